Context: an optimization exercise on an open-source flow, tuned for small area, a short achievable clock period and few clock cycles per item. The choices shown serve that exercise and are no tape-out recipe. Where RTL was checked, it was by simulation tests only, not by an equivalence proof against the original. Runs are listed by start time; runs that overlapped did not see each other's results, and the first one shown may already differ from the original design. Not every run is shown, and edits may drop behaviour that the tests do not exercise. Only the layout flow was run in runs 3 to 15 and 18 to 21; the RTL was not checked for function there. Power is estimated from default activity; no workload was simulated.

==> flow/design.v <==
package asgr_pkg;
    localparam logic [7:0] CHAR_BEL  = 8'h07;
    localparam logic [7:0] CHAR_LF   = 8'h0A;
    localparam logic [7:0] CHAR_CR   = 8'h0D;
    localparam logic [7:0] CHAR_ESC  = 8'h1B;
    localparam logic [7:0] CHAR_SEMI = 8'h3B;
    localparam logic [7:0] CHAR_LBRK = 8'h5B;
    localparam logic [7:0] CHAR_RBRK = 8'h5D;
    localparam logic [7:0] CHAR_SGR  = 8'h6D;   
    localparam logic [7:0] CHAR_0    = 8'h30;
    localparam logic [7:0] CHAR_9    = 8'h39;
    localparam logic [6:0] PARAM_MAX = 7'd127;
    typedef enum logic [1:0] {
        KIND_TEXT  = 2'd0,
        KIND_ERASE = 2'd1,
        KIND_STYLE = 2'd2
    } kind_t;
    localparam int CFG_IDX_W  = 3;
    localparam int CFG_DATA_W = 24;
    localparam logic [CFG_IDX_W-1:0] CFG_TEXT_RGB  = 3'd0;
    localparam logic [CFG_IDX_W-1:0] CFG_BACK_RGB  = 3'd1;
    localparam logic [CFG_IDX_W-1:0] CFG_WEIGHT    = 3'd2;
    localparam logic [CFG_IDX_W-1:0] CFG_ITALIC    = 3'd3;
    localparam logic [CFG_IDX_W-1:0] CFG_UNDERLINE = 3'd4;
    typedef struct packed {
        logic [23:0] text_rgb;
        logic [23:0] back_rgb;
        logic [1:0]  weight;
        logic        italic;
        logic        underline;
    } style_t;
    localparam style_t RESET_STYLE = {24'hCCCCCC, 24'h000000, 2'd0, 1'b0, 1'b0};
    typedef struct packed {
        kind_t      kind;
        logic [7:0] char_code;
        style_t     style;
        logic       last;
    } result_t;
    typedef struct packed {
        logic [1:0] n;
        result_t    r0;
        result_t    r1;
    } push_t;
    localparam int OQ_DEPTH = 4;
    localparam int OQ_PTR_W = $clog2(OQ_DEPTH);
    localparam int OQ_CNT_W = $clog2(OQ_DEPTH + 1);
    typedef struct packed {
        logic [OQ_CNT_W-1:0] count;
    } oq_stat_t;
endpackage
import asgr_pkg::*;
module asgr_parse (
    input  logic       aclk,
    input  logic       aresetn,
    input  logic       accept,
    input  logic [7:0] byte_in,
    input  asgr_pkg::style_t     defaults,
    output asgr_pkg::push_t      push
);
    typedef enum logic [4:0] {
        MODE_NORMAL = 5'b00001,
        MODE_CR     = 5'b00010,
        MODE_ESC    = 5'b00100,
        MODE_OSC    = 5'b01000,
        MODE_CSI    = 5'b10000
    } mode_t;
    mode_t      mode_reg,  mode_next;
    logic [6:0] pv_reg,    pv_next;
    logic       digit_reg, digit_next;
    logic       bad_reg,   bad_next;
    asgr_pkg::style_t     pend_reg,  pend_next;
    asgr_pkg::style_t     cur_reg,   cur_next;
    logic       lf_reg,    lf_next;
    logic [10:0] pv_prod;
    logic [6:0]  pv_sat;
    asgr_pkg::style_t      tok_style;
    asgr_pkg::push_t       res;
    function automatic logic [23:0] palette(input logic [3:0] idx);
        logic [23:0] c;
        case (idx)
            4'd0:  c = 24'h010101;
            4'd1:  c = 24'hDE382B;
            4'd2:  c = 24'h39B54A;
            4'd3:  c = 24'hFFC706;
            4'd4:  c = 24'h006FB8;
            4'd5:  c = 24'h762671;
            4'd6:  c = 24'h2CB5E9;
            4'd7:  c = 24'hCCCCCC;
            4'd8:  c = 24'h808080;
            4'd9:  c = 24'hFF0000;
            4'd10: c = 24'h00FF00;
            4'd11: c = 24'hFFFF00;
            4'd12: c = 24'h0000FF;
            4'd13: c = 24'hFF00FF;
            4'd14: c = 24'h00FFFF;
            default: c = 24'hFFFFFF;
        endcase
        palette = c;
    endfunction
    function automatic logic is_final(input logic [7:0] b);
        is_final = (b >= 8'h41 && b <= 8'h48) || b == 8'h4A || b == 8'h4B ||
               b == 8'h53 || b == 8'h54 || b == 8'h66 || b == 8'h69 ||
               b == 8'h6E || b == 8'h75 || b == 8'h73;
    endfunction
    function automatic asgr_pkg::result_t make_result(input asgr_pkg::kind_t k, input logic [7:0] ch,
                                            input asgr_pkg::style_t s, input logic last);
        asgr_pkg::result_t r;
        r.kind      = k;
        r.char_code = ch;
        r.style     = s;
        r.last      = last;
        make_result = r;
    endfunction
    function automatic asgr_pkg::style_t apply_sgr(input asgr_pkg::style_t s, input logic [6:0] v,
                                         input asgr_pkg::style_t dflt);
        asgr_pkg::style_t o;
        logic [6:0] d;
        o = s;
        d = '0;
        if (v == 7'd0) begin
            o = dflt;
        end else if (v == 7'd1) begin
            o.weight = 2'd1;
        end else if (v == 7'd2) begin
            o.weight = 2'd2;
        end else if (v == 7'd3) begin
            o.italic = 1'b1;
        end else if (v == 7'd4) begin
            o.underline = 1'b1;
        end else if (v >= 7'd30 && v <= 7'd37) begin
            d = v - 7'd30;
            o.text_rgb = palette(d[3:0]);
        end else if (v >= 7'd90 && v <= 7'd97) begin
            d = v - 7'd82;
            o.text_rgb = palette(d[3:0]);
        end else if (v >= 7'd40 && v <= 7'd47) begin
            d = v - 7'd40;
            o.back_rgb = palette(d[3:0]);
        end else if (v >= 7'd100 && v <= 7'd107) begin
            d = v - 7'd92;
            o.back_rgb = palette(d[3:0]);
        end
        apply_sgr = o;
    endfunction
    assign pv_prod = ({4'b0, pv_reg} << 3) + ({4'b0, pv_reg} << 1) + {7'b0, byte_in[3:0]};
    assign pv_sat  = (pv_prod > {4'b0, PARAM_MAX}) ? PARAM_MAX : pv_prod[6:0];
    assign tok_style = (digit_reg && !bad_reg) ? apply_sgr(pend_reg, pv_reg, defaults)
                                               : pend_reg;
    always_comb begin
        mode_next  = mode_reg;
        pv_next    = pv_reg;
        digit_next = digit_reg;
        bad_next   = bad_reg;
        pend_next  = pend_reg;
        cur_next   = cur_reg;
        lf_next    = lf_reg;
        res        = '0;
        unique case (mode_reg)
            MODE_CR: begin
                mode_next = MODE_NORMAL;
                if (byte_in == CHAR_LF) begin
                    res.n  = 2'd2;
                    res.r0 = make_result(KIND_TEXT, CHAR_CR, cur_reg, 1'b0);
                    res.r1 = make_result(KIND_TEXT, CHAR_LF, cur_reg, 1'b1);
                    lf_next = 1'b1;
                end else if (lf_reg) begin
                    res.n  = 2'd2;
                    res.r0 = make_result(KIND_ERASE, 8'd0, cur_reg, 1'b0);
                    res.r1 = make_result(KIND_TEXT, byte_in, cur_reg, 1'b1);
                end else begin
                    res.n  = 2'd1;
                    res.r0 = make_result(KIND_ERASE, 8'd0, cur_reg, 1'b1);
                end
            end
            MODE_ESC: begin
                if (byte_in == CHAR_LBRK) begin
                    mode_next  = MODE_CSI;
                    pv_next    = '0;
                    digit_next = 1'b0;
                    bad_next   = 1'b0;
                    pend_next  = defaults;
                end else if (byte_in == CHAR_RBRK) begin
                    mode_next = MODE_OSC;
                end
            end
            MODE_OSC: begin
                if (byte_in == CHAR_BEL) begin
                    mode_next = MODE_NORMAL;
                end
            end
            MODE_CSI: begin
                if (is_final(byte_in)) begin
                    mode_next = MODE_NORMAL;
                end else if (byte_in == CHAR_SGR) begin
                    pv_next    = '0;
                    digit_next = 1'b0;
                    bad_next   = 1'b0;
                    pend_next  = tok_style;
                    cur_next   = tok_style;
                    res.n      = 2'd1;
                    res.r0     = make_result(KIND_STYLE, 8'd0, tok_style, 1'b1);
                    mode_next  = MODE_NORMAL;
                end else if (byte_in == CHAR_SEMI) begin
                    pv_next    = '0;
                    digit_next = 1'b0;
                    bad_next   = 1'b0;
                    pend_next  = tok_style;
                end else if (byte_in >= CHAR_0 && byte_in <= CHAR_9) begin
                    pv_next    = pv_sat;
                    digit_next = 1'b1;
                end else begin
                    bad_next = 1'b1;
                end
            end
            default: begin
                mode_next = MODE_NORMAL;
                if (byte_in == CHAR_ESC) begin
                    lf_next   = 1'b0;
                    mode_next = MODE_ESC;
                end else if (byte_in == CHAR_CR) begin
                    mode_next = MODE_CR;
                end else begin
                    res.n  = 2'd1;
                    res.r0 = make_result(KIND_TEXT, byte_in, cur_reg, 1'b1);
                    if (byte_in == CHAR_LF) begin
                        lf_next = 1'b1;
                    end
                end
            end
        endcase
    end
    always_ff @(posedge aclk) begin
        if (!aresetn) begin
            mode_reg  <= MODE_NORMAL;
            pv_reg    <= '0;
            digit_reg <= 1'b0;
            bad_reg   <= 1'b0;
            pend_reg  <= RESET_STYLE;
            cur_reg   <= RESET_STYLE;
            lf_reg    <= 1'b0;
        end else if (accept) begin
            mode_reg  <= mode_next;
            pv_reg    <= pv_next;
            digit_reg <= digit_next;
            bad_reg   <= bad_next;
            pend_reg  <= pend_next;
            cur_reg   <= cur_next;
            lf_reg    <= lf_next;
        end
    end
    always_comb begin
        push   = res;
        push.n = accept ? res.n : 2'd0;
    end
endmodule
import asgr_pkg::*;
module asgr_outq (
    input  logic     aclk,
    input  logic     aresetn,
    input  asgr_pkg::push_t    push,
    input  logic     pop,
    output logic     can_take,
    output logic     head_valid,
    output asgr_pkg::result_t  head,
    output asgr_pkg::oq_stat_t stat
);
    logic [62:0]         entry_reg [OQ_DEPTH];   
    logic [OQ_PTR_W-1:0] wr_ptr_reg, wr_ptr_next;
    logic [OQ_PTR_W-1:0] rd_ptr_reg, rd_ptr_next;
    logic [OQ_CNT_W-1:0] count_reg,  count_next;
    logic [OQ_PTR_W-1:0] wr_ptr_p1;
    assign wr_ptr_p1  = wr_ptr_reg + OQ_PTR_W'(1);
    assign head_valid = (count_reg != '0);
    assign head       = entry_reg[rd_ptr_reg];
    assign can_take   = (count_reg <= OQ_CNT_W'(OQ_DEPTH - 2));
    assign stat.count = count_reg;
    always_comb begin
        wr_ptr_next = wr_ptr_reg + OQ_PTR_W'(push.n);
        rd_ptr_next = rd_ptr_reg + OQ_PTR_W'(pop);
        count_next  = count_reg + OQ_CNT_W'(push.n) - OQ_CNT_W'(pop);
    end
    always_ff @(posedge aclk) begin
        if (!aresetn) begin
            wr_ptr_reg <= '0;
            rd_ptr_reg <= '0;
            count_reg  <= '0;
        end else begin
            wr_ptr_reg <= wr_ptr_next;
            rd_ptr_reg <= rd_ptr_next;
            count_reg  <= count_next;
        end
    end
    always_ff @(posedge aclk) begin
        if (push.n != 2'd0) begin
            entry_reg[wr_ptr_reg] <= push.r0;
        end
        if (push.n == 2'd2) begin
            entry_reg[wr_ptr_p1] <= push.r1;
        end
    end
endmodule
import asgr_pkg::*;
module ansi_escape_sgr_parser (
    input  logic                  aclk,
    input  logic                  aresetn,
    input  logic                  cfg_wr_en,
    input  logic [CFG_IDX_W-1:0]  cfg_index,
    input  logic [CFG_DATA_W-1:0] cfg_wr_data,
    input  logic                  s_valid,
    output logic                  s_ready,
    input  logic [7:0]            s_byte_in,
    output logic                  m_valid,
    input  logic                  m_ready,
    output logic [1:0]            m_result_kind,
    output logic [7:0]            m_char_code,
    output logic [23:0]           m_text_rgb,
    output logic [23:0]           m_back_rgb,
    output logic [1:0]            m_weight,
    output logic                  m_italic,
    output logic                  m_underline,
    output logic                  m_last
);
    asgr_pkg::style_t   dflt_reg;
    logic     in_accept;
    logic     out_pop;
    asgr_pkg::push_t    push;
    asgr_pkg::result_t  head;
    asgr_pkg::oq_stat_t q_stat;
    always_ff @(posedge aclk) begin
        if (!aresetn) begin
            dflt_reg <= RESET_STYLE;
        end else if (cfg_wr_en) begin
            unique case (cfg_index)
                CFG_TEXT_RGB:  dflt_reg.text_rgb  <= cfg_wr_data[23:0];
                CFG_BACK_RGB:  dflt_reg.back_rgb  <= cfg_wr_data[23:0];
                CFG_WEIGHT:    dflt_reg.weight    <= cfg_wr_data[1:0];
                CFG_ITALIC:    dflt_reg.italic    <= cfg_wr_data[0];
                CFG_UNDERLINE: dflt_reg.underline <= cfg_wr_data[0];
                default: ;      
            endcase
        end
    end
    assign in_accept = s_valid && s_ready;
    assign out_pop   = m_valid && m_ready;
    asgr_parse u_parse (
        .aclk     (aclk),
        .aresetn  (aresetn),
        .accept   (in_accept),
        .byte_in  (s_byte_in),
        .defaults (dflt_reg),
        .push     (push)
    );
    asgr_outq u_outq (
        .aclk       (aclk),
        .aresetn    (aresetn),
        .push       (push),
        .pop        (out_pop),
        .can_take   (s_ready),
        .head_valid (m_valid),
        .head       (head),
        .stat       (q_stat)
    );
    assign m_result_kind = head.kind;
    assign m_char_code   = head.char_code;
    assign m_text_rgb    = head.style.text_rgb;
    assign m_back_rgb    = head.style.back_rgb;
    assign m_weight      = head.style.weight;
    assign m_italic      = head.style.italic;
    assign m_underline   = head.style.underline;
    assign m_last        = head.last;
endmodule
==> flow/run.sh <==
#!/bin/bash
# synth_recipe.tcl (not shown) runs the flow's synth.tcl, then flattens the netlist and writes it again
# the make line also repeats each setting of config.mk as NAME=value (left out here)
make -C /OpenROAD-flow-scripts/flow DESIGN_CONFIG=/design/flow/config.mk WORK_HOME=/design/flow/orfs CLKGATE_MAP_FILE= SYNTH_SCRIPT=/design/flow/synth_recipe.tcl finish
==> flow/config.mk <==
export PLATFORM = sky130hd
export DESIGN_NAME = ansi_escape_sgr_parser
export DESIGN_NICKNAME = ansi_escape_sgr_parser
export VERILOG_FILES = /design/flow/design.v
export SDC_FILE = /design/flow/constraint.sdc
export NUM_CORES = 4
export LEC_CHECK = 0
export CAP_MARGIN = 20
export CORE_MARGIN = 2
export CORE_UTILIZATION = 40
export SLEW_MARGIN = 20
==> flow/constraint.sdc <==
create_clock -name core_clock -period 5.0 [get_ports {aclk}]
set_input_delay 1.0000 -clock core_clock [delete_from_list [all_inputs] [get_ports {aclk}]]
set_output_delay 1.0000 -clock core_clock [all_outputs]
set_load 0.01 [all_outputs]
==> reports/results.env, run 1 <==
TOTAL_CONGESTION_OVERFLOW=0
CLK_PIN_SLEW_WORST_PATHS_PS=60
CTS_SINKS=430
FINAL_CORE_UTILIZATION_PCT=46.9
PERIOD_MINUS_SLACK_PS=4150
ENDPOINT_ARRIVAL_TIME_ON_THE_CRITICAL_PATH_PS=4610
WORSTHOLDPATHTYPE='flop to flop'
LARGEST_REGISTER_FF_COUNT=252
PROPORTION_OF_LAYOUT_CELLS_WITH_A_DRIVE_SUFFIX_ABOVE_1_PCT=12.8
SITE_ROWS=87
POWER_PER_CELL_AREA_nW_PER_UM2=372
FINAL-HOLD-VIOLATION-COUNT=0
GRT_SETUP_UNREPAIRED='false'
SYNTH_ASYNC_SR_FLOP_SHARE_PCT=0
DRT-INITIAL-DRC-COUNT=2226
POSTCTSHOLDBUFS=0
DRT-TOTAL-WL_UM=77000
WORST_EP_REQUIRED_TIME_PS=5460
HOLDWS_PS=460
MAX-CLOCK-PATH-BUFFERS=3
HOLD_DEPTH=2
FLOORPLAN.DIE_AREA_SQ_UM=58900
START_UTIL_PCT=40.4
HTREEDEPTH=2
CTS_TREE='built'
CHIPWIDTH_UM=243
SYN-MEAN-INSTANCE-AREA_SQ_UM=9.98
FIRST_GLOBAL_VIAS=18300
REGTOREGENDPOINT='u_outq.entry_reg[0][32]'
SYNTHESIZED_INSTANCE_COUNT=2283
FINAL_ANTENNA_NET_COUNT=0
CRITICAL_PATH.REG2REG.STARTPOINT='u_parse.pv_reg[0]'
START_POINT_OF_THE_WORST_HOLD_PATH='u_outq.entry_reg[1][62]'
CRITICALPATHCATEGORY='flop to flop'
GLOBAL_ROUTE.USAGE.TOTAL_PCT=25.7
LAYOUT_WORST_PATH_CYCLE_SHARE_PCT=83.0
AREAGROWTHSYNTHTOFINISH_PCT=16.0
SYN-NUM-NETS=2361
FINALWEIGHTEDCONGESTION=0.913
DP.FINAL_HPWL_UM=51800
FINAL_NETS=2421
CLOCKROOTBUFFER='clkbuf_16'
TOP_LEVEL_PORTS=105
WIRE_LENGTH_OF_THE_FIRST_GLOBAL_ROUTING_PASS_UM=117000
CRITICAL_PATH.ENDPOINT_TYPE='flop'
TIGHTEST_SLEW_PS=1040
NUMBER_OF_I_O_PORT_BUFFERS=104
DETAIL_ROUTE.DRC_VIOLATIONS=0
NETLIST_AREA_SQ_UM=22800
DESIGN.CORE.AREA_SQ_UM=56400
FINAL_CELL_AREA_SQ_UM=26400
TIMING.MAX_SLEW.REL_SLACK_PCT=30.9
SEQ_TOTAL_AREA_YOSYS_PCT=48.5
WORSTSKEWPAIRLATENCY_PS=610
LARGEST_NET_DEGREE_AT_THE_START_OF_GLOBAL_ROUTING=55
FINAL.SETUP.TNS_PS=0
TIMING.MAX_CAP.VIOLATIONS=0
VIAS=19400
STATUS='no timing/DRC/antenna violations'
SETUP_VIOL_COUNT_FINAL=0
WORSTHOLDENDPOINT='u_outq.entry_reg[1][62]'
REG2REG_SETUP_SLACK_PS=850
SYNTH-MAIN-FF-CELL='edfxtp_1'
WL_PER_CELL_UM=24.5
SYNTH_EDF_COUNT=244
CRIT_PATH_MAX_FANOUT=12
FP.DIEH_UM=243
VIAS_PER_CELL=6.18
ANTENNA_FOUND_INITIAL=1
INSERTEDDIODECOUNT=0
TIMING.REG2REG.WORST_PATH_DEPTH=9
CELL_AREA_AFTER_PLACEMENT_SQ_UM=24800
PLACED_CELL_COUNT=3049
CTS_RESIZED=0
STARTPOINT_TYPE='flop'
POSTCTSSETUPREPAIRBUFS=0
SYNTH.FF_LATCH_COUNT=430
VDD_IR_DROP_MAX_V=0.000252
INSTANCES_NO_FILL=3139
DETAIL_ROUTE.FIRST_PASS.ITERATIONS=6
DRV_SLEW=0
SYNTHDISTINCTLIBCELLS=105
MAXCLOCKFREQUENCY_MHz=241
CTS_INSERTED_BUFFERS=48
YS.WARNINGS.COUNT=3
WORST_CLOCK_SKEW_ON_THE_FINAL_LAYOUT_PS=20.8
LEAKAGE_nW=8.83
## Yosys cell counts, drive strengths merged (11+ instances only)
master	instances	area [sq um]
nor3	36	195
clkbuf	119	447
a211oi	15	130
or3	12	80.1
nand2b	15	93.8
xnor2	12	105
edfxtp	244	7330
ha	35	438
and3	18	113
a221oi	13	150
dfxtp	186	3720
a31oi	22	144
o21ai	198	1000
nor2b	18	113
nand4	15	93.8
and2	27	169
o221ai	11	121
a21oi	141	706
a211o	11	96.3
o22ai	44	314
a22o	91	797
mux4	63	1420
o211ai	33	248
o21a	14	105
o22a	12	105
nor2	142	548
inv	30	113
nand2	366	1380
a22oi	16	120
buf	79	415
nand3	79	395
## through the flow
stage                     total power [mW]  worst slack (ps)
final                                 9.82               851
after global routing                  10.2               785
after CTS                             9.90              1000
after detailed placement              6.33               548
after global placement                6.32               679
after floorplan                       5.31               944
## cells in the final DEF, fill, tap and decap left out, drive strengths merged, types with 9 or more instances in the layout
| master | n |
|---|---|
| nand2 | 366 |
| edfxtp | 244 |
| o21ai | 198 |
| dfxtp | 186 |
| nor2 | 142 |
| a21oi | 141 |
| buf | 105 |
| clkdlybuf4s50 | 103 |
| a22o | 91 |
| nand3 | 79 |
| clkbuf | 71 |
| mux4 | 63 |
| o22ai | 44 |
| nor3 | 36 |
| ha | 35 |
| o211ai | 33 |
| inv | 33 |
| and2 | 27 |
| a31oi | 22 |
| and3 | 18 |
| nor2b | 18 |
| a22oi | 16 |
| nand2b | 15 |
| nand4 | 15 |
| a211oi | 15 |
| o21a | 14 |
| a221oi | 13 |
| xnor2 | 12 |
| o22a | 12 |
| or3 | 12 |
| clkinv | 12 |
| a211o | 11 |
| o221ai | 11 |
| o2bb2ai | 10 |
| a2bb2oi | 10 |
| a21o | 9 |
## worst max-delay path, stage by stage (launching register included)
cell and delay, ps:
dfxtp_1 770, inv_2 300, ha_1 420, a22oi_1 320, nor3_1 120, nor2_1 650, a311oi_1 220, a2111oi_0 690
a221o_1 350, a22o_1 170
## kinds of logic after synthesis
logic type,share of synthesized area (%)
XOR/XNOR,0.615
AO/OA/AOI/OAI,22.2
adder cells (fa/ha/maj),2.19
flip-flops,48.5
buffers and inverters,4.28
multiplexers,6.58
AND/OR/NAND/NOR,15.6
## report_power, final
group / internal [mW] / leakage, nW / switching [mW]
registers: 4.03 / 3.73 / 0.153
clock network: 2.09 / 0.774 / 1.50
logic: 1.04 / 4.32 / 1.01
## area by class of cell
class	instances	area (sq um)
Fill cell	5279	30000
Timing Repair Buffer	208	1920
Tap cell	756	946
Clock inverter	19	234
Sequential cell	430	11100
Multi-Input combinational cell	1625	10800
Clock buffer	71	1350
Inverter	30	114
## worst max-delay path by stage
stage                               from                 endpoint  cells after the start
global placement            s_byte_in[4]      u_outq.count_reg[1]                     12
detailed placement          s_byte_in[4]      u_outq.count_reg[1]                     12
floorplan                   s_byte_in[0]   u_outq.entry_reg[2][0]                      8
CTS                 u_outq.rd_ptr_reg[0]           m_text_rgb[14]                      3
finish                 u_parse.pv_reg[0]  u_outq.entry_reg[0][32]                      9
global route           u_parse.pv_reg[0]  u_outq.entry_reg[0][32]                      9
## metal layers
layer / share of wire, % / up-vias / global-route usage [%]
li1: - / 8733 / -
met1: 44 / 9565 / 37.3
met2: 46 / 1008 / 40.2
met3: 8.7 / 97 / 3.80
met4: 2.0 / 2 / 6.68
met5: 0.012 / - / 0
Testbench counts, summed over its fixed seeds: cycles 25,114, items 24,000.
==> inputs of run 2 (changes only) <==
==> flow/design.v (replaced) <==
package asgr_pkg;
    localparam logic [7:0] CHAR_BEL  = 8'h07;
    localparam logic [7:0] CHAR_LF   = 8'h0A;
    localparam logic [7:0] CHAR_CR   = 8'h0D;
    localparam logic [7:0] CHAR_ESC  = 8'h1B;
    localparam logic [7:0] CHAR_SEMI = 8'h3B;
    localparam logic [7:0] CHAR_LBRK = 8'h5B;
    localparam logic [7:0] CHAR_RBRK = 8'h5D;
    localparam logic [7:0] CHAR_SGR  = 8'h6D;   
    localparam logic [1:0] KIND_TEXT  = 2'd0;
    localparam logic [1:0] KIND_ERASE = 2'd1;
    localparam logic [1:0] KIND_STYLE = 2'd2;
    localparam int CFG_IDX_W  = 3;
    localparam int CFG_DATA_W = 24;
    localparam logic [51:0] RESET_STYLE = {24'hCCCCCC, 24'h000000, 2'd0, 1'b0, 1'b0};
endpackage
import asgr_pkg::*;
module ansi_escape_sgr_parser #(
    parameter int QD     = 3,    
    parameter bit POPFWD = 0     
) (
    input  logic                  aclk,
    input  logic                  aresetn,
    input  logic                  cfg_wr_en,
    input  logic [CFG_IDX_W-1:0]  cfg_index,
    input  logic [CFG_DATA_W-1:0] cfg_wr_data,
    input  logic                  s_valid,
    output logic                  s_ready,
    input  logic [7:0]            s_byte_in,
    output logic                  m_valid,
    input  logic                  m_ready,
    output logic [1:0]            m_result_kind,
    output logic [7:0]            m_char_code,
    output logic [23:0]           m_text_rgb,
    output logic [23:0]           m_back_rgb,
    output logic [1:0]            m_weight,
    output logic                  m_italic,
    output logic                  m_underline,
    output logic                  m_last
);
    logic [23:0] dflt_text, dflt_back;
    logic [1:0]  dflt_w;
    logic        dflt_i, dflt_u;
    always_ff @(posedge aclk) begin
        if (!aresetn) begin
            {dflt_text, dflt_back, dflt_w, dflt_i, dflt_u} <= RESET_STYLE;
        end else if (cfg_wr_en) begin
            case (cfg_index)
                3'd0: dflt_text <= cfg_wr_data[23:0];
                3'd1: dflt_back <= cfg_wr_data[23:0];
                3'd2: dflt_w    <= cfg_wr_data[1:0];
                3'd3: dflt_i    <= cfg_wr_data[0];
                3'd4: dflt_u    <= cfg_wr_data[0];
                default: ;
            endcase
        end
    end
    function automatic logic [23:0] palette(input logic [3:0] idx);
        logic [23:0] c;
        case (idx)
            4'd0:  c = 24'h010101;
            4'd1:  c = 24'hDE382B;
            4'd2:  c = 24'h39B54A;
            4'd3:  c = 24'hFFC706;
            4'd4:  c = 24'h006FB8;
            4'd5:  c = 24'h762671;
            4'd6:  c = 24'h2CB5E9;
            4'd7:  c = 24'hCCCCCC;
            4'd8:  c = 24'h808080;
            4'd9:  c = 24'hFF0000;
            4'd10: c = 24'h00FF00;
            4'd11: c = 24'hFFFF00;
            4'd12: c = 24'h0000FF;
            4'd13: c = 24'hFF00FF;
            4'd14: c = 24'h00FFFF;
            default: c = 24'hFFFFFF;
        endcase
        palette = c;
    endfunction
    logic [7:0] ib;
    logic       ib_m;
    assign ib   = s_byte_in;
    assign ib_m = (s_byte_in == CHAR_SGR);
    logic m_nrm, m_cr, m_esc, m_osc, m_csi;    
    logic lf;
    logic c_emp, c_zero, c_one, c_two, c_three, c_four, c_nine, c_ten, c_fg, c_bg;
    logic [3:0] c_idx;
    logic [23:0] pend_text, pend_back, cur_text, cur_back;
    logic [1:0]  pend_w, cur_w;
    logic        pend_i, pend_u, cur_i, cur_u;
    logic [QD-1:0] qv;
    logic [1:0]    qk [QD];
    logic          qp [QD];          
    logic [7:0]    qc [QD];
    logic ok_nopop, ok_pop, deq, proc;
    assign deq      = qv[0] & m_ready & ~qp[0];
    assign ok_nopop = m_esc | m_osc | (m_csi & ~qv[0]) |
                      ((m_nrm | m_cr) & ~qv[QD-1]);
    generate
        if (POPFWD) begin : g_pf
            if (QD > 1) begin : g_d
                assign ok_pop = deq & ((m_csi & ~qv[1]) | m_nrm | m_cr);
            end else begin : g_s
                assign ok_pop = deq & (m_csi | m_nrm | m_cr);
            end
        end else begin : g_npf
            assign ok_pop = 1'b0;
        end
    endgenerate
    assign s_ready = ok_nopop | ok_pop;
    assign proc    = s_valid & s_ready;
    logic is_lf, is_cr, is_esc, is_lbrk, is_rbrk, is_bel, is_semi, is_digit, is_final;
    assign is_lf    = (ib == CHAR_LF);
    assign is_cr    = (ib == CHAR_CR);
    assign is_esc   = (ib == CHAR_ESC);
    assign is_lbrk  = (ib == CHAR_LBRK);
    assign is_rbrk  = (ib == CHAR_RBRK);
    assign is_bel   = (ib == CHAR_BEL);
    assign is_semi  = (ib == CHAR_SEMI);
    assign is_digit = (ib[7:4] == 4'h3) && (ib[3:0] <= 4'd9);
    assign is_final = (ib >= 8'h41 && ib <= 8'h48) || ib == 8'h4A || ib == 8'h4B ||
                      ib == 8'h53 || ib == 8'h54 || ib == 8'h66 || ib == 8'h69 ||
                      ib == 8'h6E || ib == 8'h75 || ib == 8'h73;
    logic [23:0] tok_text, tok_back;
    logic [1:0]  tok_w;
    logic        tok_i, tok_u;
    logic [23:0] pal;
    assign pal      = palette(c_idx);
    assign tok_text = c_zero ? dflt_text : c_fg ? pal : pend_text;
    assign tok_back = c_zero ? dflt_back : c_bg ? pal : pend_back;
    assign tok_w    = c_zero ? dflt_w : c_one ? 2'd1 : c_two ? 2'd2 : pend_w;
    assign tok_i    = c_zero ? dflt_i : (c_three | pend_i);
    assign tok_u    = c_zero ? dflt_u : (c_four | pend_u);
    logic       push;
    logic [1:0] push_k;
    logic       push_p;
    logic [7:0] push_c;
    logic n_nrm, n_cr, n_esc, n_osc, n_csi, n_lf;
    logic ld_pend_dflt, ld_pend_tok, ld_cur, cls_clr, cls_dig, cls_bad;
    always_comb begin
        n_nrm = m_nrm; n_cr = m_cr; n_esc = m_esc; n_osc = m_osc; n_csi = m_csi;
        n_lf  = lf;
        push  = 1'b0; push_k = KIND_TEXT; push_p = 1'b0; push_c = ib;
        ld_pend_dflt = 1'b0; ld_pend_tok = 1'b0; ld_cur = 1'b0;
        cls_clr = 1'b0; cls_dig = 1'b0; cls_bad = 1'b0;
        if (m_nrm) begin
            if (is_esc) begin
                n_lf = 1'b0; n_nrm = 1'b0; n_esc = 1'b1;
            end else if (is_cr) begin
                n_nrm = 1'b0; n_cr = 1'b1;
            end else begin
                push = 1'b1;
                if (is_lf) n_lf = 1'b1;
            end
        end
        if (m_cr) begin
            n_cr = 1'b0; n_nrm = 1'b1;
            push = 1'b1;
            if (is_lf) begin
                push_p = 1'b1; n_lf = 1'b1;
            end else if (lf) begin
                push_k = KIND_ERASE; push_p = 1'b1;
            end else begin
                push_k = KIND_ERASE; push_c = 8'd0;
            end
        end
        if (m_esc) begin
            if (is_lbrk) begin
                n_esc = 1'b0; n_csi = 1'b1; ld_pend_dflt = 1'b1; cls_clr = 1'b1;
            end else if (is_rbrk) begin
                n_esc = 1'b0; n_osc = 1'b1;
            end
        end
        if (m_osc) begin
            if (is_bel) begin
                n_osc = 1'b0; n_nrm = 1'b1;
            end
        end
        if (m_csi) begin
            if (is_final) begin
                n_csi = 1'b0; n_nrm = 1'b1;
            end else if (ib_m) begin
                n_csi = 1'b0; n_nrm = 1'b1; ld_cur = 1'b1;
                push = 1'b1; push_k = KIND_STYLE; push_c = 8'd0;
            end else if (is_semi) begin
                ld_pend_tok = 1'b1; cls_clr = 1'b1;
            end else if (is_digit) begin
                cls_dig = 1'b1;
            end else begin
                cls_bad = 1'b1;
            end
        end
    end
    always_ff @(posedge aclk) begin
        if (!aresetn) begin
            m_nrm <= 1'b1; m_cr <= 1'b0; m_esc <= 1'b0; m_osc <= 1'b0; m_csi <= 1'b0;
            lf    <= 1'b0;
            {cur_text, cur_back, cur_w, cur_i, cur_u} <= RESET_STYLE;
        end else if (proc) begin
            m_nrm <= n_nrm; m_cr <= n_cr; m_esc <= n_esc; m_osc <= n_osc; m_csi <= n_csi;
            lf    <= n_lf;
            if (ld_cur) begin
                cur_text <= tok_text; cur_back <= tok_back;
                cur_w <= tok_w; cur_i <= tok_i; cur_u <= tok_u;
            end
        end
    end
    always_ff @(posedge aclk) begin
        if (proc) begin
            if (ld_pend_dflt) begin
                pend_text <= dflt_text; pend_back <= dflt_back;
                pend_w <= dflt_w; pend_i <= dflt_i; pend_u <= dflt_u;
            end else if (ld_pend_tok) begin
                pend_text <= tok_text; pend_back <= tok_back;
                pend_w <= tok_w; pend_i <= tok_i; pend_u <= tok_u;
            end
            if (cls_clr) begin
                {c_emp, c_zero, c_one, c_two, c_three, c_four, c_nine, c_ten, c_fg, c_bg}
                    <= 10'b10_0000_0000;
            end else if (cls_bad) begin
                {c_emp, c_zero, c_one, c_two, c_three, c_four, c_nine, c_ten, c_fg, c_bg}
                    <= 10'b0;
            end else if (cls_dig) begin
                c_emp   <= 1'b0;
                c_zero  <= (c_emp | c_zero) & (ib[3:0] == 4'd0);
                c_one   <= (c_emp | c_zero) & (ib[3:0] == 4'd1);
                c_two   <= (c_emp | c_zero) & (ib[3:0] == 4'd2);
                c_three <= (c_emp | c_zero) & (ib[3:0] == 4'd3);
                c_four  <= (c_emp | c_zero) & (ib[3:0] == 4'd4);
                c_nine  <= (c_emp | c_zero) & (ib[3:0] == 4'd9);
                c_ten   <= c_one & (ib[3:0] == 4'd0);
                c_fg    <= (c_three | c_nine) & ~ib[3];
                c_bg    <= (c_four | c_ten) & ~ib[3];
                c_idx   <= {c_nine | c_ten, ib[2:0]};
            end
        end
    end
    logic          pop;
    logic          dopush;
    logic [QD:0]   va;             
    assign pop    = qv[0] & m_ready;
    assign dopush = proc & push;
    always_comb begin
        for (int i = 0; i <= QD; i++) begin
            if (i == QD)          va[i] = 1'b0;
            else if (deq)         va[i] = (i + 1 < QD) ? qv[(i + 1) % QD] : 1'b0;
            else                  va[i] = qv[i];
        end
    end
    always_ff @(posedge aclk) begin
        if (!aresetn) begin
            qv <= '0;
        end else begin
            for (int i = 0; i < QD; i++) begin
                qv[i] <= va[i] | (dopush & ~va[i] & (i == 0 || va[(i + QD - 1) % QD]));
            end
        end
    end
    always_ff @(posedge aclk) begin
        for (int i = 0; i < QD; i++) begin
            if (dopush & ~va[i] & (i == 0 || va[(i + QD - 1) % QD])) begin
                qk[i] <= push_k; qp[i] <= push_p; qc[i] <= push_c;
            end else if (deq) begin
                if (i + 1 < QD) begin
                    qk[i] <= qk[(i + 1) % QD]; qp[i] <= qp[(i + 1) % QD]; qc[i] <= qc[(i + 1) % QD];
                end
            end else if (i == 0 && pop) begin
                qk[i] <= KIND_TEXT; qp[i] <= 1'b0;
            end
        end
    end
    logic f0d;
    assign f0d           = (qk[0] == KIND_TEXT);
    assign m_valid       = qv[0];
    assign m_result_kind = qk[0];
    assign m_char_code   = qp[0] ? {4'b0, f0d, f0d, 1'b0, f0d} : qc[0];
    assign m_last        = ~qp[0];
    assign m_text_rgb    = cur_text;
    assign m_back_rgb    = cur_back;
    assign m_weight      = cur_w;
    assign m_italic      = cur_i;
    assign m_underline   = cur_u;
endmodule
==> reports/results.env, run 2 <==
STATUS='no timing/DRC/antenna violations'  # unchanged
INSERTEDDIODECOUNT=0  # unchanged
TOP_LIBRARY_CELLS_BY_USAGE_IN_THE_LAYOUT_FILL_AND_TAPS_ASIDE='nand2_1, dfxtp_1, nor2_1'  # was nand2_1, edfxtp_1, dfxtp_1
NUMBER_OF_I_O_PORT_BUFFERS=104  # unchanged
FINAL_NETS=1294  # was 2421
LEAKAGE_nW=4.83  # was 8.83 nW
FP.DIEH_UM=170  # was 243 um
STARTPOINT_TYPE='input pin'  # was flop
FLOORPLAN.DIE_AREA_SQ_UM=28800  # was 58900 sq um
SETUP_VIOL_COUNT_FINAL=0  # unchanged
VIAS=8558  # was 19.4k
SYNTH_ASYNC_SR_FLOP_SHARE_PCT=0  # unchanged
WIRE_LENGTH_OF_THE_FIRST_GLOBAL_ROUTING_PASS_UM=45300  # was 117000 um
CELL_INTERNAL_PWR_mW=3.32  # was 7.16 mW
SYN-MEAN-INSTANCE-AREA_SQ_UM=9.31  # was 9.98 sq um
DESIGN.CORE.AREA_SQ_UM=27000  # was 56400 sq um
YOSYS.AREA.TOP_TYPE='edfxtp_1'  # unchanged
DRV_SLEW=0  # unchanged
DETAIL_ROUTE.DRC_VIOLATIONS=0  # unchanged
GRT_USE_MET3_PCT=2.87  # was 3.80%
WORST_CLOCK_SKEW_ON_THE_FINAL_LAYOUT_PS=15.1  # was 20.8 ps
WORSTSKEWPAIRLATENCY_PS=530  # was 610 ps
FINAL_CELL_AREA_SQ_UM=13100  # was 26400 sq um
AREAGROWTHSYNTHTOFINISH_PCT=19.8  # was 16.0%
FINAL_ANTENNA_NET_COUNT=0  # unchanged
DRT-INITIAL-DRC-COUNT=671  # was 2226
DRT-TOTAL-WL_UM=28800  # was 77000 um
TOP_LEVEL_PORTS=105  # unchanged
SYNTH.FF_LATCH_COUNT=236  # was 430
POWER.SEQUENTIAL.FRACTION_PCT=48.4  # was 42.6%
CTS_SINKS=236  # was 430
CELL_AREA_AFTER_PLACEMENT_SQ_UM=12300  # was 24800 sq um
VDD_IR_DROP_MAX_V=0.000307  # was 0.000252 V
SITE_ROWS=60  # was 87
CTS_TREE='built'  # unchanged
FINAL.SETUP.TNS_PS=0  # unchanged
SYNTH_COMMONEST_CELLS='nand2_1, dfxtp_1, nor2_1, a21oi_1, edfxtp_1'  # was nand2_1, edfxtp_1, dfxtp_1, a21oi_1, nor2_1
SEQ_TOTAL_AREA_YOSYS_PCT=52.1  # was 48.5%
SYNTH-MAIN-FF-CELL='dfxtp_1'  # was edfxtp_1
LAYOUT_WORST_PATH_CYCLE_SHARE_PCT=75.3  # was 83.0%
TOTAL_CONGESTION_OVERFLOW=0  # unchanged
POSTCTSSETUPREPAIRBUFS=0  # unchanged
MOSTFREQUENTLAYOUTCELL='nand2_1'  # unchanged
START_UTIL_PCT=40.7  # was 40.4%
WORST_EP_REQUIRED_TIME_PS=5400  # was 5460 ps
POST-ROUTE-WORST-SETUP-SLACK_PS=1240  # was 851 ps
FF_LATCH_AREA_SQ_UM=5720  # was 11100 sq um
PLACE_WORST_SETUP_SLACK_PS=809  # was 548 ps
SYNTH.MOST_COMMON_CELL='nand2_1'  # unchanged
GR-USAGE-MET1_PCT=27.9  # was 37.3%
WORSTHOLDPATHTYPE='flop to flop'  # unchanged
SYN-NUM-NETS=1226  # was 2361
CHIPWIDTH_UM=170  # was 243 um
CTS_INSERTED_BUFFERS=26  # was 48
GRT_USE_MET2_PCT=31.8  # was 40.2%
YOSYSTOPAREACELLSHARE_PCT=27.1  # was 32.2%
CLK_PIN_SLEW_WORST_PATHS_PS=60  # about the same
SYNTH_AREA_LEADERS='edfxtp_1, dfxtp_1, nand2_1, a21oi_1, mux2i_1'  # was edfxtp_1, dfxtp_1, mux4_2, nand2_1, a22o_1
SYNTH_EDF_COUNT=99  # was 244
CTS_RESIZED=0  # unchanged
TIGHTEST_SLEW_PS=1070  # was 1040 ps
DETAIL_ROUTE.FIRST_PASS.ITERATIONS=5  # was 6
GRT-BUSIEST-LAYER='met2'  # unchanged
FINALWEIGHTEDCONGESTION=0.841  # was 0.913
TIMING.MAX_CAP.VIOLATIONS=0  # unchanged
FILLERINSTANCES=2555  # was 5279
POSTCTSHOLDBUFS=0  # unchanged
ENDPOINT_ARRIVAL_TIME_ON_THE_CRITICAL_PATH_PS=4160  # was 4610 ps
WL_PER_CELL_UM=17.9  # was 24.5 um
SYNTHDISTINCTLIBCELLS=72  # was 105
CLOCKROOTBUFFER='clkbuf_16'  # unchanged
POWER_PER_CELL_AREA_nW_PER_UM2=323  # was 372 nW/um^2
NET-SWITCHING-POWER_mW=0.922  # was 2.66 mW
CRIT_PATH_MAX_FANOUT=15  # was 12
SYNTHESIZED_INSTANCE_COUNT=1178  # was 2283
TIMING.MAX_SLEW.REL_SLACK_PCT=29.0  # was 30.9%
CRITICALPATHCATEGORY='input pin to flop'  # was flop to flop
GRT_SETUP_UNREPAIRED='false'  # unchanged
SHARE_COMB_OF_TOTAL_POWER_PCT=5.5  # was 20.8%
DP.FINAL_HPWL_UM=19100  # was 51800 um
MAXCLOCKFREQUENCY_MHz=266  # was 241 MHz
VIAS_PER_CELL=5.33  # was 6.18
CLOCK_POWER_SHARE_PCT=46.1  # was 36.6%
CRITICAL_PATH.ENDPOINT_TYPE='flop'  # unchanged
MAX-CLOCK-PATH-BUFFERS=3  # unchanged
HTREEDEPTH=1  # was 2
FIRST_GLOBAL_VIAS=8107  # was 18.3k
LARGEST_NET_DEGREE_AT_THE_START_OF_GLOBAL_ROUTING=106  # was 55
FINAL-HOLD-VIOLATION-COUNT=0  # unchanged
ANTENNA_FOUND_INITIAL=0  # was 1
FINAL_CORE_UTILIZATION_PCT=48.8  # was 46.9%
YS.WARNINGS.COUNT=4  # was 3
PROPORTION_OF_LAYOUT_CELLS_WITH_A_DRIVE_SUFFIX_ABOVE_1_PCT=8.21  # was 12.8%
NETLIST_AREA_SQ_UM=11000  # was 22800 sq um
TOTAL_AREA_OF_MULTI_INPUT_COMBINATIONAL_CELLS_SQ_UM=4850  # was 10800 sq um
PERIOD_MINUS_SLACK_PS=3760  # was 4150 ps
GLOBAL_ROUTE.USAGE.TOTAL_PCT=19.8  # was 25.7%
POWER_SWITCHING_SHARE_PCT=21.7  # was 27.1%
==> run 2: per-stage QoR <==
stage | hold slack, ps | total power, mW | cells
after global placement | 443 | 2.32 | 1559
after CTS | 459 | 4.28 | 1607
after detailed placement | 448 | 2.33 | 1559
after floorplan | 450 | 2.22 | 1178
final | 455 | 4.24 | 1607
after global routing | 480 | 4.40 | 1607
==> run 2: worst paths after layout <==
path,to,depth (start not counted),slack (ps),startpoint
worst max-delay path,pal[21],8,1240,s_byte_in[5]
worst min-delay path,cur_w[1],2,450,cur_w[1]
worst max register to register,pal[21],7,2040,qv[0]
worst min register to register,cur_w[1],2,450,cur_w[1]
==> run 2: critical path, cell delays in order <==
cell and delay [ps]:
clkdlybuf4s50_1 710, and4bb_2 330, and3_1 550, nand3_1 240, and2_0 360, ha_1 430
a21o_1 210, a311o_1 330
==> run 2: final cells by class <==
cell class / instances / share of cell area, %
multi-input cells: 839 / 36.9
well taps: 341 / 3.25
inverters: 21 / 0.600
repair buffers: 122 / 9.01
flip-flops and latches: 236 / 43.5
clock inverters: 10 / 0.781
clock buffers: 38 / 5.92
==> run 2: per-layer routing <==
layer / up-vias / wire length [um] / part of all wire, %
met4: 0 / 807 / 2.8
met3: 47 / 1190 / 4.1
met2: 209 / 13100 / 45
met5: - / 0 / 0
li1: 4271 / - / -
met1: 4031 / 13700 / 48
==> run 2: kinds of logic (layout without fill, tap and decap cells) <==
| family | count (synthesis) | in the layout | synth area share [%] |
|---|---|---|---|
| AND/OR/NAND/NOR | 452 | 452 | 18.9 |
| AO/OA/AOI/OAI | 298 | 298 | 16.6 |
| flip-flops | 236 | 236 | 52.1 |
| buffers and inverters | 103 | 191 | 3.87 |
| multiplexers | 80 | 80 | 7.54 |
| adder cells (fa/ha/maj) | 8 | 8 | 0.912 |
| XOR/XNOR | 1 | 1 | 0.0798 |
==> run 2: power by group through the flow <==
stage                     clock, mW  sequential, mW  combinational (mW)
after CTS                      1.99            2.05               0.237
after floorplan                   0            2.09               0.131
after detailed placement          0            2.09               0.236
final                          1.95            2.05               0.235
after global placement            0            2.09               0.234
after global routing           2.09            2.05               0.256
Testbench counts for the RTL of run 2, summed over its fixed seeds: cycles 25,307, items 24,000.
==> inputs of run 3 (changes only) <==
--- a/flow/design.v
+++ b/flow/design.v
@@ -18,4 +18,3 @@
 module ansi_escape_sgr_parser #(
-    parameter int QD     = 3,    
-    parameter bit POPFWD = 0     
+    parameter int QD = 3         
 ) (
@@ -57,24 +56,2 @@
     end
-    function automatic logic [23:0] palette(input logic [3:0] idx);
-        logic [23:0] c;
-        case (idx)
-            4'd0:  c = 24'h010101;
-            4'd1:  c = 24'hDE382B;
-            4'd2:  c = 24'h39B54A;
-            4'd3:  c = 24'hFFC706;
-            4'd4:  c = 24'h006FB8;
-            4'd5:  c = 24'h762671;
-            4'd6:  c = 24'h2CB5E9;
-            4'd7:  c = 24'hCCCCCC;
-            4'd8:  c = 24'h808080;
-            4'd9:  c = 24'hFF0000;
-            4'd10: c = 24'h00FF00;
-            4'd11: c = 24'hFFFF00;
-            4'd12: c = 24'h0000FF;
-            4'd13: c = 24'hFF00FF;
-            4'd14: c = 24'h00FFFF;
-            default: c = 24'hFFFFFF;
-        endcase
-        palette = c;
-    endfunction
     logic [7:0] ib;
@@ -94,3 +71,3 @@
     logic [7:0]    qc [QD];
-    logic ok_nopop, ok_pop, deq, proc;
+    logic ok_nopop, deq, proc;
     assign deq      = qv[0] & m_ready & ~qp[0];
@@ -98,14 +75,3 @@
                       ((m_nrm | m_cr) & ~qv[QD-1]);
-    generate
-        if (POPFWD) begin : g_pf
-            if (QD > 1) begin : g_d
-                assign ok_pop = deq & ((m_csi & ~qv[1]) | m_nrm | m_cr);
-            end else begin : g_s
-                assign ok_pop = deq & (m_csi | m_nrm | m_cr);
-            end
-        end else begin : g_npf
-            assign ok_pop = 1'b0;
-        end
-    endgenerate
-    assign s_ready = ok_nopop | ok_pop;
+    assign s_ready = ok_nopop;
     assign proc    = s_valid & s_ready;
@@ -127,3 +93,23 @@
     logic [23:0] pal;
-    assign pal      = palette(c_idx);
+    logic [15:0] c_dec;
+    assign c_dec = 16'd1 << c_idx;
+    always_comb begin
+        pal = '0;
+        if (c_dec[0]) pal = pal | 24'h010101;
+        if (c_dec[1]) pal = pal | 24'hDE382B;
+        if (c_dec[2]) pal = pal | 24'h39B54A;
+        if (c_dec[3]) pal = pal | 24'hFFC706;
+        if (c_dec[4]) pal = pal | 24'h006FB8;
+        if (c_dec[5]) pal = pal | 24'h762671;
+        if (c_dec[6]) pal = pal | 24'h2CB5E9;
+        if (c_dec[7]) pal = pal | 24'hCCCCCC;
+        if (c_dec[8]) pal = pal | 24'h808080;
+        if (c_dec[9]) pal = pal | 24'hFF0000;
+        if (c_dec[10]) pal = pal | 24'h00FF00;
+        if (c_dec[11]) pal = pal | 24'hFFFF00;
+        if (c_dec[12]) pal = pal | 24'h0000FF;
+        if (c_dec[13]) pal = pal | 24'hFF00FF;
+        if (c_dec[14]) pal = pal | 24'h00FFFF;
+        if (c_dec[15]) pal = pal | 24'hFFFFFF;
+    end
     assign tok_text = c_zero ? dflt_text : c_fg ? pal : pend_text;
--- a/flow/config.mk
+++ b/flow/config.mk
@@ -7,2 +7,3 @@
 export LEC_CHECK = 0
+export ABC_AREA = 1
 export CAP_MARGIN = 20
@@ -10,2 +11,3 @@
 export CORE_UTILIZATION = 40
+export SETUP_SLACK_MARGIN = 2.5
 export SLEW_MARGIN = 20
==> reports/results.env, run 3 <==
SYN-MEAN-INSTANCE-AREA_SQ_UM=8.08  # was 9.31 sq um
CRITICAL-PATH-TOP-DELAY-FAMILY='buffers and inverters'  # was simple AND/OR/NAND/NOR gates
WORST_CLOCK_SKEW_ON_THE_FINAL_LAYOUT_PS=13.2  # was 15.1 ps
SITE_ROWS=57  # was 60
DP.FINAL_HPWL_UM=16600  # was 19100 um
NETLIST_AREA_SQ_UM=9780  # was 11000 sq um
FILLERINSTANCES=2287  # was 2555
INSERTEDDIODECOUNT=0  # unchanged
WORST_EP_REQUIRED_TIME_PS=4000  # was 5400 ps
CTS_TREE='built'  # unchanged
CELL_INTERNAL_PWR_mW=3.00  # was 3.32 mW
PATH_CELLS='clkdlybuf4s50_1'  # was clkdlybuf4s50_1 -> and4bb_2 -> and3_1 -> nand3_1 -> and2_0 -> ha_1 -> a21o_1 -> a311o_1
CRITPATHBUFINV=1  # unchanged
WL_PER_CELL_UM=16.7  # was 17.9 um
SYNTH_EDF_COUNT=99  # unchanged
SEQ_TOTAL_AREA_YOSYS_PCT=53.5  # was 52.1%
MAX-CLOCK-PATH-BUFFERS=3  # unchanged
NET-SWITCHING-POWER_mW=0.909  # was 0.922 mW
POSTCTSHOLDBUFS=0  # unchanged
POWER_SWITCHING_SHARE_PCT=23.2  # was 21.7%
ANTENNA_FOUND_INITIAL=0  # unchanged
CRITICAL_PATH.REG2REG.STARTPOINT='c_fg'  # was qv[0]
FINAL_NETS=1345  # was 1294
TIMING.MAX_SLEW.REL_SLACK_PCT=37.2  # was 29.0%
FIRST_GLOBAL_VIAS=8143  # was 8107
GRT_SETUP_UNREPAIRED='false'  # unchanged
SYNTHESIZED_INSTANCE_COUNT=1210  # was 1178
FINAL_ANTENNA_NET_COUNT=0  # unchanged
SYNTH_COMMONEST_CELLS='nand2_1, o21ai_0, nor2_1, dfxtp_1, a21oi_1'  # was nand2_1, dfxtp_1, nor2_1, a21oi_1, edfxtp_1
SYNTH_COMB_AREA_LEADER='simple AND/OR/NAND/NOR gates'  # unchanged
CRITICAL-PATH-SLOWEST-CELL='clkdlybuf4s50_1'  # unchanged
CHIPWIDTH_UM=160  # was 170 um
WORSTSKEWPAIRLATENCY_PS=520  # was 530 ps
VDD_IR_DROP_MAX_V=0.000198  # was 0.000307 V
SYNTH.MOST_COMMON_CELL='nand2_1'  # unchanged
STARTPOINT_TYPE='flop'  # was input pin
TOP_LIBRARY_CELLS_BY_USAGE_IN_THE_LAYOUT_FILL_AND_TAPS_ASIDE='nand2_1, o21ai_0, nor2_1'  # was nand2_1, dfxtp_1, nor2_1
SYNTH_ADDER_AREA_SHARE_PCT=0  # was 0.912%
CLOCKROOTBUFFER='clkbuf_16'  # unchanged
DRT-INITIAL-DRC-COUNT=727  # was 671
LAYOUT_WORST_PATH_CYCLE_SHARE_PCT=49.1  # was 75.3%
CRIT_PATH_MAX_FANOUT=2  # was 15
YOSYS-MUX-AREA-FRACTION_PCT=0  # was 7.54%
DRV_SLEW=0  # unchanged
FP.DIEH_UM=160  # was 170 um
MOSTFREQUENTLAYOUTCELL='nand2_1'  # unchanged
FINAL.SETUP.TNS_PS=0  # unchanged
CRITICALPATHCATEGORY='flop to output port'  # was input pin to flop
FINALWEIGHTEDCONGESTION=0.898  # was 0.841
SETUP.WORST_PATH.START='cur_back[18]'  # was s_byte_in[5]
AREAGROWTHSYNTHTOFINISH_PCT=25.1  # was 19.8%
CLK_PIN_SLEW_WORST_PATHS_PS=60  # about the same
CRITICAL_PATH.ENDPOINT_TYPE='output port'  # was flop
FINAL-HOLD-VIOLATION-COUNT=0  # unchanged
CTS_SINKS=212  # was 236
DETAIL_ROUTE.FIRST_PASS.ITERATIONS=6  # was 5
TOTAL_CONGESTION_OVERFLOW=0  # unchanged
GLOBAL_ROUTE.USAGE.TOTAL_PCT=20.9  # was 19.8%
POWER.SEQUENTIAL.FRACTION_PCT=48.0  # was 48.4%
PROPORTION_OF_LAYOUT_CELLS_WITH_A_DRIVE_SUFFIX_ABOVE_1_PCT=10.7  # was 8.21%
SYNTH_ASYNC_SR_FLOP_SHARE_PCT=0  # unchanged
NUMBER_OF_I_O_PORT_BUFFERS=104  # unchanged
STATUS='no timing/DRC/antenna violations'  # unchanged
FINAL_CORE_UTILIZATION_PCT=50.6  # was 48.8%
WORSTHOLDPATHTYPE='flop to flop'  # unchanged
ENDPOINT_ARRIVAL_TIME_ON_THE_CRITICAL_PATH_PS=1450  # was 4160 ps
FLOORPLAN.DIE_AREA_SQ_UM=25700  # was 28800 sq um
LEAKAGE_nW=4.91  # was 4.83 nW
SYNTH_AREA_LEADERS='edfxtp_1, dfxtp_1, nand2_1, o21ai_0, nor2_1'  # was edfxtp_1, dfxtp_1, nand2_1, a21oi_1, mux2i_1
TIGHTEST_SLEW_PS=943  # was 1070 ps
SYNTH_COMPOUND_GATE_AREA_SHARE_PCT=18.0  # was 16.6%
DRT-TOTAL-WL_UM=27500  # was 28800 um
YOSYS.AREA.TOP_TYPE='edfxtp_1'  # unchanged
SYNTH-MAIN-FF-CELL='dfxtp_1'  # unchanged
SYNTH-XOR-AREA-SHARE_PCT=0  # was 0.0798%
VIAS_PER_CELL=5.22  # was 5.33
SETUP_VIOL_COUNT_FINAL=0  # unchanged
LARGEST_NET_DEGREE_AT_THE_START_OF_GLOBAL_ROUTING=88  # was 106
SYNTHDISTINCTLIBCELLS=37  # was 72
YOSYSTOPAREACELLSHARE_PCT=30.4  # was 27.1%
VIAS=8591  # was 8558
MAX_STAGE_DELAY_PS=560  # was 710 ps
POWER_PER_CELL_AREA_nW_PER_UM2=320  # was 323 nW/um^2
DETAIL_ROUTE.DRC_VIOLATIONS=0  # unchanged
SYNTHSIMPLEGATEAREAFRAC_PCT=21.7  # was 18.9%
CLOCK_POWER_SHARE_PCT=44.1  # was 46.1%
TOP_LEVEL_PORTS=105  # unchanged
WIRE_LENGTH_OF_THE_FIRST_GLOBAL_ROUTING_PASS_UM=43400  # was 45300 um
SHARE_COMB_OF_TOTAL_POWER_PCT=7.9  # was 5.5%
HTREEDEPTH=1  # unchanged
CTS_INSERTED_BUFFERS=24  # was 26
PERIOD_MINUS_SLACK_PS=2450  # was 3760 ps
YS.WARNINGS.COUNT=4  # unchanged
SYN-NUM-NETS=1250  # was 1226
DESIGN.CORE.AREA_SQ_UM=24200  # was 27000 sq um
SYNTH.FF_LATCH_COUNT=212  # was 236
START_POINT_OF_THE_WORST_HOLD_PATH='dflt_w[1]'  # was cur_w[1]
MAXCLOCKFREQUENCY_MHz=408  # was 266 MHz
TIMING.MAX_CAP.VIOLATIONS=0  # unchanged
START_UTIL_PCT=40.5  # was 40.7%
## run 3: routing by layer
metal / global-route usage (%) / wire length (um) / vias to the layer above
li1: - / - / 4285
met1: 29.7 / 12700 / 3965
met2: 33.1 / 12400 / 296
met3: 3.18 / 1680 / 45
met4: 6.43 / 734 / 0
met5: 0 / 0 / -
## run 3: logic make-up (layout without fill, tap and decap cells)
logic type / Yosys count / count (layout)
AOI/OAI and AO/OA: 335 / 335
buffers and inverters: 152 / 263
and+or+nand+nor: 511 / 513
DFF: 212 / 212
## run 3: cell type report
type	instances	area (sq um)	share of cell area, %
Clock buffer	38	747	6.11
Multi-Input combinational cell	848	4080	33.4
Sequential cell	212	5240	42.9
Clock inverter	6	31.3	0.256
Inverter	80	367	3.00
Timing Repair inverter	2	15.0	0.123
Timing Repair Buffer	137	1340	11.0
Tap cell	324	405	3.31
## run 3: what timing repair did
item	4_1_cts	5_1_grt
resized for setup	61	35
setup endpoints to repair	260	209
gates cloned	5	0
setup buffers	21	3
pin swaps	9	5
## run 3: power groups by stage
stage          logic [mW]  clock network (mW)  registers, mW
2_1_floorplan       0.163                   0           1.91
3_3_place_gp        0.265                   0           1.92
3_5_place_dp        0.267                   0           1.92
4_1_cts             0.302                1.75           1.88
5_1_grt             0.343                1.82           1.88
6_report            0.309                1.72           1.88
## run 3: metrics by stage
step	cell area [sq um]	hold WS, ps	setup slack (ps)	instances	total power [mW]
after floorplan	9820	440	2230	1210	2.08
after global routing	12200	497	2500	1647	4.04
final	12200	469	2550	1647	3.91
after CTS	12200	477	2460	1644	3.93
after detailed placement	11000	461	1010	1574	2.18
after global placement	11000	458	1070	1574	2.18
## run 3: final timing paths
| path | cells after the start | endpoint | slack, ps |
|---|---|---|---|
| setup / recovery | 1 | m_back_rgb[18] | 2550 |
| hold / removal | 2 | dflt_w[1] | 470 |
| setup reg to reg | 5 | pend_text[17] | 2680 |
| hold reg to reg | 2 | dflt_w[1] | 470 |
## run 3: worst register-to-register path, stage by stage, from the launching register on
cell and delay [ps]:
edfxtp_1 770, clkinv_2 620, a21oi_1 290, o21ai_0 100, o21ai_0 150, o21ai_0 130
==> inputs of run 4 (changes only) <==
--- a/flow/config.mk
+++ b/flow/config.mk
@@ -7,3 +7,2 @@
 export LEC_CHECK = 0
-export ABC_AREA = 1
 export CAP_MARGIN = 20
==> reports/results.env, run 4 <==
STATUS='no timing/DRC/antenna violations'  # unchanged
CRIT_END='s_ready'  # was m_back_rgb[18]
DETAIL_ROUTE.DRC_VIOLATIONS=0  # unchanged
ANTENNA_FOUND_INITIAL=0  # unchanged
SETUP_VIOL_COUNT_FINAL=0  # unchanged
POWER_PER_CELL_AREA_nW_PER_UM2=312  # was 320 nW/um^2
SYNTH_COMMONEST_CELLS='nand2_1, nor2_1, a21oi_1, dfxtp_1, edfxtp_1'  # was nand2_1, o21ai_0, nor2_1, dfxtp_1, a21oi_1
FINAL_NETS=1254  # was 1345
LARGEST_NET_DEGREE_AT_THE_START_OF_GLOBAL_ROUTING=50  # was 88
STARTPOINT_TYPE='flop'  # unchanged
GRT-BUSIEST-LAYER='met2'  # unchanged
FLOORPLAN.DIE_AREA_SQ_UM=26100  # was 25700 sq um
WL_PER_CELL_UM=18.8  # was 16.7 um
SEQ_TOTAL_AREA_YOSYS_PCT=52.7  # was 53.5%
PROPORTION_OF_LAYOUT_CELLS_WITH_A_DRIVE_SUFFIX_ABOVE_1_PCT=17.2  # was 10.7%
REGTOREGENDPOINT='cur_text[13]'  # was pend_text[17]
CRIT_PATH_MAX_FANOUT=2  # unchanged
START_UTIL_PCT=40.8  # was 40.5%
NUMBER_OF_I_O_PORT_BUFFERS=104  # unchanged
FINALWEIGHTEDCONGESTION=0.823  # was 0.898
SETUP.WORST_PATH.START='qv[0]'  # was cur_back[18]
LEAKAGE_nW=4.65  # was 4.91 nW
WORSTHOLDPATHTYPE='flop to flop'  # unchanged
GRT_USE_MET3_PCT=3.11  # was 3.18%
FINAL.SETUP.TNS_PS=0  # unchanged
CRITICAL_PATH.ENDPOINT_TYPE='output port'  # unchanged
ENDPOINT_ARRIVAL_TIME_ON_THE_CRITICAL_PATH_PS=1610  # was 1450 ps
WORSTSKEWPAIRLATENCY_PS=520  # about the same
HTREEDEPTH=1  # unchanged
REG2REG_SETUP_SLACK_PS=2690  # was 2680 ps
WORST_EP_REQUIRED_TIME_PS=4000  # about the same
SYNTH_AREA_LEADERS='edfxtp_1, dfxtp_1, a21oi_1, nand2_1, nor2_1'  # was edfxtp_1, dfxtp_1, nand2_1, o21ai_0, nor2_1
TOP_LIBRARY_CELLS_BY_USAGE_IN_THE_LAYOUT_FILL_AND_TAPS_ASIDE='nand2_1, nor2_1, a21oi_1'  # was nand2_1, o21ai_0, nor2_1
DRT-TOTAL-WL_UM=29300  # was 27500 um
WIRE_LENGTH_OF_THE_FIRST_GLOBAL_ROUTING_PASS_UM=44900  # was 43400 um
TIMING.MAX_SLEW.REL_SLACK_PCT=37.7  # was 37.2%
VIAS=8499  # was 8591
POSTCTSHOLDBUFS=0  # unchanged
SYN-MEAN-INSTANCE-AREA_SQ_UM=8.95  # was 8.08 sq um
DESIGN.CORE.AREA_SQ_UM=24300  # was 24200 sq um
DETAIL_ROUTE.FIRST_PASS.ITERATIONS=5  # was 6
CRITICAL_PATH.REG2REG.STARTPOINT='c_idx[3]'  # was c_fg
TIGHTEST_SLEW_PS=935  # was 943 ps
POWER_mW=4.00  # was 3.91 mW
GR-USAGE-MET1_PCT=30.3  # was 29.7%
SYNTH.FF_LATCH_COUNT=212  # unchanged
SYNTH_ASYNC_SR_FLOP_SHARE_PCT=0  # unchanged
TIMING.MAX_CAP.VIOLATIONS=0  # unchanged
SYNTH_EDF_COUNT=99  # unchanged
NETLIST_AREA_SQ_UM=9930  # was 9780 sq um
FINAL_ANTENNA_NET_COUNT=0  # unchanged
CTS_SINKS=212  # unchanged
MAX-CLOCK-PATH-BUFFERS=3  # unchanged
DRV_SLEW=0  # unchanged
TOTAL_CONGESTION_OVERFLOW=0  # unchanged
MOSTFREQUENTLAYOUTCELL='nand2_1'  # unchanged
MAXCLOCKFREQUENCY_MHz=384  # was 408 MHz
FILLERINSTANCES=2229  # was 2287
LAYOUT_WORST_PATH_CYCLE_SHARE_PCT=52.1  # was 49.1%
FP.DIEH_UM=162  # was 160 um
TIMING.REG2REG.WORST_PATH_DEPTH=5  # unchanged
CHIPWIDTH_UM=162  # was 160 um
CTS_INSERTED_BUFFERS=24  # unchanged
SITE_ROWS=57  # unchanged
YS.WARNINGS.COUNT=4  # unchanged
SYN-NUM-NETS=1150  # was 1250
AREAGROWTHSYNTHTOFINISH_PCT=29.3  # was 25.1%
CLOCKROOTBUFFER='clkbuf_16'  # unchanged
GLOBAL_ROUTE.USAGE.TOTAL_PCT=21.7  # was 20.9%
GRT_SETUP_UNREPAIRED='true'  # was false
DP.FINAL_HPWL_UM=17600  # was 16600 um
INSERTEDDIODECOUNT=0  # unchanged
CLK_PIN_SLEW_WORST_PATHS_PS=60  # about the same
CTS_TREE='built'  # unchanged
SYNTHDISTINCTLIBCELLS=62  # was 37
SYNTHESIZED_INSTANCE_COUNT=1110  # was 1210
FIRST_GLOBAL_VIAS=8116  # was 8143
GRT_USE_MET2_PCT=35.4  # was 33.1%
DRT-INITIAL-DRC-COUNT=623  # was 727
VDD_IR_DROP_MAX_V=0.000198  # about the same
FINAL-HOLD-VIOLATION-COUNT=0  # unchanged
VIAS_PER_CELL=5.46  # was 5.22
SYNTH-MAIN-FF-CELL='dfxtp_1'  # unchanged
SYNTH.MOST_COMMON_CELL='nand2_1'  # unchanged
PERIOD_MINUS_SLACK_PS=2610  # was 2450 ps
TOP_LEVEL_PORTS=105  # unchanged
WORST_CLOCK_SKEW_ON_THE_FINAL_LAYOUT_PS=9.09  # was 13.2 ps
CRITICALPATHCATEGORY='flop to output port'  # unchanged
YOSYSTOPAREACELLSHARE_PCT=29.9  # was 30.4%
YOSYS.AREA.TOP_TYPE='edfxtp_1'  # unchanged
run 4: repair_timing:
action	CTS	global route
setup endpoints to repair	253	145
resized for setup	130	42
pin swaps	19	16
setup buffers	21	12
cloned	4	1
run 4: worst min-delay path by stage:
stage / start / endpoint / cells after the start
floorplan: dflt_back[10] / dflt_back[10] / 2
global placement: cur_text[4] / cur_text[4] / 2
detailed placement: cur_text[4] / cur_text[4] / 2
CTS: cur_text[4] / cur_text[4] / 2
global route: cur_text[13] / cur_text[13] / 2
finish: cur_text[4] / cur_text[4] / 2
run 4: layer usage:
metal  vias up  routed length, um
met4         0                826
met5         -                  0
met1      3979              13300
li1       4163                  -
met3        59               1700
met2       298              13400
run 4: stage by stage:
stage	hold WS (ps)	instance area (sq um)	setup slack, ps	util [%]	instances
floorplan	446	10100	2140	-	1110
global placement	440	11300	1150	46.6	1473
detailed placement	444	11400	1090	46.7	1474
CTS	451	12700	2370	52.1	1543
global route	469	12800	2360	52.8	1556
finish	449	12800	2390	52.8	1556
run 4: power breakdown:
part | switching, mW | leakage [nW] | internal (mW)
registers | 0.0148 | 1.82 | 1.84
logic | 0.147 | 2.40 | 0.119
clock network | 0.714 | 0.428 | 1.17
run 4: final cells by class:
class / instances / area (sq um) / share of cell area, %
repair buffers: 154 / 1480 / 11.5
well taps: 324 / 405 / 3.16
flip-flops and latches: 212 / 5250 / 40.9
inverters: 18 / 67.6 / 0.526
clock inverters: 10 / 128 / 0.994
multi-input cells: 804 / 4780 / 37.2
clock buffers: 34 / 731 / 5.69
run 4: cells by family after synthesis:
logic type | count (synthesis) | synth area share, %
AND/OR/NAND/NOR | 463 | 21.2
AO/OA/AOI/OAI | 301 | 18.4
flip-flops | 212 | 52.7
buffers and inverters | 99 | 3.85
multiplexers | 35 | 3.83
run 4: worst max-delay path: stages, from the launching register on:
cell and delay (ps):
dfxtp_4 340, and2b_2 210, or3_4 400, buf_6 130
==> inputs of run 5 (changes only) <==
--- a/flow/design.v
+++ b/flow/design.v
@@ -68,11 +68,12 @@
     logic [QD-1:0] qv;
-    logic [1:0]    qk [QD];
+    logic [1:0]    qk [QD];          
     logic          qp [QD];          
     logic [7:0]    qc [QD];
-    logic ok_nopop, deq, proc;
-    assign deq      = qv[0] & m_ready & ~qp[0];
-    assign ok_nopop = m_esc | m_osc | (m_csi & ~qv[0]) |
-                      ((m_nrm | m_cr) & ~qv[QD-1]);
-    assign s_ready = ok_nopop;
-    assign proc    = s_valid & s_ready;
+    logic [1:0]    q0_kind;          
+    logic [7:0]    q0_char, q0_sec;
+    logic          q0_last;
+    logic deq, proc, rdy;
+    assign deq     = qv[0] & m_ready & q0_last;
+    assign s_ready = rdy;
+    assign proc    = s_valid & rdy;
     logic is_lf, is_cr, is_esc, is_lbrk, is_rbrk, is_bel, is_semi, is_digit, is_final;
@@ -226,2 +227,4 @@
     logic [QD:0]   va;             
+    logic [QD-1:0] wr;
+    logic [QD-1:0] qvn;
     assign pop    = qv[0] & m_ready;
@@ -234,15 +237,25 @@
         end
-    end
+        for (int i = 0; i < QD; i++) begin
+            wr[i]  = dopush & ~va[i] & (i == 0 || va[(i + QD - 1) % QD]);
+            qvn[i] = va[i] | wr[i];
+        end
+    end
+    logic nm_nrm, nm_cr, nm_esc, nm_osc, nm_csi;
+    assign nm_nrm = proc ? n_nrm : m_nrm;
+    assign nm_cr  = proc ? n_cr  : m_cr;
+    assign nm_esc = proc ? n_esc : m_esc;
+    assign nm_osc = proc ? n_osc : m_osc;
+    assign nm_csi = proc ? n_csi : m_csi;
     always_ff @(posedge aclk) begin
         if (!aresetn) begin
-            qv <= '0;
+            qv  <= '0;
+            rdy <= 1'b1;
         end else begin
-            for (int i = 0; i < QD; i++) begin
-                qv[i] <= va[i] | (dopush & ~va[i] & (i == 0 || va[(i + QD - 1) % QD]));
-            end
-        end
-    end
-    always_ff @(posedge aclk) begin
-        for (int i = 0; i < QD; i++) begin
-            if (dopush & ~va[i] & (i == 0 || va[(i + QD - 1) % QD])) begin
+            qv  <= qvn;
+            rdy <= nm_esc | nm_osc | (nm_csi & ~qvn[0]) | ((nm_nrm | nm_cr) & ~qvn[QD-1]);
+        end
+    end
+    always_ff @(posedge aclk) begin
+        for (int i = 1; i < QD; i++) begin
+            if (wr[i]) begin
                 qk[i] <= push_k; qp[i] <= push_p; qc[i] <= push_c;
@@ -252,13 +265,31 @@
                 end
-            end else if (i == 0 && pop) begin
-                qk[i] <= KIND_TEXT; qp[i] <= 1'b0;
-            end
-        end
-    end
-    logic f0d;
-    assign f0d           = (qk[0] == KIND_TEXT);
+            end
+        end
+    end
+    logic [1:0] h_k;
+    logic       h_p;
+    logic [7:0] h_c;
+    always_comb begin
+        if (wr[0]) begin
+            h_k = push_k; h_p = push_p; h_c = push_c;
+        end else begin
+            h_k = qk[1 % QD]; h_p = qp[1 % QD]; h_c = qc[1 % QD];
+        end
+    end
+    always_ff @(posedge aclk) begin
+        if (wr[0] | deq) begin
+            q0_kind <= h_k;
+            q0_last <= ~h_p;
+            q0_char <= h_p ? {4'b0, h_k == KIND_TEXT, h_k == KIND_TEXT, 1'b0, h_k == KIND_TEXT} : h_c;
+            q0_sec  <= h_c;
+        end else if (pop) begin
+            q0_kind <= KIND_TEXT;
+            q0_last <= 1'b1;
+            q0_char <= q0_sec;
+        end
+    end
     assign m_valid       = qv[0];
-    assign m_result_kind = qk[0];
-    assign m_char_code   = qp[0] ? {4'b0, f0d, f0d, 1'b0, f0d} : qc[0];
-    assign m_last        = ~qp[0];
+    assign m_result_kind = q0_kind;
+    assign m_char_code   = q0_char;
+    assign m_last        = q0_last;
     assign m_text_rgb    = cur_text;
--- a/flow/config.mk
+++ b/flow/config.mk
@@ -7,2 +7,3 @@
 export LEC_CHECK = 0
+export ABC_AREA = 1
 export CAP_MARGIN = 20
@@ -10,3 +11,3 @@
 export CORE_UTILIZATION = 40
-export SETUP_SLACK_MARGIN = 2.5
+export SETUP_SLACK_MARGIN = 3.2
 export SLEW_MARGIN = 20
==> reports/results.env, run 5 <==
STATUS='no timing/DRC/antenna violations'  # unchanged
GLOBAL_ROUTE.USAGE.TOTAL_PCT=25.2  # was 21.7%
SYNTH_COMMONEST_CELLS='nand2_1, o21ai_0, nor2_1, dfxtp_1, edfxtp_1'  # was nand2_1, nor2_1, a21oi_1, dfxtp_1, edfxtp_1
WIRE_LENGTH_OF_THE_FIRST_GLOBAL_ROUTING_PASS_UM=52000  # was 44900 um
VIAS_PER_CELL=5.58  # was 5.46
DRT-TOTAL-WL_UM=36900  # was 29300 um
FIRST_GLOBAL_VIAS=9381  # was 8116
NETLIST_AREA_SQ_UM=10000  # was 9930 sq um
LARGEST_NET_DEGREE_AT_THE_START_OF_GLOBAL_ROUTING=85  # was 50
MOSTFREQUENTLAYOUTCELL='nand2_1'  # unchanged
WORSTHOLDPATHTYPE='flop to flop'  # unchanged
SYNTH.FF_LATCH_COUNT=221  # was 212
PROPORTION_OF_LAYOUT_CELLS_WITH_A_DRIVE_SUFFIX_ABOVE_1_PCT=40.8  # was 17.2%
SEQ_TOTAL_AREA_YOSYS_PCT=54.9  # was 52.7%
PLACED_CELL_COUNT=1588  # was 1474
REGTOREGENDPOINT='pend_back[5]'  # was cur_text[13]
MAX_STAGE_DELAY_PS=220  # was 400 ps
DRT-INITIAL-DRC-COUNT=1070  # was 623
WORST_EP_REQUIRED_TIME_PS=5250  # was 4000 ps
NET-SWITCHING-POWER_mW=1.09  # was 0.876 mW
HTREEDEPTH=1  # unchanged
SITE_ROWS=57  # unchanged
LEAKAGE_nW=6.38  # was 4.65 nW
WL_PER_CELL_UM=20.5  # was 18.8 um
HOLDWS_PS=472  # was 449 ps
CLK_PIN_SLEW_WORST_PATHS_PS=60  # about the same
DESIGN.CORE.AREA_SQ_UM=24500  # was 24300 sq um
POWER.SEQUENTIAL.FRACTION_PCT=46.0  # was 46.3%
SYNTH_ASYNC_SR_FLOP_SHARE_PCT=0  # unchanged
TOP_LIBRARY_CELLS_BY_USAGE_IN_THE_LAYOUT_FILL_AND_TAPS_ASIDE='nand2_1, edfxtp_1, buf_6'  # was nand2_1, nor2_1, a21oi_1
MAXCLOCKFREQUENCY_MHz=443  # was 384 MHz
POWER_mW=4.31  # was 4.00 mW
TIMING.MAX_SLEW.REL_SLACK_PCT=68.8  # was 37.7%
FF_LATCH_AREA_SQ_UM=5570  # was 5250 sq um
DETAIL_ROUTE.DRC_VIOLATIONS=0  # unchanged
SHARE_COMB_OF_TOTAL_POWER_PCT=12.6  # was 6.7%
TOP_LEVEL_PORTS=105  # unchanged
TOTAL_AREA_OF_MULTI_INPUT_COMBINATIONAL_CELLS_SQ_UM=5130  # was 4780 sq um
PATH_CELLS='buf_12 -> inv_16 -> nand2_8 -> nor2_4 -> inv_2 -> nor3_4 -> buf_12 -> inv_8 -> a21oi_4 -> buf_6 -> buf_6 -> buf_8 -> buf_16'  # was and2b_2 -> or3_4 -> buf_6
CTS_SINKS=221  # was 212
CELL_INTERNAL_PWR_mW=3.23  # was 3.13 mW
FP.DIEH_UM=162  # about the same
SYNTHESIZED_INSTANCE_COUNT=1213  # was 1110
FINAL_CELL_AREA_SQ_UM=15700  # was 12800 sq um
YOSYSTOPAREACELLSHARE_PCT=32.1  # was 29.9%
CRITICALPATHCATEGORY='input pin to flop'  # was flop to output port
TIGHTEST_SLEW_PS=464  # was 935 ps
HOLD_DEPTH=2  # unchanged
START_POINT_OF_THE_WORST_HOLD_PATH='cur_u'  # was cur_text[4]
LAYOUT_WORST_PATH_CYCLE_SHARE_PCT=45.1  # was 52.1%
CRITICAL_PATH.ENDPOINT_TYPE='flop'  # was output port
CRIT_PATH_MAX_FANOUT=7  # was 2
STARTPOINT_TYPE='input pin'  # was flop
INSERTEDDIODECOUNT=0  # unchanged
AREAGROWTHSYNTHTOFINISH_PCT=56.4  # was 29.3%
FILLERINSTANCES=1915  # was 2229
NUMBER_OF_I_O_PORT_BUFFERS=104  # unchanged
VIAS=10000  # was 8499
SETUP_VIOL_COUNT_FINAL=0  # unchanged
GRT_SETUP_UNREPAIRED='true'  # unchanged
WORSTHOLDENDPOINT='cur_u'  # was cur_text[4]
FLOORPLAN.DIE_AREA_SQ_UM=26300  # was 26100 sq um
DP.FINAL_HPWL_UM=17800  # was 17600 um
WORST_CLOCK_SKEW_ON_THE_FINAL_LAYOUT_PS=11.4  # was 9.09 ps
YOSYS.AREA.TOP_TYPE='edfxtp_1'  # unchanged
REG2REG_SETUP_SLACK_PS=2800  # was 2690 ps
WORSTSKEWPAIRLATENCY_PS=530  # was 520 ps
CLOCKROOTBUFFER='clkbuf_16'  # unchanged
CELL_AREA_AFTER_PLACEMENT_SQ_UM=11500  # was 11400 sq um
VDD_IR_DROP_MAX_V=0.000205  # was 0.000198 V
YS.WARNINGS.COUNT=4  # unchanged
TIMING.MAX_CAP.VIOLATIONS=0  # unchanged
ENDPOINT_ARRIVAL_TIME_ON_THE_CRITICAL_PATH_PS=2500  # was 1610 ps
SYNTH_EDF_COUNT=107  # was 99
CHIPWIDTH_UM=162  # about the same
DRV_SLEW=0  # unchanged
FINALWEIGHTEDCONGESTION=0.874  # was 0.823
FINAL.SETUP.TNS_PS=0  # unchanged
DETAIL_ROUTE.FIRST_PASS.ITERATIONS=8  # was 5
POWER_SWITCHING_SHARE_PCT=25.2  # was 21.9%
FINAL_ANTENNA_NET_COUNT=0  # unchanged
FINAL-HOLD-VIOLATION-COUNT=0  # unchanged
SYN-MEAN-INSTANCE-AREA_SQ_UM=8.26  # was 8.95 sq um
INSTANCES_NO_FILL=1799  # was 1556
CRITICAL_PATH.REG2REG.STARTPOINT='m_esc'  # was c_idx[3]
SYNTH.MOST_COMMON_CELL='nand2_1'  # unchanged
CRITICAL-PATH-SLOWEST-CELL='nor3_4'  # was or3_4
TOTAL_CONGESTION_OVERFLOW=0  # unchanged
FINAL_NETS=1496  # was 1254
TIMING.REG2REG.WORST_PATH_DEPTH=9  # was 5
CTS_INSERTED_BUFFERS=25  # was 24
MAX-CLOCK-PATH-BUFFERS=3  # unchanged
CLOCK_POWER_SHARE_PCT=41.4  # was 47.1%
SYNTH_AREA_LEADERS='edfxtp_1, dfxtp_1, nand2_1, o21ai_0, nor2_1'  # was edfxtp_1, dfxtp_1, a21oi_1, nand2_1, nor2_1
SYNTH-MAIN-FF-CELL='dfxtp_1'  # unchanged
START_UTIL_PCT=41.0  # was 40.8%
SYN-NUM-NETS=1253  # was 1150
CTS_TREE='built'  # unchanged
SYNTHDISTINCTLIBCELLS=35  # was 62
POSTCTSHOLDBUFS=0  # unchanged
ANTENNA_FOUND_INITIAL=0  # unchanged
POWER_PER_CELL_AREA_nW_PER_UM2=275  # was 312 nW/um^2
PERIOD_MINUS_SLACK_PS=2260  # was 2610 ps
run 5: cell count changes after synthesis, moves of 14 or more:
cell      change
nand3_1      +21
inv_1        +80
a21oi_1      -35
nor2b_1      -25
mux2_2       -24
a22oi_1      +26
nand2_1      +93
clkbuf_1     -14
a211oi_1     -26
and2_1       -18
o21ai_0     +122
run 5: cells by family after synthesis:
logic type      synth area share, %
buf+inv                        6.67
flops                          54.9
compound gates                 19.0
simple gates                   19.5
run 5: what timing repair did:
item	4_1_cts	5_1_grt
pin swaps	33	71
resized for setup	634	283
cloned	29	14
setup endpoints to repair	385	350
setup buffers	86	36
run 5: per-layer routing:
layer / up-vias / global-route usage, % / wire length [um]
met5: - / 0 / 0
met4: 0 / 9.21 / 1550
met3: 116 / 4.49 / 2990
met2: 474 / 42.3 / 17800
met1: 4810 / 32.7 / 14600
li1: 4632 / - / -
run 5: worst max-delay path, delay by kind of cell:
family	cells	cell delay, ps
compound gates	1	170
simple gates	3	390
buf+inv	9	920
run 5: worst max path at each step:
| stage | from | end | cells after the start |
|---|---|---|---|
| after detailed placement | s_byte_in[2] | qc[1][0] | 10 |
| final | s_byte_in[5] | pend_back[5] | 13 |
| after global routing | s_byte_in[2] | q0_char[2] | 14 |
| after floorplan | s_byte_in[5] | pend_back[0] | 7 |
| after global placement | s_byte_in[2] | qp[1] | 10 |
| after CTS | q0_last | m_last | 1 |
run 5: area by class of cell:
cell class                 instances  area share, %
sequential                       221           35.6
multi-input combinational        833           32.7
timing repair buffer             261           19.9
clock buffer                      40           4.81
inverter                         107           3.65
tap                              324           2.59
timing repair inverter             7          0.447
clock inverter                     6          0.256
run 5: power by group through the flow:
stage	Clock, mW	Combinational, mW	Sequential, mW
floorplan	0	0.196	2.02
global placement	0	0.321	2.02
detailed placement	0	0.326	2.02
CTS	1.79	0.423	1.98
global route	1.87	0.579	1.99
finish	1.78	0.544	1.98
run 5: stage by stage:
| step | setup WS [ps] | utilization (%) |
|---|---|---|
| 3_3_place_gp | 1190 | 47.2 |
| 5_1_grt | 2710 | 64.0 |
| 2_1_floorplan | 2110 | - |
| 4_1_cts | 2870 | 58.4 |
| 3_5_place_dp | 1110 | 47.2 |
| 6_report | 2740 | 64.0 |
==> inputs of run 6 (changes only) <==
--- a/flow/config.mk
+++ b/flow/config.mk
@@ -11,3 +11,3 @@
 export CORE_UTILIZATION = 40
-export SETUP_SLACK_MARGIN = 3.2
+export SETUP_SLACK_MARGIN = 2.5
 export SLEW_MARGIN = 20
==> reports/results.env, run 6 <==
STATUS='no timing/DRC/antenna violations'  # unchanged
TIMING.MAX_SLEW.REL_SLACK_PCT=52.6  # was 68.8%
CTS_INSERTED_BUFFERS=25  # unchanged
GLOBAL_ROUTE.USAGE.TOTAL_PCT=20.6  # was 25.2%
NUMBER_OF_I_O_PORT_BUFFERS=104  # unchanged
SYNTH.FF_LATCH_COUNT=221  # unchanged
CTS_SINKS=221  # unchanged
FILLERINSTANCES=2292  # was 1915
MAXCLOCKFREQUENCY_MHz=401  # was 443 MHz
TIMING.MAX_CAP.VIOLATIONS=0  # unchanged
FINAL_CELL_AREA_SQ_UM=12800  # was 15700 sq um
PERIOD_MINUS_SLACK_PS=2490  # was 2260 ps
ENDPOINT_ARRIVAL_TIME_ON_THE_CRITICAL_PATH_PS=1490  # was 2500 ps
CRITPATHBUFINV=1  # was 9
WORSTHOLDPATHTYPE='flop to flop'  # unchanged
SYN-NUM-NETS=1253  # unchanged
SYNTHDISTINCTLIBCELLS=35  # unchanged
FINAL.SETUP.TNS_PS=0  # unchanged
VIAS_PER_CELL=5.21  # was 5.58
CLK_PIN_SLEW_WORST_PATHS_PS=60  # about the same
SETUP_VIOL_COUNT_FINAL=0  # unchanged
CRITICAL_PATH.ENDPOINT_TYPE='output port'  # was flop
FIRST_GLOBAL_VIAS=8082  # was 9381
START_UTIL_PCT=41.0  # unchanged
FINAL_ANTENNA_NET_COUNT=0  # unchanged
LEAKAGE_nW=5.11  # was 6.38 nW
DRV_SLEW=0  # unchanged
TOTAL_CONGESTION_OVERFLOW=0  # unchanged
DESIGN.CORE.AREA_SQ_UM=24500  # unchanged
SYNTH_COMMONEST_CELLS='nand2_1, o21ai_0, nor2_1, dfxtp_1, edfxtp_1'  # unchanged
AREAGROWTHSYNTHTOFINISH_PCT=27.9  # was 56.4%
GRT_SETUP_UNREPAIRED='true'  # unchanged
LARGEST_NET_DEGREE_AT_THE_START_OF_GLOBAL_ROUTING=84  # was 85
VDD_IR_DROP_MAX_V=0.000236  # was 0.000205 V
POSTCTSHOLDBUFS=0  # unchanged
SYNTH.MOST_COMMON_CELL='nand2_1'  # unchanged
DP.FINAL_HPWL_UM=17900  # was 17800 um
MAX_STAGE_DELAY_PS=570  # was 220 ps
SYNTH_AREA_LEADERS='edfxtp_1, dfxtp_1, nand2_1, o21ai_0, nor2_1'  # unchanged
INSERTEDDIODECOUNT=0  # unchanged
CRITICAL-PATH-TOP-DELAY-FAMILY='buffers and inverters'  # unchanged
CELL_AREA_AFTER_PLACEMENT_SQ_UM=11400  # was 11500 sq um
MAX-CLOCK-PATH-BUFFERS=3  # unchanged
NETLIST_AREA_SQ_UM=10000  # unchanged
MOSTFREQUENTLAYOUTCELL='nand2_1'  # unchanged
DRT-INITIAL-DRC-COUNT=731  # was 1070
CRITICALPATHCATEGORY='flop to output port'  # was input pin to flop
SYNTH-MAIN-FF-CELL='dfxtp_1'  # unchanged
FINAL-HOLD-VIOLATION-COUNT=0  # unchanged
FINALWEIGHTEDCONGESTION=0.908  # was 0.874
PATH_CELLS='clkdlybuf4s50_1'  # was buf_12 -> inv_16 -> nand2_8 -> nor2_4 -> inv_2 -> nor3_4 -> buf_12 -> inv_8 -> a21oi_4 -> buf_6 -> buf_6 -> buf_8 -> buf_16
REG2REG_SETUP_SLACK_PS=2610  # was 2800 ps
VIAS=8709  # was 10.0k
SYNTHESIZED_INSTANCE_COUNT=1213  # unchanged
STARTPOINT_TYPE='flop'  # was input pin
DETAIL_ROUTE.FIRST_PASS.ITERATIONS=5  # was 8
WORST_CLOCK_SKEW_ON_THE_FINAL_LAYOUT_PS=18.2  # was 11.4 ps
YOSYSTOPAREACELLSHARE_PCT=32.1  # unchanged
HTREEDEPTH=1  # unchanged
SYNTH_ASYNC_SR_FLOP_SHARE_PCT=0  # unchanged
CLOCKROOTBUFFER='clkbuf_16'  # unchanged
PROPORTION_OF_LAYOUT_CELLS_WITH_A_DRIVE_SUFFIX_ABOVE_1_PCT=11.7  # was 40.8%
WORST_EP_REQUIRED_TIME_PS=4000  # was 5250 ps
CRIT_PATH_MAX_FANOUT=2  # was 7
CRITICAL-PATH-SLOWEST-CELL='clkdlybuf4s50_1'  # was nor3_4
DETAIL_ROUTE.DRC_VIOLATIONS=0  # unchanged
FLOORPLAN.DIE_AREA_SQ_UM=26300  # unchanged
LAYOUT_WORST_PATH_CYCLE_SHARE_PCT=49.9  # was 45.1%
SITE_ROWS=57  # unchanged
ANTENNA_FOUND_INITIAL=0  # unchanged
SEQ_TOTAL_AREA_YOSYS_PCT=54.9  # unchanged
CTS_TREE='built'  # unchanged
WIRE_LENGTH_OF_THE_FIRST_GLOBAL_ROUTING_PASS_UM=43300  # was 52000 um
CHIPWIDTH_UM=162  # unchanged
SYNTH_EDF_COUNT=107  # unchanged
TOP_LIBRARY_CELLS_BY_USAGE_IN_THE_LAYOUT_FILL_AND_TAPS_ASIDE='nand2_1, o21ai_0, nor2_1'  # was nand2_1, edfxtp_1, buf_6
WL_PER_CELL_UM=16.9  # was 20.5 um
DRT-TOTAL-WL_UM=28200  # was 36900 um
SYN-MEAN-INSTANCE-AREA_SQ_UM=8.26  # unchanged
YOSYS.AREA.TOP_TYPE='edfxtp_1'  # unchanged
TOP_LEVEL_PORTS=105  # unchanged
HOLDWS_PS=475  # was 472 ps
TIGHTEST_SLEW_PS=710  # was 464 ps
YS.WARNINGS.COUNT=4  # unchanged
WORSTSKEWPAIRLATENCY_PS=530  # about the same
FP.DIEH_UM=162  # unchanged
POWER_PER_CELL_AREA_nW_PER_UM2=325  # was 275 nW/um^2
FINAL_NETS=1369  # was 1496
-- run 6: changes by cell type in the layout (fill, tap and decap cells not counted), sizes merged, moves of 2 or more --
| cell | previous run | this run |
|---|---|---|
| buf | 226 | 45 |
| clkdlybuf4s50 | 24 | 94 |
| inv | 110 | 103 |
| nand2 | 278 | 272 |
| clkbuf | 46 | 42 |
| nand3 | 55 | 51 |
| clkinv | 5 | 8 |
| clkdlybuf4s15 | 0 | 2 |
| clkinvlp | 4 | 2 |
| dlygate4sd2 | 3 | 5 |
-- run 6: repair_timing --
| action | in CTS | in global routing |
|---|---|---|
| gates cloned | 5 | 2 |
| pin swaps | 7 | 7 |
| setup buffers | 19 | 11 |
| setup endpoints to repair | 254 | 114 |
| gates resized for setup | 47 | 18 |
-- run 6: report_power, final --
group	switching (mW)	total (mW)	internal [mW]
combinational	0.208	0.354	0.146
clock	0.723	1.83	1.11
sequential	0.0201	1.98	1.96
-- run 6: kinds of logic after synthesis --
family	after synthesis	share of synthesized area (%)
buffers and inverters	172	6.67
AOI/OAI and AO/OA	345	19.0
and+or+nand+nor	475	19.5
DFF	221	54.9
-- run 6: final cells by class --
cell class	instances	area (sq um)	area share (%)
Clock buffer	39	771	6.01
Timing Repair Buffer	152	1580	12.4
Clock inverter	6	53.8	0.420
Sequential cell	221	5500	42.9
Multi-Input combinational cell	821	4050	31.6
Tap cell	324	405	3.16
Inverter	107	452	3.52
Timing Repair inverter	1	7.51	0.0586
-- run 6: metrics by stage --
step / setup slack [ps] / std cells / total power, mW / util (%)
global placement: 847 / 1589 / 2.32 / 46.7
global route: 2460 / 1671 / 4.30 / 52.4
finish: 2510 / 1671 / 4.16 / 52.4
detailed placement: 821 / 1589 / 2.33 / 46.7
floorplan: 2110 / 1213 / 2.20 / -
CTS: 2510 / 1658 / 4.18 / 51.8
-- run 6: final timing paths --
kind / depth (start not counted) / start / to
worst max register to register: 4 / c_zero / pend_back[7]
worst min-delay path: 2 / dflt_u / dflt_u
worst max-delay path: 1 / cur_text[3] / m_text_rgb[3]
worst min register to register: 2 / dflt_u / dflt_u
-- run 6: per-layer routing --
layer | vias up | part of all wire, % | track usage, %
met1 | 4071 | 45 | 28.1
met3 | 36 | 5.7 | 2.30
met5 | - | 0 | 0
met2 | 258 | 48 | 34.8
met4 | 0 | 2.2 | 5.95
li1 | 4344 | - | -
-- run 6: tightest hold or removal path, stage by stage, from the launching register on --
cell	delay, ps
dfxtp_1	300
inv_1	70
a21oi_1	60
==> inputs of run 7 (changes only) <==
--- a/flow/design.v
+++ b/flow/design.v
@@ -62,4 +62,17 @@
     logic lf;
-    logic c_emp, c_zero, c_one, c_two, c_three, c_four, c_nine, c_ten, c_fg, c_bg;
+    localparam logic [3:0] C_EMPTY = 4'd5;
+    localparam logic [3:0] C_OTHER = 4'd6;
+    logic [1:0] c_col;
     logic [3:0] c_idx;
+    logic c_emp, c_zero, c_one, c_two, c_three, c_four, c_nine, c_ten, c_fg, c_bg;
+    assign c_fg    = c_col[0];
+    assign c_bg    = c_col[1];
+    assign c_emp   = (c_col == 2'd0) && (c_idx == C_EMPTY);
+    assign c_zero  = (c_col == 2'd0) && (c_idx == 4'd0);
+    assign c_one   = (c_col == 2'd0) && (c_idx == 4'd1);
+    assign c_two   = (c_col == 2'd0) && (c_idx == 4'd2);
+    assign c_three = (c_col == 2'd0) && (c_idx == 4'd3);
+    assign c_four  = (c_col == 2'd0) && (c_idx == 4'd4);
+    assign c_nine  = (c_col == 2'd0) && (c_idx == 4'd9);
+    assign c_ten   = (c_col == 2'd0) && (c_idx == 4'd10);
     logic [23:0] pend_text, pend_back, cur_text, cur_back;
@@ -204,19 +217,17 @@
             if (cls_clr) begin
-                {c_emp, c_zero, c_one, c_two, c_three, c_four, c_nine, c_ten, c_fg, c_bg}
-                    <= 10'b10_0000_0000;
+                c_col <= 2'd0; c_idx <= C_EMPTY;
             end else if (cls_bad) begin
-                {c_emp, c_zero, c_one, c_two, c_three, c_four, c_nine, c_ten, c_fg, c_bg}
-                    <= 10'b0;
+                c_col <= 2'd0; c_idx <= C_OTHER;
             end else if (cls_dig) begin
-                c_emp   <= 1'b0;
-                c_zero  <= (c_emp | c_zero) & (ib[3:0] == 4'd0);
-                c_one   <= (c_emp | c_zero) & (ib[3:0] == 4'd1);
-                c_two   <= (c_emp | c_zero) & (ib[3:0] == 4'd2);
-                c_three <= (c_emp | c_zero) & (ib[3:0] == 4'd3);
-                c_four  <= (c_emp | c_zero) & (ib[3:0] == 4'd4);
-                c_nine  <= (c_emp | c_zero) & (ib[3:0] == 4'd9);
-                c_ten   <= c_one & (ib[3:0] == 4'd0);
-                c_fg    <= (c_three | c_nine) & ~ib[3];
-                c_bg    <= (c_four | c_ten) & ~ib[3];
-                c_idx   <= {c_nine | c_ten, ib[2:0]};
+                if (c_emp | c_zero) begin
+                    c_col <= 2'd0;
+                    c_idx <= (ib[3:0] >= 4'd5 && ib[3:0] <= 4'd8) ? C_OTHER : ib[3:0];
+                end else if (c_one & (ib[3:0] == 4'd0)) begin
+                    c_col <= 2'd0; c_idx <= 4'd10;
+                end else if ((c_three | c_nine | c_four | c_ten) & ~ib[3]) begin
+                    c_col <= {c_four | c_ten, c_three | c_nine};
+                    c_idx <= {c_nine | c_ten, ib[2:0]};
+                end else begin
+                    c_col <= 2'd0; c_idx <= C_OTHER;
+                end
             end
--- a/flow/config.mk
+++ b/flow/config.mk
@@ -11,3 +11,3 @@
 export CORE_UTILIZATION = 40
-export SETUP_SLACK_MARGIN = 2.5
+export SETUP_SLACK_MARGIN = 3.2
 export SLEW_MARGIN = 20
==> reports/results.env, run 7 <==
STATUS='no timing/DRC/antenna violations'  # unchanged
PERIOD_MINUS_SLACK_PS=2160  # was 2490 ps
SYN-MEAN-INSTANCE-AREA_SQ_UM=7.92  # was 8.26 sq um
WORST_EP_REQUIRED_TIME_PS=5230  # was 4000 ps
CRITPATHBUFINV=7  # was 1
SEQ_TOTAL_AREA_YOSYS_PCT=53.1  # was 54.9%
WL_PER_CELL_UM=21.4  # was 16.9 um
DRT-INITIAL-DRC-COUNT=1145  # was 731
CTS_TREE='built'  # unchanged
CRITICALPATHCATEGORY='input pin to flop'  # was flop to output port
ANTENNA_FOUND_INITIAL=1  # was 0
FINAL_ANTENNA_NET_COUNT=0  # unchanged
PATH_CELLS='buf_8 -> clkinv_8 -> nand2_8 -> buf_6 -> nor2_4 -> nand3_4 -> a21oi_4 -> buf_4 -> buf_6 -> buf_8 -> buf_16'  # was clkdlybuf4s50_1
SYNTH.FF_LATCH_COUNT=213  # was 221
YOSYS.AREA.TOP_TYPE='edfxtp_1'  # unchanged
NUMBER_OF_I_O_PORT_BUFFERS=104  # unchanged
SETUP_VIOL_COUNT_FINAL=0  # unchanged
FILLERINSTANCES=1808  # was 2292
AREAGROWTHSYNTHTOFINISH_PCT=65.2  # was 27.9%
START_UTIL_PCT=40.7  # was 41.0%
SYNTH_ADDER_AREA_SHARE_PCT=0  # unchanged
MAXCLOCKFREQUENCY_MHz=463  # was 401 MHz
POWER_PER_CELL_AREA_nW_PER_UM2=258  # was 325 nW/um^2
FINALWEIGHTEDCONGESTION=0.872  # was 0.908
SYNTH-MAIN-FF-CELL='dfxtp_1'  # unchanged
SYNTH.MOST_COMMON_CELL='nand2_1'  # unchanged
MAX-CLOCK-PATH-BUFFERS=3  # unchanged
TOP_LIBRARY_CELLS_BY_USAGE_IN_THE_LAYOUT_FILL_AND_TAPS_ASIDE='nand2_1, nor2_1, buf_4'  # was nand2_1, o21ai_0, nor2_1
CRIT_PATH_MAX_FANOUT=7  # was 2
CLK_PIN_SLEW_WORST_PATHS_PS=60  # about the same
FP.DIEH_UM=161  # was 162 um
DESIGN.CORE.AREA_SQ_UM=24300  # was 24500 sq um
DETAIL_ROUTE.FIRST_PASS.ITERATIONS=5  # unchanged
MAX_STAGE_DELAY_PS=250  # was 570 ps
TOP_LEVEL_PORTS=105  # unchanged
SYNTH_COMB_AREA_LEADER='simple AND/OR/NAND/NOR gates'  # unchanged
CHIPWIDTH_UM=161  # was 162 um
CRITICAL-PATH-SLOWEST-CELL='a21oi_4'  # was clkdlybuf4s50_1
TIMING.MAX_SLEW.REL_SLACK_PCT=60.7  # was 52.6%
POWER.SEQUENTIAL.FRACTION_PCT=45.4  # was 47.6%
YOSYSTOPAREACELLSHARE_PCT=30.0  # was 32.1%
MOSTFREQUENTLAYOUTCELL='nand2_1'  # unchanged
FLOORPLAN.DIE_AREA_SQ_UM=26000  # was 26300 sq um
SYNTH_COMPOUND_GATE_AREA_SHARE_PCT=17.0  # was 19.0%
CRITICAL-PATH-TOP-DELAY-FAMILY='buffers and inverters'  # unchanged
POWER_SWITCHING_SHARE_PCT=25.5  # was 22.8%
VDD_IR_DROP_MAX_V=0.000223  # was 0.000236 V
WORST_CLOCK_SKEW_ON_THE_FINAL_LAYOUT_PS=19.5  # was 18.2 ps
NETLIST_AREA_SQ_UM=9900  # was 10000 sq um
TIGHTEST_SLEW_PS=584  # was 710 ps
WIRE_LENGTH_OF_THE_FIRST_GLOBAL_ROUTING_PASS_UM=57200  # was 43300 um
VIAS_PER_CELL=5.65  # was 5.21
DETAIL_ROUTE.DRC_VIOLATIONS=0  # unchanged
VIAS=10500  # was 8709
GLOBAL_ROUTE.USAGE.TOTAL_PCT=28.5  # was 20.6%
WORSTHOLDPATHTYPE='flop to flop'  # unchanged
YOSYS-MUX-AREA-FRACTION_PCT=0  # unchanged
CELL_INTERNAL_PWR_mW=3.14  # was 3.21 mW
CTS_SINKS=213  # was 221
FINAL_NETS=1563  # was 1369
STARTPOINT_TYPE='input pin'  # was flop
YS.WARNINGS.COUNT=4  # unchanged
CELL_AREA_AFTER_PLACEMENT_SQ_UM=11400  # about the same
SHARE_COMB_OF_TOTAL_POWER_PCT=13.2  # was 8.5%
DRT-TOTAL-WL_UM=40000  # was 28200 um
SYNTH_EDF_COUNT=99  # was 107
SYNTH_COMMONEST_CELLS='nand2_1, o21ai_0, nor2_1, dfxtp_1, edfxtp_1'  # unchanged
SYNTH_ASYNC_SR_FLOP_SHARE_PCT=0  # unchanged
CTS_INSERTED_BUFFERS=24  # was 25
ENDPOINT_ARRIVAL_TIME_ON_THE_CRITICAL_PATH_PS=2390  # was 1490 ps
SYNTHSIMPLEGATEAREAFRAC_PCT=23.4  # was 19.5%
HTREEDEPTH=1  # unchanged
FINAL_CELL_AREA_SQ_UM=16400  # was 12800 sq um
GRT_SETUP_UNREPAIRED='true'  # unchanged
PROPORTION_OF_LAYOUT_CELLS_WITH_A_DRIVE_SUFFIX_ABOVE_1_PCT=42.2  # was 11.7%
LARGEST_NET_DEGREE_AT_THE_START_OF_GLOBAL_ROUTING=57  # was 84
SYNTH-XOR-AREA-SHARE_PCT=0  # unchanged
FINAL-HOLD-VIOLATION-COUNT=0  # unchanged
SITE_ROWS=57  # unchanged
SYNTH_AREA_LEADERS='edfxtp_1, dfxtp_1, nand2_1, o21ai_0, nor2_1'  # unchanged
CLOCKROOTBUFFER='clkbuf_16'  # unchanged
POWER_mW=4.21  # was 4.16 mW
CRITICAL_PATH.ENDPOINT_TYPE='flop'  # was output port
HOLDWS_PS=470  # was 475 ps
CLOCK_POWER_SHARE_PCT=41.4  # was 43.9%
TOTAL_CONGESTION_OVERFLOW=0  # unchanged
SYNTHESIZED_INSTANCE_COUNT=1250  # was 1213
TIMING.MAX_CAP.VIOLATIONS=0  # unchanged
FINAL.SETUP.TNS_PS=0  # unchanged
LAYOUT_WORST_PATH_CYCLE_SHARE_PCT=43.2  # was 49.9%
SYN-NUM-NETS=1290  # was 1253
DRV_SLEW=0  # unchanged
DP.FINAL_HPWL_UM=18100  # was 17900 um
LEAKAGE_nW=6.73  # was 5.11 nW
NET-SWITCHING-POWER_mW=1.08  # was 0.951 mW
FIRST_GLOBAL_VIAS=9975  # was 8082
SYNTHDISTINCTLIBCELLS=33  # was 35
WORSTSKEWPAIRLATENCY_PS=540  # was 530 ps
==> run 7: cell count changes after synthesis, moves of 8 or more <==
cell      previous run  this run
nand2_1            267       321
a21oi_1             97        70
a22oi_1             34         0
o211ai_1            16        24
buf_2                3        15
inv_1               98        75
clkbuf_1            57        45
edfxtp_1           107        99
nor2_1             136       154
nand3_1             48        61
a31oi_1              3        17
==> run 7: cell type report <==
type                       instances  area [sq um]  area share (%)
multi-input combinational        886          5590            34.2
sequential                       213          5330            32.6
timing repair buffer             300          3640            22.3
clock buffer                      42           761            4.65
inverter                          91           526            3.21
tap                              324           405            2.48
timing repair inverter             7          72.6           0.444
clock inverter                     2          21.3           0.130
antenna                            1          2.50          0.0153
==> run 7: final timing paths <==
| path | end | slack [ps] | start | cells after the start |
|---|---|---|---|---|
| max reg2reg | pend_text[22] | 2910 | c_idx[1] | 10 |
| min | cur_text[19] | 470 | cur_text[19] | 2 |
| max | pend_text[20] | 2840 | s_byte_in[7] | 11 |
| min reg2reg | cur_text[19] | 470 | cur_text[19] | 2 |
==> run 7: stage by stage <==
step | setup slack, ps | util [%] | instances
floorplan | 2200 | - | 1250
global placement | 1270 | 46.9 | 1620
detailed placement | 1170 | 46.9 | 1620
CTS | 2850 | 61.9 | 1816
global route | 2790 | 67.2 | 1866
finish | 2840 | 67.2 | 1866
==> run 7: timing repair <==
action                                  4_1_cts  5_1_grt
setup buffers                               111       42
endpoints found under the setup margin      376      340
pin swaps                                    69       60
cloned                                       41        7
hold buffers                                  0        0
resized for setup                           723      234
==> run 7: logic make-up after synthesis <==
family / count (synthesis)
simple gates: 564
compound gates: 313
flops: 213
buf+inv: 160
==> run 7: tightest hold or removal path, cell delays in order, from the launching register on <==
cell,delay [ps]
dfxtp_2,340
nand2_1,60
nand3_2,50
==> run 7: power by group through the flow <==
stage / clock network [mW] / registers [mW] / logic [mW]
2_1_floorplan: 0 / 1.95 / 0.212
3_3_place_gp: 0 / 1.95 / 0.344
3_5_place_dp: 0 / 1.95 / 0.347
4_1_cts: 1.75 / 1.91 / 0.463
5_1_grt: 1.83 / 1.92 / 0.590
6_report: 1.75 / 1.91 / 0.555
==> run 7: routing by layer <==
| layer | global-route usage [%] | routed length, um | part of all wire (%) |
|---|---|---|---|
| met1 | 35.9 | 15200 | 38 |
| met2 | 49.0 | 19500 | 49 |
| met3 | 4.57 | 3450 | 8.6 |
| met4 | 11.3 | 1920 | 4.8 |
| met5 | 0 | 0 | 0 |
==> inputs of run 8 (changes only) <==
--- a/flow/config.mk
+++ b/flow/config.mk
@@ -11,3 +11,3 @@
 export CORE_UTILIZATION = 40
-export SETUP_SLACK_MARGIN = 3.2
+export SETUP_SLACK_MARGIN = 2.5
 export SLEW_MARGIN = 20
==> reports/results.env, run 8 <==
SYNTH_AREA_LEADERS='edfxtp_1, dfxtp_1, nand2_1, o21ai_0, nor2_1'  # unchanged
DRT-INITIAL-DRC-COUNT=791  # was 1145
FP.DIEH_UM=161  # unchanged
FINAL-HOLD-VIOLATION-COUNT=0  # unchanged
YS.WARNINGS.COUNT=4  # unchanged
SYNTH.FF_LATCH_COUNT=213  # unchanged
TIMING.MAX_CAP.VIOLATIONS=0  # unchanged
WORST_EP_REQUIRED_TIME_PS=4000  # was 5230 ps
DRT-TOTAL-WL_UM=28500  # was 40000 um
DRV_SLEW=0  # unchanged
SYNTH_COMB_AREA_LEADER='simple AND/OR/NAND/NOR gates'  # unchanged
NUMBER_OF_I_O_PORT_BUFFERS=104  # unchanged
PERIOD_MINUS_SLACK_PS=2450  # was 2160 ps
MAX-CLOCK-PATH-BUFFERS=3  # unchanged
FINAL_NETS=1400  # was 1563
DP.FINAL_HPWL_UM=17900  # was 18100 um
PLACE_WORST_SETUP_SLACK_PS=892  # was 1170 ps
POWER.SEQUENTIAL.FRACTION_PCT=46.7  # was 45.4%
INSERTEDDIODECOUNT=0  # was 1
CLOCK_POWER_SHARE_PCT=44.2  # was 41.4%
POWER_mW=4.09  # was 4.21 mW
SHARE_COMB_OF_TOTAL_POWER_PCT=9.1  # was 13.2%
MOSTFREQUENTLAYOUTCELL='nand2_1'  # unchanged
WORSTHOLDPATHTYPE='flop to flop'  # unchanged
CRITICAL-PATH-SLOWEST-CELL='clkdlybuf4s50_1'  # was a21oi_4
GLOBAL_ROUTE.USAGE.TOTAL_PCT=21.6  # was 28.5%
ENDPOINT_ARRIVAL_TIME_ON_THE_CRITICAL_PATH_PS=1450  # was 2390 ps
SYNTH-MAIN-FF-CELL='dfxtp_1'  # unchanged
WIRE_LENGTH_OF_THE_FIRST_GLOBAL_ROUTING_PASS_UM=45300  # was 57200 um
FLOORPLAN.DIE_AREA_SQ_UM=26000  # unchanged
CLK_PIN_SLEW_WORST_PATHS_PS=60  # about the same
YOSYS.AREA.TOP_TYPE='edfxtp_1'  # unchanged
SYN-NUM-NETS=1290  # unchanged
SITE_ROWS=57  # unchanged
SYNTH_COMPOUND_GATE_AREA_SHARE_PCT=17.0  # unchanged
POSTCTSHOLDBUFS=0  # unchanged
STARTPOINT_TYPE='flop'  # was input pin
VIAS=8791  # was 10.5k
FINALWEIGHTEDCONGESTION=0.905  # was 0.872
SYNTHDISTINCTLIBCELLS=33  # unchanged
CTS_SINKS=213  # unchanged
LARGEST_NET_DEGREE_AT_THE_START_OF_GLOBAL_ROUTING=74  # was 57
DETAIL_ROUTE.DRC_VIOLATIONS=0  # unchanged
HTREEDEPTH=1  # unchanged
YOSYSTOPAREACELLSHARE_PCT=30.0  # unchanged
NET-SWITCHING-POWER_mW=0.973  # was 1.08 mW
INSTANCES_NO_FILL=1702  # was 1866
TOTAL_CONGESTION_OVERFLOW=0  # unchanged
SYNTH-XOR-AREA-SHARE_PCT=0  # unchanged
SYNTH_ADDER_AREA_SHARE_PCT=0  # unchanged
FIRST_GLOBAL_VIAS=8476  # was 9975
CELL_INTERNAL_PWR_mW=3.12  # was 3.14 mW
POST-ROUTE-WORST-SETUP-SLACK_PS=2550  # was 2840 ps
SEQ_TOTAL_AREA_YOSYS_PCT=53.1  # unchanged
ANTENNA_FOUND_INITIAL=0  # was 1
TOP_LIBRARY_CELLS_BY_USAGE_IN_THE_LAYOUT_FILL_AND_TAPS_ASIDE='nand2_1, o21ai_0, nor2_1'  # was nand2_1, nor2_1, buf_4
SYNTHSIMPLEGATEAREAFRAC_PCT=23.4  # unchanged
PLACED_CELL_COUNT=1622  # was 1620
TIMING.MAX_SLEW.REL_SLACK_PCT=38.6  # was 60.7%
DETAIL_ROUTE.FIRST_PASS.ITERATIONS=6  # was 5
STATUS='no timing/DRC/antenna violations'  # unchanged
PROPORTION_OF_LAYOUT_CELLS_WITH_A_DRIVE_SUFFIX_ABOVE_1_PCT=12.3  # was 42.2%
CHIPWIDTH_UM=161  # unchanged
SYN-MEAN-INSTANCE-AREA_SQ_UM=7.92  # unchanged
WORST_CLOCK_SKEW_ON_THE_FINAL_LAYOUT_PS=15.0  # was 19.5 ps
CLOCKROOTBUFFER='clkbuf_16'  # unchanged
TIGHTEST_SLEW_PS=920  # was 584 ps
SYNTH_COMMONEST_CELLS='nand2_1, o21ai_0, nor2_1, dfxtp_1, edfxtp_1'  # unchanged
CRITICAL_PATH.ENDPOINT_TYPE='output port'  # was flop
SYNTH_EDF_COUNT=99  # unchanged
SETUP_VIOL_COUNT_FINAL=0  # unchanged
CRITICALPATHCATEGORY='flop to output port'  # was input pin to flop
START_UTIL_PCT=40.7  # unchanged
CTS_TREE='built'  # unchanged
LAYOUT_WORST_PATH_CYCLE_SHARE_PCT=49.1  # was 43.2%
CRIT_PATH_MAX_FANOUT=2  # was 7
GRT_SETUP_UNREPAIRED='true'  # unchanged
PATH_CELLS='clkdlybuf4s50_1'  # was buf_8 -> clkinv_8 -> nand2_8 -> buf_6 -> nor2_4 -> nand3_4 -> a21oi_4 -> buf_4 -> buf_6 -> buf_8 -> buf_16
DESIGN.CORE.AREA_SQ_UM=24300  # unchanged
YOSYS-MUX-AREA-FRACTION_PCT=0  # unchanged
VDD_IR_DROP_MAX_V=0.000220  # was 0.000223 V
CTS_INSERTED_BUFFERS=24  # unchanged
VIAS_PER_CELL=5.17  # was 5.65
SYNTHESIZED_INSTANCE_COUNT=1250  # unchanged
CRITPATHBUFINV=1  # was 7
POWER_SWITCHING_SHARE_PCT=23.8  # was 25.5%
LEAKAGE_nW=5.11  # was 6.73 nW
POWER_PER_CELL_AREA_nW_PER_UM2=325  # was 258 nW/um^2
NETLIST_AREA_SQ_UM=9900  # unchanged
AREAGROWTHSYNTHTOFINISH_PCT=27.0  # was 65.2%
TOP_LEVEL_PORTS=105  # unchanged
WL_PER_CELL_UM=16.7  # was 21.4 um
SYNTH_ASYNC_SR_FLOP_SHARE_PCT=0  # unchanged
SYNTH.MOST_COMMON_CELL='nand2_1'  # unchanged
HOLDWS_PS=465  # was 470 ps
CRITICAL-PATH-TOP-DELAY-FAMILY='buffers and inverters'  # unchanged
WORSTSKEWPAIRLATENCY_PS=520  # was 540 ps
FINAL_ANTENNA_NET_COUNT=0  # unchanged
MAXCLOCKFREQUENCY_MHz=408  # was 463 MHz
FINAL.SETUP.TNS_PS=0  # unchanged
MAX_STAGE_DELAY_PS=550  # was 250 ps
-- run 8: cell counts after synthesis --
No cell type changed its count.
-- run 8: power groups by stage --
stage | Clock [mW] | Sequential, mW | Combinational (mW)
2_1_floorplan | 0 | 1.95 | 0.187
3_3_place_gp | 0 | 1.95 | 0.315
3_5_place_dp | 0 | 1.95 | 0.320
4_1_cts | 1.83 | 1.91 | 0.352
5_1_grt | 1.90 | 1.91 | 0.410
6_report | 1.81 | 1.91 | 0.371
-- run 8: final cells by class --
type	instances	area (sq um)
inverters	91	393
well taps	324	405
clock inverters	6	70.1
multi-input cells	881	4270
flip-flops and latches	213	5260
clock buffers	38	753
fillers	2345	11700
repair buffers	148	1420
repair inverters	1	7.51
-- run 8: path summary, 6_finish.rpt --
| check | from | end | slack [ps] | depth (start not counted) |
|---|---|---|---|---|
| max | rdy | s_ready | 2550 | 1 |
| min | dflt_back[16] | dflt_back[16] | 460 | 2 |
| max reg2reg | c_idx[1] | pend_back[3] | 2660 | 9 |
| min reg2reg | dflt_back[16] | dflt_back[16] | 460 | 2 |
-- run 8: kinds of logic after synthesis --
kind of cell	after synthesis
compound gates	313
buf+inv	160
flops	213
simple gates	564
-- run 8: per-layer routing --
layer / wire length, um / vias to the layer above / GRT usage [%]
li1: - / 4415 / -
met1: 13000 / 4057 / 30.2
met2: 13300 / 277 / 35.8
met3: 1680 / 42 / 3.00
met4: 494 / 0 / 4.59
met5: 0 / - / 0
-- run 8: through the flow --
step	instance area, sq um	util (%)
after global routing	12600	51.7
after CTS	12300	50.7
after detailed placement	11200	46.1
after global placement	11200	46.1
after floorplan	9970	-
final	12600	51.7
-- run 8: repair_timing --
item	in CTS	in global routing
gates resized for setup	45	48
setup buffers	17	14
cloned	3	2
pin swaps	12	14
endpoints found under the setup margin	224	106
hold endpoints to repair	0	0
==> inputs of run 9 (changes only) <==
--- a/flow/config.mk
+++ b/flow/config.mk
@@ -11,3 +11,4 @@
 export CORE_UTILIZATION = 40
-export SETUP_SLACK_MARGIN = 2.5
+export SETUP_SLACK_MARGIN = 3.2
 export SLEW_MARGIN = 20
+export TNS_END_PERCENT = 0
==> reports/results.env, run 9 <==
SYNTH_EDF_COUNT=99  # unchanged
SYNTH_COMMONEST_CELLS='nand2_1, o21ai_0, nor2_1, dfxtp_1, edfxtp_1'  # unchanged
YS.WARNINGS.COUNT=4  # unchanged
GLOBAL_ROUTE.USAGE.TOTAL_PCT=22.2  # was 21.6%
WIRE_LENGTH_OF_THE_FIRST_GLOBAL_ROUTING_PASS_UM=46300  # was 45300 um
FINAL.SETUP.TNS_PS=0  # unchanged
CTS_TREE='built'  # unchanged
SYN-NUM-NETS=1290  # unchanged
TOTAL_CONGESTION_OVERFLOW=0  # unchanged
MAX-CLOCK-PATH-BUFFERS=3  # unchanged
REGTOREGENDPOINT='pend_back[19]'  # was pend_back[3]
POST-ROUTE-WORST-SETUP-SLACK_PS=2840  # was 2550 ps
LEAKAGE_nW=5.62  # was 5.11 nW
VIAS=9213  # was 8791
WORSTSKEWPAIRLATENCY_PS=510  # was 520 ps
CTS_INSERTED_BUFFERS=23  # was 24
SYNTHESIZED_INSTANCE_COUNT=1250  # unchanged
SYNTHDISTINCTLIBCELLS=33  # unchanged
CRIT_END='q0_char[4]'  # was s_ready
CLK_PIN_SLEW_WORST_PATHS_PS=60  # about the same
CLOCKROOTBUFFER='clkbuf_16'  # unchanged
DETAIL_ROUTE.DRC_VIOLATIONS=0  # unchanged
SYNTH_AREA_LEADERS='edfxtp_1, dfxtp_1, nand2_1, o21ai_0, nor2_1'  # unchanged
ANTENNA_FOUND_INITIAL=1  # was 0
PERIOD_MINUS_SLACK_PS=2160  # was 2450 ps
SITE_ROWS=57  # unchanged
WORSTHOLDPATHTYPE='flop to flop'  # unchanged
FINAL_CELL_AREA_SQ_UM=13300  # was 12600 sq um
DRV_SLEW=0  # unchanged
SYNTH_ASYNC_SR_FLOP_SHARE_PCT=0  # unchanged
SYN-MEAN-INSTANCE-AREA_SQ_UM=7.92  # unchanged
NETLIST_AREA_SQ_UM=9900  # unchanged
FINAL-HOLD-VIOLATION-COUNT=0  # unchanged
CHIPWIDTH_UM=161  # unchanged
WORST_EP_REQUIRED_TIME_PS=5370  # was 4000 ps
DETAIL_ROUTE.FIRST_PASS.ITERATIONS=6  # unchanged
SYNTH.FF_LATCH_COUNT=213  # unchanged
SETUP_VIOL_COUNT_FINAL=0  # unchanged
ENDPOINT_ARRIVAL_TIME_ON_THE_CRITICAL_PATH_PS=2530  # was 1450 ps
INSERTEDDIODECOUNT=0  # unchanged
DRT-TOTAL-WL_UM=30400  # was 28500 um
CRITICAL_PATH.REG2REG.STARTPOINT='c_col[1]'  # was c_idx[1]
POWER_PER_CELL_AREA_nW_PER_UM2=302  # was 325 nW/um^2
PLACE_WORST_SETUP_SLACK_PS=1200  # was 892 ps
NUMBER_OF_I_O_PORT_BUFFERS=104  # unchanged
SYNTH-MAIN-FF-CELL='dfxtp_1'  # unchanged
TIMING.MAX_CAP.VIOLATIONS=0  # unchanged
DP.FINAL_HPWL_UM=17600  # was 17900 um
FINAL_NETS=1461  # was 1400
STATUS='no timing/DRC/antenna violations'  # unchanged
STARTPOINT_TYPE='input pin'  # was flop
START_UTIL_PCT=40.7  # unchanged
YOSYS.AREA.TOP_TYPE='edfxtp_1'  # unchanged
TOP_LIBRARY_CELLS_BY_USAGE_IN_THE_LAYOUT_FILL_AND_TAPS_ASIDE='nand2_1, o21ai_0, nor2_1'  # unchanged
VDD_IR_DROP_MAX_V=0.000236  # was 0.000220 V
WORST_CLOCK_SKEW_ON_THE_FINAL_LAYOUT_PS=12.7  # was 15.0 ps
POWER_mW=4.03  # was 4.09 mW
FILLERINSTANCES=2213  # was 2345
CELL_AREA_AFTER_PLACEMENT_SQ_UM=11200  # about the same
CTS_SINKS=213  # unchanged
FIRST_GLOBAL_VIAS=8493  # was 8476
LAYOUT_WORST_PATH_CYCLE_SHARE_PCT=43.2  # was 49.1%
MAXCLOCKFREQUENCY_MHz=463  # was 408 MHz
VIAS_PER_CELL=5.23  # was 5.17
CRITICALPATHCATEGORY='input pin to flop'  # was flop to output port
SYNTH.MOST_COMMON_CELL='nand2_1'  # unchanged
FINAL_ANTENNA_NET_COUNT=0  # unchanged
LARGEST_NET_DEGREE_AT_THE_START_OF_GLOBAL_ROUTING=77  # was 74
PROPORTION_OF_LAYOUT_CELLS_WITH_A_DRIVE_SUFFIX_ABOVE_1_PCT=22.1  # was 12.3%
GRT_SETUP_UNREPAIRED='true'  # unchanged
FINALWEIGHTEDCONGESTION=0.895  # was 0.905
WL_PER_CELL_UM=17.3  # was 16.7 um
REG2REG_SETUP_SLACK_PS=2990  # was 2660 ps
MOSTFREQUENTLAYOUTCELL='nand2_1'  # unchanged
CRIT_PATH_MAX_FANOUT=8  # was 2
AREAGROWTHSYNTHTOFINISH_PCT=34.8  # was 27.0%
POSTCTSHOLDBUFS=0  # unchanged
CRITICAL_PATH.ENDPOINT_TYPE='flop'  # was output port
FLOORPLAN.DIE_AREA_SQ_UM=26000  # unchanged
DRT-INITIAL-DRC-COUNT=918  # was 791
TIMING.MAX_SLEW.REL_SLACK_PCT=51.9  # was 38.6%
TIGHTEST_SLEW_PS=714  # was 920 ps
TIMING.REG2REG.WORST_PATH_DEPTH=10  # was 9
YOSYSTOPAREACELLSHARE_PCT=30.0  # unchanged
SEQ_TOTAL_AREA_YOSYS_PCT=53.1  # unchanged
FP.DIEH_UM=161  # unchanged
TOP_LEVEL_PORTS=105  # unchanged
HTREEDEPTH=1  # unchanged
DESIGN.CORE.AREA_SQ_UM=24300  # unchanged
SETUP.WORST_PATH.START='s_byte_in[1]'  # was rdy
[run 9: cell count changes in the layout (fill, tap and decap cells not counted), sizes merged]
cell           change
dlygate4sd2        +6
clkinv             +2
dlymetal6s2s       -2
inv                -2
clkinvlp           +2
buf               +68
clkbuf            +18
clkdlybuf4s15     +33
clkdlybuf4s50     -66
[run 9: how the worst min path moves through the flow]
stage             startpoint       endpoint  slack [ps]  cells after the start
2_1_floorplan         dflt_u         dflt_u         440                      2
3_3_place_gp   dflt_text[16]  dflt_text[16]         450                      2
3_5_place_dp   dflt_back[19]  dflt_back[19]         460                      2
4_1_cts        dflt_back[19]  dflt_back[19]         470                      2
5_1_grt        dflt_text[16]  dflt_text[16]         490                      2
6_report        dflt_back[4]   dflt_back[4]         470                      2
[run 9: area by class of cell]
cell class	count	area, sq um	share of cell area [%]
Clock buffer	34	677	5.07
Multi-Input combinational cell	881	4580	34.3
Timing Repair Buffer	209	1930	14.4
Tap cell	324	405	3.04
Clock inverter	7	58.8	0.441
Inverter	91	428	3.21
Timing Repair inverter	2	15.0	0.112
Sequential cell	213	5260	39.4
[run 9: worst max-delay path, stage by stage]
cell and delay (ps):
buf_6 110, inv_4 60, nand2_4 60, nor2_4 150, nand2_4 90, nor2_8 140, nand2_8 90, buf_12 130
buf_4 160, a21oi_1 190, nand2_1 100, nand2_1 100, nand3_1 70, nand2_1 60
[run 9: power by group]
group	switching [mW]	internal, mW
sequential	0.0237	1.89
clock	0.687	0.984
combinational	0.267	0.178
total	0.977	3.05
[run 9: per-stage QoR]
step	std cells	utilization, %	hold WS [ps]
2_1_floorplan	1250	-	438
3_3_place_gp	1624	46.1	453
3_5_place_dp	1624	46.1	457
4_1_cts	1737	52.9	466
5_1_grt	1761	54.9	488
6_report	1761	54.9	465
[run 9: cells by family (layout without fill, tap and decap cells)]
| family | Yosys count | count (layout) | synth area share [%] |
|---|---|---|---|
| flip-flops | 213 | 213 | 53.1 |
| buffers and inverters | 160 | 343 | 6.48 |
| AO/OA/AOI/OAI | 313 | 313 | 17.0 |
| AND/OR/NAND/NOR | 564 | 568 | 23.4 |
[run 9: routing by layer]
metal | share of wire [%] | track usage (%)
met5 | 0 | 0
met4 | 2.0 | 5.07
met3 | 6.5 | 3.34
met2 | 47 | 36.4
met1 | 45 | 31.0
[run 9: timing repair]
action                                  in CTS  in global routing
gates resized for setup                    260                162
cloned                                       7                  4
endpoints found under the setup margin     376                372
pin swaps                                   31                 36
setup buffers                               65                 20
==> inputs of run 10 (changes only) <==
--- a/flow/config.mk
+++ b/flow/config.mk
@@ -11,3 +11,3 @@
 export CORE_UTILIZATION = 40
-export SETUP_SLACK_MARGIN = 3.2
+export SETUP_SLACK_MARGIN = 3.6
 export SLEW_MARGIN = 20
==> reports/results.env, run 10 <==
HTREEDEPTH=1  # unchanged
DP.FINAL_HPWL_UM=17600  # unchanged
START_UTIL_PCT=40.7  # unchanged
CHIPWIDTH_UM=161  # unchanged
CRITICAL_PATH.ENDPOINT_TYPE='flop'  # unchanged
YS.WARNINGS.COUNT=4  # unchanged
REG2REG_SETUP_SLACK_PS=2990  # about the same
ANTENNA_FOUND_INITIAL=1  # unchanged
HOLD_DEPTH=2  # unchanged
FINAL_NETS=1461  # unchanged
POSTCTSHOLDBUFS=0  # unchanged
CTS_INSERTED_BUFFERS=23  # unchanged
LARGEST_NET_DEGREE_AT_THE_START_OF_GLOBAL_ROUTING=77  # unchanged
PLACED_CELL_COUNT=1624  # unchanged
WIRE_LENGTH_OF_THE_FIRST_GLOBAL_ROUTING_PASS_UM=46300  # unchanged
DRT-INITIAL-DRC-COUNT=918  # unchanged
WORSTSKEWPAIRLATENCY_PS=510  # about the same
TOP_LIBRARY_CELLS_BY_USAGE_IN_THE_LAYOUT_FILL_AND_TAPS_ASIDE='nand2_1, o21ai_0, nor2_1'  # unchanged
FINALWEIGHTEDCONGESTION=0.895  # unchanged
POWER_mW=4.03  # unchanged
VIAS_PER_CELL=5.23  # unchanged
GLOBAL_ROUTE.USAGE.TOTAL_PCT=22.2  # unchanged
SYNTHESIZED_INSTANCE_COUNT=1250  # unchanged
SYNTH_COMMONEST_CELLS='nand2_1, o21ai_0, nor2_1, dfxtp_1, edfxtp_1'  # unchanged
FINAL.SETUP.TNS_PS=0  # unchanged
VDD_IR_DROP_MAX_V=0.000236  # unchanged
GRT_SETUP_UNREPAIRED='true'  # unchanged
DRV_SLEW=0  # unchanged
STARTPOINT_TYPE='input pin'  # unchanged
INSERTEDDIODECOUNT=0  # unchanged
YOSYS-MUX-AREA-FRACTION_PCT=0  # unchanged
PATH_CELLS='buf_6 -> inv_4 -> nand2_4 -> nor2_4 -> nand2_4 -> nor2_8 -> nand2_8 -> buf_12 -> buf_4 -> a21oi_1 -> nand2_1 -> nand2_1 -> nand3_1 -> nand2_1'  # unchanged
CRITICALPATHCATEGORY='input pin to flop'  # unchanged
SYNTH.MOST_COMMON_CELL='nand2_1'  # unchanged
YOSYS.AREA.TOP_TYPE='edfxtp_1'  # unchanged
TOP_LEVEL_PORTS=105  # unchanged
SHARE_COMB_OF_TOTAL_POWER_PCT=11.0  # about the same
MOSTFREQUENTLAYOUTCELL='nand2_1'  # unchanged
PLACE_WORST_SETUP_SLACK_PS=1200  # unchanged
CRITICAL-PATH-SLOWEST-CELL='a21oi_1'  # unchanged
NUMBER_OF_I_O_PORT_BUFFERS=104  # unchanged
YOSYSTOPAREACELLSHARE_PCT=30.0  # unchanged
CLOCK_POWER_SHARE_PCT=41.5  # about the same
SEQ_TOTAL_AREA_YOSYS_PCT=53.1  # unchanged
FP.DIEH_UM=161  # unchanged
WORST_CLOCK_SKEW_ON_THE_FINAL_LAYOUT_PS=12.7  # unchanged
CTS_SINKS=213  # unchanged
CRIT_PATH_MAX_FANOUT=8  # unchanged
FINAL-HOLD-VIOLATION-COUNT=0  # unchanged
POWER.SEQUENTIAL.FRACTION_PCT=47.5  # about the same
SYNTH_ASYNC_SR_FLOP_SHARE_PCT=0  # unchanged
SYN-NUM-NETS=1290  # unchanged
CTS_TREE='built'  # unchanged
REGTOREGENDPOINT='pend_back[19]'  # unchanged
WORSTHOLDENDPOINT='dflt_back[4]'  # unchanged
SYN-MEAN-INSTANCE-AREA_SQ_UM=7.92  # unchanged
SYNTH_EDF_COUNT=99  # unchanged
SYNTHDISTINCTLIBCELLS=33  # unchanged
MAXCLOCKFREQUENCY_MHz=463  # unchanged
POWER_SWITCHING_SHARE_PCT=24.3  # unchanged
PROPORTION_OF_LAYOUT_CELLS_WITH_A_DRIVE_SUFFIX_ABOVE_1_PCT=22.1  # unchanged
SYNTH_COMB_AREA_LEADER='simple AND/OR/NAND/NOR gates'  # unchanged
DETAIL_ROUTE.FIRST_PASS.ITERATIONS=6  # unchanged
HOLDWS_PS=465  # unchanged
ENDPOINT_ARRIVAL_TIME_ON_THE_CRITICAL_PATH_PS=2530  # about the same
SYNTH_AREA_LEADERS='edfxtp_1, dfxtp_1, nand2_1, o21ai_0, nor2_1'  # unchanged
FINAL_ANTENNA_NET_COUNT=0  # unchanged
CRITICAL-PATH-TOP-DELAY-FAMILY='simple AND/OR/NAND/NOR gates'  # unchanged
START_POINT_OF_THE_WORST_HOLD_PATH='dflt_back[4]'  # unchanged
WORST_EP_REQUIRED_TIME_PS=5370  # about the same
AREAGROWTHSYNTHTOFINISH_PCT=34.8  # unchanged
SYNTHSIMPLEGATEAREAFRAC_PCT=23.4  # unchanged
DETAIL_ROUTE.DRC_VIOLATIONS=0  # unchanged
SYNTH-XOR-AREA-SHARE_PCT=0  # unchanged
FIRST_GLOBAL_VIAS=8493  # unchanged
MAX-CLOCK-PATH-BUFFERS=3  # unchanged
SYNTH.FF_LATCH_COUNT=213  # unchanged
CRITICAL_PATH.REG2REG.STARTPOINT='c_col[1]'  # unchanged
SITE_ROWS=57  # unchanged
WORSTHOLDPATHTYPE='flop to flop'  # unchanged
FLOORPLAN.DIE_AREA_SQ_UM=26000  # unchanged
SYNTH-MAIN-FF-CELL='dfxtp_1'  # unchanged
FINAL_CELL_AREA_SQ_UM=13300  # unchanged
DRT-TOTAL-WL_UM=30400  # unchanged
DESIGN.CORE.AREA_SQ_UM=24300  # unchanged
POST-ROUTE-WORST-SETUP-SLACK_PS=2840  # unchanged
CLK_PIN_SLEW_WORST_PATHS_PS=60  # about the same
CRITPATHBUFINV=4  # unchanged
PERIOD_MINUS_SLACK_PS=2160  # unchanged
STATUS='no timing/DRC/antenna violations'  # unchanged
INSTANCES_NO_FILL=1761  # unchanged
POWER_PER_CELL_AREA_nW_PER_UM2=302  # unchanged
SETUP_VIOL_COUNT_FINAL=0  # unchanged
TOTAL_CONGESTION_OVERFLOW=0  # unchanged
TIMING.MAX_SLEW.REL_SLACK_PCT=51.9  # unchanged
CELL_AREA_AFTER_PLACEMENT_SQ_UM=11200  # unchanged
PATH_COMMON_CELL='nand2_1'  # unchanged
FINAL_CORE_UTILIZATION_PCT=54.9  # unchanged
SYNTH_COMPOUND_GATE_AREA_SHARE_PCT=17.0  # unchanged
CELL_INTERNAL_PWR_mW=3.05  # unchanged
TIMING.MAX_CAP.VIOLATIONS=0  # unchanged
TIGHTEST_SLEW_PS=714  # unchanged
VIAS=9213  # unchanged
TIMING.REG2REG.WORST_PATH_DEPTH=10  # unchanged
LAYOUT_WORST_PATH_CYCLE_SHARE_PCT=43.2  # unchanged
NET-SWITCHING-POWER_mW=0.977  # unchanged
WL_PER_CELL_UM=17.3  # unchanged
LEAKAGE_nW=5.62  # unchanged
MAX_STAGE_DELAY_PS=190  # about the same
NETLIST_AREA_SQ_UM=9900  # unchanged
FILLERINSTANCES=2213  # unchanged
SYNTH_ADDER_AREA_SHARE_PCT=0  # unchanged
CLOCKROOTBUFFER='clkbuf_16'  # unchanged
run 10: cell counts after synthesis:
No cell type changed its count.
run 10: cell type report:
type                    count  area [sq um]  share of cell area, %
clock buffers              34           677                   5.07
flip-flops and latches    213          5260                   39.4
repair inverters            2          15.0                  0.112
repair buffers            209          1930                   14.4
clock inverters             7          58.8                  0.441
multi-input cells         881          4580                   34.3
well taps                 324           405                   3.04
inverters                  91           428                   3.21
run 10: timing repair:
| action | CTS | global route |
|---|---|---|
| pin swaps | 31 | 36 |
| gates resized for setup | 260 | 162 |
| setup buffers | 65 | 20 |
| endpoints found under the hold margin | 0 | 0 |
| gates cloned | 7 | 4 |
| setup endpoints to repair | 377 | 377 |
run 10: how the worst max path moves through the flow:
stage	from	endpoint	cells past startpoint
2_1_floorplan	s_byte_in[6]	pend_back[0]	5
3_3_place_gp	s_byte_in[6]	qc[1][6]	10
3_5_place_dp	s_byte_in[6]	qc[1][1]	10
4_1_cts	s_byte_in[7]	q0_char[7]	14
5_1_grt	s_byte_in[1]	q0_char[4]	14
6_report	s_byte_in[1]	q0_char[4]	14
run 10: cells by family after synthesis:
logic type | after synthesis
DFF | 213
buffers and inverters | 160
AOI/OAI and AO/OA | 313
and+or+nand+nor | 564
run 10: worst reg2reg max path, cell delays in order, from the launching register on:
cell and delay [ps]:
edfxtp_1 420, buf_12 200, nor2_4 150, nand2_2 100
nor2_4 150, inv_4 120, buf_12 190, o211ai_1 120
o21ai_0 150, nand2_1 80, o21ai_0 70
run 10: routing by layer:
metal / GRT usage (%) / up-vias / wire length (um)
met5: 0 / - / 0
met4: 5.07 / 0 / 593
met3: 3.34 / 43 / 1980
met2: 36.4 / 305 / 14300
met1: 31.0 / 4316 / 13600
li1: - / 4549 / -
run 10: power by group through the flow:
| stage | Combinational (mW) | Clock, mW | Sequential (mW) |
|---|---|---|---|
| after floorplan | 0.183 | 0 | 1.95 |
| after global placement | 0.319 | 0 | 1.95 |
| after detailed placement | 0.321 | 0 | 1.95 |
| after CTS | 0.403 | 1.70 | 1.91 |
| after global routing | 0.483 | 1.77 | 1.91 |
| final | 0.445 | 1.67 | 1.91 |
==> inputs of run 11 (changes only) <==
==> flow/flow/run.sh (new file) <==
#!/bin/bash
# Standard layout, with the port buffers made from a plain buffer cell.
set -euo pipefail
export BUFFER_PORTS_ARGS="-buffer_cell sky130_fd_sc_hd__buf_2"
bash standard.sh > standard.log 2>&1
==> flow/standard.sh (new file) <==
#!/bin/bash
# synth_recipe.tcl (not shown) runs the flow's synth.tcl, then flattens the netlist and writes it again
# the make line also repeats each setting of config.mk as NAME=value (left out here)
make -C /OpenROAD-flow-scripts/flow DESIGN_CONFIG=/design/flow/config.mk WORK_HOME=/design/flow/orfs CLKGATE_MAP_FILE= SYNTH_SCRIPT=/design/flow/synth_recipe.tcl "${@:-finish}"
--- a/flow/config.mk
+++ b/flow/config.mk
@@ -11,3 +11,3 @@
 export CORE_UTILIZATION = 40
-export SETUP_SLACK_MARGIN = 3.6
+export SETUP_SLACK_MARGIN = 3.2
 export SLEW_MARGIN = 20
removed: flow/run.sh
==> reports/results.env, run 11 <==
CTS_TREE='built'  # unchanged
FP.DIEH_UM=161  # unchanged
LARGEST_NET_DEGREE_AT_THE_START_OF_GLOBAL_ROUTING=71  # was 77
FINAL_CELL_AREA_SQ_UM=12700  # was 13300 sq um
TIMING.MAX_SLEW.REL_SLACK_PCT=52.9  # was 51.9%
CELL_AREA_AFTER_PLACEMENT_SQ_UM=10700  # was 11200 sq um
DRT-TOTAL-WL_UM=29800  # was 30400 um
MOSTFREQUENTLAYOUTCELL='nand2_1'  # unchanged
SYNTH.MOST_COMMON_CELL='nand2_1'  # unchanged
HTREEDEPTH=1  # unchanged
TIMING.MAX_CAP.VIOLATIONS=0  # unchanged
LEAKAGE_nW=5.43  # was 5.62 nW
SETUP_VIOL_COUNT_FINAL=0  # unchanged
POST-ROUTE-WORST-SETUP-SLACK_PS=2850  # was 2840 ps
WORSTSKEWPAIRLATENCY_PS=520  # was 510 ps
SYNTH_ASYNC_SR_FLOP_SHARE_PCT=0  # unchanged
SEQ_TOTAL_AREA_YOSYS_PCT=53.1  # unchanged
AREAGROWTHSYNTHTOFINISH_PCT=28.2  # was 34.8%
FINALWEIGHTEDCONGESTION=0.868  # was 0.895
FINAL-HOLD-VIOLATION-COUNT=0  # unchanged
WL_PER_CELL_UM=17.3  # about the same
MAXCLOCKFREQUENCY_MHz=465  # was 463 MHz
SYNTH.FF_LATCH_COUNT=213  # unchanged
CRITICAL-PATH-SLOWEST-CELL='clkbuf_4'  # was a21oi_1
DETAIL_ROUTE.DRC_VIOLATIONS=0  # unchanged
SYNTHDISTINCTLIBCELLS=33  # unchanged
STATUS='no timing/DRC/antenna violations'  # unchanged
CRITICAL-PATH-TOP-DELAY-FAMILY='simple AND/OR/NAND/NOR gates'  # unchanged
WORST_EP_REQUIRED_TIME_PS=5380  # was 5370 ps
YOSYS.AREA.TOP_TYPE='edfxtp_1'  # unchanged
SYNTHESIZED_INSTANCE_COUNT=1250  # unchanged
CLK_PIN_SLEW_WORST_PATHS_PS=60  # about the same
INSTANCES_NO_FILL=1729  # was 1761
NUMBER_OF_I_O_PORT_BUFFERS=104  # unchanged
ANTENNA_FOUND_INITIAL=0  # was 1
CRIT_PATH_MAX_FANOUT=8  # unchanged
TOP_LEVEL_PORTS=105  # unchanged
DETAIL_ROUTE.FIRST_PASS.ITERATIONS=5  # was 6
TOP_LIBRARY_CELLS_BY_USAGE_IN_THE_LAYOUT_FILL_AND_TAPS_ASIDE='nand2_1, o21ai_0, nor2_1'  # unchanged
FINAL_ANTENNA_NET_COUNT=0  # unchanged
DESIGN.CORE.AREA_SQ_UM=24300  # unchanged
SYNTH_AREA_LEADERS='edfxtp_1, dfxtp_1, nand2_1, o21ai_0, nor2_1'  # unchanged
CHIPWIDTH_UM=161  # unchanged
CRITICAL_PATH.ENDPOINT_TYPE='flop'  # unchanged
PLACED_CELL_COUNT=1623  # was 1624
SYNTH_COMMONEST_CELLS='nand2_1, o21ai_0, nor2_1, dfxtp_1, edfxtp_1'  # unchanged
VIAS=9075  # was 9213
POWER.SEQUENTIAL.FRACTION_PCT=46.7  # was 47.5%
WIRE_LENGTH_OF_THE_FIRST_GLOBAL_ROUTING_PASS_UM=46800  # was 46300 um
FILLERINSTANCES=2298  # was 2213
WORST_CLOCK_SKEW_ON_THE_FINAL_LAYOUT_PS=12.9  # was 12.7 ps
SYNTH_EDF_COUNT=99  # unchanged
PATH_CELLS='clkbuf_4 -> nand2_2 -> nor2_4 -> nand2_4 -> nor2_8 -> nand2_8 -> nand2_8 -> nand2_8 -> nand2_2 -> nand2_1 -> nor2_2 -> nand2_2 -> nand3_1'  # was buf_6 -> inv_4 -> nand2_4 -> nor2_4 -> nand2_4 -> nor2_8 -> nand2_8 -> buf_12 -> buf_4 -> a21oi_1 -> nand2_1 -> nand2_1 -> nand3_1 -> nand2_1
CELL_INTERNAL_PWR_mW=3.10  # was 3.05 mW
POWER_SWITCHING_SHARE_PCT=24.2  # was 24.3%
PROPORTION_OF_LAYOUT_CELLS_WITH_A_DRIVE_SUFFIX_ABOVE_1_PCT=22.9  # was 22.1%
SYNTH-MAIN-FF-CELL='dfxtp_1'  # unchanged
FIRST_GLOBAL_VIAS=8646  # was 8493
VDD_IR_DROP_MAX_V=0.000237  # was 0.000236 V
PERIOD_MINUS_SLACK_PS=2150  # was 2160 ps
STARTPOINT_TYPE='input pin'  # unchanged
LAYOUT_WORST_PATH_CYCLE_SHARE_PCT=43.0  # was 43.2%
TOTAL_CONGESTION_OVERFLOW=0  # unchanged
DRT-INITIAL-DRC-COUNT=743  # was 918
SHARE_COMB_OF_TOTAL_POWER_PCT=9.8  # was 11.0%
TIGHTEST_SLEW_PS=707  # was 714 ps
NETLIST_AREA_SQ_UM=9900  # unchanged
CLOCK_POWER_SHARE_PCT=43.5  # was 41.5%
ENDPOINT_ARRIVAL_TIME_ON_THE_CRITICAL_PATH_PS=2530  # about the same
DRV_SLEW=0  # unchanged
CRITPATHBUFINV=1  # was 4
DP.FINAL_HPWL_UM=18000  # was 17600 um
START_UTIL_PCT=40.7  # unchanged
FINAL.SETUP.TNS_PS=0  # unchanged
CTS_SINKS=213  # unchanged
CTS_INSERTED_BUFFERS=24  # was 23
FINAL_NETS=1427  # was 1461
YOSYSTOPAREACELLSHARE_PCT=30.0  # unchanged
NET-SWITCHING-POWER_mW=0.989  # was 0.977 mW
GLOBAL_ROUTE.USAGE.TOTAL_PCT=22.4  # was 22.2%
FLOORPLAN.DIE_AREA_SQ_UM=26000  # unchanged
YS.WARNINGS.COUNT=4  # unchanged
MAX_STAGE_DELAY_PS=170  # was 190 ps
CRITICALPATHCATEGORY='input pin to flop'  # unchanged
POWER_PER_CELL_AREA_nW_PER_UM2=322  # was 302 nW/um^2
CLOCKROOTBUFFER='clkbuf_16'  # unchanged
SYN-MEAN-INSTANCE-AREA_SQ_UM=7.92  # unchanged
FF_LATCH_AREA_SQ_UM=5260  # about the same
SYN-NUM-NETS=1290  # unchanged
SITE_ROWS=57  # unchanged
TOTAL_AREA_OF_MULTI_INPUT_COMBINATIONAL_CELLS_SQ_UM=4510  # was 4580 sq um
WORSTHOLDPATHTYPE='flop to flop'  # unchanged
REG2REG_SETUP_SLACK_PS=2900  # was 2990 ps
MAX-CLOCK-PATH-BUFFERS=3  # unchanged
GRT_SETUP_UNREPAIRED='true'  # unchanged
VIAS_PER_CELL=5.25  # was 5.23
PLACE_WORST_SETUP_SLACK_PS=1270  # was 1200 ps
[run 11: cell count changes in the layout (fill, tap and decap cells not counted), sizes merged]
cell / previous run / this run
a21oi: 70 / 71
buf: 113 / 169
bufinv: 1 / 2
clkbuf: 58 / 33
clkdlybuf4s15: 35 / 0
clkdlybuf4s50: 28 / 0
clkinv: 10 / 15
clkinvlp: 5 / 3
diode: 0 / 1
dlygate4sd2: 9 / 0
inv: 84 / 85
nand3: 61 / 63
[run 11: power by group through the flow]
stage               combinational [mW]  sequential [mW]  clock [mW]
floorplan                        0.183             1.95           0
finish                           0.399             1.91        1.78
global placement                 0.284             1.95           0
detailed placement               0.287             1.95           0
global route                     0.437             1.92        1.87
CTS                              0.381             1.91        1.80
[run 11: metrics by stage]
step | power (mW) | util [%] | hold slack, ps
finish | 4.09 | 52.2 | 466
global route | 4.23 | 52.2 | 488
floorplan | 2.13 | - | 438
global placement | 2.23 | 43.9 | 452
detailed placement | 2.23 | 43.9 | 457
CTS | 4.10 | 50.6 | 467
[run 11: routing by layer]
layer	wire length, um	vias to the layer above	GRT usage, %	part of all wire, %
li1	-	4495	-	-
met1	13400	4201	31.8	45
met2	13900	339	36.2	47
met3	2020	40	3.26	6.8
met4	504	0	5.76	1.7
met5	0	-	0	0
[run 11: cell type report]
class | instances | share of cell area (%)
sequential | 213 | 41.4
multi-input combinational | 884 | 35.5
timing repair buffer | 172 | 10.2
clock buffer | 30 | 5.40
inverter | 91 | 3.36
tap | 324 | 3.19
clock inverter | 13 | 0.897
timing repair inverter | 1 | 0.0591
antenna | 1 | 0.0197
[run 11: kinds of logic (layout without fill, tap and decap cells)]
kind of cell           after synthesis  count (layout)  synth area share, %
flip-flops                         213             213                 53.1
AO/OA/AOI/OAI                      313             314                 17.0
other                                0               1                    0
AND/OR/NAND/NOR                    564             570                 23.4
buffers and inverters              160             307                 6.48
[run 11: path summary, 6_finish.rpt]
kind | cells after the start | end | startpoint
worst min-delay path | 2 | dflt_back[15] | dflt_back[15]
worst max-delay path | 13 | q0_char[3] | s_byte_in[3]
worst max register to register | 11 | c_idx[3] | c_idx[3]
worst min register to register | 2 | dflt_back[15] | dflt_back[15]
[run 11: worst min-delay path, cell delays in order, from the launching register on]
cell and delay, ps:
dfxtp_1 310, inv_1 60, a21oi_1 50
[run 11: repair_timing]
action	CTS	global route
setup endpoints to repair	366	359
gates cloned	10	2
hold buffers	0	0
resized for setup	119	55
endpoints found under the hold margin	0	0
setup buffers	31	19
pin swaps	20	18
==> inputs of run 12 (changes only) <==
--- a/flow/design.v
+++ b/flow/design.v
@@ -208,26 +208,26 @@
     always_ff @(posedge aclk) begin
-        if (proc) begin
-            if (ld_pend_dflt) begin
-                pend_text <= dflt_text; pend_back <= dflt_back;
-                pend_w <= dflt_w; pend_i <= dflt_i; pend_u <= dflt_u;
-            end else if (ld_pend_tok) begin
-                pend_text <= tok_text; pend_back <= tok_back;
-                pend_w <= tok_w; pend_i <= tok_i; pend_u <= tok_u;
-            end
-            if (cls_clr) begin
-                c_col <= 2'd0; c_idx <= C_EMPTY;
-            end else if (cls_bad) begin
+        if (m_esc) begin
+            pend_text <= dflt_text; pend_back <= dflt_back;
+            pend_w <= dflt_w; pend_i <= dflt_i; pend_u <= dflt_u;
+        end else if (proc & ld_pend_tok) begin
+            pend_text <= tok_text; pend_back <= tok_back;
+            pend_w <= tok_w; pend_i <= tok_i; pend_u <= tok_u;
+        end
+    end
+    always_ff @(posedge aclk) begin
+        if (m_esc | (proc & cls_clr)) begin
+            c_col <= 2'd0; c_idx <= C_EMPTY;
+        end else if (proc & cls_bad) begin
+            c_col <= 2'd0; c_idx <= C_OTHER;
+        end else if (proc & cls_dig) begin
+            if (c_emp | c_zero) begin
+                c_col <= 2'd0;
+                c_idx <= (ib[3:0] >= 4'd5 && ib[3:0] <= 4'd8) ? C_OTHER : ib[3:0];
+            end else if (c_one & (ib[3:0] == 4'd0)) begin
+                c_col <= 2'd0; c_idx <= 4'd10;
+            end else if ((c_three | c_nine | c_four | c_ten) & ~ib[3]) begin
+                c_col <= {c_four | c_ten, c_three | c_nine};
+                c_idx <= {c_nine | c_ten, ib[2:0]};
+            end else begin
                 c_col <= 2'd0; c_idx <= C_OTHER;
-            end else if (cls_dig) begin
-                if (c_emp | c_zero) begin
-                    c_col <= 2'd0;
-                    c_idx <= (ib[3:0] >= 4'd5 && ib[3:0] <= 4'd8) ? C_OTHER : ib[3:0];
-                end else if (c_one & (ib[3:0] == 4'd0)) begin
-                    c_col <= 2'd0; c_idx <= 4'd10;
-                end else if ((c_three | c_nine | c_four | c_ten) & ~ib[3]) begin
-                    c_col <= {c_four | c_ten, c_three | c_nine};
-                    c_idx <= {c_nine | c_ten, ib[2:0]};
-                end else begin
-                    c_col <= 2'd0; c_idx <= C_OTHER;
-                end
             end
@@ -238,3 +238,3 @@
     logic [QD:0]   va;             
-    logic [QD-1:0] wr;
+    logic [QD-1:0] wr;             
     logic [QD-1:0] qvn;
@@ -249,4 +249,4 @@
         for (int i = 0; i < QD; i++) begin
-            wr[i]  = dopush & ~va[i] & (i == 0 || va[(i + QD - 1) % QD]);
-            qvn[i] = va[i] | wr[i];
+            wr[i]  = ~va[i] & (i == 0 || va[(i + QD - 1) % QD]);
+            qvn[i] = va[i] | (wr[i] & dopush);
         end
--- a/flow/config.mk
+++ b/flow/config.mk
@@ -11,2 +11,4 @@
 export CORE_UTILIZATION = 40
+export CTS_CLUSTER_DIAMETER = 100
+export CTS_CLUSTER_SIZE = 30
 export SETUP_SLACK_MARGIN = 3.2
==> reports/results.env, run 12 <==
STATUS='no timing/DRC/antenna violations'  # unchanged
SEQ_TOTAL_AREA_YOSYS_PCT=52.8  # was 53.1%
CTS_TREE='built'  # unchanged
CRITICAL-PATH-TOP-DELAY-FAMILY='flip-flops'  # was simple AND/OR/NAND/NOR gates
FINAL.SETUP.TNS_PS=0  # unchanged
START_POINT_OF_THE_WORST_HOLD_PATH='dflt_back[18]'  # was dflt_back[15]
SYNTH_ASYNC_SR_FLOP_SHARE_PCT=0  # unchanged
MAX-CLOCK-PATH-BUFFERS=3  # unchanged
TIGHTEST_SLEW_PS=653  # was 707 ps
INSERTEDDIODECOUNT=0  # was 1
POWER_mW=3.37  # was 4.09 mW
TIMING.MAX_CAP.VIOLATIONS=0  # unchanged
CTS_INSERTED_BUFFERS=11  # was 24
WORSTSKEWPAIRLATENCY_PS=480  # was 520 ps
CRITICAL-PATH-SLOWEST-CELL='edfxtp_1'  # was clkbuf_4
CTS_SINKS=213  # unchanged
SYNTH.FF_LATCH_COUNT=213  # unchanged
SETUP_VIOL_COUNT_FINAL=0  # unchanged
SYNTHESIZED_INSTANCE_COUNT=1247  # was 1250
MAXCLOCKFREQUENCY_MHz=491  # was 465 MHz
FP.DIEH_UM=161  # about the same
INSTANCES_NO_FILL=1675  # was 1729
VIAS=8833  # was 9075
SYNTH-MAIN-FF-CELL='dfxtp_1'  # unchanged
CRITICAL_PATH.ENDPOINT_TYPE='output port'  # was flop
WORSTHOLDPATHTYPE='flop to flop'  # unchanged
GRT_SETUP_UNREPAIRED='true'  # unchanged
SYNTH_EDF_COUNT=93  # was 99
CRITICALPATHCATEGORY='flop to output port'  # was input pin to flop
YS.WARNINGS.COUNT=4  # unchanged
TOTAL_CONGESTION_OVERFLOW=0  # unchanged
HTREEDEPTH=1  # unchanged
PERIOD_MINUS_SLACK_PS=2040  # was 2150 ps
WL_PER_CELL_UM=17.4  # was 17.3 um
YOSYS.AREA.TOP_TYPE='edfxtp_1'  # unchanged
LARGEST_NET_DEGREE_AT_THE_START_OF_GLOBAL_ROUTING=85  # was 71
FLOORPLAN.DIE_AREA_SQ_UM=25900  # was 26000 sq um
YOSYSTOPAREACELLSHARE_PCT=28.4  # was 30.0%
ANTENNA_FOUND_INITIAL=0  # unchanged
DESIGN.CORE.AREA_SQ_UM=24200  # was 24300 sq um
START_UTIL_PCT=40.6  # was 40.7%
POWER_PER_CELL_AREA_nW_PER_UM2=288  # was 322 nW/um^2
TOP_LEVEL_PORTS=105  # unchanged
MAX_STAGE_DELAY_PS=410  # was 170 ps
TOP_LIBRARY_CELLS_BY_USAGE_IN_THE_LAYOUT_FILL_AND_TAPS_ASIDE='nand2_1, o21ai_0, nor2_1'  # unchanged
PROPORTION_OF_LAYOUT_CELLS_WITH_A_DRIVE_SUFFIX_ABOVE_1_PCT=19.5  # was 22.9%
VIAS_PER_CELL=5.27  # was 5.25
FINALWEIGHTEDCONGESTION=0.915  # was 0.868
TIMING.MAX_SLEW.REL_SLACK_PCT=56.4  # was 52.9%
CRITPATHBUFINV=1  # unchanged
CRITICAL_PATH.REG2REG.STARTPOINT='c_idx[1]'  # was c_idx[3]
SYN-NUM-NETS=1287  # was 1290
GLOBAL_ROUTE.USAGE.TOTAL_PCT=22.3  # was 22.4%
CRIT_PATH_MAX_FANOUT=1  # was 8
DRT-INITIAL-DRC-COUNT=894  # was 743
CLK_PIN_SLEW_WORST_PATHS_PS=120  # was 60 ps
ENDPOINT_ARRIVAL_TIME_ON_THE_CRITICAL_PATH_PS=1040  # was 2530 ps
PATH_CELLS='buf_2'  # was clkbuf_4 -> nand2_2 -> nor2_4 -> nand2_4 -> nor2_8 -> nand2_8 -> nand2_8 -> nand2_8 -> nand2_2 -> nand2_1 -> nor2_2 -> nand2_2 -> nand3_1
CLOCKROOTBUFFER='clkbuf_16'  # unchanged
SITE_ROWS=57  # unchanged
FIRST_GLOBAL_VIAS=8273  # was 8646
SYNTH.MOST_COMMON_CELL='nand2_1'  # unchanged
WORST_EP_REQUIRED_TIME_PS=4000  # was 5380 ps
NUMBER_OF_I_O_PORT_BUFFERS=104  # unchanged
SETUP.WORST_PATH.START='q0_char[2]'  # was s_byte_in[3]
LEAKAGE_nW=4.94  # was 5.43 nW
FINAL-HOLD-VIOLATION-COUNT=0  # unchanged
SYNTHDISTINCTLIBCELLS=40  # was 33
PLACED_CELL_COUNT=1615  # was 1623
DETAIL_ROUTE.DRC_VIOLATIONS=0  # unchanged
SYNTH_AREA_LEADERS='edfxtp_1, dfxtp_1, nand2_1, o21ai_0, nor2_1'  # unchanged
DRV_SLEW=0  # unchanged
SYNTH_COMMONEST_CELLS='nand2_1, o21ai_0, nor2_1, dfxtp_1, edfxtp_1'  # unchanged
STARTPOINT_TYPE='flop'  # was input pin
WIRE_LENGTH_OF_THE_FIRST_GLOBAL_ROUTING_PASS_UM=46000  # was 46800 um
DP.FINAL_HPWL_UM=18000  # about the same
NETLIST_AREA_SQ_UM=9840  # was 9900 sq um
VDD_IR_DROP_MAX_V=0.000183  # was 0.000237 V
MOSTFREQUENTLAYOUTCELL='nand2_1'  # unchanged
FINAL_NETS=1387  # was 1427
FINAL_ANTENNA_NET_COUNT=0  # unchanged
DETAIL_ROUTE.FIRST_PASS.ITERATIONS=5  # unchanged
AREAGROWTHSYNTHTOFINISH_PCT=18.6  # was 28.2%
LAYOUT_WORST_PATH_CYCLE_SHARE_PCT=40.7  # was 43.0%
WORST_CLOCK_SKEW_ON_THE_FINAL_LAYOUT_PS=20.8  # was 12.9 ps
DRT-TOTAL-WL_UM=29100  # was 29800 um
CHIPWIDTH_UM=161  # about the same
SYN-MEAN-INSTANCE-AREA_SQ_UM=7.89  # was 7.92 sq um
-- run 12: cell count changes after synthesis, sizes merged, moves of 6 or more --
cell | previous run | this run
a21oi | 70 | 59
a31oi | 17 | 8
dfxtp | 114 | 120
edfxtp | 99 | 93
inv | 87 | 79
nand2 | 330 | 340
nand3 | 61 | 69
nor3 | 11 | 3
o21ai | 190 | 203
-- run 12: what timing repair did --
action	4_1_cts	5_1_grt
cloned	10	0
setup buffers	24	9
hold buffers	0	0
resized for setup	84	47
setup endpoints to repair	340	347
hold endpoints to repair	0	0
pin swaps	12	9
-- run 12: cell families after synthesis --
family / synth area share (%)
buffers and inverters: 6.72
xor gates and xnor gates: 0.0890
DFF: 52.8
and+or+nand+nor: 23.8
AOI/OAI and AO/OA: 16.6
-- run 12: path summary, 6_finish.rpt --
path	cells after the start	to	slack, ps
setup / recovery	1	m_char_code[2]	2960
hold / removal	2	dflt_back[18]	480
setup reg to reg	7	pend_text[16]	3000
hold reg to reg	2	dflt_back[18]	480
-- run 12: final cells by class --
| class | instances | area, sq um |
|---|---|---|
| clock buffer | 14 | 287 |
| tap | 324 | 405 |
| sequential | 213 | 5210 |
| timing repair inverter | 5 | 40.0 |
| fill | 2426 | 12600 |
| timing repair buffer | 150 | 1050 |
| clock inverter | 3 | 31.3 |
| multi-input combinational | 886 | 4300 |
| inverter | 80 | 348 |
-- run 12: layer usage --
| metal | track usage [%] | vias up | part of all wire [%] |
|---|---|---|---|
| met1 | 31.8 | 4161 | 46 |
| met5 | 0 | - | 0 |
| met3 | 2.38 | 42 | 5.7 |
| met4 | 4.91 | 0 | 1.8 |
| met2 | 36.7 | 272 | 47 |
| li1 | - | 4358 | - |
-- run 12: where the power goes --
| part | internal (mW) | switching, mW | leakage, nW | total (mW) |
|---|---|---|---|---|
| Sequential | 1.91 | 0.0357 | 1.85 | 1.95 |
| Clock | 0.426 | 0.588 | 0.154 | 1.01 |
| Combinational | 0.126 | 0.276 | 2.93 | 0.402 |
| Total | 2.47 | 0.900 | 4.94 | 3.37 |
-- run 12: through the flow --
stage / hold slack (ps) / setup slack (ps) / utilization (%) / cell area (sq um)
6_report: 477 / 2960 / 48.2 / 11700
5_1_grt: 512 / 2880 / 48.2 / 11700
4_1_cts: 476 / 2950 / 47.1 / 11400
3_5_place_dp: 456 / 1410 / 43.5 / 10600
3_3_place_gp: 456 / 1500 / 43.5 / 10600
2_1_floorplan: 439 / 2310 / - / 9900
-- run 12: tightest hold or removal path, cell delays in order (launching register included) --
cell and delay [ps]:
dfxtp_1 320, inv_1 70, a21oi_1 60
==> inputs of run 13 (changes only) <==
--- a/flow/config.mk
+++ b/flow/config.mk
@@ -11,4 +11,2 @@
 export CORE_UTILIZATION = 40
-export CTS_CLUSTER_DIAMETER = 100
-export CTS_CLUSTER_SIZE = 30
 export SETUP_SLACK_MARGIN = 3.2
==> reports/results.env, run 13 <==
STATUS='no timing/DRC/antenna violations'  # unchanged
FLOORPLAN.DIE_AREA_SQ_UM=25900  # unchanged
STARTPOINT_TYPE='flop'  # unchanged
GRT_USE_MET2_PCT=36.0  # was 36.7%
FINAL_ANTENNA_NET_COUNT=0  # unchanged
LARGEST_NET_DEGREE_AT_THE_START_OF_GLOBAL_ROUTING=85  # unchanged
MAXCLOCKFREQUENCY_MHz=481  # was 491 MHz
YS.WARNINGS.COUNT=4  # unchanged
MOSTFREQUENTLAYOUTCELL='nand2_1'  # unchanged
CLK_PIN_SLEW_WORST_PATHS_PS=60  # was 120 ps
WORST_CLOCK_SKEW_ON_THE_FINAL_LAYOUT_PS=11.4  # was 20.8 ps
WORSTHOLDPATHTYPE='flop to flop'  # unchanged
HOLD_DEPTH=2  # unchanged
CLOCKROOTBUFFER='clkbuf_16'  # unchanged
CLOCK_POWER_SHARE_PCT=41.5  # was 30.1%
DETAIL_ROUTE.FIRST_PASS.ITERATIONS=5  # unchanged
FP.DIEH_UM=161  # unchanged
SYNTH-MAIN-FF-CELL='dfxtp_1'  # unchanged
CHIPWIDTH_UM=161  # unchanged
CTS_TREE='built'  # unchanged
WORSTSKEWPAIRLATENCY_PS=520  # was 480 ps
NET-SWITCHING-POWER_mW=1.02  # was 0.900 mW
FILLERINSTANCES=2415  # was 2426
FINALWEIGHTEDCONGESTION=0.915  # unchanged
SYNTHDISTINCTLIBCELLS=40  # unchanged
LAYOUT_WORST_PATH_CYCLE_SHARE_PCT=41.6  # was 40.7%
PLACE_WORST_SETUP_SLACK_PS=1410  # unchanged
VIAS_PER_CELL=5.23  # was 5.27
WIRE_LENGTH_OF_THE_FIRST_GLOBAL_ROUTING_PASS_UM=46000  # about the same
CRIT_PATH_MAX_FANOUT=2  # was 1
DRT-TOTAL-WL_UM=29600  # was 29100 um
WL_PER_CELL_UM=17.4  # about the same
SYN-MEAN-INSTANCE-AREA_SQ_UM=7.89  # unchanged
DETAIL_ROUTE.DRC_VIOLATIONS=0  # unchanged
YOSYS.AREA.TOP_TYPE='edfxtp_1'  # unchanged
YOSYSTOPAREACELLSHARE_PCT=28.4  # unchanged
SYNTH_AREA_LEADERS='edfxtp_1, dfxtp_1, nand2_1, o21ai_0, nor2_1'  # unchanged
DESIGN.CORE.AREA_SQ_UM=24200  # unchanged
SITE_ROWS=57  # unchanged
REGTOREGENDPOINT='pend_text[16]'  # unchanged
WORSTHOLDENDPOINT='dflt_u'  # was dflt_back[18]
FINAL.SETUP.TNS_PS=0  # unchanged
ENDPOINT_ARRIVAL_TIME_ON_THE_CRITICAL_PATH_PS=1080  # was 1040 ps
GRT_USE_MET3_PCT=3.54  # was 2.38%
SYNTH_ASYNC_SR_FLOP_SHARE_PCT=0  # unchanged
FIRST_GLOBAL_VIAS=8349  # was 8273
TOP_LEVEL_PORTS=105  # unchanged
CRITICAL_PATH.ENDPOINT_TYPE='output port'  # unchanged
TIGHTEST_SLEW_PS=659  # was 653 ps
TIMING.REG2REG.WORST_PATH_DEPTH=7  # unchanged
NETLIST_AREA_SQ_UM=9840  # unchanged
CTS_INSERTED_BUFFERS=23  # was 11
CRITICAL-PATH-SLOWEST-CELL='dfxtp_1'  # was edfxtp_1
GLOBAL_ROUTE.USAGE.TOTAL_PCT=22.3  # about the same
CELL_INTERNAL_PWR_mW=2.99  # was 2.47 mW
CRITICAL-PATH-TOP-DELAY-FAMILY='flip-flops'  # unchanged
FINAL_CORE_UTILIZATION_PCT=49.5  # was 48.2%
TOP_LIBRARY_CELLS_BY_USAGE_IN_THE_LAYOUT_FILL_AND_TAPS_ASIDE='nand2_1, o21ai_0, nor2_1'  # unchanged
POWER.SEQUENTIAL.FRACTION_PCT=48.7  # was 57.9%
START_UTIL_PCT=40.6  # unchanged
VDD_IR_DROP_MAX_V=0.000237  # was 0.000183 V
TIMING.MAX_SLEW.REL_SLACK_PCT=56.0  # was 56.4%
FINAL_NETS=1397  # was 1387
GRT-BUSIEST-LAYER='met2'  # unchanged
CRITICALPATHCATEGORY='flop to output port'  # unchanged
SYN-NUM-NETS=1287  # unchanged
SYNTHESIZED_INSTANCE_COUNT=1247  # unchanged
TOTAL_CONGESTION_OVERFLOW=0  # unchanged
DRV_SLEW=0  # unchanged
POWER_SWITCHING_SHARE_PCT=25.4  # was 26.7%
POST-ROUTE-WORST-SETUP-SLACK_PS=2920  # was 2960 ps
HTREEDEPTH=1  # unchanged
GRT_SETUP_UNREPAIRED='true'  # unchanged
CTS_SINKS=213  # unchanged
FINAL-HOLD-VIOLATION-COUNT=0  # unchanged
PROPORTION_OF_LAYOUT_CELLS_WITH_A_DRIVE_SUFFIX_ABOVE_1_PCT=19.8  # was 19.5%
PERIOD_MINUS_SLACK_PS=2080  # was 2040 ps
VIAS=8878  # was 8833
SETUP_VIOL_COUNT_FINAL=0  # unchanged
CRITPATHBUFINV=1  # unchanged
ANTENNA_FOUND_INITIAL=0  # unchanged
INSERTEDDIODECOUNT=0  # unchanged
SYNTH.FF_LATCH_COUNT=213  # unchanged
HOLDWS_PS=466  # was 477 ps
CRITICAL_PATH.REG2REG.STARTPOINT='c_idx[2]'  # was c_idx[1]
DRT-INITIAL-DRC-COUNT=858  # was 894
REG2REG_SETUP_SLACK_PS=2940  # was 3000 ps
GR-USAGE-MET1_PCT=31.2  # was 31.8%
NUMBER_OF_I_O_PORT_BUFFERS=104  # unchanged
PATH_CELLS='buf_2'  # unchanged
DP.FINAL_HPWL_UM=18000  # unchanged
POWER_PER_CELL_AREA_nW_PER_UM2=334  # was 288 nW/um^2
CELL_AREA_AFTER_PLACEMENT_SQ_UM=10600  # unchanged
TIMING.MAX_CAP.VIOLATIONS=0  # unchanged
START_POINT_OF_THE_WORST_HOLD_PATH='dflt_u'  # was dflt_back[18]
SYNTH_EDF_COUNT=93  # unchanged
SYNTH.MOST_COMMON_CELL='nand2_1'  # unchanged
SYNTH_COMMONEST_CELLS='nand2_1, o21ai_0, nor2_1, dfxtp_1, edfxtp_1'  # unchanged
SHARE_COMB_OF_TOTAL_POWER_PCT=9.8  # was 12.0%
MAX-CLOCK-PATH-BUFFERS=3  # unchanged
LEAKAGE_nW=5.12  # was 4.94 nW
SEQ_TOTAL_AREA_YOSYS_PCT=52.8  # unchanged
AREAGROWTHSYNTHTOFINISH_PCT=21.9  # was 18.6%
FINAL_CELL_AREA_SQ_UM=12000  # was 11700 sq um
MAX_STAGE_DELAY_PS=400  # was 410 ps
WORST_EP_REQUIRED_TIME_PS=4000  # about the same
-- run 13: per-stage QoR --
stage               total power, mW  cells
finish                         4.01   1698
global route                   4.16   1698
detailed placement             2.34   1615
floorplan                      2.21   1247
CTS                            4.02   1684
global placement               2.34   1615
-- run 13: layout make-up --
| type | instances | area (sq um) | share of cell area [%] |
|---|---|---|---|
| Sequential cell | 213 | 5210 | 43.4 |
| Timing Repair inverter | 5 | 42.5 | 0.354 |
| Multi-Input combinational cell | 886 | 4260 | 35.5 |
| Timing Repair Buffer | 148 | 1020 | 8.50 |
| Clock buffer | 30 | 643 | 5.36 |
| Inverter | 80 | 343 | 2.86 |
| Tap cell | 324 | 405 | 3.38 |
| Clock inverter | 12 | 80.1 | 0.667 |
-- run 13: kinds of logic after synthesis --
group | Yosys count | share of synthesized area [%]
AOI/OAI and AO/OA | 303 | 16.6
xor gates and xnor gates | 1 | 0.0890
buffers and inverters | 151 | 6.72
DFF | 213 | 52.8
and+or+nand+nor | 579 | 23.8
-- run 13: what timing repair did --
item | 4_1_cts | 5_1_grt
hold buffers | 0 | 0
resized for setup | 64 | 46
pin swaps | 6 | 11
setup buffers | 19 | 12
setup endpoints to repair | 337 | 346
gates cloned | 8 | 2
-- run 13: power by group through the flow --
stage	Clock (mW)	Sequential [mW]	Combinational, mW
after CTS	1.69	1.95	0.377
after detailed placement	0	1.99	0.354
after global routing	1.76	1.96	0.437
after floorplan	0	1.99	0.224
final	1.67	1.95	0.392
after global placement	0	1.99	0.350
-- run 13: worst max path at each step --
| stage | start | end | depth (start not counted) |
|---|---|---|---|
| floorplan | s_byte_in[6] | pend_back[0] | 5 |
| global placement | s_byte_in[7] | cur_back[5] | 11 |
| detailed placement | s_byte_in[7] | cur_back[5] | 11 |
| CTS | q0_char[2] | m_char_code[2] | 1 |
| global route | s_byte_in[6] | q0_char[3] | 12 |
| finish | cur_w[1] | m_weight[1] | 1 |
-- run 13: routing by layer --
layer / wire [um] / part of all wire (%) / up-vias
li1: - / - / 4389
met1: 13500 / 46 / 4161
met2: 13800 / 47 / 296
met3: 1830 / 6.2 / 32
met4: 465 / 1.6 / 0
met5: 0 / 0 / -
==> inputs of run 14 (changes only) <==
--- a/flow/config.mk
+++ b/flow/config.mk
@@ -11,3 +11,5 @@
 export CORE_UTILIZATION = 40
-export SETUP_SLACK_MARGIN = 3.2
+export CTS_CLUSTER_DIAMETER = 100
+export CTS_CLUSTER_SIZE = 30
+export SETUP_SLACK_MARGIN = 2.9
 export SLEW_MARGIN = 20
==> reports/results.env, run 14 <==
FILLERINSTANCES=2492  # was 2415
POWER_SWITCHING_SHARE_PCT=26.5  # was 25.4%
CRIT_PATH_MAX_FANOUT=36  # was 2
FINAL_CORE_UTILIZATION_PCT=46.0  # was 49.5%
SITE_ROWS=57  # unchanged
MAXCLOCKFREQUENCY_MHz=452  # was 481 MHz
LARGEST_NET_DEGREE_AT_THE_START_OF_GLOBAL_ROUTING=85  # unchanged
ANTENNA_FOUND_INITIAL=0  # unchanged
INSTANCES_NO_FILL=1645  # was 1698
SYNTH.MOST_COMMON_CELL='nand2_1'  # unchanged
WIRE_LENGTH_OF_THE_FIRST_GLOBAL_ROUTING_PASS_UM=43700  # was 46000 um
DRT-TOTAL-WL_UM=27800  # was 29600 um
GRT_SETUP_UNREPAIRED='true'  # unchanged
POWER_mW=3.33  # was 4.01 mW
YOSYS.AREA.TOP_TYPE='edfxtp_1'  # unchanged
CHIPWIDTH_UM=161  # unchanged
SYNTH_COMB_AREA_LEADER='simple AND/OR/NAND/NOR gates'  # unchanged
CTS_TREE='built'  # unchanged
STARTPOINT_TYPE='input pin'  # was flop
POSTCTSHOLDBUFS=0  # unchanged
NET-SWITCHING-POWER_mW=0.883  # was 1.02 mW
GLOBAL_ROUTE.USAGE.TOTAL_PCT=20.9  # was 22.3%
SHARE_COMB_OF_TOTAL_POWER_PCT=11.2  # was 9.8%
ENDPOINT_ARRIVAL_TIME_ON_THE_CRITICAL_PATH_PS=2630  # was 1080 ps
YS.WARNINGS.COUNT=4  # unchanged
DETAIL_ROUTE.FIRST_PASS.ITERATIONS=5  # unchanged
POST-ROUTE-WORST-SETUP-SLACK_PS=2790  # was 2920 ps
MAX_STAGE_DELAY_PS=250  # was 400 ps
LEAKAGE_nW=4.71  # was 5.12 nW
FINAL-HOLD-VIOLATION-COUNT=0  # unchanged
FLOORPLAN.DIE_AREA_SQ_UM=25900  # unchanged
INSERTEDDIODECOUNT=0  # unchanged
SETUP_VIOL_COUNT_FINAL=0  # unchanged
NUMBER_OF_I_O_PORT_BUFFERS=104  # unchanged
YOSYS-MUX-AREA-FRACTION_PCT=0  # unchanged
TOTAL_CONGESTION_OVERFLOW=0  # unchanged
DETAIL_ROUTE.DRC_VIOLATIONS=0  # unchanged
SEQ_TOTAL_AREA_YOSYS_PCT=52.8  # unchanged
FIRST_GLOBAL_VIAS=7977  # was 8349
DRT-INITIAL-DRC-COUNT=874  # was 858
CELL_INTERNAL_PWR_mW=2.45  # was 2.99 mW
FINAL.SETUP.TNS_PS=0  # unchanged
SYNTH_ASYNC_SR_FLOP_SHARE_PCT=0  # unchanged
HTREEDEPTH=1  # unchanged
SYNTHDISTINCTLIBCELLS=40  # unchanged
TIMING.MAX_CAP.VIOLATIONS=0  # unchanged
FINAL_ANTENNA_NET_COUNT=0  # unchanged
TIMING.MAX_SLEW.REL_SLACK_PCT=54.5  # was 56.0%
PROPORTION_OF_LAYOUT_CELLS_WITH_A_DRIVE_SUFFIX_ABOVE_1_PCT=15.2  # was 19.8%
CLK_PIN_SLEW_WORST_PATHS_PS=120  # was 60 ps
DESIGN.CORE.AREA_SQ_UM=24200  # unchanged
TOP_LEVEL_PORTS=105  # unchanged
DP.FINAL_HPWL_UM=18000  # unchanged
CLOCK_POWER_SHARE_PCT=30.3  # was 41.5%
LAYOUT_WORST_PATH_CYCLE_SHARE_PCT=44.3  # was 41.6%
NETLIST_AREA_SQ_UM=9840  # unchanged
PERIOD_MINUS_SLACK_PS=2210  # was 2080 ps
VDD_IR_DROP_MAX_V=0.000185  # was 0.000237 V
SYNTH_ADDER_AREA_SHARE_PCT=0  # unchanged
SYNTHESIZED_INSTANCE_COUNT=1247  # unchanged
CRITICAL-PATH-TOP-DELAY-FAMILY='simple AND/OR/NAND/NOR gates'  # was flip-flops
CRITICAL_PATH.ENDPOINT_TYPE='flop'  # was output port
SYN-MEAN-INSTANCE-AREA_SQ_UM=7.89  # unchanged
PLACED_CELL_COUNT=1615  # unchanged
CRITPATHBUFINV=4  # was 1
CRITICALPATHCATEGORY='input pin to flop'  # was flop to output port
SYNTHSIMPLEGATEAREAFRAC_PCT=23.8  # unchanged
SYNTH-XOR-AREA-SHARE_PCT=0.0890  # unchanged
DRV_SLEW=0  # unchanged
WORST_CLOCK_SKEW_ON_THE_FINAL_LAYOUT_PS=20.9  # was 11.4 ps
SYNTH.FF_LATCH_COUNT=213  # unchanged
POWER.SEQUENTIAL.FRACTION_PCT=58.5  # was 48.7%
SYN-NUM-NETS=1287  # unchanged
SYNTH-MAIN-FF-CELL='dfxtp_1'  # unchanged
CTS_SINKS=213  # unchanged
YOSYSTOPAREACELLSHARE_PCT=28.4  # unchanged
AREAGROWTHSYNTHTOFINISH_PCT=13.3  # was 21.9%
CTS_INSERTED_BUFFERS=11  # was 23
WL_PER_CELL_UM=16.9  # was 17.4 um
SYNTH_COMPOUND_GATE_AREA_SHARE_PCT=16.6  # unchanged
TOP_LIBRARY_CELLS_BY_USAGE_IN_THE_LAYOUT_FILL_AND_TAPS_ASIDE='nand2_1, o21ai_0, nor2_1'  # unchanged
FP.DIEH_UM=161  # unchanged
FINALWEIGHTEDCONGESTION=0.915  # unchanged
TIGHTEST_SLEW_PS=682  # was 659 ps
START_UTIL_PCT=40.6  # unchanged
FINAL_NETS=1357  # was 1397
SYNTH_COMMONEST_CELLS='nand2_1, o21ai_0, nor2_1, dfxtp_1, edfxtp_1'  # unchanged
VIAS=8557  # was 8878
MOSTFREQUENTLAYOUTCELL='nand2_1'  # unchanged
PLACE_WORST_SETUP_SLACK_PS=1410  # unchanged
WORST_EP_REQUIRED_TIME_PS=5420  # was 4000 ps
CRITICAL-PATH-SLOWEST-CELL='nor2_4'  # was dfxtp_1
SYNTH_EDF_COUNT=93  # unchanged
VIAS_PER_CELL=5.20  # was 5.23
POWER_PER_CELL_AREA_nW_PER_UM2=299  # was 334 nW/um^2
SYNTH_AREA_LEADERS='edfxtp_1, dfxtp_1, nand2_1, o21ai_0, nor2_1'  # unchanged
CLOCKROOTBUFFER='clkbuf_16'  # unchanged
PATH_COMMON_CELL='nor2_4'
MAX-CLOCK-PATH-BUFFERS=3  # unchanged
WORSTSKEWPAIRLATENCY_PS=480  # was 520 ps
STATUS='no timing/DRC/antenna violations'  # unchanged
WORSTHOLDPATHTYPE='flop to flop'  # unchanged
PATH_CELLS='buf_2 -> inv_2 -> nand2_1 -> nor2_4 -> nand2_2 -> nor2_4 -> nand2_8 -> clkinv_16 -> buf_16 -> o21ai_0 -> a21oi_1'  # was buf_2
[run 14: cell types whose count changed in the layout (fill, tap and decap cells not counted), sizes merged]
cell / previous run / this run
clkbuf: 33 / 15
bufinv: 1 / 0
nand2: 343 / 342
bufbuf: 1 / 0
clkinvlp: 7 / 4
clkinv: 11 / 3
buf: 144 / 123
[run 14: power groups by stage]
stage / Clock (mW) / Combinational, mW / Sequential [mW]
floorplan: 0 / 0.224 / 1.99
global placement: 0 / 0.350 / 1.99
detailed placement: 0 / 0.354 / 1.99
CTS: 1.03 / 0.367 / 1.95
global route: 1.09 / 0.419 / 1.96
finish: 1.01 / 0.373 / 1.95
[run 14: final timing paths]
path / to / from / depth (start not counted) / slack (ps)
min reg2reg: dflt_back[18] / dflt_back[18] / 2 / 470
min: dflt_back[18] / dflt_back[18] / 2 / 470
max reg2reg: pend_back[3] / c_idx[1] / 7 / 2820
max: cur_back[5] / s_byte_in[1] / 11 / 2790
[run 14: cell families (layout without fill, tap and decap cells)]
| family | count (synthesis) | in the layout |
|---|---|---|
| flip-flops | 213 | 213 |
| XOR/XNOR | 1 | 1 |
| AO/OA/AOI/OAI | 303 | 303 |
| buffers and inverters | 151 | 223 |
| AND/OR/NAND/NOR | 579 | 581 |
[run 14: layout make-up]
type	count	area (sq um)	share of cell area [%]
flip-flops and latches	213	5200	46.6
repair buffers	124	728	6.53
inverters	80	342	3.06
repair inverters	2	16.3	0.146
clock buffers	14	287	2.57
well taps	324	405	3.63
multi-input cells	885	4140	37.1
clock inverters	3	31.3	0.280
[run 14: layer usage]
layer / routed length (um) / GRT usage [%] / share of wire (%) / vias to the layer above
met5: 0 / 0 / 0 / -
li1: - / - / - / 4282
met4: 389 / 4.30 / 1.4 / 0
met3: 1430 / 2.48 / 5.2 / 33
met1: 13000 / 30.1 / 47 / 4015
met2: 12900 / 34.2 / 46 / 227
[run 14: timing repair]
| action | CTS | global route |
|---|---|---|
| gates resized for setup | 31 | 18 |
| setup buffers | 6 | 2 |
| pin swaps | 2 | 4 |
| gates cloned | 2 | 2 |
| setup endpoints to repair | 245 | 224 |
[run 14: metrics by stage]
| stage | cell area (sq um) | hold WS [ps] |
|---|---|---|
| finish | 11200 | 474 |
| global route | 11200 | 513 |
| CTS | 11000 | 478 |
| detailed placement | 10600 | 456 |
| global placement | 10600 | 456 |
| floorplan | 9900 | 439 |
[run 14: worst reg2reg max path: stages (launching register included)]
cell	delay (ps)
dfxtp_2	410
inv_2	150
nand2_1	170
nor2_4	240
nand2_8	160
buf_16	240
o21ai_0	430
o21ai_0	130
==> inputs of run 15 (changes only) <==
--- a/flow/config.mk
+++ b/flow/config.mk
@@ -12,4 +12,4 @@
 export CTS_CLUSTER_DIAMETER = 100
-export CTS_CLUSTER_SIZE = 30
-export SETUP_SLACK_MARGIN = 2.9
+export CTS_CLUSTER_SIZE = 24
+export SETUP_SLACK_MARGIN = 3.2
 export SLEW_MARGIN = 20
==> reports/results.env, run 15 <==
SYN-MEAN-INSTANCE-AREA_SQ_UM=7.89  # unchanged
INSERTEDDIODECOUNT=0  # unchanged
PROPORTION_OF_LAYOUT_CELLS_WITH_A_DRIVE_SUFFIX_ABOVE_1_PCT=20.0  # was 15.2%
FINAL_NETS=1391  # was 1357
FINAL_ANTENNA_NET_COUNT=0  # unchanged
FINAL.SETUP.TNS_PS=0  # unchanged
WORSTHOLDPATHTYPE='flop to flop'  # unchanged
WORST_CLOCK_SKEW_ON_THE_FINAL_LAYOUT_PS=24.3  # was 20.9 ps
POWER.SEQUENTIAL.FRACTION_PCT=57.1  # was 58.5%
YS.WARNINGS.COUNT=4  # unchanged
YOSYSTOPAREACELLSHARE_PCT=28.4  # unchanged
STARTPOINT_TYPE='flop'  # was input pin
CHIPWIDTH_UM=161  # unchanged
DRV_SLEW=0  # unchanged
CTS_TREE='built'  # unchanged
SYNTH.FF_LATCH_COUNT=213  # unchanged
STATUS='no timing/DRC/antenna violations'  # unchanged
WORST_EP_REQUIRED_TIME_PS=4000  # was 5420 ps
NUMBER_OF_I_O_PORT_BUFFERS=104  # unchanged
FP.DIEH_UM=161  # unchanged
CLOCK_POWER_SHARE_PCT=30.9  # was 30.3%
FLOORPLAN.DIE_AREA_SQ_UM=25900  # unchanged
SYN-NUM-NETS=1287  # unchanged
CRITICALPATHCATEGORY='flop to output port'  # was input pin to flop
SYNTH_COMMONEST_CELLS='nand2_1, o21ai_0, nor2_1, dfxtp_1, edfxtp_1'  # unchanged
SYNTH.MOST_COMMON_CELL='nand2_1'  # unchanged
START_UTIL_PCT=40.6  # unchanged
WIRE_LENGTH_OF_THE_FIRST_GLOBAL_ROUTING_PASS_UM=46100  # was 43700 um
VDD_IR_DROP_MAX_V=0.000170  # was 0.000185 V
POSTCTSHOLDBUFS=0  # unchanged
LEAKAGE_nW=4.99  # was 4.71 nW
DP.FINAL_HPWL_UM=18000  # unchanged
GLOBAL_ROUTE.USAGE.TOTAL_PCT=22.4  # was 20.9%
CELL_INTERNAL_PWR_mW=2.53  # was 2.45 mW
SYNTH_COMPOUND_GATE_AREA_SHARE_PCT=16.6  # unchanged
FINALWEIGHTEDCONGESTION=0.915  # unchanged
TIMING.MAX_SLEW.REL_SLACK_PCT=54.9  # was 54.5%
YOSYS.AREA.TOP_TYPE='edfxtp_1'  # unchanged
DETAIL_ROUTE.FIRST_PASS.ITERATIONS=5  # unchanged
VIAS=8904  # was 8557
POWER_SWITCHING_SHARE_PCT=26.0  # was 26.5%
TOP_LIBRARY_CELLS_BY_USAGE_IN_THE_LAYOUT_FILL_AND_TAPS_ASIDE='nand2_1, o21ai_0, nor2_1'  # unchanged
NET-SWITCHING-POWER_mW=0.886  # was 0.883 mW
FIRST_GLOBAL_VIAS=8305  # was 7977
FINAL-HOLD-VIOLATION-COUNT=0  # unchanged
SYNTH_ASYNC_SR_FLOP_SHARE_PCT=0  # unchanged
CRIT_PATH_MAX_FANOUT=1  # was 36
CRITICAL-PATH-TOP-DELAY-FAMILY='flip-flops'  # was simple AND/OR/NAND/NOR gates
NETLIST_AREA_SQ_UM=9840  # unchanged
CLK_PIN_SLEW_WORST_PATHS_PS=100  # was 120 ps
CTS_INSERTED_BUFFERS=12  # was 11
DRT-TOTAL-WL_UM=29900  # was 27800 um
ANTENNA_FOUND_INITIAL=0  # unchanged
SEQ_TOTAL_AREA_YOSYS_PCT=52.8  # unchanged
SHARE_COMB_OF_TOTAL_POWER_PCT=12.0  # was 11.2%
SYNTH_ADDER_AREA_SHARE_PCT=0  # unchanged
CLOCKROOTBUFFER='clkbuf_16'  # unchanged
SITE_ROWS=57  # unchanged
TOTAL_CONGESTION_OVERFLOW=0  # unchanged
MAX_STAGE_DELAY_PS=410  # was 250 ps
DETAIL_ROUTE.DRC_VIOLATIONS=0  # unchanged
SYNTH_AREA_LEADERS='edfxtp_1, dfxtp_1, nand2_1, o21ai_0, nor2_1'  # unchanged
SYNTH-MAIN-FF-CELL='dfxtp_1'  # unchanged
PATH_CELLS='buf_2'  # was buf_2 -> inv_2 -> nand2_1 -> nor2_4 -> nand2_2 -> nor2_4 -> nand2_8 -> clkinv_16 -> buf_16 -> o21ai_0 -> a21oi_1
SYNTH_COMB_AREA_LEADER='simple AND/OR/NAND/NOR gates'  # unchanged
CRITPATHBUFINV=1  # was 4
MAXCLOCKFREQUENCY_MHz=491  # was 452 MHz
FILLERINSTANCES=2429  # was 2492
CTS_SINKS=213  # unchanged
YOSYS-MUX-AREA-FRACTION_PCT=0  # unchanged
ENDPOINT_ARRIVAL_TIME_ON_THE_CRITICAL_PATH_PS=1040  # was 2630 ps
LAYOUT_WORST_PATH_CYCLE_SHARE_PCT=40.8  # was 44.3%
TOP_LEVEL_PORTS=105  # unchanged
POWER_PER_CELL_AREA_nW_PER_UM2=289  # was 299 nW/um^2
HTREEDEPTH=1  # unchanged
SYNTHDISTINCTLIBCELLS=40  # unchanged
SYNTH-XOR-AREA-SHARE_PCT=0.0890  # unchanged
PERIOD_MINUS_SLACK_PS=2040  # was 2210 ps
DRT-INITIAL-DRC-COUNT=912  # was 874
CELL_AREA_AFTER_PLACEMENT_SQ_UM=10600  # unchanged
CRITICAL-PATH-SLOWEST-CELL='edfxtp_1'  # was nor2_4
TIGHTEST_SLEW_PS=675  # was 682 ps
SETUP_VIOL_COUNT_FINAL=0  # unchanged
FINAL_CELL_AREA_SQ_UM=11800  # was 11200 sq um
MOSTFREQUENTLAYOUTCELL='nand2_1'  # unchanged
GRT_SETUP_UNREPAIRED='true'  # unchanged
TIMING.MAX_CAP.VIOLATIONS=0  # unchanged
SYNTHSIMPLEGATEAREAFRAC_PCT=23.8  # unchanged
WL_PER_CELL_UM=17.8  # was 16.9 um
LARGEST_NET_DEGREE_AT_THE_START_OF_GLOBAL_ROUTING=85  # unchanged
SYNTH_EDF_COUNT=93  # unchanged
VIAS_PER_CELL=5.30  # was 5.20
DESIGN.CORE.AREA_SQ_UM=24200  # unchanged
SYNTHESIZED_INSTANCE_COUNT=1247  # unchanged
AREAGROWTHSYNTHTOFINISH_PCT=19.9  # was 13.3%
CRITICAL_PATH.ENDPOINT_TYPE='output port'  # was flop
MAX-CLOCK-PATH-BUFFERS=3  # unchanged
WORSTSKEWPAIRLATENCY_PS=490  # was 480 ps
run 15: changes by cell type in the layout (fill, tap and decap cells not counted), sizes merged:
cell / change
clkbuf: +9
bufbuf: +2
clkinv: -1
inv: -1
buf: +22
nand2: +1
clkinvlp: +3
run 15: cell families after synthesis:
group | Yosys count
compound gates | 303
xor+xnor | 1
buf+inv | 151
flops | 213
simple gates | 579
run 15: repair_timing:
| action | 4_1_cts | 5_1_grt |
|---|---|---|
| resized for setup | 95 | 53 |
| gates cloned | 10 | 2 |
| pin swaps | 11 | 9 |
| endpoints found under the setup margin | 340 | 346 |
| setup buffers | 27 | 7 |
run 15: area by class of cell:
class                           instances  area (sq um)  area share (%)
Clock buffer                           18           344            2.92
Clock inverter                          1          3.75          0.0318
Inverter                               80           343            2.91
Multi-Input combinational cell        886          4350            36.8
Sequential cell                       213          5210            44.2
Tap cell                              324           405            3.44
Timing Repair Buffer                  153          1100            9.34
Timing Repair inverter                  5          42.5           0.361
run 15: per-layer routing:
layer | share of wire [%] | GRT usage, % | vias up
li1 | - | - | 4361
met1 | 45 | 31.5 | 4194
met2 | 47 | 37.2 | 324
met3 | 6.2 | 2.58 | 25
met4 | 1.4 | 5.07 | 0
met5 | 0 | 0 | -
run 15: through the flow:
stage	instances	hold slack, ps	setup WS, ps	utilization [%]	total power, mW
3_3_place_gp	1615	456	1500	43.5	2.34
6_report	1680	471	2960	48.7	3.41
5_1_grt	1680	509	2920	48.7	3.55
3_5_place_dp	1615	456	1410	43.5	2.34
2_1_floorplan	1247	439	2310	-	2.21
4_1_cts	1671	473	2950	47.5	3.42
run 15: power by group through the flow:
stage               combinational (mW)  clock (mW)  sequential [mW]
floorplan                        0.224           0             1.99
global placement                 0.350           0             1.99
detailed placement               0.354           0             1.99
CTS                              0.388        1.08             1.95
global route                     0.455        1.14             1.96
finish                           0.409        1.05             1.95
run 15: final timing paths:
check | startpoint | end | slack (ps) | cells past startpoint
hold reg to reg | dflt_back[18] | dflt_back[18] | 470 | 2
hold / removal | dflt_back[18] | dflt_back[18] | 470 | 2
setup / recovery | q0_char[2] | m_char_code[2] | 2960 | 1
setup reg to reg | c_idx[2] | pend_back[3] | 3010 | 7
==> inputs of run 16 (changes only) <==
--- a/flow/design.v
+++ b/flow/design.v
@@ -62,2 +62,4 @@
     logic lf;
+    logic sty;                       
+    logic sty_done;                  
     localparam logic [3:0] C_EMPTY = 4'd5;
@@ -182,4 +184,3 @@
             end else if (ib_m) begin
-                n_csi = 1'b0; n_nrm = 1'b1; ld_cur = 1'b1;
-                push = 1'b1; push_k = KIND_STYLE; push_c = 8'd0;
+                n_csi = 1'b0; n_nrm = 1'b1; ld_cur = 1'b1; ld_pend_tok = 1'b1;
             end else if (is_semi) begin
@@ -197,9 +198,8 @@
             lf    <= 1'b0;
-            {cur_text, cur_back, cur_w, cur_i, cur_u} <= RESET_STYLE;
-        end else if (proc) begin
-            m_nrm <= n_nrm; m_cr <= n_cr; m_esc <= n_esc; m_osc <= n_osc; m_csi <= n_csi;
-            lf    <= n_lf;
-            if (ld_cur) begin
-                cur_text <= tok_text; cur_back <= tok_back;
-                cur_w <= tok_w; cur_i <= tok_i; cur_u <= tok_u;
+            sty   <= 1'b0;
+        end else begin
+            sty <= (proc & ld_cur) | (sty & ~sty_done);
+            if (proc) begin
+                m_nrm <= n_nrm; m_cr <= n_cr; m_esc <= n_esc; m_osc <= n_osc; m_csi <= n_csi;
+                lf    <= n_lf;
             end
@@ -208,2 +208,10 @@
     always_ff @(posedge aclk) begin
+        if (!aresetn) begin
+            {cur_text, cur_back, cur_w, cur_i, cur_u} <= RESET_STYLE;
+        end else if (sty_done) begin
+            cur_text <= pend_text; cur_back <= pend_back;
+            cur_w <= pend_w; cur_i <= pend_i; cur_u <= pend_u;
+        end
+    end
+    always_ff @(posedge aclk) begin
         if (m_esc) begin
@@ -241,2 +249,3 @@
     assign pop    = qv[0] & m_ready;
+    assign sty_done = sty & ~(deq ? qv[1 % QD] & (QD > 1) : qv[0]);
     assign dopush = proc & push;
@@ -245,4 +254,4 @@
             if (i == QD)          va[i] = 1'b0;
-            else if (deq)         va[i] = (i + 1 < QD) ? qv[(i + 1) % QD] : 1'b0;
-            else                  va[i] = qv[i];
+            else if (deq)         va[i] = ((i + 1 < QD) ? qv[(i + 1) % QD] : 1'b0) | ((i == 0) & sty_done);
+            else                  va[i] = qv[i] | ((i == 0) & sty_done);
         end
@@ -265,3 +274,4 @@
             qv  <= qvn;
-            rdy <= nm_esc | nm_osc | (nm_csi & ~qvn[0]) | ((nm_nrm | nm_cr) & ~qvn[QD-1]);
+            if ((proc & ld_cur) | (sty & ~sty_done)) rdy <= ~qvn[0];
+            else rdy <= nm_esc | nm_osc | nm_csi | ((nm_nrm | nm_cr) & ~qvn[QD-1]);
         end
@@ -290,3 +300,7 @@
     always_ff @(posedge aclk) begin
-        if (wr[0] | deq) begin
+        if (sty_done) begin
+            q0_kind <= KIND_STYLE;
+            q0_last <= 1'b1;
+            q0_char <= 8'd0;
+        end else if (wr[0] | deq) begin
             q0_kind <= h_k;
--- a/flow/config.mk
+++ b/flow/config.mk
@@ -10,3 +10,3 @@
 export CORE_MARGIN = 2
-export CORE_UTILIZATION = 40
+export CORE_UTILIZATION = 60
 export CTS_CLUSTER_DIAMETER = 100
==> reports/results.env, run 16 <==
PATH_COMMON_CELL='nor2_4'
SYNTHESIZED_INSTANCE_COUNT=1106  # was 1247
TIMING.REG2REG.WORST_PATH_DEPTH=8  # was 7
WORSTSKEWPAIRLATENCY_PS=460  # was 490 ps
FINALWEIGHTEDCONGESTION=0.911  # was 0.915
SYNTH.MOST_COMMON_CELL='nand2_1'  # unchanged
STATUS='no timing/DRC/antenna violations'  # unchanged
TIMING.MAX_CAP.VIOLATIONS=0  # unchanged
MAX_STAGE_DELAY_PS=250  # was 410 ps
NUMBER_OF_I_O_PORT_BUFFERS=104  # unchanged
HTREEDEPTH=1  # unchanged
VDD_IR_DROP_MAX_V=0.000246  # was 0.000170 V
GLOBAL_ROUTE.USAGE.TOTAL_PCT=28.3  # was 22.4%
FINAL-HOLD-VIOLATION-COUNT=0  # unchanged
INSERTEDDIODECOUNT=0  # unchanged
LARGEST_NET_DEGREE_AT_THE_START_OF_GLOBAL_ROUTING=63  # was 85
MAXCLOCKFREQUENCY_MHz=496  # was 491 MHz
SYNTH-MAIN-FF-CELL='dfxtp_1'  # unchanged
START_UTIL_PCT=61.4  # was 40.6%
DETAIL_ROUTE.WIRELENGTH.MET1_UM=10800  # was 13500 um
ENDPOINT_ARRIVAL_TIME_ON_THE_CRITICAL_PATH_PS=2190  # was 1040 ps
PROPORTION_OF_LAYOUT_CELLS_WITH_A_DRIVE_SUFFIX_ABOVE_1_PCT=19.6  # was 20.0%
VIAS=7666  # was 8904
DETAIL_ROUTE.DRC_VIOLATIONS=0  # unchanged
FINAL_CORE_UTILIZATION_PCT=71.9  # was 48.7%
LAYOUT_WORST_PATH_CYCLE_SHARE_PCT=40.3  # was 40.8%
YOSYSTOPAREACELLSHARE_PCT=29.6  # was 28.4%
TIGHTEST_SLEW_PS=507  # was 675 ps
DESIGN.CORE.AREA_SQ_UM=14500  # was 24200 sq um
CLOCKROOTBUFFER='clkbuf_16'  # unchanged
FIRST_GLOBAL_VIAS=6888  # was 8305
START_POINT_OF_THE_WORST_HOLD_PATH='cur_text[11]'  # was dflt_back[18]
CRIT_PATH_MAX_FANOUT=6  # was 1
TIMING.MAX_SLEW.REL_SLACK_PCT=66.1  # was 54.9%
CRITICAL_PATH.REG2REG.STARTPOINT='c_idx[0]'  # was c_idx[2]
HOLD_DEPTH=2  # unchanged
WORST_EP_REQUIRED_TIME_PS=5170  # was 4000 ps
FLOORPLAN.DIE_AREA_SQ_UM=15900  # was 25900 sq um
CTS_SINKS=212  # was 213
WORST_CLOCK_SKEW_ON_THE_FINAL_LAYOUT_PS=10.6  # was 24.3 ps
SITE_ROWS=44  # was 57
CRITICAL_PATH.ENDPOINT_TYPE='flop'  # was output port
WIRE_LENGTH_OF_THE_FIRST_GLOBAL_ROUTING_PASS_UM=36100  # was 46100 um
VIAS_PER_CELL=5.45  # was 5.30
DRV_SLEW=0  # unchanged
PLACE_WORST_SETUP_SLACK_PS=1860  # was 1410 ps
WL_PER_CELL_UM=15.9  # was 17.8 um
GRT_SETUP_UNREPAIRED='true'  # unchanged
SYNTH.FF_LATCH_COUNT=212  # was 213
STARTPOINT_TYPE='input pin'  # was flop
YOSYS.AREA.TOP_TYPE='dfxtp_1'  # was edfxtp_1
MOSTFREQUENTLAYOUTCELL='nand2_1'  # unchanged
TOTAL_CONGESTION_OVERFLOW=0  # unchanged
TOP_LEVEL_PORTS=105  # unchanged
YS.WARNINGS.COUNT=4  # unchanged
PERIOD_MINUS_SLACK_PS=2020  # was 2040 ps
MAX-CLOCK-PATH-BUFFERS=3  # unchanged
CTS_TREE='built'  # unchanged
SYN-MEAN-INSTANCE-AREA_SQ_UM=8.07  # was 7.89 sq um
AREAGROWTHSYNTHTOFINISH_PCT=17.1  # was 19.9%
SYNTH_ASYNC_SR_FLOP_SHARE_PCT=0  # unchanged
CLK_PIN_SLEW_WORST_PATHS_PS=90  # was 100 ps
SYNTH_AREA_LEADERS='dfxtp_1, edfxtp_1, nand2_1, nor2_1, o21ai_0'  # was edfxtp_1, dfxtp_1, nand2_1, o21ai_0, nor2_1
SYNTH_COMMONEST_CELLS='nand2_1, nor2_1, dfxtp_1, o21ai_0, edfxtp_1'  # was nand2_1, o21ai_0, nor2_1, dfxtp_1, edfxtp_1
POWER_PER_CELL_AREA_nW_PER_UM2=343  # was 289 nW/um^2
DRT-TOTAL-WL_UM=22300  # was 29900 um
CRITICALPATHCATEGORY='input pin to flop'  # was flop to output port
SEQ_TOTAL_AREA_YOSYS_PCT=56.5  # was 52.8%
DRT-INITIAL-DRC-COUNT=850  # was 912
SETUP_VIOL_COUNT_FINAL=0  # unchanged
WORSTHOLDPATHTYPE='flop to flop'  # unchanged
FP.DIEH_UM=126  # was 161 um
MAXUSEDROUTINGLAYER='met4'  # unchanged
POSTCTSHOLDBUFS=0  # unchanged
NETLIST_AREA_SQ_UM=8920  # was 9840 sq um
SYNTH_EDF_COUNT=80  # was 93
FINAL_ANTENNA_NET_COUNT=0  # unchanged
DETAIL_ROUTE.FIRST_PASS.ITERATIONS=5  # unchanged
CTS_INSERTED_BUFFERS=12  # unchanged
TOP_LIBRARY_CELLS_BY_USAGE_IN_THE_LAYOUT_FILL_AND_TAPS_ASIDE='nand2_1, nor2_1, dfxtp_1'  # was nand2_1, o21ai_0, nor2_1
REGTOREGENDPOINT='pend_w[0]'  # was pend_back[3]
MET3WIRELENGTH_UM=1800  # was 1860 um
LEAKAGE_nW=4.71  # was 4.99 nW
REG2REG_SETUP_SLACK_PS=3040  # was 3010 ps
CRITICAL-PATH-SLOWEST-CELL='or2_4'  # was edfxtp_1
FINAL_NETS=1256  # was 1391
FINAL.SETUP.TNS_PS=0  # unchanged
CHIPWIDTH_UM=126  # was 161 um
MET2_WIRELENGTH_UM=9340  # was 14200 um
DP.FINAL_HPWL_UM=14900  # was 18000 um
SYN-NUM-NETS=1146  # was 1287
SYNTHDISTINCTLIBCELLS=37  # was 40
WORSTHOLDENDPOINT='cur_text[11]'  # was dflt_back[18]
ANTENNA_FOUND_INITIAL=0  # unchanged
PATH_CELLS='buf_6 -> inv_6 -> nor2_4 -> nand3_2 -> or2_4 -> nor2_4 -> inv_2 -> nand3_4 -> o21ai_4 -> inv_4'  # was buf_2
POST-ROUTE-WORST-SETUP-SLACK_PS=2980  # was 2960 ps
## run 16: cell count changes after synthesis, sizes merged, moves of 11 or more
cell    delta
a21oi     -36
buf       -11
clkbuf    -11
dfxtp     +12
edfxtp    -13
inv       -11
nand2     -25
nand3     -20
nor2      +59
o211ai    -15
o21ai     -74
## run 16: power by group
part / total (mW) / leakage [nW] / switching [mW] / internal (mW)
sequential: 1.99 / 1.80 / 0.0534 / 1.94
clock: 1.05 / 0.180 / 0.533 / 0.517
combinational: 0.547 / 2.73 / 0.363 / 0.184
total: 3.59 / 4.71 / 0.949 / 2.64
## run 16: logic make-up after synthesis
family          after synthesis  synth area share, %
simple gates                604                 27.7
flops                       212                 56.5
compound gates              172                 10.3
buf+inv                     118                 5.46
## run 16: worst max-delay path: cells and delay by family
family | cells | cell delay (ps)
AOI/OAI and AO/OA | 1 | 170
and+or+nand+nor | 5 | 640
buffers and inverters | 4 | 380
## run 16: metrics by stage
step	area [sq um]	total power, mW	hold slack (ps)	cells
2_1_floorplan	8960	2.35	430	1106
3_3_place_gp	9520	2.50	434	1350
3_5_place_dp	9520	2.51	439	1350
4_1_cts	10400	3.59	462	1405
5_1_grt	10500	3.75	484	1406
6_report	10500	3.59	463	1406
## run 16: routing by layer
| metal | GRT usage (%) | vias to the layer above |
|---|---|---|
| met2 | 40.9 | 307 |
| met4 | 5.95 | 0 |
| met3 | 2.72 | 28 |
| li1 | - | 3805 |
| met5 | 0 | - |
| met1 | 46.3 | 3526 |
## run 16: worst max path at each step
stage                  from             to  slack (ps)  cells past startpoint
2_1_floorplan  s_byte_in[1]   pend_back[0]        2570                      9
3_3_place_gp        m_ready     q0_char[6]        1940                     11
3_5_place_dp        m_ready     q0_char[7]        1860                     11
4_1_cts        s_byte_in[4]  pend_text[15]        3020                      9
5_1_grt        s_byte_in[7]  pend_text[11]        2930                      9
6_report       s_byte_in[0]  pend_text[21]        2980                     10
## run 16: cell type report
cell class	instances	area, sq um
timing repair buffer	137	837
clock buffer	20	373
inverter	69	320
tap	184	230
timing repair inverter	7	51.3
fill	1197	4080
sequential	212	5060
multi-input combinational	777	3580
## run 16: repair_timing
item	4_1_cts	5_1_grt
setup buffers	27	1
pin swaps	9	4
cloned	8	0
setup endpoints to repair	340	324
gates resized for setup	80	19
Testbench counts for the RTL of run 16, summed over its fixed seeds: cycles 25,402, items 24,000.
==> inputs of run 17 (changes only) <==
--- a/flow/config.mk
+++ b/flow/config.mk
@@ -10,3 +10,3 @@
 export CORE_MARGIN = 2
-export CORE_UTILIZATION = 60
+export CORE_UTILIZATION = 40
 export CTS_CLUSTER_DIAMETER = 100
==> reports/results.env, run 17 <==
WL_PER_CELL_UM=15.5  # was 15.9 um
DRT-TOTAL-WL_UM=23400  # was 22300 um
FLOORPLAN.DIE_AREA_SQ_UM=23500  # was 15900 sq um
GRT_SETUP_UNREPAIRED='true'  # unchanged
TIGHTEST_SLEW_PS=634  # was 507 ps
SYNTH_AREA_LEADERS='dfxtp_1, edfxtp_1, nand2_1, nor2_1, o21ai_0'  # unchanged
CLOCKROOTBUFFER='clkbuf_16'  # unchanged
FINAL_NETS=1258  # was 1256
ENDPOINT_ARRIVAL_TIME_ON_THE_CRITICAL_PATH_PS=2190  # about the same
SYNTH-MAIN-FF-CELL='dfxtp_1'  # unchanged
DESIGN.CORE.AREA_SQ_UM=21900  # was 14500 sq um
REG2REG_SETUP_SLACK_PS=3070  # was 3040 ps
DETAIL_ROUTE.FIRST_PASS.ITERATIONS=5  # unchanged
SYNTH.FF_LATCH_COUNT=212  # unchanged
CTS_TREE='built'  # unchanged
REGTOREGENDPOINT='pend_text[11]'  # was pend_w[0]
PERIOD_MINUS_SLACK_PS=2010  # was 2020 ps
MAXCLOCKFREQUENCY_MHz=499  # was 496 MHz
LARGEST_NET_DEGREE_AT_THE_START_OF_GLOBAL_ROUTING=64  # was 63
CTS_SINKS=212  # unchanged
POWER_PER_CELL_AREA_nW_PER_UM2=339  # was 343 nW/um^2
STATUS='no timing/DRC/antenna violations'  # unchanged
SYNTHESIZED_INSTANCE_COUNT=1106  # unchanged
CRIT_PATH_MAX_FANOUT=6  # unchanged
FINALWEIGHTEDCONGESTION=0.923  # was 0.911
CRITICAL-PATH-SLOWEST-CELL='or2_4'  # unchanged
VIAS=7444  # was 7666
PLACE_WORST_SETUP_SLACK_PS=1740  # was 1860 ps
ANTENNA_FOUND_INITIAL=0  # unchanged
HOLD_DEPTH=2  # unchanged
DP.FINAL_HPWL_UM=16200  # was 14900 um
STARTPOINT_TYPE='input pin'  # unchanged
AREAGROWTHSYNTHTOFINISH_PCT=19.8  # was 17.1%
SYNTH_ASYNC_SR_FLOP_SHARE_PCT=0  # unchanged
WORST_EP_REQUIRED_TIME_PS=5180  # was 5170 ps
FINAL-HOLD-VIOLATION-COUNT=0  # unchanged
SYNTHDISTINCTLIBCELLS=37  # unchanged
TIMING.MAX_SLEW.REL_SLACK_PCT=57.7  # was 66.1%
CRITICAL_PATH.REG2REG.STARTPOINT='c_col[1]'  # was c_idx[0]
WORSTSKEWPAIRLATENCY_PS=460  # about the same
POST-ROUTE-WORST-SETUP-SLACK_PS=2990  # was 2980 ps
WORSTHOLDENDPOINT='cur_text[19]'  # was cur_text[11]
PROPORTION_OF_LAYOUT_CELLS_WITH_A_DRIVE_SUFFIX_ABOVE_1_PCT=21.4  # was 19.6%
INSERTEDDIODECOUNT=0  # unchanged
NUMBER_OF_I_O_PORT_BUFFERS=104  # unchanged
FINAL_ANTENNA_NET_COUNT=0  # unchanged
VDD_IR_DROP_MAX_V=0.000229  # was 0.000246 V
MOSTFREQUENTLAYOUTCELL='nand2_1'  # unchanged
SYNTH_EDF_COUNT=80  # unchanged
NETLIST_AREA_SQ_UM=8920  # unchanged
DRV_SLEW=0  # unchanged
PATH_COMMON_CELL='nor2_4'  # unchanged
YOSYS.AREA.TOP_TYPE='dfxtp_1'  # unchanged
WORSTHOLDPATHTYPE='flop to flop'  # unchanged
POSTCTSHOLDBUFS=0  # unchanged
FINAL_CORE_UTILIZATION_PCT=48.8  # was 71.9%
FILLERINSTANCES=2182  # was 1197
YS.WARNINGS.COUNT=4  # unchanged
CRITICALPATHCATEGORY='input pin to flop'  # unchanged
CRITICAL_PATH.ENDPOINT_TYPE='flop'  # unchanged
HTREEDEPTH=1  # unchanged
CTS_INSERTED_BUFFERS=12  # unchanged
CHIPWIDTH_UM=153  # was 126 um
START_UTIL_PCT=40.8  # was 61.4%
TIMING.REG2REG.WORST_PATH_DEPTH=6  # was 8
TOTAL_CONGESTION_OVERFLOW=0  # unchanged
SETUP_VIOL_COUNT_FINAL=0  # unchanged
MAX-CLOCK-PATH-BUFFERS=3  # unchanged
SYNTH_COMMONEST_CELLS='nand2_1, nor2_1, dfxtp_1, o21ai_0, edfxtp_1'  # unchanged
TOP_LEVEL_PORTS=105  # unchanged
TOTAL_AREA_OF_MULTI_INPUT_COMBINATIONAL_CELLS_SQ_UM=3590  # was 3580 sq um
YOSYSTOPAREACELLSHARE_PCT=29.6  # unchanged
LAYOUT_WORST_PATH_CYCLE_SHARE_PCT=40.1  # was 40.3%
CLK_PIN_SLEW_WORST_PATHS_PS=90  # about the same
DETAIL_ROUTE.DRC_VIOLATIONS=0  # unchanged
FP.DIEH_UM=153  # was 126 um
DRT-INITIAL-DRC-COUNT=581  # was 850
TIMING.MAX_CAP.VIOLATIONS=0  # unchanged
SYN-NUM-NETS=1146  # unchanged
START_POINT_OF_THE_WORST_HOLD_PATH='cur_text[19]'  # was cur_text[11]
LEAKAGE_nW=4.75  # was 4.71 nW
SEQ_TOTAL_AREA_YOSYS_PCT=56.5  # unchanged
SYNTH.MOST_COMMON_CELL='nand2_1'  # unchanged
WIRE_LENGTH_OF_THE_FIRST_GLOBAL_ROUTING_PASS_UM=37300  # was 36100 um
VIAS_PER_CELL=4.95  # was 5.45
FF_LATCH_AREA_SQ_UM=5090  # was 5060 sq um
FINAL.SETUP.TNS_PS=0  # unchanged
TOP_LIBRARY_CELLS_BY_USAGE_IN_THE_LAYOUT_FILL_AND_TAPS_ASIDE='nand2_1, nor2_1, o21ai_0'  # was nand2_1, nor2_1, dfxtp_1
PATH_CELLS='buf_12 -> inv_8 -> nor2_4 -> nand3_2 -> or2_4 -> nor2_4 -> inv_2 -> nand3_4 -> o21ai_4 -> inv_4'  # was buf_6 -> inv_6 -> nor2_4 -> nand3_2 -> or2_4 -> nor2_4 -> inv_2 -> nand3_4 -> o21ai_4 -> inv_4
WORST_CLOCK_SKEW_ON_THE_FINAL_LAYOUT_PS=8.93  # was 10.6 ps
GLOBAL_ROUTE.USAGE.TOTAL_PCT=19.5  # was 28.3%
SYN-MEAN-INSTANCE-AREA_SQ_UM=8.07  # unchanged
MAX_STAGE_DELAY_PS=270  # was 250 ps
SITE_ROWS=54  # was 44
FIRST_GLOBAL_VIAS=6889  # was 6888
## run 17: cell counts after synthesis
No cell type changed its count.
## run 17: kinds of logic after synthesis
group / share of synthesized area (%)
DFF: 56.5
AOI/OAI and AO/OA: 10.3
buffers and inverters: 5.46
and+or+nand+nor: 27.7
## run 17: per-layer routing
metal	vias to the layer above	part of all wire, %	global-route usage, %
met5	-	0	0
met4	0	0.95	3.10
met3	16	4.3	2.01
met2	168	44	30.5
met1	3454	51	29.9
li1	3806	-	-
## run 17: report_power, final
part | switching (mW) | total (mW) | internal [mW] | leakage, nW
Clock | 0.548 | 1.08 | 0.537 | 0.181
Combinational | 0.359 | 0.548 | 0.189 | 2.76
Sequential | 0.0533 | 1.99 | 1.94 | 1.80
## run 17: worst max-delay path by stage
| stage | from | depth (start not counted) | slack [ps] | endpoint |
|---|---|---|---|---|
| floorplan | s_byte_in[1] | 9 | 2570 | pend_back[0] |
| global placement | m_ready | 11 | 1810 | q0_char[5] |
| detailed placement | m_ready | 11 | 1740 | q0_char[4] |
| CTS | cur_text[3] | 1 | 3020 | m_text_rgb[3] |
| global route | s_byte_in[2] | 13 | 2930 | rdy |
| finish | s_byte_in[0] | 10 | 2990 | pend_back[13] |
## run 17: what timing repair did
item                                   4_1_cts  5_1_grt
setup buffers                               25        5
gates cloned                                 8        0
setup endpoints to repair                  343      327
resized for setup                           99       33
pin swaps                                    9       10
endpoints found under the hold margin        0        0
## run 17: cell type report
type / count / share of cell area, %
Clock inverter: 1 / 0.281
Tap cell: 280 / 3.28
Multi-Input combinational cell: 776 / 33.6
Sequential cell: 212 / 47.6
Clock buffer: 19 / 3.26
Timing Repair inverter: 8 / 0.539
Timing Repair Buffer: 139 / 8.34
Inverter: 69 / 3.11
## run 17: stage by stage
step / power (mW) / hold slack [ps] / cells / area (sq um)
after floorplan: 2.35 / 430 / 1106 / 8960
after global placement: 2.51 / 434 / 1446 / 9640
after detailed placement: 2.52 / 437 / 1446 / 9640
after CTS: 3.64 / 460 / 1499 / 10500
after global routing: 3.80 / 478 / 1504 / 10700
final: 3.62 / 455 / 1504 / 10700
## run 17: critical path, delay by kind of cell
family / cells / cell delay [ps]
buffers and inverters: 4 / 340
AND/OR/NAND/NOR: 5 / 670
AO/OA/AOI/OAI: 1 / 160
==> inputs of run 18 (changes only) <==
--- a/flow/design.v
+++ b/flow/design.v
@@ -105,5 +105,2 @@
                       ib == 8'h6E || ib == 8'h75 || ib == 8'h73;
-    logic [23:0] tok_text, tok_back;
-    logic [1:0]  tok_w;
-    logic        tok_i, tok_u;
     logic [23:0] pal;
@@ -130,7 +127,2 @@
     end
-    assign tok_text = c_zero ? dflt_text : c_fg ? pal : pend_text;
-    assign tok_back = c_zero ? dflt_back : c_bg ? pal : pend_back;
-    assign tok_w    = c_zero ? dflt_w : c_one ? 2'd1 : c_two ? 2'd2 : pend_w;
-    assign tok_i    = c_zero ? dflt_i : (c_three | pend_i);
-    assign tok_u    = c_zero ? dflt_u : (c_four | pend_u);
     logic       push;
@@ -215,10 +207,12 @@
     end
+    logic ld_tok, dsel;
+    assign ld_tok = proc & ld_pend_tok;
+    assign dsel   = m_esc | c_zero;
     always_ff @(posedge aclk) begin
-        if (m_esc) begin
-            pend_text <= dflt_text; pend_back <= dflt_back;
-            pend_w <= dflt_w; pend_i <= dflt_i; pend_u <= dflt_u;
-        end else if (proc & ld_pend_tok) begin
-            pend_text <= tok_text; pend_back <= tok_back;
-            pend_w <= tok_w; pend_i <= tok_i; pend_u <= tok_u;
-        end
+        if (m_esc | (ld_tok & (c_zero | c_fg))) pend_text <= dsel ? dflt_text : pal;
+        if (m_esc | (ld_tok & (c_zero | c_bg))) pend_back <= dsel ? dflt_back : pal;
+        if (m_esc | (ld_tok & (c_zero | c_one | c_two)))
+            pend_w <= dsel ? dflt_w : {c_two, c_one};
+        if (m_esc | (ld_tok & (c_zero | c_three))) pend_i <= dsel ? dflt_i : 1'b1;
+        if (m_esc | (ld_tok & (c_zero | c_four)))  pend_u <= dsel ? dflt_u : 1'b1;
     end
==> reports/results.env, run 18 <==
STATUS='no timing/DRC/antenna violations'  # unchanged
SYNTH_EDF_COUNT=80  # unchanged
MAXCLOCKFREQUENCY_MHz=469  # was 499 MHz
ANTENNA_FOUND_INITIAL=0  # unchanged
STARTPOINT_TYPE='input pin'  # unchanged
INSERTEDDIODECOUNT=0  # unchanged
LARGEST_NET_DEGREE_AT_THE_START_OF_GLOBAL_ROUTING=68  # was 64
POSTCTSHOLDBUFS=0  # unchanged
NETLIST_AREA_SQ_UM=8800  # was 8920 sq um
WL_PER_CELL_UM=15.9  # was 15.5 um
CTS_INSERTED_BUFFERS=12  # unchanged
DRV_SLEW=0  # unchanged
DETAIL_ROUTE.FIRST_PASS.ITERATIONS=5  # unchanged
MET3WIRELENGTH_UM=1260  # was 1010 um
SYNTH_COMPOUND_GATE_AREA_SHARE_PCT=10.6  # was 10.3%
CTS_TREE='built'  # unchanged
CLOCK_POWER_SHARE_PCT=30.2  # was 29.9%
SYNTH_COMMONEST_CELLS='nand2_1, nor2_1, dfxtp_1, o21ai_0, edfxtp_1'  # unchanged
DETAIL_ROUTE.WIRELENGTH.MET1_UM=11900  # was 11800 um
WORST_CLOCK_SKEW_ON_THE_FINAL_LAYOUT_PS=13.3  # was 8.93 ps
FINAL_ANTENNA_NET_COUNT=0  # unchanged
MET2_WIRELENGTH_UM=10100  # was 10300 um
YOSYS-MUX-AREA-FRACTION_PCT=0.114  # was 0%
MAXUSEDROUTINGLAYER='met4'  # unchanged
SYNTH.FF_LATCH_COUNT=212  # unchanged
CRITICAL_PATH.ENDPOINT_TYPE='flop'  # unchanged
INSTANCES_NO_FILL=1493  # was 1504
CHIPWIDTH_UM=152  # was 153 um
GLOBAL_ROUTE.USAGE.TOTAL_PCT=20.0  # was 19.5%
SYN-MEAN-INSTANCE-AREA_SQ_UM=8.04  # was 8.07 sq um
ENDPOINT_ARRIVAL_TIME_ON_THE_CRITICAL_PATH_PS=2320  # was 2190 ps
DP.FINAL_HPWL_UM=16300  # was 16200 um
SYNTHSIMPLEGATEAREAFRAC_PCT=26.9  # was 27.7%
PROPORTION_OF_LAYOUT_CELLS_WITH_A_DRIVE_SUFFIX_ABOVE_1_PCT=19.5  # was 21.4%
FP.DIEH_UM=152  # was 153 um
SYNTHESIZED_INSTANCE_COUNT=1094  # was 1106
VDD_IR_DROP_MAX_V=0.000204  # was 0.000229 V
SYNTHDISTINCTLIBCELLS=36  # was 37
PERIOD_MINUS_SLACK_PS=2130  # was 2010 ps
FINAL_NETS=1249  # was 1258
YS.WARNINGS.COUNT=4  # unchanged
TOP_LEVEL_PORTS=105  # unchanged
SYNTH_ADDER_AREA_SHARE_PCT=0  # unchanged
GRT_SETUP_UNREPAIRED='true'  # unchanged
TIMING.MAX_CAP.VIOLATIONS=0  # unchanged
SITE_ROWS=54  # unchanged
FINAL_CELL_AREA_SQ_UM=10600  # was 10700 sq um
POWER_SWITCHING_SHARE_PCT=26.4  # was 26.5%
WORST_EP_REQUIRED_TIME_PS=5180  # about the same
SYNTH_COMB_AREA_LEADER='simple AND/OR/NAND/NOR gates'  # unchanged
HTREEDEPTH=1  # unchanged
PLACED_CELL_COUNT=1436  # was 1446
CRITICALPATHCATEGORY='input pin to flop'  # unchanged
DRT-INITIAL-DRC-COUNT=567  # was 581
FIRST_GLOBAL_VIAS=7037  # was 6889
DETAIL_ROUTE.DRC_VIOLATIONS=0  # unchanged
WORSTSKEWPAIRLATENCY_PS=470  # was 460 ps
SYNTH-MAIN-FF-CELL='dfxtp_1'  # unchanged
CLK_PIN_SLEW_WORST_PATHS_PS=90  # about the same
WIRE_LENGTH_OF_THE_FIRST_GLOBAL_ROUTING_PASS_UM=37800  # was 37300 um
TIMING.REG2REG.WORST_PATH_DEPTH=9  # was 6
VIAS_PER_CELL=5.01  # was 4.95
CRIT_PATH_MAX_FANOUT=6  # unchanged
LEAKAGE_nW=4.66  # was 4.75 nW
SETUP_VIOL_COUNT_FINAL=0  # unchanged
TOP_LIBRARY_CELLS_BY_USAGE_IN_THE_LAYOUT_FILL_AND_TAPS_ASIDE='nand2_1, nor2_1, dfxtp_1'  # was nand2_1, nor2_1, o21ai_0
TIMING.MAX_SLEW.REL_SLACK_PCT=65.3  # was 57.7%
FINAL.SETUP.TNS_PS=0  # unchanged
VIAS=7475  # was 7444
SYNTH-XOR-AREA-SHARE_PCT=0.199  # was 0%
NET-SWITCHING-POWER_mW=0.923  # was 0.960 mW
DESIGN.CORE.AREA_SQ_UM=21700  # was 21900 sq um
LAYOUT_WORST_PATH_CYCLE_SHARE_PCT=42.7  # was 40.1%
SYNTH_AREA_LEADERS='dfxtp_1, edfxtp_1, nand2_1, nor2_1, o21ai_0'  # unchanged
YOSYS.AREA.TOP_TYPE='dfxtp_1'  # unchanged
TIGHTEST_SLEW_PS=519  # was 634 ps
CTS_SINKS=212  # unchanged
MOSTFREQUENTLAYOUTCELL='nand2_1'  # unchanged
SYNTH_ASYNC_SR_FLOP_SHARE_PCT=0  # unchanged
START_UTIL_PCT=40.6  # was 40.8%
POWER_mW=3.49  # was 3.62 mW
TOTAL_CONGESTION_OVERFLOW=0  # unchanged
DRT-TOTAL-WL_UM=23700  # was 23400 um
CELL_AREA_AFTER_PLACEMENT_SQ_UM=9570  # was 9640 sq um
FILLERINSTANCES=2147  # was 2182
SEQ_TOTAL_AREA_YOSYS_PCT=57.3  # was 56.5%
WORSTHOLDPATHTYPE='flop to flop'  # unchanged
SHARE_COMB_OF_TOTAL_POWER_PCT=14.1  # was 15.1%
POWER.SEQUENTIAL.FRACTION_PCT=55.7  # was 54.9%
AREAGROWTHSYNTHTOFINISH_PCT=20.5  # was 19.8%
HOLD_DEPTH=2  # unchanged
YOSYSTOPAREACELLSHARE_PCT=30.0  # was 29.6%
MAX-CLOCK-PATH-BUFFERS=3  # unchanged
FLOORPLAN.DIE_AREA_SQ_UM=23200  # was 23500 sq um
SYN-NUM-NETS=1134  # was 1146
FINAL-HOLD-VIOLATION-COUNT=0  # unchanged
POWER_PER_CELL_AREA_nW_PER_UM2=330  # was 339 nW/um^2
CLOCKROOTBUFFER='clkbuf_16'  # unchanged
HOLDWS_PS=462  # was 455 ps
CELL_INTERNAL_PWR_mW=2.57  # was 2.66 mW
NUMBER_OF_I_O_PORT_BUFFERS=104  # unchanged
SYNTH.MOST_COMMON_CELL='nand2_1'  # unchanged
FINALWEIGHTEDCONGESTION=0.897  # was 0.923
[run 18: kinds of logic (layout without fill, tap and decap cells)]
kind of cell	after synthesis	count (layout)
AO/OA/AOI/OAI	175	177
buffers and inverters	111	228
AND/OR/NAND/NOR	593	593
XOR/XNOR	2	2
flip-flops	212	212
multiplexers	1	1
[run 18: worst paths after layout]
path	startpoint	to	slack, ps
worst min-delay path	cur_text[23]	cur_text[23]	460
worst max register to register	c_col[1]	pend_text[8]	2940
worst min register to register	cur_text[23]	cur_text[23]	460
worst max-delay path	s_byte_in[0]	pend_text[23]	2870
[run 18: final cells by class]
cell class              count  area (sq um)  share of cell area [%]
multi-input cells         773          3540                    33.4
flip-flops and latches    212          5050                    47.6
repair inverters            3          22.5                   0.212
repair buffers            143           993                    9.37
clock buffers              18           365                    3.45
inverters                  64           282                    2.65
well taps                 280           350                    3.30
[run 18: per-stage QoR]
stage | worst slack (ps) | util (%)
6_report | 2870 | 48.9
5_1_grt | 2830 | 48.9
4_1_cts | 2950 | 48.2
3_5_place_dp | 1810 | 44.1
3_3_place_gp | 1880 | 44.1
2_1_floorplan | 2470 | -
[run 18: critical path, cell delays in order]
cell	delay (ps)
buf_12	100
inv_12	30
nor3_4	200
inv_2	70
nor2_4	120
inv_2	60
o21ai_4	70
a21oi_4	90
buf_6	150
buf_12	120
a21oi_4	140
buf_6	160
[run 18: per-layer routing]
metal  up-vias  track usage [%]
li1       3781                -
met1      3435             30.4
met2       225             30.3
met3        34             2.59
met4         0             4.54
met5         -                0
[run 18: repair_timing]
item                                   in CTS  in global routing
setup endpoints to repair                 338                325
gates cloned                                6                  1
setup buffers                              24                  8
pin swaps                                  15                  9
endpoints found under the hold margin       0                  0
gates resized for setup                    68                 26
[run 18: power groups by stage]
stage,sequential [mW],clock (mW),combinational (mW)
after global placement,1.98,0,0.448
final,1.95,1.06,0.492
after global routing,1.96,1.14,0.551
after CTS,1.95,1.08,0.476
after detailed placement,1.98,0,0.450
after floorplan,1.98,0,0.286
==> inputs of run 19 (changes only) <==
--- a/flow/design.v
+++ b/flow/design.v
@@ -83,10 +83,7 @@
     logic [QD-1:0] qv;
-    logic [1:0]    qk [QD];          
-    logic          qp [QD];          
+    logic [1:0]    qk [QD];
     logic [7:0]    qc [QD];
-    logic [1:0]    q0_kind;          
-    logic [7:0]    q0_char, q0_sec;
-    logic          q0_last;
+    logic          ql [QD];
     logic deq, proc, rdy;
-    assign deq     = qv[0] & m_ready & q0_last;
+    assign deq     = qv[0] & m_ready;
     assign s_ready = rdy;
@@ -127,6 +124,6 @@
     end
-    logic       push;
+    logic       push, push2;
     logic [1:0] push_k;
-    logic       push_p;
     logic [7:0] push_c;
+    logic       push_l;
     logic n_nrm, n_cr, n_esc, n_osc, n_csi, n_lf;
@@ -136,3 +133,3 @@
         n_lf  = lf;
-        push  = 1'b0; push_k = KIND_TEXT; push_p = 1'b0; push_c = ib;
+        push  = 1'b0; push2 = 1'b0; push_k = KIND_TEXT; push_c = ib; push_l = 1'b1;
         ld_pend_dflt = 1'b0; ld_pend_tok = 1'b0; ld_cur = 1'b0;
@@ -153,7 +150,5 @@
             if (is_lf) begin
-                push_p = 1'b1; n_lf = 1'b1;
-            end else if (lf) begin
-                push_k = KIND_ERASE; push_p = 1'b1;
+                push2 = 1'b1; push_c = CHAR_CR; push_l = 1'b0; n_lf = 1'b1;
             end else begin
-                push_k = KIND_ERASE; push_c = 8'd0;
+                push2 = lf; push_k = KIND_ERASE; push_c = 8'd0; push_l = ~lf;
             end
@@ -238,9 +233,7 @@
     logic          pop;
-    logic          dopush;
     logic [QD:0]   va;             
-    logic [QD-1:0] wr;             
+    logic [QD-1:0] wr0, wr1;       
     logic [QD-1:0] qvn;
-    assign pop    = qv[0] & m_ready;
-    assign sty_done = sty & ~(deq ? qv[1 % QD] & (QD > 1) : qv[0]);
-    assign dopush = proc & push;
+    assign pop      = qv[0] & m_ready;
+    assign sty_done = sty & ~(deq ? qv[1] : qv[0]);
     always_comb begin
@@ -252,4 +245,5 @@
         for (int i = 0; i < QD; i++) begin
-            wr[i]  = ~va[i] & (i == 0 || va[(i + QD - 1) % QD]);
-            qvn[i] = va[i] | (wr[i] & dopush);
+            wr0[i] = ~va[i] & (i == 0 || va[(i + QD - 1) % QD]);
+            wr1[i] = (i > 0) && wr0[(i + QD - 1) % QD];
+            qvn[i] = va[i] | (wr0[i] & proc & push) | (wr1[i] & proc & push2);
         end
@@ -269,3 +263,3 @@
             if ((proc & ld_cur) | (sty & ~sty_done)) rdy <= ~qvn[0];
-            else rdy <= nm_esc | nm_osc | nm_csi | ((nm_nrm | nm_cr) & ~qvn[QD-1]);
+            else rdy <= nm_esc | nm_osc | nm_csi | (nm_nrm & ~qvn[QD-1]) | (nm_cr & ~qvn[QD-2]);
         end
@@ -273,8 +267,12 @@
     always_ff @(posedge aclk) begin
-        for (int i = 1; i < QD; i++) begin
-            if (wr[i]) begin
-                qk[i] <= push_k; qp[i] <= push_p; qc[i] <= push_c;
+        for (int i = 0; i < QD; i++) begin
+            if (i == 0 && sty_done) begin
+                qk[i] <= KIND_STYLE; qc[i] <= 8'd0; ql[i] <= 1'b1;
+            end else if (wr0[i]) begin
+                qk[i] <= push_k; qc[i] <= push_c; ql[i] <= push_l;
+            end else if (wr1[i]) begin
+                qk[i] <= KIND_TEXT; qc[i] <= ib; ql[i] <= 1'b1;
             end else if (deq) begin
                 if (i + 1 < QD) begin
-                    qk[i] <= qk[(i + 1) % QD]; qp[i] <= qp[(i + 1) % QD]; qc[i] <= qc[(i + 1) % QD];
+                    qk[i] <= qk[(i + 1) % QD]; qc[i] <= qc[(i + 1) % QD]; ql[i] <= ql[(i + 1) % QD];
                 end
@@ -283,32 +281,6 @@
     end
-    logic [1:0] h_k;
-    logic       h_p;
-    logic [7:0] h_c;
-    always_comb begin
-        if (wr[0]) begin
-            h_k = push_k; h_p = push_p; h_c = push_c;
-        end else begin
-            h_k = qk[1 % QD]; h_p = qp[1 % QD]; h_c = qc[1 % QD];
-        end
-    end
-    always_ff @(posedge aclk) begin
-        if (sty_done) begin
-            q0_kind <= KIND_STYLE;
-            q0_last <= 1'b1;
-            q0_char <= 8'd0;
-        end else if (wr[0] | deq) begin
-            q0_kind <= h_k;
-            q0_last <= ~h_p;
-            q0_char <= h_p ? {4'b0, h_k == KIND_TEXT, h_k == KIND_TEXT, 1'b0, h_k == KIND_TEXT} : h_c;
-            q0_sec  <= h_c;
-        end else if (pop) begin
-            q0_kind <= KIND_TEXT;
-            q0_last <= 1'b1;
-            q0_char <= q0_sec;
-        end
-    end
     assign m_valid       = qv[0];
-    assign m_result_kind = q0_kind;
-    assign m_char_code   = q0_char;
-    assign m_last        = q0_last;
+    assign m_result_kind = qk[0];
+    assign m_char_code   = qc[0];
+    assign m_last        = ql[0];
     assign m_text_rgb    = cur_text;
==> reports/results.env, run 19 <==
FINAL_ANTENNA_NET_COUNT=0  # unchanged
LEAKAGE_nW=4.36  # was 4.66 nW
SYN-NUM-NETS=1117  # was 1134
SYNTH_ASYNC_SR_FLOP_SHARE_PCT=0  # unchanged
WIRE_LENGTH_OF_THE_FIRST_GLOBAL_ROUTING_PASS_UM=37500  # was 37800 um
START_UTIL_PCT=41.0  # was 40.6%
VIAS=7402  # was 7475
TIMING.MAX_CAP.VIOLATIONS=0  # unchanged
WORST_CLOCK_SKEW_ON_THE_FINAL_LAYOUT_PS=12.3  # was 13.3 ps
CTS_INSERTED_BUFFERS=12  # unchanged
FINAL.SETUP.TNS_PS=0  # unchanged
TIGHTEST_SLEW_PS=600  # was 519 ps
YS.WARNINGS.COUNT=4  # unchanged
CTS_SINKS=204  # was 212
PLACED_CELL_COUNT=1413  # was 1436
GRT_SETUP_UNREPAIRED='true'  # unchanged
SEQ_TOTAL_AREA_YOSYS_PCT=55.6  # was 57.3%
DETAIL_ROUTE.WIRELENGTH.MET1_UM=11800  # was 11900 um
VDD_IR_DROP_MAX_V=0.000221  # was 0.000204 V
CTS_TREE='built'  # unchanged
SYNTH_AREA_LEADERS='dfxtp_1, edfxtp_1, nand2_1, nor2_1, o21ai_0'  # unchanged
CELL_AREA_AFTER_PLACEMENT_SQ_UM=9380  # was 9570 sq um
FINAL_CELL_AREA_SQ_UM=10300  # was 10600 sq um
STARTPOINT_TYPE='input pin'  # unchanged
DETAIL_ROUTE.FIRST_PASS.ITERATIONS=5  # unchanged
CLOCKROOTBUFFER='clkbuf_16'  # unchanged
DETAIL_ROUTE.DRC_VIOLATIONS=0  # unchanged
LARGEST_NET_DEGREE_AT_THE_START_OF_GLOBAL_ROUTING=65  # was 68
CRITICAL_PATH.ENDPOINT_TYPE='flop'  # unchanged
TOTAL_CONGESTION_OVERFLOW=0  # unchanged
SYNTH_COMMONEST_CELLS='nand2_1, nor2_1, dfxtp_1, o21ai_0, edfxtp_1'  # unchanged
MET2_WIRELENGTH_UM=10600  # was 10100 um
TOP_LEVEL_PORTS=105  # unchanged
WL_PER_CELL_UM=16.8  # was 15.9 um
DP.FINAL_HPWL_UM=16800  # was 16300 um
HTREEDEPTH=1  # unchanged
DESIGN.CORE.AREA_SQ_UM=21100  # was 21700 sq um
YOSYSTOPAREACELLSHARE_PCT=30.6  # was 30.0%
MAXUSEDROUTINGLAYER='met4'  # unchanged
PERIOD_MINUS_SLACK_PS=2070  # was 2130 ps
INSERTEDDIODECOUNT=0  # unchanged
LAYOUT_WORST_PATH_CYCLE_SHARE_PCT=41.5  # was 42.7%
DRV_SLEW=0  # unchanged
TIMING.MAX_SLEW.REL_SLACK_PCT=60.0  # was 65.3%
HOLDWS_PS=450  # was 462 ps
SYNTHESIZED_INSTANCE_COUNT=1077  # was 1094
POSTCTSHOLDBUFS=0  # unchanged
ANTENNA_FOUND_INITIAL=0  # unchanged
SYNTH.MOST_COMMON_CELL='nand2_1'  # unchanged
WORSTHOLDPATHTYPE='flop to flop'  # unchanged
ENDPOINT_ARRIVAL_TIME_ON_THE_CRITICAL_PATH_PS=2270  # was 2320 ps
PROPORTION_OF_LAYOUT_CELLS_WITH_A_DRIVE_SUFFIX_ABOVE_1_PCT=20.3  # was 19.5%
DRT-TOTAL-WL_UM=24500  # was 23700 um
SYN-MEAN-INSTANCE-AREA_SQ_UM=8.03  # was 8.04 sq um
AREAGROWTHSYNTHTOFINISH_PCT=19.2  # was 20.5%
DRT-INITIAL-DRC-COUNT=668  # was 567
GLOBAL_ROUTE.USAGE.TOTAL_PCT=21.2  # was 20.0%
NETLIST_AREA_SQ_UM=8640  # was 8800 sq um
WORST_EP_REQUIRED_TIME_PS=5200  # was 5180 ps
SYNTH.FF_LATCH_COUNT=204  # was 212
TOP_LIBRARY_CELLS_BY_USAGE_IN_THE_LAYOUT_FILL_AND_TAPS_ASIDE='nand2_1, nor2_1, dfxtp_1'  # unchanged
MET3WIRELENGTH_UM=1390  # was 1260 um
CHIPWIDTH_UM=151  # was 152 um
SETUP_VIOL_COUNT_FINAL=0  # unchanged
FINAL_CORE_UTILIZATION_PCT=48.9  # about the same
WORSTSKEWPAIRLATENCY_PS=470  # about the same
CLK_PIN_SLEW_WORST_PATHS_PS=90  # about the same
FLOORPLAN.DIE_AREA_SQ_UM=22800  # was 23200 sq um
FINAL_NETS=1220  # was 1249
SYNTH-MAIN-FF-CELL='dfxtp_1'  # unchanged
INSTANCES_NO_FILL=1461  # was 1493
POWER_PER_CELL_AREA_nW_PER_UM2=314  # was 330 nW/um^2
FIRST_GLOBAL_VIAS=6797  # was 7037
SITE_ROWS=53  # was 54
MAX-CLOCK-PATH-BUFFERS=3  # unchanged
FINAL-HOLD-VIOLATION-COUNT=0  # unchanged
CRIT_PATH_MAX_FANOUT=7  # was 6
NUMBER_OF_I_O_PORT_BUFFERS=104  # unchanged
FP.DIEH_UM=151  # was 152 um
FINALWEIGHTEDCONGESTION=0.916  # was 0.897
CRITICALPATHCATEGORY='input pin to flop'  # unchanged
SYNTH_EDF_COUNT=72  # was 80
STATUS='no timing/DRC/antenna violations'  # unchanged
VIAS_PER_CELL=5.07  # was 5.01
SYNTHDISTINCTLIBCELLS=36  # unchanged
MOSTFREQUENTLAYOUTCELL='nand2_1'  # unchanged
MAXCLOCKFREQUENCY_MHz=482  # was 469 MHz
YOSYS.AREA.TOP_TYPE='dfxtp_1'  # unchanged
run 19: cell count changes after synthesis, moves of 3 or more:
cell / delta
a22oi_1: +3
a31oi_1: +3
buf_4: +3
clkbuf_1: -3
edfxtp_1: -8
inv_1: +7
nand2_1: -31
nand3_1: +4
nand3_2: +4
nand4_1: -3
nor2_2: +4
o211ai_1: +12
o21ai_0: -7
o21ai_1: -6
run 19: final timing paths:
path | cells after the start | slack [ps] | end | start
max | 11 | 2930 | pend_text[8] | s_byte_in[1]
min | 2 | 450 | cur_text[19] | pend_text[19]
max reg2reg | 8 | 3000 | pend_text[8] | c_idx[3]
min reg2reg | 2 | 450 | cur_text[19] | pend_text[19]
run 19: per-layer routing:
metal,up-vias,track usage [%]
met2,229,32.1
met1,3407,31.8
met3,41,2.44
met5,-,0
met4,0,6.45
li1,3725,-
run 19: final cells by class:
cell class | instances | area [sq um]
fill | 2108 | 10800
sequential | 204 | 4820
multi-input combinational | 758 | 3610
timing repair buffer | 130 | 845
clock buffer | 18 | 344
tap | 275 | 344
inverter | 72 | 309
clock inverter | 2 | 15.0
timing repair inverter | 2 | 15.0
run 19: kinds of logic (layout without fill, tap and decap cells):
kind of cell / Yosys count / in the layout / share of synthesized area [%]
AND/OR/NAND/NOR: 574 / 577 / 27.5
flip-flops: 204 / 204 / 55.6
AO/OA/AOI/OAI: 179 / 181 / 11.3
buffers and inverters: 120 / 224 / 5.62
run 19: timing repair:
action	in CTS	in global routing
gates resized for setup	47	44
hold endpoints to repair	0	0
pin swaps	5	10
gates cloned	6	2
endpoints found under the setup margin	333	319
setup buffers	8	12
run 19: report_power, final:
| group | leakage [nW] | switching, mW | internal (mW) | total, mW |
|---|---|---|---|---|
| clock network | 0.175 | 0.548 | 0.488 | 1.04 |
| registers | 1.72 | 0.0344 | 1.79 | 1.82 |
| logic | 2.47 | 0.256 | 0.115 | 0.371 |
run 19: through the flow:
step | power, mW | setup WS [ps]
floorplan | 2.07 | 2480
global placement | 2.20 | 2020
detailed placement | 2.19 | 1990
CTS | 3.22 | 2980
global route | 3.36 | 2890
finish | 3.23 | 2930
run 19: critical path, cell delays in order:
cell	delay, ps
buf_6	120
nand2_2	90
inv_2	80
nand2_1	70
nor2_2	130
nor2_1	70
inv_2	70
a21oi_4	60
buf_12	160
a21oi_4	210
clkbuf_16	200
==> inputs of run 20 (changes only) <==
--- a/flow/design.v
+++ b/flow/design.v
@@ -202,29 +202,38 @@
     end
-    logic ld_tok, dsel;
-    assign ld_tok = proc & ld_pend_tok;
+    logic nm_nrm, nm_cr, nm_esc, nm_osc, nm_csi;
+    assign nm_nrm = proc ? n_nrm : m_nrm;
+    assign nm_cr  = proc ? n_cr  : m_cr;
+    assign nm_esc = proc ? n_esc : m_esc;
+    assign nm_osc = proc ? n_osc : m_osc;
+    assign nm_csi = proc ? n_csi : m_csi;
+    logic f_text, f_back, f_w, f_i, f_u;
+    logic is_tok, dsel;
+    assign is_tok = (ib == CHAR_SEMI) | (ib == CHAR_SGR);
     assign dsel   = m_esc | c_zero;
     always_ff @(posedge aclk) begin
-        if (m_esc | (ld_tok & (c_zero | c_fg))) pend_text <= dsel ? dflt_text : pal;
-        if (m_esc | (ld_tok & (c_zero | c_bg))) pend_back <= dsel ? dflt_back : pal;
-        if (m_esc | (ld_tok & (c_zero | c_one | c_two)))
-            pend_w <= dsel ? dflt_w : {c_two, c_one};
-        if (m_esc | (ld_tok & (c_zero | c_three))) pend_i <= dsel ? dflt_i : 1'b1;
-        if (m_esc | (ld_tok & (c_zero | c_four)))  pend_u <= dsel ? dflt_u : 1'b1;
+        if (m_esc | (s_valid & is_tok & f_text)) pend_text <= dsel ? dflt_text : pal;
+        if (m_esc | (s_valid & is_tok & f_back)) pend_back <= dsel ? dflt_back : pal;
+        if (m_esc | (s_valid & is_tok & f_w))    pend_w <= dsel ? dflt_w : {c_two, c_one};
+        if (m_esc | (s_valid & is_tok & f_i))    pend_i <= dsel ? dflt_i : 1'b1;
+        if (m_esc | (s_valid & is_tok & f_u))    pend_u <= dsel ? dflt_u : 1'b1;
     end
-    always_ff @(posedge aclk) begin
+    logic [1:0] c_col_n;
+    logic [3:0] c_idx_n;
+    always_comb begin
+        c_col_n = c_col; c_idx_n = c_idx;
         if (m_esc | (proc & cls_clr)) begin
-            c_col <= 2'd0; c_idx <= C_EMPTY;
+            c_col_n = 2'd0; c_idx_n = C_EMPTY;
         end else if (proc & cls_bad) begin
-            c_col <= 2'd0; c_idx <= C_OTHER;
+            c_col_n = 2'd0; c_idx_n = C_OTHER;
         end else if (proc & cls_dig) begin
             if (c_emp | c_zero) begin
-                c_col <= 2'd0;
-                c_idx <= (ib[3:0] >= 4'd5 && ib[3:0] <= 4'd8) ? C_OTHER : ib[3:0];
+                c_col_n = 2'd0;
+                c_idx_n = (ib[3:0] >= 4'd5 && ib[3:0] <= 4'd8) ? C_OTHER : ib[3:0];
             end else if (c_one & (ib[3:0] == 4'd0)) begin
-                c_col <= 2'd0; c_idx <= 4'd10;
+                c_col_n = 2'd0; c_idx_n = 4'd10;
             end else if ((c_three | c_nine | c_four | c_ten) & ~ib[3]) begin
-                c_col <= {c_four | c_ten, c_three | c_nine};
-                c_idx <= {c_nine | c_ten, ib[2:0]};
+                c_col_n = {c_four | c_ten, c_three | c_nine};
+                c_idx_n = {c_nine | c_ten, ib[2:0]};
             end else begin
-                c_col <= 2'd0; c_idx <= C_OTHER;
+                c_col_n = 2'd0; c_idx_n = C_OTHER;
             end
@@ -232,2 +241,18 @@
     end
+    logic n_small, n_zero;
+    assign n_small = (c_col_n == 2'd0);
+    assign n_zero  = n_small & (c_idx_n == 4'd0);
+    always_ff @(posedge aclk) begin
+        c_col <= c_col_n;
+        c_idx <= c_idx_n;
+        if (!aresetn) begin
+            {f_text, f_back, f_w, f_i, f_u} <= 5'b0;
+        end else begin
+            f_text <= nm_csi & (n_zero | c_col_n[0]);
+            f_back <= nm_csi & (n_zero | c_col_n[1]);
+            f_w    <= nm_csi & (n_zero | (n_small & (c_idx_n == 4'd1 || c_idx_n == 4'd2)));
+            f_i    <= nm_csi & (n_zero | (n_small & (c_idx_n == 4'd3)));
+            f_u    <= nm_csi & (n_zero | (n_small & (c_idx_n == 4'd4)));
+        end
+    end
     logic          pop;
@@ -250,8 +275,2 @@
     end
-    logic nm_nrm, nm_cr, nm_esc, nm_osc, nm_csi;
-    assign nm_nrm = proc ? n_nrm : m_nrm;
-    assign nm_cr  = proc ? n_cr  : m_cr;
-    assign nm_esc = proc ? n_esc : m_esc;
-    assign nm_osc = proc ? n_osc : m_osc;
-    assign nm_csi = proc ? n_csi : m_csi;
     always_ff @(posedge aclk) begin
==> reports/results.env, run 20 <==
TOP_LEVEL_PORTS=105  # unchanged
PERIOD_MINUS_SLACK_PS=2010  # was 2070 ps
SYNTH.FF_LATCH_COUNT=209  # was 204
TOP_LIBRARY_CELLS_BY_USAGE_IN_THE_LAYOUT_FILL_AND_TAPS_ASIDE='nand2_1, nor2_1, dfxtp_1'  # unchanged
PATH_CELLS='buf_6 -> inv_2 -> nand2_2 -> nor2_4 -> nand2_2 -> nand2_4 -> nor2_4 -> nand4_1 -> nand2_2 -> nor2_2 -> buf_4 -> inv_1 -> a21oi_2'  # was buf_6 -> nand2_2 -> inv_2 -> nand2_1 -> nor2_2 -> nor2_1 -> inv_2 -> a21oi_4 -> buf_12 -> a21oi_4 -> clkbuf_16
HTREEDEPTH=1  # unchanged
VIAS_PER_CELL=5.00  # was 5.07
VIAS=7497  # was 7402
YOSYSTOPAREACELLSHARE_PCT=31.1  # was 30.6%
CTS_TREE='built'  # unchanged
CRITICAL-PATH-TOP-DELAY-FAMILY='simple AND/OR/NAND/NOR gates'  # was buffers and inverters
CRITICALPATHCATEGORY='input pin to flop'  # unchanged
DRT-INITIAL-DRC-COUNT=478  # was 668
INSERTEDDIODECOUNT=0  # unchanged
DP.FINAL_HPWL_UM=16000  # was 16800 um
SYN-NUM-NETS=1143  # was 1117
MAXCLOCKFREQUENCY_MHz=498  # was 482 MHz
POST-ROUTE-WORST-SETUP-SLACK_PS=2990  # was 2930 ps
FINAL.SETUP.TNS_PS=0  # unchanged
PROPORTION_OF_LAYOUT_CELLS_WITH_A_DRIVE_SUFFIX_ABOVE_1_PCT=23.6  # was 20.3%
CRIT_PATH_MAX_FANOUT=9  # was 7
WL_PER_CELL_UM=15.7  # was 16.8 um
LARGEST_NET_DEGREE_AT_THE_START_OF_GLOBAL_ROUTING=82  # was 65
SYNTH_COMMONEST_CELLS='nand2_1, nor2_1, dfxtp_1, o21ai_0, edfxtp_1'  # unchanged
MAX-CLOCK-PATH-BUFFERS=3  # unchanged
STARTPOINT_TYPE='input pin'  # unchanged
POWER_PER_CELL_AREA_nW_PER_UM2=292  # was 314 nW/um^2
TIMING.MAX_CAP.VIOLATIONS=0  # unchanged
YOSYS.AREA.TOP_TYPE='dfxtp_1'  # unchanged
CRITICAL-PATH-SLOWEST-CELL='nor2_2'  # was a21oi_4
FINALWEIGHTEDCONGESTION=0.896  # was 0.916
SETUP_VIOL_COUNT_FINAL=0  # unchanged
VDD_IR_DROP_MAX_V=0.000185  # was 0.000221 V
GRT_SETUP_UNREPAIRED='true'  # unchanged
NETLIST_AREA_SQ_UM=8820  # was 8640 sq um
DETAIL_ROUTE.DRC_VIOLATIONS=0  # unchanged
TIGHTEST_SLEW_PS=653  # was 600 ps
ANTENNA_FOUND_INITIAL=0  # unchanged
YS.WARNINGS.COUNT=4  # unchanged
DETAIL_ROUTE.FIRST_PASS.ITERATIONS=5  # unchanged
CHIPWIDTH_UM=152  # was 151 um
MAX_STAGE_DELAY_PS=190  # was 210 ps
SYN-MEAN-INSTANCE-AREA_SQ_UM=7.99  # was 8.03 sq um
FINAL_CORE_UTILIZATION_PCT=49.1  # was 48.9%
STATUS='no timing/DRC/antenna violations'  # unchanged
AREAGROWTHSYNTHTOFINISH_PCT=21.2  # was 19.2%
CLK_PIN_SLEW_WORST_PATHS_PS=100  # was 90 ps
WORST_EP_REQUIRED_TIME_PS=5430  # was 5200 ps
SITE_ROWS=54  # was 53
SYNTH-MAIN-FF-CELL='dfxtp_1'  # unchanged
WORSTHOLDPATHTYPE='flop to flop'  # unchanged
DRV_SLEW=0  # unchanged
CTS_SINKS=209  # was 204
FINAL_NETS=1254  # was 1220
SYNTH_AREA_LEADERS='dfxtp_1, edfxtp_1, nand2_1, nor2_1, o21ai_0'  # unchanged
ENDPOINT_ARRIVAL_TIME_ON_THE_CRITICAL_PATH_PS=2440  # was 2270 ps
WIRE_LENGTH_OF_THE_FIRST_GLOBAL_ROUTING_PASS_UM=37600  # was 37500 um
FIRST_GLOBAL_VIAS=6954  # was 6797
TIMING.MAX_SLEW.REL_SLACK_PCT=56.5  # was 60.0%
CRITPATHBUFINV=4  # was 5
PATH_COMMON_CELL='nand2_2'
SYNTH.MOST_COMMON_CELL='nand2_1'  # unchanged
LEAKAGE_nW=4.80  # was 4.36 nW
CLOCKROOTBUFFER='clkbuf_16'  # unchanged
PLACE_WORST_SETUP_SLACK_PS=2160  # was 1990 ps
SYNTH_EDF_COUNT=72  # unchanged
SEQ_TOTAL_AREA_YOSYS_PCT=55.6  # about the same
FP.DIEH_UM=152  # was 151 um
DRT-TOTAL-WL_UM=23500  # was 24500 um
MOSTFREQUENTLAYOUTCELL='nand2_1'  # unchanged
FINAL_ANTENNA_NET_COUNT=0  # unchanged
FILLERINSTANCES=2145  # was 2108
SYNTH_ASYNC_SR_FLOP_SHARE_PCT=0  # unchanged
SYNTHESIZED_INSTANCE_COUNT=1103  # was 1077
SYNTHDISTINCTLIBCELLS=40  # was 36
GLOBAL_ROUTE.USAGE.TOTAL_PCT=19.8  # was 21.2%
LAYOUT_WORST_PATH_CYCLE_SHARE_PCT=40.2  # was 41.5%
DESIGN.CORE.AREA_SQ_UM=21800  # was 21100 sq um
TOTAL_CONGESTION_OVERFLOW=0  # unchanged
NUMBER_OF_I_O_PORT_BUFFERS=104  # unchanged
CRITICAL_PATH.ENDPOINT_TYPE='flop'  # unchanged
FLOORPLAN.DIE_AREA_SQ_UM=23200  # was 22800 sq um
FINAL-HOLD-VIOLATION-COUNT=0  # unchanged
START_UTIL_PCT=40.5  # was 41.0%
CTS_INSERTED_BUFFERS=12  # unchanged
WORSTSKEWPAIRLATENCY_PS=480  # was 470 ps
POSTCTSHOLDBUFS=0  # unchanged
WORST_CLOCK_SKEW_ON_THE_FINAL_LAYOUT_PS=25.3  # was 12.3 ps
==> run 20: final timing paths <==
| kind | start | to | slack, ps | depth (start not counted) |
|---|---|---|---|---|
| min | cur_text[10] | cur_text[10] | 460 | 2 |
| max | s_byte_in[1] | f_text | 2990 | 13 |
| max reg2reg | c_idx[1] | pend_text[9] | 3040 | 7 |
| min reg2reg | cur_text[10] | cur_text[10] | 460 | 2 |
==> run 20: cell families (layout without fill, tap and decap cells) <==
logic type / Yosys count / in the layout / synth area share (%)
and+or+nand+nor: 599 / 601 / 28.5
AOI/OAI and AO/OA: 165 / 165 / 9.99
buffers and inverters: 129 / 244 / 5.73
xor gates and xnor gates: 1 / 1 / 0.0994
DFF: 209 / 209 / 55.6
==> run 20: worst min-delay path, cell delays in order, from the launching register on <==
cell     delay [ps]
dfxtp_1         330
nand2_1          50
nand3_1          50
==> run 20: through the flow <==
step,power [mW],instance area [sq um],hold WS (ps),instances
2_1_floorplan,2.00,8870,429,1103
3_3_place_gp,2.07,9580,435,1442
3_5_place_dp,2.08,9580,441,1442
4_1_cts,3.14,10700,464,1500
5_1_grt,3.23,10700,474,1500
6_report,3.12,10700,457,1500
==> run 20: layer usage <==
layer  wire (um)  up-vias  part of all wire [%]  track usage (%)
met4         411        0                   1.7             4.37
met5           0        -                     0                0
met2       10100      194                    43             30.2
met3        1030       26                   4.4             2.53
li1            -     3807                     -                -
met1       11900     3470                    51             30.2
==> run 20: cell type report <==
cell class / count / area [sq um] / share of cell area (%)
Clock buffer: 19 / 348 / 3.26
Clock inverter: 1 / 8.76 / 0.0820
Inverter: 78 / 335 / 3.14
Multi-Input combinational cell: 767 / 3730 / 34.9
Sequential cell: 209 / 4940 / 46.3
Tap cell: 280 / 350 / 3.28
Timing Repair Buffer: 144 / 951 / 8.90
Timing Repair inverter: 2 / 15.0 / 0.141
==> run 20: what timing repair did <==
| item | 4_1_cts | 5_1_grt |
|---|---|---|
| cloned | 4 | 0 |
| resized for setup | 136 | 1 |
| pin swaps | 28 | 0 |
| endpoints found under the setup margin | 338 | 307 |
| setup buffers | 34 | 0 |
==> run 20: where the power goes <==
group | total, mW | leakage, nW | switching (mW) | internal, mW
clock network | 1.04 | 0.172 | 0.550 | 0.489
logic | 0.250 | 2.75 | 0.157 | 0.0928
registers | 1.83 | 1.88 | 0.0236 | 1.80
total | 3.12 | 4.80 | 0.731 | 2.39
==> inputs of run 21 (changes only) <==
==> flow/design.v: back to that of run 19 <==
--- a/flow/config.mk
+++ b/flow/config.mk
@@ -10,3 +10,3 @@
 export CORE_MARGIN = 2
-export CORE_UTILIZATION = 40
+export CORE_UTILIZATION = 60
 export CTS_CLUSTER_DIAMETER = 100
==> reports/results.env, run 21 <==
STATUS='no timing/DRC/antenna violations'  # unchanged
WIRE_LENGTH_OF_THE_FIRST_GLOBAL_ROUTING_PASS_UM=35800  # was 37600 um
CTS_SINKS=204  # was 209
POWER.SEQUENTIAL.FRACTION_PCT=56.6  # was 58.7%
SYNTH-MAIN-FF-CELL='dfxtp_1'  # unchanged
START_POINT_OF_THE_WORST_HOLD_PATH='pend_text[3]'  # was cur_text[10]
SETUP.WORST_PATH.START='s_byte_in[6]'  # was s_byte_in[1]
FIRST_GLOBAL_VIAS=6628  # was 6954
CRITICAL-PATH-SLOWEST-CELL='a21oi_4'  # was nor2_2
SYN-MEAN-INSTANCE-AREA_SQ_UM=8.03  # was 7.99 sq um
SYNTH_COMMONEST_CELLS='nand2_1, nor2_1, dfxtp_1, o21ai_0, edfxtp_1'  # unchanged
CRITPATHBUFINV=5  # was 4
PATH_CELLS='buf_12 -> inv_8 -> nor2_4 -> nand3_2 -> nor2_2 -> nor2_1 -> inv_2 -> a21oi_4 -> buf_12 -> a21oi_4 -> clkbuf_16'  # was buf_6 -> inv_2 -> nand2_2 -> nor2_4 -> nand2_2 -> nand2_4 -> nor2_4 -> nand4_1 -> nand2_2 -> nor2_2 -> buf_4 -> inv_1 -> a21oi_2
CRITICALPATHCATEGORY='input pin to flop'  # unchanged
SYNTH_AREA_LEADERS='dfxtp_1, edfxtp_1, nand2_1, nor2_1, o21ai_0'  # unchanged
CELL_INTERNAL_PWR_mW=2.40  # was 2.39 mW
DRT-TOTAL-WL_UM=23300  # was 23500 um
MAX_STAGE_DELAY_PS=190  # about the same
FP.DIEH_UM=124  # was 152 um
POWER_mW=3.22  # was 3.12 mW
AREAGROWTHSYNTHTOFINISH_PCT=18.7  # was 21.2%
TOP_LEVEL_PORTS=105  # unchanged
CRITICAL_PATH.ENDPOINT_TYPE='flop'  # unchanged
NET-SWITCHING-POWER_mW=0.825  # was 0.731 mW
CP.DEPTH=11  # was 13
VIAS_PER_CELL=5.69  # was 5.00
FINAL-HOLD-VIOLATION-COUNT=0  # unchanged
WORSTSKEWPAIRLATENCY_PS=470  # was 480 ps
LAYOUT_WORST_PATH_CYCLE_SHARE_PCT=40.2  # about the same
SYNTHDISTINCTLIBCELLS=36  # was 40
LEAKAGE_nW=4.43  # was 4.80 nW
POWER_PER_CELL_AREA_nW_PER_UM2=314  # was 292 nW/um^2
NUMBER_OF_I_O_PORT_BUFFERS=104  # unchanged
INSERTEDDIODECOUNT=0  # unchanged
WORST_CLOCK_SKEW_ON_THE_FINAL_LAYOUT_PS=16.6  # was 25.3 ps
TIMING.MAX_SLEW.REL_SLACK_PCT=59.6  # was 56.5%
START_UTIL_PCT=61.8  # was 40.5%
REG2REG_SETUP_SLACK_PS=3020  # was 3040 ps
GRT_USE_MET3_PCT=3.39  # was 2.53%
CHIPWIDTH_UM=124  # was 152 um
VIAS=7805  # was 7497
MAXCLOCKFREQUENCY_MHz=497  # was 498 MHz
DETAIL_ROUTE.FIRST_PASS.ITERATIONS=5  # unchanged
CTS_INSERTED_BUFFERS=12  # unchanged
YOSYS.AREA.TOP_TYPE='dfxtp_1'  # unchanged
DP.FINAL_HPWL_UM=15400  # was 16000 um
GRT_SETUP_UNREPAIRED='true'  # unchanged
FINALWEIGHTEDCONGESTION=0.929  # was 0.896
WORST_EP_REQUIRED_TIME_PS=5190  # was 5430 ps
HTREEDEPTH=1  # unchanged
DESIGN.CORE.AREA_SQ_UM=14000  # was 21800 sq um
CRITICAL-PATH-TOP-DELAY-FAMILY='buffers and inverters'  # was simple AND/OR/NAND/NOR gates
GR-USAGE-MET1_PCT=49.6  # was 30.2%
SYN-NUM-NETS=1117  # was 1143
YS.WARNINGS.COUNT=4  # unchanged
DRV_SLEW=0  # unchanged
DETAIL_ROUTE.DRC_VIOLATIONS=0  # unchanged
FINAL_NETS=1226  # was 1254
TIGHTEST_SLEW_PS=606  # was 653 ps
SETUP_VIOL_COUNT_FINAL=0  # unchanged
PERIOD_MINUS_SLACK_PS=2010  # about the same
VDD_IR_DROP_MAX_V=0.000314  # was 0.000185 V
MOSTFREQUENTLAYOUTCELL='nand2_1'  # unchanged
SITE_ROWS=43  # was 54
NETLIST_AREA_SQ_UM=8640  # was 8820 sq um
POWER_SWITCHING_SHARE_PCT=25.6  # was 23.4%
CLOCK_POWER_SHARE_PCT=31.9  # was 33.3%
TIMING.REG2REG.WORST_PATH_DEPTH=8  # was 7
GRT-BUSIEST-LAYER='met1'  # was met2
WORSTHOLDPATHTYPE='flop to flop'  # unchanged
SYNTH_EDF_COUNT=72  # unchanged
MAX-CLOCK-PATH-BUFFERS=3  # unchanged
CLOCKROOTBUFFER='clkbuf_16'  # unchanged
CRITICAL_PATH.REG2REG.STARTPOINT='c_idx[3]'  # was c_idx[1]
POSTCTSHOLDBUFS=0  # unchanged
STARTPOINT_TYPE='input pin'  # unchanged
TIMING.MAX_CAP.VIOLATIONS=0  # unchanged
SYNTH.MOST_COMMON_CELL='nand2_1'  # unchanged
ANTENNA_FOUND_INITIAL=0  # unchanged
SHARE_COMB_OF_TOTAL_POWER_PCT=11.5  # was 8.0%
CRIT_PATH_MAX_FANOUT=6  # was 9
SYNTH.FF_LATCH_COUNT=204  # was 209
CLK_PIN_SLEW_WORST_PATHS_PS=90  # was 100 ps
DRT-INITIAL-DRC-COUNT=894  # was 478
GLOBAL_ROUTE.USAGE.TOTAL_PCT=30.3  # was 19.8%
YOSYSTOPAREACELLSHARE_PCT=30.6  # was 31.1%
GRT_USE_MET2_PCT=43.3  # was 30.2%
LARGEST_NET_DEGREE_AT_THE_START_OF_GLOBAL_ROUTING=68  # was 82
HOLDWS_PS=453  # was 457 ps
WL_PER_CELL_UM=17.0  # was 15.7 um
ENDPOINT_ARRIVAL_TIME_ON_THE_CRITICAL_PATH_PS=2200  # was 2440 ps
HOLD_DEPTH=2  # unchanged
REGTOREGENDPOINT='pend_back[22]'  # was pend_text[9]
FLOORPLAN.DIE_AREA_SQ_UM=15400  # was 23200 sq um
FINAL_CORE_UTILIZATION_PCT=73.3  # was 49.1%
TOTAL_CONGESTION_OVERFLOW=0  # unchanged
SYNTHESIZED_INSTANCE_COUNT=1077  # was 1103
SEQ_TOTAL_AREA_YOSYS_PCT=55.6  # about the same
SYNTH_ASYNC_SR_FLOP_SHARE_PCT=0  # unchanged
PROPORTION_OF_LAYOUT_CELLS_WITH_A_DRIVE_SUFFIX_ABOVE_1_PCT=20.4  # was 23.6%
FINAL.SETUP.TNS_PS=0  # unchanged
CTS_TREE='built'  # unchanged
CRIT_END='pend_back[22]'  # was f_text
TOP_LIBRARY_CELLS_BY_USAGE_IN_THE_LAYOUT_FILL_AND_TAPS_ASIDE='nand2_1, nor2_1, dfxtp_1'  # unchanged
FINAL_ANTENNA_NET_COUNT=0  # unchanged
run 21: cell types whose count changed after synthesis, moves of 9 or more:
cell and change:
nand2_1 +20, nor3_1 -11, o211ai_1 +9, nor2_1 -13, nand3_1 -9
run 21: through the flow:
stage                     cell area (sq um)  std cells  setup slack, ps
after floorplan                        8700       1077             2480
after global placement                 9260       1319             1970
after detailed placement               9260       1319             1990
after CTS                             10100       1364             2980
after global routing                  10300       1372             2950
final                                 10300       1372             2990
run 21: layout make-up:
class | instances | area [sq um]
Fill cell | 1064 | 3730
Clock buffer | 19 | 348
Tap cell | 180 | 225
Sequential cell | 204 | 4810
Clock inverter | 1 | 16.3
Timing Repair Buffer | 137 | 915
Multi-Input combinational cell | 757 | 3610
Inverter | 72 | 320
Timing Repair inverter | 2 | 15.0
run 21: cell families (layout without fill, tap and decap cells):
kind of cell / count (synthesis) / in the layout / synth area share, %
AND/OR/NAND/NOR: 574 / 576 / 27.5
buffers and inverters: 120 / 231 / 5.62
flip-flops: 204 / 204 / 55.6
AO/OA/AOI/OAI: 179 / 181 / 11.3
run 21: repair_timing:
item,4_1_cts,5_1_grt
gates cloned,6,1
endpoints found under the setup margin,339,323
setup buffers,19,7
gates resized for setup,69,33
pin swaps,14,13
run 21: layer usage:
| layer | share of wire [%] | wire length (um) | vias to the layer above |
|---|---|---|---|
| li1 | - | - | 3741 |
| met4 | 1.8 | 420 | 0 |
| met3 | 9.8 | 2280 | 31 |
| met1 | 46 | 10800 | 3598 |
| met5 | 0 | 0 | - |
| met2 | 42 | 9830 | 435 |
run 21: worst min path at each step:
stage	slack, ps	end
floorplan	420	cur_text[10]
global placement	420	cur_text[11]
detailed placement	430	cur_text[7]
finish	450	cur_text[3]
global route	470	cur_text[6]
CTS	450	cur_text[3]
run 21: tightest hold or removal path: cells and delay by family (launching register included):
family	cells	cell delay, ps
flip-flops	1	330
AND/OR/NAND/NOR	2	100
run 21: power by group through the flow:
stage	clock, mW	sequential, mW	combinational, mW
2_1_floorplan	0	1.85	0.214
3_3_place_gp	0	1.86	0.326
3_5_place_dp	0	1.86	0.329
4_1_cts	1.03	1.82	0.354
5_1_grt	1.09	1.83	0.414
6_report	1.03	1.82	0.371
==> inputs of run 22 (changes only) <==
--- a/flow/design.v
+++ b/flow/design.v
@@ -129,3 +129,3 @@
     logic n_nrm, n_cr, n_esc, n_osc, n_csi, n_lf;
-    logic ld_pend_dflt, ld_pend_tok, ld_cur, cls_clr, cls_dig, cls_bad;
+    logic ld_pend_tok, ld_cur, cls_clr, cls_dig, cls_bad;
     always_comb begin
@@ -134,3 +134,3 @@
         push  = 1'b0; push2 = 1'b0; push_k = KIND_TEXT; push_c = ib; push_l = 1'b1;
-        ld_pend_dflt = 1'b0; ld_pend_tok = 1'b0; ld_cur = 1'b0;
+        ld_pend_tok = 1'b0; ld_cur = 1'b0;
         cls_clr = 1'b0; cls_dig = 1'b0; cls_bad = 1'b0;
@@ -157,3 +157,3 @@
             if (is_lbrk) begin
-                n_esc = 1'b0; n_csi = 1'b1; ld_pend_dflt = 1'b1; cls_clr = 1'b1;
+                n_esc = 1'b0; n_csi = 1'b1; cls_clr = 1'b1;
             end else if (is_rbrk) begin
==> reports/results.env, run 22 <==
STATUS='no timing/DRC/antenna violations'  # unchanged
START_POINT_OF_THE_WORST_HOLD_PATH='qk[0][1]'  # was pend_text[3]
VIAS=7818  # was 7805
POWER_SWITCHING_SHARE_PCT=26.2  # was 25.6%
LEAKAGE_nW=4.47  # was 4.43 nW
NET-SWITCHING-POWER_mW=0.856  # was 0.825 mW
CTS_SINKS=204  # unchanged
WORST_EP_REQUIRED_TIME_PS=5360  # was 5190 ps
MAXCLOCKFREQUENCY_MHz=501  # was 497 MHz
SEQ_TOTAL_AREA_YOSYS_PCT=55.6  # about the same
WORSTHOLDPATHTYPE='flop to flop'  # unchanged
ENDPOINT_ARRIVAL_TIME_ON_THE_CRITICAL_PATH_PS=2350  # was 2200 ps
FP.DIEH_UM=124  # about the same
GRT_SETUP_UNREPAIRED='true'  # unchanged
AREAGROWTHSYNTHTOFINISH_PCT=18.5  # was 18.7%
CTS_TREE='built'  # unchanged
TIMING.MAX_CAP.VIOLATIONS=0  # unchanged
FINAL-HOLD-VIOLATION-COUNT=0  # unchanged
LAYOUT_WORST_PATH_CYCLE_SHARE_PCT=39.9  # was 40.2%
MAX-CLOCK-PATH-BUFFERS=3  # unchanged
SITE_ROWS=43  # unchanged
CELL_INTERNAL_PWR_mW=2.42  # was 2.40 mW
YOSYS.AREA.TOP_TYPE='dfxtp_1'  # unchanged
TOP_LEVEL_PORTS=105  # unchanged
POWER_PER_CELL_AREA_nW_PER_UM2=320  # was 314 nW/um^2
FINAL_ANTENNA_NET_COUNT=0  # unchanged
PROPORTION_OF_LAYOUT_CELLS_WITH_A_DRIVE_SUFFIX_ABOVE_1_PCT=21.5  # was 20.4%
SYN-NUM-NETS=1118  # was 1117
SHARE_COMB_OF_TOTAL_POWER_PCT=12.7  # was 11.5%
SYNTHESIZED_INSTANCE_COUNT=1078  # was 1077
SYNTH.MOST_COMMON_CELL='nand2_1'  # unchanged
LARGEST_NET_DEGREE_AT_THE_START_OF_GLOBAL_ROUTING=75  # was 68
CRITICAL_PATH.REG2REG.STARTPOINT='c_col[1]'  # was c_idx[3]
FINAL.SETUP.TNS_PS=0  # unchanged
NUMBER_OF_I_O_PORT_BUFFERS=104  # unchanged
YS.WARNINGS.COUNT=4  # unchanged
DP.FINAL_HPWL_UM=15400  # about the same
WL_PER_CELL_UM=17.1  # was 17.0 um
MAX_STAGE_DELAY_PS=160  # was 190 ps
SYNTH_EDF_COUNT=72  # unchanged
POWER.SEQUENTIAL.FRACTION_PCT=55.9  # was 56.6%
POSTCTSHOLDBUFS=0  # unchanged
SETUP.WORST_PATH.START='s_byte_in[0]'  # was s_byte_in[6]
SYNTH-MAIN-FF-CELL='dfxtp_1'  # unchanged
PATH_CELLS='buf_12 -> buf_4 -> nand2_2 -> inv_2 -> nand2_2 -> nand2_1 -> nand2_1 -> nand2_1 -> nor2_2 -> nand3_2 -> inv_2 -> nand4_1 -> nand2_2 -> nor2_1'  # was buf_12 -> inv_8 -> nor2_4 -> nand3_2 -> nor2_2 -> nor2_1 -> inv_2 -> a21oi_4 -> buf_12 -> a21oi_4 -> clkbuf_16
SYNTH_COMMONEST_CELLS='nand2_1, nor2_1, dfxtp_1, o21ai_0, edfxtp_1'  # unchanged
TOTAL_CONGESTION_OVERFLOW=0  # unchanged
SYN-MEAN-INSTANCE-AREA_SQ_UM=8.01  # was 8.03 sq um
SYNTHDISTINCTLIBCELLS=39  # was 36
CRITICAL_PATH.ENDPOINT_TYPE='flop'  # unchanged
CRIT_PATH_MAX_FANOUT=5  # was 6
CRITPATHBUFINV=4  # was 5
DRV_SLEW=0  # unchanged
TOP_LIBRARY_CELLS_BY_USAGE_IN_THE_LAYOUT_FILL_AND_TAPS_ASIDE='nand2_1, nor2_1, dfxtp_1'  # unchanged
WORST_CLOCK_SKEW_ON_THE_FINAL_LAYOUT_PS=12.1  # was 16.6 ps
DETAIL_ROUTE.FIRST_PASS.ITERATIONS=6  # was 5
CLK_PIN_SLEW_WORST_PATHS_PS=90  # about the same
SYNTH_AREA_LEADERS='dfxtp_1, edfxtp_1, nand2_1, nor2_1, o21ai_0'  # unchanged
DESIGN.CORE.AREA_SQ_UM=14000  # unchanged
SETUP_VIOL_COUNT_FINAL=0  # unchanged
MOSTFREQUENTLAYOUTCELL='nand2_1'  # unchanged
CTS_INSERTED_BUFFERS=12  # unchanged
TIMING.MAX_SLEW.REL_SLACK_PCT=57.2  # was 59.6%
CLOCK_POWER_SHARE_PCT=31.4  # was 31.9%
YOSYSTOPAREACELLSHARE_PCT=30.6  # about the same
DETAIL_ROUTE.DRC_VIOLATIONS=0  # unchanged
FINAL_CORE_UTILIZATION_PCT=73.2  # was 73.3%
VIAS_PER_CELL=5.67  # was 5.69
WORSTSKEWPAIRLATENCY_PS=470  # about the same
NETLIST_AREA_SQ_UM=8640  # about the same
CRITICAL-PATH-SLOWEST-CELL='nor2_2'  # was a21oi_4
CRITICALPATHCATEGORY='input pin to flop'  # unchanged
STARTPOINT_TYPE='input pin'  # unchanged
HTREEDEPTH=1  # unchanged
DRT-INITIAL-DRC-COUNT=826  # was 894
SYNTH_ASYNC_SR_FLOP_SHARE_PCT=0  # unchanged
FINAL_NETS=1233  # was 1226
CLOCKROOTBUFFER='clkbuf_16'  # unchanged
FIRST_GLOBAL_VIAS=6820  # was 6628
GLOBAL_ROUTE.USAGE.TOTAL_PCT=30.4  # was 30.3%
ANTENNA_FOUND_INITIAL=0  # unchanged
PLACED_CELL_COUNT=1318  # was 1319
CHIPWIDTH_UM=124  # about the same
PERIOD_MINUS_SLACK_PS=1990  # was 2010 ps
DRT-TOTAL-WL_UM=23600  # was 23300 um
FINALWEIGHTEDCONGESTION=0.942  # was 0.929
SYNTH.FF_LATCH_COUNT=204  # unchanged
WIRE_LENGTH_OF_THE_FIRST_GLOBAL_ROUTING_PASS_UM=35900  # was 35800 um
INSERTEDDIODECOUNT=0  # unchanged
TIGHTEST_SLEW_PS=642  # was 606 ps
CRITICAL-PATH-TOP-DELAY-FAMILY='simple AND/OR/NAND/NOR gates'  # was buffers and inverters
FLOORPLAN.DIE_AREA_SQ_UM=15400  # about the same
START_UTIL_PCT=61.8  # about the same
VDD_IR_DROP_MAX_V=0.000248  # was 0.000314 V
INSTANCES_NO_FILL=1379  # was 1372
## run 22: final timing paths
path	endpoint	slack, ps	cells past startpoint
setup / recovery	c_col[1]	3010	14
hold / removal	qk[0][1]	450	2
setup reg to reg	pend_text[19]	3040	8
hold reg to reg	qk[0][1]	450	2
## run 22: worst min-delay path, delay by kind of cell, from the launching register on
kind / cells / cell delay (ps)
DFF: 1 / 320
and+or+nand+nor: 2 / 100
## run 22: cell type report
| cell class | instances | area (sq um) |
|---|---|---|
| Timing Repair inverter | 3 | 22.5 |
| Clock buffer | 19 | 348 |
| Timing Repair Buffer | 145 | 936 |
| Tap cell | 180 | 225 |
| Inverter | 69 | 299 |
| Fill cell | 1128 | 3750 |
| Clock inverter | 1 | 16.3 |
| Multi-Input combinational cell | 758 | 3580 |
| Sequential cell | 204 | 4820 |
## run 22: through the flow
step	power (mW)	area, sq um	hold slack, ps	worst slack, ps
after global routing	3.37	10200	468	2930
after floorplan	2.10	8720	422	2530
after detailed placement	2.22	9270	433	1880
final	3.27	10200	452	3010
after global placement	2.22	9270	429	1900
after CTS	3.26	10100	454	3020
## run 22: power groups by stage
stage                     combinational, mW  sequential (mW)  clock [mW]
after floorplan                       0.245             1.86           0
after global placement                0.357             1.86           0
after detailed placement              0.360             1.86           0
after CTS                             0.390             1.83        1.04
after global routing                  0.460             1.83        1.08
final                                 0.417             1.83        1.03
## run 22: timing repair
action                                  4_1_cts  5_1_grt
pin swaps                                    12       10
setup buffers                                31        3
endpoints found under the setup margin      337      334
gates resized for setup                      55       39
gates cloned                                  6        1
## run 22: routing by layer
metal	vias up	part of all wire, %	GRT usage (%)
li1	3748	-	-
met1	3596	44	45.4
met2	423	43	46.3
met3	51	10	4.76
met4	0	2.6	7.94
met5	-	0	0
## run 22: kinds of logic (layout without fill, tap and decap cells)
family	after synthesis	count (layout)	share of synthesized area, %
AOI/OAI and AO/OA	177	177	11.1
buffers and inverters	119	237	5.71
xor gates and xnor gates	1	1	0.101
and+or+nand+nor	577	580	27.5
DFF	204	204	55.6
Testbench counts for the RTL of run 22, summed over its fixed seeds: cycles 25,466, items 24,000.
==> inputs of run 23 (changes only) <==
==> flow/flow/run.sh (replaced) <==
#!/bin/bash
# Standard layout, with the port buffers made from a plain buffer cell and
# a power-recovery pass (downsizing gates off the critical paths) after the
# global-route timing repair.
set -euo pipefail
export BUFFER_PORTS_ARGS="-buffer_cell sky130_fd_sc_hd__buf_2"
export RECOVER_POWER=100
bash standard.sh > standard.log 2>&1
==> reports/results.env, run 23 <==
SYNTH-MAIN-FF-CELL='dfxtp_1'  # unchanged
HOLD_DEPTH=2  # unchanged
ANTENNA_FOUND_INITIAL=0  # unchanged
SETUP_VIOL_COUNT_FINAL=0  # unchanged
SYNTHESIZED_INSTANCE_COUNT=1078  # unchanged
TIMING.MAX_CAP.VIOLATIONS=2  # was 0
FINAL_ANTENNA_NET_COUNT=0  # unchanged
GLOBAL_ROUTE.USAGE.TOTAL_PCT=30.4  # unchanged
SYNTH_ASYNC_SR_FLOP_SHARE_PCT=0  # unchanged
SYNTH_EDF_COUNT=72  # unchanged
FINAL_CORE_UTILIZATION_PCT=70.6  # was 73.2%
GRT_USE_MET2_PCT=46.3  # unchanged
FIRST_GLOBAL_VIAS=6820  # unchanged
LARGEST_NET_DEGREE_AT_THE_START_OF_GLOBAL_ROUTING=75  # unchanged
CTS_SINKS=204  # unchanged
FINALWEIGHTEDCONGESTION=0.942  # unchanged
PATH_CELLS='nor2_1 -> nand2_1 -> nor2_1 -> nand2_1 -> nand2_8 -> clkbuf_1 -> nor2_1 -> a21oi_1 -> nand2_1'  # was buf_12 -> buf_4 -> nand2_2 -> inv_2 -> nand2_2 -> nand2_1 -> nand2_1 -> nand2_1 -> nor2_2 -> nand3_2 -> inv_2 -> nand4_1 -> nand2_2 -> nor2_1
WIRE_LENGTH_OF_THE_FIRST_GLOBAL_ROUTING_PASS_UM=35900  # unchanged
INSERTEDDIODECOUNT=0  # unchanged
FINAL-HOLD-VIOLATION-COUNT=0  # unchanged
CRITICAL_PATH.ENDPOINT_TYPE='flop'  # unchanged
AREAGROWTHSYNTHTOFINISH_PCT=14.3  # was 18.5%
WL_PER_CELL_UM=17.2  # was 17.1 um
POWER_SWITCHING_SHARE_PCT=26.1  # was 26.2%
TIGHTEST_SLEW_PS=1690  # was 642 ps
CTS_INSERTED_BUFFERS=12  # unchanged
TIMING.MAX_SLEW.REL_SLACK_PCT=-13.8  # was 57.2%
FP.DIEH_UM=124  # unchanged
CLOCKROOTBUFFER='clkbuf_16'  # unchanged
YS.WARNINGS.COUNT=4  # unchanged
FINAL_NETS=1233  # unchanged
NUMBER_OF_I_O_PORT_BUFFERS=104  # unchanged
SEQ_TOTAL_AREA_YOSYS_PCT=55.6  # unchanged
YOSYS.AREA.TOP_TYPE='dfxtp_1'  # unchanged
CRITICALPATHCATEGORY='flop to flop'  # was input pin to flop
FINAL_CELL_AREA_SQ_UM=9870  # was 10200 sq um
CELL_AREA_AFTER_PLACEMENT_SQ_UM=9270  # unchanged
WORSTHOLDPATHTYPE='flop to flop'  # unchanged
NET-SWITCHING-POWER_mW=0.847  # was 0.856 mW
GRT-BUSIEST-LAYER='met2'  # unchanged
POWER_mW=3.25  # was 3.27 mW
FINAL.SETUP.TNS_PS=0  # unchanged
SYN-NUM-NETS=1118  # unchanged
TOTAL_CONGESTION_OVERFLOW=0  # unchanged
FLOORPLAN.DIE_AREA_SQ_UM=15400  # unchanged
CHIPWIDTH_UM=124  # unchanged
CLK_PIN_SLEW_WORST_PATHS_PS=100  # was 90 ps
HTREEDEPTH=1  # unchanged
DESIGN.CORE.AREA_SQ_UM=14000  # unchanged
CRIT_PATH_MAX_FANOUT=31  # was 5
DETAIL_ROUTE.FIRST_PASS.ITERATIONS=6  # unchanged
SITE_ROWS=43  # unchanged
DRV_SLEW=54  # was 0
POWER_PER_CELL_AREA_nW_PER_UM2=329  # was 320 nW/um^2
LAYOUT_WORST_PATH_CYCLE_SHARE_PCT=65.5  # was 39.9%
SYNTH_COMMONEST_CELLS='nand2_1, nor2_1, dfxtp_1, o21ai_0, edfxtp_1'  # unchanged
VIAS_PER_CELL=5.66  # was 5.67
MAX_STAGE_DELAY_PS=960  # was 160 ps
DRT-INITIAL-DRC-COUNT=880  # was 826
INSTANCES_NO_FILL=1379  # unchanged
TOP_LEVEL_PORTS=105  # unchanged
SYN-MEAN-INSTANCE-AREA_SQ_UM=8.01  # unchanged
CELL_INTERNAL_PWR_mW=2.40  # was 2.42 mW
DRT-TOTAL-WL_UM=23700  # was 23600 um
LEAKAGE_nW=4.13  # was 4.47 nW
START_UTIL_PCT=61.8  # unchanged
CTS_TREE='built'  # unchanged
CLOCK_POWER_SHARE_PCT=31.6  # was 31.4%
DETAIL_ROUTE.DRC_VIOLATIONS=0  # unchanged
MAXCLOCKFREQUENCY_MHz=305  # was 501 MHz
PROPORTION_OF_LAYOUT_CELLS_WITH_A_DRIVE_SUFFIX_ABOVE_1_PCT=12.1  # was 21.5%
VDD_IR_DROP_MAX_V=0.000250  # was 0.000248 V
MAX-CLOCK-PATH-BUFFERS=3  # unchanged
ENDPOINT_ARRIVAL_TIME_ON_THE_CRITICAL_PATH_PS=3490  # was 2350 ps
SYNTH_AREA_LEADERS='dfxtp_1, edfxtp_1, nand2_1, nor2_1, o21ai_0'  # unchanged
NETLIST_AREA_SQ_UM=8640  # unchanged
SYNTH.MOST_COMMON_CELL='nand2_1'  # unchanged
STATUS='complete, but fails checks'  # was no timing/DRC/antenna violations
SYNTHDISTINCTLIBCELLS=39  # unchanged
PLACED_CELL_COUNT=1318  # unchanged
DP.FINAL_HPWL_UM=15400  # unchanged
WORST_EP_REQUIRED_TIME_PS=5220  # was 5360 ps
VIOLATEDCHECKS='capacitance limit, slew limit'
GRT_USE_MET3_PCT=4.76  # unchanged
GRT_SETUP_UNREPAIRED='true'  # unchanged
POWER.SEQUENTIAL.FRACTION_PCT=56.2  # was 55.9%
VIAS=7799  # was 7818
WORST_CLOCK_SKEW_ON_THE_FINAL_LAYOUT_PS=12.5  # was 12.1 ps
SYNTH.FF_LATCH_COUNT=204  # unchanged
GR-USAGE-MET1_PCT=45.4  # unchanged
SHARE_COMB_OF_TOTAL_POWER_PCT=12.1  # was 12.7%
TIMING.REG2REG.WORST_PATH_DEPTH=9  # was 8
STARTPOINT_TYPE='flop'  # was input pin
MOSTFREQUENTLAYOUTCELL='nand2_1'  # unchanged
WORSTSKEWPAIRLATENCY_PS=470  # about the same
PERIOD_MINUS_SLACK_PS=3270  # was 1990 ps
YOSYSTOPAREACELLSHARE_PCT=30.6  # unchanged
CRITICAL-PATH-SLOWEST-CELL='clkbuf_1'  # was nor2_2
TOP_LIBRARY_CELLS_BY_USAGE_IN_THE_LAYOUT_FILL_AND_TAPS_ASIDE='nand2_1, nor2_1, dfxtp_1'  # unchanged
[run 23: cell count changes in the layout (fill, tap and decap cells not counted), moves of 8 or more]
cell,before,now
buf_2,101,38
buf_4,28,20
nor2_1,203,213
nand2_1,254,264
clkbuf_1,6,85
nand2_2,19,11
[run 23: metal layers]
metal	vias up	share of wire, %
met4	0	2.9
li1	3745	-
met2	403	43
met3	50	10
met5	-	0
met1	3601	44
[run 23: cell families after synthesis]
family / synth area share (%)
DFF: 55.6
AOI/OAI and AO/OA: 11.1
and+or+nand+nor: 27.5
xor gates and xnor gates: 0.101
buffers and inverters: 5.71
[run 23: worst max-delay path, delay by kind of cell (launching register included)]
family	cells	cell delay, ps
compound gates	1	370
buf+inv	1	960
flops	1	340
simple gates	7	1360
[run 23: worst paths after layout]
kind | startpoint | to | slack, ps
worst max-delay path | c_col[1] | pend_text[23] | 1730
worst min register to register | qk[0][1] | qk[0][1] | 460
worst max register to register | c_col[1] | pend_text[23] | 1730
worst min-delay path | qk[0][1] | qk[0][1] | 460
[run 23: repair_timing]
item,4_1_cts,5_1_grt
gates cloned,6,1
setup buffers,31,3
pin swaps,12,10
hold buffers,0,0
gates resized for setup,55,39
setup endpoints to repair,337,334
[run 23: area by class of cell]
type / instances / area (sq um)
timing repair buffer: 145 / 732
fill: 1239 / 4110
clock inverter: 1 / 16.3
multi-input combinational: 758 / 3440
clock buffer: 19 / 348
timing repair inverter: 3 / 20.0
inverter: 69 / 289
sequential: 204 / 4810
tap: 180 / 225
[run 23: per-stage QoR]
step / hold WS, ps / setup WS (ps)
after floorplan: 422 / 2530
after global placement: 429 / 1900
after detailed placement: 433 / 1880
after CTS: 454 / 3020
after global routing: 471 / 1510
final: 456 / 1730
[run 23: power groups by stage]
stage | Sequential, mW | Combinational, mW | Clock, mW
after CTS | 1.83 | 0.390 | 1.04
after floorplan | 1.86 | 0.245 | 0
after global routing | 1.83 | 0.439 | 1.08
after global placement | 1.86 | 0.357 | 0
final | 1.83 | 0.395 | 1.03
after detailed placement | 1.86 | 0.360 | 0
==> inputs of run 24 (changes only) <==
==> flow/flow/run.sh (replaced) <==
#!/bin/bash
# Standard layout, with the port buffers made from a plain buffer cell.
set -euo pipefail
export BUFFER_PORTS_ARGS="-buffer_cell sky130_fd_sc_hd__buf_2"
bash standard.sh > standard.log 2>&1
--- a/flow/config.mk
+++ b/flow/config.mk
@@ -10,3 +10,3 @@
 export CORE_MARGIN = 2
-export CORE_UTILIZATION = 60
+export CORE_UTILIZATION = 70
 export CTS_CLUSTER_DIAMETER = 100
==> reports/results.env, run 24 <==
STATUS='no timing/DRC/antenna violations'  # was complete, but fails checks
START_UTIL_PCT=71.9  # was 61.8%
SYNTH_AREA_LEADERS='dfxtp_1, edfxtp_1, nand2_1, nor2_1, o21ai_0'  # unchanged
DP.FINAL_HPWL_UM=15200  # was 15400 um
YOSYSTOPAREACELLSHARE_PCT=30.6  # unchanged
CRITICAL_PATH.REG2REG.STARTPOINT='c_idx[0]'  # was c_col[1]
CRITICAL-PATH-SLOWEST-CELL='o21ai_2'  # was clkbuf_1
NUMBER_OF_I_O_PORT_BUFFERS=104  # unchanged
WORST_CLOCK_SKEW_ON_THE_FINAL_LAYOUT_PS=27.6  # was 12.5 ps
AREAGROWTHSYNTHTOFINISH_PCT=22.6  # was 14.3%
WORSTSKEWPAIRLATENCY_PS=480  # was 470 ps
FIRST_GLOBAL_VIAS=7418  # was 6820
MOSTFREQUENTLAYOUTCELL='nand2_1'  # unchanged
TOP_LEVEL_PORTS=105  # unchanged
DRV_SLEW=0  # was 54
FINAL_ANTENNA_NET_COUNT=0  # unchanged
HOLD_DEPTH=2  # unchanged
PROPORTION_OF_LAYOUT_CELLS_WITH_A_DRIVE_SUFFIX_ABOVE_1_PCT=26.4  # was 12.1%
CTS_INSERTED_BUFFERS=12  # unchanged
SYN-MEAN-INSTANCE-AREA_SQ_UM=8.01  # unchanged
SETUP_VIOL_COUNT_FINAL=0  # unchanged
START_POINT_OF_THE_WORST_HOLD_PATH='pend_text[23]'  # was qk[0][1]
FINAL_NETS=1262  # was 1233
SYNTH-MAIN-FF-CELL='dfxtp_1'  # unchanged
WL_PER_CELL_UM=19.7  # was 17.2 um
VIAS=8580  # was 7799
DETAIL_ROUTE.FIRST_PASS.ITERATIONS=10  # was 6
SYNTHDISTINCTLIBCELLS=39  # unchanged
NETLIST_AREA_SQ_UM=8640  # unchanged
FLOORPLAN.DIE_AREA_SQ_UM=13200  # was 15400 sq um
REGTOREGENDPOINT='pend_back[17]'  # was pend_text[23]
FINALWEIGHTEDCONGESTION=0.983  # was 0.942
DRT-INITIAL-DRC-COUNT=1433  # was 880
SYNTH_ASYNC_SR_FLOP_SHARE_PCT=0  # unchanged
CHIPWIDTH_UM=115  # was 124 um
POWER_PER_CELL_AREA_nW_PER_UM2=313  # was 329 nW/um^2
FINAL.SETUP.TNS_PS=0  # unchanged
FILLERINSTANCES=601  # was 1239
YOSYS.AREA.TOP_TYPE='dfxtp_1'  # unchanged
MAX_STAGE_DELAY_PS=190  # was 960 ps
DESIGN.CORE.AREA_SQ_UM=12000  # was 14000 sq um
VDD_IR_DROP_MAX_V=0.000298  # was 0.000250 V
SYNTHESIZED_INSTANCE_COUNT=1078  # unchanged
TOTAL_AREA_OF_MULTI_INPUT_COMBINATIONAL_CELLS_SQ_UM=3620  # was 3440 sq um
MAX-CLOCK-PATH-BUFFERS=3  # unchanged
LEAKAGE_nW=4.65  # was 4.13 nW
GRT-BUSIEST-LAYER='met2'  # unchanged
SYNTH.FF_LATCH_COUNT=204  # unchanged
DETAIL_ROUTE.DRC_VIOLATIONS=0  # unchanged
YS.WARNINGS.COUNT=4  # unchanged
PERIOD_MINUS_SLACK_PS=2030  # was 3270 ps
SEQ_TOTAL_AREA_YOSYS_PCT=55.6  # unchanged
TOP_LIBRARY_CELLS_BY_USAGE_IN_THE_LAYOUT_FILL_AND_TAPS_ASIDE='nand2_1, nor2_1, o21ai_0'  # was nand2_1, nor2_1, dfxtp_1
LAYOUT_WORST_PATH_CYCLE_SHARE_PCT=40.6  # was 65.5%
DRT-TOTAL-WL_UM=27000  # was 23700 um
GR-USAGE-MET1_PCT=52.3  # was 45.4%
GLOBAL_ROUTE.USAGE.TOTAL_PCT=37.3  # was 30.4%
HTREEDEPTH=1  # unchanged
POWER_mW=3.32  # was 3.25 mW
FINAL-HOLD-VIOLATION-COUNT=0  # unchanged
PATH_CELLS='buf_6 -> inv_4 -> nand2_2 -> nor2_1 -> inv_1 -> o21ai_2 -> a21oi_4 -> buf_6 -> nor2_4 -> buf_6'  # was nor2_1 -> nand2_1 -> nor2_1 -> nand2_1 -> nand2_8 -> clkbuf_1 -> nor2_1 -> a21oi_1 -> nand2_1
SYNTH_EDF_COUNT=72  # unchanged
FF_LATCH_AREA_SQ_UM=4860  # was 4810 sq um
SYNTH_COMMONEST_CELLS='nand2_1, nor2_1, dfxtp_1, o21ai_0, edfxtp_1'  # unchanged
ANTENNA_FOUND_INITIAL=0  # unchanged
POSTCTSHOLDBUFS=0  # unchanged
STARTPOINT_TYPE='input pin'  # was flop
FP.DIEH_UM=115  # was 124 um
CRIT_PATH_MAX_FANOUT=5  # was 31
CLK_PIN_SLEW_WORST_PATHS_PS=90  # was 100 ps
WIRE_LENGTH_OF_THE_FIRST_GLOBAL_ROUTING_PASS_UM=38500  # was 35900 um
CTS_TREE='built'  # unchanged
SITE_ROWS=40  # was 43
TIGHTEST_SLEW_PS=602  # was 1690 ps
GRT_USE_MET3_PCT=8.22  # was 4.76%
SYNTH.MOST_COMMON_CELL='nand2_1'  # unchanged
TIMING.MAX_SLEW.REL_SLACK_PCT=59.8  # was -13.8%
CLOCKROOTBUFFER='clkbuf_16'  # unchanged
TOTAL_CONGESTION_OVERFLOW=0  # unchanged
CTS_SINKS=204  # unchanged
CRITICALPATHCATEGORY='input pin to flop'  # was flop to flop
REG2REG_SETUP_SLACK_PS=3040  # was 1730 ps
TIMING.REG2REG.WORST_PATH_DEPTH=9  # unchanged
TIMING.MAX_CAP.VIOLATIONS=0  # was 2
PATH_COMMON_CELL='buf_6'
WORSTHOLDENDPOINT='cur_text[23]'  # was qk[0][1]
VIAS_PER_CELL=6.24  # was 5.66
MAXCLOCKFREQUENCY_MHz=492  # was 305 MHz
WORSTHOLDPATHTYPE='flop to flop'  # unchanged
ENDPOINT_ARRIVAL_TIME_ON_THE_CRITICAL_PATH_PS=2230  # was 3490 ps
GRT_USE_MET2_PCT=57.3  # was 46.3%
CRITICAL_PATH.ENDPOINT_TYPE='flop'  # unchanged
SYN-NUM-NETS=1118  # unchanged
LARGEST_NET_DEGREE_AT_THE_START_OF_GLOBAL_ROUTING=67  # was 75
GRT_SETUP_UNREPAIRED='true'  # unchanged
WORST_EP_REQUIRED_TIME_PS=5200  # was 5220 ps
run 24: where the power goes:
| group | leakage (nW) | total (mW) | switching, mW | internal (mW) |
|---|---|---|---|---|
| logic | 2.74 | 0.456 | 0.310 | 0.146 |
| clock network | 0.172 | 1.03 | 0.547 | 0.484 |
| registers | 1.74 | 1.83 | 0.0345 | 1.80 |
| total | 4.65 | 3.32 | 0.891 | 2.43 |
run 24: area by class of cell:
cell class	count	share of cell area, %
antenna	1	0.0236
clock buffer	17	3.21
clock inverter	1	0.154
inverter	69	2.85
multi-input combinational	759	34.2
sequential	204	45.9
tap	147	1.74
timing repair buffer	172	11.7
timing repair inverter	4	0.284
run 24: worst max-delay path, delay by kind of cell:
kind                   cells  cell delay, ps
AO/OA/AOI/OAI              2             300
buffers and inverters      5             580
AND/OR/NAND/NOR            3             360
run 24: layer usage:
metal / up-vias / wire (um)
met5: - / 0
met4: 0 / 1390
met1: 3854 / 9700
met2: 746 / 12000
met3: 166 / 3950
li1: 3814 / -
run 24: stage by stage:
stage / worst slack, ps / utilization (%) / instance area (sq um) / instances / hold slack [ps]
after global placement: 1950 / 76.8 / 9220 / 1285 / 429
after detailed placement: 1940 / 76.8 / 9220 / 1285 / 437
after floorplan: 2530 / - / 8720 / 1078 / 422
final: 2970 / 88.2 / 10600 / 1374 / 462
after CTS: 3070 / 85.4 / 10300 / 1348 / 458
after global routing: 2920 / 88.2 / 10600 / 1373 / 479
run 24: how the worst max path moves through the flow:
stage               depth (start not counted)          from        endpoint  slack, ps
floorplan                                   7  s_byte_in[2]    pend_back[0]       2530
global placement                            7  s_byte_in[2]    pend_back[1]       1950
detailed placement                          7  s_byte_in[2]    pend_back[1]       1940
CTS                                         1  cur_back[19]  m_back_rgb[19]       3070
global route                                9     cfg_wr_en    dflt_back[8]       2920
finish                                     10  s_byte_in[7]   pend_text[12]       2970
run 24: timing repair:
item | in CTS | in global routing
hold endpoints to repair | 0 | 0
pin swaps | 13 | 19
resized for setup | 112 | 47
setup buffers | 36 | 23
endpoints found under the setup margin | 331 | 330
gates cloned | 9 | 2
run 24: logic make-up after synthesis:
kind of cell	synth area share, %
AO/OA/AOI/OAI	11.1
XOR/XNOR	0.101
buffers and inverters	5.71
flip-flops	55.6
AND/OR/NAND/NOR	27.5
==> inputs of run 25 (changes only) <==
--- a/flow/config.mk
+++ b/flow/config.mk
@@ -8,5 +8,5 @@
 export ABC_AREA = 1
-export CAP_MARGIN = 20
+export CAP_MARGIN = 5
 export CORE_MARGIN = 2
-export CORE_UTILIZATION = 70
+export CORE_UTILIZATION = 60
 export CTS_CLUSTER_DIAMETER = 100
@@ -14,3 +14,3 @@
 export SETUP_SLACK_MARGIN = 3.2
-export SLEW_MARGIN = 20
+export SLEW_MARGIN = 5
 export TNS_END_PERCENT = 0
==> reports/results.env, run 25 <==
POWER_mW=3.27  # was 3.32 mW
MAXUSEDROUTINGLAYER='met4'  # unchanged
MAXCLOCKFREQUENCY_MHz=501  # was 492 MHz
VDD_IR_DROP_MAX_V=0.000248  # was 0.000298 V
SYNTH_COMPOUND_GATE_AREA_SHARE_PCT=11.1  # unchanged
TOP_LEVEL_PORTS=105  # unchanged
PLACE_WORST_SETUP_SLACK_PS=1880  # was 1940 ps
WIRE_LENGTH_OF_THE_FIRST_GLOBAL_ROUTING_PASS_UM=35900  # was 38500 um
SETUP_VIOL_COUNT_FINAL=0  # unchanged
SYNTH_COMB_AREA_LEADER='simple AND/OR/NAND/NOR gates'  # unchanged
FIRST_GLOBAL_VIAS=6820  # was 7418
REG2REG_SETUP_SLACK_PS=3040  # about the same
SITE_ROWS=43  # was 40
REGTOREGENDPOINT='pend_text[19]'  # was pend_back[17]
SYNTH_ASYNC_SR_FLOP_SHARE_PCT=0  # unchanged
YS.WARNINGS.COUNT=4  # unchanged
DRT-TOTAL-WL_UM=23600  # was 27000 um
CLK_PIN_SLEW_WORST_PATHS_PS=90  # about the same
SYN-MEAN-INSTANCE-AREA_SQ_UM=8.01  # unchanged
PROPORTION_OF_LAYOUT_CELLS_WITH_A_DRIVE_SUFFIX_ABOVE_1_PCT=21.5  # was 26.4%
POSTCTSHOLDBUFS=0  # unchanged
CRITICALPATHCATEGORY='input pin to flop'  # unchanged
WORSTSKEWPAIRLATENCY_PS=470  # was 480 ps
TOTAL_CONGESTION_OVERFLOW=0  # unchanged
LEAKAGE_nW=4.47  # was 4.65 nW
SYNTH-XOR-AREA-SHARE_PCT=0.101  # unchanged
YOSYSTOPAREACELLSHARE_PCT=30.6  # unchanged
VIAS_PER_CELL=5.67  # was 6.24
SYNTHDISTINCTLIBCELLS=39  # unchanged
NUMBER_OF_I_O_PORT_BUFFERS=104  # unchanged
DETAIL_ROUTE.FIRST_PASS.ITERATIONS=6  # was 10
PERIOD_MINUS_SLACK_PS=1990  # was 2030 ps
POST-ROUTE-WORST-SETUP-SLACK_PS=3010  # was 2970 ps
STATUS='no timing/DRC/antenna violations'  # unchanged
MAX-CLOCK-PATH-BUFFERS=3  # unchanged
FLOORPLAN.DIE_AREA_SQ_UM=15400  # was 13200 sq um
WORSTHOLDPATHTYPE='flop to flop'  # unchanged
GLOBAL_ROUTE.USAGE.TOTAL_PCT=30.4  # was 37.3%
MOSTFREQUENTLAYOUTCELL='nand2_1'  # unchanged
DRT-INITIAL-DRC-COUNT=826  # was 1433
HTREEDEPTH=1  # unchanged
TIMING.MAX_SLEW.REL_SLACK_PCT=57.2  # was 59.8%
CLOCKROOTBUFFER='clkbuf_16'  # unchanged
CTS_SINKS=204  # unchanged
CELL_AREA_AFTER_PLACEMENT_SQ_UM=9270  # was 9220 sq um
SYN-NUM-NETS=1118  # unchanged
SYNTH.MOST_COMMON_CELL='nand2_1'  # unchanged
SEQ_TOTAL_AREA_YOSYS_PCT=55.6  # unchanged
FINAL_CELL_AREA_SQ_UM=10200  # was 10600 sq um
SYNTH-MAIN-FF-CELL='dfxtp_1'  # unchanged
FINAL_CORE_UTILIZATION_PCT=73.2  # was 88.2%
YOSYS-MUX-AREA-FRACTION_PCT=0  # unchanged
INSERTEDDIODECOUNT=0  # was 1
START_POINT_OF_THE_WORST_HOLD_PATH='qk[0][1]'  # was pend_text[23]
CTS_INSERTED_BUFFERS=12  # unchanged
VIAS=7818  # was 8580
SYNTHESIZED_INSTANCE_COUNT=1078  # unchanged
SYNTH_ADDER_AREA_SHARE_PCT=0  # unchanged
ENDPOINT_ARRIVAL_TIME_ON_THE_CRITICAL_PATH_PS=2350  # was 2230 ps
CTS_TREE='built'  # unchanged
FINAL_NETS=1233  # was 1262
FINAL.SETUP.TNS_PS=0  # unchanged
CRITICAL_PATH.REG2REG.STARTPOINT='c_col[1]'  # was c_idx[0]
DETAIL_ROUTE.WIRELENGTH.MET1_UM=10300  # was 9700 um
FINAL_ANTENNA_NET_COUNT=0  # unchanged
WORST_CLOCK_SKEW_ON_THE_FINAL_LAYOUT_PS=12.1  # was 27.6 ps
NETLIST_AREA_SQ_UM=8640  # unchanged
DP.FINAL_HPWL_UM=15400  # was 15200 um
CHIPWIDTH_UM=124  # was 115 um
DETAIL_ROUTE.DRC_VIOLATIONS=0  # unchanged
GRT_SETUP_UNREPAIRED='true'  # unchanged
TIMING.MAX_CAP.VIOLATIONS=0  # unchanged
AREAGROWTHSYNTHTOFINISH_PCT=18.5  # was 22.6%
SYNTH_AREA_LEADERS='dfxtp_1, edfxtp_1, nand2_1, nor2_1, o21ai_0'  # unchanged
LAYOUT_WORST_PATH_CYCLE_SHARE_PCT=39.9  # was 40.6%
FP.DIEH_UM=124  # was 115 um
MET2_WIRELENGTH_UM=10300  # was 12000 um
WORST_EP_REQUIRED_TIME_PS=5360  # was 5200 ps
SYNTH_EDF_COUNT=72  # unchanged
POWER_PER_CELL_AREA_nW_PER_UM2=320  # was 313 nW/um^2
STARTPOINT_TYPE='input pin'  # unchanged
YOSYS.AREA.TOP_TYPE='dfxtp_1'  # unchanged
TOP_LIBRARY_CELLS_BY_USAGE_IN_THE_LAYOUT_FILL_AND_TAPS_ASIDE='nand2_1, nor2_1, dfxtp_1'  # was nand2_1, nor2_1, o21ai_0
SYNTH.FF_LATCH_COUNT=204  # unchanged
DESIGN.CORE.AREA_SQ_UM=14000  # was 12000 sq um
WL_PER_CELL_UM=17.1  # was 19.7 um
SYNTHSIMPLEGATEAREAFRAC_PCT=27.5  # unchanged
START_UTIL_PCT=61.8  # was 71.9%
ANTENNA_FOUND_INITIAL=0  # unchanged
LARGEST_NET_DEGREE_AT_THE_START_OF_GLOBAL_ROUTING=75  # was 67
TIMING.REG2REG.WORST_PATH_DEPTH=8  # was 9
CRITICAL_PATH.ENDPOINT_TYPE='flop'  # unchanged
CRIT_PATH_MAX_FANOUT=5  # unchanged
MET3WIRELENGTH_UM=2460  # was 3950 um
WORSTHOLDENDPOINT='qk[0][1]'  # was cur_text[23]
DRV_SLEW=0  # unchanged
FINALWEIGHTEDCONGESTION=0.942  # was 0.983
SYNTH_COMMONEST_CELLS='nand2_1, nor2_1, dfxtp_1, o21ai_0, edfxtp_1'  # unchanged
HOLD_DEPTH=2  # unchanged
TIGHTEST_SLEW_PS=642  # was 602 ps
FINAL-HOLD-VIOLATION-COUNT=0  # unchanged
==> run 25: cell counts after synthesis <==
Identical to the previous run, type by type.
==> run 25: final cells by class <==
| class | count | area [sq um] |
|---|---|---|
| inverters | 69 | 299 |
| flip-flops and latches | 204 | 4820 |
| repair buffers | 145 | 936 |
| well taps | 180 | 225 |
| fillers | 1128 | 3750 |
| clock inverters | 1 | 16.3 |
| multi-input cells | 758 | 3580 |
| repair inverters | 3 | 22.5 |
| clock buffers | 19 | 348 |
==> run 25: how the worst max path moves through the flow <==
stage,start,endpoint,slack (ps),cells past startpoint
finish,s_byte_in[0],c_col[1],3010,14
global route,s_byte_in[1],rdy,2930,13
CTS,s_byte_in[0],pend_back[18],3020,8
detailed placement,m_ready,qc[1][2],1880,7
global placement,s_byte_in[0],pend_back[4],1900,7
floorplan,s_byte_in[2],pend_back[0],2530,7
==> run 25: what timing repair did <==
item / 4_1_cts / 5_1_grt
setup buffers: 31 / 3
endpoints found under the setup margin: 337 / 334
pin swaps: 12 / 10
gates cloned: 6 / 1
gates resized for setup: 55 / 39
==> run 25: metrics by stage <==
step                      instances  hold WS, ps
after floorplan                1078          422
after global placement         1318          429
after detailed placement       1318          433
after CTS                      1375          454
after global routing           1379          468
final                          1379          452
==> run 25: layer usage <==
layer / global-route usage [%] / up-vias
met2: 46.3 / 423
met5: 0 / -
met3: 4.76 / 51
li1: - / 3748
met4: 7.94 / 0
met1: 45.4 / 3596
==> run 25: cell families (layout without fill, tap and decap cells) <==
family,count (synthesis),in the layout
AND/OR/NAND/NOR,577,580
buffers and inverters,119,237
flip-flops,204,204
AO/OA/AOI/OAI,177,177
XOR/XNOR,1,1
==> run 25: power by group <==
group / internal [mW] / total [mW] / switching (mW)
Sequential: 1.80 / 1.83 / 0.0325
Combinational: 0.131 / 0.417 / 0.286
Clock: 0.490 / 1.03 / 0.538
==> run 25: critical path, stage by stage <==
cell     delay, ps
buf_12         120
buf_4          130
nand2_2         90
inv_2           50
nand2_2         60
nand2_1         50
nand2_1         50
nand2_1         60
nor2_2         160
nand3_2        140
inv_2           70
nand4_1        150
nand2_2        160
nor2_1          50
==> inputs of run 26 (changes only) <==
--- a/flow/config.mk
+++ b/flow/config.mk
@@ -8,9 +8,9 @@
 export ABC_AREA = 1
-export CAP_MARGIN = 5
+export CAP_MARGIN = 20
 export CORE_MARGIN = 2
 export CORE_UTILIZATION = 60
-export CTS_CLUSTER_DIAMETER = 100
-export CTS_CLUSTER_SIZE = 24
+export CTS_CLUSTER_DIAMETER = 80
+export CTS_CLUSTER_SIZE = 20
 export SETUP_SLACK_MARGIN = 3.2
-export SLEW_MARGIN = 5
+export SLEW_MARGIN = 20
 export TNS_END_PERCENT = 0
==> reports/results.env, run 26 <==
STATUS='no timing/DRC/antenna violations'  # unchanged
FIRST_GLOBAL_VIAS=6813  # was 6820
VIAS=7777  # was 7818
SYNTH-MAIN-FF-CELL='dfxtp_1'  # unchanged
GLOBAL_ROUTE.USAGE.TOTAL_PCT=30.6  # was 30.4%
VIAS_PER_CELL=5.62  # was 5.67
TIMING.MAX_CAP.VIOLATIONS=0  # unchanged
ENDPOINT_ARRIVAL_TIME_ON_THE_CRITICAL_PATH_PS=2260  # was 2350 ps
DRV_SLEW=0  # unchanged
TOTAL_CONGESTION_OVERFLOW=0  # unchanged
MOSTFREQUENTLAYOUTCELL='nand2_1'  # unchanged
WL_PER_CELL_UM=17.0  # was 17.1 um
CLK_PIN_SLEW_WORST_PATHS_PS=80  # was 90 ps
CRIT_PATH_MAX_FANOUT=10  # was 5
INSERTEDDIODECOUNT=0  # unchanged
FINAL_NETS=1237  # was 1233
MAX-CLOCK-PATH-BUFFERS=3  # unchanged
WORST_CLOCK_SKEW_ON_THE_FINAL_LAYOUT_PS=11.8  # was 12.1 ps
TIGHTEST_SLEW_PS=625  # was 642 ps
DESIGN.CORE.AREA_SQ_UM=14000  # unchanged
FINALWEIGHTEDCONGESTION=0.942  # unchanged
CRITICALPATHCATEGORY='flop to flop'  # was input pin to flop
SYN-MEAN-INSTANCE-AREA_SQ_UM=8.01  # unchanged
SYNTH_AREA_LEADERS='dfxtp_1, edfxtp_1, nand2_1, nor2_1, o21ai_0'  # unchanged
TOP_LIBRARY_CELLS_BY_USAGE_IN_THE_LAYOUT_FILL_AND_TAPS_ASIDE='nand2_1, nor2_1, dfxtp_1'  # unchanged
CHIPWIDTH_UM=124  # unchanged
CRITICAL_PATH.ENDPOINT_TYPE='flop'  # unchanged
FINAL_ANTENNA_NET_COUNT=0  # unchanged
HTREEDEPTH=1  # unchanged
NETLIST_AREA_SQ_UM=8640  # unchanged
SYNTH.MOST_COMMON_CELL='nand2_1'  # unchanged
NUMBER_OF_I_O_PORT_BUFFERS=104  # unchanged
SYNTH_ASYNC_SR_FLOP_SHARE_PCT=0  # unchanged
YS.WARNINGS.COUNT=4  # unchanged
SYN-NUM-NETS=1118  # unchanged
GRT_SETUP_UNREPAIRED='true'  # unchanged
POSTCTSHOLDBUFS=0  # unchanged
SYNTHDISTINCTLIBCELLS=39  # unchanged
LARGEST_NET_DEGREE_AT_THE_START_OF_GLOBAL_ROUTING=75  # unchanged
POWER_mW=3.35  # was 3.27 mW
SETUP_VIOL_COUNT_FINAL=0  # unchanged
CTS_SINKS=204  # unchanged
DETAIL_ROUTE.DRC_VIOLATIONS=0  # unchanged
MAXCLOCKFREQUENCY_MHz=487  # was 501 MHz
ANTENNA_FOUND_INITIAL=1  # was 0
TOP_LEVEL_PORTS=105  # unchanged
TOTAL_AREA_OF_MULTI_INPUT_COMBINATIONAL_CELLS_SQ_UM=3560  # was 3580 sq um
FLOORPLAN.DIE_AREA_SQ_UM=15400  # unchanged
SYNTHESIZED_INSTANCE_COUNT=1078  # unchanged
LEAKAGE_nW=4.50  # was 4.47 nW
SYNTH_COMMONEST_CELLS='nand2_1, nor2_1, dfxtp_1, o21ai_0, edfxtp_1'  # unchanged
FILLERINSTANCES=1102  # was 1128
FINAL_CORE_UTILIZATION_PCT=73.7  # was 73.2%
SITE_ROWS=43  # unchanged
CTS_INSERTED_BUFFERS=14  # was 12
WORSTHOLDPATHTYPE='flop to flop'  # unchanged
TIMING.MAX_SLEW.REL_SLACK_PCT=58.3  # was 57.2%
DRT-TOTAL-WL_UM=23600  # about the same
FINAL-HOLD-VIOLATION-COUNT=0  # unchanged
WORST_EP_REQUIRED_TIME_PS=5210  # was 5360 ps
DETAIL_ROUTE.FIRST_PASS.ITERATIONS=8  # was 6
CLOCKROOTBUFFER='clkbuf_16'  # unchanged
YOSYSTOPAREACELLSHARE_PCT=30.6  # unchanged
PERIOD_MINUS_SLACK_PS=2050  # was 1990 ps
AREAGROWTHSYNTHTOFINISH_PCT=19.3  # was 18.5%
SYNTH.FF_LATCH_COUNT=204  # unchanged
SEQ_TOTAL_AREA_YOSYS_PCT=55.6  # unchanged
POWER_PER_CELL_AREA_nW_PER_UM2=326  # was 320 nW/um^2
START_UTIL_PCT=61.8  # unchanged
LAYOUT_WORST_PATH_CYCLE_SHARE_PCT=41.1  # was 39.9%
FINAL.SETUP.TNS_PS=0  # unchanged
FP.DIEH_UM=124  # unchanged
DRT-INITIAL-DRC-COUNT=1019  # was 826
FF_LATCH_AREA_SQ_UM=4810  # was 4820 sq um
DP.FINAL_HPWL_UM=15400  # unchanged
WIRE_LENGTH_OF_THE_FIRST_GLOBAL_ROUTING_PASS_UM=35900  # about the same
VDD_IR_DROP_MAX_V=0.000290  # was 0.000248 V
YOSYS.AREA.TOP_TYPE='dfxtp_1'  # unchanged
WORSTSKEWPAIRLATENCY_PS=470  # about the same
CTS_TREE='built'  # unchanged
SYNTH_EDF_COUNT=72  # unchanged
PROPORTION_OF_LAYOUT_CELLS_WITH_A_DRIVE_SUFFIX_ABOVE_1_PCT=20.5  # was 21.5%
STARTPOINT_TYPE='flop'  # was input pin
## run 26: cell counts after synthesis
No cell type changed its count.
## run 26: critical path, stage by stage, from the launching register on
cell and delay, ps:
dfxtp_1 350, nor2_4 200, nand2_1 120, nor2_1 180
nand2_2 150, nand2_8 130, buf_4 130, clkinvlp_4 200
o21ai_1 220, nand2_1 110
## run 26: repair_timing
item	in CTS	in global routing
resized for setup	55	20
endpoints found under the hold margin	0	0
setup endpoints to repair	337	335
setup buffers	30	5
cloned	7	1
pin swaps	12	7
## run 26: layout make-up
class,count,area share (%)
sequential,204,46.7
timing repair inverter,3,0.219
inverter,69,2.83
timing repair buffer,146,9.45
tap,180,2.19
multi-input combinational,759,34.5
clock inverter,2,0.219
clock buffer,22,3.90
## run 26: per-stage QoR
stage	area, sq um	hold WS [ps]	std cells	setup WS, ps
6_report	10300	450	1385	2950
5_1_grt	10300	467	1385	2900
4_1_cts	10200	450	1379	3000
3_5_place_dp	9270	433	1318	1880
3_3_place_gp	9270	429	1318	1900
2_1_floorplan	8720	422	1078	2530
## run 26: worst paths after layout
path | from | to | slack [ps] | cells after the start
hold reg to reg | qk[0][1] | qk[0][1] | 450 | 2
setup reg to reg | c_col[1] | pend_back[13] | 2950 | 9
hold / removal | qk[0][1] | qk[0][1] | 450 | 2
setup / recovery | c_col[1] | pend_back[13] | 2950 | 9
## run 26: cells by family after synthesis
family          count (synthesis)  share of synthesized area [%]
xor+xnor                        1                          0.101
buf+inv                       119                           5.71
simple gates                  577                           27.5
flops                         204                           55.6
compound gates                177                           11.1
## run 26: power breakdown
group          total, mW  leakage, nW  internal (mW)  switching, mW
Clock               1.11        0.204          0.564          0.548
Sequential          1.83         1.73           1.80         0.0322
Combinational      0.415         2.57          0.131          0.284
## run 26: layer usage
| metal | part of all wire (%) | global-route usage [%] | vias to the layer above |
|---|---|---|---|
| met2 | 43 | 45.6 | 424 |
| met4 | 2.5 | 7.72 | 0 |
| met3 | 11 | 6.41 | 57 |
| li1 | - | - | 3755 |
| met1 | 43 | 45.7 | 3541 |
| met5 | 0 | 0 | - |

[static timing again, ports no longer ideal]
Ports are ideal in the flow. The routed layouts listed here were re-timed in OpenROAD.
Step 1 (the two cells are an assumption about what drives the block):
set clk [get_ports {aclk}]
set_driving_cell -lib_cell sky130_fd_sc_hd__clkbuf_16 $clk
set_driving_cell -lib_cell sky130_fd_sc_hd__buf_2 [delete_from_list [all_inputs] $clk]
Step 2 adds t to the input delays and takes it off the output delays; t is the mean of the earliest and latest rising clock arrival at the registers after step 1. Input paths then give back, and output paths get back, about the clock's delay inside the block.
Slacks: no drivers / after step 1 / after step 2; pairs: no drivers / after step 1.
run	t (ns)	slack for setup (ns)	worst setup path at the end	latest minus earliest clock arrival (ns)	worst register clock-pin slew, ns
run 1	0.655	0.851 / 0.851 / 0.505	input to register	0.022 / 0.022	0.07 / 0.07
run 2	0.569	1.236 / 1.258 / 0.689	input to register	0.017 / 0.017	0.06 / 0.06
run 3	0.557	2.546 / 2.500 / 2.055	input to register	0.014 / 0.013	0.06 / 0.06
run 4	0.564	2.394 / 2.347 / 1.895	input to register	0.009 / 0.009	0.06 / 0.06
run 5	0.573	2.744 / 2.746 / 2.173	input to register	0.011 / 0.012	0.06 / 0.06
run 6	0.565	2.507 / 2.461 / 2.022	input to register	0.019 / 0.019	0.07 / 0.07
run 7	0.578	2.840 / 2.854 / 2.276	input to register	0.022 / 0.022	0.06 / 0.06
run 8	0.562	2.547 / 2.499 / 1.993	input to register	0.016 / 0.016	0.07 / 0.07
run 9	0.552	2.840 / 2.853 / 2.302	input to register	0.012 / 0.013	0.06 / 0.06
run 10	0.552	2.840 / 2.853 / 2.302	input to register	0.012 / 0.013	0.06 / 0.06
run 11	0.557	2.851 / 2.871 / 2.318	input to register	0.014 / 0.013	0.06 / 0.06
run 12	0.516	2.963 / 2.917 / 2.498	input to register	0.021 / 0.021	0.12 / 0.12
run 13	0.559	2.919 / 2.874 / 2.430	input to register	0.012 / 0.012	0.06 / 0.06
run 14	0.512	2.786 / 2.810 / 2.297	input to register	0.021 / 0.021	0.12 / 0.12
run 15	0.529	2.962 / 2.914 / 2.511	input to register	0.026 / 0.026	0.10 / 0.10
run 16	0.504	2.983 / 2.981 / 2.487	input to register	0.012 / 0.012	0.10 / 0.10
run 17	0.506	2.994 / 2.978 / 2.472	input to register	0.011 / 0.012	0.10 / 0.10
run 18	0.507	2.866 / 2.848 / 2.341	input to register	0.016 / 0.016	0.10 / 0.10
run 19	0.516	2.926 / 2.925 / 2.409	input to register	0.014 / 0.014	0.10 / 0.10
run 20	0.518	2.990 / 2.992 / 2.489	input to register	0.027 / 0.026	0.10 / 0.10
run 21	0.510	2.989 / 2.944 / 2.464	input to register	0.018 / 0.017	0.10 / 0.10
run 22	0.504	3.005 / 2.972 / 2.482	input to register	0.013 / 0.013	0.10 / 0.10
run 23	0.506	1.726 / 1.726 / 1.397	input to register	0.013 / 0.013	0.10 / 0.10
run 24	0.510	2.968 / 2.982 / 2.472	input to register	0.027 / 0.028	0.10 / 0.10
run 25	0.504	3.005 / 2.972 / 2.482	input to register	0.013 / 0.013	0.10 / 0.10
run 26	0.508	2.947 / 2.947 / 2.464	input to register	0.012 / 0.012	0.08 / 0.08
The setup slack of run 5, which loses most, moves by +0.002 ns with the drivers and by -0.571 ns with both steps.
